This is an optimization exercise on Yosys and OpenROAD, whose aim is small area, a short achievable clock period and few clock cycles per item, not a production implementation.
RTL that was checked went through simulation tests only; none was proved equivalent to the original.
Order is by start time. A run may have started before the one above it ended, and the first run may already hold edits.
Some runs may be left out. An edit can pass the tests and still lose a function that they never use.
Only the layout flow was run in runs 2 to 7, 9 to 13, 15 to 20, 25, 26, 29 and 30; the RTL was not checked for function there.

===== design/flow/run.sh =====
#!/bin/bash
# synth_recipe.tcl (not shown) runs the flow's synth.tcl, then flattens the netlist and writes it again
# the make line also repeats each setting of config.mk as NAME=value (left out here)
make -C /OpenROAD-flow-scripts/flow DESIGN_CONFIG=/design/flow/config.mk WORK_HOME=/design/flow/orfs CLKGATE_MAP_FILE= SYNTH_SCRIPT=/design/flow/synth_recipe.tcl finish

===== design/flow/config.mk =====
export PLATFORM = sky130hd
export DESIGN_NAME = mult_arbiter
export DESIGN_NICKNAME = mult_arbiter
export VERILOG_FILES = /design/flow/design.v
export SDC_FILE = /design/flow/constraint.sdc
export NUM_CORES = 4
export LEC_CHECK = 0
export CAP_MARGIN = 20
export CORE_MARGIN = 2
export CORE_UTILIZATION = 40
export SLEW_MARGIN = 20

===== design/flow/constraint.sdc =====
create_clock -name core_clock -period 10.0 [get_ports {clk}]
set_input_delay 2.0000 -clock core_clock [delete_from_list [all_inputs] [get_ports {clk}]]
set_output_delay 2.0000 -clock core_clock [all_outputs]
set_load 0.01 [all_outputs]

===== design/flow/design.v =====
module tree_multiplier (
    input  logic signed [31:0] i_a,
    input  logic signed [31:0] i_b,
    output logic signed [63:0] o_p
);
    logic signed [63:0] w_a_ext;
    logic signed [63:0] w_l0 [0:31];
    logic signed [63:0] w_l1 [0:15];
    logic signed [63:0] w_l2 [0:7];
    logic signed [63:0] w_l3 [0:3];
    logic signed [63:0] w_l4 [0:1];
    assign w_a_ext = {{32{i_a[31]}}, i_a};
    for (genvar i = 0; i < 32; i++) begin : g_pp
        if (i == 31) begin : g_neg
            assign w_l0[i] = i_b[i] ? -(w_a_ext <<< i) : '0;
        end else begin : g_pos
            assign w_l0[i] = i_b[i] ? (w_a_ext <<< i) : '0;
        end
    end
    for (genvar k = 0; k < 16; k++) begin : g_l1
        assign w_l1[k] = w_l0[2*k] + w_l0[2*k+1];
    end
    for (genvar k = 0; k < 8; k++) begin : g_l2
        assign w_l2[k] = w_l1[2*k] + w_l1[2*k+1];
    end
    for (genvar k = 0; k < 4; k++) begin : g_l3
        assign w_l3[k] = w_l2[2*k] + w_l2[2*k+1];
    end
    for (genvar k = 0; k < 2; k++) begin : g_l4
        assign w_l4[k] = w_l3[2*k] + w_l3[2*k+1];
    end
    assign o_p = w_l4[0] + w_l4[1];
endmodule
module mult_arbiter #(
    parameter bit RR_EN = 1'b1
) (
    input  logic               clk,
    input  logic               rst,
    input  logic               req0_valid,
    input  logic signed [31:0] req0_a,
    input  logic signed [31:0] req0_b,
    output logic               req0_ready,
    input  logic               req1_valid,
    input  logic signed [31:0] req1_a,
    input  logic signed [31:0] req1_b,
    output logic               req1_ready,
    output logic               res_valid,
    input  logic               res_ready,
    output logic signed [63:0] res_data,
    output logic               res_id,
    output logic               busy
);
    typedef enum logic [1:0] {S_IDLE, S_CALC, S_DONE} state_t;
    state_t             r_state;
    logic signed [31:0] r_a;
    logic signed [31:0] r_b;
    logic               r_id;
    logic               r_last_grant;
    logic signed [63:0] r_res_data;
    logic               r_res_id;
    logic               r_res_valid;
    logic               r_busy;
    logic               w_pick1;
    logic               w_accept;
    logic signed [63:0] w_prod;
    assign w_pick1    = req1_valid && (!req0_valid || (RR_EN && !r_last_grant));
    assign req0_ready = !rst && (r_state == S_IDLE) && req0_valid && !w_pick1;
    assign req1_ready = !rst && (r_state == S_IDLE) && w_pick1;
    assign w_accept   = req0_ready || req1_ready;
    tree_multiplier u_mult (
        .i_a (r_a),
        .i_b (r_b),
        .o_p (w_prod)
    );
    always_ff @(posedge clk or posedge rst) begin
        if (rst) begin
            r_state      <= S_IDLE;
            r_a          <= '0;
            r_b          <= '0;
            r_id         <= 1'b0;
            r_last_grant <= 1'b1;
            r_res_data   <= '0;
            r_res_id     <= 1'b0;
            r_res_valid  <= 1'b0;
            r_busy       <= 1'b0;
        end else begin
            case (r_state)
                S_IDLE: begin
                    if (w_accept) begin
                        r_a          <= w_pick1 ? req1_a : req0_a;
                        r_b          <= w_pick1 ? req1_b : req0_b;
                        r_id         <= w_pick1;
                        r_last_grant <= w_pick1;
                        r_busy       <= 1'b1;
                        r_state      <= S_CALC;
                    end
                end
                S_CALC: begin
                    r_res_data  <= w_prod;
                    r_res_id    <= r_id;
                    r_res_valid <= 1'b1;
                    r_state     <= S_DONE;
                end
                S_DONE: begin
                    if (res_ready) begin
                        r_res_valid <= 1'b0;
                        r_busy      <= 1'b0;
                        r_state     <= S_IDLE;
                    end
                end
                default: r_state <= S_IDLE;
            endcase
        end
    end
    assign res_valid = r_res_valid;
    assign res_data  = r_res_data;
    assign res_id    = r_res_id;
    assign busy      = r_busy;
endmodule

==> results of run 1 <==
## metrics by stage
stage	hold slack, ns	cells
CTS	0.4711	5984
floorplan	0.4395	4554
finish	0.4691	5985
detailed placement	0.4554	5952
global placement	0.4513	5952
global route	0.4896	5985
## registers in the layout, indices dropped and copies added (netlist names)
name,count
r_res_data,64
r_a,32
r_b,32
r_busy,1
r_last_grant,1
r_res_valid,1
r_id,1
r_res_id,1
r_state,2
## placed cells by master, fill, tap and decap left out, types with 4 or more instances in the layout
master and n:
a211oi_1 6, a21o_1 36, a21oi_1 122, a31oi_1 5
and2_1 375, and3_1 18, and4_1 4, buf_4 84
clkbuf_16 17, clkdlybuf4s50_1 201, dfrtp_1 131, fa_1 1088
ha_1 172, inv_1 1058, inv_6 5, inv_8 6
mux2i_1 66, nand2_1 780, nand2b_1 8, nand3_1 16
nand3b_1 4, nand4_1 10, nor2_1 97, nor2b_1 5
nor3_1 19, nor4_1 4, o211ai_1 10, o21a_1 16
o21ai_0 73, o21bai_1 9, o311ai_0 5, o31ai_1 6
or3_1 11, or4_1 5, xnor2_1 45, xor2_1 31
## worst paths after layout
check	endpoint	start	depth (start not counted)
setup / recovery	r_res_data[63]	r_a[2]	27
hold / removal	r_res_data[36]	r_res_data[36]	2
setup reg to reg	r_res_data[63]	r_a[2]	27
hold reg to reg	r_res_data[36]	r_res_data[36]	2
max in group asynchronous	r_a[14]	rst	3
min in group asynchronous	r_b[31]	rst	2
## per-layer routing
layer,vias up,global-route usage [%],share of wire [%]
li1,13245,-,-
met1,16156,30.46,40
met2,894,41.94,52
met3,204,2.651,5.0
met4,0,7.270,3.4
met5,-,0,0
## kinds of logic after synthesis
kind of cell             after synthesis  synth area share [%]
AND/OR/NAND/NOR                     1372                 15.23
buffers and inverters               1328                 11.93
adder cells (fa/ha/maj)             1260                 56.98
AO/OA/AOI/OAI                        316                 4.626
flip-flops                           135                 8.045
XOR/XNOR                              77                 1.623
multiplexers                          66                 1.573
## layout make-up
type,instances,area [sq um],area share [%]
tap,1380,1727,3.751
clock inverter,15,175.2,0.3805
clock buffer,17,425.4,0.9241
inverter,1059,3980,8.646
sequential,135,3383,7.350
multi-input combinational,3091,33640,73.09
timing repair buffer,288,2698,5.860
## worst reg2reg max path, cell delays in order, from the launching register on
cell      delay [ns]
dfrtp_1         0.38
buf_4           0.30
or3b_2          0.62
or4_4           0.51
xor2_1          0.16
and2_1          0.19
fa_1            0.47
inv_1           0.05
fa_1            0.50
fa_1            0.43
fa_1            0.51
fa_1            0.43
fa_1            0.49
inv_1           0.05
fa_1            0.47
inv_1           0.05
fa_1            0.49
inv_1           0.04
ha_1            0.41
and3_1          0.20
and4_1          0.24
or4b_2          0.58
o21ai_0         0.49
o21ai_0         0.32
a31oi_1         0.25
o21bai_1        0.16
o221ai_2        0.19
a21o_1          0.10
==> results by group, run 1 <==
Worst setup path
  • WP data required: 10.42 ns
  • Critical Path AT: 9.60 ns
  • Max stage delay cell, worst path: or3b_2
  • Setup CP Type: flop to flop
  • Critical Path Fanout Max: 35
  • Buf/Inv on CP: 5
  • CP peak stage delay: 0.62 ns
  • Most frequent CP cell: fa_1
  • Top Family by Delay on Critical Path: adder cells
  • Critical path endpoint category: flop
  • R2R setup slack: 0.82 ns
  • Critical Path Start Type: flop

STA
  • Fmax: 109.0 MHz
  • RSZ-0062 raised after global routing: no
  • Final slew viol count: 0
  • Tmin final: 9.176 ns
  • TNS Setup: 0 ns
  • Slew HR: 26.43%
  • Final period utilization: 91.76%
  • Endpoints failing hold: 0
  • Setup ws final: 0.8242 ns
  • Count of final setup violators: 0
  • Tightest Pin Transition: 1.104 ns
  • Clk_skew: 0.02807 ns

Synthesis
  • Post-Syn Nets: 5947
  • Top cells by area, synth: fa_1 (52%), inv_1 (9.5%), dfrtp_1 (8.0%)
  • Synth Instances: 4554
  • Synth unique cells: 62
  • Seq/Total Area, Yosys: 8.045%
  • Post-synth top cells: fa_1 (1088), inv_1 (1059), nand2_1 (780)
  • Mapped cell area: 42010 sq um
  • Most common flop cell mapped by yosys: dfrtp_1
  • Yosys top cell by area: fa_1
  • Share of the synthesized area in the top cell type: 51.85%
  • Ys Warns: 7
  • Synthesis-stage register bit count: 135
  • EDFF count, synth: 0
  • Post-synth ARST share: 100.0%
  • Most common cell in the netlist: fa_1
  • Syn avg cell area: 9.224 sq um

Floorplanning
  • FP Rows: 118
  • Ports: 202
  • Die area: 107600 sq um
  • Initial Util: 40.47%
  • Die Ht: 328.1 um
  • Core area: 103800 sq um
  • Die Span X: 328.1 um

Route
  • Residual DRC: 0
  • Drt initial violations: 1937
  • Via count: 30499
  • Antenna Violating Nets Remaining: 0
  • Total Wirelength: 121300 um
  • 1st-pass router iterations: 6
  • Mean number of vias per cell: 5.096
  • DR WL/cell: 20.27 um

Global routing
  • Congestion Overflow GR: 0
  • Initial antenna violation count: 3
  • First-pass GRT wire length: 193900 um
  • GRT Util Overall: 23.71%
  • Vias in the first global route: 33450
  • Pin count of the biggest net entering global routing: 90

Cells and area
  • Antenna diode count: 0
  • Layout Cell Area excl Fill: 46030 sq um
  • NumNets Final: 5985
  • Area growth syn-to-layout: 9.588%
  • Layout cell share with drive strength beyond 1: 3.040%
  • Core Util, Final: 44.35%
  • Fillers: 10157

Clock network
  • CTS max path bufs: 2
  • Post-CTS Setup Bufs: 0
  • CTS Sinks: 135
  • CTS tree: built
  • Hold buffers post-CTS: 0
  • Clock root cell: clkbuf_16
  • Num CTS Buffers: 17
  • Clock slew at reported path FFs: 0.09 ns
  • H-tree depth reported by CTS: 4
  • Post-CTS Resized: 0
  • Worst-skew pair later-pin latency: 0.50 ns

Place
  • Placed cell area: 45420 sq um
  • Dpl hpwl: 97000 um
  • Worst slack at placement: 0.9524 ns
  • Port Buffers: 201
  • Final GP Congestion: 0.8937

Outcome
  • Status: no timing/DRC/antenna violations

Worst hold path
  • Worst min path class: flop to flop

Job
  • Max-cap violations: 0
Testbench counts, summed over its fixed seeds: cycles 6,144, items 2,048.
Power of run 1 is not shown: default switching activity piles up to over one toggle a cycle in this logic, so the estimate is an artifact.
--- run 2: outline of the changes from run 1 ---
design/flow/design.v: 119 -> 2597 lines; modules unchanged: 0
  booth_multiplier: new, 2527 lines, shown in part
  mult_arbiter: edited, 86 -> 70 lines
  removed: tree_multiplier
==> module booth_multiplier as of run 2, first 95 of 2527 lines <==
module booth_multiplier (
    input  logic [31:0] i_a,
    input  logic [31:0] i_b,
    output logic [63:0] o_p
);
    logic [15:0] w_one, w_two, w_neg;
    logic [63:0] w_r0, w_r1;
    logic [32:0] w_pp0;
    logic [32:0] w_pp1;
    logic [32:0] w_pp2;
    logic [32:0] w_pp3;
    logic [32:0] w_pp4;
    logic [32:0] w_pp5;
    logic [32:0] w_pp6;
    logic [32:0] w_pp7;
    logic [32:0] w_pp8;
    logic [32:0] w_pp9;
    logic [32:0] w_pp10;
    logic [32:0] w_pp11;
    logic [32:0] w_pp12;
    logic [32:0] w_pp13;
    logic [32:0] w_pp14;
    logic [32:0] w_pp15;
    logic w_s1;
    logic w_c2;
    logic w_s3;
    logic w_c4;
    logic w_s5;
    logic w_c6;
    logic w_s7;
    logic w_c8;
    logic w_s9;
    logic w_c10;
    logic w_s11;
    logic w_c12;
    logic w_s13;
    logic w_c14;
    logic w_s15;
    logic w_c16;
    logic w_s17;
    logic w_c18;
    logic w_s19;
    logic w_c20;
    logic w_s21;
    logic w_c22;
    logic w_s23;
    logic w_c24;
    logic w_s25;
    logic w_c26;
    logic w_s27;
    logic w_c28;
    logic w_s29;
    logic w_c30;
    logic w_s31;
    logic w_c32;
    logic w_s33;
    logic w_c34;
    logic w_s35;
    logic w_c36;
    logic w_s37;
    logic w_c38;
    logic w_s39;
    logic w_c40;
    logic w_s41;
    logic w_c42;
    logic w_s43;
    logic w_c44;
    logic w_s45;
    logic w_c46;
    logic w_s47;
    logic w_c48;
    logic w_s49;
    logic w_c50;
    logic w_s51;
    logic w_c52;
    logic w_s53;
    logic w_c54;
    logic w_s55;
    logic w_c56;
    logic w_s57;
    logic w_c58;
    logic w_s59;
    logic w_c60;
    logic w_s61;
    logic w_c62;
    logic w_s63;
    logic w_c64;
    logic w_s65;
    logic w_c66;
    logic w_s67;
    logic w_c68;
    logic w_s69;
    logic w_c70;
    logic w_s71;
    logic w_c72;
==> module mult_arbiter as of run 2 <==
module mult_arbiter #(
    parameter bit RR_EN = 1'b1
) (
    input  logic               clk,
    input  logic               rst,
    input  logic               req0_valid,
    input  logic signed [31:0] req0_a,
    input  logic signed [31:0] req0_b,
    output logic               req0_ready,
    input  logic               req1_valid,
    input  logic signed [31:0] req1_a,
    input  logic signed [31:0] req1_b,
    output logic               req1_ready,
    output logic               res_valid,
    input  logic               res_ready,
    output logic signed [63:0] res_data,
    output logic               res_id,
    output logic               busy
);
    logic               r_last_grant;
    logic               r_v1;
    logic               r_id1;
    logic        [31:0] r_a;
    logic        [31:0] r_b;
    logic               r_res_valid;
    logic               r_res_id;
    logic        [63:0] r_res_data;
    logic               w_pick1;
    logic               w_s1_free;
    logic               w_accept;
    logic               w_load_out;
    logic        [63:0] w_prod;
    assign w_pick1    = req1_valid && (!req0_valid || (RR_EN && !r_last_grant));
    assign w_load_out = r_v1 && (!r_res_valid || res_ready);
    assign w_s1_free  = !r_v1 || !r_res_valid || res_ready;
    assign req0_ready = !rst && w_s1_free && req0_valid && !w_pick1;
    assign req1_ready = !rst && w_s1_free && w_pick1;
    assign w_accept   = req0_ready || req1_ready;
    booth_multiplier u_mult (
        .i_a (r_a),
        .i_b (r_b),
        .o_p (w_prod)
    );
    always_ff @(posedge clk or posedge rst) begin
        if (rst) begin
            r_last_grant <= 1'b1;
            r_v1         <= 1'b0;
            r_res_valid  <= 1'b0;
        end else begin
            if (w_accept) r_last_grant <= w_pick1;
            r_v1        <= w_accept || (r_v1 && !w_load_out);
            r_res_valid <= w_load_out || (r_res_valid && !res_ready);
        end
    end
    always_ff @(posedge clk) begin
        if (w_accept) begin
            r_a   <= w_pick1 ? req1_a : req0_a;
            r_b   <= w_pick1 ? req1_b : req0_b;
            r_id1 <= w_pick1;
        end
        if (w_load_out) begin
            r_res_data <= w_prod;
            r_res_id   <= r_id1;
        end
    end
    assign res_valid = r_res_valid;
    assign res_data  = r_res_data;
    assign res_id    = r_res_id;
    assign busy      = r_v1 || r_res_valid;
endmodule
==> results by group, run 2 <==
Clock network
  • Worst-skew pair later-pin latency: 0.49 ns
  • Clock slew at reported path FFs: 0.07 ns
  • Hold buffers post-CTS: 0
  • CTS tree: built
  • CTS Sinks: 133
  • Num CTS Buffers: 17
  • H-tree depth reported by CTS: 4
  • Post-CTS Setup Bufs: 0
  • CTS max path bufs: 2
  • Clock root cell: clkbuf_16
  • Post-CTS Resized: 0

STA
  • Tmin final: 7.917 ns
  • Tightest Pin Transition: 1.211 ns
  • Clk_skew: 0.01991 ns
  • Final slew viol count: 0
  • Final period utilization: 79.17%
  • Slew HR: 18.96%
  • TNS Setup: 0 ns
  • Setup ws final: 2.083 ns
  • RSZ-0062 raised after global routing: no
  • Fmax: 126.3 MHz
  • Endpoints failing hold: 0
  • Count of final setup violators: 0

Global routing
  • Pin count of the biggest net entering global routing: 67
  • Congestion Overflow GR: 0
  • GRT Util Overall: 27.61%
  • First-pass GRT wire length: 160800 um
  • Vias in the first global route: 25588
  • Initial antenna violation count: 0

Synthesis
  • Post-Syn Nets: 3883
  • Mapped cell area: 29920 sq um
  • Syn avg cell area: 9.349 sq um
  • Most common cell in the netlist: inv_1
  • Post-synth top cells: inv_1 (506), a22oi_1 (462), fa_1 (424)
  • Top cells by area, synth: fa_1 (28%), edfxtp_1 (13%), a22oi_1 (12%)
  • Most common flop cell mapped by yosys: edfxtp_1
  • Post-synth ARST share: 2.256%
  • Ys Warns: 1
  • Yosys top cell by area: fa_1
  • Share of the synthesized area in the top cell type: 28.37%
  • Synthesis-stage register bit count: 133
  • Seq/Total Area, Yosys: 13.30%
  • Synth Instances: 3200
  • Synth unique cells: 80
  • EDFF count, synth: 130

Route
  • Routed met1 length: 43380 um
  • Mean number of vias per cell: 5.890
  • Via count: 24673
  • DR top layer: met4
  • Residual DRC: 0
  • Drt initial violations: 2882
  • Antenna Violating Nets Remaining: 0
  • Total Wirelength: 105800 um
  • 1st-pass router iterations: 6
  • Met3 wire length: 13090 um
  • DR WL/cell: 25.25 um
  • Wire length on met2: 45150 um

Worst setup path
  • Critical Path Start Type: flop
  • Top Family by Delay on Critical Path: adder cells
  • Worst R2R Start: r_b[13]
  • Critical Path, Cell by Cell: ha_2 -> a22oi_1 -> xor2_1 -> fa_1 -> fa_1 -> inv_1 -> fa_1 -> inv_1 -> fa_1 -> inv_1 -> fa_1 -> fa_1 -> ha_1 -> nand2_1 -> nor3_1 -> a21boi_0 -> o21ai_0 -> a31oi_4 -> nor4_1 -> o31a_1 -> o211a_1 -> o211ai_2
  • R2R Path End: r_res_data[57]
  • Critical Path AT: 8.12 ns
  • CP peak stage delay: 1.09 ns
  • Critical Path Fanout Max: 33
  • Setup CP Type: flop to flop
  • Critical path endpoint category: flop
  • Max stage delay cell, worst path: ha_2
  • R2R setup slack: 2.08 ns
  • Most frequent CP cell: fa_1
  • WP data required: 10.20 ns
  • R2R cell count: 22
  • Buf/Inv on CP: 3

Floorplanning
  • Initial Util: 40.32%
  • Ports: 202
  • Die area: 77000 sq um
  • Die Ht: 277.5 um
  • Die Span X: 277.5 um
  • FP Rows: 100
  • Core area: 74200 sq um

Cells and area
  • Antenna diode count: 0
  • Max reg flops: 64
  • Fillers: 7128
  • Area growth syn-to-layout: 11.99%
  • Layout cell share with drive strength beyond 1: 8.292%
  • Regs by FF count: r_res_data x64, r_a x32, r_b x32
  • Layout Cell Area excl Fill: 33500 sq um
  • Top reg by flops: r_res_data
  • Finished Layout Cells: 4189
  • Most frequent cells in the layout: inv_1 (506), a22oi_1 (462), fa_1 (424)
  • NumNets Final: 3890
  • Commonest non-fill, non-tap cell in the layout: inv_1

Worst hold path
  • Min-delay src: r_id1
  • Worst Hold End: r_res_id
  • Worst min path class: flop to flop
  • Worst hold path depth: 0

Place
  • Final GP Congestion: 0.9212
  • Placed cell area: 32860 sq um
  • Port Buffers: 201
  • Placed insts: 4156
  • Dpl hpwl: 74460 um
  • Worst slack at placement: 2.270 ns

Job
  • Max-cap violations: 0

Outcome
  • Status: no timing/DRC/antenna violations
[run 2: kinds of logic (layout without fill, tap and decap cells)]
logic type               count (synthesis)  after routing  synth area share, %
AO/OA/AOI/OAI                          759            759                18.26
XOR/XNOR                               587            587                17.19
adder cells (fa/ha/maj)                553            553                33.74
buffers and inverters                  815            835                10.32
flip-flops                             133            133                13.30
multiplexers                            66             66                2.476
AND/OR/NAND/NOR                        287            287                4.705
[run 2: final cells by class]
cell class              count  area (sq um)  area share, %
multi-input cells        2252         23050          68.81
flip-flops and latches    133          3980          11.88
repair buffers            295          2738          8.171
inverters                 508          1907          5.691
well taps                 969          1212          3.619
clock buffers              19         442.9          1.322
clock inverters            13         171.4         0.5116
[run 2: worst max path at each step]
stage	start	to	slack, ns	depth (start not counted)
global placement	r_b[13]	r_res_data[57]	2.33	22
CTS	r_b[13]	r_res_data[57]	2.25	22
global route	r_b[17]	r_res_data[57]	1.83	24
finish	r_b[13]	r_res_data[57]	2.08	22
floorplan	r_b[3]	r_res_data[57]	3.28	24
detailed placement	r_b[13]	r_res_data[61]	2.27	22
[run 2: per-layer routing]
layer  global-route usage, %  vias up
li1                        -    10606
met4                   11.71        0
met2                   40.67     1679
met3                   8.305      273
met5                       0        -
met1                   37.54    12115
[run 2: per-stage QoR]
stage / utilization [%] / hold slack [ns]
2_1_floorplan: - / 0.4003
3_3_place_gp: 44.29 / 0.4030
3_5_place_dp: 44.29 / 0.4168
4_1_cts: 45.12 / 0.4334
5_1_grt: 45.16 / 0.4429
6_report: 45.16 / 0.4331
Power of run 2 is left out for the same reason.
==> inputs of run 3 (changes only) <==
--- a/design/flow/design.v
+++ b/design/flow/design.v
@@ -1,8 +1,13 @@
 module booth_multiplier (
     input  logic [31:0] i_a,
-    input  logic [31:0] i_b,
+    input  logic [15:0] i_one,
+    input  logic [15:0] i_two,
+    input  logic [15:0] i_neg,
     output logic [63:0] o_p
 );
     logic [15:0] w_one, w_two, w_neg;
+    assign w_one = i_one;
+    assign w_two = i_two;
+    assign w_neg = i_neg;
     logic [63:0] w_r0, w_r1;
     logic [32:0] w_pp0;
@@ -984,7 +989,4 @@
     logic w_s961;
     logic w_c962;
-    assign w_one[0] = i_b[0] ^ 1'b0;
-    assign w_two[0] = (i_b[1] & ~i_b[0] & ~1'b0) | (~i_b[1] & i_b[0] & 1'b0);
-    assign w_neg[0] = i_b[1] & ~(i_b[0] & 1'b0);
     assign w_pp0[0] = ((w_one[0] & i_a[0]) | (w_two[0] & 1'b0)) ^ w_neg[0];
     assign w_pp0[1] = ((w_one[0] & i_a[1]) | (w_two[0] & i_a[0])) ^ w_neg[0];
@@ -1020,7 +1022,4 @@
     assign w_pp0[31] = ((w_one[0] & i_a[31]) | (w_two[0] & i_a[30])) ^ w_neg[0];
     assign w_pp0[32] = ((w_one[0] & i_a[31]) | (w_two[0] & i_a[31])) ^ w_neg[0];
-    assign w_one[1] = i_b[2] ^ i_b[1];
-    assign w_two[1] = (i_b[3] & ~i_b[2] & ~i_b[1]) | (~i_b[3] & i_b[2] & i_b[1]);
-    assign w_neg[1] = i_b[3] & ~(i_b[2] & i_b[1]);
     assign w_pp1[0] = ((w_one[1] & i_a[0]) | (w_two[1] & 1'b0)) ^ w_neg[1];
     assign w_pp1[1] = ((w_one[1] & i_a[1]) | (w_two[1] & i_a[0])) ^ w_neg[1];
@@ -1056,7 +1055,4 @@
     assign w_pp1[31] = ((w_one[1] & i_a[31]) | (w_two[1] & i_a[30])) ^ w_neg[1];
     assign w_pp1[32] = ((w_one[1] & i_a[31]) | (w_two[1] & i_a[31])) ^ w_neg[1];
-    assign w_one[2] = i_b[4] ^ i_b[3];
-    assign w_two[2] = (i_b[5] & ~i_b[4] & ~i_b[3]) | (~i_b[5] & i_b[4] & i_b[3]);
-    assign w_neg[2] = i_b[5] & ~(i_b[4] & i_b[3]);
     assign w_pp2[0] = ((w_one[2] & i_a[0]) | (w_two[2] & 1'b0)) ^ w_neg[2];
     assign w_pp2[1] = ((w_one[2] & i_a[1]) | (w_two[2] & i_a[0])) ^ w_neg[2];
@@ -1092,7 +1088,4 @@
     assign w_pp2[31] = ((w_one[2] & i_a[31]) | (w_two[2] & i_a[30])) ^ w_neg[2];
     assign w_pp2[32] = ((w_one[2] & i_a[31]) | (w_two[2] & i_a[31])) ^ w_neg[2];
-    assign w_one[3] = i_b[6] ^ i_b[5];
-    assign w_two[3] = (i_b[7] & ~i_b[6] & ~i_b[5]) | (~i_b[7] & i_b[6] & i_b[5]);
-    assign w_neg[3] = i_b[7] & ~(i_b[6] & i_b[5]);
     assign w_pp3[0] = ((w_one[3] & i_a[0]) | (w_two[3] & 1'b0)) ^ w_neg[3];
     assign w_pp3[1] = ((w_one[3] & i_a[1]) | (w_two[3] & i_a[0])) ^ w_neg[3];
@@ -1128,7 +1121,4 @@
     assign w_pp3[31] = ((w_one[3] & i_a[31]) | (w_two[3] & i_a[30])) ^ w_neg[3];
     assign w_pp3[32] = ((w_one[3] & i_a[31]) | (w_two[3] & i_a[31])) ^ w_neg[3];
-    assign w_one[4] = i_b[8] ^ i_b[7];
-    assign w_two[4] = (i_b[9] & ~i_b[8] & ~i_b[7]) | (~i_b[9] & i_b[8] & i_b[7]);
-    assign w_neg[4] = i_b[9] & ~(i_b[8] & i_b[7]);
     assign w_pp4[0] = ((w_one[4] & i_a[0]) | (w_two[4] & 1'b0)) ^ w_neg[4];
     assign w_pp4[1] = ((w_one[4] & i_a[1]) | (w_two[4] & i_a[0])) ^ w_neg[4];
@@ -1164,7 +1154,4 @@
     assign w_pp4[31] = ((w_one[4] & i_a[31]) | (w_two[4] & i_a[30])) ^ w_neg[4];
     assign w_pp4[32] = ((w_one[4] & i_a[31]) | (w_two[4] & i_a[31])) ^ w_neg[4];
-    assign w_one[5] = i_b[10] ^ i_b[9];
-    assign w_two[5] = (i_b[11] & ~i_b[10] & ~i_b[9]) | (~i_b[11] & i_b[10] & i_b[9]);
-    assign w_neg[5] = i_b[11] & ~(i_b[10] & i_b[9]);
     assign w_pp5[0] = ((w_one[5] & i_a[0]) | (w_two[5] & 1'b0)) ^ w_neg[5];
     assign w_pp5[1] = ((w_one[5] & i_a[1]) | (w_two[5] & i_a[0])) ^ w_neg[5];
@@ -1200,7 +1187,4 @@
     assign w_pp5[31] = ((w_one[5] & i_a[31]) | (w_two[5] & i_a[30])) ^ w_neg[5];
     assign w_pp5[32] = ((w_one[5] & i_a[31]) | (w_two[5] & i_a[31])) ^ w_neg[5];
-    assign w_one[6] = i_b[12] ^ i_b[11];
-    assign w_two[6] = (i_b[13] & ~i_b[12] & ~i_b[11]) | (~i_b[13] & i_b[12] & i_b[11]);
-    assign w_neg[6] = i_b[13] & ~(i_b[12] & i_b[11]);
     assign w_pp6[0] = ((w_one[6] & i_a[0]) | (w_two[6] & 1'b0)) ^ w_neg[6];
     assign w_pp6[1] = ((w_one[6] & i_a[1]) | (w_two[6] & i_a[0])) ^ w_neg[6];
@@ -1236,7 +1220,4 @@
     assign w_pp6[31] = ((w_one[6] & i_a[31]) | (w_two[6] & i_a[30])) ^ w_neg[6];
     assign w_pp6[32] = ((w_one[6] & i_a[31]) | (w_two[6] & i_a[31])) ^ w_neg[6];
-    assign w_one[7] = i_b[14] ^ i_b[13];
-    assign w_two[7] = (i_b[15] & ~i_b[14] & ~i_b[13]) | (~i_b[15] & i_b[14] & i_b[13]);
-    assign w_neg[7] = i_b[15] & ~(i_b[14] & i_b[13]);
     assign w_pp7[0] = ((w_one[7] & i_a[0]) | (w_two[7] & 1'b0)) ^ w_neg[7];
     assign w_pp7[1] = ((w_one[7] & i_a[1]) | (w_two[7] & i_a[0])) ^ w_neg[7];
@@ -1272,7 +1253,4 @@
     assign w_pp7[31] = ((w_one[7] & i_a[31]) | (w_two[7] & i_a[30])) ^ w_neg[7];
     assign w_pp7[32] = ((w_one[7] & i_a[31]) | (w_two[7] & i_a[31])) ^ w_neg[7];
-    assign w_one[8] = i_b[16] ^ i_b[15];
-    assign w_two[8] = (i_b[17] & ~i_b[16] & ~i_b[15]) | (~i_b[17] & i_b[16] & i_b[15]);
-    assign w_neg[8] = i_b[17] & ~(i_b[16] & i_b[15]);
     assign w_pp8[0] = ((w_one[8] & i_a[0]) | (w_two[8] & 1'b0)) ^ w_neg[8];
     assign w_pp8[1] = ((w_one[8] & i_a[1]) | (w_two[8] & i_a[0])) ^ w_neg[8];
@@ -1308,7 +1286,4 @@
     assign w_pp8[31] = ((w_one[8] & i_a[31]) | (w_two[8] & i_a[30])) ^ w_neg[8];
     assign w_pp8[32] = ((w_one[8] & i_a[31]) | (w_two[8] & i_a[31])) ^ w_neg[8];
-    assign w_one[9] = i_b[18] ^ i_b[17];
-    assign w_two[9] = (i_b[19] & ~i_b[18] & ~i_b[17]) | (~i_b[19] & i_b[18] & i_b[17]);
-    assign w_neg[9] = i_b[19] & ~(i_b[18] & i_b[17]);
     assign w_pp9[0] = ((w_one[9] & i_a[0]) | (w_two[9] & 1'b0)) ^ w_neg[9];
     assign w_pp9[1] = ((w_one[9] & i_a[1]) | (w_two[9] & i_a[0])) ^ w_neg[9];
@@ -1344,7 +1319,4 @@
     assign w_pp9[31] = ((w_one[9] & i_a[31]) | (w_two[9] & i_a[30])) ^ w_neg[9];
     assign w_pp9[32] = ((w_one[9] & i_a[31]) | (w_two[9] & i_a[31])) ^ w_neg[9];
-    assign w_one[10] = i_b[20] ^ i_b[19];
-    assign w_two[10] = (i_b[21] & ~i_b[20] & ~i_b[19]) | (~i_b[21] & i_b[20] & i_b[19]);
-    assign w_neg[10] = i_b[21] & ~(i_b[20] & i_b[19]);
     assign w_pp10[0] = ((w_one[10] & i_a[0]) | (w_two[10] & 1'b0)) ^ w_neg[10];
     assign w_pp10[1] = ((w_one[10] & i_a[1]) | (w_two[10] & i_a[0])) ^ w_neg[10];
@@ -1380,7 +1352,4 @@
     assign w_pp10[31] = ((w_one[10] & i_a[31]) | (w_two[10] & i_a[30])) ^ w_neg[10];
     assign w_pp10[32] = ((w_one[10] & i_a[31]) | (w_two[10] & i_a[31])) ^ w_neg[10];
-    assign w_one[11] = i_b[22] ^ i_b[21];
-    assign w_two[11] = (i_b[23] & ~i_b[22] & ~i_b[21]) | (~i_b[23] & i_b[22] & i_b[21]);
-    assign w_neg[11] = i_b[23] & ~(i_b[22] & i_b[21]);
     assign w_pp11[0] = ((w_one[11] & i_a[0]) | (w_two[11] & 1'b0)) ^ w_neg[11];
     assign w_pp11[1] = ((w_one[11] & i_a[1]) | (w_two[11] & i_a[0])) ^ w_neg[11];
@@ -1416,7 +1385,4 @@
     assign w_pp11[31] = ((w_one[11] & i_a[31]) | (w_two[11] & i_a[30])) ^ w_neg[11];
     assign w_pp11[32] = ((w_one[11] & i_a[31]) | (w_two[11] & i_a[31])) ^ w_neg[11];
-    assign w_one[12] = i_b[24] ^ i_b[23];
-    assign w_two[12] = (i_b[25] & ~i_b[24] & ~i_b[23]) | (~i_b[25] & i_b[24] & i_b[23]);
-    assign w_neg[12] = i_b[25] & ~(i_b[24] & i_b[23]);
     assign w_pp12[0] = ((w_one[12] & i_a[0]) | (w_two[12] & 1'b0)) ^ w_neg[12];
     assign w_pp12[1] = ((w_one[12] & i_a[1]) | (w_two[12] & i_a[0])) ^ w_neg[12];
@@ -1452,7 +1418,4 @@
     assign w_pp12[31] = ((w_one[12] & i_a[31]) | (w_two[12] & i_a[30])) ^ w_neg[12];
     assign w_pp12[32] = ((w_one[12] & i_a[31]) | (w_two[12] & i_a[31])) ^ w_neg[12];
-    assign w_one[13] = i_b[26] ^ i_b[25];
-    assign w_two[13] = (i_b[27] & ~i_b[26] & ~i_b[25]) | (~i_b[27] & i_b[26] & i_b[25]);
-    assign w_neg[13] = i_b[27] & ~(i_b[26] & i_b[25]);
     assign w_pp13[0] = ((w_one[13] & i_a[0]) | (w_two[13] & 1'b0)) ^ w_neg[13];
     assign w_pp13[1] = ((w_one[13] & i_a[1]) | (w_two[13] & i_a[0])) ^ w_neg[13];
@@ -1488,7 +1451,4 @@
     assign w_pp13[31] = ((w_one[13] & i_a[31]) | (w_two[13] & i_a[30])) ^ w_neg[13];
     assign w_pp13[32] = ((w_one[13] & i_a[31]) | (w_two[13] & i_a[31])) ^ w_neg[13];
-    assign w_one[14] = i_b[28] ^ i_b[27];
-    assign w_two[14] = (i_b[29] & ~i_b[28] & ~i_b[27]) | (~i_b[29] & i_b[28] & i_b[27]);
-    assign w_neg[14] = i_b[29] & ~(i_b[28] & i_b[27]);
     assign w_pp14[0] = ((w_one[14] & i_a[0]) | (w_two[14] & 1'b0)) ^ w_neg[14];
     assign w_pp14[1] = ((w_one[14] & i_a[1]) | (w_two[14] & i_a[0])) ^ w_neg[14];
@@ -1524,7 +1484,4 @@
     assign w_pp14[31] = ((w_one[14] & i_a[31]) | (w_two[14] & i_a[30])) ^ w_neg[14];
     assign w_pp14[32] = ((w_one[14] & i_a[31]) | (w_two[14] & i_a[31])) ^ w_neg[14];
-    assign w_one[15] = i_b[30] ^ i_b[29];
-    assign w_two[15] = (i_b[31] & ~i_b[30] & ~i_b[29]) | (~i_b[31] & i_b[30] & i_b[29]);
-    assign w_neg[15] = i_b[31] & ~(i_b[30] & i_b[29]);
     assign w_pp15[0] = ((w_one[15] & i_a[0]) | (w_two[15] & 1'b0)) ^ w_neg[15];
     assign w_pp15[1] = ((w_one[15] & i_a[1]) | (w_two[15] & i_a[0])) ^ w_neg[15];
@@ -2549,5 +2506,7 @@
     logic               r_id1;
     logic        [31:0] r_a;
-    logic        [31:0] r_b;
+    logic        [15:0] r_one;
+    logic        [15:0] r_two;
+    logic        [15:0] r_neg;
     logic               r_res_valid;
     logic               r_res_id;
@@ -2558,4 +2517,9 @@
     logic               w_load_out;
     logic        [63:0] w_prod;
+    logic        [31:0] w_b;
+    logic        [32:0] w_bx;
+    logic        [15:0] w_one;
+    logic        [15:0] w_two;
+    logic        [15:0] w_neg;
     assign w_pick1    = req1_valid && (!req0_valid || (RR_EN && !r_last_grant));
     assign w_load_out = r_v1 && (!r_res_valid || res_ready);
@@ -2564,8 +2528,18 @@
     assign req1_ready = !rst && w_s1_free && w_pick1;
     assign w_accept   = req0_ready || req1_ready;
+    assign w_b  = w_pick1 ? req1_b : req0_b;
+    assign w_bx = {w_b, 1'b0};
+    for (genvar j = 0; j < 16; j++) begin : g_enc
+        assign w_one[j] = w_bx[2*j+1] ^ w_bx[2*j];
+        assign w_two[j] = (w_bx[2*j+2] & ~w_bx[2*j+1] & ~w_bx[2*j]) |
+                          (~w_bx[2*j+2] & w_bx[2*j+1] & w_bx[2*j]);
+        assign w_neg[j] = w_bx[2*j+2] & ~(w_bx[2*j+1] & w_bx[2*j]);
+    end
     booth_multiplier u_mult (
-        .i_a (r_a),
-        .i_b (r_b),
-        .o_p (w_prod)
+        .i_a   (r_a),
+        .i_one (r_one),
+        .i_two (r_two),
+        .i_neg (r_neg),
+        .o_p   (w_prod)
     );
     always_ff @(posedge clk or posedge rst) begin
@@ -2583,5 +2557,7 @@
         if (w_accept) begin
             r_a   <= w_pick1 ? req1_a : req0_a;
-            r_b   <= w_pick1 ? req1_b : req0_b;
+            r_one <= w_one;
+            r_two <= w_two;
+            r_neg <= w_neg;
             r_id1 <= w_pick1;
         end
==> results by group, run 3 <==
Outcome
  • Status: no timing/DRC/antenna violations

Clock network
  • H-tree depth reported by CTS: 4
  • Worst-skew pair later-pin latency: 0.51 ns
  • CTS max path bufs: 2
  • CTS tree: built
  • Num CTS Buffers: 17
  • Post-CTS Setup Bufs: 0
  • Hold buffers post-CTS: 0
  • Post-CTS Resized: 0
  • CTS Sinks: 149
  • Clock root cell: clkbuf_16
  • Clock slew at reported path FFs: 0.09 ns

Worst setup path
  • Critical Path AT: 8.03 ns
  • Critical path endpoint category: flop
  • R2R Path End: r_res_data[61]
  • Worst setup startpoint: r_neg[13]
  • R2R setup slack: 2.21 ns
  • WP data required: 10.24 ns
  • CP peak stage delay: 0.86 ns
  • R2R cell count: 21
  • Most frequent CP cell: fa_1
  • Critical Path Fanout Max: 13
  • Max stage delay cell, worst path: edfxtp_1
  • Critical Path Start Type: flop
  • Setup CP Type: flop to flop
  • Critical Path, Cell by Cell: clkinv_1 -> buf_4 -> fa_1 -> fa_1 -> inv_1 -> fa_1 -> inv_1 -> fa_1 -> inv_1 -> fa_1 -> fa_1 -> ha_1 -> nand2_1 -> nor2_1 -> nand3_1 -> or3_1 -> o21ai_2 -> a21oi_2 -> nor4_1 -> a2111oi_2 -> xnor2_1
  • Worst R2R Start: r_neg[13]
  • End of the critical path: r_res_data[61]

STA
  • Final slew viol count: 0
  • Slew HR: 17.42%
  • Endpoints failing hold: 0
  • TNS Setup: 0 ns
  • Tmin final: 7.793 ns
  • Count of final setup violators: 0
  • RSZ-0062 raised after global routing: no
  • Fmax: 128.3 MHz
  • Final period utilization: 77.93%
  • Clk_skew: 0.02497 ns
  • Tightest Pin Transition: 1.239 ns

Cells and area
  • Layout Cell Area excl Fill: 33440 sq um
  • Top reg by flops: r_res_data
  • Regs by FF count: r_res_data x64, r_a x32
  • Sequential cell area: 4461 sq um
  • Commonest non-fill, non-tap cell in the layout: inv_1
  • Area of the multi-input gates: 22550 sq um
  • Area growth syn-to-layout: 10.17%
  • Most frequent cells in the layout: inv_1 (523), a22oi_1 (496), fa_1 (424)
  • Fillers: 7309
  • Core Util, Final: 44.25%
  • Antenna diode count: 0
  • Finished Layout Cells: 4176
  • Layout cell share with drive strength beyond 1: 5.629%
  • Max reg flops: 64
  • NumNets Final: 3868

Global routing
  • Initial antenna violation count: 1
  • Congestion Overflow GR: 0
  • First-pass GRT wire length: 153000 um
  • Pin count of the biggest net entering global routing: 83
  • Vias in the first global route: 24529
  • GRT Util Overall: 25.94%

Synthesis
  • Most common flop cell mapped by yosys: edfxtp_1
  • Seq/Total Area, Yosys: 14.69%
  • Most common cell in the netlist: inv_1
  • Mapped cell area: 30360 sq um
  • Post-synth ARST share: 2.013%
  • Ys Warns: 1
  • Post-synth top cells: inv_1 (523), a22oi_1 (496), fa_1 (424)
  • Share of the synthesized area in the top cell type: 27.96%
  • Synth Instances: 3195
  • Syn avg cell area: 9.501 sq um
  • Synth unique cells: 75
  • Top cells by area, synth: fa_1 (28%), edfxtp_1 (14%), a22oi_1 (12%)
  • EDFF count, synth: 146
  • Post-Syn Nets: 3878
  • Synthesis-stage register bit count: 149
  • Yosys top cell by area: fa_1

Route
  • DR WL/cell: 23.98 um
  • Routed met1 length: 42390 um
  • Drt initial violations: 2807
  • 1st-pass router iterations: 6
  • Residual DRC: 0
  • Via count: 24130
  • Total Wirelength: 100200 um
  • Met3 wire length: 11250 um
  • Mean number of vias per cell: 5.778
  • Wire length on met2: 43640 um
  • DR top layer: met5
  • Antenna Violating Nets Remaining: 0

Floorplanning
  • Ports: 202
  • Die area: 78110 sq um
  • Die Ht: 279.5 um
  • Core area: 75570 sq um
  • FP Rows: 101
  • Die Span X: 279.5 um
  • Initial Util: 40.17%

Place
  • Placed cell area: 32850 sq um
  • Final GP Congestion: 0.9104
  • Placed insts: 4144
  • Port Buffers: 201
  • Dpl hpwl: 71670 um

Job
  • Max-cap violations: 0

Worst hold path
  • Worst min path class: flop to flop
-- run 3: cell families after synthesis --
| kind of cell | share of synthesized area, % |
|---|---|
| flip-flops | 14.69 |
| multiplexers | 2.251 |
| XOR/XNOR | 17.14 |
| AND/OR/NAND/NOR | 3.854 |
| buffers and inverters | 11.11 |
| adder cells (fa/ha/maj) | 33.26 |
| AO/OA/AOI/OAI | 17.70 |
-- run 3: critical path: cells and delay by family (launching register included) --
family	cells	cell delay, ns
DFF	1	0.86
xor gates and xnor gates	1	0.15
buffers and inverters	5	1.43
and+or+nand+nor	5	1.41
adders and majority gates	7	3.12
AOI/OAI and AO/OA	3	0.56
-- run 3: layout make-up --
class	count	share of cell area, %
clock buffers	18	1.283
clock inverters	14	0.4901
inverters	526	5.904
multi-input cells	2206	67.42
flip-flops and latches	149	13.34
well taps	978	3.659
repair buffers	285	7.902
-- run 3: how the worst min path moves through the flow --
stage,start,to,slack [ns],depth (start not counted)
5_1_grt,r_id1,r_res_id,0.43,0
3_3_place_gp,r_id1,r_res_id,0.40,0
4_1_cts,r_id1,r_res_id,0.42,0
3_5_place_dp,r_id1,r_res_id,0.42,0
6_report,r_id1,r_res_id,0.42,0
2_1_floorplan,r_id1,r_res_id,0.40,0
-- run 3: through the flow --
step / hold slack [ns] / worst slack, ns
finish: 0.4198 / 2.207
global route: 0.4345 / 1.872
CTS: 0.4218 / 2.256
detailed placement: 0.4192 / 2.316
global placement: 0.4013 / 2.360
floorplan: 0.4003 / 3.358
-- run 3: routing by layer --
layer | track usage [%] | up-vias
met5 | 0 | -
met3 | 7.206 | 197
met4 | 8.241 | 2
met1 | 35.96 | 11938
met2 | 39.21 | 1450
li1 | - | 10543
Power of run 3 is left out for the same reason.
==> inputs of run 4 (changes only) <==
--- a/design/flow/config.mk
+++ b/design/flow/config.mk
@@ -9,3 +9,4 @@
 export CORE_MARGIN = 2
 export CORE_UTILIZATION = 40
+export SETUP_SLACK_MARGIN = 3
 export SLEW_MARGIN = 20
==> results by group, run 4 <==
STA
  • Clk_skew: 0.02618 ns
  • Count of final setup violators: 0
  • Endpoints failing hold: 0
  • Tmin final: 6.830 ns
  • Final slew viol count: 0
  • RSZ-0062 raised after global routing: yes
  • Fmax: 146.4 MHz
  • Final period utilization: 68.30%
  • Slew HR: 31.37%
  • Tightest Pin Transition: 1.030 ns
  • TNS Setup: 0 ns

Worst setup path
  • WP data required: 10.24 ns
  • Setup CP Type: flop to flop
  • Critical Path Fanout Max: 7
  • Critical Path AT: 7.07 ns
  • Critical path endpoint category: flop
  • Critical Path Start Type: flop

Synthesis
  • Synth Instances: 3195
  • Post-Syn Nets: 3878
  • Post-synth top cells: inv_1 (523), a22oi_1 (496), fa_1 (424)
  • EDFF count, synth: 146
  • Syn avg cell area: 9.501 sq um
  • Mapped cell area: 30360 sq um
  • Share of the synthesized area in the top cell type: 27.96%
  • Most common cell in the netlist: inv_1
  • Top cells by area, synth: fa_1 (28%), edfxtp_1 (14%), a22oi_1 (12%)
  • Ys Warns: 1
  • Synth unique cells: 75
  • Seq/Total Area, Yosys: 14.69%
  • Synthesis-stage register bit count: 149
  • Most common flop cell mapped by yosys: edfxtp_1
  • Yosys top cell by area: fa_1
  • Post-synth ARST share: 2.013%

Clock network
  • H-tree depth reported by CTS: 4
  • Worst-skew pair later-pin latency: 0.51 ns
  • CTS Sinks: 149
  • Num CTS Buffers: 17
  • CTS max path bufs: 2
  • Clock slew at reported path FFs: 0.07 ns
  • CTS tree: built
  • Clock root cell: clkbuf_16

Cells and area
  • Most frequent cells in the layout: inv_1 (519), a22oi_1 (490), fa_1 (420)
  • NumNets Final: 3956
  • Layout cell share with drive strength beyond 1: 9.251%
  • Fillers: 7243
  • Area growth syn-to-layout: 14.02%
  • Top reg by flops: r_res_data
  • Antenna diode count: 0
  • Regs by FF count: r_res_data x64, r_a x32
  • Max reg flops: 64
  • Commonest non-fill, non-tap cell in the layout: inv_1

Place
  • Dpl hpwl: 71670 um
  • Port Buffers: 201
  • Final GP Congestion: 0.9104

Global routing
  • Congestion Overflow GR: 0
  • Initial antenna violation count: 0
  • Pin count of the biggest net entering global routing: 83
  • First-pass GRT wire length: 154700 um
  • Vias in the first global route: 24874
  • GRT Util Overall: 26.26%

Floorplanning
  • Initial Util: 40.17%
  • Die area: 78110 sq um
  • Die Ht: 279.5 um
  • Ports: 202
  • FP Rows: 101
  • Die Span X: 279.5 um
  • Core area: 75570 sq um

Route
  • 1st-pass router iterations: 8
  • Drt initial violations: 2955
  • Total Wirelength: 102100 um
  • Antenna Violating Nets Remaining: 0
  • DR WL/cell: 23.95 um
  • Residual DRC: 0
  • Mean number of vias per cell: 5.737
  • Via count: 24461

Worst hold path
  • Worst min path class: flop to flop

Job
  • Max-cap violations: 0

Outcome
  • Status: no timing/DRC/antenna violations
[run 4: cell types whose count changed in the layout (fill, tap and decap cells not counted), sizes merged]
cell | before | now
clkbuf | 18 | 19
buf | 84 | 171
[run 4: through the flow]
step / setup WS, ns / cell area [sq um] / hold slack (ns) / util, % / std cells
3_3_place_gp: 2.360 / 32850 / 0.4013 / 43.47 / 4144
2_1_floorplan: 3.358 / 30360 / 0.4003 / - / 3195
3_5_place_dp: 2.316 / 32850 / 0.4192 / 43.47 / 4144
5_1_grt: 2.953 / 34610 / 0.4345 / 45.80 / 4264
6_report: 3.170 / 34610 / 0.4194 / 45.80 / 4264
4_1_cts: 3.012 / 33940 / 0.4218 / 44.91 / 4228
[run 4: path summary, 6_finish.rpt]
kind,from,end,slack [ns],depth (start not counted)
setup / recovery,r_two[4],r_res_data[63],3.17,23
hold / removal,r_id1,r_res_id,0.42,0
setup reg to reg,r_two[4],r_res_data[63],3.17,23
hold reg to reg,r_id1,r_res_id,0.42,0
max in group asynchronous,rst,r_last_grant,8.10,2
min in group asynchronous,rst,r_res_valid,1.69,2
[run 4: area by class of cell]
class / count / area, sq um / share of cell area, %
clock inverter: 14 / 163.9 / 0.4736
multi-input combinational: 2206 / 22760 / 65.76
sequential: 149 / 4461 / 12.89
inverter: 526 / 1978 / 5.715
timing repair buffer: 373 / 3597 / 10.39
tap: 978 / 1224 / 3.535
clock buffer: 18 / 429.2 / 1.240
[run 4: routing by layer]
layer  routed length, um  vias to the layer above  GRT usage (%)  part of all wire (%)
met5                   0                        -              0                     0
met4                3244                        0          9.269                   3.2
met3               11760                      205          8.098                    12
met2               44550                     1462          39.49                    44
met1               42580                    12073          35.70                    42
li1                    -                    10721              -                     -
[run 4: what timing repair did]
action,4_1_cts,5_1_grt
setup buffers,52,35
setup endpoints to repair,23,14
hold buffers,0,0
gates cloned,0,1
pin swaps,0,26
resized for setup,23,77
[run 4: kinds of logic after synthesis]
logic type	synth area share, %
adder cells (fa/ha/maj)	33.26
buffers and inverters	11.11
multiplexers	2.251
flip-flops	14.69
AND/OR/NAND/NOR	3.854
XOR/XNOR	17.14
AO/OA/AOI/OAI	17.70
[run 4: critical path, stage by stage, from the launching register on]
cell and delay, ns:
edfxtp_1 0.53, buf_4 0.20, a22oi_1 0.19, xor2_1 0.20, fa_1 0.49, fa_1 0.50, inv_1 0.05, fa_1 0.48
inv_1 0.05, fa_1 0.41, inv_2 0.11, fa_1 0.43, fa_1 0.50, ha_4 0.33, nand4_4 0.13, or4_4 0.55
or3_1 0.32, o211a_1 0.22, o21a_1 0.11, o21ai_2 0.12, a31o_4 0.16, a31oi_4 0.10, o31ai_4 0.27, a211oi_2 0.10
Power of run 4 is left out for the same reason.
==> inputs of run 5 (changes only) <==
--- a/design/flow/config.mk
+++ b/design/flow/config.mk
@@ -9,4 +9,4 @@
 export CORE_MARGIN = 2
 export CORE_UTILIZATION = 40
-export SETUP_SLACK_MARGIN = 3
+export SETUP_SLACK_MARGIN = 5
 export SLEW_MARGIN = 20
==> results by group, run 5 <==
Outcome
  • Status: no timing/DRC/antenna violations

Floorplanning
  • Initial Util: 40.17%
  • Ports: 202
  • Die Ht: 279.5 um
  • Die Span X: 279.5 um
  • Die area: 78110 sq um
  • Core area: 75570 sq um
  • FP Rows: 101

Worst setup path
  • End of the critical path: r_res_data[58]
  • WP data required: 10.22 ns
  • R2R Path End: r_res_data[58]
  • Worst R2R Start: r_two[1]
  • Critical Path Fanout Max: 17
  • R2R cell count: 25
  • Critical Path Start Type: flop
  • Setup CP Type: flop to flop
  • Critical path endpoint category: flop
  • Critical Path AT: 6.87 ns
  • R2R setup slack: 3.35 ns
  • Worst setup startpoint: r_two[1]

Cells and area
  • Area growth syn-to-layout: 23.42%
  • Max reg flops: 64
  • Most frequent cells in the layout: inv_1 (500), a22oi_1 (438), fa_1 (380)
  • NumNets Final: 4086
  • Top reg by flops: r_res_data
  • Layout cell share with drive strength beyond 1: 19.29%
  • Regs by FF count: r_res_data x64, r_a x32
  • Commonest non-fill, non-tap cell in the layout: inv_1

Synthesis
  • Synth Instances: 3195
  • Post-synth top cells: inv_1 (523), a22oi_1 (496), fa_1 (424)
  • Mapped cell area: 30360 sq um
  • Synthesis-stage register bit count: 149
  • Most common cell in the netlist: inv_1
  • Seq/Total Area, Yosys: 14.69%
  • EDFF count, synth: 146
  • Top cells by area, synth: fa_1 (28%), edfxtp_1 (14%), a22oi_1 (12%)
  • Post-synth ARST share: 2.013%
  • Most common flop cell mapped by yosys: edfxtp_1
  • Yosys top cell by area: fa_1
  • Share of the synthesized area in the top cell type: 27.96%
  • Synth unique cells: 75
  • Syn avg cell area: 9.501 sq um
  • Ys Warns: 1
  • Post-Syn Nets: 3878

STA
  • Endpoints failing hold: 0
  • Fmax: 150.4 MHz
  • Tightest Pin Transition: 1.090 ns
  • RSZ-0062 raised after global routing: yes
  • Final period utilization: 66.49%
  • Tmin final: 6.649 ns
  • Clk_skew: 0.01884 ns
  • TNS Setup: 0 ns
  • Slew HR: 27.32%
  • Final slew viol count: 0
  • Count of final setup violators: 0

Clock network
  • Clock root cell: clkbuf_16
  • CTS max path bufs: 2
  • Num CTS Buffers: 17
  • H-tree depth reported by CTS: 4
  • Worst-skew pair later-pin latency: 0.50 ns
  • Clock slew at reported path FFs: 0.07 ns
  • CTS Sinks: 149
  • CTS tree: built

Global routing
  • GRT Util Overall: 28.03%
  • Pin count of the biggest net entering global routing: 83
  • Vias in the first global route: 26249
  • Congestion Overflow GR: 0
  • Initial antenna violation count: 1
  • First-pass GRT wire length: 165000 um

Place
  • Port Buffers: 201
  • Final GP Congestion: 0.9076
  • Dpl hpwl: 71030 um

Route
  • Total Wirelength: 109600 um
  • Drt initial violations: 2851
  • DR WL/cell: 24.93 um
  • Residual DRC: 0
  • Via count: 25697
  • Antenna Violating Nets Remaining: 0
  • 1st-pass router iterations: 8
  • Mean number of vias per cell: 5.847

Job
  • Max-cap violations: 0

Worst hold path
  • Worst min path class: flop to flop
run 5: how the worst min path moves through the flow:
stage,from,end,slack [ns],cells after the start
after detailed placement,r_id1,r_res_id,0.41,0
after CTS,r_id1,r_res_id,0.43,0
after global placement,r_id1,r_res_id,0.40,0
final,r_id1,r_res_id,0.43,0
after global routing,r_id1,r_res_id,0.45,0
after floorplan,r_id1,r_res_id,0.40,0
run 5: layout make-up:
type | instances | area [sq um]
Antenna cell | 1 | 2.502
Clock inverter | 15 | 180.2
Multi-Input combinational cell | 2206 | 24020
Inverter | 526 | 1978
Clock buffer | 17 | 425.4
Tap cell | 978 | 1224
Sequential cell | 149 | 4461
Timing Repair Buffer | 503 | 5179
Fill cell | 6959 | 38110
run 5: cells by family (layout without fill, tap and decap cells):
| logic type | after synthesis | after routing | synth area share [%] |
|---|---|---|---|
| flops | 149 | 149 | 14.69 |
| compound gates | 752 | 752 | 17.70 |
| other cells | 0 | 1 | 0 |
| fa+ha+maj | 553 | 553 | 33.26 |
| mux | 64 | 64 | 2.251 |
| xor+xnor | 594 | 594 | 17.14 |
| buf+inv | 840 | 1061 | 11.11 |
| simple gates | 243 | 243 | 3.854 |
run 5: worst max-delay path, cell delays in order (launching register included):
cell and delay [ns]:
edfxtp_1 0.50, buf_6 0.23, a22oi_1 0.23, xor2_1 0.14, fa_1 0.51, inv_1 0.06, fa_2 0.52, inv_1 0.05
fa_1 0.48, inv_1 0.06, fa_2 0.38, fa_1 0.51, fa_1 0.47, ha_4 0.27, buf_4 0.14, a21o_1 0.19
a21o_1 0.16, a21oi_2 0.17, o21ai_2 0.09, a21oi_2 0.17, o21a_1 0.20, o21ai_4 0.10, buf_4 0.15, a211oi_4 0.33
o21ai_2 0.10, xor2_1 0.16
run 5: repair_timing:
item                                    in CTS  in global routing
endpoints found under the setup margin      50                 48
pin swaps                                   88                 80
hold endpoints to repair                     0                  0
resized for setup                          291                 97
hold buffers                                 0                  0
setup buffers                              172                 32
gates cloned                                13                  2
run 5: metal layers:
layer	share of wire, %	vias to the layer above	global-route usage, %	wire length (um)
li1	-	10994	-	-
met2	43	1679	41.98	47210
met4	4.4	0	12.12	4833
met1	41	12746	38.03	44770
met3	12	278	7.648	12760
met5	0	-	0	0
run 5: through the flow:
step,instance area (sq um),cells,hold slack (ns),worst slack (ns),util [%]
after floorplan,30980,3195,0.4003,3.731,-
after global placement,33110,4143,0.4046,2.459,43.82
after detailed placement,33110,4143,0.4135,2.315,43.82
after CTS,36800,4360,0.4311,3.439,48.69
after global routing,37460,4394,0.4482,3.199,49.57
final,37460,4395,0.4272,3.351,49.58
Power of run 5 is left out for the same reason.
==> inputs of run 6 (changes only) <==
==> design/flow/flow/run.sh (new file) <==
#!/bin/bash
# Standard ORFS layout; the only change is that synthesis skips Yosys's
# internal "abc -fast" pre-mapping (synth -noabc), so that extract_fa sees the
# RTL's full adders as written and maps them without inverter pairs around
# each fa cell. Everything else (final abc mapping, flattening, renaming,
# register mapping) is synth_recipe.tcl unchanged.
set -euo pipefail
HERE=$(pwd)
sed '1s/-noshare {\*}/-noshare -noabc {*}/' synth_recipe.tcl > flow_synth.tcl
grep -q -- '-noabc' flow_synth.tcl
sed "s#SYNTH_SCRIPT=[^ ]*#SYNTH_SCRIPT=$HERE/flow_synth.tcl#" standard.sh > flow_standard.sh
grep -q "SYNTH_SCRIPT=$HERE/flow_synth.tcl" flow_standard.sh
bash flow_standard.sh finish > flow_make.log 2>&1
==> design/flow/standard.sh (new file) <==
#!/bin/bash
# synth_recipe.tcl (not shown) runs the flow's synth.tcl, then flattens the netlist and writes it again
# the make line also repeats each setting of config.mk as NAME=value (left out here)
make -C /OpenROAD-flow-scripts/flow DESIGN_CONFIG=/design/flow/config.mk WORK_HOME=/design/flow/orfs CLKGATE_MAP_FILE= SYNTH_SCRIPT=/design/flow/synth_recipe.tcl "${@:-finish}"
--- a/design/flow/config.mk
+++ b/design/flow/config.mk
@@ -9,4 +9,4 @@
 export CORE_MARGIN = 2
 export CORE_UTILIZATION = 40
-export SETUP_SLACK_MARGIN = 5
+export SETUP_SLACK_MARGIN = 3
 export SLEW_MARGIN = 20
removed: design/flow/run.sh
==> results by group, run 6 <==
Cells and area
  • Area growth syn-to-layout: 17.53%
  • Fillers: 6310
  • Antenna diode count: 0
  • Commonest non-fill, non-tap cell in the layout: xnor2_1
  • Max reg flops: 64
  • NumNets Final: 3531
  • Top reg by flops: r_res_data
  • Regs by FF count: r_res_data x64, r_a x32
  • Layout cell share with drive strength beyond 1: 13.02%
  • Most frequent cells in the layout: xnor2_1 (511), a22oi_1 (492), fa_1 (414)

Global routing
  • Initial antenna violation count: 1
  • GRT Util Overall: 27.61%
  • Congestion Overflow GR: 0
  • Vias in the first global route: 24041
  • Pin count of the biggest net entering global routing: 83
  • First-pass GRT wire length: 153800 um

Floorplanning
  • Die Ht: 270.8 um
  • Initial Util: 40.51%
  • Ports: 202
  • Core area: 70270 sq um
  • Die area: 73310 sq um
  • FP Rows: 97
  • Die Span X: 270.8 um

Route
  • Antenna Violating Nets Remaining: 0
  • Total Wirelength: 102500 um
  • DR WL/cell: 26.99 um
  • Drt initial violations: 2773
  • 1st-pass router iterations: 9
  • Via count: 23479
  • Residual DRC: 0
  • Mean number of vias per cell: 6.184

STA
  • WHS: 0.4325 ns
  • RSZ-0062 raised after global routing: no
  • Count of final setup violators: 0
  • TNS Setup: 0 ns
  • Clk_skew: 0.02220 ns
  • Fmax: 145.1 MHz
  • Slew HR: 39.76%
  • Tightest Pin Transition: 0.9035 ns
  • Endpoints failing hold: 0
  • Final slew viol count: 0
  • Tmin final: 6.890 ns
  • Final period utilization: 68.90%

Worst setup path
  • Most frequent CP cell: fa_1
  • Top Family by Delay on Critical Path: adder cells
  • Critical Path Fanout Max: 17
  • R2R setup slack: 3.11 ns
  • Critical Path, Cell by Cell: buf_4 -> a22oi_1 -> xnor2_1 -> fa_1 -> fa_1 -> fa_1 -> fa_1 -> fa_1 -> ha_1 -> a21oi_1 -> o21bai_1 -> a311oi_2 -> nand2_1 -> o21ai_4 -> o31ai_4 -> a21boi_4 -> buf_4 -> o31ai_1 -> a21oi_1 -> xnor2_1
  • Critical Path AT: 7.13 ns
  • Critical Path Start Type: flop
  • CP peak stage delay: 0.63 ns
  • Worst R2R Start: r_a[14]
  • Critical path endpoint category: flop
  • Max stage delay cell, worst path: o31ai_4
  • WP data required: 10.24 ns
  • Setup CP Type: flop to flop
  • Buf/Inv on CP: 2
  • Number of cells on the critical path: 20
  • R2R cell count: 20
  • R2R Path End: r_res_data[53]

Synthesis
  • Synth unique cells: 70
  • Post-synth top cells: xnor2_1 (513), a22oi_1 (495), fa_1 (427)
  • Post-synth ARST share: 2.013%
  • Post-Syn Nets: 3406
  • Most common flop cell mapped by yosys: edfxtp_1
  • Main combinational cell family by area after synthesis: adder cells
  • Most common cell in the netlist: xnor2_1
  • XOR/XNOR Fraction of Synth Area: 18.06%
  • Yosys top cell by area: fa_1
  • EDFF count, synth: 146
  • Post-synthesis mux area share: 2.457%
  • Top cells by area, synth: fa_1 (30%), xnor2_1 (16%), edfxtp_1 (15%)
  • Mapped cell area: 28460 sq um
  • Adder-Cell Fraction of Synth Area: 35.61%
  • Compound-cell area share of the yosys netlist: 19.24%
  • Ys Warns: 1
  • Seq/Total Area, Yosys: 15.67%
  • Syn avg cell area: 10.47 sq um
  • Synth Instances: 2719
  • Synthesis-stage register bit count: 149
  • Post-synthesis simple-gate area fraction: 3.495%
  • Share of the synthesized area in the top cell type: 30.03%

Place
  • Port Buffers: 201
  • Final GP Congestion: 0.9280
  • Dpl hpwl: 73110 um

Clock network
  • CTS tree: built
  • CTS Sinks: 149
  • Clock root cell: clkbuf_16
  • Num CTS Buffers: 17
  • Hold buffers post-CTS: 0
  • Worst-skew pair later-pin latency: 0.50 ns
  • Clock slew at reported path FFs: 0.09 ns
  • H-tree depth reported by CTS: 4
  • CTS max path bufs: 2

Outcome
  • Status: no timing/DRC/antenna violations

Worst hold path
  • Worst hold path depth: 0
  • Min-delay src: r_id1
  • Worst min path class: flop to flop
  • Worst Hold End: r_res_id

Job
  • Max-cap violations: 0
==> run 6: cell count changes in the layout (fill, tap and decap cells not counted), moves of 36 or more <==
cell	change
a22oi_1	+54
xnor2_1	+184
xor2_1	-177
a22oi_2	-55
buf_4	-36
inv_1	-407
==> run 6: per-stage QoR <==
step	utilization, %	std cells	setup WS (ns)	instance area [sq um]
after floorplan	-	2719	3.351	28460
after global placement	44.38	3641	2.304	31190
after detailed placement	44.38	3641	2.203	31190
after CTS	46.48	3750	2.999	32660
after global routing	47.61	3797	2.943	33450
final	47.61	3797	3.110	33450
==> run 6: cell type report <==
cell class,instances,area [sq um],area share [%]
Clock buffer,17,425.4,1.272
Clock inverter,15,206.4,0.6171
Sequential cell,149,4461,13.33
Tap cell,940,1176,3.516
Timing Repair Buffer,417,4088,12.22
Inverter,93,349.1,1.043
Multi-Input combinational cell,2166,22750,68.00
==> run 6: routing by layer <==
metal	vias up	track usage, %	wire, um
met5	-	0	0
met4	0	10.10	3732
met3	215	6.976	11790
met2	1477	41.90	45300
met1	11987	38.04	41640
li1	9800	-	-
==> run 6: cells by family after synthesis <==
| logic type | Yosys count |
|---|---|
| AOI/OAI and AO/OA | 749 |
| DFF | 149 |
| muxes | 65 |
| xor gates and xnor gates | 587 |
| buffers and inverters | 404 |
| adders and majority gates | 554 |
| and+or+nand+nor | 211 |
==> run 6: how the worst max path moves through the flow <==
| stage | start | to | slack, ns |
|---|---|---|---|
| 3_3_place_gp | r_neg[8] | r_res_data[62] | 2.30 |
| 6_report | r_a[14] | r_res_data[53] | 3.11 |
| 2_1_floorplan | r_neg[0] | r_res_data[62] | 3.35 |
| 5_1_grt | r_two[4] | r_res_data[53] | 2.94 |
| 3_5_place_dp | r_neg[8] | r_res_data[62] | 2.20 |
| 4_1_cts | r_two[1] | r_res_data[62] | 3.00 |
==> run 6: timing repair <==
action	4_1_cts	5_1_grt
resized for setup	15	75
endpoints found under the setup margin	21	17
cloned	0	1
setup buffers	77	45
pin swaps	2	31
Power of run 6 is left out for the same reason.
==> inputs of run 7 (changes only) <==
==> design/flow/flow/run.sh (replaced) <==
#!/bin/bash
# Standard ORFS layout with three changes:
#  - synthesis skips Yosys's internal "abc -fast" pre-mapping (synth -noabc),
#    so extract_fa maps the RTL's full adders without inverter pairs;
#  - the final abc mapping uses flow/abc_map.script (abc "map" instead of "&nf");
#  - port buffers use the smallest buffer cell (buf_1).
# Flattening, renaming and register mapping are synth_recipe.tcl unchanged.
set -euo pipefail
HERE=$(pwd)
{
  sed -n '1s/-noshare {\*}/-noshare -noabc {*}/p' synth_recipe.tcl
  cat <<EOT
proc abc {args} {
  set i [lsearch -exact \$args -script]
  if {\$i >= 0} { set args [lreplace \$args [expr {\$i+1}] [expr {\$i+1}] $HERE/flow/abc_map.script] }
  yosys abc {*}\$args
}
EOT
  sed '1d' synth_recipe.tcl
} > flow_synth.tcl
grep -q -- '-noabc' flow_synth.tcl
sed "s#SYNTH_SCRIPT=[^ ]*#SYNTH_SCRIPT=$HERE/flow_synth.tcl#" standard.sh > flow_standard.sh
grep -q "SYNTH_SCRIPT=$HERE/flow_synth.tcl" flow_standard.sh
export BUFFER_PORTS_ARGS="-buffer_cell sky130_fd_sc_hd__buf_1"
bash flow_standard.sh finish > flow_make.log 2>&1
==> design/flow/flow/abc_map.script (new file) <==
strash
dch
map -B 0.9
topo
stime -c
buffer -c
upsize -c
dnsize -c
--- a/design/flow/config.mk
+++ b/design/flow/config.mk
@@ -9,4 +9,3 @@
 export CORE_MARGIN = 2
 export CORE_UTILIZATION = 40
-export SETUP_SLACK_MARGIN = 3
 export SLEW_MARGIN = 20
==> results by group, run 7 <==
Clock network
  • Num CTS Buffers: 17
  • CTS Sinks: 149
  • CTS max path bufs: 2
  • Post-CTS Resized: 0
  • Hold buffers post-CTS: 0
  • CTS tree: built
  • H-tree depth reported by CTS: 4
  • Worst-skew pair later-pin latency: 0.49 ns
  • Post-CTS Setup Bufs: 0
  • Clock root cell: clkbuf_16
  • Clock slew at reported path FFs: 0.07 ns

Route
  • Residual DRC: 0
  • Drt initial violations: 2745
  • DR WL/cell: 24.89 um
  • Mean number of vias per cell: 5.858
  • Via count: 26238
  • Total Wirelength: 111500 um
  • 1st-pass router iterations: 7
  • Antenna Violating Nets Remaining: 0

Cells and area
  • Layout cell share with drive strength beyond 1: 5.683%
  • NumNets Final: 4193
  • Commonest non-fill, non-tap cell in the layout: nand2_1
  • Regs by FF count: r_res_data x64, r_a x32
  • Area growth syn-to-layout: 7.277%
  • Top reg by flops: r_res_data
  • Most frequent cells in the layout: nand2_1 (609), xor2_1 (554), o22ai_1 (495)
  • Core Util, Final: 43.51%
  • Max reg flops: 64

Synthesis
  • Post-synth top cells: nand2_1 (611), xor2_1 (554), o22ai_1 (495)
  • Post-synthesis simple-gate area fraction: 12.09%
  • Post-Syn Nets: 4150
  • EDFF count, synth: 146
  • Synth Instances: 3463
  • Synthesis-stage register bit count: 149
  • Ys Warns: 1
  • Most common cell in the netlist: nand2_1
  • Compound-cell area share of the yosys netlist: 14.05%
  • Post-synth ARST share: 2.013%
  • XOR/XNOR Fraction of Synth Area: 16.43%
  • Main combinational cell family by area after synthesis: adder cells
  • Post-synthesis mux area share: 0.03371%
  • Yosys top cell by area: fa_1
  • Most common flop cell mapped by yosys: edfxtp_1
  • Synth unique cells: 41
  • Seq/Total Area, Yosys: 15.02%
  • Adder-Cell Fraction of Synth Area: 34.14%
  • Syn avg cell area: 8.574 sq um
  • Share of the synthesized area in the top cell type: 28.79%
  • Mapped cell area: 29690 sq um
  • Top cells by area, synth: fa_1 (29%), xor2_1 (16%), edfxtp_1 (15%)

Floorplanning
  • Die area: 76430 sq um
  • Die Span X: 276.5 um
  • Die Ht: 276.5 um
  • Core area: 73210 sq um
  • Initial Util: 40.56%
  • FP Rows: 99
  • Ports: 202

Global routing
  • Vias in the first global route: 25920
  • Congestion Overflow GR: 0
  • Pin count of the biggest net entering global routing: 82
  • Initial antenna violation count: 1
  • First-pass GRT wire length: 165300 um
  • GRT Util Overall: 28.82%

STA
  • Fmax: 136.1 MHz
  • Clk_skew: 0.01659 ns
  • Tightest Pin Transition: 1.219 ns
  • Final period utilization: 73.49%
  • Final slew viol count: 0
  • RSZ-0062 raised after global routing: no
  • Endpoints failing hold: 0
  • Count of final setup violators: 0
  • Tmin final: 7.349 ns
  • Setup ws final: 2.651 ns
  • TNS Setup: 0 ns
  • Slew HR: 18.65%

Worst setup path
  • CP peak stage delay: 0.88 ns
  • Buf/Inv on CP: 4
  • Critical Path, Cell by Cell: clkinv_1 -> o22ai_1 -> xor2_1 -> fa_1 -> inv_1 -> fa_1 -> fa_1 -> fa_1 -> fa_1 -> fa_1 -> ha_1 -> nand2_1 -> nor2_1 -> inv_1 -> nor2_2 -> inv_1 -> nor2_1 -> nand3_1 -> nand3_1 -> nand2_1
  • Critical Path Fanout Max: 31
  • WP data required: 10.17 ns
  • Most frequent CP cell: fa_1
  • Critical path endpoint category: flop
  • Max stage delay cell, worst path: clkinv_1
  • Setup CP Type: flop to flop
  • Critical Path AT: 7.52 ns
  • Critical Path Start Type: flop
  • Top Family by Delay on Critical Path: adder cells

Worst hold path
  • Worst min path class: flop to flop

Outcome
  • Status: no timing/DRC/antenna violations

Place
  • Final GP Congestion: 0.9656
  • Dpl hpwl: 80450 um
  • Port Buffers: 201
  • Worst slack at placement: 2.857 ns

Job
  • Max-cap violations: 0
[run 7: cell count changes after synthesis, sizes merged, moves of 63 or more]
cell	delta
nor2	+98
xor2	+480
clkbuf	-63
xnor2	-510
o22ai	+492
nand2	+542
inv	+266
a22oi	-496
[run 7: logic make-up (layout without fill, tap and decap cells)]
group,Yosys count,in the layout
compound gates,698,698
xor+xnor,557,557
fa+ha+maj,554,554
buf+inv,629,685
flops,149,149
mux,1,1
other cells,0,1
simple gates,875,875
[run 7: cell type report]
| cell class | count | area, sq um |
|---|---|---|
| Antenna cell | 1 | 2.502 |
| Clock buffer | 18 | 429.2 |
| Clock inverter | 14 | 152.6 |
| Fill cell | 7267 | 41350 |
| Inverter | 373 | 1400 |
| Multi-Input combinational cell | 2685 | 22810 |
| Sequential cell | 149 | 4461 |
| Tap cell | 959 | 1200 |
| Timing Repair Buffer | 280 | 1400 |
[run 7: path summary, 6_finish.rpt]
path | startpoint | endpoint | slack (ns) | cells after the start
worst max-delay path | r_one[4] | r_res_data[47] | 2.65 | 20
worst min-delay path | r_id1 | r_res_id | 0.42 | 0
min in group asynchronous | rst | r_res_valid | 1.36 | 2
worst min register to register | r_id1 | r_res_id | 0.42 | 0
max in group asynchronous | rst | r_last_grant | 8.42 | 2
worst max register to register | r_one[4] | r_res_data[47] | 2.65 | 20
[run 7: stage by stage]
stage / hold WS (ns) / cell area, sq um / cells
2_1_floorplan: 0.4003 / 29690 / 3463
3_3_place_gp: 0.4015 / 31190 / 4443
3_5_place_dp: 0.4045 / 31220 / 4444
4_1_cts: 0.4242 / 31800 / 4476
5_1_grt: 0.4515 / 31850 / 4478
6_report: 0.4206 / 31850 / 4479
[run 7: per-layer routing]
layer	track usage (%)	up-vias	routed length [um]
li1	-	11516	-
met1	38.47	12595	45160
met2	42.49	1804	47150
met3	9.118	323	13710
met4	13.34	0	5453
met5	0	-	0
Power of run 7 is left out for the same reason.
==> inputs of run 8 (changes only) <==
--- a/design/flow/design.v
+++ b/design/flow/design.v
@@ -1,8 +1,9 @@
-module booth_multiplier (
+module booth_tree (
     input  logic [31:0] i_a,
     input  logic [15:0] i_one,
     input  logic [15:0] i_two,
     input  logic [15:0] i_neg,
-    output logic [63:0] o_p
+    output logic [63:0] o_s0,
+    output logic [61:0] o_s1
 );
     logic [15:0] w_one, w_two, w_neg;
@@ -10,5 +11,4 @@
     assign w_two = i_two;
     assign w_neg = i_neg;
-    logic [63:0] w_r0, w_r1;
     logic [32:0] w_pp0;
     logic [32:0] w_pp1;
@@ -2479,7 +2479,6 @@
     assign w_s961 = 1'b1 ^ w_pp15[31];
     assign w_c962 = 1'b1 & w_pp15[31];
-    assign w_r0 = {1'b1, w_c962, w_c960, w_c958, w_c956, w_c954, w_c952, w_c950, w_c948, w_c946, w_c944, w_c942, w_c940, w_c938, w_c936, w_c934, w_c932, w_c930, w_c928, w_c926, w_c924, w_c922, w_c920, w_c918, w_c916, w_c914, w_c912, w_c910, w_c908, w_c906, w_c904, w_c902, w_c900, w_c898, w_c896, w_c894, w_c892, w_c890, w_c888, w_c886, w_c884, w_c882, w_c880, w_c878, w_c876, w_c874, w_c872, w_c870, w_c868, w_c866, w_c864, w_c862, w_c860, w_c858, w_c856, w_c854, w_c852, w_c850, w_c848, w_c846, w_c844, w_s843, w_pp0[1], w_neg[0]};
-    assign w_r1 = {1'b0, ~w_pp15[32], w_s961, w_s959, w_s957, w_s955, w_s953, w_s951, w_s949, w_s947, w_s945, w_s943, w_s941, w_s939, w_s937, w_s935, w_s933, w_s931, w_s929, w_s927, w_s925, w_s923, w_s921, w_s919, w_s917, w_s915, w_s913, w_s911, w_s909, w_s907, w_s905, w_s903, w_s901, w_s899, w_s897, w_s895, w_s893, w_s891, w_s889, w_s887, w_s885, w_s883, w_s881, w_s879, w_s877, w_s875, w_s873, w_s871, w_s869, w_s867, w_s865, w_s863, w_s861, w_s859, w_s857, w_s855, w_s853, w_s851, w_s849, w_s847, w_s845, w_pp1[0], 1'b0, w_pp0[0]};
-    assign o_p = w_r0 + w_r1;
+    assign o_s0 = {1'b1, w_c962, w_c960, w_c958, w_c956, w_c954, w_c952, w_c950, w_c948, w_c946, w_c944, w_c942, w_c940, w_c938, w_c936, w_c934, w_c932, w_c930, w_c928, w_c926, w_c924, w_c922, w_c920, w_c918, w_c916, w_c914, w_c912, w_c910, w_c908, w_c906, w_c904, w_c902, w_c900, w_c898, w_c896, w_c894, w_c892, w_c890, w_c888, w_c886, w_c884, w_c882, w_c880, w_c878, w_c876, w_c874, w_c872, w_c870, w_c868, w_c866, w_c864, w_c862, w_c860, w_c858, w_c856, w_c854, w_c852, w_c850, w_c848, w_c846, w_c844, w_s843, w_pp0[1], w_neg[0]};
+    assign o_s1 = {~w_pp15[32], w_s961, w_s959, w_s957, w_s955, w_s953, w_s951, w_s949, w_s947, w_s945, w_s943, w_s941, w_s939, w_s937, w_s935, w_s933, w_s931, w_s929, w_s927, w_s925, w_s923, w_s921, w_s919, w_s917, w_s915, w_s913, w_s911, w_s909, w_s907, w_s905, w_s903, w_s901, w_s899, w_s897, w_s895, w_s893, w_s891, w_s889, w_s887, w_s885, w_s883, w_s881, w_s879, w_s877, w_s875, w_s873, w_s871, w_s869, w_s867, w_s865, w_s863, w_s861, w_s859, w_s857, w_s855, w_s853, w_s851, w_s849, w_s847, w_s845, w_pp1[0], w_pp0[0]};
 endmodule
 module mult_arbiter #(
@@ -2511,10 +2510,13 @@
     logic               r_res_valid;
     logic               r_res_id;
-    logic        [63:0] r_res_data;
+    logic        [63:0] r_res_s0;
+    logic      [62-1:0] r_res_s1;
     logic               w_pick1;
     logic               w_s1_free;
     logic               w_accept;
     logic               w_load_out;
-    logic        [63:0] w_prod;
+    logic        [63:0] w_s0;
+    logic      [62-1:0] w_s1;
+    logic        [63:0] w_s1_x;
     logic        [31:0] w_b;
     logic        [32:0] w_bx;
@@ -2536,10 +2538,11 @@
         assign w_neg[j] = w_bx[2*j+2] & ~(w_bx[2*j+1] & w_bx[2*j]);
     end
-    booth_multiplier u_mult (
+    booth_tree u_tree (
         .i_a   (r_a),
         .i_one (r_one),
         .i_two (r_two),
         .i_neg (r_neg),
-        .o_p   (w_prod)
+        .o_s0  (w_s0),
+        .o_s1  (w_s1)
     );
     always_ff @(posedge clk or posedge rst) begin
@@ -2563,10 +2566,12 @@
         end
         if (w_load_out) begin
-            r_res_data <= w_prod;
+            r_res_s0   <= w_s0;
+            r_res_s1   <= w_s1;
             r_res_id   <= r_id1;
         end
     end
     assign res_valid = r_res_valid;
-    assign res_data  = r_res_data;
+    assign w_s1_x    = {1'b0, r_res_s1[61], r_res_s1[60], r_res_s1[59], r_res_s1[58], r_res_s1[57], r_res_s1[56], r_res_s1[55], r_res_s1[54], r_res_s1[53], r_res_s1[52], r_res_s1[51], r_res_s1[50], r_res_s1[49], r_res_s1[48], r_res_s1[47], r_res_s1[46], r_res_s1[45], r_res_s1[44], r_res_s1[43], r_res_s1[42], r_res_s1[41], r_res_s1[40], r_res_s1[39], r_res_s1[38], r_res_s1[37], r_res_s1[36], r_res_s1[35], r_res_s1[34], r_res_s1[33], r_res_s1[32], r_res_s1[31], r_res_s1[30], r_res_s1[29], r_res_s1[28], r_res_s1[27], r_res_s1[26], r_res_s1[25], r_res_s1[24], r_res_s1[23], r_res_s1[22], r_res_s1[21], r_res_s1[20], r_res_s1[19], r_res_s1[18], r_res_s1[17], r_res_s1[16], r_res_s1[15], r_res_s1[14], r_res_s1[13], r_res_s1[12], r_res_s1[11], r_res_s1[10], r_res_s1[9], r_res_s1[8], r_res_s1[7], r_res_s1[6], r_res_s1[5], r_res_s1[4], r_res_s1[3], r_res_s1[2], r_res_s1[1], 1'b0, r_res_s1[0]};
+    assign res_data  = r_res_s0 + w_s1_x;
     assign res_id    = r_res_id;
     assign busy      = r_v1 || r_res_valid;
--- a/design/flow/config.mk
+++ b/design/flow/config.mk
@@ -9,3 +9,4 @@
 export CORE_MARGIN = 2
 export CORE_UTILIZATION = 40
+export SETUP_SLACK_MARGIN = 3
 export SLEW_MARGIN = 20
==> results by group, run 8 <==
Cells and area
  • Top reg by flops: r_res_s0
  • Regs by FF count: r_res_s0 x63, r_res_s1 x62, r_a x32
  • NumNets Final: 4404
  • Antenna diode count: 0
  • Area growth syn-to-layout: 7.738%
  • Fillers: 7849
  • Max reg flops: 63
  • Layout cell share with drive strength beyond 1: 5.273%
  • Most frequent cells in the layout: nand2_1 (754), xor2_1 (557), o22ai_1 (496)
  • Commonest non-fill, non-tap cell in the layout: nand2_1

Synthesis
  • Post-synth ARST share: 1.429%
  • Adder-Cell Fraction of Synth Area: 31.72%
  • Post-synthesis mux area share: 0.03136%
  • EDFF count, synth: 207
  • Main combinational cell family by area after synthesis: adder cells
  • Synthesis-stage register bit count: 210
  • Synth unique cells: 38
  • Share of the synthesized area in the top cell type: 26.78%
  • Post-synthesis simple-gate area fraction: 12.91%
  • Mapped cell area: 31920 sq um
  • Most common cell in the netlist: nand2_1
  • Syn avg cell area: 8.714 sq um
  • Post-Syn Nets: 4349
  • Most common flop cell mapped by yosys: edfxtp_1
  • Synth Instances: 3663
  • Compound-cell area share of the yosys netlist: 11.64%
  • Seq/Total Area, Yosys: 19.71%
  • XOR/XNOR Fraction of Synth Area: 15.34%
  • Post-synth top cells: nand2_1 (756), xor2_1 (557), o22ai_1 (496)
  • Yosys top cell by area: fa_1
  • Top cells by area, synth: fa_1 (27%), edfxtp_1 (19%), xor2_1 (15%)
  • Ys Warns: 1

Worst setup path
  • Critical Path, Cell by Cell: buf_1 -> nand2_1 -> nand2_2 -> buf_4 -> inv_2 -> buf_12 -> nor2_1 -> buf_1
  • R2R setup slack: 4.81 ns
  • Max stage delay cell, worst path: buf_4
  • R2R Path End: r_res_s0[35]
  • Critical path endpoint category: primary output
  • R2R cell count: 10
  • CP peak stage delay: 0.55 ns
  • Critical Path AT: 3.70 ns
  • Top Family by Delay on Critical Path: buffers and inverters
  • WP data required: 8.00 ns
  • Critical Path Fanout Max: 66
  • Critical Path Start Type: primary input
  • Worst R2R Start: r_a[31]
  • Most frequent CP cell: buf_1
  • Buf/Inv on CP: 5
  • Setup CP Type: primary input to primary output

STA
  • Tmin final: 5.704 ns
  • Final slew viol count: 0
  • Endpoints failing hold: 0
  • Count of final setup violators: 0
  • Fmax: 175.3 MHz
  • Clk_skew: 0.02885 ns
  • RSZ-0062 raised after global routing: no
  • Final period utilization: 57.04%
  • Slew HR: 30.82%
  • Tightest Pin Transition: 1.038 ns
  • TNS Setup: 0 ns

Clock network
  • Num CTS Buffers: 24
  • Post-CTS Resized: 0
  • Clock root cell: clkbuf_16
  • Worst-skew pair later-pin latency: 0.57 ns
  • Hold buffers post-CTS: 0
  • CTS Sinks: 210
  • Clock slew at reported path FFs: 0.06 ns
  • Post-CTS Setup Bufs: 0
  • H-tree depth reported by CTS: 1
  • CTS tree: built
  • CTS max path bufs: 3

Route
  • Antenna Violating Nets Remaining: 0
  • 1st-pass router iterations: 7
  • Total Wirelength: 112600 um
  • Via count: 27146
  • Mean number of vias per cell: 5.672
  • Residual DRC: 0
  • Drt initial violations: 2717
  • DR WL/cell: 23.52 um

Global routing
  • Vias in the first global route: 27638
  • Initial antenna violation count: 5
  • First-pass GRT wire length: 169200 um
  • GRT Util Overall: 27.17%
  • Pin count of the biggest net entering global routing: 127
  • Congestion Overflow GR: 0

Place
  • Port Buffers: 201
  • Dpl hpwl: 77860 um
  • Final GP Congestion: 0.9561

Worst hold path
  • Worst hold path depth: 0
  • Min-delay src: r_id1
  • Worst Hold End: r_res_id
  • Worst min path class: flop to flop

Floorplanning
  • Die Ht: 286.5 um
  • Die Span X: 286.5 um
  • Ports: 202
  • FP Rows: 103
  • Initial Util: 40.41%
  • Die area: 82080 sq um
  • Core area: 79000 sq um

Outcome
  • Status: no timing/DRC/antenna violations

Job
  • Max-cap violations: 0
## run 8: worst max-delay path by stage
stage	startpoint	end	slack [ns]	depth (start not counted)
after global routing	req0_valid	req0_ready	4.08	8
after CTS	req0_valid	req0_ready	4.09	7
final	req0_valid	req0_ready	4.30	8
after detailed placement	req0_valid	req0_ready	4.10	7
after global placement	req0_valid	req0_ready	4.08	7
after floorplan	res_ready	r_res_id	3.83	2
## run 8: kinds of logic (layout without fill, tap and decap cells)
group,Yosys count,after routing
simple gates,1017,1017
buf+inv,715,788
compound gates,608,608
xor+xnor,559,559
fa+ha+maj,553,553
flops,210,210
mux,1,1
## run 8: worst reg2reg max path: stages, from the launching register on
cell	delay, ns
edfxtp_1	0.83
inv_1	0.34
buf_4	0.30
o22ai_1	0.16
xor2_1	0.22
fa_1	0.47
fa_1	0.51
fa_1	0.53
fa_1	0.49
fa_1	0.50
fa_1	0.54
## run 8: layout make-up
class | count | area (sq um) | area share [%]
Multi-Input combinational cell | 2738 | 22890 | 66.55
Timing Repair Buffer | 285 | 1410 | 4.100
Clock inverter | 19 | 158.9 | 0.4621
Sequential cell | 210 | 6292 | 18.30
Clock buffer | 25 | 604.3 | 1.757
Inverter | 459 | 1723 | 5.010
Tap cell | 1050 | 1314 | 3.820
## run 8: per-stage QoR
step           utilization [%]  setup WS [ns]  instances  hold slack [ns]  instance area, sq um
4_1_cts                  43.51          4.093       4785           0.4326                 34370
6_report                 43.53          4.296       4786           0.4335                 34390
2_1_floorplan                -          3.831       3663           0.4003                 31920
3_3_place_gp             42.54          4.083       4741           0.4004                 33610
3_5_place_dp             42.54          4.095       4741           0.4172                 33610
5_1_grt                  43.53          4.078       4786           0.4408                 34390
## run 8: per-layer routing
metal  up-vias  track usage, %  wire length [um]
li1      12050               -                 -
met1     12961           35.40             44380
met2      1811           40.82             48110
met3       320           9.762             15240
met4         4           11.37              4828
met5         -               0                19
Testbench counts for the RTL of run 8, summed over its fixed seeds: cycles 2,064, items 2,048.
Power of run 8 is left out for the same reason.
==> inputs of run 9 (changes only) <==
--- a/design/flow/design.v
+++ b/design/flow/design.v
@@ -2502,4 +2502,5 @@
 );
     logic               r_last_grant;
+    logic               r_ptr;
     logic               r_v1;
     logic               r_id1;
@@ -2512,5 +2513,7 @@
     logic        [63:0] r_res_s0;
     logic      [62-1:0] r_res_s1;
-    logic               w_pick1;
+    logic               w_turn;
+    logic               w_turn_next;
+    logic               w_ptr_next;
     logic               w_s1_free;
     logic               w_accept;
@@ -2524,11 +2527,13 @@
     logic        [15:0] w_two;
     logic        [15:0] w_neg;
-    assign w_pick1    = req1_valid && (!req0_valid || (RR_EN && !r_last_grant));
+    assign w_turn     = RR_EN ? !r_last_grant : 1'b0;
     assign w_load_out = r_v1 && (!r_res_valid || res_ready);
     assign w_s1_free  = !r_v1 || !r_res_valid || res_ready;
-    assign req0_ready = !rst && w_s1_free && req0_valid && !w_pick1;
-    assign req1_ready = !rst && w_s1_free && w_pick1;
+    assign req0_ready = !rst && w_s1_free && req0_valid && !r_ptr && (!w_turn || !req1_valid);
+    assign req1_ready = !rst && w_s1_free && req1_valid &&  r_ptr && ( w_turn || !req0_valid);
     assign w_accept   = req0_ready || req1_ready;
-    assign w_b  = w_pick1 ? req1_b : req0_b;
+    assign w_turn_next = (RR_EN && w_accept) ? !r_ptr : w_turn;
+    assign w_ptr_next  = w_turn_next ? (req1_valid || !req0_valid) : (req1_valid && !req0_valid);
+    assign w_b  = r_ptr ? req1_b : req0_b;
     assign w_bx = {w_b, 1'b0};
     for (genvar j = 0; j < 16; j++) begin : g_enc
@@ -2549,8 +2554,10 @@
         if (rst) begin
             r_last_grant <= 1'b1;
+            r_ptr        <= 1'b0;
             r_v1         <= 1'b0;
             r_res_valid  <= 1'b0;
         end else begin
-            if (w_accept) r_last_grant <= w_pick1;
+            if (w_accept) r_last_grant <= r_ptr;
+            r_ptr       <= w_ptr_next;
             r_v1        <= w_accept || (r_v1 && !w_load_out);
             r_res_valid <= w_load_out || (r_res_valid && !res_ready);
@@ -2558,10 +2565,10 @@
     end
     always_ff @(posedge clk) begin
-        if (w_accept) begin
-            r_a   <= w_pick1 ? req1_a : req0_a;
+        if (w_s1_free) begin
+            r_a   <= r_ptr ? req1_a : req0_a;
             r_one <= w_one;
             r_two <= w_two;
             r_neg <= w_neg;
-            r_id1 <= w_pick1;
+            r_id1 <= r_ptr;
         end
         if (w_load_out) begin
--- a/design/flow/config.mk
+++ b/design/flow/config.mk
@@ -9,4 +9,4 @@
 export CORE_MARGIN = 2
 export CORE_UTILIZATION = 40
-export SETUP_SLACK_MARGIN = 3
+export SETUP_SLACK_MARGIN = 4.5
 export SLEW_MARGIN = 20
==> results by group, run 9 <==
Outcome
  • Status: no timing/DRC/antenna violations

Worst setup path
  • Critical Path Fanout Max: 26
  • R2R setup slack: 5.07 ns
  • WP data required: 8.00 ns
  • Critical Path AT: 3.14 ns
  • R2R Path End: r_res_s1[31]
  • Critical path endpoint category: primary output
  • R2R cell count: 10
  • Worst R2R Start: r_a[31]
  • Critical Path Start Type: primary input
  • Setup CP Type: primary input to primary output

Route
  • Residual DRC: 0
  • 1st-pass router iterations: 6
  • Via count: 26586
  • Drt initial violations: 2700
  • Total Wirelength: 111600 um
  • Mean number of vias per cell: 5.634
  • DR WL/cell: 23.64 um
  • Antenna Violating Nets Remaining: 0

Synthesis
  • Post-Syn Nets: 4273
  • Share of the synthesized area in the top cell type: 26.68%
  • Post-synth ARST share: 1.896%
  • Synthesis-stage register bit count: 211
  • Yosys top cell by area: fa_1
  • Ys Warns: 1
  • Syn avg cell area: 8.933 sq um
  • Seq/Total Area, Yosys: 19.71%
  • EDFF count, synth: 207
  • Most common cell in the netlist: nand2_1
  • Top cells by area, synth: fa_1 (27%), edfxtp_1 (19%), xor2_1 (15%)
  • Mapped cell area: 32040 sq um
  • Post-synth top cells: nand2_1 (627), xor2_1 (557), o22ai_1 (496)
  • Most common flop cell mapped by yosys: edfxtp_1
  • Synth Instances: 3587
  • Synth unique cells: 36

STA
  • Tightest Pin Transition: 0.9728 ns
  • Final slew viol count: 0
  • RSZ-0062 raised after global routing: no
  • TNS Setup: 0 ns
  • Final period utilization: 51.45%
  • Tmin final: 5.145 ns
  • Fmax: 194.4 MHz
  • Clk_skew: 0.01786 ns
  • Endpoints failing hold: 0
  • Count of final setup violators: 0
  • Slew HR: 35.05%

Cells and area
  • Layout cell share with drive strength beyond 1: 6.952%
  • Area growth syn-to-layout: 8.216%
  • Max reg flops: 63
  • Top reg by flops: r_res_s0
  • Most frequent cells in the layout: nand2_1 (627), xor2_1 (557), o22ai_1 (496)
  • Commonest non-fill, non-tap cell in the layout: nand2_1
  • Regs by FF count: r_res_s0 x63, r_res_s1 x62, r_a x32
  • NumNets Final: 4334

Floorplanning
  • Core area: 79130 sq um
  • Die Ht: 287.0 um
  • Die Span X: 287.0 um
  • Die area: 82390 sq um
  • Ports: 202
  • Initial Util: 40.50%
  • FP Rows: 103

Clock network
  • CTS tree: built
  • Clock root cell: clkbuf_16
  • Post-CTS Resized: 0
  • H-tree depth reported by CTS: 1
  • Post-CTS Setup Bufs: 0
  • Clock slew at reported path FFs: 0.07 ns
  • Worst-skew pair later-pin latency: 0.59 ns
  • Num CTS Buffers: 26
  • Hold buffers post-CTS: 0
  • CTS Sinks: 211
  • CTS max path bufs: 3

Global routing
  • Initial antenna violation count: 2
  • First-pass GRT wire length: 167100 um
  • Vias in the first global route: 26626
  • GRT Util Overall: 26.87%
  • Congestion Overflow GR: 0
  • Pin count of the biggest net entering global routing: 84

Worst hold path
  • Worst Hold End: r_res_id
  • Worst min path class: flop to flop
  • Worst hold path depth: 0
  • Min-delay src: r_id1

Place
  • Final GP Congestion: 0.9552
  • Dpl hpwl: 79650 um
  • Port Buffers: 201

Job
  • Max-cap violations: 0
## run 9: kinds of logic after synthesis
| kind of cell | synth area share, % |
|---|---|
| AO/OA/AOI/OAI | 11.43 |
| XOR/XNOR | 15.28 |
| adder cells (fa/ha/maj) | 31.60 |
| buffers and inverters | 8.723 |
| flip-flops | 19.71 |
| multiplexers | 1.683 |
| AND/OR/NAND/NOR | 11.58 |
## run 9: worst max path at each step
| stage | from | end | slack [ns] | cells past startpoint |
|---|---|---|---|---|
| after floorplan | res_ready | req1_ready | 4.75 | 6 |
| after global placement | res_ready | req1_ready | 4.81 | 8 |
| after detailed placement | res_ready | req1_ready | 4.85 | 8 |
| after CTS | res_ready | req1_ready | 4.83 | 8 |
| after global routing | res_ready | req1_ready | 4.70 | 8 |
| final | res_ready | req1_ready | 4.86 | 8 |
## run 9: metal layers
metal  up-vias  part of all wire [%]  track usage, %
met4         0                   3.9           9.766
met3       257                    12           7.706
met5         -                     0               0
li1      11871                     -               -
met1     12858                    40           35.80
met2      1600                    44           41.58
## run 9: area by class of cell
class                   instances  area, sq um
well taps                    1050         1314
inverters                     474         1779
clock buffers                  29        683.2
fillers                      7864        44450
repair buffers                284         1378
diodes                          1        2.502
multi-input cells            2651        22950
flip-flops and latches        211         6321
clock inverters                19        244.0
## run 9: stage by stage
| stage | util (%) | setup WS, ns | instance area (sq um) | std cells | hold slack (ns) |
|---|---|---|---|---|---|
| after floorplan | - | 4.754 | 32070 | 3587 | 0.4003 |
| after global placement | 42.65 | 4.808 | 33750 | 4670 | 0.4048 |
| after detailed placement | 42.65 | 4.848 | 33750 | 4670 | 0.4066 |
| after CTS | 43.82 | 4.834 | 34670 | 4718 | 0.4230 |
| after global routing | 43.82 | 4.701 | 34670 | 4718 | 0.4247 |
| final | 43.82 | 4.855 | 34680 | 4719 | 0.4206 |
## run 9: worst max-delay path: stages
cell and delay (ns):
buf_1 0.09, inv_1 0.10, nand3_4 0.29, nand2_1 0.13
nor2_1 0.11, nand3_1 0.10, inv_1 0.16, buf_1 0.16
Power of run 9 is left out for the same reason.
==> inputs of run 10 (changes only) <==
--- a/design/flow/config.mk
+++ b/design/flow/config.mk
@@ -8,5 +8,5 @@
 export CAP_MARGIN = 20
 export CORE_MARGIN = 2
-export CORE_UTILIZATION = 40
-export SETUP_SLACK_MARGIN = 4.5
+export CORE_UTILIZATION = 50
+export SETUP_SLACK_MARGIN = 5
 export SLEW_MARGIN = 20
==> results by group, run 10 <==
Outcome
  • Status: no timing/DRC/antenna violations

Synthesis
  • Adder-Cell Fraction of Synth Area: 31.60%
  • Post-synth top cells: nand2_1 (627), xor2_1 (557), o22ai_1 (496)
  • Seq/Total Area, Yosys: 19.71%
  • Top cells by area, synth: fa_1 (27%), edfxtp_1 (19%), xor2_1 (15%)
  • Mapped cell area: 32040 sq um
  • Post-synthesis simple-gate area fraction: 11.58%
  • Most common flop cell mapped by yosys: edfxtp_1
  • Most common cell in the netlist: nand2_1
  • Compound-cell area share of the yosys netlist: 11.43%
  • Post-Syn Nets: 4273
  • Synth Instances: 3587
  • Share of the synthesized area in the top cell type: 26.68%
  • Post-synthesis mux area share: 1.683%
  • Ys Warns: 1
  • Synth unique cells: 36
  • Post-synth ARST share: 1.896%
  • XOR/XNOR Fraction of Synth Area: 15.28%
  • Yosys top cell by area: fa_1
  • Synthesis-stage register bit count: 211
  • Main combinational cell family by area after synthesis: adder cells
  • Syn avg cell area: 8.933 sq um
  • EDFF count, synth: 207

Cells and area
  • Top reg by flops: r_res_s0
  • NumNets Final: 4335
  • Commonest non-fill, non-tap cell in the layout: nand2_1
  • Area growth syn-to-layout: 7.415%
  • Max reg flops: 63
  • Core Util, Final: 54.46%
  • Layout cell share with drive strength beyond 1: 7.281%
  • Regs by FF count: r_res_s0 x63, r_res_s1 x62, r_a x32
  • Most frequent cells in the layout: nand2_1 (626), xor2_1 (557), o22ai_1 (496)
  • Finished Layout Cells: 4514

Worst setup path
  • Critical Path, Cell by Cell: buf_4 -> inv_1 -> xor2_1 -> fa_1 -> fa_1 -> fa_1 -> fa_1 -> fa_1 -> fa_1
  • Critical Path Fanout Max: 33
  • WP data required: 10.30 ns
  • Critical Path Start Type: flop
  • Top Family by Delay on Critical Path: adder cells
  • Most frequent CP cell: fa_1
  • Critical path endpoint category: flop
  • Max stage delay cell, worst path: fa_1
  • CP peak stage delay: 0.57 ns
  • R2R setup slack: 5.07 ns
  • Buf/Inv on CP: 2
  • Setup CP Type: flop to flop
  • Critical Path AT: 5.23 ns

Global routing
  • Vias in the first global route: 28150
  • First-pass GRT wire length: 170900 um
  • Initial antenna violation count: 3
  • Congestion Overflow GR: 0
  • GRT Util Overall: 34.03%
  • Met1 Usage GRT: 44.18%
  • GR Layer Usage met2: 52.86%
  • Top Usage Layer GRT: met2
  • Pin count of the biggest net entering global routing: 84
  • Met3 Usage GRT: 9.821%

Clock network
  • CTS tree: built
  • CTS max path bufs: 3
  • CTS Sinks: 211
  • Worst-skew pair later-pin latency: 0.58 ns
  • Clock root cell: clkbuf_16
  • Hold buffers post-CTS: 0
  • Num CTS Buffers: 24
  • H-tree depth reported by CTS: 1
  • Clock slew at reported path FFs: 0.07 ns

Place
  • Final GP Congestion: 0.9767
  • Port Buffers: 201
  • Placed insts: 4464
  • Dpl hpwl: 78250 um

STA
  • RSZ-0062 raised after global routing: yes
  • Tmin final: 4.926 ns
  • Endpoints failing hold: 0
  • Slew HR: 32.82%
  • Final slew viol count: 0
  • Clk_skew: 0.02667 ns
  • Final period utilization: 49.26%
  • Count of final setup violators: 0
  • Fmax: 203.0 MHz
  • TNS Setup: 0 ns
  • Tightest Pin Transition: 1.008 ns
  • WHS: 0.4275 ns

Floorplanning
  • FP Rows: 92
  • Die Span X: 257.2 um
  • Die area: 66130 sq um
  • Initial Util: 50.70%
  • Ports: 202
  • Die Ht: 257.2 um
  • Core area: 63200 sq um

Route
  • Total Wirelength: 113600 um
  • DR WL/cell: 25.17 um
  • Via count: 27528
  • Drt initial violations: 3078
  • Residual DRC: 0
  • Antenna Violating Nets Remaining: 0
  • Mean number of vias per cell: 6.098
  • 1st-pass router iterations: 6

Job
  • Max-cap violations: 0

Worst hold path
  • Worst min path class: flop to flop
run 10: cell counts after synthesis:
No cell type changed its count.
run 10: through the flow:
stage          setup slack (ns)  cell area (sq um)
6_report                  5.074              34420
5_1_grt                   4.996              34420
4_1_cts                   5.031              34330
3_5_place_dp              4.755              33480
3_3_place_gp              4.735              33480
2_1_floorplan             4.807              32070
run 10: kinds of logic after synthesis:
group                    after synthesis
multiplexers                          48
XOR/XNOR                             559
flip-flops                           211
AND/OR/NAND/NOR                      886
buffers and inverters                725
AO/OA/AOI/OAI                        605
adder cells (fa/ha/maj)              553
run 10: path summary, 6_finish.rpt:
kind / startpoint / to / cells after the start
worst max-delay path: r_neg[0] / r_res_s1[32] / 9
worst min-delay path: r_id1 / r_res_id / 0
worst max register to register: r_neg[0] / r_res_s1[32] / 9
worst min register to register: r_id1 / r_res_id / 0
max in group asynchronous: rst / r_last_grant / 2
min in group asynchronous: rst / r_v1 / 2
run 10: routing by layer:
metal  vias to the layer above  wire length (um)
met5                         -                12
met4                         2              5729
met3                       392             13570
met2                      1883             50490
met1                     13381             43830
li1                      11870                 -
run 10: area by class of cell:
cell class                 instances  area [sq um]
antenna                            1         2.502
clock buffer                      31         648.1
clock inverter                    13         181.4
fill                            5876         28780
inverter                         474          1787
multi-input combinational       2652         23030
sequential                       211          6319
tap                              846          1059
timing repair buffer             286          1396
run 10: what timing repair did:
item | 4_1_cts | 5_1_grt
endpoints found under the setup margin | 2 | 18
pin swaps | 0 | 0
resized for setup | 0 | 17
setup buffers | 2 | 2
gates cloned | 1 | 0
Power of run 10 is left out for the same reason.
==> inputs of run 11 (changes only) <==
==> design/flow/flow/run.sh (replaced) <==
#!/bin/bash
# Standard ORFS layout (standard.sh) with these changes:
#  - synthesis skips Yosys's internal "abc -fast" pre-mapping (synth -noabc),
#    so extract_fa maps the RTL's full adders without inverter pairs;
#  - the final abc mapping uses flow/abc.script (abc "map" instead of "&nf");
#  - port buffers use the smallest buffer cell (buf_1);
set -euo pipefail
HERE=$(pwd)
{
  sed -n '1s/-noshare {\*}/-noshare -noabc {*}/p' synth_recipe.tcl
  cat <<EOT
proc abc {args} {
  set i [lsearch -exact \$args -script]
  if {\$i >= 0} { set args [lreplace \$args [expr {\$i+1}] [expr {\$i+1}] $HERE/flow/abc.script] }
  yosys abc {*}\$args
}
EOT
  sed '1d' synth_recipe.tcl
} > flow_synth.tcl
grep -q -- '-noabc' flow_synth.tcl
sed "s#SYNTH_SCRIPT=[^ ]*#SYNTH_SCRIPT=$HERE/flow_synth.tcl#" standard.sh > flow_standard.sh
grep -q "SYNTH_SCRIPT=$HERE/flow_synth.tcl" flow_standard.sh
export BUFFER_PORTS_ARGS="-buffer_cell sky130_fd_sc_hd__buf_1"
EXTRA=()
if [[ -f flow/make_args.txt ]]; then
  while read -r l; do [[ -n "$l" ]] && EXTRA+=("$l"); done < flow/make_args.txt
fi
bash flow_standard.sh "${EXTRA[@]}" finish > flow_make.log 2>&1
==> design/flow/flow/abc.script (new file) <==
strash
dch
map -B 0.9
topo
stime -c
buffer -c
upsize -c
dnsize -c
==> design/flow/flow/make_args.txt (new file) <==
SETUP_SLACK_MARGIN=5.3
--- a/design/flow/config.mk
+++ b/design/flow/config.mk
@@ -8,5 +8,5 @@
 export CAP_MARGIN = 20
 export CORE_MARGIN = 2
-export CORE_UTILIZATION = 50
+export CORE_UTILIZATION = 60
 export SETUP_SLACK_MARGIN = 5
 export SLEW_MARGIN = 20
removed: design/flow/flow/abc_map.script
==> results by group, run 11 <==
STA
  • RSZ-0062 raised after global routing: yes
  • TNS Setup: 0 ns
  • Tightest Pin Transition: 1.138 ns
  • Endpoints failing hold: 0
  • Slew HR: 23.32%
  • Final slew viol count: 0
  • Tmin final: 4.695 ns
  • WHS: 0.4185 ns
  • Clk_skew: 0.02901 ns
  • Count of final setup violators: 0
  • Fmax: 213.0 MHz
  • Final period utilization: 46.95%

Worst setup path
  • R2R cell count: 8
  • Worst R2R Start: r_neg[14]
  • R2R Path End: r_res_s1[28]
  • WP data required: 8.00 ns
  • Setup CP Type: primary input to primary output
  • Critical Path Fanout Max: 2
  • Critical path endpoint category: primary output
  • R2R setup slack: 5.31 ns
  • Critical Path Start Type: primary input
  • Worst setup startpoint: res_ready
  • Critical Path AT: 2.70 ns

Worst hold path
  • Worst hold path depth: 0
  • Worst min path class: flop to flop
  • Min-delay src: r_id1
  • Worst Hold End: r_res_id

Synthesis
  • Most common cell in the netlist: nand2_1
  • Seq/Total Area, Yosys: 19.71%
  • Top cells by area, synth: fa_1 (27%), edfxtp_1 (19%), xor2_1 (15%)
  • Syn avg cell area: 8.933 sq um
  • Ys Warns: 1
  • Yosys top cell by area: fa_1
  • Mapped cell area: 32040 sq um
  • Post-synth ARST share: 1.896%
  • Synth unique cells: 36
  • Post-synth top cells: nand2_1 (627), xor2_1 (557), o22ai_1 (496)
  • Most common flop cell mapped by yosys: edfxtp_1
  • Share of the synthesized area in the top cell type: 26.68%
  • Synth Instances: 3587
  • Synthesis-stage register bit count: 211
  • EDFF count, synth: 207
  • Post-Syn Nets: 4273

Floorplanning
  • Core area: 52660 sq um
  • Initial Util: 60.85%
  • Die area: 55270 sq um
  • Ports: 202
  • FP Rows: 84
  • Die Ht: 235.1 um
  • Die Span X: 235.1 um

Clock network
  • CTS tree: built
  • Num CTS Buffers: 25
  • Clock root cell: clkbuf_16
  • Clock slew at reported path FFs: 0.06 ns
  • H-tree depth reported by CTS: 1
  • Worst-skew pair later-pin latency: 0.58 ns
  • CTS Sinks: 211
  • CTS max path bufs: 3
  • Hold buffers post-CTS: 0

Global routing
  • GRT Util Overall: 41.01%
  • Initial antenna violation count: 1
  • Pin count of the biggest net entering global routing: 83
  • Congestion Overflow GR: 0
  • Vias in the first global route: 29137
  • First-pass GRT wire length: 172600 um

Route
  • DR WL/cell: 26.17 um
  • 1st-pass router iterations: 7
  • Antenna Violating Nets Remaining: 0
  • Residual DRC: 0
  • Drt initial violations: 3493
  • Total Wirelength: 114700 um
  • Mean number of vias per cell: 6.548
  • Via count: 28706

Cells and area
  • Layout cell share with drive strength beyond 1: 12.07%
  • Regs by FF count: r_res_s0 x63, r_res_s1 x62, r_a x32
  • Max reg flops: 63
  • Top reg by flops: r_res_s0
  • Most frequent cells in the layout: nand2_1 (594), xor2_1 (555), o22ai_1 (496)
  • NumNets Final: 4364
  • Layout Cell Area excl Fill: 35460 sq um
  • Area growth syn-to-layout: 10.66%
  • Commonest non-fill, non-tap cell in the layout: nand2_1
  • Finished Layout Cells: 4384
  • Antenna diode count: 0

Place
  • Port Buffers: 201
  • Placed insts: 4305
  • Placed cell area: 33270 sq um
  • Dpl hpwl: 77390 um
  • Final GP Congestion: 1.000

Outcome
  • Status: no timing/DRC/antenna violations

Job
  • Max-cap violations: 0
==> run 11: layer usage <==
| metal | wire length (um) | global-route usage [%] | vias up |
|---|---|---|---|
| met5 | 0 | 0 | - |
| met4 | 7807 | 23.71 | 0 |
| met3 | 14800 | 11.66 | 631 |
| met2 | 51330 | 63.66 | 2386 |
| met1 | 40820 | 51.51 | 13763 |
| li1 | - | - | 11926 |
==> run 11: layout make-up <==
class                           instances  area [sq um]
Timing Repair inverter                  4         22.52
Sequential cell                       211          6319
Clock inverter                         17         188.9
Timing Repair Buffer                  311          1698
Multi-Input combinational cell       2651         23910
Fill cell                            4320         17200
Clock buffer                           28         636.9
Inverter                              474          1819
Tap cell                              688         860.8
==> run 11: per-stage QoR <==
| step | util (%) | setup slack [ns] |
|---|---|---|
| final | 67.34 | 5.305 |
| after global routing | 67.34 | 5.221 |
| after CTS | 65.76 | 5.294 |
| after detailed placement | 63.19 | 5.007 |
| after global placement | 63.19 | 4.931 |
| after floorplan | - | 4.807 |
==> run 11: how the worst max path moves through the flow <==
stage                         to  slack [ns]  depth (start not counted)
floorplan             req1_ready        4.81                          6
global placement    r_res_s1[34]        4.93                          9
detailed placement  r_res_s1[36]        5.01                         10
CTS                 res_data[53]        5.29                         12
global route        res_data[54]        5.22                         12
finish                req1_ready        5.30                          8
==> run 11: worst max-delay path: stages <==
cell        delay (ns)
buf_6             0.08
clkinvlp_4        0.09
nand3_4           0.08
nand2_4           0.07
nor2_2            0.11
nand3_2           0.10
inv_2             0.08
buf_6             0.09
==> run 11: cell families after synthesis <==
family	synth area share [%]
AOI/OAI and AO/OA	11.43
xor gates and xnor gates	15.28
adders and majority gates	31.60
buffers and inverters	8.723
DFF	19.71
muxes	1.683
and+or+nand+nor	11.58
==> run 11: repair_timing <==
item | 4_1_cts | 5_1_grt
cloned | 3 | 1
pin swaps | 3 | 31
gates resized for setup | 81 | 172
setup endpoints to repair | 55 | 67
setup buffers | 13 | 17
Power of run 11 is left out for the same reason.
==> inputs of run 12 (changes only) <==
==> design/flow/flow/make_args.txt (replaced) <==
SETUP_SLACK_MARGIN=5.5
--- a/design/flow/config.mk
+++ b/design/flow/config.mk
@@ -8,5 +8,5 @@
 export CAP_MARGIN = 20
 export CORE_MARGIN = 2
-export CORE_UTILIZATION = 60
+export CORE_UTILIZATION = 50
 export SETUP_SLACK_MARGIN = 5
 export SLEW_MARGIN = 20
==> results by group, run 12 <==
Outcome
  • Status: no timing/DRC/antenna violations

Worst setup path
  • Critical Path, Cell by Cell: buf_8 -> clkinvlp_4 -> nand3_4 -> nand2_4 -> nor2_4 -> nand3_2 -> inv_2 -> buf_6
  • Buf/Inv on CP: 4
  • Critical path endpoint category: primary output
  • Setup CP Type: primary input to primary output
  • Critical Path Fanout Max: 2
  • Top Family by Delay on Critical Path: buffers and inverters
  • CP peak stage delay: 0.11 ns
  • Critical Path Start Type: primary input
  • Critical Path AT: 2.71 ns
  • Max stage delay cell, worst path: inv_2
  • WP data required: 8.00 ns

Place
  • Final GP Congestion: 0.9735
  • Port Buffers: 201
  • Dpl hpwl: 79370 um
  • Worst slack at placement: 4.766 ns

Synthesis
  • Share of the synthesized area in the top cell type: 26.68%
  • Yosys top cell by area: fa_1
  • Top cells by area, synth: fa_1 (27%), edfxtp_1 (19%), xor2_1 (15%)
  • Ys Warns: 1
  • Seq/Total Area, Yosys: 19.71%
  • Synthesis-stage register bit count: 211
  • EDFF count, synth: 207
  • Synth Instances: 3587
  • Synth unique cells: 36
  • Post-Syn Nets: 4273
  • Post-synth top cells: nand2_1 (627), xor2_1 (557), o22ai_1 (496)
  • Syn avg cell area: 8.933 sq um
  • Mapped cell area: 32040 sq um
  • Post-synth ARST share: 1.896%
  • Most common flop cell mapped by yosys: edfxtp_1
  • Most common cell in the netlist: nand2_1

Floorplanning
  • FP Rows: 92
  • Die area: 66130 sq um
  • Initial Util: 50.70%
  • Ports: 202
  • Die Ht: 257.2 um
  • Die Span X: 257.2 um
  • Core area: 63200 sq um

Clock network
  • CTS max path bufs: 3
  • CTS tree: built
  • Worst-skew pair later-pin latency: 0.56 ns
  • H-tree depth reported by CTS: 1
  • CTS Sinks: 211
  • Num CTS Buffers: 25
  • Clock slew at reported path FFs: 0.06 ns
  • Clock root cell: clkbuf_16

Global routing
  • Congestion Overflow GR: 0
  • First-pass GRT wire length: 175600 um
  • Top Usage Layer GRT: met2
  • GR Layer Usage met2: 54.66%
  • Pin count of the biggest net entering global routing: 81
  • Met1 Usage GRT: 44.60%
  • Met3 Usage GRT: 9.791%
  • Initial antenna violation count: 1
  • Vias in the first global route: 29137
  • GRT Util Overall: 34.90%

Cells and area
  • Commonest non-fill, non-tap cell in the layout: xor2_1
  • Antenna diode count: 0
  • Top reg by flops: r_res_s0
  • Most frequent cells in the layout: xor2_1 (545), o22ai_1 (492), fa_1 (426)
  • Fillers: 5351
  • Area growth syn-to-layout: 21.60%
  • Max reg flops: 63
  • NumNets Final: 4456
  • Regs by FF count: r_res_s0 x63, r_res_s1 x62, r_a x32
  • Layout cell share with drive strength beyond 1: 23.73%

Route
  • Mean number of vias per cell: 6.208
  • Total Wirelength: 121000 um
  • Residual DRC: 0
  • Drt initial violations: 3348
  • DR WL/cell: 26.11 um
  • Via count: 28766
  • 1st-pass router iterations: 8
  • Antenna Violating Nets Remaining: 0

STA
  • Tmin final: 4.711 ns
  • RSZ-0062 raised after global routing: yes
  • Clk_skew: 0.01569 ns
  • Fmax: 212.3 MHz
  • Final period utilization: 47.11%
  • Setup ws final: 5.289 ns
  • Count of final setup violators: 0
  • Final slew viol count: 0
  • Tightest Pin Transition: 0.8412 ns
  • Slew HR: 43.33%
  • Endpoints failing hold: 0
  • TNS Setup: 0 ns

Worst hold path
  • Worst min path class: flop to flop

Job
  • Max-cap violations: 0
## run 12: cell counts after synthesis
No cell type changed its count.
## run 12: repair_timing
action	in CTS	in global routing
gates cloned	2	13
setup buffers	37	69
gates resized for setup	383	531
pin swaps	91	233
hold buffers	0	0
endpoints found under the setup margin	86	82
hold endpoints to repair	0	0
## run 12: path summary, 6_finish.rpt
| check | to | from | depth (start not counted) | slack (ns) |
|---|---|---|---|---|
| max in group asynchronous | r_last_grant | rst | 2 | 8.50 |
| hold / removal | r_res_id | r_id1 | 0 | 0.42 |
| setup / recovery | req1_ready | res_ready | 8 | 5.29 |
| hold reg to reg | r_res_id | r_id1 | 0 | 0.42 |
| min in group asynchronous | r_v1 | rst | 2 | 1.29 |
| setup reg to reg | r_res_s1[42] | r_neg[5] | 9 | 5.55 |
## run 12: cell families (layout without fill, tap and decap cells)
| kind of cell | after synthesis | count (layout) | share of synthesized area, % |
|---|---|---|---|
| AOI/OAI and AO/OA | 605 | 605 | 11.43 |
| xor gates and xnor gates | 559 | 559 | 15.28 |
| adders and majority gates | 553 | 553 | 31.60 |
| buffers and inverters | 725 | 925 | 8.723 |
| DFF | 211 | 211 | 19.71 |
| muxes | 48 | 48 | 1.683 |
| and+or+nand+nor | 886 | 887 | 11.58 |
## run 12: metrics by stage
stage / instances / cell area (sq um) / util, % / hold WS, ns
after floorplan: 3587 / 32070 / - / 0.4003
after global placement: 4467 / 33500 / 53.01 / 0.4075
after detailed placement: 4467 / 33500 / 53.01 / 0.4057
after CTS: 4551 / 36280 / 57.41 / 0.4216
after global routing: 4634 / 38970 / 61.66 / 0.4289
final: 4634 / 38970 / 61.66 / 0.4238
## run 12: metal layers
layer	vias to the layer above	part of all wire [%]
li1	12115	-
met1	14029	37
met2	2109	44
met3	513	12
met4	0	6.4
met5	-	0
## run 12: cell type report
type	instances	area (sq um)	area share (%)
inverter	474	1834	4.707
timing repair buffer	406	3274	8.403
sequential	211	6319	16.22
tap	846	1059	2.717
clock buffer	25	625.6	1.605
clock inverter	20	173.9	0.4463
multi-input combinational	2652	25680	65.91
Power of run 12 is left out for the same reason.
==> inputs of run 13 (changes only) <==
--- a/design/flow/design.v
+++ b/design/flow/design.v
@@ -2505,7 +2505,7 @@
     logic               r_v1;
     logic               r_id1;
-    logic        [31:0] r_a;
-    logic        [15:0] r_one;
-    logic        [15:0] r_two;
+    logic        [31:0] r_a_n;
+    logic        [15:0] r_one_n;
+    logic        [15:0] r_two_n;
     logic        [15:0] r_neg;
     logic               r_res_valid;
@@ -2544,7 +2544,7 @@
     end
     booth_tree u_tree (
-        .i_a   (r_a),
-        .i_one (r_one),
-        .i_two (r_two),
+        .i_a   (~r_a_n),
+        .i_one (~r_one_n),
+        .i_two (~r_two_n),
         .i_neg (r_neg),
         .o_s0  (w_s0),
@@ -2566,7 +2566,7 @@
     always_ff @(posedge clk) begin
         if (w_s1_free) begin
-            r_a   <= r_ptr ? req1_a : req0_a;
-            r_one <= w_one;
-            r_two <= w_two;
+            r_a_n   <= ~(r_ptr ? req1_a : req0_a);
+            r_one_n <= ~w_one;
+            r_two_n <= ~w_two;
             r_neg <= w_neg;
             r_id1 <= r_ptr;
==> design/flow/flow/make_args.txt (replaced) <==
SETUP_SLACK_MARGIN=5.3
--- a/design/flow/config.mk
+++ b/design/flow/config.mk
@@ -8,5 +8,5 @@
 export CAP_MARGIN = 20
 export CORE_MARGIN = 2
-export CORE_UTILIZATION = 50
+export CORE_UTILIZATION = 60
 export SETUP_SLACK_MARGIN = 5
 export SLEW_MARGIN = 20
==> results by group, run 13 <==
Route
  • DR WL/cell: 24.99 um
  • Wire length on met2: 48110 um
  • Routed met1 length: 40490 um
  • DR top layer: met5
  • 1st-pass router iterations: 6
  • Via count: 27790
  • Residual DRC: 0
  • Drt initial violations: 3388
  • Antenna Violating Nets Remaining: 0
  • Total Wirelength: 108100 um
  • Mean number of vias per cell: 6.424
  • Met3 wire length: 14340 um

Synthesis
  • Yosys top cell by area: fa_1
  • Top cells by area, synth: fa_1 (27%), edfxtp_1 (19%), xor2_1 (15%)
  • Most common flop cell mapped by yosys: edfxtp_1
  • Synth Instances: 3576
  • Mapped cell area: 31950 sq um
  • Syn avg cell area: 8.934 sq um
  • Synth unique cells: 40
  • Most common cell in the netlist: nand2_1
  • Share of the synthesized area in the top cell type: 26.76%
  • Seq/Total Area, Yosys: 19.77%
  • Post-synth ARST share: 1.896%
  • Post-Syn Nets: 4262
  • Synthesis-stage register bit count: 211
  • EDFF count, synth: 207
  • Post-synth top cells: nand2_1 (612), xor2_1 (559), o22ai_1 (497)
  • Ys Warns: 1

Global routing
  • GRT Util Overall: 37.96%
  • Congestion Overflow GR: 0
  • First-pass GRT wire length: 161600 um
  • Pin count of the biggest net entering global routing: 78
  • Initial antenna violation count: 1
  • Vias in the first global route: 27927

Worst hold path
  • Min-delay src: r_id1
  • Worst Hold End: r_res_id
  • Worst min path class: flop to flop
  • Worst hold path depth: 0

Floorplanning
  • Ports: 202
  • Die Ht: 234.8 um
  • FP Rows: 84
  • Die Span X: 234.8 um
  • Initial Util: 60.80%
  • Die area: 55110 sq um
  • Core area: 52550 sq um

Cells and area
  • Max reg flops: 63
  • Area growth syn-to-layout: 9.164%
  • Regs by FF count: r_res_s0 x63, r_res_s1 x62, r_a_n x32
  • NumNets Final: 4306
  • Top reg by flops: r_res_s0
  • Antenna diode count: 0
  • Commonest non-fill, non-tap cell in the layout: nand2_1
  • Most frequent cells in the layout: nand2_1 (602), xor2_1 (559), o22ai_1 (497)
  • Layout cell share with drive strength beyond 1: 9.841%

STA
  • Slew HR: 34.31%
  • TNS Setup: 0 ns
  • RSZ-0062 raised after global routing: yes
  • Tightest Pin Transition: 0.9853 ns
  • Endpoints failing hold: 0
  • Final slew viol count: 0
  • Fmax: 211.0 MHz
  • Count of final setup violators: 0
  • Final period utilization: 47.40%
  • Tmin final: 4.740 ns
  • Clk_skew: 0.02051 ns

Worst setup path
  • Worst R2R Start: r_neg[11]
  • R2R setup slack: 5.41 ns
  • Setup CP Type: primary input to primary output
  • Critical Path Fanout Max: 2
  • Critical Path Start Type: primary input
  • R2R Path End: r_res_s1[40]
  • Critical path endpoint category: primary output
  • Critical Path AT: 2.74 ns
  • R2R cell count: 7
  • WP data required: 8.00 ns

Clock network
  • CTS tree: built
  • H-tree depth reported by CTS: 1
  • Num CTS Buffers: 25
  • CTS Sinks: 211
  • Clock root cell: clkbuf_16
  • Clock slew at reported path FFs: 0.06 ns
  • Worst-skew pair later-pin latency: 0.55 ns
  • CTS max path bufs: 3

Job
  • Max-cap violations: 0

Outcome
  • Status: no timing/DRC/antenna violations

Place
  • Port Buffers: 201
  • Final GP Congestion: 0.9285
  • Dpl hpwl: 71880 um
## run 13: final cells by class
class | count | area (sq um)
Multi-Input combinational cell | 2677 | 23800
Fill cell | 4383 | 17670
Sequential cell | 211 | 6319
Inverter | 408 | 1535
Timing Repair Buffer | 297 | 1511
Tap cell | 688 | 860.8
Clock buffer | 25 | 625.6
Clock inverter | 20 | 222.7
## run 13: kinds of logic (layout without fill, tap and decap cells)
family / Yosys count / in the layout / share of synthesized area [%]
XOR/XNOR: 559 / 559 / 15.32
AND/OR/NAND/NOR: 913 / 914 / 12.10
AO/OA/AOI/OAI: 617 / 617 / 11.71
buffers and inverters: 689 / 750 / 8.338
adder cells (fa/ha/maj): 553 / 553 / 31.69
multiplexers: 34 / 34 / 1.065
flip-flops: 211 / 211 / 19.77
## run 13: how the worst max path moves through the flow
stage / start / endpoint / cells after the start
final: res_ready / req1_ready / 8
after global routing: res_ready / req1_ready / 8
after CTS: res_ready / req1_ready / 8
after detailed placement: res_ready / req1_ready / 8
after global placement: res_ready / req1_ready / 8
after floorplan: res_ready / req1_ready / 6
## run 13: repair_timing
action | CTS | global route
hold buffers | 0 | 0
pin swaps | 0 | 15
resized for setup | 28 | 148
setup buffers | 3 | 9
endpoints found under the setup margin | 22 | 45
endpoints found under the hold margin | 0 | 0
gates cloned | 1 | 0
## run 13: layer usage
layer | global-route usage (%) | up-vias
li1 | - | 11841
met1 | 49.76 | 13384
met2 | 58.00 | 2115
met3 | 11.96 | 448
met4 | 16.88 | 2
met5 | 0 | -
## run 13: worst max-delay path, cell delays in order
cell        delay, ns
buf_8            0.07
clkinvlp_4       0.09
nand3_4          0.09
nand2_4          0.07
nor2_4           0.10
nand3_2          0.10
inv_2            0.11
buf_6            0.10
## run 13: per-stage QoR
step	util [%]	setup WS (ns)	std cells	hold slack, ns	instance area (sq um)
2_1_floorplan	-	4.807	3576	0.4003	31980
3_3_place_gp	62.97	4.794	4268	0.4051	33090
3_5_place_dp	62.97	4.821	4268	0.4097	33090
4_1_cts	64.83	5.234	4317	0.4349	34070
5_1_grt	66.37	5.218	4326	0.4385	34880
6_report	66.37	5.260	4326	0.4345	34880
Power of run 13 is left out for the same reason.
==> inputs of run 14 (changes only) <==
--- a/design/flow/design.v
+++ b/design/flow/design.v
@@ -2482,4 +2482,590 @@
     assign o_s1 = {~w_pp15[32], w_s961, w_s959, w_s957, w_s955, w_s953, w_s951, w_s949, w_s947, w_s945, w_s943, w_s941, w_s939, w_s937, w_s935, w_s933, w_s931, w_s929, w_s927, w_s925, w_s923, w_s921, w_s919, w_s917, w_s915, w_s913, w_s911, w_s909, w_s907, w_s905, w_s903, w_s901, w_s899, w_s897, w_s895, w_s893, w_s891, w_s889, w_s887, w_s885, w_s883, w_s881, w_s879, w_s877, w_s875, w_s873, w_s871, w_s869, w_s867, w_s865, w_s863, w_s861, w_s859, w_s857, w_s855, w_s853, w_s851, w_s849, w_s847, w_s845, w_pp1[0], w_pp0[0]};
 endmodule
+module final_adder (
+    input  logic [63:0] i_x,
+    input  logic [63:0] i_y,
+    output logic [63:0] o_s
+);
+    logic [63:0] w_p, w_g;
+    assign w_p = i_x ^ i_y;
+    assign w_g = i_x & i_y;
+    logic w_G1, w_P1;
+    logic w_G2, w_P2;
+    logic w_G3, w_P3;
+    logic w_G4, w_P4;
+    logic w_G5, w_P5;
+    logic w_G6, w_P6;
+    logic w_G7, w_P7;
+    logic w_G8, w_P8;
+    logic w_G9, w_P9;
+    logic w_G10, w_P10;
+    logic w_G11, w_P11;
+    logic w_G12, w_P12;
+    logic w_G13, w_P13;
+    logic w_G14, w_P14;
+    logic w_G15, w_P15;
+    logic w_G16, w_P16;
+    logic w_G17, w_P17;
+    logic w_G18, w_P18;
+    logic w_G19, w_P19;
+    logic w_G20, w_P20;
+    logic w_G21, w_P21;
+    logic w_G22, w_P22;
+    logic w_G23, w_P23;
+    logic w_G24, w_P24;
+    logic w_G25, w_P25;
+    logic w_G26, w_P26;
+    logic w_G27, w_P27;
+    logic w_G28, w_P28;
+    logic w_G29, w_P29;
+    logic w_G30, w_P30;
+    logic w_G31, w_P31;
+    logic w_G32, w_P32;
+    logic w_G33, w_P33;
+    logic w_G34, w_P34;
+    logic w_G35, w_P35;
+    logic w_G36, w_P36;
+    logic w_G37, w_P37;
+    logic w_G38, w_P38;
+    logic w_G39, w_P39;
+    logic w_G40, w_P40;
+    logic w_G41, w_P41;
+    logic w_G42, w_P42;
+    logic w_G43, w_P43;
+    logic w_G44, w_P44;
+    logic w_G45, w_P45;
+    logic w_G46, w_P46;
+    logic w_G47, w_P47;
+    logic w_G48, w_P48;
+    logic w_G49, w_P49;
+    logic w_G50, w_P50;
+    logic w_G51, w_P51;
+    logic w_G52, w_P52;
+    logic w_G53, w_P53;
+    logic w_G54, w_P54;
+    logic w_G55, w_P55;
+    logic w_G56, w_P56;
+    logic w_G57, w_P57;
+    logic w_G58, w_P58;
+    logic w_G59, w_P59;
+    logic w_G60, w_P60;
+    logic w_G61, w_P61;
+    logic w_G62, w_P62;
+    logic w_G63, w_P63;
+    logic w_G64, w_P64;
+    logic w_G65, w_P65;
+    logic w_G66, w_P66;
+    logic w_G67, w_P67;
+    logic w_G68, w_P68;
+    logic w_G69, w_P69;
+    logic w_G70, w_P70;
+    logic w_G71, w_P71;
+    logic w_G72, w_P72;
+    logic w_G73, w_P73;
+    logic w_G74, w_P74;
+    logic w_G75, w_P75;
+    logic w_G76, w_P76;
+    logic w_G77, w_P77;
+    logic w_G78, w_P78;
+    logic w_G79, w_P79;
+    logic w_G80, w_P80;
+    logic w_G81, w_P81;
+    logic w_G82, w_P82;
+    logic w_G83, w_P83;
+    logic w_G84, w_P84;
+    logic w_G85, w_P85;
+    logic w_G86, w_P86;
+    logic w_G87, w_P87;
+    logic w_G88, w_P88;
+    logic w_G89, w_P89;
+    logic w_G90, w_P90;
+    logic w_G91, w_P91;
+    logic w_G92, w_P92;
+    logic w_G93, w_P93;
+    logic w_G94, w_P94;
+    logic w_G95, w_P95;
+    logic w_G96, w_P96;
+    logic w_G97, w_P97;
+    logic w_G98, w_P98;
+    logic w_G99, w_P99;
+    logic w_G100, w_P100;
+    logic w_G101, w_P101;
+    logic w_G102, w_P102;
+    logic w_G103, w_P103;
+    logic w_G104, w_P104;
+    logic w_G105, w_P105;
+    logic w_G106, w_P106;
+    logic w_G107, w_P107;
+    logic w_G108, w_P108;
+    logic w_G109, w_P109;
+    logic w_G110, w_P110;
+    logic w_G111, w_P111;
+    logic w_G112, w_P112;
+    logic w_G113, w_P113;
+    logic w_G114, w_P114;
+    logic w_G115, w_P115;
+    logic w_G116, w_P116;
+    logic w_G117, w_P117;
+    logic w_G118, w_P118;
+    logic w_G119, w_P119;
+    logic w_G120, w_P120;
+    logic w_G121, w_P121;
+    logic w_G122, w_P122;
+    logic w_G123, w_P123;
+    logic w_G124, w_P124;
+    logic w_G125, w_P125;
+    logic w_G126, w_P126;
+    logic w_G127, w_P127;
+    logic w_G128, w_P128;
+    logic w_G129, w_P129;
+    logic w_G130, w_P130;
+    logic w_G131, w_P131;
+    logic w_G132, w_P132;
+    logic w_G133, w_P133;
+    logic w_G134, w_P134;
+    logic w_G135, w_P135;
+    logic w_G136, w_P136;
+    logic w_G137, w_P137;
+    logic w_G138, w_P138;
+    logic w_G139, w_P139;
+    logic w_G140, w_P140;
+    logic w_G141, w_P141;
+    logic w_G142, w_P142;
+    logic w_G143, w_P143;
+    logic w_G144, w_P144;
+    logic w_G145, w_P145;
+    logic w_G146, w_P146;
+    logic w_G147, w_P147;
+    logic w_G148, w_P148;
+    logic w_G149, w_P149;
+    logic w_G150, w_P150;
+    logic w_G151, w_P151;
+    logic w_G152, w_P152;
+    logic w_G153, w_P153;
+    logic w_G154, w_P154;
+    logic w_G155, w_P155;
+    logic w_G156, w_P156;
+    logic w_G157, w_P157;
+    logic w_G158, w_P158;
+    logic w_G159, w_P159;
+    logic w_G160, w_P160;
+    logic w_G161, w_P161;
+    logic w_G162, w_P162;
+    logic w_G163, w_P163;
+    logic w_G164, w_P164;
+    logic w_G165, w_P165;
+    logic w_G166, w_P166;
+    logic w_G167, w_P167;
+    logic w_G168, w_P168;
+    logic w_G169, w_P169;
+    logic w_G170, w_P170;
+    logic w_G171, w_P171;
+    logic w_G172, w_P172;
+    logic w_G173, w_P173;
+    logic w_G174, w_P174;
+    logic w_G175, w_P175;
+    logic w_G176, w_P176;
+    logic w_G177, w_P177;
+    logic w_G178, w_P178;
+    logic w_G179, w_P179;
+    logic w_G180, w_P180;
+    logic w_G181, w_P181;
+    logic w_G182, w_P182;
+    logic w_G183, w_P183;
+    logic w_G184, w_P184;
+    logic w_G185, w_P185;
+    logic w_G186, w_P186;
+    logic w_G187, w_P187;
+    logic w_G188, w_P188;
+    logic w_G189, w_P189;
+    logic w_G190, w_P190;
+    logic w_G191, w_P191;
+    logic w_G192, w_P192;
+    assign w_G1 = w_g[1] | (w_p[1] & w_g[0]);
+    assign w_P1 = w_p[1] & w_p[0];
+    assign w_G2 = w_g[3] | (w_p[3] & w_g[2]);
+    assign w_P2 = w_p[3] & w_p[2];
+    assign w_G3 = w_g[5] | (w_p[5] & w_g[4]);
+    assign w_P3 = w_p[5] & w_p[4];
+    assign w_G4 = w_g[7] | (w_p[7] & w_g[6]);
+    assign w_P4 = w_p[7] & w_p[6];
+    assign w_G5 = w_g[9] | (w_p[9] & w_g[8]);
+    assign w_P5 = w_p[9] & w_p[8];
+    assign w_G6 = w_g[11] | (w_p[11] & w_g[10]);
+    assign w_P6 = w_p[11] & w_p[10];
+    assign w_G7 = w_g[13] | (w_p[13] & w_g[12]);
+    assign w_P7 = w_p[13] & w_p[12];
+    assign w_G8 = w_g[15] | (w_p[15] & w_g[14]);
+    assign w_P8 = w_p[15] & w_p[14];
+    assign w_G9 = w_g[17] | (w_p[17] & w_g[16]);
+    assign w_P9 = w_p[17] & w_p[16];
+    assign w_G10 = w_g[19] | (w_p[19] & w_g[18]);
+    assign w_P10 = w_p[19] & w_p[18];
+    assign w_G11 = w_g[21] | (w_p[21] & w_g[20]);
+    assign w_P11 = w_p[21] & w_p[20];
+    assign w_G12 = w_g[23] | (w_p[23] & w_g[22]);
+    assign w_P12 = w_p[23] & w_p[22];
+    assign w_G13 = w_g[25] | (w_p[25] & w_g[24]);
+    assign w_P13 = w_p[25] & w_p[24];
+    assign w_G14 = w_g[27] | (w_p[27] & w_g[26]);
+    assign w_P14 = w_p[27] & w_p[26];
+    assign w_G15 = w_g[29] | (w_p[29] & w_g[28]);
+    assign w_P15 = w_p[29] & w_p[28];
+    assign w_G16 = w_g[31] | (w_p[31] & w_g[30]);
+    assign w_P16 = w_p[31] & w_p[30];
+    assign w_G17 = w_g[33] | (w_p[33] & w_g[32]);
+    assign w_P17 = w_p[33] & w_p[32];
+    assign w_G18 = w_g[35] | (w_p[35] & w_g[34]);
+    assign w_P18 = w_p[35] & w_p[34];
+    assign w_G19 = w_g[37] | (w_p[37] & w_g[36]);
+    assign w_P19 = w_p[37] & w_p[36];
+    assign w_G20 = w_g[39] | (w_p[39] & w_g[38]);
+    assign w_P20 = w_p[39] & w_p[38];
+    assign w_G21 = w_g[41] | (w_p[41] & w_g[40]);
+    assign w_P21 = w_p[41] & w_p[40];
+    assign w_G22 = w_g[43] | (w_p[43] & w_g[42]);
+    assign w_P22 = w_p[43] & w_p[42];
+    assign w_G23 = w_g[45] | (w_p[45] & w_g[44]);
+    assign w_P23 = w_p[45] & w_p[44];
+    assign w_G24 = w_g[47] | (w_p[47] & w_g[46]);
+    assign w_P24 = w_p[47] & w_p[46];
+    assign w_G25 = w_g[49] | (w_p[49] & w_g[48]);
+    assign w_P25 = w_p[49] & w_p[48];
+    assign w_G26 = w_g[51] | (w_p[51] & w_g[50]);
+    assign w_P26 = w_p[51] & w_p[50];
+    assign w_G27 = w_g[53] | (w_p[53] & w_g[52]);
+    assign w_P27 = w_p[53] & w_p[52];
+    assign w_G28 = w_g[55] | (w_p[55] & w_g[54]);
+    assign w_P28 = w_p[55] & w_p[54];
+    assign w_G29 = w_g[57] | (w_p[57] & w_g[56]);
+    assign w_P29 = w_p[57] & w_p[56];
+    assign w_G30 = w_g[59] | (w_p[59] & w_g[58]);
+    assign w_P30 = w_p[59] & w_p[58];
+    assign w_G31 = w_g[61] | (w_p[61] & w_g[60]);
+    assign w_P31 = w_p[61] & w_p[60];
+    assign w_G32 = w_g[63] | (w_p[63] & w_g[62]);
+    assign w_P32 = w_p[63] & w_p[62];
+    assign w_G33 = w_g[2] | (w_p[2] & w_G1);
+    assign w_P33 = w_p[2] & w_P1;
+    assign w_G34 = w_G2 | (w_P2 & w_G1);
+    assign w_P34 = w_P2 & w_P1;
+    assign w_G35 = w_g[6] | (w_p[6] & w_G3);
+    assign w_P35 = w_p[6] & w_P3;
+    assign w_G36 = w_G4 | (w_P4 & w_G3);
+    assign w_P36 = w_P4 & w_P3;
+    assign w_G37 = w_g[10] | (w_p[10] & w_G5);
+    assign w_P37 = w_p[10] & w_P5;
+    assign w_G38 = w_G6 | (w_P6 & w_G5);
+    assign w_P38 = w_P6 & w_P5;
+    assign w_G39 = w_g[14] | (w_p[14] & w_G7);
+    assign w_P39 = w_p[14] & w_P7;
+    assign w_G40 = w_G8 | (w_P8 & w_G7);
+    assign w_P40 = w_P8 & w_P7;
+    assign w_G41 = w_g[18] | (w_p[18] & w_G9);
+    assign w_P41 = w_p[18] & w_P9;
+    assign w_G42 = w_G10 | (w_P10 & w_G9);
+    assign w_P42 = w_P10 & w_P9;
+    assign w_G43 = w_g[22] | (w_p[22] & w_G11);
+    assign w_P43 = w_p[22] & w_P11;
+    assign w_G44 = w_G12 | (w_P12 & w_G11);
+    assign w_P44 = w_P12 & w_P11;
+    assign w_G45 = w_g[26] | (w_p[26] & w_G13);
+    assign w_P45 = w_p[26] & w_P13;
+    assign w_G46 = w_G14 | (w_P14 & w_G13);
+    assign w_P46 = w_P14 & w_P13;
+    assign w_G47 = w_g[30] | (w_p[30] & w_G15);
+    assign w_P47 = w_p[30] & w_P15;
+    assign w_G48 = w_G16 | (w_P16 & w_G15);
+    assign w_P48 = w_P16 & w_P15;
+    assign w_G49 = w_g[34] | (w_p[34] & w_G17);
+    assign w_P49 = w_p[34] & w_P17;
+    assign w_G50 = w_G18 | (w_P18 & w_G17);
+    assign w_P50 = w_P18 & w_P17;
+    assign w_G51 = w_g[38] | (w_p[38] & w_G19);
+    assign w_P51 = w_p[38] & w_P19;
+    assign w_G52 = w_G20 | (w_P20 & w_G19);
+    assign w_P52 = w_P20 & w_P19;
+    assign w_G53 = w_g[42] | (w_p[42] & w_G21);
+    assign w_P53 = w_p[42] & w_P21;
+    assign w_G54 = w_G22 | (w_P22 & w_G21);
+    assign w_P54 = w_P22 & w_P21;
+    assign w_G55 = w_g[46] | (w_p[46] & w_G23);
+    assign w_P55 = w_p[46] & w_P23;
+    assign w_G56 = w_G24 | (w_P24 & w_G23);
+    assign w_P56 = w_P24 & w_P23;
+    assign w_G57 = w_g[50] | (w_p[50] & w_G25);
+    assign w_P57 = w_p[50] & w_P25;
+    assign w_G58 = w_G26 | (w_P26 & w_G25);
+    assign w_P58 = w_P26 & w_P25;
+    assign w_G59 = w_g[54] | (w_p[54] & w_G27);
+    assign w_P59 = w_p[54] & w_P27;
+    assign w_G60 = w_G28 | (w_P28 & w_G27);
+    assign w_P60 = w_P28 & w_P27;
+    assign w_G61 = w_g[58] | (w_p[58] & w_G29);
+    assign w_P61 = w_p[58] & w_P29;
+    assign w_G62 = w_G30 | (w_P30 & w_G29);
+    assign w_P62 = w_P30 & w_P29;
+    assign w_G63 = w_g[62] | (w_p[62] & w_G31);
+    assign w_P63 = w_p[62] & w_P31;
+    assign w_G64 = w_G32 | (w_P32 & w_G31);
+    assign w_P64 = w_P32 & w_P31;
+    assign w_G65 = w_g[4] | (w_p[4] & w_G34);
+    assign w_P65 = w_p[4] & w_P34;
+    assign w_G66 = w_G3 | (w_P3 & w_G34);
+    assign w_P66 = w_P3 & w_P34;
+    assign w_G67 = w_G35 | (w_P35 & w_G34);
+    assign w_P67 = w_P35 & w_P34;
+    assign w_G68 = w_G36 | (w_P36 & w_G34);
+    assign w_P68 = w_P36 & w_P34;
+    assign w_G69 = w_g[12] | (w_p[12] & w_G38);
+    assign w_P69 = w_p[12] & w_P38;
+    assign w_G70 = w_G7 | (w_P7 & w_G38);
+    assign w_P70 = w_P7 & w_P38;
+    assign w_G71 = w_G39 | (w_P39 & w_G38);
+    assign w_P71 = w_P39 & w_P38;
+    assign w_G72 = w_G40 | (w_P40 & w_G38);
+    assign w_P72 = w_P40 & w_P38;
+    assign w_G73 = w_g[20] | (w_p[20] & w_G42);
+    assign w_P73 = w_p[20] & w_P42;
+    assign w_G74 = w_G11 | (w_P11 & w_G42);
+    assign w_P74 = w_P11 & w_P42;
+    assign w_G75 = w_G43 | (w_P43 & w_G42);
+    assign w_P75 = w_P43 & w_P42;
+    assign w_G76 = w_G44 | (w_P44 & w_G42);
+    assign w_P76 = w_P44 & w_P42;
+    assign w_G77 = w_g[28] | (w_p[28] & w_G46);
+    assign w_P77 = w_p[28] & w_P46;
+    assign w_G78 = w_G15 | (w_P15 & w_G46);
+    assign w_P78 = w_P15 & w_P46;
+    assign w_G79 = w_G47 | (w_P47 & w_G46);
+    assign w_P79 = w_P47 & w_P46;
+    assign w_G80 = w_G48 | (w_P48 & w_G46);
+    assign w_P80 = w_P48 & w_P46;
+    assign w_G81 = w_g[36] | (w_p[36] & w_G50);
+    assign w_P81 = w_p[36] & w_P50;
+    assign w_G82 = w_G19 | (w_P19 & w_G50);
+    assign w_P82 = w_P19 & w_P50;
+    assign w_G83 = w_G51 | (w_P51 & w_G50);
+    assign w_P83 = w_P51 & w_P50;
+    assign w_G84 = w_G52 | (w_P52 & w_G50);
+    assign w_P84 = w_P52 & w_P50;
+    assign w_G85 = w_g[44] | (w_p[44] & w_G54);
+    assign w_P85 = w_p[44] & w_P54;
+    assign w_G86 = w_G23 | (w_P23 & w_G54);
+    assign w_P86 = w_P23 & w_P54;
+    assign w_G87 = w_G55 | (w_P55 & w_G54);
+    assign w_P87 = w_P55 & w_P54;
+    assign w_G88 = w_G56 | (w_P56 & w_G54);
+    assign w_P88 = w_P56 & w_P54;
+    assign w_G89 = w_g[52] | (w_p[52] & w_G58);
+    assign w_P89 = w_p[52] & w_P58;
+    assign w_G90 = w_G27 | (w_P27 & w_G58);
+    assign w_P90 = w_P27 & w_P58;
+    assign w_G91 = w_G59 | (w_P59 & w_G58);
+    assign w_P91 = w_P59 & w_P58;
+    assign w_G92 = w_G60 | (w_P60 & w_G58);
+    assign w_P92 = w_P60 & w_P58;
+    assign w_G93 = w_g[60] | (w_p[60] & w_G62);
+    assign w_P93 = w_p[60] & w_P62;
+    assign w_G94 = w_G31 | (w_P31 & w_G62);
+    assign w_P94 = w_P31 & w_P62;
+    assign w_G95 = w_G63 | (w_P63 & w_G62);
+    assign w_P95 = w_P63 & w_P62;
+    assign w_G96 = w_G64 | (w_P64 & w_G62);
+    assign w_P96 = w_P64 & w_P62;
+    assign w_G97 = w_g[8] | (w_p[8] & w_G68);
+    assign w_P97 = w_p[8] & w_P68;
+    assign w_G98 = w_G5 | (w_P5 & w_G68);
+    assign w_P98 = w_P5 & w_P68;
+    assign w_G99 = w_G37 | (w_P37 & w_G68);
+    assign w_P99 = w_P37 & w_P68;
+    assign w_G100 = w_G38 | (w_P38 & w_G68);
+    assign w_P100 = w_P38 & w_P68;
+    assign w_G101 = w_G69 | (w_P69 & w_G68);
+    assign w_P101 = w_P69 & w_P68;
+    assign w_G102 = w_G70 | (w_P70 & w_G68);
+    assign w_P102 = w_P70 & w_P68;
+    assign w_G103 = w_G71 | (w_P71 & w_G68);
+    assign w_P103 = w_P71 & w_P68;
+    assign w_G104 = w_G72 | (w_P72 & w_G68);
+    assign w_P104 = w_P72 & w_P68;
+    assign w_G105 = w_g[24] | (w_p[24] & w_G76);
+    assign w_P105 = w_p[24] & w_P76;
+    assign w_G106 = w_G13 | (w_P13 & w_G76);
+    assign w_P106 = w_P13 & w_P76;
+    assign w_G107 = w_G45 | (w_P45 & w_G76);
+    assign w_P107 = w_P45 & w_P76;
+    assign w_G108 = w_G46 | (w_P46 & w_G76);
+    assign w_P108 = w_P46 & w_P76;
+    assign w_G109 = w_G77 | (w_P77 & w_G76);
+    assign w_P109 = w_P77 & w_P76;
+    assign w_G110 = w_G78 | (w_P78 & w_G76);
+    assign w_P110 = w_P78 & w_P76;
+    assign w_G111 = w_G79 | (w_P79 & w_G76);
+    assign w_P111 = w_P79 & w_P76;
+    assign w_G112 = w_G80 | (w_P80 & w_G76);
+    assign w_P112 = w_P80 & w_P76;
+    assign w_G113 = w_g[40] | (w_p[40] & w_G84);
+    assign w_P113 = w_p[40] & w_P84;
+    assign w_G114 = w_G21 | (w_P21 & w_G84);
+    assign w_P114 = w_P21 & w_P84;
+    assign w_G115 = w_G53 | (w_P53 & w_G84);
+    assign w_P115 = w_P53 & w_P84;
+    assign w_G116 = w_G54 | (w_P54 & w_G84);
+    assign w_P116 = w_P54 & w_P84;
+    assign w_G117 = w_G85 | (w_P85 & w_G84);
+    assign w_P117 = w_P85 & w_P84;
+    assign w_G118 = w_G86 | (w_P86 & w_G84);
+    assign w_P118 = w_P86 & w_P84;
+    assign w_G119 = w_G87 | (w_P87 & w_G84);
+    assign w_P119 = w_P87 & w_P84;
+    assign w_G120 = w_G88 | (w_P88 & w_G84);
+    assign w_P120 = w_P88 & w_P84;
+    assign w_G121 = w_g[56] | (w_p[56] & w_G92);
+    assign w_P121 = w_p[56] & w_P92;
+    assign w_G122 = w_G29 | (w_P29 & w_G92);
+    assign w_P122 = w_P29 & w_P92;
+    assign w_G123 = w_G61 | (w_P61 & w_G92);
+    assign w_P123 = w_P61 & w_P92;
+    assign w_G124 = w_G62 | (w_P62 & w_G92);
+    assign w_P124 = w_P62 & w_P92;
+    assign w_G125 = w_G93 | (w_P93 & w_G92);
+    assign w_P125 = w_P93 & w_P92;
+    assign w_G126 = w_G94 | (w_P94 & w_G92);
+    assign w_P126 = w_P94 & w_P92;
+    assign w_G127 = w_G95 | (w_P95 & w_G92);
+    assign w_P127 = w_P95 & w_P92;
+    assign w_G128 = w_G96 | (w_P96 & w_G92);
+    assign w_P128 = w_P96 & w_P92;
+    assign w_G129 = w_g[16] | (w_p[16] & w_G104);
+    assign w_P129 = w_p[16] & w_P104;
+    assign w_G130 = w_G9 | (w_P9 & w_G104);
+    assign w_P130 = w_P9 & w_P104;
+    assign w_G131 = w_G41 | (w_P41 & w_G104);
+    assign w_P131 = w_P41 & w_P104;
+    assign w_G132 = w_G42 | (w_P42 & w_G104);
+    assign w_P132 = w_P42 & w_P104;
+    assign w_G133 = w_G73 | (w_P73 & w_G104);
+    assign w_P133 = w_P73 & w_P104;
+    assign w_G134 = w_G74 | (w_P74 & w_G104);
+    assign w_P134 = w_P74 & w_P104;
+    assign w_G135 = w_G75 | (w_P75 & w_G104);
+    assign w_P135 = w_P75 & w_P104;
+    assign w_G136 = w_G76 | (w_P76 & w_G104);
+    assign w_P136 = w_P76 & w_P104;
+    assign w_G137 = w_G105 | (w_P105 & w_G104);
+    assign w_P137 = w_P105 & w_P104;
+    assign w_G138 = w_G106 | (w_P106 & w_G104);
+    assign w_P138 = w_P106 & w_P104;
+    assign w_G139 = w_G107 | (w_P107 & w_G104);
+    assign w_P139 = w_P107 & w_P104;
+    assign w_G140 = w_G108 | (w_P108 & w_G104);
+    assign w_P140 = w_P108 & w_P104;
+    assign w_G141 = w_G109 | (w_P109 & w_G104);
+    assign w_P141 = w_P109 & w_P104;
+    assign w_G142 = w_G110 | (w_P110 & w_G104);
+    assign w_P142 = w_P110 & w_P104;
+    assign w_G143 = w_G111 | (w_P111 & w_G104);
+    assign w_P143 = w_P111 & w_P104;
+    assign w_G144 = w_G112 | (w_P112 & w_G104);
+    assign w_P144 = w_P112 & w_P104;
+    assign w_G145 = w_g[48] | (w_p[48] & w_G120);
+    assign w_P145 = w_p[48] & w_P120;
+    assign w_G146 = w_G25 | (w_P25 & w_G120);
+    assign w_P146 = w_P25 & w_P120;
+    assign w_G147 = w_G57 | (w_P57 & w_G120);
+    assign w_P147 = w_P57 & w_P120;
+    assign w_G148 = w_G58 | (w_P58 & w_G120);
+    assign w_P148 = w_P58 & w_P120;
+    assign w_G149 = w_G89 | (w_P89 & w_G120);
+    assign w_P149 = w_P89 & w_P120;
+    assign w_G150 = w_G90 | (w_P90 & w_G120);
+    assign w_P150 = w_P90 & w_P120;
+    assign w_G151 = w_G91 | (w_P91 & w_G120);
+    assign w_P151 = w_P91 & w_P120;
+    assign w_G152 = w_G92 | (w_P92 & w_G120);
+    assign w_P152 = w_P92 & w_P120;
+    assign w_G153 = w_G121 | (w_P121 & w_G120);
+    assign w_P153 = w_P121 & w_P120;
+    assign w_G154 = w_G122 | (w_P122 & w_G120);
+    assign w_P154 = w_P122 & w_P120;
+    assign w_G155 = w_G123 | (w_P123 & w_G120);
+    assign w_P155 = w_P123 & w_P120;
+    assign w_G156 = w_G124 | (w_P124 & w_G120);
+    assign w_P156 = w_P124 & w_P120;
+    assign w_G157 = w_G125 | (w_P125 & w_G120);
+    assign w_P157 = w_P125 & w_P120;
+    assign w_G158 = w_G126 | (w_P126 & w_G120);
+    assign w_P158 = w_P126 & w_P120;
+    assign w_G159 = w_G127 | (w_P127 & w_G120);
+    assign w_P159 = w_P127 & w_P120;
+    assign w_G160 = w_G128 | (w_P128 & w_G120);
+    assign w_P160 = w_P128 & w_P120;
+    assign w_G161 = w_g[32] | (w_p[32] & w_G144);
+    assign w_P161 = w_p[32] & w_P144;
+    assign w_G162 = w_G17 | (w_P17 & w_G144);
+    assign w_P162 = w_P17 & w_P144;
+    assign w_G163 = w_G49 | (w_P49 & w_G144);
+    assign w_P163 = w_P49 & w_P144;
+    assign w_G164 = w_G50 | (w_P50 & w_G144);
+    assign w_P164 = w_P50 & w_P144;
+    assign w_G165 = w_G81 | (w_P81 & w_G144);
+    assign w_P165 = w_P81 & w_P144;
+    assign w_G166 = w_G82 | (w_P82 & w_G144);
+    assign w_P166 = w_P82 & w_P144;
+    assign w_G167 = w_G83 | (w_P83 & w_G144);
+    assign w_P167 = w_P83 & w_P144;
+    assign w_G168 = w_G84 | (w_P84 & w_G144);
+    assign w_P168 = w_P84 & w_P144;
+    assign w_G169 = w_G113 | (w_P113 & w_G144);
+    assign w_P169 = w_P113 & w_P144;
+    assign w_G170 = w_G114 | (w_P114 & w_G144);
+    assign w_P170 = w_P114 & w_P144;
+    assign w_G171 = w_G115 | (w_P115 & w_G144);
+    assign w_P171 = w_P115 & w_P144;
+    assign w_G172 = w_G116 | (w_P116 & w_G144);
+    assign w_P172 = w_P116 & w_P144;
+    assign w_G173 = w_G117 | (w_P117 & w_G144);
+    assign w_P173 = w_P117 & w_P144;
+    assign w_G174 = w_G118 | (w_P118 & w_G144);
+    assign w_P174 = w_P118 & w_P144;
+    assign w_G175 = w_G119 | (w_P119 & w_G144);
+    assign w_P175 = w_P119 & w_P144;
+    assign w_G176 = w_G120 | (w_P120 & w_G144);
+    assign w_P176 = w_P120 & w_P144;
+    assign w_G177 = w_G145 | (w_P145 & w_G144);
+    assign w_P177 = w_P145 & w_P144;
+    assign w_G178 = w_G146 | (w_P146 & w_G144);
+    assign w_P178 = w_P146 & w_P144;
+    assign w_G179 = w_G147 | (w_P147 & w_G144);
+    assign w_P179 = w_P147 & w_P144;
+    assign w_G180 = w_G148 | (w_P148 & w_G144);
+    assign w_P180 = w_P148 & w_P144;
+    assign w_G181 = w_G149 | (w_P149 & w_G144);
+    assign w_P181 = w_P149 & w_P144;
+    assign w_G182 = w_G150 | (w_P150 & w_G144);
+    assign w_P182 = w_P150 & w_P144;
+    assign w_G183 = w_G151 | (w_P151 & w_G144);
+    assign w_P183 = w_P151 & w_P144;
+    assign w_G184 = w_G152 | (w_P152 & w_G144);
+    assign w_P184 = w_P152 & w_P144;
+    assign w_G185 = w_G153 | (w_P153 & w_G144);
+    assign w_P185 = w_P153 & w_P144;
+    assign w_G186 = w_G154 | (w_P154 & w_G144);
+    assign w_P186 = w_P154 & w_P144;
+    assign w_G187 = w_G155 | (w_P155 & w_G144);
+    assign w_P187 = w_P155 & w_P144;
+    assign w_G188 = w_G156 | (w_P156 & w_G144);
+    assign w_P188 = w_P156 & w_P144;
+    assign w_G189 = w_G157 | (w_P157 & w_G144);
+    assign w_P189 = w_P157 & w_P144;
+    assign w_G190 = w_G158 | (w_P158 & w_G144);
+    assign w_P190 = w_P158 & w_P144;
+    assign w_G191 = w_G159 | (w_P159 & w_G144);
+    assign w_P191 = w_P159 & w_P144;
+    assign w_G192 = w_G160 | (w_P160 & w_G144);
+    assign w_P192 = w_P160 & w_P144;
+    assign o_s = w_p ^ {w_G191, w_G190, w_G189, w_G188, w_G187, w_G186, w_G185, w_G184, w_G183, w_G182, w_G181, w_G180, w_G179, w_G178, w_G177, w_G176, w_G175, w_G174, w_G173, w_G172, w_G171, w_G170, w_G169, w_G168, w_G167, w_G166, w_G165, w_G164, w_G163, w_G162, w_G161, w_G144, w_G143, w_G142, w_G141, w_G140, w_G139, w_G138, w_G137, w_G136, w_G135, w_G134, w_G133, w_G132, w_G131, w_G130, w_G129, w_G104, w_G103, w_G102, w_G101, w_G100, w_G99, w_G98, w_G97, w_G68, w_G67, w_G66, w_G65, w_G34, w_G33, w_G1, w_g[0], 1'b0};
+endmodule
 module mult_arbiter #(
     parameter bit RR_EN = 1'b1
@@ -2580,5 +3166,9 @@
     assign res_valid = r_res_valid;
     assign w_s1_x    = {1'b0, r_res_s1[61], r_res_s1[60], r_res_s1[59], r_res_s1[58], r_res_s1[57], r_res_s1[56], r_res_s1[55], r_res_s1[54], r_res_s1[53], r_res_s1[52], r_res_s1[51], r_res_s1[50], r_res_s1[49], r_res_s1[48], r_res_s1[47], r_res_s1[46], r_res_s1[45], r_res_s1[44], r_res_s1[43], r_res_s1[42], r_res_s1[41], r_res_s1[40], r_res_s1[39], r_res_s1[38], r_res_s1[37], r_res_s1[36], r_res_s1[35], r_res_s1[34], r_res_s1[33], r_res_s1[32], r_res_s1[31], r_res_s1[30], r_res_s1[29], r_res_s1[28], r_res_s1[27], r_res_s1[26], r_res_s1[25], r_res_s1[24], r_res_s1[23], r_res_s1[22], r_res_s1[21], r_res_s1[20], r_res_s1[19], r_res_s1[18], r_res_s1[17], r_res_s1[16], r_res_s1[15], r_res_s1[14], r_res_s1[13], r_res_s1[12], r_res_s1[11], r_res_s1[10], r_res_s1[9], r_res_s1[8], r_res_s1[7], r_res_s1[6], r_res_s1[5], r_res_s1[4], r_res_s1[3], r_res_s1[2], r_res_s1[1], 1'b0, r_res_s1[0]};
-    assign res_data  = r_res_s0 + w_s1_x;
+    final_adder u_add (
+        .i_x (r_res_s0),
+        .i_y (w_s1_x),
+        .o_s (res_data)
+    );
     assign res_id    = r_res_id;
     assign busy      = r_v1 || r_res_valid;
==> results by group, run 14 <==
Outcome
  • Status: no timing/DRC/antenna violations

Route
  • DR WL/cell: 25.33 um
  • Via count: 24628
  • Met3 wire length: 10960 um
  • Antenna Violating Nets Remaining: 0
  • Residual DRC: 0
  • Routed met1 length: 38180 um
  • Total Wirelength: 95840 um
  • Wire length on met2: 43780 um
  • Mean number of vias per cell: 6.510
  • Drt initial violations: 2707
  • DR top layer: met4
  • 1st-pass router iterations: 5

Clock network
  • Num CTS Buffers: 25
  • CTS tree: built
  • Clock slew at reported path FFs: 0.07 ns
  • Clock root cell: clkbuf_16
  • H-tree depth reported by CTS: 1
  • CTS max path bufs: 3
  • Worst-skew pair later-pin latency: 0.58 ns
  • CTS Sinks: 211

Cells and area
  • Top reg by flops: r_res_s0
  • Commonest non-fill, non-tap cell in the layout: xor2_1
  • Antenna diode count: 0
  • NumNets Final: 3793
  • Area growth syn-to-layout: 11.66%
  • Regs by FF count: r_res_s0 x63, r_res_s1 x62, r_a_n x32
  • Layout cell share with drive strength beyond 1: 14.46%
  • Max reg flops: 63
  • Most frequent cells in the layout: xor2_1 (544), o22ai_1 (498), fa_1 (430)

Synthesis
  • Synth unique cells: 44
  • EDFF count, synth: 207
  • Mapped cell area: 29810 sq um
  • Seq/Total Area, Yosys: 21.19%
  • Most common flop cell mapped by yosys: edfxtp_1
  • Synth Instances: 3007
  • Yosys top cell by area: fa_1
  • Synthesis-stage register bit count: 211
  • Post-Syn Nets: 3698
  • Post-synth top cells: xor2_1 (546), o22ai_1 (498), fa_1 (432)
  • Most common cell in the netlist: xor2_1
  • Share of the synthesized area in the top cell type: 29.01%
  • Top cells by area, synth: fa_1 (29%), edfxtp_1 (21%), xor2_1 (16%)
  • Ys Warns: 1
  • Syn avg cell area: 9.914 sq um
  • Post-synth ARST share: 1.896%

Global routing
  • Congestion Overflow GR: 0
  • GRT Util Overall: 37.04%
  • Pin count of the biggest net entering global routing: 83
  • First-pass GRT wire length: 144500 um
  • Vias in the first global route: 25490
  • Initial antenna violation count: 0

STA
  • Clk_skew: 0.02049 ns
  • Count of final setup violators: 0
  • Tightest Pin Transition: 0.9441 ns
  • Slew HR: 37.06%
  • RSZ-0062 raised after global routing: yes
  • TNS Setup: 0 ns
  • Endpoints failing hold: 0
  • Final period utilization: 47.68%
  • Tmin final: 4.768 ns
  • Fmax: 209.7 MHz
  • Final slew viol count: 0

Floorplanning
  • Die Span X: 226.9 um
  • Initial Util: 60.90%
  • Die Ht: 226.9 um
  • FP Rows: 81
  • Ports: 202
  • Core area: 48950 sq um
  • Die area: 51480 sq um

Worst setup path
  • WP data required: 8.00 ns
  • Critical path endpoint category: primary output
  • Setup CP Type: flop to primary output
  • Critical Path Start Type: flop
  • Critical Path AT: 2.77 ns
  • Critical Path Fanout Max: 7

Place
  • Port Buffers: 201
  • Dpl hpwl: 60820 um
  • Final GP Congestion: 0.8708

Worst hold path
  • Worst min path class: flop to flop

Job
  • Max-cap violations: 0
## run 14: cell types whose count changed in the layout (fill, tap and decap cells not counted), moves of 25 or more
cell / delta
nand2_1: -357
inv_1: -193
buf_1: -39
buf_4: +37
buf_2: +34
nor2_2: -31
nand2_2: +25
## run 14: cell type report
class	count	area, sq um
repair buffers	352	2128
fillers	3771	15660
clock buffers	37	670.6
multi-input cells	2299	22470
flip-flops and latches	211	6319
inverters	213	803.3
clock inverters	7	66.31
well taps	664	830.8
## run 14: per-stage QoR
stage	setup slack [ns]	instance area [sq um]	hold WS [ns]	cells	util (%)
floorplan	4.807	29840	0.4003	3007	-
CTS	5.256	32380	0.4227	3756	66.15
global placement	5.067	30870	0.4043	3669	63.07
finish	5.232	33290	0.4227	3783	68.00
detailed placement	4.989	30870	0.4090	3669	63.07
global route	5.125	33290	0.4244	3783	68.00
## run 14: layer usage
| metal | vias to the layer above | GRT usage (%) |
|---|---|---|
| li1 | 10370 | - |
| met1 | 12315 | 50.92 |
| met2 | 1675 | 57.80 |
| met3 | 268 | 8.941 |
| met4 | 0 | 12.80 |
| met5 | - | 0 |
## run 14: what timing repair did
item | CTS | global route
hold buffers | 0 | 0
resized for setup | 79 | 186
endpoints found under the setup margin | 42 | 71
cloned | 2 | 2
pin swaps | 17 | 43
setup buffers | 41 | 25
## run 14: critical path: stages, from the launching register on
cell	delay, ns
edfxtp_1	0.43
ha_4	0.31
nand2_2	0.06
inv_2	0.07
nand2_4	0.06
nor3_4	0.22
nand2_4	0.10
nand2_8	0.12
nand2_8	0.07
nand2_8	0.07
buf_12	0.14
buf_12	0.14
nand2_2	0.05
nand2_1	0.06
nand2_1	0.05
nand2_1	0.06
buf_2	0.13
## run 14: path summary, 6_finish.rpt
kind                            cells past startpoint        start           end  slack (ns)
worst min-delay path                                0        r_id1      r_res_id        0.42
worst min register to register                      0        r_id1      r_res_id        0.42
worst max-delay path                               16  r_res_s1[8]  res_data[58]        5.23
max in group asynchronous                           2          rst  r_last_grant        8.51
worst max register to register                      9    r_a_n[24]  r_res_s1[34]        5.39
min in group asynchronous                           2          rst         r_ptr        1.27
## run 14: logic make-up (layout without fill, tap and decap cells)
logic type	after synthesis	after routing	synth area share [%]
buffers and inverters	500	609	6.661
muxes	34	34	1.142
xor gates and xnor gates	548	548	16.10
and+or+nand+nor	522	525	7.546
AOI/OAI and AO/OA	634	634	13.06
adders and majority gates	558	558	34.30
DFF	211	211	21.19
Testbench counts for the RTL of run 14, summed over its fixed seeds: cycles 2,064, items 2,048.
Power of run 14 is left out for the same reason.
==> inputs of run 15 (changes only) <==
--- a/design/flow/design.v
+++ b/design/flow/design.v
@@ -2483,9 +2483,10 @@
 endmodule
 module final_adder (
-    input  logic [63:0] i_x,
-    input  logic [63:0] i_y,
-    output logic [63:0] o_s
+    input  logic [47:0] i_x,
+    input  logic [47:0] i_y,
+    input  logic        i_c,
+    output logic [47:0] o_s
 );
-    logic [63:0] w_p, w_g;
+    logic [47:0] w_p, w_g;
     assign w_p = i_x ^ i_y;
     assign w_g = i_x & i_y;
@@ -2618,68 +2619,4 @@
     logic w_G127, w_P127;
     logic w_G128, w_P128;
-    logic w_G129, w_P129;
-    logic w_G130, w_P130;
-    logic w_G131, w_P131;
-    logic w_G132, w_P132;
-    logic w_G133, w_P133;
-    logic w_G134, w_P134;
-    logic w_G135, w_P135;
-    logic w_G136, w_P136;
-    logic w_G137, w_P137;
-    logic w_G138, w_P138;
-    logic w_G139, w_P139;
-    logic w_G140, w_P140;
-    logic w_G141, w_P141;
-    logic w_G142, w_P142;
-    logic w_G143, w_P143;
-    logic w_G144, w_P144;
-    logic w_G145, w_P145;
-    logic w_G146, w_P146;
-    logic w_G147, w_P147;
-    logic w_G148, w_P148;
-    logic w_G149, w_P149;
-    logic w_G150, w_P150;
-    logic w_G151, w_P151;
-    logic w_G152, w_P152;
-    logic w_G153, w_P153;
-    logic w_G154, w_P154;
-    logic w_G155, w_P155;
-    logic w_G156, w_P156;
-    logic w_G157, w_P157;
-    logic w_G158, w_P158;
-    logic w_G159, w_P159;
-    logic w_G160, w_P160;
-    logic w_G161, w_P161;
-    logic w_G162, w_P162;
-    logic w_G163, w_P163;
-    logic w_G164, w_P164;
-    logic w_G165, w_P165;
-    logic w_G166, w_P166;
-    logic w_G167, w_P167;
-    logic w_G168, w_P168;
-    logic w_G169, w_P169;
-    logic w_G170, w_P170;
-    logic w_G171, w_P171;
-    logic w_G172, w_P172;
-    logic w_G173, w_P173;
-    logic w_G174, w_P174;
-    logic w_G175, w_P175;
-    logic w_G176, w_P176;
-    logic w_G177, w_P177;
-    logic w_G178, w_P178;
-    logic w_G179, w_P179;
-    logic w_G180, w_P180;
-    logic w_G181, w_P181;
-    logic w_G182, w_P182;
-    logic w_G183, w_P183;
-    logic w_G184, w_P184;
-    logic w_G185, w_P185;
-    logic w_G186, w_P186;
-    logic w_G187, w_P187;
-    logic w_G188, w_P188;
-    logic w_G189, w_P189;
-    logic w_G190, w_P190;
-    logic w_G191, w_P191;
-    logic w_G192, w_P192;
     assign w_G1 = w_g[1] | (w_p[1] & w_g[0]);
     assign w_P1 = w_p[1] & w_p[0];
@@ -2730,341 +2667,262 @@
     assign w_G24 = w_g[47] | (w_p[47] & w_g[46]);
     assign w_P24 = w_p[47] & w_p[46];
-    assign w_G25 = w_g[49] | (w_p[49] & w_g[48]);
-    assign w_P25 = w_p[49] & w_p[48];
-    assign w_G26 = w_g[51] | (w_p[51] & w_g[50]);
-    assign w_P26 = w_p[51] & w_p[50];
-    assign w_G27 = w_g[53] | (w_p[53] & w_g[52]);
-    assign w_P27 = w_p[53] & w_p[52];
-    assign w_G28 = w_g[55] | (w_p[55] & w_g[54]);
-    assign w_P28 = w_p[55] & w_p[54];
-    assign w_G29 = w_g[57] | (w_p[57] & w_g[56]);
-    assign w_P29 = w_p[57] & w_p[56];
-    assign w_G30 = w_g[59] | (w_p[59] & w_g[58]);
-    assign w_P30 = w_p[59] & w_p[58];
-    assign w_G31 = w_g[61] | (w_p[61] & w_g[60]);
-    assign w_P31 = w_p[61] & w_p[60];
-    assign w_G32 = w_g[63] | (w_p[63] & w_g[62]);
-    assign w_P32 = w_p[63] & w_p[62];
-    assign w_G33 = w_g[2] | (w_p[2] & w_G1);
-    assign w_P33 = w_p[2] & w_P1;
-    assign w_G34 = w_G2 | (w_P2 & w_G1);
-    assign w_P34 = w_P2 & w_P1;
-    assign w_G35 = w_g[6] | (w_p[6] & w_G3);
-    assign w_P35 = w_p[6] & w_P3;
-    assign w_G36 = w_G4 | (w_P4 & w_G3);
-    assign w_P36 = w_P4 & w_P3;
-    assign w_G37 = w_g[10] | (w_p[10] & w_G5);
-    assign w_P37 = w_p[10] & w_P5;
-    assign w_G38 = w_G6 | (w_P6 & w_G5);
-    assign w_P38 = w_P6 & w_P5;
-    assign w_G39 = w_g[14] | (w_p[14] & w_G7);
-    assign w_P39 = w_p[14] & w_P7;
-    assign w_G40 = w_G8 | (w_P8 & w_G7);
-    assign w_P40 = w_P8 & w_P7;
-    assign w_G41 = w_g[18] | (w_p[18] & w_G9);
-    assign w_P41 = w_p[18] & w_P9;
-    assign w_G42 = w_G10 | (w_P10 & w_G9);
-    assign w_P42 = w_P10 & w_P9;
-    assign w_G43 = w_g[22] | (w_p[22] & w_G11);
-    assign w_P43 = w_p[22] & w_P11;
-    assign w_G44 = w_G12 | (w_P12 & w_G11);
-    assign w_P44 = w_P12 & w_P11;
-    assign w_G45 = w_g[26] | (w_p[26] & w_G13);
-    assign w_P45 = w_p[26] & w_P13;
-    assign w_G46 = w_G14 | (w_P14 & w_G13);
-    assign w_P46 = w_P14 & w_P13;
-    assign w_G47 = w_g[30] | (w_p[30] & w_G15);
-    assign w_P47 = w_p[30] & w_P15;
-    assign w_G48 = w_G16 | (w_P16 & w_G15);
-    assign w_P48 = w_P16 & w_P15;
-    assign w_G49 = w_g[34] | (w_p[34] & w_G17);
-    assign w_P49 = w_p[34] & w_P17;
-    assign w_G50 = w_G18 | (w_P18 & w_G17);
-    assign w_P50 = w_P18 & w_P17;
-    assign w_G51 = w_g[38] | (w_p[38] & w_G19);
-    assign w_P51 = w_p[38] & w_P19;
-    assign w_G52 = w_G20 | (w_P20 & w_G19);
-    assign w_P52 = w_P20 & w_P19;
-    assign w_G53 = w_g[42] | (w_p[42] & w_G21);
-    assign w_P53 = w_p[42] & w_P21;
-    assign w_G54 = w_G22 | (w_P22 & w_G21);
-    assign w_P54 = w_P22 & w_P21;
-    assign w_G55 = w_g[46] | (w_p[46] & w_G23);
-    assign w_P55 = w_p[46] & w_P23;
-    assign w_G56 = w_G24 | (w_P24 & w_G23);
-    assign w_P56 = w_P24 & w_P23;
-    assign w_G57 = w_g[50] | (w_p[50] & w_G25);
-    assign w_P57 = w_p[50] & w_P25;
-    assign w_G58 = w_G26 | (w_P26 & w_G25);
-    assign w_P58 = w_P26 & w_P25;
-    assign w_G59 = w_g[54] | (w_p[54] & w_G27);
-    assign w_P59 = w_p[54] & w_P27;
-    assign w_G60 = w_G28 | (w_P28 & w_G27);
-    assign w_P60 = w_P28 & w_P27;
-    assign w_G61 = w_g[58] | (w_p[58] & w_G29);
-    assign w_P61 = w_p[58] & w_P29;
-    assign w_G62 = w_G30 | (w_P30 & w_G29);
-    assign w_P62 = w_P30 & w_P29;
-    assign w_G63 = w_g[62] | (w_p[62] & w_G31);
-    assign w_P63 = w_p[62] & w_P31;
-    assign w_G64 = w_G32 | (w_P32 & w_G31);
-    assign w_P64 = w_P32 & w_P31;
-    assign w_G65 = w_g[4] | (w_p[4] & w_G34);
-    assign w_P65 = w_p[4] & w_P34;
-    assign w_G66 = w_G3 | (w_P3 & w_G34);
-    assign w_P66 = w_P3 & w_P34;
-    assign w_G67 = w_G35 | (w_P35 & w_G34);
-    assign w_P67 = w_P35 & w_P34;
-    assign w_G68 = w_G36 | (w_P36 & w_G34);
-    assign w_P68 = w_P36 & w_P34;
-    assign w_G69 = w_g[12] | (w_p[12] & w_G38);
-    assign w_P69 = w_p[12] & w_P38;
-    assign w_G70 = w_G7 | (w_P7 & w_G38);
-    assign w_P70 = w_P7 & w_P38;
-    assign w_G71 = w_G39 | (w_P39 & w_G38);
-    assign w_P71 = w_P39 & w_P38;
-    assign w_G72 = w_G40 | (w_P40 & w_G38);
-    assign w_P72 = w_P40 & w_P38;
-    assign w_G73 = w_g[20] | (w_p[20] & w_G42);
-    assign w_P73 = w_p[20] & w_P42;
-    assign w_G74 = w_G11 | (w_P11 & w_G42);
-    assign w_P74 = w_P11 & w_P42;
-    assign w_G75 = w_G43 | (w_P43 & w_G42);
-    assign w_P75 = w_P43 & w_P42;
-    assign w_G76 = w_G44 | (w_P44 & w_G42);
-    assign w_P76 = w_P44 & w_P42;
-    assign w_G77 = w_g[28] | (w_p[28] & w_G46);
-    assign w_P77 = w_p[28] & w_P46;
-    assign w_G78 = w_G15 | (w_P15 & w_G46);
-    assign w_P78 = w_P15 & w_P46;
-    assign w_G79 = w_G47 | (w_P47 & w_G46);
-    assign w_P79 = w_P47 & w_P46;
-    assign w_G80 = w_G48 | (w_P48 & w_G46);
-    assign w_P80 = w_P48 & w_P46;
-    assign w_G81 = w_g[36] | (w_p[36] & w_G50);
-    assign w_P81 = w_p[36] & w_P50;
-    assign w_G82 = w_G19 | (w_P19 & w_G50);
-    assign w_P82 = w_P19 & w_P50;
-    assign w_G83 = w_G51 | (w_P51 & w_G50);
-    assign w_P83 = w_P51 & w_P50;
-    assign w_G84 = w_G52 | (w_P52 & w_G50);
-    assign w_P84 = w_P52 & w_P50;
-    assign w_G85 = w_g[44] | (w_p[44] & w_G54);
-    assign w_P85 = w_p[44] & w_P54;
-    assign w_G86 = w_G23 | (w_P23 & w_G54);
-    assign w_P86 = w_P23 & w_P54;
-    assign w_G87 = w_G55 | (w_P55 & w_G54);
-    assign w_P87 = w_P55 & w_P54;
-    assign w_G88 = w_G56 | (w_P56 & w_G54);
-    assign w_P88 = w_P56 & w_P54;
-    assign w_G89 = w_g[52] | (w_p[52] & w_G58);
-    assign w_P89 = w_p[52] & w_P58;
-    assign w_G90 = w_G27 | (w_P27 & w_G58);
-    assign w_P90 = w_P27 & w_P58;
-    assign w_G91 = w_G59 | (w_P59 & w_G58);
-    assign w_P91 = w_P59 & w_P58;
-    assign w_G92 = w_G60 | (w_P60 & w_G58);
-    assign w_P92 = w_P60 & w_P58;
-    assign w_G93 = w_g[60] | (w_p[60] & w_G62);
-    assign w_P93 = w_p[60] & w_P62;
-    assign w_G94 = w_G31 | (w_P31 & w_G62);
-    assign w_P94 = w_P31 & w_P62;
-    assign w_G95 = w_G63 | (w_P63 & w_G62);
-    assign w_P95 = w_P63 & w_P62;
-    assign w_G96 = w_G64 | (w_P64 & w_G62);
-    assign w_P96 = w_P64 & w_P62;
-    assign w_G97 = w_g[8] | (w_p[8] & w_G68);
-    assign w_P97 = w_p[8] & w_P68;
-    assign w_G98 = w_G5 | (w_P5 & w_G68);
-    assign w_P98 = w_P5 & w_P68;
-    assign w_G99 = w_G37 | (w_P37 & w_G68);
-    assign w_P99 = w_P37 & w_P68;
-    assign w_G100 = w_G38 | (w_P38 & w_G68);
-    assign w_P100 = w_P38 & w_P68;
-    assign w_G101 = w_G69 | (w_P69 & w_G68);
-    assign w_P101 = w_P69 & w_P68;
-    assign w_G102 = w_G70 | (w_P70 & w_G68);
-    assign w_P102 = w_P70 & w_P68;
-    assign w_G103 = w_G71 | (w_P71 & w_G68);
-    assign w_P103 = w_P71 & w_P68;
-    assign w_G104 = w_G72 | (w_P72 & w_G68);
-    assign w_P104 = w_P72 & w_P68;
-    assign w_G105 = w_g[24] | (w_p[24] & w_G76);
-    assign w_P105 = w_p[24] & w_P76;
-    assign w_G106 = w_G13 | (w_P13 & w_G76);
-    assign w_P106 = w_P13 & w_P76;
-    assign w_G107 = w_G45 | (w_P45 & w_G76);
-    assign w_P107 = w_P45 & w_P76;
-    assign w_G108 = w_G46 | (w_P46 & w_G76);
-    assign w_P108 = w_P46 & w_P76;
-    assign w_G109 = w_G77 | (w_P77 & w_G76);
-    assign w_P109 = w_P77 & w_P76;
-    assign w_G110 = w_G78 | (w_P78 & w_G76);
-    assign w_P110 = w_P78 & w_P76;
-    assign w_G111 = w_G79 | (w_P79 & w_G76);
-    assign w_P111 = w_P79 & w_P76;
-    assign w_G112 = w_G80 | (w_P80 & w_G76);
-    assign w_P112 = w_P80 & w_P76;
-    assign w_G113 = w_g[40] | (w_p[40] & w_G84);
-    assign w_P113 = w_p[40] & w_P84;
-    assign w_G114 = w_G21 | (w_P21 & w_G84);
-    assign w_P114 = w_P21 & w_P84;
-    assign w_G115 = w_G53 | (w_P53 & w_G84);
-    assign w_P115 = w_P53 & w_P84;
-    assign w_G116 = w_G54 | (w_P54 & w_G84);
-    assign w_P116 = w_P54 & w_P84;
-    assign w_G117 = w_G85 | (w_P85 & w_G84);
-    assign w_P117 = w_P85 & w_P84;
-    assign w_G118 = w_G86 | (w_P86 & w_G84);
-    assign w_P118 = w_P86 & w_P84;
-    assign w_G119 = w_G87 | (w_P87 & w_G84);
-    assign w_P119 = w_P87 & w_P84;
-    assign w_G120 = w_G88 | (w_P88 & w_G84);
-    assign w_P120 = w_P88 & w_P84;
-    assign w_G121 = w_g[56] | (w_p[56] & w_G92);
-    assign w_P121 = w_p[56] & w_P92;
-    assign w_G122 = w_G29 | (w_P29 & w_G92);
-    assign w_P122 = w_P29 & w_P92;
-    assign w_G123 = w_G61 | (w_P61 & w_G92);
-    assign w_P123 = w_P61 & w_P92;
-    assign w_G124 = w_G62 | (w_P62 & w_G92);
-    assign w_P124 = w_P62 & w_P92;
-    assign w_G125 = w_G93 | (w_P93 & w_G92);
-    assign w_P125 = w_P93 & w_P92;
-    assign w_G126 = w_G94 | (w_P94 & w_G92);
-    assign w_P126 = w_P94 & w_P92;
-    assign w_G127 = w_G95 | (w_P95 & w_G92);
-    assign w_P127 = w_P95 & w_P92;
-    assign w_G128 = w_G96 | (w_P96 & w_G92);
-    assign w_P128 = w_P96 & w_P92;
-    assign w_G129 = w_g[16] | (w_p[16] & w_G104);
-    assign w_P129 = w_p[16] & w_P104;
-    assign w_G130 = w_G9 | (w_P9 & w_G104);
-    assign w_P130 = w_P9 & w_P104;
-    assign w_G131 = w_G41 | (w_P41 & w_G104);
-    assign w_P131 = w_P41 & w_P104;
-    assign w_G132 = w_G42 | (w_P42 & w_G104);
-    assign w_P132 = w_P42 & w_P104;
-    assign w_G133 = w_G73 | (w_P73 & w_G104);
-    assign w_P133 = w_P73 & w_P104;
-    assign w_G134 = w_G74 | (w_P74 & w_G104);
-    assign w_P134 = w_P74 & w_P104;
-    assign w_G135 = w_G75 | (w_P75 & w_G104);
-    assign w_P135 = w_P75 & w_P104;
-    assign w_G136 = w_G76 | (w_P76 & w_G104);
-    assign w_P136 = w_P76 & w_P104;
-    assign w_G137 = w_G105 | (w_P105 & w_G104);
-    assign w_P137 = w_P105 & w_P104;
-    assign w_G138 = w_G106 | (w_P106 & w_G104);
-    assign w_P138 = w_P106 & w_P104;
-    assign w_G139 = w_G107 | (w_P107 & w_G104);
-    assign w_P139 = w_P107 & w_P104;
-    assign w_G140 = w_G108 | (w_P108 & w_G104);
-    assign w_P140 = w_P108 & w_P104;
-    assign w_G141 = w_G109 | (w_P109 & w_G104);
-    assign w_P141 = w_P109 & w_P104;
-    assign w_G142 = w_G110 | (w_P110 & w_G104);
-    assign w_P142 = w_P110 & w_P104;
-    assign w_G143 = w_G111 | (w_P111 & w_G104);
-    assign w_P143 = w_P111 & w_P104;
-    assign w_G144 = w_G112 | (w_P112 & w_G104);
-    assign w_P144 = w_P112 & w_P104;
-    assign w_G145 = w_g[48] | (w_p[48] & w_G120);
-    assign w_P145 = w_p[48] & w_P120;
-    assign w_G146 = w_G25 | (w_P25 & w_G120);
-    assign w_P146 = w_P25 & w_P120;
-    assign w_G147 = w_G57 | (w_P57 & w_G120);
-    assign w_P147 = w_P57 & w_P120;
-    assign w_G148 = w_G58 | (w_P58 & w_G120);
-    assign w_P148 = w_P58 & w_P120;
-    assign w_G149 = w_G89 | (w_P89 & w_G120);
-    assign w_P149 = w_P89 & w_P120;
-    assign w_G150 = w_G90 | (w_P90 & w_G120);
-    assign w_P150 = w_P90 & w_P120;
-    assign w_G151 = w_G91 | (w_P91 & w_G120);
-    assign w_P151 = w_P91 & w_P120;
-    assign w_G152 = w_G92 | (w_P92 & w_G120);
-    assign w_P152 = w_P92 & w_P120;
-    assign w_G153 = w_G121 | (w_P121 & w_G120);
-    assign w_P153 = w_P121 & w_P120;
-    assign w_G154 = w_G122 | (w_P122 & w_G120);
-    assign w_P154 = w_P122 & w_P120;
-    assign w_G155 = w_G123 | (w_P123 & w_G120);
-    assign w_P155 = w_P123 & w_P120;
-    assign w_G156 = w_G124 | (w_P124 & w_G120);
-    assign w_P156 = w_P124 & w_P120;
-    assign w_G157 = w_G125 | (w_P125 & w_G120);
-    assign w_P157 = w_P125 & w_P120;
-    assign w_G158 = w_G126 | (w_P126 & w_G120);
-    assign w_P158 = w_P126 & w_P120;
-    assign w_G159 = w_G127 | (w_P127 & w_G120);
-    assign w_P159 = w_P127 & w_P120;
-    assign w_G160 = w_G128 | (w_P128 & w_G120);
-    assign w_P160 = w_P128 & w_P120;
-    assign w_G161 = w_g[32] | (w_p[32] & w_G144);
-    assign w_P161 = w_p[32] & w_P144;
-    assign w_G162 = w_G17 | (w_P17 & w_G144);
-    assign w_P162 = w_P17 & w_P144;
-    assign w_G163 = w_G49 | (w_P49 & w_G144);
-    assign w_P163 = w_P49 & w_P144;
-    assign w_G164 = w_G50 | (w_P50 & w_G144);
-    assign w_P164 = w_P50 & w_P144;
-    assign w_G165 = w_G81 | (w_P81 & w_G144);
-    assign w_P165 = w_P81 & w_P144;
-    assign w_G166 = w_G82 | (w_P82 & w_G144);
-    assign w_P166 = w_P82 & w_P144;
-    assign w_G167 = w_G83 | (w_P83 & w_G144);
-    assign w_P167 = w_P83 & w_P144;
-    assign w_G168 = w_G84 | (w_P84 & w_G144);
-    assign w_P168 = w_P84 & w_P144;
-    assign w_G169 = w_G113 | (w_P113 & w_G144);
-    assign w_P169 = w_P113 & w_P144;
-    assign w_G170 = w_G114 | (w_P114 & w_G144);
-    assign w_P170 = w_P114 & w_P144;
-    assign w_G171 = w_G115 | (w_P115 & w_G144);
-    assign w_P171 = w_P115 & w_P144;
-    assign w_G172 = w_G116 | (w_P116 & w_G144);
-    assign w_P172 = w_P116 & w_P144;
-    assign w_G173 = w_G117 | (w_P117 & w_G144);
-    assign w_P173 = w_P117 & w_P144;
-    assign w_G174 = w_G118 | (w_P118 & w_G144);
-    assign w_P174 = w_P118 & w_P144;
-    assign w_G175 = w_G119 | (w_P119 & w_G144);
-    assign w_P175 = w_P119 & w_P144;
-    assign w_G176 = w_G120 | (w_P120 & w_G144);
-    assign w_P176 = w_P120 & w_P144;
-    assign w_G177 = w_G145 | (w_P145 & w_G144);
-    assign w_P177 = w_P145 & w_P144;
-    assign w_G178 = w_G146 | (w_P146 & w_G144);
-    assign w_P178 = w_P146 & w_P144;
-    assign w_G179 = w_G147 | (w_P147 & w_G144);
-    assign w_P179 = w_P147 & w_P144;
-    assign w_G180 = w_G148 | (w_P148 & w_G144);
-    assign w_P180 = w_P148 & w_P144;
-    assign w_G181 = w_G149 | (w_P149 & w_G144);
-    assign w_P181 = w_P149 & w_P144;
-    assign w_G182 = w_G150 | (w_P150 & w_G144);
-    assign w_P182 = w_P150 & w_P144;
-    assign w_G183 = w_G151 | (w_P151 & w_G144);
-    assign w_P183 = w_P151 & w_P144;
-    assign w_G184 = w_G152 | (w_P152 & w_G144);
-    assign w_P184 = w_P152 & w_P144;
-    assign w_G185 = w_G153 | (w_P153 & w_G144);
-    assign w_P185 = w_P153 & w_P144;
-    assign w_G186 = w_G154 | (w_P154 & w_G144);
-    assign w_P186 = w_P154 & w_P144;
-    assign w_G187 = w_G155 | (w_P155 & w_G144);
-    assign w_P187 = w_P155 & w_P144;
-    assign w_G188 = w_G156 | (w_P156 & w_G144);
-    assign w_P188 = w_P156 & w_P144;
-    assign w_G189 = w_G157 | (w_P157 & w_G144);
-    assign w_P189 = w_P157 & w_P144;
-    assign w_G190 = w_G158 | (w_P158 & w_G144);
-    assign w_P190 = w_P158 & w_P144;
-    assign w_G191 = w_G159 | (w_P159 & w_G144);
-    assign w_P191 = w_P159 & w_P144;
-    assign w_G192 = w_G160 | (w_P160 & w_G144);
-    assign w_P192 = w_P160 & w_P144;
-    assign o_s = w_p ^ {w_G191, w_G190, w_G189, w_G188, w_G187, w_G186, w_G185, w_G184, w_G183, w_G182, w_G181, w_G180, w_G179, w_G178, w_G177, w_G176, w_G175, w_G174, w_G173, w_G172, w_G171, w_G170, w_G169, w_G168, w_G167, w_G166, w_G165, w_G164, w_G163, w_G162, w_G161, w_G144, w_G143, w_G142, w_G141, w_G140, w_G139, w_G138, w_G137, w_G136, w_G135, w_G134, w_G133, w_G132, w_G131, w_G130, w_G129, w_G104, w_G103, w_G102, w_G101, w_G100, w_G99, w_G98, w_G97, w_G68, w_G67, w_G66, w_G65, w_G34, w_G33, w_G1, w_g[0], 1'b0};
+    assign w_G25 = w_g[2] | (w_p[2] & w_G1);
+    assign w_P25 = w_p[2] & w_P1;
+    assign w_G26 = w_G2 | (w_P2 & w_G1);
+    assign w_P26 = w_P2 & w_P1;
+    assign w_G27 = w_g[6] | (w_p[6] & w_G3);
+    assign w_P27 = w_p[6] & w_P3;
+    assign w_G28 = w_G4 | (w_P4 & w_G3);
+    assign w_P28 = w_P4 & w_P3;
+    assign w_G29 = w_g[10] | (w_p[10] & w_G5);
+    assign w_P29 = w_p[10] & w_P5;
+    assign w_G30 = w_G6 | (w_P6 & w_G5);
+    assign w_P30 = w_P6 & w_P5;
+    assign w_G31 = w_g[14] | (w_p[14] & w_G7);
+    assign w_P31 = w_p[14] & w_P7;
+    assign w_G32 = w_G8 | (w_P8 & w_G7);
+    assign w_P32 = w_P8 & w_P7;
+    assign w_G33 = w_g[18] | (w_p[18] & w_G9);
+    assign w_P33 = w_p[18] & w_P9;
+    assign w_G34 = w_G10 | (w_P10 & w_G9);
+    assign w_P34 = w_P10 & w_P9;
+    assign w_G35 = w_g[22] | (w_p[22] & w_G11);
+    assign w_P35 = w_p[22] & w_P11;
+    assign w_G36 = w_G12 | (w_P12 & w_G11);
+    assign w_P36 = w_P12 & w_P11;
+    assign w_G37 = w_g[26] | (w_p[26] & w_G13);
+    assign w_P37 = w_p[26] & w_P13;
+    assign w_G38 = w_G14 | (w_P14 & w_G13);
+    assign w_P38 = w_P14 & w_P13;
+    assign w_G39 = w_g[30] | (w_p[30] & w_G15);
+    assign w_P39 = w_p[30] & w_P15;
+    assign w_G40 = w_G16 | (w_P16 & w_G15);
+    assign w_P40 = w_P16 & w_P15;
+    assign w_G41 = w_g[34] | (w_p[34] & w_G17);
+    assign w_P41 = w_p[34] & w_P17;
+    assign w_G42 = w_G18 | (w_P18 & w_G17);
+    assign w_P42 = w_P18 & w_P17;
+    assign w_G43 = w_g[38] | (w_p[38] & w_G19);
+    assign w_P43 = w_p[38] & w_P19;
+    assign w_G44 = w_G20 | (w_P20 & w_G19);
+    assign w_P44 = w_P20 & w_P19;
+    assign w_G45 = w_g[42] | (w_p[42] & w_G21);
+    assign w_P45 = w_p[42] & w_P21;
+    assign w_G46 = w_G22 | (w_P22 & w_G21);
+    assign w_P46 = w_P22 & w_P21;
+    assign w_G47 = w_g[46] | (w_p[46] & w_G23);
+    assign w_P47 = w_p[46] & w_P23;
+    assign w_G48 = w_G24 | (w_P24 & w_G23);
+    assign w_P48 = w_P24 & w_P23;
+    assign w_G49 = w_g[4] | (w_p[4] & w_G26);
+    assign w_P49 = w_p[4] & w_P26;
+    assign w_G50 = w_G3 | (w_P3 & w_G26);
+    assign w_P50 = w_P3 & w_P26;
+    assign w_G51 = w_G27 | (w_P27 & w_G26);
+    assign w_P51 = w_P27 & w_P26;
+    assign w_G52 = w_G28 | (w_P28 & w_G26);
+    assign w_P52 = w_P28 & w_P26;
+    assign w_G53 = w_g[12] | (w_p[12] & w_G30);
+    assign w_P53 = w_p[12] & w_P30;
+    assign w_G54 = w_G7 | (w_P7 & w_G30);
+    assign w_P54 = w_P7 & w_P30;
+    assign w_G55 = w_G31 | (w_P31 & w_G30);
+    assign w_P55 = w_P31 & w_P30;
+    assign w_G56 = w_G32 | (w_P32 & w_G30);
+    assign w_P56 = w_P32 & w_P30;
+    assign w_G57 = w_g[20] | (w_p[20] & w_G34);
+    assign w_P57 = w_p[20] & w_P34;
+    assign w_G58 = w_G11 | (w_P11 & w_G34);
+    assign w_P58 = w_P11 & w_P34;
+    assign w_G59 = w_G35 | (w_P35 & w_G34);
+    assign w_P59 = w_P35 & w_P34;
+    assign w_G60 = w_G36 | (w_P36 & w_G34);
+    assign w_P60 = w_P36 & w_P34;
+    assign w_G61 = w_g[28] | (w_p[28] & w_G38);
+    assign w_P61 = w_p[28] & w_P38;
+    assign w_G62 = w_G15 | (w_P15 & w_G38);
+    assign w_P62 = w_P15 & w_P38;
+    assign w_G63 = w_G39 | (w_P39 & w_G38);
+    assign w_P63 = w_P39 & w_P38;
+    assign w_G64 = w_G40 | (w_P40 & w_G38);
+    assign w_P64 = w_P40 & w_P38;
+    assign w_G65 = w_g[36] | (w_p[36] & w_G42);
+    assign w_P65 = w_p[36] & w_P42;
+    assign w_G66 = w_G19 | (w_P19 & w_G42);
+    assign w_P66 = w_P19 & w_P42;
+    assign w_G67 = w_G43 | (w_P43 & w_G42);
+    assign w_P67 = w_P43 & w_P42;
+    assign w_G68 = w_G44 | (w_P44 & w_G42);
+    assign w_P68 = w_P44 & w_P42;
+    assign w_G69 = w_g[44] | (w_p[44] & w_G46);
+    assign w_P69 = w_p[44] & w_P46;
+    assign w_G70 = w_G23 | (w_P23 & w_G46);
+    assign w_P70 = w_P23 & w_P46;
+    assign w_G71 = w_G47 | (w_P47 & w_G46);
+    assign w_P71 = w_P47 & w_P46;
+    assign w_G72 = w_G48 | (w_P48 & w_G46);
+    assign w_P72 = w_P48 & w_P46;
+    assign w_G73 = w_g[8] | (w_p[8] & w_G52);
+    assign w_P73 = w_p[8] & w_P52;
+    assign w_G74 = w_G5 | (w_P5 & w_G52);
+    assign w_P74 = w_P5 & w_P52;
+    assign w_G75 = w_G29 | (w_P29 & w_G52);
+    assign w_P75 = w_P29 & w_P52;
+    assign w_G76 = w_G30 | (w_P30 & w_G52);
+    assign w_P76 = w_P30 & w_P52;
+    assign w_G77 = w_G53 | (w_P53 & w_G52);
+    assign w_P77 = w_P53 & w_P52;
+    assign w_G78 = w_G54 | (w_P54 & w_G52);
+    assign w_P78 = w_P54 & w_P52;
+    assign w_G79 = w_G55 | (w_P55 & w_G52);
+    assign w_P79 = w_P55 & w_P52;
+    assign w_G80 = w_G56 | (w_P56 & w_G52);
+    assign w_P80 = w_P56 & w_P52;
+    assign w_G81 = w_g[24] | (w_p[24] & w_G60);
+    assign w_P81 = w_p[24] & w_P60;
+    assign w_G82 = w_G13 | (w_P13 & w_G60);
+    assign w_P82 = w_P13 & w_P60;
+    assign w_G83 = w_G37 | (w_P37 & w_G60);
+    assign w_P83 = w_P37 & w_P60;
+    assign w_G84 = w_G38 | (w_P38 & w_G60);
+    assign w_P84 = w_P38 & w_P60;
+    assign w_G85 = w_G61 | (w_P61 & w_G60);
+    assign w_P85 = w_P61 & w_P60;
+    assign w_G86 = w_G62 | (w_P62 & w_G60);
+    assign w_P86 = w_P62 & w_P60;
+    assign w_G87 = w_G63 | (w_P63 & w_G60);
+    assign w_P87 = w_P63 & w_P60;
+    assign w_G88 = w_G64 | (w_P64 & w_G60);
+    assign w_P88 = w_P64 & w_P60;
+    assign w_G89 = w_g[40] | (w_p[40] & w_G68);
+    assign w_P89 = w_p[40] & w_P68;
+    assign w_G90 = w_G21 | (w_P21 & w_G68);
+    assign w_P90 = w_P21 & w_P68;
+    assign w_G91 = w_G45 | (w_P45 & w_G68);
+    assign w_P91 = w_P45 & w_P68;
+    assign w_G92 = w_G46 | (w_P46 & w_G68);
+    assign w_P92 = w_P46 & w_P68;
+    assign w_G93 = w_G69 | (w_P69 & w_G68);
+    assign w_P93 = w_P69 & w_P68;
+    assign w_G94 = w_G70 | (w_P70 & w_G68);
+    assign w_P94 = w_P70 & w_P68;
+    assign w_G95 = w_G71 | (w_P71 & w_G68);
+    assign w_P95 = w_P71 & w_P68;
+    assign w_G96 = w_G72 | (w_P72 & w_G68);
+    assign w_P96 = w_P72 & w_P68;
+    assign w_G97 = w_g[16] | (w_p[16] & w_G80);
+    assign w_P97 = w_p[16] & w_P80;
+    assign w_G98 = w_G9 | (w_P9 & w_G80);
+    assign w_P98 = w_P9 & w_P80;
+    assign w_G99 = w_G33 | (w_P33 & w_G80);
+    assign w_P99 = w_P33 & w_P80;
+    assign w_G100 = w_G34 | (w_P34 & w_G80);
+    assign w_P100 = w_P34 & w_P80;
+    assign w_G101 = w_G57 | (w_P57 & w_G80);
+    assign w_P101 = w_P57 & w_P80;
+    assign w_G102 = w_G58 | (w_P58 & w_G80);
+    assign w_P102 = w_P58 & w_P80;
+    assign w_G103 = w_G59 | (w_P59 & w_G80);
+    assign w_P103 = w_P59 & w_P80;
+    assign w_G104 = w_G60 | (w_P60 & w_G80);
+    assign w_P104 = w_P60 & w_P80;
+    assign w_G105 = w_G81 | (w_P81 & w_G80);
+    assign w_P105 = w_P81 & w_P80;
+    assign w_G106 = w_G82 | (w_P82 & w_G80);
+    assign w_P106 = w_P82 & w_P80;
+    assign w_G107 = w_G83 | (w_P83 & w_G80);
+    assign w_P107 = w_P83 & w_P80;
+    assign w_G108 = w_G84 | (w_P84 & w_G80);
+    assign w_P108 = w_P84 & w_P80;
+    assign w_G109 = w_G85 | (w_P85 & w_G80);
+    assign w_P109 = w_P85 & w_P80;
+    assign w_G110 = w_G86 | (w_P86 & w_G80);
+    assign w_P110 = w_P86 & w_P80;
+    assign w_G111 = w_G87 | (w_P87 & w_G80);
+    assign w_P111 = w_P87 & w_P80;
+    assign w_G112 = w_G88 | (w_P88 & w_G80);
+    assign w_P112 = w_P88 & w_P80;
+    assign w_G113 = w_g[32] | (w_p[32] & w_G112);
+    assign w_P113 = w_p[32] & w_P112;
+    assign w_G114 = w_G17 | (w_P17 & w_G112);
+    assign w_P114 = w_P17 & w_P112;
+    assign w_G115 = w_G41 | (w_P41 & w_G112);
+    assign w_P115 = w_P41 & w_P112;
+    assign w_G116 = w_G42 | (w_P42 & w_G112);
+    assign w_P116 = w_P42 & w_P112;
+    assign w_G117 = w_G65 | (w_P65 & w_G112);
+    assign w_P117 = w_P65 & w_P112;
+    assign w_G118 = w_G66 | (w_P66 & w_G112);
+    assign w_P118 = w_P66 & w_P112;
+    assign w_G119 = w_G67 | (w_P67 & w_G112);
+    assign w_P119 = w_P67 & w_P112;
+    assign w_G120 = w_G68 | (w_P68 & w_G112);
+    assign w_P120 = w_P68 & w_P112;
+    assign w_G121 = w_G89 | (w_P89 & w_G112);
+    assign w_P121 = w_P89 & w_P112;
+    assign w_G122 = w_G90 | (w_P90 & w_G112);
+    assign w_P122 = w_P90 & w_P112;
+    assign w_G123 = w_G91 | (w_P91 & w_G112);
+    assign w_P123 = w_P91 & w_P112;
+    assign w_G124 = w_G92 | (w_P92 & w_G112);
+    assign w_P124 = w_P92 & w_P112;
+    assign w_G125 = w_G93 | (w_P93 & w_G112);
+    assign w_P125 = w_P93 & w_P112;
+    assign w_G126 = w_G94 | (w_P94 & w_G112);
+    assign w_P126 = w_P94 & w_P112;
+    assign w_G127 = w_G95 | (w_P95 & w_G112);
+    assign w_P127 = w_P95 & w_P112;
+    assign w_G128 = w_G96 | (w_P96 & w_G112);
+    assign w_P128 = w_P96 & w_P112;
+    logic [47:0] w_cy;
+    assign w_cy[0] = i_c;
+    assign w_cy[1] = w_g[0] | (w_p[0] & i_c);
+    assign w_cy[2] = w_G1 | (w_P1 & i_c);
+    assign w_cy[3] = w_G25 | (w_P25 & i_c);
+    assign w_cy[4] = w_G26 | (w_P26 & i_c);
+    assign w_cy[5] = w_G49 | (w_P49 & i_c);
+    assign w_cy[6] = w_G50 | (w_P50 & i_c);
+    assign w_cy[7] = w_G51 | (w_P51 & i_c);
+    assign w_cy[8] = w_G52 | (w_P52 & i_c);
+    assign w_cy[9] = w_G73 | (w_P73 & i_c);
+    assign w_cy[10] = w_G74 | (w_P74 & i_c);
+    assign w_cy[11] = w_G75 | (w_P75 & i_c);
+    assign w_cy[12] = w_G76 | (w_P76 & i_c);
+    assign w_cy[13] = w_G77 | (w_P77 & i_c);
+    assign w_cy[14] = w_G78 | (w_P78 & i_c);
+    assign w_cy[15] = w_G79 | (w_P79 & i_c);
+    assign w_cy[16] = w_G80 | (w_P80 & i_c);
+    assign w_cy[17] = w_G97 | (w_P97 & i_c);
+    assign w_cy[18] = w_G98 | (w_P98 & i_c);
+    assign w_cy[19] = w_G99 | (w_P99 & i_c);
+    assign w_cy[20] = w_G100 | (w_P100 & i_c);
+    assign w_cy[21] = w_G101 | (w_P101 & i_c);
+    assign w_cy[22] = w_G102 | (w_P102 & i_c);
+    assign w_cy[23] = w_G103 | (w_P103 & i_c);
+    assign w_cy[24] = w_G104 | (w_P104 & i_c);
+    assign w_cy[25] = w_G105 | (w_P105 & i_c);
+    assign w_cy[26] = w_G106 | (w_P106 & i_c);
+    assign w_cy[27] = w_G107 | (w_P107 & i_c);
+    assign w_cy[28] = w_G108 | (w_P108 & i_c);
+    assign w_cy[29] = w_G109 | (w_P109 & i_c);
+    assign w_cy[30] = w_G110 | (w_P110 & i_c);
+    assign w_cy[31] = w_G111 | (w_P111 & i_c);
+    assign w_cy[32] = w_G112 | (w_P112 & i_c);
+    assign w_cy[33] = w_G113 | (w_P113 & i_c);
+    assign w_cy[34] = w_G114 | (w_P114 & i_c);
+    assign w_cy[35] = w_G115 | (w_P115 & i_c);
+    assign w_cy[36] = w_G116 | (w_P116 & i_c);
+    assign w_cy[37] = w_G117 | (w_P117 & i_c);
+    assign w_cy[38] = w_G118 | (w_P118 & i_c);
+    assign w_cy[39] = w_G119 | (w_P119 & i_c);
+    assign w_cy[40] = w_G120 | (w_P120 & i_c);
+    assign w_cy[41] = w_G121 | (w_P121 & i_c);
+    assign w_cy[42] = w_G122 | (w_P122 & i_c);
+    assign w_cy[43] = w_G123 | (w_P123 & i_c);
+    assign w_cy[44] = w_G124 | (w_P124 & i_c);
+    assign w_cy[45] = w_G125 | (w_P125 & i_c);
+    assign w_cy[46] = w_G126 | (w_P126 & i_c);
+    assign w_cy[47] = w_G127 | (w_P127 & i_c);
+    assign o_s = w_p ^ w_cy;
 endmodule
 module mult_arbiter #(
@@ -3097,6 +2955,8 @@
     logic               r_res_valid;
     logic               r_res_id;
-    logic        [63:0] r_res_s0;
-    logic      [62-1:0] r_res_s1;
+    logic      [16-1:0] r_res_lo;
+    logic               r_res_lc;
+    logic      [63-16:0] r_res_h0;
+    logic      [47-1:0] r_res_h1;
     logic               w_turn;
     logic               w_turn_next;
@@ -3108,4 +2968,7 @@
     logic      [62-1:0] w_s1;
     logic        [63:0] w_s1_x;
+    logic      [16-1:0] w_lo;
+    logic               w_lo_c;
+    logic      [63-16:0] w_h1_x;
     logic        [31:0] w_b;
     logic        [32:0] w_bx;
@@ -3159,16 +3022,22 @@
         end
         if (w_load_out) begin
-            r_res_s0   <= w_s0;
-            r_res_s1   <= w_s1;
+            r_res_lo   <= w_lo;
+            r_res_lc   <= w_lo_c;
+            r_res_h0   <= w_s0[63:16];
+            r_res_h1   <= {w_s1[61], w_s1[60], w_s1[59], w_s1[58], w_s1[57], w_s1[56], w_s1[55], w_s1[54], w_s1[53], w_s1[52], w_s1[51], w_s1[50], w_s1[49], w_s1[48], w_s1[47], w_s1[46], w_s1[45], w_s1[44], w_s1[43], w_s1[42], w_s1[41], w_s1[40], w_s1[39], w_s1[38], w_s1[37], w_s1[36], w_s1[35], w_s1[34], w_s1[33], w_s1[32], w_s1[31], w_s1[30], w_s1[29], w_s1[28], w_s1[27], w_s1[26], w_s1[25], w_s1[24], w_s1[23], w_s1[22], w_s1[21], w_s1[20], w_s1[19], w_s1[18], w_s1[17], w_s1[16], w_s1[15]};
             r_res_id   <= r_id1;
         end
     end
     assign res_valid = r_res_valid;
-    assign w_s1_x    = {1'b0, r_res_s1[61], r_res_s1[60], r_res_s1[59], r_res_s1[58], r_res_s1[57], r_res_s1[56], r_res_s1[55], r_res_s1[54], r_res_s1[53], r_res_s1[52], r_res_s1[51], r_res_s1[50], r_res_s1[49], r_res_s1[48], r_res_s1[47], r_res_s1[46], r_res_s1[45], r_res_s1[44], r_res_s1[43], r_res_s1[42], r_res_s1[41], r_res_s1[40], r_res_s1[39], r_res_s1[38], r_res_s1[37], r_res_s1[36], r_res_s1[35], r_res_s1[34], r_res_s1[33], r_res_s1[32], r_res_s1[31], r_res_s1[30], r_res_s1[29], r_res_s1[28], r_res_s1[27], r_res_s1[26], r_res_s1[25], r_res_s1[24], r_res_s1[23], r_res_s1[22], r_res_s1[21], r_res_s1[20], r_res_s1[19], r_res_s1[18], r_res_s1[17], r_res_s1[16], r_res_s1[15], r_res_s1[14], r_res_s1[13], r_res_s1[12], r_res_s1[11], r_res_s1[10], r_res_s1[9], r_res_s1[8], r_res_s1[7], r_res_s1[6], r_res_s1[5], r_res_s1[4], r_res_s1[3], r_res_s1[2], r_res_s1[1], 1'b0, r_res_s1[0]};
+    assign w_s1_x = {1'b0, w_s1[61], w_s1[60], w_s1[59], w_s1[58], w_s1[57], w_s1[56], w_s1[55], w_s1[54], w_s1[53], w_s1[52], w_s1[51], w_s1[50], w_s1[49], w_s1[48], w_s1[47], w_s1[46], w_s1[45], w_s1[44], w_s1[43], w_s1[42], w_s1[41], w_s1[40], w_s1[39], w_s1[38], w_s1[37], w_s1[36], w_s1[35], w_s1[34], w_s1[33], w_s1[32], w_s1[31], w_s1[30], w_s1[29], w_s1[28], w_s1[27], w_s1[26], w_s1[25], w_s1[24], w_s1[23], w_s1[22], w_s1[21], w_s1[20], w_s1[19], w_s1[18], w_s1[17], w_s1[16], w_s1[15], w_s1[14], w_s1[13], w_s1[12], w_s1[11], w_s1[10], w_s1[9], w_s1[8], w_s1[7], w_s1[6], w_s1[5], w_s1[4], w_s1[3], w_s1[2], w_s1[1], 1'b0, w_s1[0]};
+    assign {w_lo_c, w_lo} = w_s0[16-1:0] + w_s1_x[16-1:0];
+    assign w_h1_x = {1'b0, r_res_h1[46], r_res_h1[45], r_res_h1[44], r_res_h1[43], r_res_h1[42], r_res_h1[41], r_res_h1[40], r_res_h1[39], r_res_h1[38], r_res_h1[37], r_res_h1[36], r_res_h1[35], r_res_h1[34], r_res_h1[33], r_res_h1[32], r_res_h1[31], r_res_h1[30], r_res_h1[29], r_res_h1[28], r_res_h1[27], r_res_h1[26], r_res_h1[25], r_res_h1[24], r_res_h1[23], r_res_h1[22], r_res_h1[21], r_res_h1[20], r_res_h1[19], r_res_h1[18], r_res_h1[17], r_res_h1[16], r_res_h1[15], r_res_h1[14], r_res_h1[13], r_res_h1[12], r_res_h1[11], r_res_h1[10], r_res_h1[9], r_res_h1[8], r_res_h1[7], r_res_h1[6], r_res_h1[5], r_res_h1[4], r_res_h1[3], r_res_h1[2], r_res_h1[1], r_res_h1[0]};
     final_adder u_add (
-        .i_x (r_res_s0),
-        .i_y (w_s1_x),
-        .o_s (res_data)
+        .i_x (r_res_h0),
+        .i_y (w_h1_x),
+        .i_c (r_res_lc),
+        .o_s (res_data[63:16])
     );
+    assign res_data[16-1:0] = r_res_lo;
     assign res_id    = r_res_id;
     assign busy      = r_v1 || r_res_valid;
==> results by group, run 15 <==
Worst setup path
  • Max stage delay cell, worst path: a21oi_2
  • Critical Path Fanout Max: 3
  • WP data required: 8.00 ns
  • Critical path endpoint category: primary output
  • Critical Path, Cell by Cell: buf_1 -> inv_2 -> nand2_4 -> nor2_4 -> nor2_2 -> nand3_1 -> a21oi_2 -> buf_2
  • Critical Path Start Type: primary input
  • Top Family by Delay on Critical Path: simple AND/OR/NAND/NOR gates
  • Setup CP Type: primary input to primary output
  • Critical Path AT: 2.81 ns
  • R2R setup slack: 5.39 ns
  • Buf/Inv on CP: 3
  • CP peak stage delay: 0.18 ns

Clock network
  • CTS Sinks: 197
  • Num CTS Buffers: 17
  • Clock slew at reported path FFs: 0.08 ns
  • CTS max path bufs: 2
  • CTS tree: built
  • Clock root cell: clkbuf_16
  • Worst-skew pair later-pin latency: 0.53 ns
  • H-tree depth reported by CTS: 4

Place
  • Final GP Congestion: 0.9081
  • Placed insts: 3520
  • Port Buffers: 201
  • Dpl hpwl: 59630 um

Floorplanning
  • Die Span X: 223.5 um
  • FP Rows: 80
  • Die area: 49970 sq um
  • Core area: 47650 sq um
  • Initial Util: 60.69%
  • Ports: 202
  • Die Ht: 223.5 um

Route
  • Residual DRC: 0
  • Antenna Violating Nets Remaining: 0
  • DR WL/cell: 25.89 um
  • Drt initial violations: 2749
  • Mean number of vias per cell: 6.647
  • Via count: 23976
  • 1st-pass router iterations: 8
  • Total Wirelength: 93390 um

STA
  • Final period utilization: 48.11%
  • Endpoints failing hold: 0
  • Tightest Pin Transition: 1.074 ns
  • Slew HR: 28.43%
  • Final slew viol count: 0
  • Fmax: 207.8 MHz
  • Clk_skew: 0.03314 ns
  • TNS Setup: 0 ns
  • Count of final setup violators: 0
  • RSZ-0062 raised after global routing: yes
  • Tmin final: 4.811 ns

Global routing
  • Initial antenna violation count: 1
  • GRT Util Overall: 37.47%
  • First-pass GRT wire length: 141500 um
  • Pin count of the biggest net entering global routing: 83
  • Congestion Overflow GR: 0
  • Vias in the first global route: 23804

Synthesis
  • Main combinational cell family by area after synthesis: adder cells
  • Seq/Total Area, Yosys: 20.39%
  • Mapped cell area: 28920 sq um
  • EDFF count, synth: 193
  • Ys Warns: 1
  • Compound-cell area share of the yosys netlist: 13.36%
  • Synth unique cells: 42
  • Most common flop cell mapped by yosys: edfxtp_1
  • Post-Syn Nets: 3591
  • Syn avg cell area: 9.961 sq um
  • Share of the synthesized area in the top cell type: 29.63%
  • Synthesis-stage register bit count: 197
  • Top cells by area, synth: fa_1 (30%), edfxtp_1 (20%), xor2_1 (17%)
  • Post-synth ARST share: 2.030%
  • Adder-Cell Fraction of Synth Area: 35.12%
  • Synth Instances: 2903
  • Post-synthesis simple-gate area fraction: 6.754%
  • Most common cell in the netlist: xor2_1
  • Yosys top cell by area: fa_1
  • XOR/XNOR Fraction of Synth Area: 17.08%
  • Post-synth top cells: xor2_1 (561), o22ai_1 (495), fa_1 (428)
  • Post-synthesis mux area share: 1.177%

Worst hold path
  • Worst min path class: flop to flop

Cells and area
  • Regs by FF count: r_res_h0 x47, r_res_h1 x47, r_a_n x32
  • Layout cell share with drive strength beyond 1: 11.60%
  • Most frequent cells in the layout: xor2_1 (561), o22ai_1 (495), fa_1 (428)
  • Area growth syn-to-layout: 10.48%
  • NumNets Final: 3667
  • Core Util, Final: 67.06%
  • Antenna diode count: 0
  • Finished Layout Cells: 3607
  • Commonest non-fill, non-tap cell in the layout: xor2_1

Job
  • Max-cap violations: 0

Outcome
  • Status: no timing/DRC/antenna violations
[run 15: cell types whose count changed in the layout (fill, tap and decap cells not counted), sizes merged, moves of 10 or more]
| cell | change |
|---|---|
| clkbuf | -25 |
| edfxtp | -14 |
| inv | -33 |
| nand2 | -83 |
| nand3 | +15 |
| nor2 | -10 |
| xor2 | +15 |
[run 15: final cells by class]
class                   instances  area [sq um]
clock buffers                  17         425.4
clock inverters                15         200.2
fillers                      3730         15700
inverters                     176         668.1
multi-input cells            2247         22040
flip-flops and latches        197          5898
well taps                     615         769.5
repair buffers                339          1943
repair inverters                1         5.005
[run 15: worst reg2reg max path: stages, from the launching register on]
cell	delay, ns
edfxtp_1	0.98
buf_4	0.45
o22ai_1	0.16
xor2_1	0.20
fa_1	0.60
fa_1	0.45
fa_1	0.52
fa_1	0.52
fa_1	0.48
[run 15: path summary, 6_finish.rpt]
path / from / end / cells after the start
worst max-delay path: res_ready / req0_ready / 8
worst min-delay path: r_id1 / r_res_id / 0
worst max register to register: r_one_n[13] / r_res_h1[23] / 8
worst min register to register: r_id1 / r_res_id / 0
max in group asynchronous: rst / r_last_grant / 2
min in group asynchronous: rst / r_res_valid / 2
[run 15: timing repair]
action	CTS	global route
hold endpoints to repair	0	0
setup buffers	27	23
gates resized for setup	75	112
endpoints found under the setup margin	40	109
pin swaps	20	49
gates cloned	3	2
hold buffers	0	0
[run 15: cells by family (layout without fill, tap and decap cells)]
| group | Yosys count | count (layout) |
|---|---|---|
| compound gates | 638 | 638 |
| buf+inv | 462 | 548 |
| mux | 34 | 34 |
| flops | 197 | 197 |
| simple gates | 453 | 456 |
| xor+xnor | 564 | 564 |
| fa+ha+maj | 555 | 555 |
[run 15: per-stage QoR]
step	cell area [sq um]	setup slack [ns]	hold WS, ns
6_report	31950	5.189	0.4243
5_1_grt	31950	5.108	0.4370
4_1_cts	31300	5.196	0.4246
3_5_place_dp	30010	5.089	0.4045
3_3_place_gp	30000	5.076	0.4056
2_1_floorplan	28930	5.374	0.4003
[run 15: routing by layer]
metal  up-vias  global-route usage, %  part of all wire (%)
li1      10094                      -                     -
met4         0                  13.66                   3.4
met3       309                  11.62                    14
met2      1815                  55.67                    43
met1     11758                  52.11                    39
met5         -                      0                     0
Power of run 15 is left out for the same reason.
==> inputs of run 16 (changes only) <==
--- a/design/flow/design.v
+++ b/design/flow/design.v
@@ -2962,4 +2962,5 @@
     logic               w_turn_next;
     logic               w_ptr_next;
+    logic               w_can_grant;
     logic               w_s1_free;
     logic               w_accept;
@@ -2982,5 +2983,7 @@
     assign req1_ready = !rst && w_s1_free && req1_valid &&  r_ptr && ( w_turn || !req0_valid);
     assign w_accept   = req0_ready || req1_ready;
-    assign w_turn_next = (RR_EN && w_accept) ? !r_ptr : w_turn;
+    assign w_can_grant = r_ptr ? (req1_valid && (w_turn || !req0_valid))
+                               : (req0_valid && (!w_turn || !req1_valid));
+    assign w_turn_next = (RR_EN && w_can_grant) ? !r_ptr : w_turn;
     assign w_ptr_next  = w_turn_next ? (req1_valid || !req0_valid) : (req1_valid && !req0_valid);
     assign w_b  = r_ptr ? req1_b : req0_b;
==> results by group, run 16 <==
Outcome
  • Status: no timing/DRC/antenna violations

Floorplanning
  • Initial Util: 60.68%
  • Die Span X: 223.5 um
  • Die area: 49960 sq um
  • Core area: 47650 sq um
  • Die Ht: 223.5 um
  • FP Rows: 80
  • Ports: 202

Place
  • Placed cell area: 29990 sq um
  • Worst slack at placement: 4.960 ns
  • Placed insts: 3518
  • Dpl hpwl: 59010 um
  • Final GP Congestion: 0.8951
  • Port Buffers: 201

Route
  • Via count: 23821
  • DR WL/cell: 25.54 um
  • Antenna Violating Nets Remaining: 0
  • Mean number of vias per cell: 6.589
  • Residual DRC: 0
  • 1st-pass router iterations: 6
  • Total Wirelength: 92340 um
  • Drt initial violations: 2819

Clock network
  • CTS tree: built
  • CTS max path bufs: 2
  • H-tree depth reported by CTS: 4
  • CTS Sinks: 197
  • Clock root cell: clkbuf_16
  • Clock slew at reported path FFs: 0.08 ns
  • Num CTS Buffers: 17
  • Hold buffers post-CTS: 0
  • Worst-skew pair later-pin latency: 0.51 ns

Synthesis
  • Yosys top cell by area: fa_1
  • Post-synth ARST share: 2.030%
  • Most common flop cell mapped by yosys: edfxtp_1
  • Share of the synthesized area in the top cell type: 29.64%
  • Seq/Total Area, Yosys: 20.40%
  • Post-Syn Nets: 3590
  • Syn avg cell area: 9.963 sq um
  • Post-synth top cells: xor2_1 (561), o22ai_1 (495), fa_1 (428)
  • Most common cell in the netlist: xor2_1
  • Ys Warns: 1
  • Synthesis-stage register bit count: 197
  • Top cells by area, synth: fa_1 (30%), edfxtp_1 (20%), xor2_1 (17%)
  • EDFF count, synth: 193
  • Synth unique cells: 42
  • Mapped cell area: 28910 sq um
  • Synth Instances: 2902

Worst setup path
  • Critical Path AT: 5.27 ns
  • R2R setup slack: 5.40 ns
  • Critical path endpoint category: flop
  • Most frequent CP cell: buf_4
  • Max stage delay cell, worst path: buf_4
  • R2R Path End: r_res_h1[21]
  • R2R cell count: 9
  • Buf/Inv on CP: 28
  • CP peak stage delay: 0.13 ns
  • WP data required: 10.44 ns
  • Setup CP Type: primary input to flop
  • Critical Path Start Type: primary input
  • Top Family by Delay on Critical Path: buffers and inverters
  • Critical Path Fanout Max: 2
  • Worst R2R Start: r_one_n[7]

STA
  • Fmax: 207.3 MHz
  • Endpoints failing hold: 0
  • Slew HR: 30.42%
  • Setup ws final: 5.175 ns
  • Final period utilization: 48.25%
  • Tightest Pin Transition: 1.044 ns
  • Tmin final: 4.825 ns
  • RSZ-0062 raised after global routing: yes
  • Final slew viol count: 0
  • Clk_skew: 0.02429 ns
  • Count of final setup violators: 0
  • TNS Setup: 0 ns

Cells and area
  • Commonest non-fill, non-tap cell in the layout: xor2_1
  • Fillers: 3723
  • Finished Layout Cells: 3615
  • Area growth syn-to-layout: 10.45%
  • Sequential cell area: 5898 sq um
  • NumNets Final: 3675
  • Most frequent cells in the layout: xor2_1 (561), o22ai_1 (495), fa_1 (428)
  • Layout cell share with drive strength beyond 1: 11.20%
  • Regs by FF count: r_res_h0 x47, r_res_h1 x47, r_a_n x32
  • Antenna diode count: 0
  • Area of the multi-input gates: 21980 sq um
  • Layout Cell Area excl Fill: 31930 sq um

Worst hold path
  • Min-delay src: r_id1
  • Worst hold path depth: 0
  • Worst Hold End: r_res_id
  • Worst min path class: flop to flop

Global routing
  • Pin count of the biggest net entering global routing: 80
  • First-pass GRT wire length: 141500 um
  • Vias in the first global route: 24334
  • Initial antenna violation count: 1
  • GRT Util Overall: 37.26%
  • Congestion Overflow GR: 0

Job
  • Max-cap violations: 0
## run 16: timing repair
| item | 4_1_cts | 5_1_grt |
|---|---|---|
| resized for setup | 56 | 121 |
| setup endpoints to repair | 37 | 40 |
| pin swaps | 15 | 42 |
| setup buffers | 39 | 24 |
| cloned | 2 | 0 |
## run 16: final cells by class
cell class	instances	area share, %
tap	615	2.410
clock buffer	21	1.473
clock inverter	11	0.3683
timing repair buffer	350	6.375
sequential	197	18.47
inverter	175	2.069
multi-input combinational	2246	68.83
## run 16: cells by family (layout without fill, tap and decap cells)
group                      after synthesis  after routing  share of synthesized area, %
muxes                                   34             34                         1.177
xor gates and xnor gates               564            564                         17.09
DFF                                    197            197                         20.40
buffers and inverters                  461            557                         6.093
and+or+nand+nor                        453            455                         6.756
AOI/OAI and AO/OA                      638            638                         13.36
adders and majority gates              555            555                         35.13
## run 16: routing by layer
metal | vias up | track usage [%] | share of wire (%)
met5 | - | 0 | 0.013
met4 | 2 | 13.20 | 2.6
met3 | 236 | 10.88 | 13
met2 | 1687 | 56.06 | 45
met1 | 11806 | 51.73 | 40
li1 | 10090 | - | -
## run 16: worst reg2reg max path: cells and delay by family, from the launching register on
family                   cells  cell delay, ns
adder cells (fa/ha/maj)      6            3.12
AO/OA/AOI/OAI                1            0.22
buffers and inverters        1            0.45
flip-flops                   1            0.33
XOR/XNOR                     1            0.20
## run 16: worst max-delay path by stage
stage                     startpoint     endpoint  slack, ns  cells after the start
final                      res_ready  r_res_valid       5.18                     30
after global routing       res_ready   req1_ready       5.13                      8
after CTS                  res_ready   req0_ready       5.18                      8
after detailed placement   res_ready   req0_ready       4.96                      8
after global placement     res_ready   req0_ready       4.98                      8
after floorplan            res_ready   req0_ready       5.37                      6
## run 16: through the flow
stage / hold WS, ns / utilization (%)
after detailed placement: 0.4235 / 62.95
after global routing: 0.4477 / 67.02
after CTS: 0.4243 / 65.51
after global placement: 0.4090 / 62.95
final: 0.4178 / 67.02
after floorplan: 0.4003 / -
Power of run 16 is left out for the same reason.
==> inputs of run 17 (changes only) <==
--- a/design/flow/design.v
+++ b/design/flow/design.v
@@ -2962,5 +2962,4 @@
     logic               w_turn_next;
     logic               w_ptr_next;
-    logic               w_can_grant;
     logic               w_s1_free;
     logic               w_accept;
@@ -2983,7 +2982,5 @@
     assign req1_ready = !rst && w_s1_free && req1_valid &&  r_ptr && ( w_turn || !req0_valid);
     assign w_accept   = req0_ready || req1_ready;
-    assign w_can_grant = r_ptr ? (req1_valid && (w_turn || !req0_valid))
-                               : (req0_valid && (!w_turn || !req1_valid));
-    assign w_turn_next = (RR_EN && w_can_grant) ? !r_ptr : w_turn;
+    assign w_turn_next = (RR_EN && w_accept) ? !r_ptr : w_turn;
     assign w_ptr_next  = w_turn_next ? (req1_valid || !req0_valid) : (req1_valid && !req0_valid);
     assign w_b  = r_ptr ? req1_b : req0_b;
--- a/design/flow/config.mk
+++ b/design/flow/config.mk
@@ -8,5 +8,5 @@
 export CAP_MARGIN = 20
 export CORE_MARGIN = 2
-export CORE_UTILIZATION = 60
+export CORE_UTILIZATION = 70
 export SETUP_SLACK_MARGIN = 5
 export SLEW_MARGIN = 20
==> results by group, run 17 <==
Place
  • Final GP Congestion: 0.9167
  • Dpl hpwl: 58600 um
  • Port Buffers: 201
  • Worst slack at placement: 5.093 ns
  • Placed insts: 3436

Global routing
  • First-pass GRT wire length: 143000 um
  • Vias in the first global route: 25877
  • Met3 Usage GRT: 14.87%
  • Met1 Usage GRT: 56.22%
  • GRT Util Overall: 43.17%
  • Initial antenna violation count: 3
  • Top Usage Layer GRT: met2
  • GR Layer Usage met2: 64.93%
  • Congestion Overflow GR: 0
  • Pin count of the biggest net entering global routing: 71

STA
  • Clk_skew: 0.01462 ns
  • Slew HR: 36.45%
  • Final period utilization: 48.20%
  • Count of final setup violators: 0
  • Tmin final: 4.820 ns
  • Setup ws final: 5.180 ns
  • Fmax: 207.5 MHz
  • Endpoints failing hold: 0
  • Tightest Pin Transition: 0.9533 ns
  • TNS Setup: 0 ns
  • Final slew viol count: 0
  • RSZ-0062 raised after global routing: yes

Worst setup path
  • Critical Path Fanout Max: 2
  • Critical Path AT: 5.24 ns
  • Max stage delay cell, worst path: buf_6
  • Critical path endpoint category: flop
  • Setup CP Type: primary input to flop
  • WP data required: 10.42 ns
  • Critical Path Start Type: primary input
  • CP peak stage delay: 0.13 ns
  • Most frequent CP cell: buf_4

Synthesis
  • Synth unique cells: 42
  • Syn avg cell area: 9.961 sq um
  • Seq/Total Area, Yosys: 20.39%
  • Top cells by area, synth: fa_1 (30%), edfxtp_1 (20%), xor2_1 (17%)
  • Post-synth ARST share: 2.030%
  • EDFF count, synth: 193
  • Post-synth top cells: xor2_1 (561), o22ai_1 (495), fa_1 (428)
  • Post-Syn Nets: 3591
  • Share of the synthesized area in the top cell type: 29.63%
  • Most common cell in the netlist: xor2_1
  • Most common flop cell mapped by yosys: edfxtp_1
  • Synth Instances: 2903
  • Ys Warns: 1
  • Yosys top cell by area: fa_1
  • Mapped cell area: 28920 sq um
  • Synthesis-stage register bit count: 197

Job
  • Max-cap violations: 0

Clock network
  • CTS Sinks: 197
  • Worst-skew pair later-pin latency: 0.49 ns
  • CTS tree: built
  • Clock root cell: clkbuf_16
  • CTS max path bufs: 2
  • H-tree depth reported by CTS: 4
  • Clock slew at reported path FFs: 0.08 ns
  • Num CTS Buffers: 17

Floorplanning
  • Core area: 40830 sq um
  • Die Ht: 207.3 um
  • Initial Util: 70.82%
  • Die area: 42950 sq um
  • Die Span X: 207.3 um
  • FP Rows: 74
  • Ports: 202

Route
  • Via count: 25071
  • Antenna Violating Nets Remaining: 0
  • Residual DRC: 0
  • Mean number of vias per cell: 7.062
  • 1st-pass router iterations: 8
  • Total Wirelength: 94280 um
  • DR WL/cell: 26.56 um
  • Drt initial violations: 3711

Outcome
  • Status: no timing/DRC/antenna violations

Cells and area
  • NumNets Final: 3691
  • Layout cell share with drive strength beyond 1: 11.74%
  • Finished Layout Cells: 3550
  • Area growth syn-to-layout: 10.76%
  • Fillers: 2661
  • Core Util, Final: 78.45%
  • Commonest non-fill, non-tap cell in the layout: xor2_1
  • Most frequent cells in the layout: xor2_1 (560), o22ai_1 (495), fa_1 (428)
  • Regs by FF count: r_res_h0 x47, r_res_h1 x47, r_a_n x32

Worst hold path
  • Worst min path class: flop to flop
## run 17: changes by cell type after synthesis
cell / delta
a21oi_1: +1
inv_1: +1
clkbuf_1: -3
buf_2: +2
o21ai_0: -1
buf_1: +1
## run 17: stage by stage
step	instance area [sq um]	hold slack [ns]
after floorplan	28930	0.4003
final	32030	0.4400
after CTS	31210	0.4395
after detailed placement	29890	0.4311
after global routing	32030	0.4430
after global placement	29890	0.4057
## run 17: worst max-delay path: cells and delay by family
kind                   cells  cell delay [ns]
buffers and inverters     27             3.13
and+or+nand+nor            2             0.10
## run 17: path summary, 6_finish.rpt
kind / from / end / slack, ns / cells past startpoint
setup / recovery: res_ready / r_res_valid / 5.18 / 29
hold / removal: r_id1 / r_res_id / 0.44 / 0
setup reg to reg: r_one_n[13] / r_res_h1[23] / 5.34 / 8
hold reg to reg: r_id1 / r_res_id / 0.44 / 0
max in group asynchronous: rst / r_last_grant / 8.33 / 2
min in group asynchronous: rst / r_ptr / 1.45 / 2
## run 17: layout make-up
cell class                      instances  area, sq um  share of cell area [%]
Antenna cell                            2        5.005                 0.01563
Clock buffer                           17        425.4                   1.328
Clock inverter                         15        211.5                  0.6602
Inverter                              176        666.9                   2.082
Multi-Input combinational cell       2246        21980                   68.61
Sequential cell                       197         5898                   18.41
Tap cell                              532        665.6                   2.078
Timing Repair Buffer                  365         2181                   6.809
## run 17: routing by layer
metal	vias to the layer above	wire (um)
met4	2	5128
met1	12095	32970
met2	2356	41750
met5	-	39
li1	10115	-
met3	503	14400
## run 17: repair_timing
item                       4_1_cts  5_1_grt
cloned                           2        0
hold buffers                     0        0
resized for setup               55      124
setup buffers                   54       24
setup endpoints to repair       38      168
pin swaps                       12       27
## run 17: cells by family (layout without fill, tap and decap cells)
| kind of cell | after synthesis | after routing | synth area share (%) |
|---|---|---|---|
| AOI/OAI and AO/OA | 638 | 638 | 13.36 |
| xor gates and xnor gates | 564 | 564 | 17.08 |
| adders and majority gates | 555 | 555 | 35.12 |
| buffers and inverters | 462 | 573 | 6.114 |
| DFF | 197 | 197 | 20.39 |
| muxes | 34 | 34 | 1.177 |
| other | 0 | 2 | 0 |
| and+or+nand+nor | 453 | 455 | 6.754 |
Power of run 17 is left out for the same reason.
==> inputs of run 18 (changes only) <==
--- a/design/flow/design.v
+++ b/design/flow/design.v
@@ -2954,4 +2954,9 @@
     logic        [15:0] r_neg;
     logic               r_res_valid;
+    logic               r_room;
+    logic               r_ok0a;
+    logic               r_ok0b;
+    logic               r_ok1a;
+    logic               r_ok1b;
     logic               r_res_id;
     logic      [16-1:0] r_res_lo;
@@ -2962,4 +2967,8 @@
     logic               w_turn_next;
     logic               w_ptr_next;
+    logic               w_can_grant;
+    logic               w_v1_next;
+    logic               w_res_valid_next;
+    logic               w_turn_reg_next;
     logic               w_s1_free;
     logic               w_accept;
@@ -2979,9 +2988,14 @@
     assign w_load_out = r_v1 && (!r_res_valid || res_ready);
     assign w_s1_free  = !r_v1 || !r_res_valid || res_ready;
-    assign req0_ready = !rst && w_s1_free && req0_valid && !r_ptr && (!w_turn || !req1_valid);
-    assign req1_ready = !rst && w_s1_free && req1_valid &&  r_ptr && ( w_turn || !req0_valid);
+    assign req0_ready = !rst && req0_valid && (r_room || res_ready) && (r_ok0a || (r_ok0b && !req1_valid));
+    assign req1_ready = !rst && req1_valid && (r_room || res_ready) && (r_ok1a || (r_ok1b && !req0_valid));
     assign w_accept   = req0_ready || req1_ready;
-    assign w_turn_next = (RR_EN && w_accept) ? !r_ptr : w_turn;
+    assign w_can_grant = r_ptr ? (req1_valid && (w_turn || !req0_valid))
+                               : (req0_valid && (!w_turn || !req1_valid));
+    assign w_turn_next = (RR_EN && w_can_grant) ? !r_ptr : w_turn;
     assign w_ptr_next  = w_turn_next ? (req1_valid || !req0_valid) : (req1_valid && !req0_valid);
+    assign w_v1_next        = w_accept || (r_v1 && !w_load_out);
+    assign w_res_valid_next = w_load_out || (r_res_valid && !res_ready);
+    assign w_turn_reg_next  = RR_EN ? !(w_accept ? r_ptr : r_last_grant) : 1'b0;
     assign w_b  = r_ptr ? req1_b : req0_b;
     assign w_bx = {w_b, 1'b0};
@@ -3006,9 +3020,19 @@
             r_v1         <= 1'b0;
             r_res_valid  <= 1'b0;
+            r_room       <= 1'b1;
+            r_ok0a       <= 1'b1;
+            r_ok0b       <= 1'b0;
+            r_ok1a       <= 1'b0;
+            r_ok1b       <= 1'b0;
         end else begin
             if (w_accept) r_last_grant <= r_ptr;
             r_ptr       <= w_ptr_next;
-            r_v1        <= w_accept || (r_v1 && !w_load_out);
-            r_res_valid <= w_load_out || (r_res_valid && !res_ready);
+            r_v1        <= w_v1_next;
+            r_res_valid <= w_res_valid_next;
+            r_room      <= !(w_v1_next && w_res_valid_next);
+            r_ok0a      <= !w_ptr_next && !w_turn_reg_next;
+            r_ok0b      <= !w_ptr_next &&  w_turn_reg_next;
+            r_ok1a      <=  w_ptr_next &&  w_turn_reg_next;
+            r_ok1b      <=  w_ptr_next && !w_turn_reg_next;
         end
     end
--- a/design/flow/config.mk
+++ b/design/flow/config.mk
@@ -8,5 +8,5 @@
 export CAP_MARGIN = 20
 export CORE_MARGIN = 2
-export CORE_UTILIZATION = 70
+export CORE_UTILIZATION = 60
 export SETUP_SLACK_MARGIN = 5
 export SLEW_MARGIN = 20
==> results by group, run 18 <==
Synthesis
  • Post-Syn Nets: 3619
  • Post-synth ARST share: 4.455%
  • Ys Warns: 1
  • Seq/Total Area, Yosys: 20.67%
  • Adder-Cell Fraction of Synth Area: 34.85%
  • Share of the synthesized area in the top cell type: 29.40%
  • Top cells by area, synth: fa_1 (29%), edfxtp_1 (20%), xor2_1 (17%)
  • XOR/XNOR Fraction of Synth Area: 16.89%
  • Synthesis-stage register bit count: 202
  • Yosys top cell by area: fa_1
  • Syn avg cell area: 9.943 sq um
  • Compound-cell area share of the yosys netlist: 13.34%
  • Most common cell in the netlist: xor2_1
  • EDFF count, synth: 193
  • Most common flop cell mapped by yosys: edfxtp_1
  • Post-synthesis mux area share: 1.168%
  • Main combinational cell family by area after synthesis: adder cells
  • Post-synth top cells: xor2_1 (557), o22ai_1 (497), fa_1 (428)
  • Post-synthesis simple-gate area fraction: 6.908%
  • Synth Instances: 2931
  • Synth unique cells: 38
  • Mapped cell area: 29140 sq um

Floorplanning
  • Die Ht: 224.4 um
  • FP Rows: 80
  • Ports: 202
  • Core area: 47850 sq um
  • Die area: 50350 sq um
  • Initial Util: 60.91%
  • Die Span X: 224.4 um

Cells and area
  • Core Util, Final: 67.01%
  • Area of the multi-input gates: 22150 sq um
  • Antenna diode count: 0
  • Commonest non-fill, non-tap cell in the layout: xor2_1
  • Fillers: 3794
  • Most frequent cells in the layout: xor2_1 (555), o22ai_1 (497), fa_1 (428)
  • Regs by FF count: r_res_h0 x47, r_res_h1 x47, r_a_n x32
  • Layout cell share with drive strength beyond 1: 10.49%
  • Area growth syn-to-layout: 10.02%
  • Sequential cell area: 6026 sq um
  • NumNets Final: 3674

STA
  • Count of final setup violators: 0
  • Clk_skew: 0.02494 ns
  • TNS Setup: 0 ns
  • RSZ-0062 raised after global routing: yes
  • Endpoints failing hold: 0
  • Final period utilization: 47.35%
  • Tmin final: 4.735 ns
  • Tightest Pin Transition: 0.8648 ns
  • Final slew viol count: 0
  • Fmax: 211.2 MHz
  • Slew HR: 41.74%
  • Setup ws final: 5.265 ns

Worst hold path
  • Worst min path class: flop to flop

Global routing
  • Initial antenna violation count: 0
  • Pin count of the biggest net entering global routing: 83
  • GR Layer Usage met2: 56.38%
  • Congestion Overflow GR: 0
  • Top Usage Layer GRT: met2
  • Met3 Usage GRT: 9.536%
  • Met1 Usage GRT: 51.15%
  • Vias in the first global route: 24438
  • First-pass GRT wire length: 141800 um
  • GRT Util Overall: 36.64%

Place
  • Dpl hpwl: 60200 um
  • Final GP Congestion: 0.8811
  • Port Buffers: 201
  • Worst slack at placement: 5.200 ns

Clock network
  • Clock root cell: clkbuf_16
  • Worst-skew pair later-pin latency: 0.58 ns
  • CTS tree: built
  • H-tree depth reported by CTS: 1
  • Num CTS Buffers: 23
  • Clock slew at reported path FFs: 0.06 ns
  • Hold buffers post-CTS: 0
  • CTS max path bufs: 3
  • CTS Sinks: 202

Worst setup path
  • Critical Path AT: 2.73 ns
  • WP data required: 8.00 ns
  • Critical path endpoint category: primary output
  • Critical Path Fanout Max: 8
  • Critical Path Start Type: flop
  • Setup CP Type: flop to primary output

Route
  • 1st-pass router iterations: 8
  • Mean number of vias per cell: 6.613
  • Drt initial violations: 2865
  • Antenna Violating Nets Remaining: 0
  • Residual DRC: 0
  • DR WL/cell: 25.52 um
  • Via count: 23926
  • Total Wirelength: 92350 um

Job
  • Max-cap violations: 0

Outcome
  • Status: no timing/DRC/antenna violations
[run 18: final timing paths]
check | end | from | slack, ns | cells after the start
min in group asynchronous | r_res_valid | rst | 1.32 | 2
max reg2reg | r_res_h1[19] | r_neg[2] | 5.40 | 10
min reg2reg | r_res_id | r_id1 | 0.43 | 0
max | res_data[55] | r_res_h1[0] | 5.27 | 13
max in group asynchronous | r_ok0a | rst | 8.47 | 2
min | r_res_id | r_id1 | 0.43 | 0
[run 18: timing repair]
action,in CTS,in global routing
endpoints found under the setup margin,40,42
resized for setup,109,68
setup buffers,18,12
pin swaps,28,17
cloned,2,0
[run 18: area by class of cell]
type                            instances  share of cell area (%)
Clock buffer                           26                   1.830
Inverter                              185                   2.174
Timing Repair Buffer                  314                   5.288
Sequential cell                       202                   18.79
Clock inverter                         16                  0.4293
Tap cell                              615                   2.400
Multi-Input combinational cell       2260                   69.08
[run 18: worst max-delay path, cell delays in order, from the launching register on]
cell and delay (ns):
edfxtp_1 0.47, ha_4 0.33, nand3_4 0.07, nor2_4 0.12
nand2_2 0.08, nor2_4 0.17, nand2_2 0.08, nand2_2 0.08
nor2_4 0.04, buf_12 0.15, nand3_4 0.19, a21oi_1 0.10
nor2_1 0.12, buf_2 0.15
[run 18: routing by layer]
layer	wire [um]	vias up	share of wire, %
met1	36740	11942	40
met4	2789	2	3.0
met2	41370	1630	45
li1	-	10118	-
met5	58	-	0.063
met3	11390	234	12
[run 18: cells by family after synthesis]
kind of cell,Yosys count
fa+ha+maj,555
simple gates,467
flops,202
compound gates,641
buf+inv,471
xor+xnor,561
mux,34
[run 18: per-stage QoR]
stage | area, sq um | hold WS [ns] | instances
floorplan | 29150 | 0.4003 | 2931
global placement | 30200 | 0.4063 | 3544
detailed placement | 30200 | 0.4195 | 3544
CTS | 31730 | 0.4300 | 3606
global route | 32060 | 0.4339 | 3618
finish | 32060 | 0.4287 | 3618
Power of run 18 is left out for the same reason.
==> inputs of run 19 (changes only) <==
--- a/design/flow/config.mk
+++ b/design/flow/config.mk
@@ -11,2 +11,3 @@
 export SETUP_SLACK_MARGIN = 5
 export SLEW_MARGIN = 20
+export TNS_END_PERCENT = 0
==> results by group, run 19 <==
Outcome
  • Status: no timing/DRC/antenna violations

STA
  • Count of final setup violators: 0
  • Final period utilization: 47.72%
  • RSZ-0062 raised after global routing: yes
  • Clk_skew: 0.02478 ns
  • Fmax: 209.5 MHz
  • Tmin final: 4.772 ns
  • Endpoints failing hold: 0
  • Tightest Pin Transition: 0.8476 ns
  • TNS Setup: 0 ns
  • Slew HR: 42.89%
  • Final slew viol count: 0

Place
  • Final GP Congestion: 0.8811
  • Dpl hpwl: 60200 um
  • Port Buffers: 201

Worst setup path
  • R2R cell count: 10
  • Setup CP Type: flop to primary output
  • Critical Path Start Type: flop
  • Critical Path AT: 2.77 ns
  • Critical Path Fanout Max: 5
  • Worst R2R Start: r_neg[4]
  • Critical path endpoint category: primary output
  • WP data required: 8.00 ns
  • R2R setup slack: 5.30 ns
  • Worst setup startpoint: r_res_h1[33]
  • R2R Path End: r_res_h1[21]

Global routing
  • Congestion Overflow GR: 0
  • First-pass GRT wire length: 140700 um
  • GRT Util Overall: 36.33%
  • Pin count of the biggest net entering global routing: 83
  • Vias in the first global route: 24299
  • Initial antenna violation count: 0

Synthesis
  • Most common flop cell mapped by yosys: edfxtp_1
  • EDFF count, synth: 193
  • Synth unique cells: 38
  • Post-synth ARST share: 4.455%
  • Synth Instances: 2931
  • Mapped cell area: 29140 sq um
  • Seq/Total Area, Yosys: 20.67%
  • Top cells by area, synth: fa_1 (29%), edfxtp_1 (20%), xor2_1 (17%)
  • Ys Warns: 1
  • Share of the synthesized area in the top cell type: 29.40%
  • Post-Syn Nets: 3619
  • Most common cell in the netlist: xor2_1
  • Syn avg cell area: 9.943 sq um
  • Post-synth top cells: xor2_1 (557), o22ai_1 (497), fa_1 (428)
  • Synthesis-stage register bit count: 202
  • Yosys top cell by area: fa_1

Floorplanning
  • FP Rows: 80
  • Initial Util: 60.91%
  • Core area: 47850 sq um
  • Die Ht: 224.4 um
  • Die area: 50350 sq um
  • Die Span X: 224.4 um
  • Ports: 202

Cells and area
  • Core Util, Final: 66.06%
  • Antenna diode count: 0
  • Commonest non-fill, non-tap cell in the layout: xor2_1
  • Sequential cell area: 6026 sq um
  • NumNets Final: 3664
  • Most frequent cells in the layout: xor2_1 (557), o22ai_1 (497), fa_1 (428)
  • Regs by FF count: r_res_h0 x47, r_res_h1 x47, r_a_n x32
  • Fillers: 3866
  • Area growth syn-to-layout: 8.467%
  • Area of the multi-input gates: 21840 sq um
  • Layout cell share with drive strength beyond 1: 8.286%

Clock network
  • Num CTS Buffers: 23
  • CTS tree: built
  • Hold buffers post-CTS: 0
  • H-tree depth reported by CTS: 1
  • Clock root cell: clkbuf_16
  • CTS max path bufs: 3
  • CTS Sinks: 202
  • Worst-skew pair later-pin latency: 0.58 ns
  • Clock slew at reported path FFs: 0.07 ns

Route
  • Antenna Violating Nets Remaining: 0
  • Total Wirelength: 91280 um
  • 1st-pass router iterations: 7
  • Residual DRC: 0
  • Mean number of vias per cell: 6.615
  • Via count: 23868
  • DR WL/cell: 25.30 um
  • Drt initial violations: 2883

Worst hold path
  • Worst hold path depth: 0
  • Min-delay src: r_id1
  • Worst min path class: flop to flop
  • Worst Hold End: r_res_id

Job
  • Max-cap violations: 0
-- run 19: how the worst max path moves through the flow --
stage / endpoint
final: res_data[63]
after global routing: res_data[29]
after CTS: res_data[50]
after detailed placement: req1_ready
after global placement: req0_ready
after floorplan: req1_ready
-- run 19: timing repair --
action	4_1_cts	5_1_grt
resized for setup	62	28
setup buffers	8	12
pin swaps	8	18
cloned	2	0
endpoints found under the setup margin	40	51
-- run 19: layout make-up --
class	count	share of cell area (%)
multi-input cells	2260	69.10
flip-flops and latches	202	19.06
repair buffers	304	4.908
well taps	615	2.434
inverters	185	2.197
clock buffers	26	1.856
clock inverters	16	0.4354
-- run 19: logic make-up (layout without fill, tap and decap cells) --
group / count (synthesis) / after routing / synth area share, %
buffers and inverters: 471 / 531 / 6.174
AO/OA/AOI/OAI: 641 / 641 / 13.34
multiplexers: 34 / 34 / 1.168
XOR/XNOR: 561 / 561 / 16.89
AND/OR/NAND/NOR: 467 / 469 / 6.908
adder cells (fa/ha/maj): 555 / 555 / 34.85
flip-flops: 202 / 202 / 20.67
-- run 19: worst max-delay path, stage by stage (launching register included) --
cell and delay, ns:
edfxtp_1 0.39, ha_1 0.33, nand2_1 0.11, nand2_1 0.12, nand3_2 0.10, nand2_2 0.10
nand2_1 0.10, nand2_2 0.10, inv_2 0.10, nor2_1 0.07, a211oi_4 0.34, nand2_1 0.10
nor2_1 0.11, buf_2 0.14
-- run 19: through the flow --
stage | cell area (sq um) | hold WS, ns | setup slack, ns | instances
2_1_floorplan | 29150 | 0.4003 | 5.476 | 2931
5_1_grt | 31610 | 0.4339 | 5.069 | 3608
4_1_cts | 31350 | 0.4300 | 5.199 | 3596
6_report | 31610 | 0.4278 | 5.228 | 3608
3_3_place_gp | 30200 | 0.4063 | 5.218 | 3544
3_5_place_dp | 30200 | 0.4195 | 5.200 | 3544
-- run 19: layer usage --
metal / wire [um] / global-route usage [%]
met5: 63 / 0.8798
met4: 2830 / 11.17
met3: 11230 / 9.510
met2: 40570 / 55.70
met1: 36590 / 50.90
Power of run 19 is left out for the same reason.
==> inputs of run 20 (changes only) <==
==> design/flow/flow/make_args.txt (replaced) <==
SETUP_SLACK_MARGIN=5.4
--- a/design/flow/config.mk
+++ b/design/flow/config.mk
@@ -11,3 +11,3 @@
 export SETUP_SLACK_MARGIN = 5
 export SLEW_MARGIN = 20
-export TNS_END_PERCENT = 0
+export TNS_END_PERCENT = 100
==> results by group, run 20 <==
Outcome
  • Status: no timing/DRC/antenna violations

Synthesis
  • XOR/XNOR Fraction of Synth Area: 16.89%
  • Mapped cell area: 29140 sq um
  • Most common cell in the netlist: xor2_1
  • Syn avg cell area: 9.943 sq um
  • Top cells by area, synth: fa_1 (29%), edfxtp_1 (20%), xor2_1 (17%)
  • Post-Syn Nets: 3619
  • Seq/Total Area, Yosys: 20.67%
  • Synth unique cells: 38
  • Most common flop cell mapped by yosys: edfxtp_1
  • Ys Warns: 1
  • Share of the synthesized area in the top cell type: 29.40%
  • Compound-cell area share of the yosys netlist: 13.34%
  • Post-synthesis simple-gate area fraction: 6.908%
  • EDFF count, synth: 193
  • Post-synth ARST share: 4.455%
  • Post-synth top cells: xor2_1 (557), o22ai_1 (497), fa_1 (428)
  • Yosys top cell by area: fa_1
  • Synthesis-stage register bit count: 202
  • Main combinational cell family by area after synthesis: adder cells
  • Post-synthesis mux area share: 1.168%
  • Synth Instances: 2931
  • Adder-Cell Fraction of Synth Area: 34.85%

Global routing
  • Initial antenna violation count: 0
  • Congestion Overflow GR: 0
  • GRT Util Overall: 36.65%
  • Vias in the first global route: 24512
  • Pin count of the biggest net entering global routing: 83
  • First-pass GRT wire length: 141900 um

Place
  • Final GP Congestion: 0.8811
  • Port Buffers: 201
  • Dpl hpwl: 60200 um

Clock network
  • CTS tree: built
  • CTS Sinks: 202
  • Hold buffers post-CTS: 0
  • Num CTS Buffers: 23
  • H-tree depth reported by CTS: 1
  • Clock root cell: clkbuf_16
  • Worst-skew pair later-pin latency: 0.58 ns
  • Clock slew at reported path FFs: 0.06 ns
  • CTS max path bufs: 3

Route
  • DR WL/cell: 25.45 um
  • Mean number of vias per cell: 6.603
  • Via count: 23957
  • Drt initial violations: 2819
  • Antenna Violating Nets Remaining: 0
  • Total Wirelength: 92330 um
  • Residual DRC: 0
  • 1st-pass router iterations: 6

Worst setup path
  • End of the critical path: res_data[50]
  • WP data required: 8.00 ns
  • Worst setup startpoint: r_res_h0[29]
  • Critical Path Start Type: flop
  • Critical Path Fanout Max: 6
  • Critical path endpoint category: primary output
  • Worst R2R Start: r_a_n[24]
  • Setup CP Type: flop to primary output
  • Critical Path AT: 2.73 ns
  • R2R Path End: r_res_h1[14]
  • R2R cell count: 9
  • R2R setup slack: 5.47 ns

Cells and area
  • Area growth syn-to-layout: 10.75%
  • Fillers: 3757
  • Sequential cell area: 6026 sq um
  • Most frequent cells in the layout: xor2_1 (556), o22ai_1 (496), fa_1 (428)
  • Regs by FF count: r_res_h0 x47, r_res_h1 x47, r_a_n x32
  • NumNets Final: 3683
  • Commonest non-fill, non-tap cell in the layout: xor2_1
  • Area of the multi-input gates: 22260 sq um
  • Layout cell share with drive strength beyond 1: 11.55%

Worst hold path
  • Worst min path class: flop to flop

Floorplanning
  • Initial Util: 60.91%
  • Ports: 202
  • Core area: 47850 sq um
  • Die Ht: 224.4 um
  • Die Span X: 224.4 um
  • FP Rows: 80
  • Die area: 50350 sq um

STA
  • Final slew viol count: 0
  • RSZ-0062 raised after global routing: yes
  • Tmin final: 4.727 ns
  • Tightest Pin Transition: 0.8527 ns
  • Slew HR: 42.55%
  • Final period utilization: 47.27%
  • Fmax: 211.5 MHz
  • Count of final setup violators: 0
  • Endpoints failing hold: 0
  • Clk_skew: 0.02579 ns
  • TNS Setup: 0 ns

Job
  • Max-cap violations: 0
run 20: cell count changes in the layout (fill, tap and decap cells not counted), sizes merged:
| cell | previous run | this run |
|---|---|---|
| buf | 304 | 321 |
| clkbuf | 26 | 28 |
| diode | 0 | 1 |
run 20: how the worst min path moves through the flow:
stage | slack, ns | to | start | depth (start not counted)
floorplan | 0.40 | r_res_id | r_id1 | 0
global placement | 0.41 | r_res_id | r_id1 | 0
detailed placement | 0.42 | r_res_id | r_id1 | 0
CTS | 0.43 | r_res_id | r_id1 | 0
global route | 0.43 | r_res_id | r_id1 | 0
finish | 0.43 | r_res_id | r_id1 | 0
run 20: layer usage:
metal,global-route usage [%],routed length (um),vias up
met5,0.8798,0,-
met4,11.62,2886,0
met3,9.393,10990,244
met2,56.42,41450,1618
met1,51.15,37000,11951
li1,-,-,10144
run 20: kinds of logic after synthesis:
kind of cell    count (synthesis)
compound gates                641
xor+xnor                      561
fa+ha+maj                     555
buf+inv                       471
simple gates                  467
flops                         202
mux                            34
run 20: area by class of cell:
type | count | share of cell area (%)
clock buffers | 26 | 1.818
multi-input cells | 2260 | 68.96
repair buffers | 323 | 5.563
flip-flops and latches | 202 | 18.67
inverters | 185 | 2.167
clock inverters | 16 | 0.4265
well taps | 615 | 2.384
diodes | 1 | 0.007754
run 20: critical path, stage by stage, from the launching register on:
cell,delay [ns]
edfxtp_1,0.43
ha_4,0.28
a21o_2,0.21
a21boi_2,0.18
nand2_2,0.09
nor2_4,0.27
nand3_4,0.23
buf_6,0.19
a21oi_2,0.10
nor2_1,0.05
buf_2,0.13
run 20: what timing repair did:
item                       CTS  global route
setup buffers               17            22
pin swaps                   24            24
resized for setup          144            69
gates cloned                 2             0
setup endpoints to repair   49            52
run 20: through the flow:
stage          setup slack (ns)  utilization [%]  area [sq um]  hold WS [ns]  cells
2_1_floorplan             5.476                -         29150        0.4003   2931
3_3_place_gp              5.218            63.12         30200        0.4063   3544
3_5_place_dp              5.200            63.12         30200        0.4195   3544
4_1_cts                   5.287            66.57         31850        0.4300   3605
5_1_grt                   5.175            67.45         32270        0.4339   3627
6_report                  5.273            67.45         32270        0.4306   3628
Power of run 20 is left out for the same reason.
==> inputs of run 21 (changes only) <==
--- a/design/flow/design.v
+++ b/design/flow/design.v
@@ -2946,5 +2946,4 @@
 );
     logic               r_last_grant;
-    logic               r_ptr;
     logic               r_v1;
     logic               r_id1;
@@ -2955,8 +2954,5 @@
     logic               r_res_valid;
     logic               r_room;
-    logic               r_ok0a;
-    logic               r_ok0b;
-    logic               r_ok1a;
-    logic               r_ok1b;
+    logic               r_turn;
     logic               r_res_id;
     logic      [16-1:0] r_res_lo;
@@ -2965,10 +2961,7 @@
     logic      [47-1:0] r_res_h1;
     logic               w_turn;
-    logic               w_turn_next;
-    logic               w_ptr_next;
-    logic               w_can_grant;
+    logic               w_pick1;
     logic               w_v1_next;
     logic               w_res_valid_next;
-    logic               w_turn_reg_next;
     logic               w_s1_free;
     logic               w_accept;
@@ -2986,17 +2979,13 @@
     logic        [15:0] w_neg;
     assign w_turn     = RR_EN ? !r_last_grant : 1'b0;
+    assign w_pick1    = req1_valid && (!req0_valid || w_turn);
     assign w_load_out = r_v1 && (!r_res_valid || res_ready);
     assign w_s1_free  = !r_v1 || !r_res_valid || res_ready;
-    assign req0_ready = !rst && req0_valid && (r_room || res_ready) && (r_ok0a || (r_ok0b && !req1_valid));
-    assign req1_ready = !rst && req1_valid && (r_room || res_ready) && (r_ok1a || (r_ok1b && !req0_valid));
+    assign req0_ready = !rst && req0_valid && (r_room || res_ready) && (!req1_valid || !r_turn);
+    assign req1_ready = !rst && req1_valid && (r_room || res_ready) && (!req0_valid ||  r_turn);
     assign w_accept   = req0_ready || req1_ready;
-    assign w_can_grant = r_ptr ? (req1_valid && (w_turn || !req0_valid))
-                               : (req0_valid && (!w_turn || !req1_valid));
-    assign w_turn_next = (RR_EN && w_can_grant) ? !r_ptr : w_turn;
-    assign w_ptr_next  = w_turn_next ? (req1_valid || !req0_valid) : (req1_valid && !req0_valid);
     assign w_v1_next        = w_accept || (r_v1 && !w_load_out);
     assign w_res_valid_next = w_load_out || (r_res_valid && !res_ready);
-    assign w_turn_reg_next  = RR_EN ? !(w_accept ? r_ptr : r_last_grant) : 1'b0;
-    assign w_b  = r_ptr ? req1_b : req0_b;
+    assign w_b  = w_pick1 ? req1_b : req0_b;
     assign w_bx = {w_b, 1'b0};
     for (genvar j = 0; j < 16; j++) begin : g_enc
@@ -3017,31 +3006,23 @@
         if (rst) begin
             r_last_grant <= 1'b1;
-            r_ptr        <= 1'b0;
             r_v1         <= 1'b0;
             r_res_valid  <= 1'b0;
             r_room       <= 1'b1;
-            r_ok0a       <= 1'b1;
-            r_ok0b       <= 1'b0;
-            r_ok1a       <= 1'b0;
-            r_ok1b       <= 1'b0;
+            r_turn       <= 1'b0;
         end else begin
-            if (w_accept) r_last_grant <= r_ptr;
-            r_ptr       <= w_ptr_next;
+            if (w_accept) r_last_grant <= w_pick1;
             r_v1        <= w_v1_next;
             r_res_valid <= w_res_valid_next;
             r_room      <= !(w_v1_next && w_res_valid_next);
-            r_ok0a      <= !w_ptr_next && !w_turn_reg_next;
-            r_ok0b      <= !w_ptr_next &&  w_turn_reg_next;
-            r_ok1a      <=  w_ptr_next &&  w_turn_reg_next;
-            r_ok1b      <=  w_ptr_next && !w_turn_reg_next;
+            r_turn      <= RR_EN && !(w_accept ? w_pick1 : r_last_grant);
         end
     end
     always_ff @(posedge clk) begin
         if (w_s1_free) begin
-            r_a_n   <= ~(r_ptr ? req1_a : req0_a);
+            r_a_n   <= ~(w_pick1 ? req1_a : req0_a);
             r_one_n <= ~w_one;
             r_two_n <= ~w_two;
             r_neg <= w_neg;
-            r_id1 <= r_ptr;
+            r_id1 <= w_pick1;
         end
         if (w_load_out) begin
==> design/flow/flow/make_args.txt (replaced) <==
SETUP_SLACK_MARGIN=5.3
--- a/design/flow/config.mk
+++ b/design/flow/config.mk
@@ -11,3 +11,2 @@
 export SETUP_SLACK_MARGIN = 5
 export SLEW_MARGIN = 20
-export TNS_END_PERCENT = 100
==> results by group, run 21 <==
Global routing
  • Pin count of the biggest net entering global routing: 72
  • Met3 Usage GRT: 10.83%
  • Met1 Usage GRT: 49.41%
  • Vias in the first global route: 24292
  • Congestion Overflow GR: 0
  • Initial antenna violation count: 1
  • Top Usage Layer GRT: met2
  • GRT Util Overall: 36.33%
  • First-pass GRT wire length: 138700 um
  • GR Layer Usage met2: 54.43%

Route
  • Drt initial violations: 2539
  • Via count: 23796
  • Residual DRC: 0
  • DR WL/cell: 24.98 um
  • Antenna Violating Nets Remaining: 0
  • Mean number of vias per cell: 6.595
  • Total Wirelength: 90120 um
  • 1st-pass router iterations: 6

Clock network
  • Clock root cell: clkbuf_16
  • Hold buffers post-CTS: 0
  • Num CTS Buffers: 17
  • CTS max path bufs: 2
  • CTS tree: built
  • H-tree depth reported by CTS: 4
  • CTS Sinks: 198
  • Clock slew at reported path FFs: 0.08 ns
  • Worst-skew pair later-pin latency: 0.52 ns

STA
  • Final period utilization: 46.47%
  • Endpoints failing hold: 0
  • Clk_skew: 0.02358 ns
  • Slew HR: 40.15%
  • Final slew viol count: 0
  • Tightest Pin Transition: 0.8977 ns
  • RSZ-0062 raised after global routing: yes
  • Setup ws final: 5.353 ns
  • Fmax: 215.2 MHz
  • Count of final setup violators: 0
  • Tmin final: 4.647 ns
  • TNS Setup: 0 ns

Synthesis
  • EDFF count, synth: 193
  • Compound-cell area share of the yosys netlist: 13.34%
  • Yosys top cell by area: fa_1
  • Ys Warns: 1
  • XOR/XNOR Fraction of Synth Area: 16.92%
  • Adder-Cell Fraction of Synth Area: 34.98%
  • Post-synth ARST share: 2.525%
  • Seq/Total Area, Yosys: 20.40%
  • Post-Syn Nets: 3614
  • Synth Instances: 2926
  • Post-synth top cells: xor2_1 (558), o22ai_1 (496), fa_1 (428)
  • Most common flop cell mapped by yosys: edfxtp_1
  • Most common cell in the netlist: xor2_1
  • Post-synthesis simple-gate area fraction: 6.959%
  • Post-synthesis mux area share: 1.172%
  • Top cells by area, synth: fa_1 (30%), edfxtp_1 (20%), xor2_1 (17%)
  • Share of the synthesized area in the top cell type: 29.51%
  • Synth unique cells: 41
  • Syn avg cell area: 9.924 sq um
  • Synthesis-stage register bit count: 198
  • Mapped cell area: 29040 sq um
  • Main combinational cell family by area after synthesis: adder cells

Cells and area
  • Area growth syn-to-layout: 9.269%
  • Fillers: 3873
  • Most frequent cells in the layout: xor2_1 (557), o22ai_1 (496), fa_1 (428)
  • Area of the multi-input gates: 21940 sq um
  • Finished Layout Cells: 3608
  • Layout cell share with drive strength beyond 1: 9.589%
  • Regs by FF count: r_res_h0 x47, r_res_h1 x47, r_a_n x32
  • NumNets Final: 3668
  • Antenna diode count: 0
  • Sequential cell area: 5923 sq um
  • Commonest non-fill, non-tap cell in the layout: xor2_1
  • Layout Cell Area excl Fill: 31730 sq um

Worst setup path
  • WP data required: 8.00 ns
  • Critical Path AT: 2.65 ns
  • Critical Path Start Type: flop
  • R2R cell count: 10
  • Setup CP Type: flop to primary output
  • Critical Path Fanout Max: 5
  • Critical path endpoint category: primary output

Floorplanning
  • Ports: 202
  • Die Span X: 224.0 um
  • Die area: 50170 sq um
  • Core area: 47750 sq um
  • Die Ht: 224.0 um
  • FP Rows: 80
  • Initial Util: 60.81%

Place
  • Dpl hpwl: 59540 um
  • Placed cell area: 30110 sq um
  • Final GP Congestion: 0.8885
  • Worst slack at placement: 5.312 ns
  • Port Buffers: 201
  • Placed insts: 3540

Outcome
  • Status: no timing/DRC/antenna violations

Worst hold path
  • Worst min path class: flop to flop
  • Worst hold path depth: 0

Job
  • Max-cap violations: 0
[run 21: cell count changes in the layout (fill, tap and decap cells not counted), sizes merged, moves of 2 or more]
cell      delta
nor2        -10
clkinv       -9
inv          +9
clkbuf       -7
and2         +5
buf          -4
dfrtp        -3
nand2        +3
nand3        -3
clkinvlp     +2
[run 21: worst paths after layout]
path / start / to / slack, ns
max in group asynchronous: rst / r_room / 8.43
hold / removal: r_id1 / r_res_id / 0.44
setup / recovery: r_res_h0[10] / res_data[54] / 5.35
min in group asynchronous: rst / r_res_valid / 1.36
setup reg to reg: r_neg[4] / r_res_h1[21] / 5.47
hold reg to reg: r_id1 / r_res_id / 0.44
[run 21: worst max-delay path: stages (launching register included)]
cell      delay, ns
edfxtp_1       0.43
ha_4           0.28
nand2_2        0.09
inv_1          0.05
nand2_1        0.08
nand2_2        0.08
a21oi_2        0.18
nand2_4        0.12
nand2_4        0.11
nand3_4        0.17
buf_4          0.20
nand2_1        0.07
nand2_1        0.05
nand2_1        0.06
nand2_1        0.04
buf_2          0.14
[run 21: layer usage]
metal | routed length (um) | share of wire (%)
met5 | 13 | 0.014
met3 | 11150 | 12
met4 | 3300 | 3.7
met2 | 39860 | 44
met1 | 35800 | 40
[run 21: cell families after synthesis]
family,after synthesis
AOI/OAI and AO/OA,639
xor gates and xnor gates,561
adders and majority gates,555
buffers and inverters,474
DFF,198
muxes,34
and+or+nand+nor,465
[run 21: timing repair]
action,CTS,global route
endpoints found under the hold margin,0,0
resized for setup,46,84
pin swaps,5,35
setup buffers,10,26
setup endpoints to repair,35,49
[run 21: cell type report]
class | instances | area share [%]
Inverter | 188 | 2.224
Tap cell | 615 | 2.425
Timing Repair Buffer | 321 | 5.552
Sequential cell | 198 | 18.67
Clock inverter | 15 | 0.6349
Clock buffer | 17 | 1.341
Multi-Input combinational cell | 2254 | 69.15
[run 21: per-stage QoR]
stage	util, %	hold slack [ns]
6_report	66.45	0.4411
3_3_place_gp	63.04	0.4158
2_1_floorplan	-	0.4003
4_1_cts	65.05	0.4426
5_1_grt	66.45	0.4482
3_5_place_dp	63.07	0.4302
Testbench counts for the RTL of run 21, summed over its fixed seeds: cycles 2,064, items 2,048.
Power of run 21 is left out for the same reason.
==> inputs of run 22 (changes only) <==
==> design/flow/flow/make_args.txt (replaced) <==
SETUP_SLACK_MARGIN=5.5
==> results by group, run 22 <==
Outcome
  • Status: no timing/DRC/antenna violations

Global routing
  • Met1 Usage GRT: 49.92%
  • Pin count of the biggest net entering global routing: 72
  • Met3 Usage GRT: 11.04%
  • Congestion Overflow GR: 0
  • GR Layer Usage met2: 56.10%
  • GRT Util Overall: 36.98%
  • Vias in the first global route: 24766
  • Top Usage Layer GRT: met2
  • First-pass GRT wire length: 141100 um
  • Initial antenna violation count: 1

Worst setup path
  • R2R setup slack: 5.55 ns
  • Critical Path AT: 2.72 ns
  • Worst setup startpoint: r_res_h0[11]
  • Top Family by Delay on Critical Path: simple AND/OR/NAND/NOR gates
  • Critical Path Start Type: flop
  • WP data required: 8.00 ns
  • Critical path endpoint category: primary output
  • Critical Path, Cell by Cell: ha_4 -> nand2_2 -> nor2_4 -> nand2_4 -> nor2_4 -> nand2_2 -> nand2_2 -> nor2_2 -> nand3_4 -> buf_8 -> nand2_4 -> nand2_1 -> nand2_1 -> nand2_1 -> buf_2
  • R2R Path End: r_res_h1[21]
  • Critical Path Fanout Max: 6
  • Max stage delay cell, worst path: edfxtp_1
  • Buf/Inv on CP: 2
  • CP peak stage delay: 0.44 ns
  • R2R cell count: 8
  • Worst R2R Start: r_neg[7]
  • Setup CP Type: flop to primary output

Worst hold path
  • Worst min path class: flop to flop
  • Min-delay src: r_id1
  • Worst Hold End: r_res_id
  • Worst hold path depth: 0

Job
  • Max-cap violations: 0

Synthesis
  • EDFF count, synth: 193
  • Share of the synthesized area in the top cell type: 29.51%
  • Synth Instances: 2926
  • Seq/Total Area, Yosys: 20.40%
  • Synth unique cells: 41
  • Most common cell in the netlist: xor2_1
  • Syn avg cell area: 9.924 sq um
  • Synthesis-stage register bit count: 198
  • Yosys top cell by area: fa_1
  • Most common flop cell mapped by yosys: edfxtp_1
  • Mapped cell area: 29040 sq um
  • Post-synth ARST share: 2.525%
  • Top cells by area, synth: fa_1 (30%), edfxtp_1 (20%), xor2_1 (17%)
  • Post-Syn Nets: 3614
  • Ys Warns: 1
  • Post-synth top cells: xor2_1 (558), o22ai_1 (496), fa_1 (428)

STA
  • Final slew viol count: 0
  • Count of final setup violators: 0
  • Endpoints failing hold: 0
  • Tmin final: 4.715 ns
  • TNS Setup: 0 ns
  • Clk_skew: 0.02388 ns
  • Slew HR: 39.52%
  • RSZ-0062 raised after global routing: yes
  • Fmax: 212.1 MHz
  • Final period utilization: 47.15%
  • Tightest Pin Transition: 0.9072 ns

Place
  • Dpl hpwl: 59540 um
  • Final GP Congestion: 0.8885
  • Port Buffers: 201

Clock network
  • Worst-skew pair later-pin latency: 0.52 ns
  • CTS tree: built
  • CTS max path bufs: 2
  • CTS Sinks: 198
  • Clock slew at reported path FFs: 0.08 ns
  • H-tree depth reported by CTS: 4
  • Clock root cell: clkbuf_16
  • Num CTS Buffers: 17
  • Hold buffers post-CTS: 0

Route
  • Residual DRC: 0
  • 1st-pass router iterations: 6
  • Antenna Violating Nets Remaining: 0
  • Via count: 24362
  • DR WL/cell: 25.42 um
  • Mean number of vias per cell: 6.658
  • Drt initial violations: 2617
  • Total Wirelength: 93020 um

Floorplanning
  • Die Span X: 224.0 um
  • Ports: 202
  • Die area: 50170 sq um
  • Core area: 47750 sq um
  • Die Ht: 224.0 um
  • Initial Util: 60.81%
  • FP Rows: 80

Cells and area
  • Layout cell share with drive strength beyond 1: 14.78%
  • Regs by FF count: r_res_h0 x47, r_res_h1 x47, r_a_n x32
  • Area of the multi-input gates: 22340 sq um
  • Fillers: 3710
  • Most frequent cells in the layout: xor2_1 (557), o22ai_1 (495), fa_1 (423)
  • Commonest non-fill, non-tap cell in the layout: xor2_1
  • Sequential cell area: 5923 sq um
  • Area growth syn-to-layout: 13.08%
  • NumNets Final: 3719
  • Antenna diode count: 0
run 22: cell counts after synthesis:
No cell type changed its count.
run 22: logic make-up (layout without fill, tap and decap cells):
family / Yosys count / in the layout / synth area share, %
compound gates: 639 / 639 / 13.34
xor+xnor: 561 / 561 / 16.92
fa+ha+maj: 555 / 555 / 34.98
buf+inv: 474 / 592 / 6.227
simple gates: 465 / 465 / 6.959
flops: 198 / 198 / 20.40
mux: 34 / 34 / 1.172
run 22: repair_timing:
item,CTS,global route
cloned,0,2
setup buffers,61,24
gates resized for setup,158,168
hold endpoints to repair,0,0
pin swaps,46,62
endpoints found under the setup margin,61,70
run 22: worst max path at each step:
stage / to / slack (ns) / depth (start not counted)
floorplan: r_res_h1[17] / 5.50 / 9
global placement: r_res_h1[21] / 5.00 / 9
detailed placement: res_data[53] / 5.31 / 13
CTS: res_data[59] / 5.32 / 15
global route: res_data[58] / 5.16 / 15
finish: res_data[58] / 5.28 / 15
run 22: layer usage:
metal	wire, um	up-vias
li1	-	10208
met4	3755	2
met1	36380	12103
met5	13	-
met3	11530	334
met2	41340	1715
run 22: area by class of cell:
type	instances	area share (%)
clock inverter	15	0.6135
timing repair buffer	372	7.534
multi-input combinational	2254	68.02
inverter	188	2.149
clock buffer	17	1.296
sequential	198	18.04
tap	615	2.344
run 22: per-stage QoR:
step	setup WS (ns)	hold WS (ns)	util (%)	cells	instance area [sq um]
global route	5.155	0.4482	68.77	3659	32830
detailed placement	5.312	0.4302	63.07	3540	30110
floorplan	5.501	0.4003	-	2926	29040
CTS	5.317	0.4426	66.91	3633	31950
finish	5.285	0.4414	68.77	3659	32830
global placement	4.996	0.4158	63.04	3539	30100
Power of run 22 is left out for the same reason.
==> inputs of run 23 (changes only) <==
==> design/flow/flow/make_args.txt (replaced) <==
SETUP_SLACK_MARGIN=5.2
==> results by group, run 23 <==
Worst setup path
  • Max stage delay cell, worst path: edfxtp_1
  • Critical path endpoint category: flop
  • CP peak stage delay: 0.91 ns
  • Setup CP Type: flop to flop
  • Critical Path AT: 4.98 ns
  • Critical Path Fanout Max: 17
  • Buf/Inv on CP: 0
  • Top Family by Delay on Critical Path: adder cells
  • Most frequent CP cell: fa_1
  • WP data required: 10.25 ns
  • Worst setup startpoint: r_a_n[24]
  • Worst R2R Start: r_a_n[24]
  • Critical Path, Cell by Cell: o22ai_1 -> xor2_1 -> fa_1 -> fa_1 -> fa_1 -> fa_1 -> fa_1 -> fa_1
  • Critical Path Start Type: flop

Clock network
  • H-tree depth reported by CTS: 4
  • CTS max path bufs: 2
  • Num CTS Buffers: 17
  • Clock root cell: clkbuf_16
  • Hold buffers post-CTS: 0
  • Worst-skew pair later-pin latency: 0.52 ns
  • CTS Sinks: 198
  • Clock slew at reported path FFs: 0.08 ns
  • CTS tree: built

Synthesis
  • Seq/Total Area, Yosys: 20.40%
  • Mapped cell area: 29040 sq um
  • Post-synth ARST share: 2.525%
  • Synthesis-stage register bit count: 198
  • Most common cell in the netlist: xor2_1
  • Top cells by area, synth: fa_1 (30%), edfxtp_1 (20%), xor2_1 (17%)
  • Post-synth top cells: xor2_1 (558), o22ai_1 (496), fa_1 (428)
  • Synth unique cells: 41
  • Syn avg cell area: 9.924 sq um
  • Yosys top cell by area: fa_1
  • Most common flop cell mapped by yosys: edfxtp_1
  • Synth Instances: 2926
  • Ys Warns: 1
  • EDFF count, synth: 193
  • Share of the synthesized area in the top cell type: 29.51%
  • Post-Syn Nets: 3614

Place
  • Port Buffers: 201
  • Placed insts: 3540
  • Final GP Congestion: 0.8885
  • Dpl hpwl: 59540 um

STA
  • Tmin final: 4.728 ns
  • Count of final setup violators: 0
  • Endpoints failing hold: 0
  • Clk_skew: 0.02513 ns
  • Tightest Pin Transition: 0.9015 ns
  • Final period utilization: 47.28%
  • RSZ-0062 raised after global routing: yes
  • Fmax: 211.5 MHz
  • Slew HR: 39.90%
  • TNS Setup: 0 ns
  • Final slew viol count: 0

Cells and area
  • Layout cell share with drive strength beyond 1: 8.613%
  • Area growth syn-to-layout: 8.640%
  • Antenna diode count: 0
  • NumNets Final: 3659
  • Commonest non-fill, non-tap cell in the layout: xor2_1
  • Most frequent cells in the layout: xor2_1 (558), o22ai_1 (496), fa_1 (428)
  • Regs by FF count: r_res_h0 x47, r_res_h1 x47, r_a_n x32
  • Finished Layout Cells: 3599

Route
  • 1st-pass router iterations: 8
  • Total Wirelength: 89940 um
  • Residual DRC: 0
  • DR WL/cell: 24.99 um
  • Antenna Violating Nets Remaining: 0
  • Mean number of vias per cell: 6.589
  • Drt initial violations: 2624
  • Via count: 23715

Global routing
  • Initial antenna violation count: 1
  • First-pass GRT wire length: 138100 um
  • GRT Util Overall: 36.20%
  • Vias in the first global route: 24167
  • Congestion Overflow GR: 0
  • Pin count of the biggest net entering global routing: 72

Job
  • Max-cap violations: 0

Floorplanning
  • FP Rows: 80
  • Ports: 202
  • Initial Util: 60.81%
  • Die Ht: 224.0 um
  • Die area: 50170 sq um
  • Die Span X: 224.0 um
  • Core area: 47750 sq um

Worst hold path
  • Worst min path class: flop to flop
  • Min-delay src: r_id1

Outcome
  • Status: no timing/DRC/antenna violations
## run 23: path summary, 6_finish.rpt
path	cells after the start	slack [ns]	end
min	0	0.44	r_res_id
max reg2reg	8	5.27	r_res_h1[14]
min reg2reg	0	0.44	r_res_id
max in group asynchronous	2	8.36	r_last_grant
min in group asynchronous	2	1.39	r_res_valid
max	8	5.27	r_res_h1[14]
## run 23: worst register-to-register path: stages, from the launching register on
cell      delay [ns]
edfxtp_1        0.91
o22ai_1         0.21
xor2_1          0.22
fa_1            0.56
fa_1            0.59
fa_1            0.55
fa_1            0.46
fa_1            0.50
fa_1            0.48
## run 23: kinds of logic after synthesis
logic type      share of synthesized area, %
simple gates                           6.959
flops                                  20.40
fa+ha+maj                              34.98
compound gates                         13.34
xor+xnor                               16.92
mux                                    1.172
buf+inv                                6.227
## run 23: layout make-up
type	count	area (sq um)
multi-input combinational	2254	21890
fill	3889	16200
sequential	198	5923
timing repair buffer	312	1629
tap	615	769.5
inverter	188	705.7
clock buffer	17	425.4
clock inverter	15	201.4
## run 23: routing by layer
| metal | GRT usage (%) | share of wire (%) | up-vias |
|---|---|---|---|
| li1 | - | - | 10081 |
| met1 | 49.38 | 39 | 11720 |
| met4 | 15.01 | 3.6 | 2 |
| met5 | 0 | 0.014 | - |
| met3 | 10.82 | 13 | 301 |
| met2 | 54.17 | 44 | 1611 |
## run 23: stage by stage
step	hold slack (ns)	worst slack [ns]	instance area (sq um)	utilization [%]
3_3_place_gp	0.4158	4.996	30100	63.04
5_1_grt	0.4482	5.145	31550	66.07
6_report	0.4446	5.272	31550	66.07
3_5_place_dp	0.4302	5.312	30110	63.07
4_1_cts	0.4426	5.194	30910	64.75
2_1_floorplan	0.4003	5.501	29040	-
## run 23: timing repair
action | 4_1_cts | 5_1_grt
setup buffers | 8 | 19
pin swaps | 3 | 28
setup endpoints to repair | 32 | 31
endpoints found under the hold margin | 0 | 0
resized for setup | 21 | 82
cloned | 0 | 0
Power of run 23 is left out for the same reason.
==> inputs of run 24 (changes only) <==
==> design/flow/flow/make_args.txt (replaced) <==
SETUP_SLACK_MARGIN=5.3
--- a/design/flow/config.mk
+++ b/design/flow/config.mk
@@ -11,2 +11,3 @@
 export SETUP_SLACK_MARGIN = 5
 export SLEW_MARGIN = 20
+export TNS_END_PERCENT = 0
==> results by group, run 24 <==
Cells and area
  • Area growth syn-to-layout: 8.769%
  • Layout cell share with drive strength beyond 1: 8.948%
  • NumNets Final: 3659
  • Regs by FF count: r_res_h0 x47, r_res_h1 x47, r_a_n x32
  • Antenna diode count: 0
  • Most frequent cells in the layout: xor2_1 (558), o22ai_1 (496), fa_1 (428)
  • Commonest non-fill, non-tap cell in the layout: xor2_1

STA
  • Setup ws final: 5.319 ns
  • TNS Setup: 0 ns
  • Fmax: 213.6 MHz
  • Final period utilization: 46.81%
  • RSZ-0062 raised after global routing: yes
  • Clk_skew: 0.02449 ns
  • Slew HR: 39.54%
  • Tmin final: 4.681 ns
  • Final slew viol count: 0
  • Endpoints failing hold: 0
  • Tightest Pin Transition: 0.9069 ns
  • Count of final setup violators: 0

Synthesis
  • Post-Syn Nets: 3614
  • Post-synth top cells: xor2_1 (558), o22ai_1 (496), fa_1 (428)
  • Yosys top cell by area: fa_1
  • Syn avg cell area: 9.924 sq um
  • Most common cell in the netlist: xor2_1
  • Mapped cell area: 29040 sq um
  • Synth unique cells: 41
  • Ys Warns: 1
  • Share of the synthesized area in the top cell type: 29.51%
  • Synthesis-stage register bit count: 198
  • EDFF count, synth: 193
  • Synth Instances: 2926
  • Top cells by area, synth: fa_1 (30%), edfxtp_1 (20%), xor2_1 (17%)
  • Post-synth ARST share: 2.525%
  • Most common flop cell mapped by yosys: edfxtp_1
  • Seq/Total Area, Yosys: 20.40%

Global routing
  • Vias in the first global route: 24112
  • First-pass GRT wire length: 137900 um
  • Pin count of the biggest net entering global routing: 72
  • Initial antenna violation count: 1
  • GRT Util Overall: 36.13%
  • Congestion Overflow GR: 0

Floorplanning
  • FP Rows: 80
  • Die area: 50170 sq um
  • Initial Util: 60.81%
  • Core area: 47750 sq um
  • Die Ht: 224.0 um
  • Die Span X: 224.0 um
  • Ports: 202

Route
  • Via count: 23790
  • Antenna Violating Nets Remaining: 0
  • Total Wirelength: 90220 um
  • Residual DRC: 0
  • DR WL/cell: 25.07 um
  • Drt initial violations: 2638
  • Mean number of vias per cell: 6.610
  • 1st-pass router iterations: 6

Worst setup path
  • Critical path endpoint category: primary output
  • R2R Path End: r_res_h1[21]
  • Critical Path AT: 2.68 ns
  • Top Family by Delay on Critical Path: buffers and inverters
  • R2R setup slack: 5.34 ns
  • End of the critical path: req0_ready
  • Max stage delay cell, worst path: inv_1
  • Buf/Inv on CP: 4
  • Critical Path Fanout Max: 6
  • CP peak stage delay: 0.18 ns
  • Setup CP Type: primary input to primary output
  • WP data required: 8.00 ns
  • Worst setup startpoint: rst
  • Critical Path Start Type: primary input
  • Number of cells on the critical path: 5
  • R2R cell count: 10
  • Worst R2R Start: r_neg[4]
  • Critical Path, Cell by Cell: buf_1 -> inv_1 -> nand4_1 -> inv_1 -> buf_1

Clock network
  • CTS max path bufs: 2
  • CTS Sinks: 198
  • Num CTS Buffers: 17
  • Worst-skew pair later-pin latency: 0.52 ns
  • CTS tree: built
  • Clock slew at reported path FFs: 0.08 ns
  • H-tree depth reported by CTS: 4
  • Hold buffers post-CTS: 0
  • Clock root cell: clkbuf_16

Place
  • Port Buffers: 201
  • Dpl hpwl: 59540 um
  • Worst slack at placement: 5.312 ns
  • Final GP Congestion: 0.8885

Worst hold path
  • Worst min path class: flop to flop

Job
  • Max-cap violations: 0

Outcome
  • Status: no timing/DRC/antenna violations
[run 24: worst min-delay path by stage]
stage | start | endpoint | slack (ns) | cells after the start
2_1_floorplan | r_id1 | r_res_id | 0.40 | 0
3_3_place_gp | r_id1 | r_res_id | 0.42 | 0
3_5_place_dp | r_id1 | r_res_id | 0.43 | 0
4_1_cts | r_id1 | r_res_id | 0.44 | 0
5_1_grt | r_id1 | r_res_id | 0.45 | 0
6_report | r_id1 | r_res_id | 0.44 | 0
[run 24: timing repair]
item | 4_1_cts | 5_1_grt
setup buffers | 6 | 21
gates resized for setup | 10 | 105
pin swaps | 1 | 28
setup endpoints to repair | 35 | 52
[run 24: kinds of logic (layout without fill, tap and decap cells)]
kind of cell | Yosys count | after routing | share of synthesized area (%)
and+or+nand+nor | 465 | 465 | 6.959
AOI/OAI and AO/OA | 639 | 639 | 13.34
xor gates and xnor gates | 561 | 561 | 16.92
buffers and inverters | 474 | 532 | 6.227
muxes | 34 | 34 | 1.172
DFF | 198 | 198 | 20.40
adders and majority gates | 555 | 555 | 34.98
[run 24: area by class of cell]
class                   count  area [sq um]
fillers                  3894         16160
clock buffers              17         425.4
clock inverters            15         201.4
multi-input cells        2254         21910
well taps                 615         769.5
flip-flops and latches    198          5923
inverters                 188         705.7
repair buffers            312          1644
[run 24: stage by stage]
step | hold WS, ns | instance area [sq um] | utilization, % | std cells
floorplan | 0.4003 | 29040 | - | 2926
global placement | 0.4158 | 30100 | 63.04 | 3539
detailed placement | 0.4302 | 30110 | 63.07 | 3540
CTS | 0.4426 | 30820 | 64.56 | 3578
global route | 0.4482 | 31580 | 66.15 | 3599
finish | 0.4412 | 31580 | 66.15 | 3599
[run 24: worst reg2reg max path, cell delays in order (launching register included)]
cell	delay, ns
edfxtp_1	0.32
buf_4	0.46
inv_1	0.27
xor2_1	0.23
fa_1	0.54
inv_1	0.06
fa_1	0.51
fa_1	0.46
fa_1	0.58
fa_1	0.54
fa_1	0.48
[run 24: metal layers]
layer	track usage (%)	wire, um	part of all wire, %
met3	10.82	11410	13
met5	0	13	0.014
met1	49.32	35570	39
met4	15.01	3349	3.7
met2	54.02	39880	44
Power of run 24 is left out for the same reason.
==> inputs of run 25 (changes only) <==
--- a/design/flow/design.v
+++ b/design/flow/design.v
@@ -2483,10 +2483,10 @@
 endmodule
 module final_adder (
-    input  logic [47:0] i_x,
-    input  logic [47:0] i_y,
+    input  logic [43:0] i_x,
+    input  logic [43:0] i_y,
     input  logic        i_c,
-    output logic [47:0] o_s
+    output logic [43:0] o_s
 );
-    logic [47:0] w_p, w_g;
+    logic [43:0] w_p, w_g;
     assign w_p = i_x ^ i_y;
     assign w_g = i_x & i_y;
@@ -2603,20 +2603,4 @@
     logic w_G111, w_P111;
     logic w_G112, w_P112;
-    logic w_G113, w_P113;
-    logic w_G114, w_P114;
-    logic w_G115, w_P115;
-    logic w_G116, w_P116;
-    logic w_G117, w_P117;
-    logic w_G118, w_P118;
-    logic w_G119, w_P119;
-    logic w_G120, w_P120;
-    logic w_G121, w_P121;
-    logic w_G122, w_P122;
-    logic w_G123, w_P123;
-    logic w_G124, w_P124;
-    logic w_G125, w_P125;
-    logic w_G126, w_P126;
-    logic w_G127, w_P127;
-    logic w_G128, w_P128;
     assign w_G1 = w_g[1] | (w_p[1] & w_g[0]);
     assign w_P1 = w_p[1] & w_p[0];
@@ -2663,265 +2647,229 @@
     assign w_G22 = w_g[43] | (w_p[43] & w_g[42]);
     assign w_P22 = w_p[43] & w_p[42];
-    assign w_G23 = w_g[45] | (w_p[45] & w_g[44]);
-    assign w_P23 = w_p[45] & w_p[44];
-    assign w_G24 = w_g[47] | (w_p[47] & w_g[46]);
-    assign w_P24 = w_p[47] & w_p[46];
-    assign w_G25 = w_g[2] | (w_p[2] & w_G1);
-    assign w_P25 = w_p[2] & w_P1;
-    assign w_G26 = w_G2 | (w_P2 & w_G1);
-    assign w_P26 = w_P2 & w_P1;
-    assign w_G27 = w_g[6] | (w_p[6] & w_G3);
-    assign w_P27 = w_p[6] & w_P3;
-    assign w_G28 = w_G4 | (w_P4 & w_G3);
-    assign w_P28 = w_P4 & w_P3;
-    assign w_G29 = w_g[10] | (w_p[10] & w_G5);
-    assign w_P29 = w_p[10] & w_P5;
-    assign w_G30 = w_G6 | (w_P6 & w_G5);
-    assign w_P30 = w_P6 & w_P5;
-    assign w_G31 = w_g[14] | (w_p[14] & w_G7);
-    assign w_P31 = w_p[14] & w_P7;
-    assign w_G32 = w_G8 | (w_P8 & w_G7);
-    assign w_P32 = w_P8 & w_P7;
-    assign w_G33 = w_g[18] | (w_p[18] & w_G9);
-    assign w_P33 = w_p[18] & w_P9;
-    assign w_G34 = w_G10 | (w_P10 & w_G9);
-    assign w_P34 = w_P10 & w_P9;
-    assign w_G35 = w_g[22] | (w_p[22] & w_G11);
-    assign w_P35 = w_p[22] & w_P11;
-    assign w_G36 = w_G12 | (w_P12 & w_G11);
-    assign w_P36 = w_P12 & w_P11;
-    assign w_G37 = w_g[26] | (w_p[26] & w_G13);
-    assign w_P37 = w_p[26] & w_P13;
-    assign w_G38 = w_G14 | (w_P14 & w_G13);
-    assign w_P38 = w_P14 & w_P13;
-    assign w_G39 = w_g[30] | (w_p[30] & w_G15);
-    assign w_P39 = w_p[30] & w_P15;
-    assign w_G40 = w_G16 | (w_P16 & w_G15);
-    assign w_P40 = w_P16 & w_P15;
-    assign w_G41 = w_g[34] | (w_p[34] & w_G17);
-    assign w_P41 = w_p[34] & w_P17;
-    assign w_G42 = w_G18 | (w_P18 & w_G17);
-    assign w_P42 = w_P18 & w_P17;
-    assign w_G43 = w_g[38] | (w_p[38] & w_G19);
-    assign w_P43 = w_p[38] & w_P19;
-    assign w_G44 = w_G20 | (w_P20 & w_G19);
-    assign w_P44 = w_P20 & w_P19;
-    assign w_G45 = w_g[42] | (w_p[42] & w_G21);
-    assign w_P45 = w_p[42] & w_P21;
-    assign w_G46 = w_G22 | (w_P22 & w_G21);
-    assign w_P46 = w_P22 & w_P21;
-    assign w_G47 = w_g[46] | (w_p[46] & w_G23);
-    assign w_P47 = w_p[46] & w_P23;
-    assign w_G48 = w_G24 | (w_P24 & w_G23);
-    assign w_P48 = w_P24 & w_P23;
-    assign w_G49 = w_g[4] | (w_p[4] & w_G26);
-    assign w_P49 = w_p[4] & w_P26;
-    assign w_G50 = w_G3 | (w_P3 & w_G26);
-    assign w_P50 = w_P3 & w_P26;
-    assign w_G51 = w_G27 | (w_P27 & w_G26);
-    assign w_P51 = w_P27 & w_P26;
-    assign w_G52 = w_G28 | (w_P28 & w_G26);
-    assign w_P52 = w_P28 & w_P26;
-    assign w_G53 = w_g[12] | (w_p[12] & w_G30);
-    assign w_P53 = w_p[12] & w_P30;
-    assign w_G54 = w_G7 | (w_P7 & w_G30);
-    assign w_P54 = w_P7 & w_P30;
-    assign w_G55 = w_G31 | (w_P31 & w_G30);
-    assign w_P55 = w_P31 & w_P30;
-    assign w_G56 = w_G32 | (w_P32 & w_G30);
-    assign w_P56 = w_P32 & w_P30;
-    assign w_G57 = w_g[20] | (w_p[20] & w_G34);
-    assign w_P57 = w_p[20] & w_P34;
-    assign w_G58 = w_G11 | (w_P11 & w_G34);
-    assign w_P58 = w_P11 & w_P34;
-    assign w_G59 = w_G35 | (w_P35 & w_G34);
-    assign w_P59 = w_P35 & w_P34;
-    assign w_G60 = w_G36 | (w_P36 & w_G34);
-    assign w_P60 = w_P36 & w_P34;
-    assign w_G61 = w_g[28] | (w_p[28] & w_G38);
-    assign w_P61 = w_p[28] & w_P38;
-    assign w_G62 = w_G15 | (w_P15 & w_G38);
-    assign w_P62 = w_P15 & w_P38;
-    assign w_G63 = w_G39 | (w_P39 & w_G38);
-    assign w_P63 = w_P39 & w_P38;
-    assign w_G64 = w_G40 | (w_P40 & w_G38);
-    assign w_P64 = w_P40 & w_P38;
-    assign w_G65 = w_g[36] | (w_p[36] & w_G42);
-    assign w_P65 = w_p[36] & w_P42;
-    assign w_G66 = w_G19 | (w_P19 & w_G42);
-    assign w_P66 = w_P19 & w_P42;
-    assign w_G67 = w_G43 | (w_P43 & w_G42);
-    assign w_P67 = w_P43 & w_P42;
-    assign w_G68 = w_G44 | (w_P44 & w_G42);
-    assign w_P68 = w_P44 & w_P42;
-    assign w_G69 = w_g[44] | (w_p[44] & w_G46);
-    assign w_P69 = w_p[44] & w_P46;
-    assign w_G70 = w_G23 | (w_P23 & w_G46);
-    assign w_P70 = w_P23 & w_P46;
-    assign w_G71 = w_G47 | (w_P47 & w_G46);
-    assign w_P71 = w_P47 & w_P46;
-    assign w_G72 = w_G48 | (w_P48 & w_G46);
-    assign w_P72 = w_P48 & w_P46;
-    assign w_G73 = w_g[8] | (w_p[8] & w_G52);
-    assign w_P73 = w_p[8] & w_P52;
-    assign w_G74 = w_G5 | (w_P5 & w_G52);
-    assign w_P74 = w_P5 & w_P52;
-    assign w_G75 = w_G29 | (w_P29 & w_G52);
-    assign w_P75 = w_P29 & w_P52;
-    assign w_G76 = w_G30 | (w_P30 & w_G52);
-    assign w_P76 = w_P30 & w_P52;
-    assign w_G77 = w_G53 | (w_P53 & w_G52);
-    assign w_P77 = w_P53 & w_P52;
-    assign w_G78 = w_G54 | (w_P54 & w_G52);
-    assign w_P78 = w_P54 & w_P52;
-    assign w_G79 = w_G55 | (w_P55 & w_G52);
-    assign w_P79 = w_P55 & w_P52;
-    assign w_G80 = w_G56 | (w_P56 & w_G52);
-    assign w_P80 = w_P56 & w_P52;
-    assign w_G81 = w_g[24] | (w_p[24] & w_G60);
-    assign w_P81 = w_p[24] & w_P60;
-    assign w_G82 = w_G13 | (w_P13 & w_G60);
-    assign w_P82 = w_P13 & w_P60;
-    assign w_G83 = w_G37 | (w_P37 & w_G60);
-    assign w_P83 = w_P37 & w_P60;
-    assign w_G84 = w_G38 | (w_P38 & w_G60);
-    assign w_P84 = w_P38 & w_P60;
-    assign w_G85 = w_G61 | (w_P61 & w_G60);
-    assign w_P85 = w_P61 & w_P60;
-    assign w_G86 = w_G62 | (w_P62 & w_G60);
-    assign w_P86 = w_P62 & w_P60;
-    assign w_G87 = w_G63 | (w_P63 & w_G60);
-    assign w_P87 = w_P63 & w_P60;
-    assign w_G88 = w_G64 | (w_P64 & w_G60);
-    assign w_P88 = w_P64 & w_P60;
-    assign w_G89 = w_g[40] | (w_p[40] & w_G68);
-    assign w_P89 = w_p[40] & w_P68;
-    assign w_G90 = w_G21 | (w_P21 & w_G68);
-    assign w_P90 = w_P21 & w_P68;
-    assign w_G91 = w_G45 | (w_P45 & w_G68);
-    assign w_P91 = w_P45 & w_P68;
-    assign w_G92 = w_G46 | (w_P46 & w_G68);
-    assign w_P92 = w_P46 & w_P68;
-    assign w_G93 = w_G69 | (w_P69 & w_G68);
-    assign w_P93 = w_P69 & w_P68;
-    assign w_G94 = w_G70 | (w_P70 & w_G68);
-    assign w_P94 = w_P70 & w_P68;
-    assign w_G95 = w_G71 | (w_P71 & w_G68);
-    assign w_P95 = w_P71 & w_P68;
-    assign w_G96 = w_G72 | (w_P72 & w_G68);
-    assign w_P96 = w_P72 & w_P68;
-    assign w_G97 = w_g[16] | (w_p[16] & w_G80);
-    assign w_P97 = w_p[16] & w_P80;
-    assign w_G98 = w_G9 | (w_P9 & w_G80);
-    assign w_P98 = w_P9 & w_P80;
-    assign w_G99 = w_G33 | (w_P33 & w_G80);
-    assign w_P99 = w_P33 & w_P80;
-    assign w_G100 = w_G34 | (w_P34 & w_G80);
-    assign w_P100 = w_P34 & w_P80;
-    assign w_G101 = w_G57 | (w_P57 & w_G80);
-    assign w_P101 = w_P57 & w_P80;
-    assign w_G102 = w_G58 | (w_P58 & w_G80);
-    assign w_P102 = w_P58 & w_P80;
-    assign w_G103 = w_G59 | (w_P59 & w_G80);
-    assign w_P103 = w_P59 & w_P80;
-    assign w_G104 = w_G60 | (w_P60 & w_G80);
-    assign w_P104 = w_P60 & w_P80;
-    assign w_G105 = w_G81 | (w_P81 & w_G80);
-    assign w_P105 = w_P81 & w_P80;
-    assign w_G106 = w_G82 | (w_P82 & w_G80);
-    assign w_P106 = w_P82 & w_P80;
-    assign w_G107 = w_G83 | (w_P83 & w_G80);
-    assign w_P107 = w_P83 & w_P80;
-    assign w_G108 = w_G84 | (w_P84 & w_G80);
-    assign w_P108 = w_P84 & w_P80;
-    assign w_G109 = w_G85 | (w_P85 & w_G80);
-    assign w_P109 = w_P85 & w_P80;
-    assign w_G110 = w_G86 | (w_P86 & w_G80);
-    assign w_P110 = w_P86 & w_P80;
-    assign w_G111 = w_G87 | (w_P87 & w_G80);
-    assign w_P111 = w_P87 & w_P80;
-    assign w_G112 = w_G88 | (w_P88 & w_G80);
-    assign w_P112 = w_P88 & w_P80;
-    assign w_G113 = w_g[32] | (w_p[32] & w_G112);
-    assign w_P113 = w_p[32] & w_P112;
-    assign w_G114 = w_G17 | (w_P17 & w_G112);
-    assign w_P114 = w_P17 & w_P112;
-    assign w_G115 = w_G41 | (w_P41 & w_G112);
-    assign w_P115 = w_P41 & w_P112;
-    assign w_G116 = w_G42 | (w_P42 & w_G112);
-    assign w_P116 = w_P42 & w_P112;
-    assign w_G117 = w_G65 | (w_P65 & w_G112);
-    assign w_P117 = w_P65 & w_P112;
-    assign w_G118 = w_G66 | (w_P66 & w_G112);
-    assign w_P118 = w_P66 & w_P112;
-    assign w_G119 = w_G67 | (w_P67 & w_G112);
-    assign w_P119 = w_P67 & w_P112;
-    assign w_G120 = w_G68 | (w_P68 & w_G112);
-    assign w_P120 = w_P68 & w_P112;
-    assign w_G121 = w_G89 | (w_P89 & w_G112);
-    assign w_P121 = w_P89 & w_P112;
-    assign w_G122 = w_G90 | (w_P90 & w_G112);
-    assign w_P122 = w_P90 & w_P112;
-    assign w_G123 = w_G91 | (w_P91 & w_G112);
-    assign w_P123 = w_P91 & w_P112;
-    assign w_G124 = w_G92 | (w_P92 & w_G112);
-    assign w_P124 = w_P92 & w_P112;
-    assign w_G125 = w_G93 | (w_P93 & w_G112);
-    assign w_P125 = w_P93 & w_P112;
-    assign w_G126 = w_G94 | (w_P94 & w_G112);
-    assign w_P126 = w_P94 & w_P112;
-    assign w_G127 = w_G95 | (w_P95 & w_G112);
-    assign w_P127 = w_P95 & w_P112;
-    assign w_G128 = w_G96 | (w_P96 & w_G112);
-    assign w_P128 = w_P96 & w_P112;
-    logic [47:0] w_cy;
+    assign w_G23 = w_g[2] | (w_p[2] & w_G1);
+    assign w_P23 = w_p[2] & w_P1;
+    assign w_G24 = w_G2 | (w_P2 & w_G1);
+    assign w_P24 = w_P2 & w_P1;
+    assign w_G25 = w_g[6] | (w_p[6] & w_G3);
+    assign w_P25 = w_p[6] & w_P3;
+    assign w_G26 = w_G4 | (w_P4 & w_G3);
+    assign w_P26 = w_P4 & w_P3;
+    assign w_G27 = w_g[10] | (w_p[10] & w_G5);
+    assign w_P27 = w_p[10] & w_P5;
+    assign w_G28 = w_G6 | (w_P6 & w_G5);
+    assign w_P28 = w_P6 & w_P5;
+    assign w_G29 = w_g[14] | (w_p[14] & w_G7);
+    assign w_P29 = w_p[14] & w_P7;
+    assign w_G30 = w_G8 | (w_P8 & w_G7);
+    assign w_P30 = w_P8 & w_P7;
+    assign w_G31 = w_g[18] | (w_p[18] & w_G9);
+    assign w_P31 = w_p[18] & w_P9;
+    assign w_G32 = w_G10 | (w_P10 & w_G9);
+    assign w_P32 = w_P10 & w_P9;
+    assign w_G33 = w_g[22] | (w_p[22] & w_G11);
+    assign w_P33 = w_p[22] & w_P11;
+    assign w_G34 = w_G12 | (w_P12 & w_G11);
+    assign w_P34 = w_P12 & w_P11;
+    assign w_G35 = w_g[26] | (w_p[26] & w_G13);
+    assign w_P35 = w_p[26] & w_P13;
+    assign w_G36 = w_G14 | (w_P14 & w_G13);
+    assign w_P36 = w_P14 & w_P13;
+    assign w_G37 = w_g[30] | (w_p[30] & w_G15);
+    assign w_P37 = w_p[30] & w_P15;
+    assign w_G38 = w_G16 | (w_P16 & w_G15);
+    assign w_P38 = w_P16 & w_P15;
+    assign w_G39 = w_g[34] | (w_p[34] & w_G17);
+    assign w_P39 = w_p[34] & w_P17;
+    assign w_G40 = w_G18 | (w_P18 & w_G17);
+    assign w_P40 = w_P18 & w_P17;
+    assign w_G41 = w_g[38] | (w_p[38] & w_G19);
+    assign w_P41 = w_p[38] & w_P19;
+    assign w_G42 = w_G20 | (w_P20 & w_G19);
+    assign w_P42 = w_P20 & w_P19;
+    assign w_G43 = w_g[42] | (w_p[42] & w_G21);
+    assign w_P43 = w_p[42] & w_P21;
+    assign w_G44 = w_G22 | (w_P22 & w_G21);
+    assign w_P44 = w_P22 & w_P21;
+    assign w_G45 = w_g[4] | (w_p[4] & w_G24);
+    assign w_P45 = w_p[4] & w_P24;
+    assign w_G46 = w_G3 | (w_P3 & w_G24);
+    assign w_P46 = w_P3 & w_P24;
+    assign w_G47 = w_G25 | (w_P25 & w_G24);
+    assign w_P47 = w_P25 & w_P24;
+    assign w_G48 = w_G26 | (w_P26 & w_G24);
+    assign w_P48 = w_P26 & w_P24;
+    assign w_G49 = w_g[12] | (w_p[12] & w_G28);
+    assign w_P49 = w_p[12] & w_P28;
+    assign w_G50 = w_G7 | (w_P7 & w_G28);
+    assign w_P50 = w_P7 & w_P28;
+    assign w_G51 = w_G29 | (w_P29 & w_G28);
+    assign w_P51 = w_P29 & w_P28;
+    assign w_G52 = w_G30 | (w_P30 & w_G28);
+    assign w_P52 = w_P30 & w_P28;
+    assign w_G53 = w_g[20] | (w_p[20] & w_G32);
+    assign w_P53 = w_p[20] & w_P32;
+    assign w_G54 = w_G11 | (w_P11 & w_G32);
+    assign w_P54 = w_P11 & w_P32;
+    assign w_G55 = w_G33 | (w_P33 & w_G32);
+    assign w_P55 = w_P33 & w_P32;
+    assign w_G56 = w_G34 | (w_P34 & w_G32);
+    assign w_P56 = w_P34 & w_P32;
+    assign w_G57 = w_g[28] | (w_p[28] & w_G36);
+    assign w_P57 = w_p[28] & w_P36;
+    assign w_G58 = w_G15 | (w_P15 & w_G36);
+    assign w_P58 = w_P15 & w_P36;
+    assign w_G59 = w_G37 | (w_P37 & w_G36);
+    assign w_P59 = w_P37 & w_P36;
+    assign w_G60 = w_G38 | (w_P38 & w_G36);
+    assign w_P60 = w_P38 & w_P36;
+    assign w_G61 = w_g[36] | (w_p[36] & w_G40);
+    assign w_P61 = w_p[36] & w_P40;
+    assign w_G62 = w_G19 | (w_P19 & w_G40);
+    assign w_P62 = w_P19 & w_P40;
+    assign w_G63 = w_G41 | (w_P41 & w_G40);
+    assign w_P63 = w_P41 & w_P40;
+    assign w_G64 = w_G42 | (w_P42 & w_G40);
+    assign w_P64 = w_P42 & w_P40;
+    assign w_G65 = w_g[8] | (w_p[8] & w_G48);
+    assign w_P65 = w_p[8] & w_P48;
+    assign w_G66 = w_G5 | (w_P5 & w_G48);
+    assign w_P66 = w_P5 & w_P48;
+    assign w_G67 = w_G27 | (w_P27 & w_G48);
+    assign w_P67 = w_P27 & w_P48;
+    assign w_G68 = w_G28 | (w_P28 & w_G48);
+    assign w_P68 = w_P28 & w_P48;
+    assign w_G69 = w_G49 | (w_P49 & w_G48);
+    assign w_P69 = w_P49 & w_P48;
+    assign w_G70 = w_G50 | (w_P50 & w_G48);
+    assign w_P70 = w_P50 & w_P48;
+    assign w_G71 = w_G51 | (w_P51 & w_G48);
+    assign w_P71 = w_P51 & w_P48;
+    assign w_G72 = w_G52 | (w_P52 & w_G48);
+    assign w_P72 = w_P52 & w_P48;
+    assign w_G73 = w_g[24] | (w_p[24] & w_G56);
+    assign w_P73 = w_p[24] & w_P56;
+    assign w_G74 = w_G13 | (w_P13 & w_G56);
+    assign w_P74 = w_P13 & w_P56;
+    assign w_G75 = w_G35 | (w_P35 & w_G56);
+    assign w_P75 = w_P35 & w_P56;
+    assign w_G76 = w_G36 | (w_P36 & w_G56);
+    assign w_P76 = w_P36 & w_P56;
+    assign w_G77 = w_G57 | (w_P57 & w_G56);
+    assign w_P77 = w_P57 & w_P56;
+    assign w_G78 = w_G58 | (w_P58 & w_G56);
+    assign w_P78 = w_P58 & w_P56;
+    assign w_G79 = w_G59 | (w_P59 & w_G56);
+    assign w_P79 = w_P59 & w_P56;
+    assign w_G80 = w_G60 | (w_P60 & w_G56);
+    assign w_P80 = w_P60 & w_P56;
+    assign w_G81 = w_g[40] | (w_p[40] & w_G64);
+    assign w_P81 = w_p[40] & w_P64;
+    assign w_G82 = w_G21 | (w_P21 & w_G64);
+    assign w_P82 = w_P21 & w_P64;
+    assign w_G83 = w_G43 | (w_P43 & w_G64);
+    assign w_P83 = w_P43 & w_P64;
+    assign w_G84 = w_G44 | (w_P44 & w_G64);
+    assign w_P84 = w_P44 & w_P64;
+    assign w_G85 = w_g[16] | (w_p[16] & w_G72);
+    assign w_P85 = w_p[16] & w_P72;
+    assign w_G86 = w_G9 | (w_P9 & w_G72);
+    assign w_P86 = w_P9 & w_P72;
+    assign w_G87 = w_G31 | (w_P31 & w_G72);
+    assign w_P87 = w_P31 & w_P72;
+    assign w_G88 = w_G32 | (w_P32 & w_G72);
+    assign w_P88 = w_P32 & w_P72;
+    assign w_G89 = w_G53 | (w_P53 & w_G72);
+    assign w_P89 = w_P53 & w_P72;
+    assign w_G90 = w_G54 | (w_P54 & w_G72);
+    assign w_P90 = w_P54 & w_P72;
+    assign w_G91 = w_G55 | (w_P55 & w_G72);
+    assign w_P91 = w_P55 & w_P72;
+    assign w_G92 = w_G56 | (w_P56 & w_G72);
+    assign w_P92 = w_P56 & w_P72;
+    assign w_G93 = w_G73 | (w_P73 & w_G72);
+    assign w_P93 = w_P73 & w_P72;
+    assign w_G94 = w_G74 | (w_P74 & w_G72);
+    assign w_P94 = w_P74 & w_P72;
+    assign w_G95 = w_G75 | (w_P75 & w_G72);
+    assign w_P95 = w_P75 & w_P72;
+    assign w_G96 = w_G76 | (w_P76 & w_G72);
+    assign w_P96 = w_P76 & w_P72;
+    assign w_G97 = w_G77 | (w_P77 & w_G72);
+    assign w_P97 = w_P77 & w_P72;
+    assign w_G98 = w_G78 | (w_P78 & w_G72);
+    assign w_P98 = w_P78 & w_P72;
+    assign w_G99 = w_G79 | (w_P79 & w_G72);
+    assign w_P99 = w_P79 & w_P72;
+    assign w_G100 = w_G80 | (w_P80 & w_G72);
+    assign w_P100 = w_P80 & w_P72;
+    assign w_G101 = w_g[32] | (w_p[32] & w_G100);
+    assign w_P101 = w_p[32] & w_P100;
+    assign w_G102 = w_G17 | (w_P17 & w_G100);
+    assign w_P102 = w_P17 & w_P100;
+    assign w_G103 = w_G39 | (w_P39 & w_G100);
+    assign w_P103 = w_P39 & w_P100;
+    assign w_G104 = w_G40 | (w_P40 & w_G100);
+    assign w_P104 = w_P40 & w_P100;
+    assign w_G105 = w_G61 | (w_P61 & w_G100);
+    assign w_P105 = w_P61 & w_P100;
+    assign w_G106 = w_G62 | (w_P62 & w_G100);
+    assign w_P106 = w_P62 & w_P100;
+    assign w_G107 = w_G63 | (w_P63 & w_G100);
+    assign w_P107 = w_P63 & w_P100;
+    assign w_G108 = w_G64 | (w_P64 & w_G100);
+    assign w_P108 = w_P64 & w_P100;
+    assign w_G109 = w_G81 | (w_P81 & w_G100);
+    assign w_P109 = w_P81 & w_P100;
+    assign w_G110 = w_G82 | (w_P82 & w_G100);
+    assign w_P110 = w_P82 & w_P100;
+    assign w_G111 = w_G83 | (w_P83 & w_G100);
+    assign w_P111 = w_P83 & w_P100;
+    assign w_G112 = w_G84 | (w_P84 & w_G100);
+    assign w_P112 = w_P84 & w_P100;
+    logic [43:0] w_cy;
     assign w_cy[0] = i_c;
     assign w_cy[1] = w_g[0] | (w_p[0] & i_c);
     assign w_cy[2] = w_G1 | (w_P1 & i_c);
-    assign w_cy[3] = w_G25 | (w_P25 & i_c);
-    assign w_cy[4] = w_G26 | (w_P26 & i_c);
-    assign w_cy[5] = w_G49 | (w_P49 & i_c);
-    assign w_cy[6] = w_G50 | (w_P50 & i_c);
-    assign w_cy[7] = w_G51 | (w_P51 & i_c);
-    assign w_cy[8] = w_G52 | (w_P52 & i_c);
-    assign w_cy[9] = w_G73 | (w_P73 & i_c);
-    assign w_cy[10] = w_G74 | (w_P74 & i_c);
-    assign w_cy[11] = w_G75 | (w_P75 & i_c);
-    assign w_cy[12] = w_G76 | (w_P76 & i_c);
-    assign w_cy[13] = w_G77 | (w_P77 & i_c);
-    assign w_cy[14] = w_G78 | (w_P78 & i_c);
-    assign w_cy[15] = w_G79 | (w_P79 & i_c);
-    assign w_cy[16] = w_G80 | (w_P80 & i_c);
-    assign w_cy[17] = w_G97 | (w_P97 & i_c);
-    assign w_cy[18] = w_G98 | (w_P98 & i_c);
-    assign w_cy[19] = w_G99 | (w_P99 & i_c);
-    assign w_cy[20] = w_G100 | (w_P100 & i_c);
-    assign w_cy[21] = w_G101 | (w_P101 & i_c);
-    assign w_cy[22] = w_G102 | (w_P102 & i_c);
-    assign w_cy[23] = w_G103 | (w_P103 & i_c);
-    assign w_cy[24] = w_G104 | (w_P104 & i_c);
-    assign w_cy[25] = w_G105 | (w_P105 & i_c);
-    assign w_cy[26] = w_G106 | (w_P106 & i_c);
-    assign w_cy[27] = w_G107 | (w_P107 & i_c);
-    assign w_cy[28] = w_G108 | (w_P108 & i_c);
-    assign w_cy[29] = w_G109 | (w_P109 & i_c);
-    assign w_cy[30] = w_G110 | (w_P110 & i_c);
-    assign w_cy[31] = w_G111 | (w_P111 & i_c);
-    assign w_cy[32] = w_G112 | (w_P112 & i_c);
-    assign w_cy[33] = w_G113 | (w_P113 & i_c);
-    assign w_cy[34] = w_G114 | (w_P114 & i_c);
-    assign w_cy[35] = w_G115 | (w_P115 & i_c);
-    assign w_cy[36] = w_G116 | (w_P116 & i_c);
-    assign w_cy[37] = w_G117 | (w_P117 & i_c);
-    assign w_cy[38] = w_G118 | (w_P118 & i_c);
-    assign w_cy[39] = w_G119 | (w_P119 & i_c);
-    assign w_cy[40] = w_G120 | (w_P120 & i_c);
-    assign w_cy[41] = w_G121 | (w_P121 & i_c);
-    assign w_cy[42] = w_G122 | (w_P122 & i_c);
-    assign w_cy[43] = w_G123 | (w_P123 & i_c);
-    assign w_cy[44] = w_G124 | (w_P124 & i_c);
-    assign w_cy[45] = w_G125 | (w_P125 & i_c);
-    assign w_cy[46] = w_G126 | (w_P126 & i_c);
-    assign w_cy[47] = w_G127 | (w_P127 & i_c);
+    assign w_cy[3] = w_G23 | (w_P23 & i_c);
+    assign w_cy[4] = w_G24 | (w_P24 & i_c);
+    assign w_cy[5] = w_G45 | (w_P45 & i_c);
+    assign w_cy[6] = w_G46 | (w_P46 & i_c);
+    assign w_cy[7] = w_G47 | (w_P47 & i_c);
+    assign w_cy[8] = w_G48 | (w_P48 & i_c);
+    assign w_cy[9] = w_G65 | (w_P65 & i_c);
+    assign w_cy[10] = w_G66 | (w_P66 & i_c);
+    assign w_cy[11] = w_G67 | (w_P67 & i_c);
+    assign w_cy[12] = w_G68 | (w_P68 & i_c);
+    assign w_cy[13] = w_G69 | (w_P69 & i_c);
+    assign w_cy[14] = w_G70 | (w_P70 & i_c);
+    assign w_cy[15] = w_G71 | (w_P71 & i_c);
+    assign w_cy[16] = w_G72 | (w_P72 & i_c);
+    assign w_cy[17] = w_G85 | (w_P85 & i_c);
+    assign w_cy[18] = w_G86 | (w_P86 & i_c);
+    assign w_cy[19] = w_G87 | (w_P87 & i_c);
+    assign w_cy[20] = w_G88 | (w_P88 & i_c);
+    assign w_cy[21] = w_G89 | (w_P89 & i_c);
+    assign w_cy[22] = w_G90 | (w_P90 & i_c);
+    assign w_cy[23] = w_G91 | (w_P91 & i_c);
+    assign w_cy[24] = w_G92 | (w_P92 & i_c);
+    assign w_cy[25] = w_G93 | (w_P93 & i_c);
+    assign w_cy[26] = w_G94 | (w_P94 & i_c);
+    assign w_cy[27] = w_G95 | (w_P95 & i_c);
+    assign w_cy[28] = w_G96 | (w_P96 & i_c);
+    assign w_cy[29] = w_G97 | (w_P97 & i_c);
+    assign w_cy[30] = w_G98 | (w_P98 & i_c);
+    assign w_cy[31] = w_G99 | (w_P99 & i_c);
+    assign w_cy[32] = w_G100 | (w_P100 & i_c);
+    assign w_cy[33] = w_G101 | (w_P101 & i_c);
+    assign w_cy[34] = w_G102 | (w_P102 & i_c);
+    assign w_cy[35] = w_G103 | (w_P103 & i_c);
+    assign w_cy[36] = w_G104 | (w_P104 & i_c);
+    assign w_cy[37] = w_G105 | (w_P105 & i_c);
+    assign w_cy[38] = w_G106 | (w_P106 & i_c);
+    assign w_cy[39] = w_G107 | (w_P107 & i_c);
+    assign w_cy[40] = w_G108 | (w_P108 & i_c);
+    assign w_cy[41] = w_G109 | (w_P109 & i_c);
+    assign w_cy[42] = w_G110 | (w_P110 & i_c);
+    assign w_cy[43] = w_G111 | (w_P111 & i_c);
     assign o_s = w_p ^ w_cy;
 endmodule
@@ -2956,8 +2904,8 @@
     logic               r_turn;
     logic               r_res_id;
-    logic      [16-1:0] r_res_lo;
+    logic      [20-1:0] r_res_lo;
     logic               r_res_lc;
-    logic      [63-16:0] r_res_h0;
-    logic      [47-1:0] r_res_h1;
+    logic      [63-20:0] r_res_h0;
+    logic      [43-1:0] r_res_h1;
     logic               w_turn;
     logic               w_pick1;
@@ -2970,7 +2918,7 @@
     logic      [62-1:0] w_s1;
     logic        [63:0] w_s1_x;
-    logic      [16-1:0] w_lo;
+    logic      [20-1:0] w_lo;
     logic               w_lo_c;
-    logic      [63-16:0] w_h1_x;
+    logic      [63-20:0] w_h1_x;
     logic        [31:0] w_b;
     logic        [32:0] w_bx;
@@ -3029,6 +2977,6 @@
             r_res_lo   <= w_lo;
             r_res_lc   <= w_lo_c;
-            r_res_h0   <= w_s0[63:16];
-            r_res_h1   <= {w_s1[61], w_s1[60], w_s1[59], w_s1[58], w_s1[57], w_s1[56], w_s1[55], w_s1[54], w_s1[53], w_s1[52], w_s1[51], w_s1[50], w_s1[49], w_s1[48], w_s1[47], w_s1[46], w_s1[45], w_s1[44], w_s1[43], w_s1[42], w_s1[41], w_s1[40], w_s1[39], w_s1[38], w_s1[37], w_s1[36], w_s1[35], w_s1[34], w_s1[33], w_s1[32], w_s1[31], w_s1[30], w_s1[29], w_s1[28], w_s1[27], w_s1[26], w_s1[25], w_s1[24], w_s1[23], w_s1[22], w_s1[21], w_s1[20], w_s1[19], w_s1[18], w_s1[17], w_s1[16], w_s1[15]};
+            r_res_h0   <= w_s0[63:20];
+            r_res_h1   <= {w_s1[61], w_s1[60], w_s1[59], w_s1[58], w_s1[57], w_s1[56], w_s1[55], w_s1[54], w_s1[53], w_s1[52], w_s1[51], w_s1[50], w_s1[49], w_s1[48], w_s1[47], w_s1[46], w_s1[45], w_s1[44], w_s1[43], w_s1[42], w_s1[41], w_s1[40], w_s1[39], w_s1[38], w_s1[37], w_s1[36], w_s1[35], w_s1[34], w_s1[33], w_s1[32], w_s1[31], w_s1[30], w_s1[29], w_s1[28], w_s1[27], w_s1[26], w_s1[25], w_s1[24], w_s1[23], w_s1[22], w_s1[21], w_s1[20], w_s1[19]};
             r_res_id   <= r_id1;
         end
@@ -3036,13 +2984,13 @@
     assign res_valid = r_res_valid;
     assign w_s1_x = {1'b0, w_s1[61], w_s1[60], w_s1[59], w_s1[58], w_s1[57], w_s1[56], w_s1[55], w_s1[54], w_s1[53], w_s1[52], w_s1[51], w_s1[50], w_s1[49], w_s1[48], w_s1[47], w_s1[46], w_s1[45], w_s1[44], w_s1[43], w_s1[42], w_s1[41], w_s1[40], w_s1[39], w_s1[38], w_s1[37], w_s1[36], w_s1[35], w_s1[34], w_s1[33], w_s1[32], w_s1[31], w_s1[30], w_s1[29], w_s1[28], w_s1[27], w_s1[26], w_s1[25], w_s1[24], w_s1[23], w_s1[22], w_s1[21], w_s1[20], w_s1[19], w_s1[18], w_s1[17], w_s1[16], w_s1[15], w_s1[14], w_s1[13], w_s1[12], w_s1[11], w_s1[10], w_s1[9], w_s1[8], w_s1[7], w_s1[6], w_s1[5], w_s1[4], w_s1[3], w_s1[2], w_s1[1], 1'b0, w_s1[0]};
-    assign {w_lo_c, w_lo} = w_s0[16-1:0] + w_s1_x[16-1:0];
-    assign w_h1_x = {1'b0, r_res_h1[46], r_res_h1[45], r_res_h1[44], r_res_h1[43], r_res_h1[42], r_res_h1[41], r_res_h1[40], r_res_h1[39], r_res_h1[38], r_res_h1[37], r_res_h1[36], r_res_h1[35], r_res_h1[34], r_res_h1[33], r_res_h1[32], r_res_h1[31], r_res_h1[30], r_res_h1[29], r_res_h1[28], r_res_h1[27], r_res_h1[26], r_res_h1[25], r_res_h1[24], r_res_h1[23], r_res_h1[22], r_res_h1[21], r_res_h1[20], r_res_h1[19], r_res_h1[18], r_res_h1[17], r_res_h1[16], r_res_h1[15], r_res_h1[14], r_res_h1[13], r_res_h1[12], r_res_h1[11], r_res_h1[10], r_res_h1[9], r_res_h1[8], r_res_h1[7], r_res_h1[6], r_res_h1[5], r_res_h1[4], r_res_h1[3], r_res_h1[2], r_res_h1[1], r_res_h1[0]};
+    assign {w_lo_c, w_lo} = w_s0[20-1:0] + w_s1_x[20-1:0];
+    assign w_h1_x = {1'b0, r_res_h1[42], r_res_h1[41], r_res_h1[40], r_res_h1[39], r_res_h1[38], r_res_h1[37], r_res_h1[36], r_res_h1[35], r_res_h1[34], r_res_h1[33], r_res_h1[32], r_res_h1[31], r_res_h1[30], r_res_h1[29], r_res_h1[28], r_res_h1[27], r_res_h1[26], r_res_h1[25], r_res_h1[24], r_res_h1[23], r_res_h1[22], r_res_h1[21], r_res_h1[20], r_res_h1[19], r_res_h1[18], r_res_h1[17], r_res_h1[16], r_res_h1[15], r_res_h1[14], r_res_h1[13], r_res_h1[12], r_res_h1[11], r_res_h1[10], r_res_h1[9], r_res_h1[8], r_res_h1[7], r_res_h1[6], r_res_h1[5], r_res_h1[4], r_res_h1[3], r_res_h1[2], r_res_h1[1], r_res_h1[0]};
     final_adder u_add (
         .i_x (r_res_h0),
         .i_y (w_h1_x),
         .i_c (r_res_lc),
-        .o_s (res_data[63:16])
+        .o_s (res_data[63:20])
     );
-    assign res_data[16-1:0] = r_res_lo;
+    assign res_data[20-1:0] = r_res_lo;
     assign res_id    = r_res_id;
     assign busy      = r_v1 || r_res_valid;
--- a/design/flow/config.mk
+++ b/design/flow/config.mk
@@ -11,3 +11,2 @@
 export SETUP_SLACK_MARGIN = 5
 export SLEW_MARGIN = 20
-export TNS_END_PERCENT = 0
==> results by group, run 25 <==
Cells and area
  • Layout cell share with drive strength beyond 1: 9.682%
  • Fillers: 3753
  • NumNets Final: 3660
  • Layout Cell Area excl Fill: 31750 sq um
  • Area of the multi-input gates: 22160 sq um
  • Regs by FF count: r_res_h0 x43, r_res_h1 x43, r_a_n x32
  • Antenna diode count: 0
  • Most frequent cells in the layout: xor2_1 (556), o22ai_1 (497), fa_1 (428)
  • Commonest non-fill, non-tap cell in the layout: xor2_1
  • Sequential cell area: 5803 sq um
  • Area growth syn-to-layout: 9.408%

Route
  • 1st-pass router iterations: 6
  • Residual DRC: 0
  • Antenna Violating Nets Remaining: 0
  • Mean number of vias per cell: 6.598
  • DR WL/cell: 25.35 um
  • Total Wirelength: 91260 um
  • Via count: 23752
  • Drt initial violations: 2713

Worst setup path
  • Max stage delay cell, worst path: and3_1
  • WP data required: 8.00 ns
  • CP peak stage delay: 0.48 ns
  • R2R cell count: 10
  • Buf/Inv on CP: 1
  • Critical path endpoint category: primary output
  • Critical Path Fanout Max: 4
  • Critical Path Start Type: flop
  • Top Family by Delay on Critical Path: simple AND/OR/NAND/NOR gates
  • Critical Path AT: 2.66 ns
  • Critical Path, Cell by Cell: ha_2 -> nand2_1 -> nor3_2 -> and3_1 -> nand4_1 -> and3_4 -> clkbuf_2
  • Setup CP Type: flop to primary output
  • Number of cells on the critical path: 7

Floorplanning
  • Ports: 202
  • Initial Util: 60.78%
  • Core area: 47750 sq um
  • Die Span X: 223.9 um
  • Die Ht: 223.9 um
  • FP Rows: 80
  • Die area: 50140 sq um

Synthesis
  • Post-Syn Nets: 3621
  • Syn avg cell area: 9.894 sq um
  • Share of the synthesized area in the top cell type: 29.53%
  • Post-synth top cells: xor2_1 (556), o22ai_1 (499), fa_1 (428)
  • Top cells by area, synth: fa_1 (30%), edfxtp_1 (20%), xor2_1 (17%)
  • Mapped cell area: 29020 sq um
  • EDFF count, synth: 189
  • Most common cell in the netlist: xor2_1
  • Most common flop cell mapped by yosys: edfxtp_1
  • Synth Instances: 2933
  • Yosys top cell by area: fa_1
  • Seq/Total Area, Yosys: 20.00%
  • Synthesis-stage register bit count: 194
  • Ys Warns: 1
  • Synth unique cells: 47
  • Post-synth ARST share: 2.577%

Global routing
  • Vias in the first global route: 24648
  • Pin count of the biggest net entering global routing: 73
  • Initial antenna violation count: 0
  • GRT Util Overall: 36.74%
  • First-pass GRT wire length: 139800 um
  • Congestion Overflow GR: 0

STA
  • Tightest Pin Transition: 0.9235 ns
  • TNS Setup: 0 ns
  • Fmax: 214.8 MHz
  • Clk_skew: 0.02702 ns
  • Final period utilization: 46.55%
  • Endpoints failing hold: 0
  • Tmin final: 4.655 ns
  • Slew HR: 38.43%
  • RSZ-0062 raised after global routing: yes
  • Final slew viol count: 0
  • Count of final setup violators: 0

Clock network
  • Clock root cell: clkbuf_16
  • Worst-skew pair later-pin latency: 0.52 ns
  • Hold buffers post-CTS: 0
  • CTS tree: built
  • CTS max path bufs: 2
  • Num CTS Buffers: 17
  • Clock slew at reported path FFs: 0.08 ns
  • H-tree depth reported by CTS: 4
  • CTS Sinks: 194

Place
  • Port Buffers: 201
  • Final GP Congestion: 0.8905
  • Placed cell area: 30060 sq um
  • Dpl hpwl: 60600 um

Job
  • Max-cap violations: 0

Outcome
  • Status: no timing/DRC/antenna violations

Worst hold path
  • Worst min path class: flop to flop
  • Worst hold path depth: 0
-- run 25: cell types whose count changed after synthesis, moves of 5 or more --
cell,change
buf_2,+16
nor2_1,+15
clkbuf_1,-12
or2_2,-7
buf_1,-6
inv_1,-6
nand2_1,-6
o21ai_0,-6
nor3_1,-5
xnor2_1,+5
-- run 25: final cells by class --
class	count	share of cell area, %
Multi-Input combinational cell	2268	69.78
Sequential cell	194	18.28
Timing Repair Buffer	304	5.407
Tap cell	615	2.424
Inverter	187	2.211
Clock buffer	18	1.352
Clock inverter	14	0.5439
-- run 25: cells by family after synthesis --
kind of cell	share of synthesized area, %
compound gates	13.54
xor+xnor	17.02
fa+ha+maj	35.00
buf+inv	6.304
simple gates	6.959
flops	20.00
mux	1.173
-- run 25: path summary, 6_finish.rpt --
path,slack [ns],start,to
max,5.34,r_res_h0[32],res_data[63]
min,0.44,r_id1,r_res_id
max reg2reg,5.39,r_a_n[31],r_res_h1[15]
min reg2reg,0.44,r_id1,r_res_id
max in group asynchronous,8.42,rst,r_room
min in group asynchronous,1.37,rst,r_turn
-- run 25: stage by stage --
stage	setup WS, ns	instances	hold slack, ns	utilization [%]
floorplan	5.578	2933	0.4003	-
global placement	5.240	3548	0.4139	62.96
detailed placement	5.206	3548	0.4136	62.96
CTS	5.230	3588	0.4357	64.91
global route	5.237	3600	0.4393	66.49
finish	5.345	3600	0.4354	66.49
-- run 25: repair_timing --
action,CTS,global route
gates resized for setup,45,137
setup endpoints to repair,33,44
setup buffers,7,11
gates cloned,1,1
pin swaps,6,30
-- run 25: per-layer routing --
metal	global-route usage, %	wire [um]	part of all wire [%]
met5	0	0	0
met1	50.49	36780	40
met3	11.20	10580	12
met2	55.57	40900	45
met4	12.82	2997	3.3
Power of run 25 is left out for the same reason.
==> inputs of run 26 (changes only) <==
--- a/design/flow/design.v
+++ b/design/flow/design.v
@@ -2483,10 +2483,10 @@
 endmodule
 module final_adder (
-    input  logic [43:0] i_x,
-    input  logic [43:0] i_y,
+    input  logic [45:0] i_x,
+    input  logic [45:0] i_y,
     input  logic        i_c,
-    output logic [43:0] o_s
+    output logic [45:0] o_s
 );
-    logic [43:0] w_p, w_g;
+    logic [45:0] w_p, w_g;
     assign w_p = i_x ^ i_y;
     assign w_g = i_x & i_y;
@@ -2603,4 +2603,11 @@
     logic w_G111, w_P111;
     logic w_G112, w_P112;
+    logic w_G113, w_P113;
+    logic w_G114, w_P114;
+    logic w_G115, w_P115;
+    logic w_G116, w_P116;
+    logic w_G117, w_P117;
+    logic w_G118, w_P118;
+    logic w_G119, w_P119;
     assign w_G1 = w_g[1] | (w_p[1] & w_g[0]);
     assign w_P1 = w_p[1] & w_p[0];
@@ -2647,229 +2654,245 @@
     assign w_G22 = w_g[43] | (w_p[43] & w_g[42]);
     assign w_P22 = w_p[43] & w_p[42];
-    assign w_G23 = w_g[2] | (w_p[2] & w_G1);
-    assign w_P23 = w_p[2] & w_P1;
-    assign w_G24 = w_G2 | (w_P2 & w_G1);
-    assign w_P24 = w_P2 & w_P1;
-    assign w_G25 = w_g[6] | (w_p[6] & w_G3);
-    assign w_P25 = w_p[6] & w_P3;
-    assign w_G26 = w_G4 | (w_P4 & w_G3);
-    assign w_P26 = w_P4 & w_P3;
-    assign w_G27 = w_g[10] | (w_p[10] & w_G5);
-    assign w_P27 = w_p[10] & w_P5;
-    assign w_G28 = w_G6 | (w_P6 & w_G5);
-    assign w_P28 = w_P6 & w_P5;
-    assign w_G29 = w_g[14] | (w_p[14] & w_G7);
-    assign w_P29 = w_p[14] & w_P7;
-    assign w_G30 = w_G8 | (w_P8 & w_G7);
-    assign w_P30 = w_P8 & w_P7;
-    assign w_G31 = w_g[18] | (w_p[18] & w_G9);
-    assign w_P31 = w_p[18] & w_P9;
-    assign w_G32 = w_G10 | (w_P10 & w_G9);
-    assign w_P32 = w_P10 & w_P9;
-    assign w_G33 = w_g[22] | (w_p[22] & w_G11);
-    assign w_P33 = w_p[22] & w_P11;
-    assign w_G34 = w_G12 | (w_P12 & w_G11);
-    assign w_P34 = w_P12 & w_P11;
-    assign w_G35 = w_g[26] | (w_p[26] & w_G13);
-    assign w_P35 = w_p[26] & w_P13;
-    assign w_G36 = w_G14 | (w_P14 & w_G13);
-    assign w_P36 = w_P14 & w_P13;
-    assign w_G37 = w_g[30] | (w_p[30] & w_G15);
-    assign w_P37 = w_p[30] & w_P15;
-    assign w_G38 = w_G16 | (w_P16 & w_G15);
-    assign w_P38 = w_P16 & w_P15;
-    assign w_G39 = w_g[34] | (w_p[34] & w_G17);
-    assign w_P39 = w_p[34] & w_P17;
-    assign w_G40 = w_G18 | (w_P18 & w_G17);
-    assign w_P40 = w_P18 & w_P17;
-    assign w_G41 = w_g[38] | (w_p[38] & w_G19);
-    assign w_P41 = w_p[38] & w_P19;
-    assign w_G42 = w_G20 | (w_P20 & w_G19);
-    assign w_P42 = w_P20 & w_P19;
-    assign w_G43 = w_g[42] | (w_p[42] & w_G21);
-    assign w_P43 = w_p[42] & w_P21;
-    assign w_G44 = w_G22 | (w_P22 & w_G21);
-    assign w_P44 = w_P22 & w_P21;
-    assign w_G45 = w_g[4] | (w_p[4] & w_G24);
-    assign w_P45 = w_p[4] & w_P24;
-    assign w_G46 = w_G3 | (w_P3 & w_G24);
-    assign w_P46 = w_P3 & w_P24;
-    assign w_G47 = w_G25 | (w_P25 & w_G24);
-    assign w_P47 = w_P25 & w_P24;
-    assign w_G48 = w_G26 | (w_P26 & w_G24);
-    assign w_P48 = w_P26 & w_P24;
-    assign w_G49 = w_g[12] | (w_p[12] & w_G28);
-    assign w_P49 = w_p[12] & w_P28;
-    assign w_G50 = w_G7 | (w_P7 & w_G28);
-    assign w_P50 = w_P7 & w_P28;
-    assign w_G51 = w_G29 | (w_P29 & w_G28);
-    assign w_P51 = w_P29 & w_P28;
-    assign w_G52 = w_G30 | (w_P30 & w_G28);
-    assign w_P52 = w_P30 & w_P28;
-    assign w_G53 = w_g[20] | (w_p[20] & w_G32);
-    assign w_P53 = w_p[20] & w_P32;
-    assign w_G54 = w_G11 | (w_P11 & w_G32);
-    assign w_P54 = w_P11 & w_P32;
-    assign w_G55 = w_G33 | (w_P33 & w_G32);
-    assign w_P55 = w_P33 & w_P32;
-    assign w_G56 = w_G34 | (w_P34 & w_G32);
-    assign w_P56 = w_P34 & w_P32;
-    assign w_G57 = w_g[28] | (w_p[28] & w_G36);
-    assign w_P57 = w_p[28] & w_P36;
-    assign w_G58 = w_G15 | (w_P15 & w_G36);
-    assign w_P58 = w_P15 & w_P36;
-    assign w_G59 = w_G37 | (w_P37 & w_G36);
-    assign w_P59 = w_P37 & w_P36;
-    assign w_G60 = w_G38 | (w_P38 & w_G36);
-    assign w_P60 = w_P38 & w_P36;
-    assign w_G61 = w_g[36] | (w_p[36] & w_G40);
-    assign w_P61 = w_p[36] & w_P40;
-    assign w_G62 = w_G19 | (w_P19 & w_G40);
-    assign w_P62 = w_P19 & w_P40;
-    assign w_G63 = w_G41 | (w_P41 & w_G40);
-    assign w_P63 = w_P41 & w_P40;
-    assign w_G64 = w_G42 | (w_P42 & w_G40);
-    assign w_P64 = w_P42 & w_P40;
-    assign w_G65 = w_g[8] | (w_p[8] & w_G48);
-    assign w_P65 = w_p[8] & w_P48;
-    assign w_G66 = w_G5 | (w_P5 & w_G48);
-    assign w_P66 = w_P5 & w_P48;
-    assign w_G67 = w_G27 | (w_P27 & w_G48);
-    assign w_P67 = w_P27 & w_P48;
-    assign w_G68 = w_G28 | (w_P28 & w_G48);
-    assign w_P68 = w_P28 & w_P48;
-    assign w_G69 = w_G49 | (w_P49 & w_G48);
-    assign w_P69 = w_P49 & w_P48;
-    assign w_G70 = w_G50 | (w_P50 & w_G48);
-    assign w_P70 = w_P50 & w_P48;
-    assign w_G71 = w_G51 | (w_P51 & w_G48);
-    assign w_P71 = w_P51 & w_P48;
-    assign w_G72 = w_G52 | (w_P52 & w_G48);
-    assign w_P72 = w_P52 & w_P48;
-    assign w_G73 = w_g[24] | (w_p[24] & w_G56);
-    assign w_P73 = w_p[24] & w_P56;
-    assign w_G74 = w_G13 | (w_P13 & w_G56);
-    assign w_P74 = w_P13 & w_P56;
-    assign w_G75 = w_G35 | (w_P35 & w_G56);
-    assign w_P75 = w_P35 & w_P56;
-    assign w_G76 = w_G36 | (w_P36 & w_G56);
-    assign w_P76 = w_P36 & w_P56;
-    assign w_G77 = w_G57 | (w_P57 & w_G56);
-    assign w_P77 = w_P57 & w_P56;
-    assign w_G78 = w_G58 | (w_P58 & w_G56);
-    assign w_P78 = w_P58 & w_P56;
-    assign w_G79 = w_G59 | (w_P59 & w_G56);
-    assign w_P79 = w_P59 & w_P56;
-    assign w_G80 = w_G60 | (w_P60 & w_G56);
-    assign w_P80 = w_P60 & w_P56;
-    assign w_G81 = w_g[40] | (w_p[40] & w_G64);
-    assign w_P81 = w_p[40] & w_P64;
-    assign w_G82 = w_G21 | (w_P21 & w_G64);
-    assign w_P82 = w_P21 & w_P64;
-    assign w_G83 = w_G43 | (w_P43 & w_G64);
-    assign w_P83 = w_P43 & w_P64;
-    assign w_G84 = w_G44 | (w_P44 & w_G64);
-    assign w_P84 = w_P44 & w_P64;
-    assign w_G85 = w_g[16] | (w_p[16] & w_G72);
-    assign w_P85 = w_p[16] & w_P72;
-    assign w_G86 = w_G9 | (w_P9 & w_G72);
-    assign w_P86 = w_P9 & w_P72;
-    assign w_G87 = w_G31 | (w_P31 & w_G72);
-    assign w_P87 = w_P31 & w_P72;
-    assign w_G88 = w_G32 | (w_P32 & w_G72);
-    assign w_P88 = w_P32 & w_P72;
-    assign w_G89 = w_G53 | (w_P53 & w_G72);
-    assign w_P89 = w_P53 & w_P72;
-    assign w_G90 = w_G54 | (w_P54 & w_G72);
-    assign w_P90 = w_P54 & w_P72;
-    assign w_G91 = w_G55 | (w_P55 & w_G72);
-    assign w_P91 = w_P55 & w_P72;
-    assign w_G92 = w_G56 | (w_P56 & w_G72);
-    assign w_P92 = w_P56 & w_P72;
-    assign w_G93 = w_G73 | (w_P73 & w_G72);
-    assign w_P93 = w_P73 & w_P72;
-    assign w_G94 = w_G74 | (w_P74 & w_G72);
-    assign w_P94 = w_P74 & w_P72;
-    assign w_G95 = w_G75 | (w_P75 & w_G72);
-    assign w_P95 = w_P75 & w_P72;
-    assign w_G96 = w_G76 | (w_P76 & w_G72);
-    assign w_P96 = w_P76 & w_P72;
-    assign w_G97 = w_G77 | (w_P77 & w_G72);
-    assign w_P97 = w_P77 & w_P72;
-    assign w_G98 = w_G78 | (w_P78 & w_G72);
-    assign w_P98 = w_P78 & w_P72;
-    assign w_G99 = w_G79 | (w_P79 & w_G72);
-    assign w_P99 = w_P79 & w_P72;
-    assign w_G100 = w_G80 | (w_P80 & w_G72);
-    assign w_P100 = w_P80 & w_P72;
-    assign w_G101 = w_g[32] | (w_p[32] & w_G100);
-    assign w_P101 = w_p[32] & w_P100;
-    assign w_G102 = w_G17 | (w_P17 & w_G100);
-    assign w_P102 = w_P17 & w_P100;
-    assign w_G103 = w_G39 | (w_P39 & w_G100);
-    assign w_P103 = w_P39 & w_P100;
-    assign w_G104 = w_G40 | (w_P40 & w_G100);
-    assign w_P104 = w_P40 & w_P100;
-    assign w_G105 = w_G61 | (w_P61 & w_G100);
-    assign w_P105 = w_P61 & w_P100;
-    assign w_G106 = w_G62 | (w_P62 & w_G100);
-    assign w_P106 = w_P62 & w_P100;
-    assign w_G107 = w_G63 | (w_P63 & w_G100);
-    assign w_P107 = w_P63 & w_P100;
-    assign w_G108 = w_G64 | (w_P64 & w_G100);
-    assign w_P108 = w_P64 & w_P100;
-    assign w_G109 = w_G81 | (w_P81 & w_G100);
-    assign w_P109 = w_P81 & w_P100;
-    assign w_G110 = w_G82 | (w_P82 & w_G100);
-    assign w_P110 = w_P82 & w_P100;
-    assign w_G111 = w_G83 | (w_P83 & w_G100);
-    assign w_P111 = w_P83 & w_P100;
-    assign w_G112 = w_G84 | (w_P84 & w_G100);
-    assign w_P112 = w_P84 & w_P100;
-    logic [43:0] w_cy;
+    assign w_G23 = w_g[45] | (w_p[45] & w_g[44]);
+    assign w_P23 = w_p[45] & w_p[44];
+    assign w_G24 = w_g[2] | (w_p[2] & w_G1);
+    assign w_P24 = w_p[2] & w_P1;
+    assign w_G25 = w_G2 | (w_P2 & w_G1);
+    assign w_P25 = w_P2 & w_P1;
+    assign w_G26 = w_g[6] | (w_p[6] & w_G3);
+    assign w_P26 = w_p[6] & w_P3;
+    assign w_G27 = w_G4 | (w_P4 & w_G3);
+    assign w_P27 = w_P4 & w_P3;
+    assign w_G28 = w_g[10] | (w_p[10] & w_G5);
+    assign w_P28 = w_p[10] & w_P5;
+    assign w_G29 = w_G6 | (w_P6 & w_G5);
+    assign w_P29 = w_P6 & w_P5;
+    assign w_G30 = w_g[14] | (w_p[14] & w_G7);
+    assign w_P30 = w_p[14] & w_P7;
+    assign w_G31 = w_G8 | (w_P8 & w_G7);
+    assign w_P31 = w_P8 & w_P7;
+    assign w_G32 = w_g[18] | (w_p[18] & w_G9);
+    assign w_P32 = w_p[18] & w_P9;
+    assign w_G33 = w_G10 | (w_P10 & w_G9);
+    assign w_P33 = w_P10 & w_P9;
+    assign w_G34 = w_g[22] | (w_p[22] & w_G11);
+    assign w_P34 = w_p[22] & w_P11;
+    assign w_G35 = w_G12 | (w_P12 & w_G11);
+    assign w_P35 = w_P12 & w_P11;
+    assign w_G36 = w_g[26] | (w_p[26] & w_G13);
+    assign w_P36 = w_p[26] & w_P13;
+    assign w_G37 = w_G14 | (w_P14 & w_G13);
+    assign w_P37 = w_P14 & w_P13;
+    assign w_G38 = w_g[30] | (w_p[30] & w_G15);
+    assign w_P38 = w_p[30] & w_P15;
+    assign w_G39 = w_G16 | (w_P16 & w_G15);
+    assign w_P39 = w_P16 & w_P15;
+    assign w_G40 = w_g[34] | (w_p[34] & w_G17);
+    assign w_P40 = w_p[34] & w_P17;
+    assign w_G41 = w_G18 | (w_P18 & w_G17);
+    assign w_P41 = w_P18 & w_P17;
+    assign w_G42 = w_g[38] | (w_p[38] & w_G19);
+    assign w_P42 = w_p[38] & w_P19;
+    assign w_G43 = w_G20 | (w_P20 & w_G19);
+    assign w_P43 = w_P20 & w_P19;
+    assign w_G44 = w_g[42] | (w_p[42] & w_G21);
+    assign w_P44 = w_p[42] & w_P21;
+    assign w_G45 = w_G22 | (w_P22 & w_G21);
+    assign w_P45 = w_P22 & w_P21;
+    assign w_G46 = w_g[4] | (w_p[4] & w_G25);
+    assign w_P46 = w_p[4] & w_P25;
+    assign w_G47 = w_G3 | (w_P3 & w_G25);
+    assign w_P47 = w_P3 & w_P25;
+    assign w_G48 = w_G26 | (w_P26 & w_G25);
+    assign w_P48 = w_P26 & w_P25;
+    assign w_G49 = w_G27 | (w_P27 & w_G25);
+    assign w_P49 = w_P27 & w_P25;
+    assign w_G50 = w_g[12] | (w_p[12] & w_G29);
+    assign w_P50 = w_p[12] & w_P29;
+    assign w_G51 = w_G7 | (w_P7 & w_G29);
+    assign w_P51 = w_P7 & w_P29;
+    assign w_G52 = w_G30 | (w_P30 & w_G29);
+    assign w_P52 = w_P30 & w_P29;
+    assign w_G53 = w_G31 | (w_P31 & w_G29);
+    assign w_P53 = w_P31 & w_P29;
+    assign w_G54 = w_g[20] | (w_p[20] & w_G33);
+    assign w_P54 = w_p[20] & w_P33;
+    assign w_G55 = w_G11 | (w_P11 & w_G33);
+    assign w_P55 = w_P11 & w_P33;
+    assign w_G56 = w_G34 | (w_P34 & w_G33);
+    assign w_P56 = w_P34 & w_P33;
+    assign w_G57 = w_G35 | (w_P35 & w_G33);
+    assign w_P57 = w_P35 & w_P33;
+    assign w_G58 = w_g[28] | (w_p[28] & w_G37);
+    assign w_P58 = w_p[28] & w_P37;
+    assign w_G59 = w_G15 | (w_P15 & w_G37);
+    assign w_P59 = w_P15 & w_P37;
+    assign w_G60 = w_G38 | (w_P38 & w_G37);
+    assign w_P60 = w_P38 & w_P37;
+    assign w_G61 = w_G39 | (w_P39 & w_G37);
+    assign w_P61 = w_P39 & w_P37;
+    assign w_G62 = w_g[36] | (w_p[36] & w_G41);
+    assign w_P62 = w_p[36] & w_P41;
+    assign w_G63 = w_G19 | (w_P19 & w_G41);
+    assign w_P63 = w_P19 & w_P41;
+    assign w_G64 = w_G42 | (w_P42 & w_G41);
+    assign w_P64 = w_P42 & w_P41;
+    assign w_G65 = w_G43 | (w_P43 & w_G41);
+    assign w_P65 = w_P43 & w_P41;
+    assign w_G66 = w_g[44] | (w_p[44] & w_G45);
+    assign w_P66 = w_p[44] & w_P45;
+    assign w_G67 = w_G23 | (w_P23 & w_G45);
+    assign w_P67 = w_P23 & w_P45;
+    assign w_G68 = w_g[8] | (w_p[8] & w_G49);
+    assign w_P68 = w_p[8] & w_P49;
+    assign w_G69 = w_G5 | (w_P5 & w_G49);
+    assign w_P69 = w_P5 & w_P49;
+    assign w_G70 = w_G28 | (w_P28 & w_G49);
+    assign w_P70 = w_P28 & w_P49;
+    assign w_G71 = w_G29 | (w_P29 & w_G49);
+    assign w_P71 = w_P29 & w_P49;
+    assign w_G72 = w_G50 | (w_P50 & w_G49);
+    assign w_P72 = w_P50 & w_P49;
+    assign w_G73 = w_G51 | (w_P51 & w_G49);
+    assign w_P73 = w_P51 & w_P49;
+    assign w_G74 = w_G52 | (w_P52 & w_G49);
+    assign w_P74 = w_P52 & w_P49;
+    assign w_G75 = w_G53 | (w_P53 & w_G49);
+    assign w_P75 = w_P53 & w_P49;
+    assign w_G76 = w_g[24] | (w_p[24] & w_G57);
+    assign w_P76 = w_p[24] & w_P57;
+    assign w_G77 = w_G13 | (w_P13 & w_G57);
+    assign w_P77 = w_P13 & w_P57;
+    assign w_G78 = w_G36 | (w_P36 & w_G57);
+    assign w_P78 = w_P36 & w_P57;
+    assign w_G79 = w_G37 | (w_P37 & w_G57);
+    assign w_P79 = w_P37 & w_P57;
+    assign w_G80 = w_G58 | (w_P58 & w_G57);
+    assign w_P80 = w_P58 & w_P57;
+    assign w_G81 = w_G59 | (w_P59 & w_G57);
+    assign w_P81 = w_P59 & w_P57;
+    assign w_G82 = w_G60 | (w_P60 & w_G57);
+    assign w_P82 = w_P60 & w_P57;
+    assign w_G83 = w_G61 | (w_P61 & w_G57);
+    assign w_P83 = w_P61 & w_P57;
+    assign w_G84 = w_g[40] | (w_p[40] & w_G65);
+    assign w_P84 = w_p[40] & w_P65;
+    assign w_G85 = w_G21 | (w_P21 & w_G65);
+    assign w_P85 = w_P21 & w_P65;
+    assign w_G86 = w_G44 | (w_P44 & w_G65);
+    assign w_P86 = w_P44 & w_P65;
+    assign w_G87 = w_G45 | (w_P45 & w_G65);
+    assign w_P87 = w_P45 & w_P65;
+    assign w_G88 = w_G66 | (w_P66 & w_G65);
+    assign w_P88 = w_P66 & w_P65;
+    assign w_G89 = w_G67 | (w_P67 & w_G65);
+    assign w_P89 = w_P67 & w_P65;
+    assign w_G90 = w_g[16] | (w_p[16] & w_G75);
+    assign w_P90 = w_p[16] & w_P75;
+    assign w_G91 = w_G9 | (w_P9 & w_G75);
+    assign w_P91 = w_P9 & w_P75;
+    assign w_G92 = w_G32 | (w_P32 & w_G75);
+    assign w_P92 = w_P32 & w_P75;
+    assign w_G93 = w_G33 | (w_P33 & w_G75);
+    assign w_P93 = w_P33 & w_P75;
+    assign w_G94 = w_G54 | (w_P54 & w_G75);
+    assign w_P94 = w_P54 & w_P75;
+    assign w_G95 = w_G55 | (w_P55 & w_G75);
+    assign w_P95 = w_P55 & w_P75;
+    assign w_G96 = w_G56 | (w_P56 & w_G75);
+    assign w_P96 = w_P56 & w_P75;
+    assign w_G97 = w_G57 | (w_P57 & w_G75);
+    assign w_P97 = w_P57 & w_P75;
+    assign w_G98 = w_G76 | (w_P76 & w_G75);
+    assign w_P98 = w_P76 & w_P75;
+    assign w_G99 = w_G77 | (w_P77 & w_G75);
+    assign w_P99 = w_P77 & w_P75;
+    assign w_G100 = w_G78 | (w_P78 & w_G75);
+    assign w_P100 = w_P78 & w_P75;
+    assign w_G101 = w_G79 | (w_P79 & w_G75);
+    assign w_P101 = w_P79 & w_P75;
+    assign w_G102 = w_G80 | (w_P80 & w_G75);
+    assign w_P102 = w_P80 & w_P75;
+    assign w_G103 = w_G81 | (w_P81 & w_G75);
+    assign w_P103 = w_P81 & w_P75;
+    assign w_G104 = w_G82 | (w_P82 & w_G75);
+    assign w_P104 = w_P82 & w_P75;
+    assign w_G105 = w_G83 | (w_P83 & w_G75);
+    assign w_P105 = w_P83 & w_P75;
+    assign w_G106 = w_g[32] | (w_p[32] & w_G105);
+    assign w_P106 = w_p[32] & w_P105;
+    assign w_G107 = w_G17 | (w_P17 & w_G105);
+    assign w_P107 = w_P17 & w_P105;
+    assign w_G108 = w_G40 | (w_P40 & w_G105);
+    assign w_P108 = w_P40 & w_P105;
+    assign w_G109 = w_G41 | (w_P41 & w_G105);
+    assign w_P109 = w_P41 & w_P105;
+    assign w_G110 = w_G62 | (w_P62 & w_G105);
+    assign w_P110 = w_P62 & w_P105;
+    assign w_G111 = w_G63 | (w_P63 & w_G105);
+    assign w_P111 = w_P63 & w_P105;
+    assign w_G112 = w_G64 | (w_P64 & w_G105);
+    assign w_P112 = w_P64 & w_P105;
+    assign w_G113 = w_G65 | (w_P65 & w_G105);
+    assign w_P113 = w_P65 & w_P105;
+    assign w_G114 = w_G84 | (w_P84 & w_G105);
+    assign w_P114 = w_P84 & w_P105;
+    assign w_G115 = w_G85 | (w_P85 & w_G105);
+    assign w_P115 = w_P85 & w_P105;
+    assign w_G116 = w_G86 | (w_P86 & w_G105);
+    assign w_P116 = w_P86 & w_P105;
+    assign w_G117 = w_G87 | (w_P87 & w_G105);
+    assign w_P117 = w_P87 & w_P105;
+    assign w_G118 = w_G88 | (w_P88 & w_G105);
+    assign w_P118 = w_P88 & w_P105;
+    assign w_G119 = w_G89 | (w_P89 & w_G105);
+    assign w_P119 = w_P89 & w_P105;
+    logic [45:0] w_cy;
     assign w_cy[0] = i_c;
     assign w_cy[1] = w_g[0] | (w_p[0] & i_c);
     assign w_cy[2] = w_G1 | (w_P1 & i_c);
-    assign w_cy[3] = w_G23 | (w_P23 & i_c);
-    assign w_cy[4] = w_G24 | (w_P24 & i_c);
-    assign w_cy[5] = w_G45 | (w_P45 & i_c);
-    assign w_cy[6] = w_G46 | (w_P46 & i_c);
-    assign w_cy[7] = w_G47 | (w_P47 & i_c);
-    assign w_cy[8] = w_G48 | (w_P48 & i_c);
-    assign w_cy[9] = w_G65 | (w_P65 & i_c);
-    assign w_cy[10] = w_G66 | (w_P66 & i_c);
-    assign w_cy[11] = w_G67 | (w_P67 & i_c);
-    assign w_cy[12] = w_G68 | (w_P68 & i_c);
-    assign w_cy[13] = w_G69 | (w_P69 & i_c);
-    assign w_cy[14] = w_G70 | (w_P70 & i_c);
-    assign w_cy[15] = w_G71 | (w_P71 & i_c);
-    assign w_cy[16] = w_G72 | (w_P72 & i_c);
-    assign w_cy[17] = w_G85 | (w_P85 & i_c);
-    assign w_cy[18] = w_G86 | (w_P86 & i_c);
-    assign w_cy[19] = w_G87 | (w_P87 & i_c);
-    assign w_cy[20] = w_G88 | (w_P88 & i_c);
-    assign w_cy[21] = w_G89 | (w_P89 & i_c);
-    assign w_cy[22] = w_G90 | (w_P90 & i_c);
-    assign w_cy[23] = w_G91 | (w_P91 & i_c);
-    assign w_cy[24] = w_G92 | (w_P92 & i_c);
-    assign w_cy[25] = w_G93 | (w_P93 & i_c);
-    assign w_cy[26] = w_G94 | (w_P94 & i_c);
-    assign w_cy[27] = w_G95 | (w_P95 & i_c);
-    assign w_cy[28] = w_G96 | (w_P96 & i_c);
-    assign w_cy[29] = w_G97 | (w_P97 & i_c);
-    assign w_cy[30] = w_G98 | (w_P98 & i_c);
-    assign w_cy[31] = w_G99 | (w_P99 & i_c);
-    assign w_cy[32] = w_G100 | (w_P100 & i_c);
-    assign w_cy[33] = w_G101 | (w_P101 & i_c);
-    assign w_cy[34] = w_G102 | (w_P102 & i_c);
-    assign w_cy[35] = w_G103 | (w_P103 & i_c);
-    assign w_cy[36] = w_G104 | (w_P104 & i_c);
-    assign w_cy[37] = w_G105 | (w_P105 & i_c);
-    assign w_cy[38] = w_G106 | (w_P106 & i_c);
-    assign w_cy[39] = w_G107 | (w_P107 & i_c);
-    assign w_cy[40] = w_G108 | (w_P108 & i_c);
-    assign w_cy[41] = w_G109 | (w_P109 & i_c);
-    assign w_cy[42] = w_G110 | (w_P110 & i_c);
-    assign w_cy[43] = w_G111 | (w_P111 & i_c);
+    assign w_cy[3] = w_G24 | (w_P24 & i_c);
+    assign w_cy[4] = w_G25 | (w_P25 & i_c);
+    assign w_cy[5] = w_G46 | (w_P46 & i_c);
+    assign w_cy[6] = w_G47 | (w_P47 & i_c);
+    assign w_cy[7] = w_G48 | (w_P48 & i_c);
+    assign w_cy[8] = w_G49 | (w_P49 & i_c);
+    assign w_cy[9] = w_G68 | (w_P68 & i_c);
+    assign w_cy[10] = w_G69 | (w_P69 & i_c);
+    assign w_cy[11] = w_G70 | (w_P70 & i_c);
+    assign w_cy[12] = w_G71 | (w_P71 & i_c);
+    assign w_cy[13] = w_G72 | (w_P72 & i_c);
+    assign w_cy[14] = w_G73 | (w_P73 & i_c);
+    assign w_cy[15] = w_G74 | (w_P74 & i_c);
+    assign w_cy[16] = w_G75 | (w_P75 & i_c);
+    assign w_cy[17] = w_G90 | (w_P90 & i_c);
+    assign w_cy[18] = w_G91 | (w_P91 & i_c);
+    assign w_cy[19] = w_G92 | (w_P92 & i_c);
+    assign w_cy[20] = w_G93 | (w_P93 & i_c);
+    assign w_cy[21] = w_G94 | (w_P94 & i_c);
+    assign w_cy[22] = w_G95 | (w_P95 & i_c);
+    assign w_cy[23] = w_G96 | (w_P96 & i_c);
+    assign w_cy[24] = w_G97 | (w_P97 & i_c);
+    assign w_cy[25] = w_G98 | (w_P98 & i_c);
+    assign w_cy[26] = w_G99 | (w_P99 & i_c);
+    assign w_cy[27] = w_G100 | (w_P100 & i_c);
+    assign w_cy[28] = w_G101 | (w_P101 & i_c);
+    assign w_cy[29] = w_G102 | (w_P102 & i_c);
+    assign w_cy[30] = w_G103 | (w_P103 & i_c);
+    assign w_cy[31] = w_G104 | (w_P104 & i_c);
+    assign w_cy[32] = w_G105 | (w_P105 & i_c);
+    assign w_cy[33] = w_G106 | (w_P106 & i_c);
+    assign w_cy[34] = w_G107 | (w_P107 & i_c);
+    assign w_cy[35] = w_G108 | (w_P108 & i_c);
+    assign w_cy[36] = w_G109 | (w_P109 & i_c);
+    assign w_cy[37] = w_G110 | (w_P110 & i_c);
+    assign w_cy[38] = w_G111 | (w_P111 & i_c);
+    assign w_cy[39] = w_G112 | (w_P112 & i_c);
+    assign w_cy[40] = w_G113 | (w_P113 & i_c);
+    assign w_cy[41] = w_G114 | (w_P114 & i_c);
+    assign w_cy[42] = w_G115 | (w_P115 & i_c);
+    assign w_cy[43] = w_G116 | (w_P116 & i_c);
+    assign w_cy[44] = w_G117 | (w_P117 & i_c);
+    assign w_cy[45] = w_G118 | (w_P118 & i_c);
     assign o_s = w_p ^ w_cy;
 endmodule
@@ -2904,8 +2927,8 @@
     logic               r_turn;
     logic               r_res_id;
-    logic      [20-1:0] r_res_lo;
+    logic      [18-1:0] r_res_lo;
     logic               r_res_lc;
-    logic      [63-20:0] r_res_h0;
-    logic      [43-1:0] r_res_h1;
+    logic      [63-18:0] r_res_h0;
+    logic      [45-1:0] r_res_h1;
     logic               w_turn;
     logic               w_pick1;
@@ -2918,7 +2941,7 @@
     logic      [62-1:0] w_s1;
     logic        [63:0] w_s1_x;
-    logic      [20-1:0] w_lo;
+    logic      [18-1:0] w_lo;
     logic               w_lo_c;
-    logic      [63-20:0] w_h1_x;
+    logic      [63-18:0] w_h1_x;
     logic        [31:0] w_b;
     logic        [32:0] w_bx;
@@ -2977,6 +3000,6 @@
             r_res_lo   <= w_lo;
             r_res_lc   <= w_lo_c;
-            r_res_h0   <= w_s0[63:20];
-            r_res_h1   <= {w_s1[61], w_s1[60], w_s1[59], w_s1[58], w_s1[57], w_s1[56], w_s1[55], w_s1[54], w_s1[53], w_s1[52], w_s1[51], w_s1[50], w_s1[49], w_s1[48], w_s1[47], w_s1[46], w_s1[45], w_s1[44], w_s1[43], w_s1[42], w_s1[41], w_s1[40], w_s1[39], w_s1[38], w_s1[37], w_s1[36], w_s1[35], w_s1[34], w_s1[33], w_s1[32], w_s1[31], w_s1[30], w_s1[29], w_s1[28], w_s1[27], w_s1[26], w_s1[25], w_s1[24], w_s1[23], w_s1[22], w_s1[21], w_s1[20], w_s1[19]};
+            r_res_h0   <= w_s0[63:18];
+            r_res_h1   <= {w_s1[61], w_s1[60], w_s1[59], w_s1[58], w_s1[57], w_s1[56], w_s1[55], w_s1[54], w_s1[53], w_s1[52], w_s1[51], w_s1[50], w_s1[49], w_s1[48], w_s1[47], w_s1[46], w_s1[45], w_s1[44], w_s1[43], w_s1[42], w_s1[41], w_s1[40], w_s1[39], w_s1[38], w_s1[37], w_s1[36], w_s1[35], w_s1[34], w_s1[33], w_s1[32], w_s1[31], w_s1[30], w_s1[29], w_s1[28], w_s1[27], w_s1[26], w_s1[25], w_s1[24], w_s1[23], w_s1[22], w_s1[21], w_s1[20], w_s1[19], w_s1[18], w_s1[17]};
             r_res_id   <= r_id1;
         end
@@ -2984,13 +3007,13 @@
     assign res_valid = r_res_valid;
     assign w_s1_x = {1'b0, w_s1[61], w_s1[60], w_s1[59], w_s1[58], w_s1[57], w_s1[56], w_s1[55], w_s1[54], w_s1[53], w_s1[52], w_s1[51], w_s1[50], w_s1[49], w_s1[48], w_s1[47], w_s1[46], w_s1[45], w_s1[44], w_s1[43], w_s1[42], w_s1[41], w_s1[40], w_s1[39], w_s1[38], w_s1[37], w_s1[36], w_s1[35], w_s1[34], w_s1[33], w_s1[32], w_s1[31], w_s1[30], w_s1[29], w_s1[28], w_s1[27], w_s1[26], w_s1[25], w_s1[24], w_s1[23], w_s1[22], w_s1[21], w_s1[20], w_s1[19], w_s1[18], w_s1[17], w_s1[16], w_s1[15], w_s1[14], w_s1[13], w_s1[12], w_s1[11], w_s1[10], w_s1[9], w_s1[8], w_s1[7], w_s1[6], w_s1[5], w_s1[4], w_s1[3], w_s1[2], w_s1[1], 1'b0, w_s1[0]};
-    assign {w_lo_c, w_lo} = w_s0[20-1:0] + w_s1_x[20-1:0];
-    assign w_h1_x = {1'b0, r_res_h1[42], r_res_h1[41], r_res_h1[40], r_res_h1[39], r_res_h1[38], r_res_h1[37], r_res_h1[36], r_res_h1[35], r_res_h1[34], r_res_h1[33], r_res_h1[32], r_res_h1[31], r_res_h1[30], r_res_h1[29], r_res_h1[28], r_res_h1[27], r_res_h1[26], r_res_h1[25], r_res_h1[24], r_res_h1[23], r_res_h1[22], r_res_h1[21], r_res_h1[20], r_res_h1[19], r_res_h1[18], r_res_h1[17], r_res_h1[16], r_res_h1[15], r_res_h1[14], r_res_h1[13], r_res_h1[12], r_res_h1[11], r_res_h1[10], r_res_h1[9], r_res_h1[8], r_res_h1[7], r_res_h1[6], r_res_h1[5], r_res_h1[4], r_res_h1[3], r_res_h1[2], r_res_h1[1], r_res_h1[0]};
+    assign {w_lo_c, w_lo} = w_s0[18-1:0] + w_s1_x[18-1:0];
+    assign w_h1_x = {1'b0, r_res_h1[44], r_res_h1[43], r_res_h1[42], r_res_h1[41], r_res_h1[40], r_res_h1[39], r_res_h1[38], r_res_h1[37], r_res_h1[36], r_res_h1[35], r_res_h1[34], r_res_h1[33], r_res_h1[32], r_res_h1[31], r_res_h1[30], r_res_h1[29], r_res_h1[28], r_res_h1[27], r_res_h1[26], r_res_h1[25], r_res_h1[24], r_res_h1[23], r_res_h1[22], r_res_h1[21], r_res_h1[20], r_res_h1[19], r_res_h1[18], r_res_h1[17], r_res_h1[16], r_res_h1[15], r_res_h1[14], r_res_h1[13], r_res_h1[12], r_res_h1[11], r_res_h1[10], r_res_h1[9], r_res_h1[8], r_res_h1[7], r_res_h1[6], r_res_h1[5], r_res_h1[4], r_res_h1[3], r_res_h1[2], r_res_h1[1], r_res_h1[0]};
     final_adder u_add (
         .i_x (r_res_h0),
         .i_y (w_h1_x),
         .i_c (r_res_lc),
-        .o_s (res_data[63:20])
+        .o_s (res_data[63:18])
     );
-    assign res_data[20-1:0] = r_res_lo;
+    assign res_data[18-1:0] = r_res_lo;
     assign res_id    = r_res_id;
     assign busy      = r_v1 || r_res_valid;
==> results by group, run 26 <==
Outcome
  • Status: no timing/DRC/antenna violations

Worst setup path
  • Setup CP Type: flop to primary output
  • End of the critical path: res_data[56]
  • Top Family by Delay on Critical Path: simple AND/OR/NAND/NOR gates
  • WP data required: 8.00 ns
  • Worst setup startpoint: r_res_h0[13]
  • Critical path endpoint category: primary output
  • Critical Path AT: 2.69 ns
  • Critical Path, Cell by Cell: ha_4 -> nand2_4 -> nor2_4 -> nand2_4 -> nor2_4 -> nand2_2 -> nand3_2 -> nor2_4 -> buf_12 -> nand2_8 -> nand2_1 -> nand2_1 -> nand2_1 -> nand2_1 -> buf_2
  • Max stage delay cell, worst path: edfxtp_1
  • Buf/Inv on CP: 2
  • R2R cell count: 10
  • Worst R2R Start: r_a_n[31]
  • Most frequent CP cell: nand2_1
  • Critical Path Fanout Max: 7
  • Critical Path Start Type: flop
  • CP peak stage delay: 0.43 ns
  • R2R setup slack: 5.39 ns
  • Number of cells on the critical path: 15
  • R2R Path End: r_res_h1[17]

Route
  • DR WL/cell: 26.19 um
  • Residual DRC: 0
  • 1st-pass router iterations: 6
  • Wire length on met2: 42900 um
  • Total Wirelength: 95010 um
  • Met3 wire length: 11960 um
  • DR top layer: met5
  • Drt initial violations: 2898
  • Antenna Violating Nets Remaining: 0
  • Mean number of vias per cell: 6.618
  • Routed met1 length: 37300 um
  • Via count: 24002

Synthesis
  • Most common flop cell mapped by yosys: edfxtp_1
  • Most common cell in the netlist: xor2_1
  • Top cells by area, synth: fa_1 (29%), edfxtp_1 (20%), xor2_1 (17%)
  • Syn avg cell area: 9.872 sq um
  • Ys Warns: 1
  • Seq/Total Area, Yosys: 20.13%
  • Synthesis-stage register bit count: 196
  • Yosys top cell by area: fa_1
  • Mapped cell area: 29120 sq um
  • Synth Instances: 2950
  • EDFF count, synth: 191
  • Post-synth top cells: xor2_1 (557), o22ai_1 (499), fa_1 (428)
  • Synth unique cells: 45
  • Share of the synthesized area in the top cell type: 29.42%
  • Post-Syn Nets: 3638
  • Post-synth ARST share: 2.551%

Job
  • Max-cap violations: 0

Floorplanning
  • Ports: 202
  • Core area: 47850 sq um
  • Die Ht: 224.3 um
  • Die area: 50320 sq um
  • FP Rows: 80
  • Die Span X: 224.3 um
  • Initial Util: 60.87%

Global routing
  • Pin count of the biggest net entering global routing: 83
  • GRT Util Overall: 37.95%
  • Initial antenna violation count: 2
  • First-pass GRT wire length: 144400 um
  • Vias in the first global route: 24791
  • Congestion Overflow GR: 0

Place
  • Placed insts: 3565
  • Placed cell area: 30200 sq um
  • Port Buffers: 201
  • Dpl hpwl: 62390 um
  • Final GP Congestion: 0.9117

Clock network
  • CTS tree: built
  • Clock root cell: clkbuf_16
  • Num CTS Buffers: 17
  • Clock slew at reported path FFs: 0.08 ns
  • CTS max path bufs: 2
  • CTS Sinks: 196
  • H-tree depth reported by CTS: 4
  • Worst-skew pair later-pin latency: 0.51 ns

STA
  • Endpoints failing hold: 0
  • Final slew viol count: 0
  • Count of final setup violators: 0
  • Tmin final: 4.687 ns
  • Tightest Pin Transition: 0.8290 ns
  • Final period utilization: 46.87%
  • TNS Setup: 0 ns
  • Slew HR: 44.74%
  • Fmax: 213.3 MHz
  • RSZ-0062 raised after global routing: yes
  • WHS: 0.5069 ns
  • Clk_skew: 0.02364 ns

Cells and area
  • Antenna diode count: 0
  • NumNets Final: 3689
  • Area growth syn-to-layout: 9.701%
  • Commonest non-fill, non-tap cell in the layout: xor2_1
  • Finished Layout Cells: 3627
  • Regs by FF count: r_res_h0 x45, r_res_h1 x45, r_a_n x32
  • Layout Cell Area excl Fill: 31950 sq um
  • Layout cell share with drive strength beyond 1: 10.46%
  • Most frequent cells in the layout: xor2_1 (557), o22ai_1 (498), fa_1 (428)

Worst hold path
  • Worst min path class: flop to flop
  • Min-delay src: r_id1
==> run 26: cell types whose count changed in the layout (fill, tap and decap cells not counted), sizes merged, moves of 3 or more <==
| cell | before | now |
|---|---|---|
| clkinv | 9 | 5 |
| inv | 190 | 200 |
| nand3 | 58 | 63 |
| o21a | 4 | 9 |
| nand2 | 254 | 267 |
| xnor2 | 8 | 2 |
| nor2 | 115 | 108 |
| buf | 294 | 311 |
| o21ai | 48 | 44 |
| a21boi | 5 | 2 |
| clkbuf | 28 | 24 |
| or2 | 16 | 20 |
| nor4 | 4 | 1 |
==> run 26: through the flow <==
step / setup WS, ns / utilization [%]
floorplan: 5.596 / -
global placement: 4.953 / 63.07
detailed placement: 5.186 / 63.12
CTS: 5.285 / 65.28
global route: 5.222 / 66.77
finish: 5.313 / 66.77
==> run 26: worst min path at each step <==
stage / end / slack (ns) / depth (start not counted)
final: r_res_id / 0.51 / 0
after global routing: r_res_id / 0.52 / 0
after CTS: r_res_id / 0.52 / 0
after detailed placement: r_res_id / 0.47 / 0
after global placement: r_res_id / 0.51 / 0
after floorplan: r_res_id / 0.40 / 0
==> run 26: logic make-up (layout without fill, tap and decap cells) <==
family / after synthesis / count (layout) / synth area share (%)
AO/OA/AOI/OAI: 646 / 646 / 13.53
XOR/XNOR: 559 / 559 / 16.81
adder cells (fa/ha/maj): 555 / 555 / 34.88
AND/OR/NAND/NOR: 481 / 482 / 7.175
buffers and inverters: 479 / 540 / 6.307
flip-flops: 196 / 196 / 20.13
multiplexers: 34 / 34 / 1.169
==> run 26: final cells by class <==
class	instances	area [sq um]
sequential	196	5863
inverter	193	726.9
fill	3793	15900
tap	615	769.5
multi-input combinational	2276	22270
timing repair buffer	317	1765
clock buffer	18	429.2
clock inverter	12	118.9
==> run 26: repair_timing <==
item                       CTS  global route
cloned                       1             0
resized for setup           66           114
setup buffers               17            14
setup endpoints to repair   40            47
hold buffers                 0             0
pin swaps                   17            35
==> run 26: layer usage <==
metal	up-vias	global-route usage, %
li1	10150	-
met1	11879	51.28
met2	1707	58.19
met3	262	11.81
met4	4	13.50
met5	-	0
Power of run 26 is left out for the same reason.
==> inputs of run 27 (changes only) <==
==> design/flow/design.v: back to that of run 21 <==
--- a/design/flow/config.mk
+++ b/design/flow/config.mk
@@ -9,4 +9,6 @@
 export CORE_MARGIN = 2
 export CORE_UTILIZATION = 60
+export GPL_ROUTABILITY_DRIVEN = 0
+export GPL_TIMING_DRIVEN = 1
 export SETUP_SLACK_MARGIN = 5
 export SLEW_MARGIN = 20
==> results by group, run 27 <==
Outcome
  • Status: no timing/DRC/antenna violations

Synthesis
  • Seq/Total Area, Yosys: 20.40%
  • Post-synthesis mux area share: 1.172%
  • Adder-Cell Fraction of Synth Area: 34.98%
  • Post-Syn Nets: 3614
  • Synthesis-stage register bit count: 198
  • Synth Instances: 2926
  • Mapped cell area: 29040 sq um
  • Post-synthesis simple-gate area fraction: 6.959%
  • Post-synth top cells: xor2_1 (558), o22ai_1 (496), fa_1 (428)
  • EDFF count, synth: 193
  • Yosys top cell by area: fa_1
  • Compound-cell area share of the yosys netlist: 13.34%
  • Top cells by area, synth: fa_1 (30%), edfxtp_1 (20%), xor2_1 (17%)
  • Main combinational cell family by area after synthesis: adder cells
  • Share of the synthesized area in the top cell type: 29.51%
  • Ys Warns: 1
  • Most common flop cell mapped by yosys: edfxtp_1
  • Syn avg cell area: 9.924 sq um
  • Post-synth ARST share: 2.525%
  • XOR/XNOR Fraction of Synth Area: 16.92%
  • Most common cell in the netlist: xor2_1
  • Synth unique cells: 41

Route
  • 1st-pass router iterations: 6
  • Via count: 24125
  • Antenna Violating Nets Remaining: 0
  • Drt initial violations: 2858
  • Mean number of vias per cell: 6.688
  • DR WL/cell: 26.11 um
  • Total Wirelength: 94170 um
  • Residual DRC: 0

Global routing
  • Initial antenna violation count: 0
  • Vias in the first global route: 24371
  • Congestion Overflow GR: 0
  • First-pass GRT wire length: 142900 um
  • GRT Util Overall: 37.86%
  • Pin count of the biggest net entering global routing: 80

Clock network
  • CTS max path bufs: 2
  • Clock slew at reported path FFs: 0.07 ns
  • CTS tree: built
  • CTS Sinks: 198
  • Worst-skew pair later-pin latency: 0.51 ns
  • Clock root cell: clkbuf_16
  • H-tree depth reported by CTS: 4
  • Num CTS Buffers: 17

STA
  • Endpoints failing hold: 0
  • Slew HR: 32.59%
  • Final period utilization: 46.71%
  • Count of final setup violators: 0
  • Tightest Pin Transition: 1.011 ns
  • Tmin final: 4.671 ns
  • Final slew viol count: 0
  • Clk_skew: 0.01725 ns
  • RSZ-0062 raised after global routing: yes
  • Fmax: 214.1 MHz
  • TNS Setup: 0 ns

Cells and area
  • Layout cell share with drive strength beyond 1: 10.13%
  • Commonest non-fill, non-tap cell in the layout: xor2_1
  • Area growth syn-to-layout: 9.476%
  • Antenna diode count: 0
  • Most frequent cells in the layout: xor2_1 (558), o22ai_1 (496), fa_1 (428)
  • Regs by FF count: r_res_h0 x47, r_res_h1 x47, r_a_n x32
  • NumNets Final: 3667

Worst setup path
  • R2R setup slack: 5.44 ns
  • R2R cell count: 9
  • Worst R2R Start: r_one_n[0]
  • Worst setup startpoint: r_res_h1[12]
  • WP data required: 8.00 ns
  • Critical Path AT: 2.67 ns
  • Critical path endpoint category: primary output
  • Critical Path Fanout Max: 5
  • Critical Path Start Type: flop
  • Setup CP Type: flop to primary output

Worst hold path
  • Worst min path class: flop to flop
  • Min-delay src: r_id1
  • Worst hold path depth: 0

Floorplanning
  • Initial Util: 60.81%
  • Die Ht: 224.0 um
  • FP Rows: 80
  • Die Span X: 224.0 um
  • Core area: 47750 sq um
  • Ports: 202
  • Die area: 50170 sq um

Place
  • Port Buffers: 201
  • Dpl hpwl: 60600 um

Job
  • Max-cap violations: 0
## run 27: cell count changes in the layout (fill, tap and decap cells not counted), moves of 6 or more
cell	previous run	this run
nor2_1	91	81
buf_4	93	107
buf_6	23	4
ha_4	35	29
a21oi_2	10	4
nand2_1	222	211
ha_1	89	95
o21a_1	9	2
a21oi_1	61	67
## run 27: per-layer routing
metal / routed length [um] / global-route usage [%]
met1: 36860 / 51.95
met5: 0 / 0
met3: 11990 / 10.97
met2: 42330 / 57.21
met4: 2988 / 14.43
## run 27: final timing paths
check / end
max: res_data[53]
min: r_res_id
max reg2reg: r_res_h1[17]
min reg2reg: r_res_id
max in group asynchronous: r_room
min in group asynchronous: r_turn
## run 27: what timing repair did
item,in CTS,in global routing
resized for setup,69,82
gates cloned,2,1
pin swaps,19,36
hold buffers,0,0
endpoints found under the setup margin,37,53
setup buffers,14,18
## run 27: worst max-delay path, cell delays in order (launching register included)
cell and delay (ns):
edfxtp_1 0.39, ha_1 0.37, nand2_4 0.09, nor2_4 0.14, nand2_4 0.08, nor2_4 0.21
nand2_2 0.07, nand2_2 0.08, nor2_4 0.04, buf_12 0.15, nand3_4 0.17, nand2_4 0.08
nand2_2 0.06, nand2_1 0.05, nand2_1 0.06, buf_2 0.13
## run 27: logic make-up after synthesis
logic type      count (synthesis)
buf+inv                       474
mux                            34
simple gates                  465
xor+xnor                      561
flops                         198
fa+ha+maj                     555
compound gates                639
## run 27: metrics by stage
| step | util (%) | cells | hold slack, ns | instance area [sq um] | setup slack (ns) |
|---|---|---|---|---|---|
| after global placement | 63.04 | 3539 | 0.4061 | 30100 | 5.108 |
| after CTS | 65.47 | 3588 | 0.4553 | 31260 | 5.292 |
| after floorplan | - | 2926 | 0.4003 | 29040 | 5.501 |
| after global routing | 66.58 | 3607 | 0.4652 | 31790 | 5.196 |
| final | 66.58 | 3607 | 0.4452 | 31790 | 5.329 |
| after detailed placement | 63.07 | 3540 | 0.4379 | 30110 | 5.303 |
## run 27: cell type report
cell class | count | area [sq um]
clock buffers | 17 | 425.4
clock inverters | 15 | 192.7
fillers | 3838 | 15960
inverters | 188 | 705.7
multi-input cells | 2257 | 22050
flip-flops and latches | 198 | 5923
well taps | 615 | 769.5
repair buffers | 317 | 1718
Testbench counts for the RTL of run 27, summed over its fixed seeds: cycles 2,064, items 2,048.
Power of run 27 is left out for the same reason.
==> inputs of run 28 (changes only) <==
--- a/design/flow/config.mk
+++ b/design/flow/config.mk
@@ -9,6 +9,6 @@
 export CORE_MARGIN = 2
 export CORE_UTILIZATION = 60
-export GPL_ROUTABILITY_DRIVEN = 0
-export GPL_TIMING_DRIVEN = 1
+export CTS_CLUSTER_DIAMETER = 80
+export CTS_CLUSTER_SIZE = 30
 export SETUP_SLACK_MARGIN = 5
 export SLEW_MARGIN = 20
==> results by group, run 28 <==
Outcome
  • Status: no timing/DRC/antenna violations

Worst setup path
  • Critical path endpoint category: primary output
  • Max stage delay cell, worst path: edfxtp_1
  • Critical Path, Cell by Cell: ha_4 -> nand2_2 -> inv_1 -> nand2_1 -> nand2_2 -> a21oi_2 -> nand2_4 -> nand2_4 -> nand3_4 -> buf_4 -> nand2_1 -> nand2_1 -> nand2_1 -> nand2_1 -> buf_2
  • CP peak stage delay: 0.43 ns
  • WP data required: 8.00 ns
  • Critical Path Fanout Max: 5
  • Buf/Inv on CP: 3
  • Setup CP Type: flop to primary output
  • Critical Path Start Type: flop
  • Top Family by Delay on Critical Path: simple AND/OR/NAND/NOR gates
  • Critical Path AT: 2.65 ns
  • Most frequent CP cell: nand2_1

Job
  • Max-cap violations: 0

Clock network
  • Clock slew at reported path FFs: 0.08 ns
  • CTS Sinks: 198
  • H-tree depth reported by CTS: 4
  • CTS max path bufs: 2
  • Num CTS Buffers: 17
  • Worst-skew pair later-pin latency: 0.52 ns
  • Clock root cell: clkbuf_16
  • Hold buffers post-CTS: 0
  • CTS tree: built

Cells and area
  • Area growth syn-to-layout: 9.269%
  • NumNets Final: 3668
  • Most frequent cells in the layout: xor2_1 (557), o22ai_1 (496), fa_1 (428)
  • Antenna diode count: 0
  • Layout cell share with drive strength beyond 1: 9.589%
  • Fillers: 3873
  • Commonest non-fill, non-tap cell in the layout: xor2_1
  • Regs by FF count: r_res_h0 x47, r_res_h1 x47, r_a_n x32

STA
  • Final period utilization: 46.47%
  • Slew HR: 40.15%
  • TNS Setup: 0 ns
  • Clk_skew: 0.02358 ns
  • Fmax: 215.2 MHz
  • Endpoints failing hold: 0
  • RSZ-0062 raised after global routing: yes
  • Count of final setup violators: 0
  • Final slew viol count: 0
  • Tightest Pin Transition: 0.8977 ns
  • Tmin final: 4.647 ns
  • WHS: 0.4411 ns

Floorplanning
  • Die Ht: 224.0 um
  • Initial Util: 60.81%
  • Die area: 50170 sq um
  • Die Span X: 224.0 um
  • Core area: 47750 sq um
  • FP Rows: 80
  • Ports: 202

Place
  • Dpl hpwl: 59540 um
  • Port Buffers: 201
  • Final GP Congestion: 0.8885

Synthesis
  • Most common cell in the netlist: xor2_1
  • Ys Warns: 1
  • Top cells by area, synth: fa_1 (30%), edfxtp_1 (20%), xor2_1 (17%)
  • Synth Instances: 2926
  • Share of the synthesized area in the top cell type: 29.51%
  • Post-synthesis simple-gate area fraction: 6.959%
  • Seq/Total Area, Yosys: 20.40%
  • Post-synth top cells: xor2_1 (558), o22ai_1 (496), fa_1 (428)
  • Most common flop cell mapped by yosys: edfxtp_1
  • Main combinational cell family by area after synthesis: adder cells
  • Post-synth ARST share: 2.525%
  • Yosys top cell by area: fa_1
  • Post-Syn Nets: 3614
  • Mapped cell area: 29040 sq um
  • Post-synthesis mux area share: 1.172%
  • Synthesis-stage register bit count: 198
  • XOR/XNOR Fraction of Synth Area: 16.92%
  • EDFF count, synth: 193
  • Adder-Cell Fraction of Synth Area: 34.98%
  • Syn avg cell area: 9.924 sq um
  • Synth unique cells: 41
  • Compound-cell area share of the yosys netlist: 13.34%

Route
  • Drt initial violations: 2539
  • Mean number of vias per cell: 6.595
  • DR WL/cell: 24.98 um
  • Antenna Violating Nets Remaining: 0
  • Residual DRC: 0
  • Via count: 23796
  • 1st-pass router iterations: 6
  • Total Wirelength: 90120 um

Global routing
  • Initial antenna violation count: 1
  • Vias in the first global route: 24292
  • GRT Util Overall: 36.33%
  • Pin count of the biggest net entering global routing: 72
  • Congestion Overflow GR: 0
  • First-pass GRT wire length: 138700 um

Worst hold path
  • Worst min path class: flop to flop
run 28: stage by stage:
step / cell area [sq um] / instances / util [%] / worst slack [ns]
floorplan: 29040 / 2926 / - / 5.501
global placement: 30100 / 3539 / 63.04 / 4.996
detailed placement: 30110 / 3540 / 63.07 / 5.312
CTS: 31060 / 3582 / 65.05 / 5.291
global route: 31730 / 3608 / 66.45 / 5.213
finish: 31730 / 3608 / 66.45 / 5.353
run 28: routing by layer:
| metal | vias up | wire length [um] | global-route usage (%) |
|---|---|---|---|
| met1 | 11781 | 35800 | 49.41 |
| met5 | - | 13 | 0 |
| met4 | 2 | 3300 | 15.35 |
| met2 | 1624 | 39860 | 54.43 |
| met3 | 303 | 11150 | 10.83 |
| li1 | 10086 | - | - |
run 28: kinds of logic (layout without fill, tap and decap cells):
| family | Yosys count | count (layout) |
|---|---|---|
| compound gates | 639 | 639 |
| xor+xnor | 561 | 561 |
| fa+ha+maj | 555 | 555 |
| buf+inv | 474 | 541 |
| flops | 198 | 198 |
| mux | 34 | 34 |
| simple gates | 465 | 465 |
run 28: final cells by class:
cell class | count | area [sq um] | area share, %
Multi-Input combinational cell | 2254 | 21940 | 69.15
Sequential cell | 198 | 5923 | 18.67
Timing Repair Buffer | 321 | 1762 | 5.552
Tap cell | 615 | 769.5 | 2.425
Inverter | 188 | 705.7 | 2.224
Clock buffer | 17 | 425.4 | 1.341
Clock inverter | 15 | 201.4 | 0.6349
run 28: worst paths after layout:
kind,startpoint,end,slack [ns],cells after the start
worst max register to register,r_neg[4],r_res_h1[21],5.47,10
min in group asynchronous,rst,r_res_valid,1.36,2
worst min-delay path,r_id1,r_res_id,0.44,0
worst max-delay path,r_res_h0[10],res_data[54],5.35,15
max in group asynchronous,rst,r_room,8.43,2
worst min register to register,r_id1,r_res_id,0.44,0
run 28: repair_timing:
action,in CTS,in global routing
pin swaps,5,35
setup buffers,10,26
setup endpoints to repair,35,49
gates resized for setup,46,84
cloned,0,0
Power of run 28 is left out for the same reason.
==> inputs of run 29 (changes only) <==
--- a/design/flow/design.v
+++ b/design/flow/design.v
@@ -2951,5 +2951,5 @@
     logic        [15:0] r_one_n;
     logic        [15:0] r_two_n;
-    logic        [15:0] r_neg;
+    logic        [15:0] r_neg_n;
     logic               r_res_valid;
     logic               r_room;
@@ -2999,5 +2999,5 @@
         .i_one (~r_one_n),
         .i_two (~r_two_n),
-        .i_neg (r_neg),
+        .i_neg (~r_neg_n),
         .o_s0  (w_s0),
         .o_s1  (w_s1)
@@ -3023,5 +3023,5 @@
             r_one_n <= ~w_one;
             r_two_n <= ~w_two;
-            r_neg <= w_neg;
+            r_neg_n <= ~w_neg;
             r_id1 <= w_pick1;
         end
==> design/flow/flow/make_args.txt (replaced) <==
SETUP_SLACK_MARGIN=5.4
--- a/design/flow/config.mk
+++ b/design/flow/config.mk
@@ -9,6 +9,4 @@
 export CORE_MARGIN = 2
 export CORE_UTILIZATION = 60
-export CTS_CLUSTER_DIAMETER = 80
-export CTS_CLUSTER_SIZE = 30
 export SETUP_SLACK_MARGIN = 5
 export SLEW_MARGIN = 20
==> results by group, run 29 <==
Cells and area
  • Area growth syn-to-layout: 11.17%
  • Regs by FF count: r_res_h0 x47, r_res_h1 x47, r_a_n x32
  • Sequential cell area: 5923 sq um
  • Commonest non-fill, non-tap cell in the layout: xor2_1
  • Layout cell share with drive strength beyond 1: 13.30%
  • Area of the multi-input gates: 22320 sq um
  • NumNets Final: 3682
  • Finished Layout Cells: 3622
  • Antenna diode count: 0
  • Fillers: 3794
  • Most frequent cells in the layout: xor2_1 (556), o22ai_1 (499), fa_1 (428)

Worst hold path
  • Worst min path class: flop to flop

Synthesis
  • Synthesis-stage register bit count: 198
  • Most common flop cell mapped by yosys: edfxtp_1
  • Compound-cell area share of the yosys netlist: 13.46%
  • Synth unique cells: 40
  • Post-synth ARST share: 2.525%
  • Ys Warns: 1
  • Post-synth top cells: xor2_1 (557), o22ai_1 (500), fa_1 (428)
  • EDFF count, synth: 193
  • Top cells by area, synth: fa_1 (29%), edfxtp_1 (20%), xor2_1 (17%)
  • Post-synthesis simple-gate area fraction: 6.643%
  • Main combinational cell family by area after synthesis: adder cells
  • Synth Instances: 2917
  • Syn avg cell area: 9.983 sq um
  • Post-synthesis mux area share: 1.169%
  • Most common cell in the netlist: xor2_1
  • Post-Syn Nets: 3605
  • Mapped cell area: 29120 sq um
  • Seq/Total Area, Yosys: 20.34%
  • XOR/XNOR Fraction of Synth Area: 17.02%
  • Share of the synthesized area in the top cell type: 29.42%
  • Yosys top cell by area: fa_1
  • Adder-Cell Fraction of Synth Area: 34.88%

Clock network
  • CTS tree: built
  • Clock root cell: clkbuf_16
  • Worst-skew pair later-pin latency: 0.52 ns
  • Clock slew at reported path FFs: 0.08 ns
  • H-tree depth reported by CTS: 4
  • CTS max path bufs: 2
  • CTS Sinks: 198
  • Hold buffers post-CTS: 0
  • Num CTS Buffers: 17

Global routing
  • Pin count of the biggest net entering global routing: 83
  • Congestion Overflow GR: 0
  • Vias in the first global route: 25018
  • First-pass GRT wire length: 147400 um
  • GRT Util Overall: 39.12%
  • Initial antenna violation count: 0

Route
  • Total Wirelength: 98110 um
  • Residual DRC: 0
  • 1st-pass router iterations: 6
  • DR WL/cell: 27.09 um
  • Drt initial violations: 2922
  • Antenna Violating Nets Remaining: 0
  • Via count: 24514
  • Mean number of vias per cell: 6.768

Worst setup path
  • Setup CP Type: flop to primary output
  • Critical Path AT: 2.66 ns
  • WP data required: 8.00 ns
  • Critical path endpoint category: primary output
  • Critical Path Fanout Max: 5
  • Critical Path Start Type: flop

Job
  • Max-cap violations: 0

Outcome
  • Status: no timing/DRC/antenna violations

STA
  • Tmin final: 4.660 ns
  • Slew HR: 28.07%
  • TNS Setup: 0 ns
  • Final period utilization: 46.60%
  • Final slew viol count: 0
  • Clk_skew: 0.02228 ns
  • RSZ-0062 raised after global routing: yes
  • Count of final setup violators: 0
  • Endpoints failing hold: 0
  • Tightest Pin Transition: 1.079 ns
  • Fmax: 214.6 MHz

Place
  • Port Buffers: 201
  • Placed insts: 3542
  • Final GP Congestion: 0.8999
  • Dpl hpwl: 62190 um

Floorplanning
  • FP Rows: 80
  • Die Ht: 224.3 um
  • Die Span X: 224.3 um
  • Ports: 202
  • Initial Util: 60.86%
  • Die area: 50310 sq um
  • Core area: 47850 sq um
==> run 29: cells by family after synthesis <==
| logic type | after synthesis |
|---|---|
| simple gates | 436 |
| buf+inv | 482 |
| fa+ha+maj | 555 |
| xor+xnor | 566 |
| compound gates | 646 |
| flops | 198 |
| mux | 34 |
==> run 29: worst paths after layout <==
check / start / to / slack (ns) / cells past startpoint
min reg2reg: r_id1 / r_res_id / 0.43 / 0
max: r_res_h1[22] / res_data[58] / 5.34 / 13
max reg2reg: r_two_n[6] / r_res_h1[20] / 5.47 / 9
min in group asynchronous: rst / r_res_valid / 1.48 / 3
min: r_id1 / r_res_id / 0.43 / 0
max in group asynchronous: rst / r_room / 8.33 / 3
==> run 29: layer usage <==
layer | track usage (%) | routed length [um] | share of wire [%]
met1 | 52.71 | 37330 | 38
met2 | 59.17 | 43490 | 44
met3 | 11.38 | 12670 | 13
met4 | 17.26 | 4628 | 4.7
met5 | 0 | 0 | 0
==> run 29: critical path, stage by stage (launching register included) <==
cell      delay (ns)
edfxtp_1        0.47
ha_4            0.31
nand2_2         0.10
inv_1           0.07
a21boi_4        0.23
nand2_4         0.09
a21oi_4         0.17
buf_8           0.17
nand2_8         0.11
nand2_4         0.10
nand2_2         0.06
nand2_2         0.06
nand2_2         0.07
buf_6           0.12
==> run 29: layout make-up <==
class / instances / share of cell area [%]
multi-input cells: 2240 / 68.94
flip-flops and latches: 198 / 18.30
clock buffers: 17 / 1.314
repair buffers: 328 / 6.103
well taps: 615 / 2.377
clock inverters: 15 / 0.4367
inverters: 209 / 2.535
==> run 29: stage by stage <==
stage	hold WS (ns)	setup slack, ns	utilization (%)	cell area, sq um
after global placement	0.4035	5.122	63.06	30170
after CTS	0.4310	5.313	66.08	31620
after global routing	0.4368	5.277	67.66	32370
final	0.4285	5.340	67.66	32370
after detailed placement	0.4211	5.071	63.06	30170
after floorplan	0.4003	5.600	-	29130
==> run 29: repair_timing <==
item	CTS	global route
gates resized for setup	135	149
cloned	2	1
setup buffers	22	23
pin swaps	17	49
endpoints found under the setup margin	81	61
Power of run 29 is left out for the same reason.
==> inputs of run 30 (changes only) <==
==> design/flow/flow/make_args.txt (replaced) <==
SETUP_SLACK_MARGIN=5.3
==> results by group, run 30 <==
Outcome
  • Status: no timing/DRC/antenna violations

Floorplanning
  • Die Span X: 224.3 um
  • Ports: 202
  • Core area: 47850 sq um
  • Initial Util: 60.86%
  • Die Ht: 224.3 um
  • Die area: 50310 sq um
  • FP Rows: 80

Worst hold path
  • Min-delay src: r_id1
  • Worst min path class: flop to flop
  • Worst hold path depth: 0
  • Worst Hold End: r_res_id

Cells and area
  • Most frequent cells in the layout: xor2_1 (556), o22ai_1 (500), fa_1 (428)
  • Regs by FF count: r_res_h0 x47, r_res_h1 x47, r_a_n x32
  • Commonest non-fill, non-tap cell in the layout: xor2_1
  • Core Util, Final: 66.63%
  • Layout cell share with drive strength beyond 1: 11.11%
  • NumNets Final: 3673
  • Area growth syn-to-layout: 9.478%
  • Fillers: 3851
  • Antenna diode count: 0

Global routing
  • First-pass GRT wire length: 146300 um
  • GR Layer Usage met2: 58.45%
  • Met1 Usage GRT: 52.34%
  • Vias in the first global route: 24912
  • GRT Util Overall: 38.79%
  • Congestion Overflow GR: 0
  • Top Usage Layer GRT: met2
  • Initial antenna violation count: 1
  • Met3 Usage GRT: 11.29%
  • Pin count of the biggest net entering global routing: 83

Route
  • Antenna Violating Nets Remaining: 0
  • DR WL/cell: 26.88 um
  • Total Wirelength: 97120 um
  • 1st-pass router iterations: 7
  • Residual DRC: 0
  • Drt initial violations: 3031
  • Via count: 24393
  • Mean number of vias per cell: 6.751

STA
  • RSZ-0062 raised after global routing: yes
  • Fmax: 215.5 MHz
  • Final slew viol count: 0
  • WHS: 0.4285 ns
  • Endpoints failing hold: 0
  • Count of final setup violators: 0
  • Slew HR: 28.78%
  • Tightest Pin Transition: 1.068 ns
  • Clk_skew: 0.02090 ns
  • Final period utilization: 46.40%
  • TNS Setup: 0 ns
  • Tmin final: 4.640 ns

Clock network
  • CTS max path bufs: 2
  • Clock slew at reported path FFs: 0.08 ns
  • CTS Sinks: 198
  • Clock root cell: clkbuf_16
  • CTS tree: built
  • H-tree depth reported by CTS: 4
  • Num CTS Buffers: 17
  • Hold buffers post-CTS: 0
  • Worst-skew pair later-pin latency: 0.52 ns

Synthesis
  • Mapped cell area: 29120 sq um
  • EDFF count, synth: 193
  • Synth Instances: 2917
  • Post-synth top cells: xor2_1 (557), o22ai_1 (500), fa_1 (428)
  • Seq/Total Area, Yosys: 20.34%
  • Synth unique cells: 40
  • Syn avg cell area: 9.983 sq um
  • Most common cell in the netlist: xor2_1
  • Synthesis-stage register bit count: 198
  • Ys Warns: 1
  • Post-Syn Nets: 3605
  • Post-synth ARST share: 2.525%
  • Top cells by area, synth: fa_1 (29%), edfxtp_1 (20%), xor2_1 (17%)
  • Most common flop cell mapped by yosys: edfxtp_1
  • Yosys top cell by area: fa_1
  • Share of the synthesized area in the top cell type: 29.42%

Worst setup path
  • R2R cell count: 10
  • Critical Path AT: 2.64 ns
  • Critical path endpoint category: primary output
  • R2R Path End: r_res_h1[13]
  • Worst R2R Start: r_a_n[26]
  • Setup CP Type: flop to primary output
  • Critical Path Fanout Max: 7
  • Critical Path Start Type: flop
  • WP data required: 8.00 ns
  • R2R setup slack: 5.42 ns

Job
  • Max-cap violations: 0

Place
  • Dpl hpwl: 62190 um
  • Port Buffers: 201
  • Final GP Congestion: 0.8999
-- run 30: cell count changes in the layout (fill, tap and decap cells not counted), moves of 7 or more --
cell and delta:
buf_6 -14, nand2_1 +16, buf_2 -14, buf_1 +17, nand2_2 -8, a21oi_1 +7
-- run 30: per-layer routing --
metal / vias to the layer above / part of all wire (%)
met2: 1907 / 44
li1: 10093 / -
met5: - / 0
met4: 0 / 4.4
met1: 12022 / 38
met3: 371 / 13
-- run 30: cells by family after synthesis --
logic type	Yosys count	synth area share, %
compound gates	646	13.46
xor+xnor	566	17.02
fa+ha+maj	555	34.88
buf+inv	482	6.488
simple gates	436	6.643
flops	198	20.34
mux	34	1.169
-- run 30: how the worst max path moves through the flow --
stage | from | endpoint | slack, ns | depth (start not counted)
global placement | r_neg_n[0] | r_res_h1[17] | 5.12 | 8
detailed placement | r_neg_n[0] | r_res_h1[19] | 5.07 | 9
floorplan | res_ready | r_a_n[0] | 5.60 | 2
CTS | r_neg_n[0] | r_res_h1[19] | 5.30 | 9
finish | r_res_h0[34] | res_data[59] | 5.36 | 14
global route | r_res_h0[34] | res_data[59] | 5.18 | 14
-- run 30: area by class of cell --
cell class              count  area [sq um]  share of cell area [%]
clock buffers              17         425.4                   1.334
clock inverters            15         141.4                  0.4435
inverters                 209         802.0                   2.516
multi-input cells        2239         22030                   69.12
flip-flops and latches    198          5923                   18.58
well taps                 615         769.5                   2.414
repair buffers            320          1784                   5.597
-- run 30: through the flow --
| stage | setup WS (ns) | area (sq um) | std cells |
|---|---|---|---|
| 2_1_floorplan | 5.600 | 29130 | 2917 |
| 3_3_place_gp | 5.122 | 30170 | 3542 |
| 3_5_place_dp | 5.071 | 30170 | 3542 |
| 4_1_cts | 5.301 | 31140 | 3584 |
| 5_1_grt | 5.177 | 31880 | 3613 |
| 6_report | 5.360 | 31880 | 3613 |
-- run 30: repair_timing --
action | in CTS | in global routing
endpoints found under the setup margin | 59 | 61
gates cloned | 1 | 1
setup buffers | 9 | 28
gates resized for setup | 61 | 116
pin swaps | 7 | 31
hold endpoints to repair | 0 | 0
-- run 30: worst max-delay path: stages (launching register included) --
cell	delay, ns
edfxtp_1	0.38
ha_1	0.34
inv_1	0.09
nor2_4	0.15
nand2_2	0.11
inv_2	0.09
nand2_1	0.09
nor2_2	0.18
nand2_4	0.12
nor3_2	0.16
nand2_2	0.08
nand2_1	0.07
nand2_1	0.07
nand2_2	0.07
buf_2	0.13
Power of run 30 is left out for the same reason.
==> inputs of run 31 (changes only) <==
--- a/design/flow/design.v
+++ b/design/flow/design.v
@@ -2951,5 +2951,5 @@
     logic        [15:0] r_one_n;
     logic        [15:0] r_two_n;
-    logic        [15:0] r_neg_n;
+    logic        [15:0] r_neg;
     logic               r_res_valid;
     logic               r_room;
@@ -2999,5 +2999,5 @@
         .i_one (~r_one_n),
         .i_two (~r_two_n),
-        .i_neg (~r_neg_n),
+        .i_neg (r_neg),
         .o_s0  (w_s0),
         .o_s1  (w_s1)
@@ -3023,5 +3023,5 @@
             r_one_n <= ~w_one;
             r_two_n <= ~w_two;
-            r_neg_n <= ~w_neg;
+            r_neg <= w_neg;
             r_id1 <= w_pick1;
         end
--- a/design/flow/config.mk
+++ b/design/flow/config.mk
@@ -6,7 +6,7 @@
 export NUM_CORES = 4
 export LEC_CHECK = 0
-export CAP_MARGIN = 20
+export CAP_MARGIN = 0
 export CORE_MARGIN = 2
 export CORE_UTILIZATION = 60
 export SETUP_SLACK_MARGIN = 5
-export SLEW_MARGIN = 20
+export SLEW_MARGIN = 0
==> results by group, run 31 <==
Outcome
  • Status: no timing/DRC/antenna violations

Cells and area
  • Area of the multi-input gates: 22020 sq um
  • Fillers: 3865
  • Regs by FF count: r_res_h0 x47, r_res_h1 x47, r_a_n x32
  • Area growth syn-to-layout: 9.471%
  • Sequential cell area: 5923 sq um
  • Antenna diode count: 0
  • Layout cell share with drive strength beyond 1: 10.19%
  • Commonest non-fill, non-tap cell in the layout: xor2_1
  • NumNets Final: 3667
  • Most frequent cells in the layout: xor2_1 (557), o22ai_1 (496), fa_1 (428)

Global routing
  • Pin count of the biggest net entering global routing: 72
  • First-pass GRT wire length: 139300 um
  • GRT Util Overall: 36.54%
  • Vias in the first global route: 24354
  • Initial antenna violation count: 0
  • Congestion Overflow GR: 0

Route
  • Mean number of vias per cell: 6.607
  • 1st-pass router iterations: 6
  • Total Wirelength: 90640 um
  • Met3 wire length: 11200 um
  • DR top layer: met4
  • Via count: 23831
  • Residual DRC: 0
  • Routed met1 length: 35810 um
  • Wire length on met2: 40160 um
  • Antenna Violating Nets Remaining: 0
  • Drt initial violations: 2546
  • DR WL/cell: 25.13 um

Synthesis
  • Synth unique cells: 41
  • EDFF count, synth: 193
  • Post-Syn Nets: 3614
  • Share of the synthesized area in the top cell type: 29.51%
  • Ys Warns: 1
  • Most common cell in the netlist: xor2_1
  • Post-synth top cells: xor2_1 (558), o22ai_1 (496), fa_1 (428)
  • Synth Instances: 2926
  • Mapped cell area: 29040 sq um
  • Most common flop cell mapped by yosys: edfxtp_1
  • Syn avg cell area: 9.924 sq um
  • Yosys top cell by area: fa_1
  • Top cells by area, synth: fa_1 (30%), edfxtp_1 (20%), xor2_1 (17%)
  • Post-synth ARST share: 2.525%
  • Synthesis-stage register bit count: 198
  • Seq/Total Area, Yosys: 20.40%

Clock network
  • Worst-skew pair later-pin latency: 0.52 ns
  • CTS tree: built
  • Clock slew at reported path FFs: 0.08 ns
  • CTS Sinks: 198
  • Clock root cell: clkbuf_16
  • CTS max path bufs: 2
  • Num CTS Buffers: 17
  • H-tree depth reported by CTS: 4

Worst setup path
  • Critical Path Fanout Max: 8
  • Worst R2R Start: r_a_n[26]
  • Worst setup startpoint: r_res_h0[32]
  • Critical Path Start Type: flop
  • Critical path endpoint category: primary output
  • CP peak stage delay: 0.39 ns
  • Setup CP Type: flop to primary output
  • R2R Path End: r_res_h1[16]
  • WP data required: 8.00 ns
  • Max stage delay cell, worst path: edfxtp_1
  • Critical Path AT: 2.66 ns
  • R2R cell count: 9
  • R2R setup slack: 5.45 ns
  • Critical Path, Cell by Cell: ha_1 -> nand2_1 -> nor2_1 -> nand2_1 -> inv_1 -> nand2_2 -> nor2_4 -> nand3_1 -> nor2_1 -> nor2_2 -> clkbuf_2

STA
  • Fmax: 214.5 MHz
  • Final slew viol count: 0
  • Clk_skew: 0.02379 ns
  • Count of final setup violators: 0
  • Final period utilization: 46.63%
  • Endpoints failing hold: 0
  • TNS Setup: 0 ns
  • Tightest Pin Transition: 0.9210 ns
  • Tmin final: 4.663 ns
  • Slew HR: 38.60%
  • RSZ-0062 raised after global routing: yes

Worst hold path
  • Worst Hold End: r_res_id
  • Worst hold path depth: 0
  • Min-delay src: r_id1
  • Worst min path class: flop to flop

Floorplanning
  • Die Span X: 224.0 um
  • Core area: 47750 sq um
  • Die area: 50170 sq um
  • Ports: 202
  • Die Ht: 224.0 um
  • Initial Util: 60.81%
  • FP Rows: 80

Place
  • Port Buffers: 201
  • Final GP Congestion: 0.8885
  • Dpl hpwl: 59520 um

Job
  • Max-cap violations: 0
==> run 31: how the worst max path moves through the flow <==
| stage | to | slack (ns) | cells past startpoint |
|---|---|---|---|
| after floorplan | r_res_h1[17] | 5.50 | 9 |
| after global placement | r_res_h1[21] | 5.00 | 9 |
| after detailed placement | r_res_h1[21] | 4.92 | 9 |
| after CTS | res_data[63] | 5.06 | 13 |
| after global routing | res_data[63] | 5.17 | 13 |
| final | res_data[63] | 5.34 | 11 |
==> run 31: cells by family after synthesis <==
group / share of synthesized area [%]
compound gates: 13.34
xor+xnor: 16.92
fa+ha+maj: 34.98
buf+inv: 6.227
flops: 20.40
mux: 1.172
simple gates: 6.959
==> run 31: layer usage <==
metal / vias up / GRT usage (%)
li1: 10092 / -
met1: 11770 / 49.69
met2: 1675 / 55.41
met3: 294 / 10.02
met4: 0 / 15.40
met5: - / 0
==> run 31: what timing repair did <==
item	4_1_cts	5_1_grt
setup buffers	15	21
setup endpoints to repair	59	49
pin swaps	13	42
hold buffers	0	0
gates resized for setup	51	108
==> run 31: layout make-up <==
type                       count  area share [%]
clock buffer                  18           1.350
inverter                     188           2.220
clock inverter                14          0.5471
sequential                   198           18.63
tap                          615           2.421
timing repair buffer         320           5.542
multi-input combinational   2254           69.29
==> run 31: critical path, delay by kind of cell, from the launching register on <==
kind,cells,cell delay [ns]
DFF,1,0.39
adders and majority gates,1,0.35
buffers and inverters,2,0.27
and+or+nand+nor,8,1.15
==> run 31: metrics by stage <==
stage	cell area, sq um	util [%]	hold WS (ns)	std cells	setup WS [ns]
floorplan	29040	-	0.4003	2926	5.501
global placement	30100	63.04	0.4158	3539	4.996
detailed placement	30100	63.04	0.4302	3539	4.924
CTS	31130	65.20	0.4425	3586	5.058
global route	31790	66.57	0.4489	3607	5.171
finish	31790	66.57	0.4380	3607	5.337
Testbench counts for the RTL of run 31, summed over its fixed seeds: cycles 2,064, items 2,048.
Power of run 31 is left out for the same reason.

port drivers added, routing unchanged:
No port has a modelled driver above. Below, the same layouts with a new extraction and two added sets of constraints.
Step 1 (the two cells are an assumption about what drives the block):
set clk [get_ports {clk}]
set_driving_cell -lib_cell sky130_fd_sc_hd__clkbuf_16 $clk
set_driving_cell -lib_cell sky130_fd_sc_hd__buf_2 [delete_from_list [all_inputs] $clk]
Step 2 times the ports against the registers' clock, not the clock port: input delays grow and output delays shrink by t, the midpoint of the rising clock arrivals with the driver on.
Slacks: ideal / step 1 / step 2; pairs: ideal / step 1.
run	t (ns)	setup slack, ns	slew at the worst register clock pin (ns)	cell pins on the clock port's net
run 1	0.549	0.824 / 0.824 / 0.824	0.09 / 0.09	1
run 2	0.541	2.083 / 2.083 / 2.083	0.08 / 0.08	1
run 3	0.566	2.207 / 2.207 / 2.207	0.09 / 0.09	1
run 4	0.566	3.170 / 3.170 / 3.170	0.08 / 0.08	1
run 5	0.554	3.351 / 3.351 / 3.351	0.08 / 0.08	1
run 6	0.552	3.110 / 3.110 / 3.110	0.09 / 0.09	1
run 7	0.544	2.651 / 2.651 / 2.651	0.08 / 0.08	1
run 8	0.619	4.296 / 4.266 / 4.266	0.08 / 0.08	1
run 9	0.643	4.855 / 4.829 / 4.829	0.07 / 0.07	1
run 10	0.628	5.074 / 5.058 / 5.058	0.07 / 0.07	1
run 11	0.623	5.305 / 5.267 / 5.267	0.07 / 0.07	1
run 12	0.617	5.289 / 5.234 / 5.234	0.07 / 0.07	1
run 13	0.605	5.260 / 5.211 / 5.211	0.07 / 0.07	1
run 14	0.636	5.232 / 5.166 / 4.674	0.07 / 0.07	1
run 15	0.571	5.189 / 5.166 / 4.939	0.10 / 0.10	1
run 16	0.555	5.175 / 5.162 / 4.653	0.09 / 0.09	1
run 17	0.540	5.180 / 5.152 / 4.661	0.10 / 0.10	1
run 18	0.625	5.265 / 5.204 / 5.361	0.07 / 0.07	1
run 19	0.621	5.228 / 5.168 / 5.298	0.07 / 0.07	1
run 20	0.625	5.273 / 5.210 / 5.368	0.07 / 0.07	1
run 21	0.567	5.353 / 5.294 / 5.369	0.09 / 0.09	1
run 22	0.565	5.285 / 5.225 / 4.968	0.09 / 0.09	1
run 23	0.565	5.272 / 5.259 / 5.272	0.10 / 0.10	1
run 24	0.566	5.319 / 5.262 / 5.298	0.09 / 0.09	1
run 25	0.565	5.345 / 5.286 / 5.338	0.09 / 0.09	1
run 26	0.555	5.313 / 5.254 / 5.099	0.09 / 0.09	1
run 27	0.562	5.329 / 5.267 / 5.355	0.09 / 0.09	1
run 28	0.567	5.353 / 5.294 / 5.369	0.09 / 0.09	1
run 29	0.569	5.340 / 5.279 / 5.368	0.09 / 0.09	1
run 30	0.571	5.360 / 5.298 / 5.361	0.09 / 0.09	1
run 31	0.564	5.337 / 5.278 / 5.370	0.09 / 0.09	1
After both steps every run listed still meets setup and hold. The setup slack of run 14, which loses most, moves by -0.066 ns with the drivers and by -0.558 ns with both steps.
